Context: an optimization exercise on an open-source flow, tuned for small area, a short achievable clock period and few clock cycles per item. The choices shown serve that exercise and are no tape-out recipe.
Only simulation tests tie the RTL to the original design; equivalence was not proved.
Order is by start time. A run may have started before the one above it ended, and the first run may already hold edits.
The series may have gaps, and a smaller design here may also do less where the tests do not look.
No activity file was given, so power comes from the tool's default toggle rates.

==> design.v <==
`default_nettype none
package mul_pkg;
	typedef logic [16-1:0] operand_t;
	typedef logic [32-1:0] product_t;
	typedef struct packed {
		logic     valid;
		operand_t a;
		operand_t b;
	} mul_req_t;
	typedef struct packed {
		logic     valid;
		product_t product;
	} mul_rsp_t;
endpackage
`default_nettype wire
`timescale 1ns/1ps
`default_nettype none
module partial_products
(
	input  mul_pkg::operand_t                         a,
	input  mul_pkg::operand_t                         b,
	output mul_pkg::product_t [16-1:0]      rows
);
	for (genvar k = 0; k < 16; k++) begin : g_row
		mul_pkg::operand_t gated;
		mul_pkg::product_t wide;
		assign gated = a & {16{b[k]}};
		assign wide = {{(32-16){1'b0}}, gated};
		assign rows[k] = wide << k;
	end
endmodule
`default_nettype wire
`timescale 1ns/1ps
`default_nettype none
module compress_row_4_2
(
	input  mul_pkg::product_t [3:0] in_rows,
	output mul_pkg::product_t       sum_row,
	output mul_pkg::product_t       carry_row
);
	localparam int W = 32;
	logic [W:0] chain;
	mul_pkg::product_t slice_carry;
	assign chain[0] = 1'b0;
	for (genvar i = 0; i < W; i++) begin : g_slice
		logic x1;
		logic x2;
		logic x3;
		logic x4;
		logic s1;
		assign x1 = in_rows[0][i];
		assign x2 = in_rows[1][i];
		assign x3 = in_rows[2][i];
		assign x4 = in_rows[3][i];
		assign s1 = x1 ^ x2 ^ x3;
		assign chain[i+1] = (x1 & x2) | (x1 & x3) | (x2 & x3);
		assign sum_row[i] = s1 ^ x4 ^ chain[i];
		assign slice_carry[i] = (s1 & x4) | (s1 & chain[i]) | (x4 & chain[i]);
	end
	assign carry_row = {slice_carry[W-2:0], 1'b0};
endmodule
`default_nettype wire
`timescale 1ns/1ps
`default_nettype none
module reduce_stage
#(
	parameter int IN_ROWS = 16
)
(
	input  logic                          clk,
	input  logic                          rst_n,
	input  logic                          in_valid,
	input  mul_pkg::product_t [IN_ROWS-1:0]        in_rows,
	output logic                          out_valid,
	output mul_pkg::product_t [IN_ROWS/2-1:0]      out_rows
);
	localparam int OUT_ROWS = IN_ROWS / 2;
	localparam int GROUPS   = IN_ROWS / 4;
	mul_pkg::product_t [OUT_ROWS-1:0] next_rows;
	for (genvar g = 0; g < GROUPS; g++) begin : g_group
		compress_row_4_2 u_compress (
			.in_rows   (in_rows[4*g+3:4*g]),
			.sum_row   (next_rows[2*g]),
			.carry_row (next_rows[2*g+1])
		);
	end
	always_ff @(posedge clk or negedge rst_n) begin
		if (!rst_n) begin
			out_valid <= 1'b0;
		end else begin
			out_valid <= in_valid;
		end
	end
	always_ff @(posedge clk) begin
		if (in_valid) begin
			out_rows <= next_rows;
		end
	end
endmodule
`default_nettype wire
`timescale 1ns/1ps
`default_nettype none
module prefix_adder
(
	input  logic           clk,
	input  logic           rst_n,
	input  logic           in_valid,
	input  mul_pkg::product_t [1:0] in_rows,
	output mul_pkg::mul_rsp_t       rsp
);
	localparam int W      = 32;
	localparam int LEVELS = $clog2(W);
	wire mul_pkg::product_t gen_lvl  [0:LEVELS];
	wire mul_pkg::product_t prop_lvl [0:LEVELS];
	mul_pkg::product_t sum;
	mul_pkg::product_t carry_in;
	logic     rsp_valid;
	mul_pkg::product_t rsp_product;
	assign gen_lvl[0]  = in_rows[0] & in_rows[1];
	assign prop_lvl[0] = in_rows[0] ^ in_rows[1];
	for (genvar l = 0; l < LEVELS; l++) begin : g_level
		localparam int D = 1 << l;
		for (genvar i = 0; i < W; i++) begin : g_bit
			if (i >= D) begin : g_cell
				assign gen_lvl[l+1][i] = gen_lvl[l][i] |
					(prop_lvl[l][i] & gen_lvl[l][i-D]);
				assign prop_lvl[l+1][i] = prop_lvl[l][i] & prop_lvl[l][i-D];
			end else begin : g_pass
				assign gen_lvl[l+1][i]  = gen_lvl[l][i];
				assign prop_lvl[l+1][i] = prop_lvl[l][i];
			end
		end
	end
	assign carry_in = {gen_lvl[LEVELS][W-2:0], 1'b0};
	assign sum      = prop_lvl[0] ^ carry_in;
	always_ff @(posedge clk or negedge rst_n) begin
		if (!rst_n) begin
			rsp_valid <= 1'b0;
		end else begin
			rsp_valid <= in_valid;
		end
	end
	always_ff @(posedge clk) begin
		if (in_valid) begin
			rsp_product <= sum;
		end
	end
	assign rsp = {rsp_valid, rsp_product};
endmodule
`default_nettype wire
`timescale 1ns/1ps
`default_nettype none
module dadda_mul_top
(
	input  logic     clk,
	input  logic     rst_n,
	input  mul_pkg::mul_req_t req,
	output mul_pkg::mul_rsp_t rsp
);
	mul_pkg::product_t [16-1:0]   pp_rows;
	mul_pkg::product_t [16/2-1:0] l1_rows;
	mul_pkg::product_t [16/4-1:0] l2_rows;
	mul_pkg::product_t [1:0]                l3_rows;
	logic l1_valid;
	logic l2_valid;
	logic l3_valid;
	partial_products u_pp (
		.a    (req.a),
		.b    (req.b),
		.rows (pp_rows)
	);
	reduce_stage #(
		.IN_ROWS (16)
	) u_reduce_l1 (
		.clk       (clk),
		.rst_n     (rst_n),
		.in_valid  (req.valid),
		.in_rows   (pp_rows),
		.out_valid (l1_valid),
		.out_rows  (l1_rows)
	);
	reduce_stage #(
		.IN_ROWS (16/2)
	) u_reduce_l2 (
		.clk       (clk),
		.rst_n     (rst_n),
		.in_valid  (l1_valid),
		.in_rows   (l1_rows),
		.out_valid (l2_valid),
		.out_rows  (l2_rows)
	);
	reduce_stage #(
		.IN_ROWS (16/4)
	) u_reduce_l3 (
		.clk       (clk),
		.rst_n     (rst_n),
		.in_valid  (l2_valid),
		.in_rows   (l2_rows),
		.out_valid (l3_valid),
		.out_rows  (l3_rows)
	);
	prefix_adder u_add (
		.clk      (clk),
		.rst_n    (rst_n),
		.in_valid (l3_valid),
		.in_rows  (l3_rows),
		.rsp      (rsp)
	);
endmodule
`default_nettype wire
`timescale 1ns/1ps
`default_nettype none
module dadda_mul
(
	input  logic        clk,
	input  logic        rst_n,
	input  logic        req_valid,
	input  logic [15:0] req_a,
	input  logic [15:0] req_b,
	output logic        rsp_valid,
	output logic [31:0] rsp_product
);
	mul_pkg::mul_req_t req;
	mul_pkg::mul_rsp_t rsp;
	assign req = {req_valid, req_a, req_b};
	dadda_mul_top u_mul (
		.clk   (clk),
		.rst_n (rst_n),
		.req   (req),
		.rsp   (rsp)
	);
	assign rsp_valid   = rsp.valid;
	assign rsp_product = rsp.product;
endmodule
`default_nettype wire
==> run.sh <==
#!/bin/bash
# synth_recipe.tcl (not shown) runs the flow's synth.tcl, then flattens the netlist and writes it again
# the make line also repeats each setting of config.mk as NAME=value (left out here)
make -C /OpenROAD-flow-scripts/flow DESIGN_CONFIG=/design/flow/config.mk WORK_HOME=/design/flow/orfs CLKGATE_MAP_FILE= SYNTH_SCRIPT=/design/flow/synth_recipe.tcl finish
==> config.mk <==
export PLATFORM = sky130hd
export DESIGN_NAME = dadda_mul
export DESIGN_NICKNAME = dadda_mul
export VERILOG_FILES = /design/flow/design.v
export SDC_FILE = /design/flow/constraint.sdc
export NUM_CORES = 4
export LEC_CHECK = 0
export CAP_MARGIN = 20
export CORE_MARGIN = 2
export CORE_UTILIZATION = 40
export SLEW_MARGIN = 20
==> constraint.sdc <==
create_clock -name core_clock -period 3.0 [get_ports {clk}]
set_input_delay 0.6000 -clock core_clock [delete_from_list [all_inputs] [get_ports {clk}]]
set_output_delay 0.6000 -clock core_clock [all_outputs]
set_load 0.01 [all_outputs]
==> run notes, run 1 <==
status complete, no violations; Buffers on Ports 67; R2R depth 9; DRC errors left 0; H-tree depth 2; Worst Slack Setup Final 0.263 ns; initial antenna violation count 0; final wirelength 30,300 um; Worst VDD drop 347 uV; core area 42,000 sq um; slew margin rel. 53.7%; Tmin final 2.74 ns; worst path arrival time 3.00 ns; crit path launch type flip-flop; largest family of logic cells by synthesized area adder cells; RSZ-0062 raised after global routing false; Seq pwr share 44.7%; CP max FO 4; Clock power frac 25.6%; die height 210 um; fin util 47.2%; Cells after Synth 1,053; PostCTS Resize Cnt 0; HP Class in -> async; clock skew 0.0171 ns; Final period util 91.2%; DR pass1 iterations 4; XOR/XNOR Fraction of Synth Area 1.23%; # rows 75; drt via density 4.83; Pwr Density 781 nW/um^2; largest net degree at the start of global routing 59; Synth area leaders edfxtp_1 (55%), fa_1 (23%), and2_1 (8.7%), ha_1 (4.9%), inv_1 (1.2%); vias 8,305; post-synthesis simple-gate area fraction 10.2%; DR WL/cell 17.6 um; Clock Path Buffers 3; Warnings, synthesis 6; CTS tree done; Yosys top cell by area edfxtp_1; Slew Viols, Final 0; Starting Density 40.5%; Setup Crit Path Kind reg -> reg; Switch Pwr 4540 uW; Final Hold Violating Endpoints 0; final setup vio count 0; CTS sink cnt 317; asr flop ratio synth 1.26%; clock latency (worst-skew pair) 0.52 ns; Leak 0.00768 uW; gr ovfl total 0; Worst Setup End Kind flip-flop; hold slack final 0.292 ns; setup TNS 0 ns; complex-gate fraction of the synthesized area 2.36%; nets@finish 1,457; Sw Share 29.3%; ant diodes 0; Die ar. 44,300 sq um; post-synth top area share 55.2%; clk slew on worst S/H paths 0.06 ns; FF+latch count, synth 317; Max Fclk 365 MHz; net count after synthesis 1,355; hold buffers post-CTS 0; sequential area share after synthesis 55.7%; internal power 11,000 uW; post-synthesis mux area share 0%; share of layout cells above drive strength 1 8.22%; global-route wire length before repair 49,600 um; Inserted Clock Buffers 34; clk root buf clkbuf_16; post-DP HPWL 22,400 um; Area Growth Syn to Fin 16.4%; gp weighted congestion 0.762; number of global-route vias before repair 8,965; buffer count from post-CTS setup fixing 0; post-route ant nets 0; IO Pins 68; Post-synth EDFFs 313; Final Power 15,500 uW; Total GRT Usage 14.4%; Worst Path Required 3.27 ns; R2R setup slack 0.26 ns; Syn Area/Cell 16.2 sq um; Logic pwr share 29.6%; adder-cell share of the synthesized area 28.4%; chip width 210 um; top_reg_cell synth edfxtp_1; Setup Slack @ Placement 0.0459 ns; DR iter-0 viols 333; worst-margin pin slew 0.694 ns; Max-Cap Viols 0; Netlist cell types 42; synthesized cell area 17,000 sq um
==> sequential cells by signal (all words and copies together), names as in the netlist <==
register / flops
u_mul.u_reduce_l3.out_rows: 57
u_mul.u_reduce_l3.out_valid: 1
u_mul.u_reduce_l1.out_rows: 140
u_mul.u_reduce_l2.out_rows: 84
u_mul.u_add.rsp_product: 32
u_mul.u_reduce_l1.out_valid: 1
u_mul.u_reduce_l2.out_valid: 1
u_mul.u_add.rsp_valid: 1
==> cells in the mapped netlist (all sizes together), types with 2 or more instances <==
library cell,instances
nand2b,2
a21o,9
fa,200
ha,67
inv,53
nor2,5
a221oi,3
and2,236
nand4,6
clkbuf,37
and3,3
o21ai,10
edfxtp,313
a21oi,22
a31oi,4
nand2,35
o21bai,2
dfrtp,4
nand3,3
o41ai,2
xor2,9
xnor2,15
==> power by group through the flow <==
stage / clock [uW] / sequential [uW] / combinational, uW
2_1_floorplan: 0 / 7040 / 2850
3_3_place_gp: 0 / 7020 / 4570
3_5_place_dp: 0 / 7050 / 4660
4_1_cts: 4110 / 6960 / 4680
5_1_grt: 4260 / 7060 / 5280
6_report: 3970 / 6930 / 4590
==> area by class of cell <==
cell class                      instances  area (sq um)
Clock buffer                           43           906
Clock inverter                         18           148
Fill cell                            3645         22200
Inverter                               53           199
Multi-Input combinational cell        645          7200
Sequential cell                       317          9500
Tap cell                              539           674
Timing Repair Buffer                  104          1210
==> stage by stage <==
stage	instances	instance area, sq um
detailed placement	1658	18800
CTS	1719	19800
global placement	1658	18800
floorplan	1053	17000
global route	1719	19800
finish	1719	19800
==> layer usage <==
metal  vias to the layer above  global-route usage (%)  wire [um]
li1                       3803                       -          -
met1                      4311                    21.6      15000
met2                       156                    21.7      13400
met3                        35                    2.50       1340
met4                         0                    4.13        548
met5                         -                       0          0
==> logic make-up (layout without fill, tap and decap cells) <==
group	count (synthesis)	in the layout
flops	317	317
fa+ha+maj	267	267
xor+xnor	24	24
compound gates	59	59
buf+inv	91	218
simple gates	295	295
==> worst paths after layout <==
kind	startpoint	to
worst max-delay path	u_mul.u_reduce_l3.out_rows[7]$_DFFE_PP_	u_mul.u_add.rsp_product[31]$_DFFE_PP_
worst min-delay path	rst_n	u_mul.u_add.rsp_valid$_DFF_PN0_
worst max register to register	u_mul.u_reduce_l3.out_rows[7]$_DFFE_PP_	u_mul.u_add.rsp_product[31]$_DFFE_PP_
worst min register to register	u_mul.u_reduce_l1.out_rows[138]$_DFFE_PP_	u_mul.u_reduce_l2.out_rows[74]$_DFFE_PP_
max in group asynchronous	rst_n	u_mul.u_reduce_l1.out_valid$_DFF_PN0_
min in group core_clock	u_mul.u_reduce_l1.out_rows[138]$_DFFE_PP_	u_mul.u_reduce_l2.out_rows[74]$_DFFE_PP_
==> critical path, stage by stage (launching register included) <==
cell and delay, ns:
edfxtp_1 0.37, ha_1 0.24, fa_1 0.46, a21o_1 0.20, a221oi_2 0.33, o21ai_2 0.17
a31oi_1 0.28, o41a_1 0.25, o21ai_2 0.08, xnor2_1 0.12
==> placed cells by master (no fill, tap or decap), drive strengths merged, types with 2 or more instances in the layout <==
| cell type | count |
|---|---|
| clkinvlp | 3 |
| a21oi | 22 |
| clkdlybuf4s50 | 66 |
| dfrtp | 4 |
| and2 | 236 |
| o21ai | 10 |
| buf | 38 |
| and3 | 3 |
| xnor2 | 15 |
| xor2 | 9 |
| nand3 | 3 |
| o41ai | 2 |
| bufinv | 2 |
| nor2 | 5 |
| ha | 67 |
| clkinv | 12 |
| clkbuf | 43 |
| a31oi | 4 |
| a221oi | 3 |
| nand4 | 6 |
| edfxtp | 313 |
| nand2 | 35 |
| fa | 200 |
| o21bai | 2 |
| inv | 54 |
| nand2b | 2 |
| a21o | 9 |
Testbench counts, summed over its fixed seeds: cycles 4,128, items 4,096.
==> run 2: changes to the inputs <==
==> design.v (replaced) <==
`default_nettype none
package mul_pkg;
	typedef logic [16-1:0] operand_t;
	typedef logic [32-1:0] product_t;
	typedef struct packed {
		logic     valid;
		operand_t a;
		operand_t b;
	} mul_req_t;
	typedef struct packed {
		logic     valid;
		product_t product;
	} mul_rsp_t;
endpackage
`default_nettype wire
`timescale 1ns/1ps
`default_nettype none
module dadda_mul
(
	input  logic        clk,
	input  logic        rst_n,
	input  logic        req_valid,
	input  logic [15:0] req_a,
	input  logic [15:0] req_b,
	output logic        rsp_valid,
	output logic [31:0] rsp_product
);
	wire pp1;
	wire pp2;
	wire pp3;
	wire pp4;
	wire pp5;
	wire pp6;
	wire pp7;
	wire pp8;
	wire pp9;
	wire pp10;
	wire pp11;
	wire pp12;
	wire pp13;
	wire pp14;
	wire pp15;
	wire pp16;
	wire pp17;
	wire pp18;
	wire pp19;
	wire pp20;
	wire pp21;
	wire pp22;
	wire pp23;
	wire pp24;
	wire pp25;
	wire pp26;
	wire pp27;
	wire pp28;
	wire pp29;
	wire pp30;
	wire pp31;
	wire pp32;
	wire pp33;
	wire pp34;
	wire pp35;
	wire pp36;
	wire pp37;
	wire pp38;
	wire pp39;
	wire pp40;
	wire pp41;
	wire pp42;
	wire pp43;
	wire pp44;
	wire pp45;
	wire pp46;
	wire pp47;
	wire pp48;
	wire pp49;
	wire pp50;
	wire pp51;
	wire pp52;
	wire pp53;
	wire pp54;
	wire pp55;
	wire pp56;
	wire pp57;
	wire pp58;
	wire pp59;
	wire pp60;
	wire pp61;
	wire pp62;
	wire pp63;
	wire pp64;
	wire pp65;
	wire pp66;
	wire pp67;
	wire pp68;
	wire pp69;
	wire pp70;
	wire pp71;
	wire pp72;
	wire pp73;
	wire pp74;
	wire pp75;
	wire pp76;
	wire pp77;
	wire pp78;
	wire pp79;
	wire pp80;
	wire pp81;
	wire pp82;
	wire pp83;
	wire pp84;
	wire pp85;
	wire pp86;
	wire pp87;
	wire pp88;
	wire pp89;
	wire pp90;
	wire pp91;
	wire pp92;
	wire pp93;
	wire pp94;
	wire pp95;
	wire pp96;
	wire pp97;
	wire pp98;
	wire pp99;
	wire pp100;
	wire pp101;
	wire pp102;
	wire pp103;
	wire pp104;
	wire pp105;
	wire pp106;
	wire pp107;
	wire pp108;
	wire pp109;
	wire pp110;
	wire pp111;
	wire pp112;
	wire pp113;
	wire pp114;
	wire pp115;
	wire pp116;
	wire pp117;
	wire pp118;
	wire pp119;
	wire pp120;
	wire pp121;
	wire pp122;
	wire pp123;
	wire pp124;
	wire pp125;
	wire pp126;
	wire pp127;
	wire pp128;
	wire pp129;
	wire pp130;
	wire pp131;
	wire pp132;
	wire pp133;
	wire pp134;
	wire pp135;
	wire pp136;
	wire pp137;
	wire pp138;
	wire pp139;
	wire pp140;
	wire pp141;
	wire pp142;
	wire pp143;
	wire pp144;
	wire pp145;
	wire pp146;
	wire pp147;
	wire pp148;
	wire pp149;
	wire pp150;
	wire pp151;
	wire pp152;
	wire pp153;
	wire pp154;
	wire pp155;
	wire pp156;
	wire pp157;
	wire pp158;
	wire pp159;
	wire pp160;
	wire pp161;
	wire pp162;
	wire pp163;
	wire pp164;
	wire pp165;
	wire pp166;
	wire pp167;
	wire pp168;
	wire pp169;
	wire pp170;
	wire pp171;
	wire pp172;
	wire pp173;
	wire pp174;
	wire pp175;
	wire pp176;
	wire pp177;
	wire pp178;
	wire pp179;
	wire pp180;
	wire pp181;
	wire pp182;
	wire pp183;
	wire pp184;
	wire pp185;
	wire pp186;
	wire pp187;
	wire pp188;
	wire pp189;
	wire pp190;
	wire pp191;
	wire pp192;
	wire pp193;
	wire pp194;
	wire pp195;
	wire pp196;
	wire pp197;
	wire pp198;
	wire pp199;
	wire pp200;
	wire pp201;
	wire pp202;
	wire pp203;
	wire pp204;
	wire pp205;
	wire pp206;
	wire pp207;
	wire pp208;
	wire pp209;
	wire pp210;
	wire pp211;
	wire pp212;
	wire pp213;
	wire pp214;
	wire pp215;
	wire pp216;
	wire pp217;
	wire pp218;
	wire pp219;
	wire pp220;
	wire pp221;
	wire pp222;
	wire pp223;
	wire pp224;
	wire pp225;
	wire pp226;
	wire pp227;
	wire pp228;
	wire pp229;
	wire pp230;
	wire pp231;
	wire pp232;
	wire pp233;
	wire pp234;
	wire pp235;
	wire pp236;
	wire pp237;
	wire pp238;
	wire pp239;
	wire pp240;
	wire pp241;
	wire pp242;
	wire pp243;
	wire pp244;
	wire pp245;
	wire pp246;
	wire pp247;
	wire pp248;
	wire pp249;
	wire pp250;
	wire pp251;
	wire pp252;
	wire pp253;
	wire pp254;
	wire pp255;
	wire pp256;
	wire s257;
	wire c258;
	wire s259;
	wire c260;
	wire s261;
	wire c262;
	wire s263;
	wire c264;
	wire s265;
	wire c266;
	wire s267;
	wire c268;
	wire s269;
	wire c270;
	wire s271;
	wire c272;
	wire s273;
	wire c274;
	wire s275;
	wire c276;
	wire s277;
	wire c278;
	wire s279;
	wire c280;
	wire s281;
	wire c282;
	wire s283;
	wire c284;
	wire s285;
	wire c286;
	wire s287;
	wire c288;
	wire s289;
	wire c290;
	wire s291;
	wire c292;
	wire s293;
	wire c294;
	wire s295;
	wire c296;
	wire s297;
	wire c298;
	wire s299;
	wire c300;
	wire s301;
	wire c302;
	wire s303;
	wire c304;
	wire s305;
	wire c306;
	wire s307;
	wire c308;
	wire s309;
	wire c310;
	wire s311;
	wire c312;
	wire s313;
	wire c314;
	wire s315;
	wire c316;
	wire s317;
	wire c318;
	wire s319;
	wire c320;
	wire s321;
	wire c322;
	wire s323;
	wire c324;
	wire s325;
	wire c326;
	wire s327;
	wire c328;
	wire s329;
	wire c330;
	wire s331;
	wire c332;
	wire s333;
	wire c334;
	wire s335;
	wire c336;
	wire s337;
	wire c338;
	wire s339;
	wire c340;
	wire s341;
	wire c342;
	wire s343;
	wire c344;
	wire s345;
	wire c346;
	wire s347;
	wire c348;
	wire s349;
	wire c350;
	wire s351;
	wire c352;
	wire s353;
	wire c354;
	wire s355;
	wire c356;
	wire s357;
	wire c358;
	wire s359;
	wire c360;
	wire s361;
	wire c362;
	wire s363;
	wire c364;
	wire s365;
	wire c366;
	wire s367;
	wire c368;
	wire s369;
	wire c370;
	wire s371;
	wire c372;
	wire s373;
	wire c374;
	wire s375;
	wire c376;
	wire s377;
	wire c378;
	wire s379;
	wire c380;
	wire s381;
	wire c382;
	wire s383;
	wire c384;
	wire s385;
	wire c386;
	wire s387;
	wire c388;
	wire s389;
	wire c390;
	wire s391;
	wire c392;
	wire s393;
	wire c394;
	wire s395;
	wire c396;
	wire s397;
	wire c398;
	wire s399;
	wire c400;
	wire s401;
	wire c402;
	wire s403;
	wire c404;
	wire s405;
	wire c406;
	wire s407;
	wire c408;
	wire s409;
	wire c410;
	wire s411;
	wire c412;
	wire s413;
	wire c414;
	wire s415;
	wire c416;
	wire s417;
	wire c418;
	wire s419;
	wire c420;
	wire s421;
	wire c422;
	wire s423;
	wire c424;
	wire s425;
	wire c426;
	wire s427;
	wire c428;
	wire s429;
	wire c430;
	wire s431;
	wire c432;
	wire s433;
	wire c434;
	wire s435;
	wire c436;
	wire s437;
	wire c438;
	wire s439;
	wire c440;
	wire s441;
	wire c442;
	wire s443;
	wire c444;
	wire s445;
	wire c446;
	wire s447;
	wire c448;
	wire s449;
	wire c450;
	wire s451;
	wire c452;
	wire s453;
	wire c454;
	wire s455;
	wire c456;
	wire s457;
	wire c458;
	wire s459;
	wire c460;
	wire s461;
	wire c462;
	wire s463;
	wire c464;
	wire s465;
	wire c466;
	wire s467;
	wire c468;
	wire s469;
	wire c470;
	wire s471;
	wire c472;
	wire s473;
	wire c474;
	wire s475;
	wire c476;
	wire s477;
	wire c478;
	wire s479;
	wire c480;
	wire s481;
	wire c482;
	wire s483;
	wire c484;
	wire s485;
	wire c486;
	wire s487;
	wire c488;
	wire s489;
	wire c490;
	wire s491;
	wire c492;
	wire s493;
	wire c494;
	wire s495;
	wire c496;
	wire s497;
	wire c498;
	wire s499;
	wire c500;
	wire s501;
	wire c502;
	wire s503;
	wire c504;
	wire s505;
	wire c506;
	wire s507;
	wire c508;
	wire s509;
	wire c510;
	wire s511;
	wire c512;
	wire s513;
	wire c514;
	wire s515;
	wire c516;
	wire s517;
	wire c518;
	wire s519;
	wire c520;
	wire s521;
	wire c522;
	wire s523;
	wire c524;
	logic r525;
	logic r526;
	logic r527;
	wire s528;
	wire c529;
	wire s530;
	wire c531;
	logic r532;
	logic r533;
	logic r534;
	wire s535;
	wire c536;
	wire s537;
	wire c538;
	logic r539;
	logic r540;
	logic r541;
	wire s542;
	wire c543;
	wire s544;
	wire c545;
	logic r546;
	logic r547;
	logic r548;
	wire s549;
	wire c550;
	wire s551;
	wire c552;
	wire s553;
	wire c554;
	wire s555;
	wire c556;
	wire s557;
	wire c558;
	wire s559;
	wire c560;
	wire s561;
	wire c562;
	wire s563;
	wire c564;
	wire s565;
	wire c566;
	wire s567;
	wire c568;
	wire s569;
	wire c570;
	wire s571;
	wire c572;
	wire s573;
	wire c574;
	wire s575;
	wire c576;
	wire s577;
	wire c578;
	wire s579;
	wire c580;
	wire s581;
	wire c582;
	wire s583;
	wire c584;
	wire s585;
	wire c586;
	wire s587;
	wire c588;
	wire s589;
	wire c590;
	wire s591;
	wire c592;
	wire s593;
	wire c594;
	wire s595;
	wire c596;
	wire s597;
	wire c598;
	wire s599;
	wire c600;
	logic r601;
	logic r602;
	logic r603;
	wire s604;
	wire c605;
	logic r606;
	logic r607;
	logic r608;
	wire s609;
	wire c610;
	logic r611;
	logic r612;
	logic r613;
	wire s614;
	wire c615;
	logic r616;
	logic r617;
	logic r618;
	wire s619;
	wire c620;
	logic r621;
	logic r622;
	wire s623;
	wire c624;
	logic r625;
	logic r626;
	wire s627;
	wire c628;
	logic r629;
	logic r630;
	wire s631;
	wire c632;
	logic r633;
	logic r634;
	logic r635;
	wire s636;
	wire c637;
	logic r638;
	logic r639;
	logic r640;
	wire s641;
	wire c642;
	logic r643;
	logic r644;
	logic r645;
	wire s646;
	wire c647;
	wire s648;
	wire c649;
	wire s650;
	wire c651;
	wire s652;
	wire c653;
	wire s654;
	wire c655;
	wire s656;
	wire c657;
	wire s658;
	wire c659;
	wire s660;
	wire c661;
	wire s662;
	wire c663;
	wire s664;
	wire c665;
	wire s666;
	wire c667;
	wire s668;
	wire c669;
	wire s670;
	wire c671;
	wire s672;
	wire c673;
	logic r674;
	logic r675;
	logic r676;
	wire s677;
	wire c678;
	logic r679;
	logic r680;
	logic r681;
	wire s682;
	wire c683;
	logic r684;
	logic r685;
	logic r686;
	wire s687;
	wire c688;
	logic r689;
	logic r690;
	logic r691;
	wire s692;
	wire c693;
	logic r694;
	logic r695;
	wire s696;
	wire c697;
	logic r698;
	wire s699;
	wire c700;
	logic r701;
	wire s702;
	wire c703;
	wire s704;
	wire c705;
	wire s706;
	wire c707;
	wire s708;
	wire c709;
	wire s710;
	wire c711;
	wire s712;
	wire c713;
	logic r714;
	wire s715;
	wire c716;
	logic r717;
	wire s718;
	wire c719;
	logic r720;
	logic r721;
	wire s722;
	wire c723;
	logic r724;
	logic r725;
	logic r726;
	wire s727;
	wire c728;
	logic r729;
	logic r730;
	logic r731;
	wire s732;
	wire c733;
	wire s734;
	wire c735;
	wire s736;
	wire c737;
	wire s738;
	wire c739;
	wire s740;
	wire c741;
	wire g742;
	wire p743;
	wire g744;
	wire p745;
	wire g746;
	wire p747;
	wire g748;
	wire p749;
	wire g750;
	wire p751;
	wire g752;
	wire p753;
	wire g754;
	wire p755;
	logic r756;
	logic r757;
	wire g758;
	wire p759;
	logic r760;
	wire g761;
	wire p762;
	wire g763;
	wire p764;
	wire g765;
	wire p766;
	wire g767;
	wire p768;
	wire g769;
	wire p770;
	wire g771;
	wire p772;
	wire g773;
	wire p774;
	wire g775;
	wire p776;
	wire g777;
	wire p778;
	wire g779;
	wire p780;
	wire g781;
	wire p782;
	wire g783;
	wire p784;
	wire g785;
	wire p786;
	wire g787;
	wire p788;
	wire g789;
	wire p790;
	wire g791;
	wire p792;
	wire g793;
	wire p794;
	logic r795;
	wire g796;
	wire p797;
	logic r798;
	logic r799;
	wire g800;
	wire p801;
	logic r802;
	logic r803;
	wire g804;
	wire p805;
	wire g806;
	wire p807;
	wire g808;
	wire p809;
	wire gg810;
	wire gg811;
	wire pg812;
	wire gg813;
	wire pg814;
	logic r815;
	logic r816;
	logic r817;
	logic r818;
	wire gg819;
	wire pg820;
	wire gg821;
	wire pg822;
	wire gg823;
	wire pg824;
	wire gg825;
	wire pg826;
	wire gg827;
	wire pg828;
	wire gg829;
	wire pg830;
	wire gg831;
	wire pg832;
	wire gg833;
	wire pg834;
	wire gg835;
	wire pg836;
	wire gg837;
	wire pg838;
	wire gg839;
	wire pg840;
	logic r841;
	logic r842;
	wire gg843;
	wire pg844;
	wire gg845;
	wire gg846;
	logic r847;
	logic r848;
	wire gg849;
	wire pg850;
	wire gg851;
	wire pg852;
	wire gg853;
	wire pg854;
	wire gg855;
	wire pg856;
	wire gg857;
	wire pg858;
	wire gg859;
	wire pg860;
	wire gg861;
	wire pg862;
	wire gg863;
	wire pg864;
	wire gg865;
	wire pg866;
	wire gg867;
	wire pg868;
	wire gg869;
	wire pg870;
	wire gg871;
	wire pg872;
	logic r873;
	logic r874;
	wire gg875;
	wire pg876;
	wire gg877;
	logic r878;
	wire gg879;
	wire gg880;
	wire gg881;
	wire gg882;
	wire pg883;
	wire gg884;
	wire pg885;
	wire gg886;
	wire pg887;
	wire gg888;
	wire pg889;
	logic r890;
	logic r891;
	logic r892;
	logic r893;
	wire gg894;
	wire pg895;
	logic r896;
	logic r897;
	wire gg898;
	wire pg899;
	logic r900;
	logic r901;
	wire gg902;
	wire pg903;
	logic r904;
	logic r905;
	wire gg906;
	wire pg907;
	wire gg908;
	wire pg909;
	wire gg910;
	wire pg911;
	wire gg912;
	wire pg913;
	wire gg914;
	wire gg915;
	wire gg916;
	wire gg917;
	wire gg918;
	wire gg919;
	wire gg920;
	wire gg921;
	logic r922;
	logic r923;
	wire gg924;
	wire pg925;
	logic r926;
	logic r927;
	wire gg928;
	wire pg929;
	logic r930;
	logic r931;
	wire gg932;
	wire pg933;
	logic r934;
	logic r935;
	wire gg936;
	wire pg937;
	logic r938;
	logic r939;
	wire gg940;
	wire pg941;
	logic r942;
	logic r943;
	wire gg944;
	wire pg945;
	logic r946;
	logic r947;
	wire gg948;
	wire pg949;
	logic r950;
	logic r951;
	logic r952;
	wire gg953;
	logic r954;
	logic r955;
	wire gg956;
	logic r957;
	logic r958;
	wire gg959;
	wire gg960;
	wire gg961;
	wire gg962;
	wire gg963;
	wire gg964;
	wire gg965;
	wire gg966;
	wire gg967;
	wire gg968;
	wire gg969;
	wire gg970;
	wire gg971;
	wire sum972;
	wire sum973;
	wire sum974;
	wire sum975;
	wire sum976;
	wire sum977;
	wire sum978;
	wire sum979;
	wire sum980;
	wire sum981;
	wire sum982;
	wire sum983;
	wire sum984;
	wire sum985;
	logic r986;
	logic r987;
	wire sum988;
	wire sum989;
	logic r990;
	wire sum991;
	logic r992;
	wire sum993;
	logic r994;
	wire sum995;
	wire sum996;
	logic r997;
	wire sum998;
	logic r999;
	wire sum1000;
	logic r1001;
	wire sum1002;
	wire sum1003;
	logic r1004;
	wire sum1005;
	logic r1006;
	wire sum1007;
	logic r1008;
	wire sum1009;
	logic r1010;
	wire sum1011;
	logic r1012;
	wire sum1013;
	logic r1014;
	wire sum1015;
	wire sum1016;
	logic r1017;
	logic r1018;
	logic r1019;
	logic r1020;
	logic r1021;
	logic r1022;
	logic r1023;
	logic r1024;
	logic r1025;
	logic r1026;
	logic r1027;
	logic r1028;
	logic r1029;
	logic r1030;
	logic r1031;
	logic r1032;
	logic r1033;
	logic r1034;
	logic r1035;
	logic r1036;
	logic r1037;
	assign pp1 = ~(req_a[0] & req_b[0]);
	assign pp2 = ~(req_a[1] & req_b[0]);
	assign pp3 = ~(req_a[2] & req_b[0]);
	assign pp4 = ~(req_a[3] & req_b[0]);
	assign pp5 = ~(req_a[4] & req_b[0]);
	assign pp6 = ~(req_a[5] & req_b[0]);
	assign pp7 = ~(req_a[6] & req_b[0]);
	assign pp8 = ~(req_a[7] & req_b[0]);
	assign pp9 = ~(req_a[8] & req_b[0]);
	assign pp10 = ~(req_a[9] & req_b[0]);
	assign pp11 = ~(req_a[10] & req_b[0]);
	assign pp12 = ~(req_a[11] & req_b[0]);
	assign pp13 = ~(req_a[12] & req_b[0]);
	assign pp14 = ~(req_a[13] & req_b[0]);
	assign pp15 = ~(req_a[14] & req_b[0]);
	assign pp16 = ~(req_a[15] & req_b[0]);
	assign pp17 = ~(req_a[0] & req_b[1]);
	assign pp18 = ~(req_a[1] & req_b[1]);
	assign pp19 = ~(req_a[2] & req_b[1]);
	assign pp20 = ~(req_a[3] & req_b[1]);
	assign pp21 = ~(req_a[4] & req_b[1]);
	assign pp22 = ~(req_a[5] & req_b[1]);
	assign pp23 = ~(req_a[6] & req_b[1]);
	assign pp24 = ~(req_a[7] & req_b[1]);
	assign pp25 = ~(req_a[8] & req_b[1]);
	assign pp26 = ~(req_a[9] & req_b[1]);
	assign pp27 = ~(req_a[10] & req_b[1]);
	assign pp28 = ~(req_a[11] & req_b[1]);
	assign pp29 = ~(req_a[12] & req_b[1]);
	assign pp30 = ~(req_a[13] & req_b[1]);
	assign pp31 = ~(req_a[14] & req_b[1]);
	assign pp32 = ~(req_a[15] & req_b[1]);
	assign pp33 = ~(req_a[0] & req_b[2]);
	assign pp34 = ~(req_a[1] & req_b[2]);
	assign pp35 = ~(req_a[2] & req_b[2]);
	assign pp36 = ~(req_a[3] & req_b[2]);
	assign pp37 = ~(req_a[4] & req_b[2]);
	assign pp38 = ~(req_a[5] & req_b[2]);
	assign pp39 = ~(req_a[6] & req_b[2]);
	assign pp40 = ~(req_a[7] & req_b[2]);
	assign pp41 = ~(req_a[8] & req_b[2]);
	assign pp42 = ~(req_a[9] & req_b[2]);
	assign pp43 = ~(req_a[10] & req_b[2]);
	assign pp44 = ~(req_a[11] & req_b[2]);
	assign pp45 = ~(req_a[12] & req_b[2]);
	assign pp46 = ~(req_a[13] & req_b[2]);
	assign pp47 = ~(req_a[14] & req_b[2]);
	assign pp48 = ~(req_a[15] & req_b[2]);
	assign pp49 = ~(req_a[0] & req_b[3]);
	assign pp50 = ~(req_a[1] & req_b[3]);
	assign pp51 = ~(req_a[2] & req_b[3]);
	assign pp52 = ~(req_a[3] & req_b[3]);
	assign pp53 = ~(req_a[4] & req_b[3]);
	assign pp54 = ~(req_a[5] & req_b[3]);
	assign pp55 = ~(req_a[6] & req_b[3]);
	assign pp56 = ~(req_a[7] & req_b[3]);
	assign pp57 = ~(req_a[8] & req_b[3]);
	assign pp58 = ~(req_a[9] & req_b[3]);
	assign pp59 = ~(req_a[10] & req_b[3]);
	assign pp60 = ~(req_a[11] & req_b[3]);
	assign pp61 = ~(req_a[12] & req_b[3]);
	assign pp62 = ~(req_a[13] & req_b[3]);
	assign pp63 = ~(req_a[14] & req_b[3]);
	assign pp64 = ~(req_a[15] & req_b[3]);
	assign pp65 = ~(req_a[0] & req_b[4]);
	assign pp66 = ~(req_a[1] & req_b[4]);
	assign pp67 = ~(req_a[2] & req_b[4]);
	assign pp68 = ~(req_a[3] & req_b[4]);
	assign pp69 = ~(req_a[4] & req_b[4]);
	assign pp70 = ~(req_a[5] & req_b[4]);
	assign pp71 = ~(req_a[6] & req_b[4]);
	assign pp72 = ~(req_a[7] & req_b[4]);
	assign pp73 = ~(req_a[8] & req_b[4]);
	assign pp74 = ~(req_a[9] & req_b[4]);
	assign pp75 = ~(req_a[10] & req_b[4]);
	assign pp76 = ~(req_a[11] & req_b[4]);
	assign pp77 = ~(req_a[12] & req_b[4]);
	assign pp78 = ~(req_a[13] & req_b[4]);
	assign pp79 = ~(req_a[14] & req_b[4]);
	assign pp80 = ~(req_a[15] & req_b[4]);
	assign pp81 = ~(req_a[0] & req_b[5]);
	assign pp82 = ~(req_a[1] & req_b[5]);
	assign pp83 = ~(req_a[2] & req_b[5]);
	assign pp84 = ~(req_a[3] & req_b[5]);
	assign pp85 = ~(req_a[4] & req_b[5]);
	assign pp86 = ~(req_a[5] & req_b[5]);
	assign pp87 = ~(req_a[6] & req_b[5]);
	assign pp88 = ~(req_a[7] & req_b[5]);
	assign pp89 = ~(req_a[8] & req_b[5]);
	assign pp90 = ~(req_a[9] & req_b[5]);
	assign pp91 = ~(req_a[10] & req_b[5]);
	assign pp92 = ~(req_a[11] & req_b[5]);
	assign pp93 = ~(req_a[12] & req_b[5]);
	assign pp94 = ~(req_a[13] & req_b[5]);
	assign pp95 = ~(req_a[14] & req_b[5]);
	assign pp96 = ~(req_a[15] & req_b[5]);
	assign pp97 = ~(req_a[0] & req_b[6]);
	assign pp98 = ~(req_a[1] & req_b[6]);
	assign pp99 = ~(req_a[2] & req_b[6]);
	assign pp100 = ~(req_a[3] & req_b[6]);
	assign pp101 = ~(req_a[4] & req_b[6]);
	assign pp102 = ~(req_a[5] & req_b[6]);
	assign pp103 = ~(req_a[6] & req_b[6]);
	assign pp104 = ~(req_a[7] & req_b[6]);
	assign pp105 = ~(req_a[8] & req_b[6]);
	assign pp106 = ~(req_a[9] & req_b[6]);
	assign pp107 = ~(req_a[10] & req_b[6]);
	assign pp108 = ~(req_a[11] & req_b[6]);
	assign pp109 = ~(req_a[12] & req_b[6]);
	assign pp110 = ~(req_a[13] & req_b[6]);
	assign pp111 = ~(req_a[14] & req_b[6]);
	assign pp112 = ~(req_a[15] & req_b[6]);
	assign pp113 = ~(req_a[0] & req_b[7]);
	assign pp114 = ~(req_a[1] & req_b[7]);
	assign pp115 = ~(req_a[2] & req_b[7]);
	assign pp116 = ~(req_a[3] & req_b[7]);
	assign pp117 = ~(req_a[4] & req_b[7]);
	assign pp118 = ~(req_a[5] & req_b[7]);
	assign pp119 = ~(req_a[6] & req_b[7]);
	assign pp120 = ~(req_a[7] & req_b[7]);
	assign pp121 = ~(req_a[8] & req_b[7]);
	assign pp122 = ~(req_a[9] & req_b[7]);
	assign pp123 = ~(req_a[10] & req_b[7]);
	assign pp124 = ~(req_a[11] & req_b[7]);
	assign pp125 = ~(req_a[12] & req_b[7]);
	assign pp126 = ~(req_a[13] & req_b[7]);
	assign pp127 = ~(req_a[14] & req_b[7]);
	assign pp128 = ~(req_a[15] & req_b[7]);
	assign pp129 = ~(req_a[0] & req_b[8]);
	assign pp130 = ~(req_a[1] & req_b[8]);
	assign pp131 = ~(req_a[2] & req_b[8]);
	assign pp132 = ~(req_a[3] & req_b[8]);
	assign pp133 = ~(req_a[4] & req_b[8]);
	assign pp134 = ~(req_a[5] & req_b[8]);
	assign pp135 = ~(req_a[6] & req_b[8]);
	assign pp136 = ~(req_a[7] & req_b[8]);
	assign pp137 = ~(req_a[8] & req_b[8]);
	assign pp138 = ~(req_a[9] & req_b[8]);
	assign pp139 = ~(req_a[10] & req_b[8]);
	assign pp140 = ~(req_a[11] & req_b[8]);
	assign pp141 = ~(req_a[12] & req_b[8]);
	assign pp142 = ~(req_a[13] & req_b[8]);
	assign pp143 = ~(req_a[14] & req_b[8]);
	assign pp144 = ~(req_a[15] & req_b[8]);
	assign pp145 = ~(req_a[0] & req_b[9]);
	assign pp146 = ~(req_a[1] & req_b[9]);
	assign pp147 = ~(req_a[2] & req_b[9]);
	assign pp148 = ~(req_a[3] & req_b[9]);
	assign pp149 = ~(req_a[4] & req_b[9]);
	assign pp150 = ~(req_a[5] & req_b[9]);
	assign pp151 = ~(req_a[6] & req_b[9]);
	assign pp152 = ~(req_a[7] & req_b[9]);
	assign pp153 = ~(req_a[8] & req_b[9]);
	assign pp154 = ~(req_a[9] & req_b[9]);
	assign pp155 = ~(req_a[10] & req_b[9]);
	assign pp156 = ~(req_a[11] & req_b[9]);
	assign pp157 = ~(req_a[12] & req_b[9]);
	assign pp158 = ~(req_a[13] & req_b[9]);
	assign pp159 = ~(req_a[14] & req_b[9]);
	assign pp160 = ~(req_a[15] & req_b[9]);
	assign pp161 = ~(req_a[0] & req_b[10]);
	assign pp162 = ~(req_a[1] & req_b[10]);
	assign pp163 = ~(req_a[2] & req_b[10]);
	assign pp164 = ~(req_a[3] & req_b[10]);
	assign pp165 = ~(req_a[4] & req_b[10]);
	assign pp166 = ~(req_a[5] & req_b[10]);
	assign pp167 = ~(req_a[6] & req_b[10]);
	assign pp168 = ~(req_a[7] & req_b[10]);
	assign pp169 = ~(req_a[8] & req_b[10]);
	assign pp170 = ~(req_a[9] & req_b[10]);
	assign pp171 = ~(req_a[10] & req_b[10]);
	assign pp172 = ~(req_a[11] & req_b[10]);
	assign pp173 = ~(req_a[12] & req_b[10]);
	assign pp174 = ~(req_a[13] & req_b[10]);
	assign pp175 = ~(req_a[14] & req_b[10]);
	assign pp176 = ~(req_a[15] & req_b[10]);
	assign pp177 = ~(req_a[0] & req_b[11]);
	assign pp178 = ~(req_a[1] & req_b[11]);
	assign pp179 = ~(req_a[2] & req_b[11]);
	assign pp180 = ~(req_a[3] & req_b[11]);
	assign pp181 = ~(req_a[4] & req_b[11]);
	assign pp182 = ~(req_a[5] & req_b[11]);
	assign pp183 = ~(req_a[6] & req_b[11]);
	assign pp184 = ~(req_a[7] & req_b[11]);
	assign pp185 = ~(req_a[8] & req_b[11]);
	assign pp186 = ~(req_a[9] & req_b[11]);
	assign pp187 = ~(req_a[10] & req_b[11]);
	assign pp188 = ~(req_a[11] & req_b[11]);
	assign pp189 = ~(req_a[12] & req_b[11]);
	assign pp190 = ~(req_a[13] & req_b[11]);
	assign pp191 = ~(req_a[14] & req_b[11]);
	assign pp192 = ~(req_a[15] & req_b[11]);
	assign pp193 = ~(req_a[0] & req_b[12]);
	assign pp194 = ~(req_a[1] & req_b[12]);
	assign pp195 = ~(req_a[2] & req_b[12]);
	assign pp196 = ~(req_a[3] & req_b[12]);
	assign pp197 = ~(req_a[4] & req_b[12]);
	assign pp198 = ~(req_a[5] & req_b[12]);
	assign pp199 = ~(req_a[6] & req_b[12]);
	assign pp200 = ~(req_a[7] & req_b[12]);
	assign pp201 = ~(req_a[8] & req_b[12]);
	assign pp202 = ~(req_a[9] & req_b[12]);
	assign pp203 = ~(req_a[10] & req_b[12]);
	assign pp204 = ~(req_a[11] & req_b[12]);
	assign pp205 = ~(req_a[12] & req_b[12]);
	assign pp206 = ~(req_a[13] & req_b[12]);
	assign pp207 = ~(req_a[14] & req_b[12]);
	assign pp208 = ~(req_a[15] & req_b[12]);
	assign pp209 = ~(req_a[0] & req_b[13]);
	assign pp210 = ~(req_a[1] & req_b[13]);
	assign pp211 = ~(req_a[2] & req_b[13]);
	assign pp212 = ~(req_a[3] & req_b[13]);
	assign pp213 = ~(req_a[4] & req_b[13]);
	assign pp214 = ~(req_a[5] & req_b[13]);
	assign pp215 = ~(req_a[6] & req_b[13]);
	assign pp216 = ~(req_a[7] & req_b[13]);
	assign pp217 = ~(req_a[8] & req_b[13]);
	assign pp218 = ~(req_a[9] & req_b[13]);
	assign pp219 = ~(req_a[10] & req_b[13]);
	assign pp220 = ~(req_a[11] & req_b[13]);
	assign pp221 = ~(req_a[12] & req_b[13]);
	assign pp222 = ~(req_a[13] & req_b[13]);
	assign pp223 = ~(req_a[14] & req_b[13]);
	assign pp224 = ~(req_a[15] & req_b[13]);
	assign pp225 = ~(req_a[0] & req_b[14]);
	assign pp226 = ~(req_a[1] & req_b[14]);
	assign pp227 = ~(req_a[2] & req_b[14]);
	assign pp228 = ~(req_a[3] & req_b[14]);
	assign pp229 = ~(req_a[4] & req_b[14]);
	assign pp230 = ~(req_a[5] & req_b[14]);
	assign pp231 = ~(req_a[6] & req_b[14]);
	assign pp232 = ~(req_a[7] & req_b[14]);
	assign pp233 = ~(req_a[8] & req_b[14]);
	assign pp234 = ~(req_a[9] & req_b[14]);
	assign pp235 = ~(req_a[10] & req_b[14]);
	assign pp236 = ~(req_a[11] & req_b[14]);
	assign pp237 = ~(req_a[12] & req_b[14]);
	assign pp238 = ~(req_a[13] & req_b[14]);
	assign pp239 = ~(req_a[14] & req_b[14]);
	assign pp240 = ~(req_a[15] & req_b[14]);
	assign pp241 = ~(req_a[0] & req_b[15]);
	assign pp242 = ~(req_a[1] & req_b[15]);
	assign pp243 = ~(req_a[2] & req_b[15]);
	assign pp244 = ~(req_a[3] & req_b[15]);
	assign pp245 = ~(req_a[4] & req_b[15]);
	assign pp246 = ~(req_a[5] & req_b[15]);
	assign pp247 = ~(req_a[6] & req_b[15]);
	assign pp248 = ~(req_a[7] & req_b[15]);
	assign pp249 = ~(req_a[8] & req_b[15]);
	assign pp250 = ~(req_a[9] & req_b[15]);
	assign pp251 = ~(req_a[10] & req_b[15]);
	assign pp252 = ~(req_a[11] & req_b[15]);
	assign pp253 = ~(req_a[12] & req_b[15]);
	assign pp254 = ~(req_a[13] & req_b[15]);
	assign pp255 = ~(req_a[14] & req_b[15]);
	assign pp256 = ~(req_a[15] & req_b[15]);
	assign s257 = pp14 ^ pp29;
	assign c258 = pp14 | pp29;
	mul_fa u_fa260 (.a(pp15), .b(pp30), .c(pp45), .s(s259), .co(c260));
	assign s261 = pp60 ^ pp75;
	assign c262 = pp60 | pp75;
	mul_fa u_fa264 (.a(pp16), .b(pp31), .c(pp46), .s(s263), .co(c264));
	mul_fa u_fa266 (.a(pp61), .b(pp76), .c(pp91), .s(s265), .co(c266));
	assign s267 = pp106 ^ pp121;
	assign c268 = pp106 | pp121;
	mul_fa u_fa270 (.a(pp32), .b(pp47), .c(pp62), .s(s269), .co(c270));
	mul_fa u_fa272 (.a(pp77), .b(pp92), .c(pp107), .s(s271), .co(c272));
	assign s273 = pp122 ^ pp137;
	assign c274 = pp122 | pp137;
	mul_fa u_fa276 (.a(pp48), .b(pp63), .c(pp78), .s(s275), .co(c276));
	mul_fa u_fa278 (.a(pp93), .b(pp108), .c(pp123), .s(s277), .co(c278));
	mul_fa u_fa280 (.a(pp64), .b(pp79), .c(pp94), .s(s279), .co(c280));
	assign s281 = pp10 ^ pp25;
	assign c282 = pp10 | pp25;
	mul_fa u_fa284 (.a(pp11), .b(pp26), .c(pp41), .s(s283), .co(c284));
	assign s285 = pp56 ^ pp71;
	assign c286 = pp56 | pp71;
	mul_fa u_fa288 (.a(pp12), .b(pp27), .c(pp42), .s(s287), .co(c288));
	mul_fa u_fa290 (.a(pp57), .b(pp72), .c(pp87), .s(s289), .co(c290));
	assign s291 = pp102 ^ pp117;
	assign c292 = pp102 | pp117;
	mul_fa u_fa294 (.a(pp13), .b(pp28), .c(pp43), .s(s293), .co(c294));
	mul_fa u_fa296 (.a(pp58), .b(pp73), .c(pp88), .s(s295), .co(c296));
	mul_fa u_fa298 (.a(pp103), .b(pp118), .c(pp133), .s(s297), .co(c298));
	assign s299 = pp148 ^ pp163;
	assign c300 = pp148 | pp163;
	mul_fa u_fa302 (.a(pp44), .b(pp59), .c(pp74), .s(s301), .co(c302));
	mul_fa u_fa304 (.a(pp89), .b(pp104), .c(pp119), .s(s303), .co(c304));
	mul_fa u_fa306 (.a(pp134), .b(pp149), .c(pp164), .s(s305), .co(c306));
	mul_fa u_fa308 (.a(pp179), .b(pp194), .c(pp209), .s(s307), .co(c308));
	mul_fa u_fa310 (.a(pp90), .b(pp105), .c(pp120), .s(s309), .co(c310));
	mul_fa u_fa312 (.a(pp135), .b(pp150), .c(pp165), .s(s311), .co(c312));
	mul_fa u_fa314 (.a(pp180), .b(pp195), .c(pp210), .s(s313), .co(c314));
	mul_fa u_fa316 (.a(pp225), .b(c258), .c(~s261), .s(s315), .co(c316));
	mul_fa u_fa318 (.a(pp136), .b(pp151), .c(pp166), .s(s317), .co(c318));
	mul_fa u_fa320 (.a(pp181), .b(pp196), .c(pp211), .s(s319), .co(c320));
	mul_fa u_fa322 (.a(pp226), .b(pp241), .c(c262), .s(s321), .co(c322));
	mul_fa u_fa324 (.a(~s267), .b(c260), .c(s263), .s(s323), .co(c324));
	mul_fa u_fa326 (.a(pp152), .b(pp167), .c(pp182), .s(s325), .co(c326));
	mul_fa u_fa328 (.a(pp197), .b(pp212), .c(pp227), .s(s327), .co(c328));
	mul_fa u_fa330 (.a(pp242), .b(c268), .c(~s273), .s(s329), .co(c330));
	mul_fa u_fa332 (.a(c264), .b(c266), .c(s269), .s(s331), .co(c332));
	mul_fa u_fa334 (.a(pp138), .b(pp153), .c(pp168), .s(s333), .co(c334));
	mul_fa u_fa336 (.a(pp183), .b(pp198), .c(pp213), .s(s335), .co(c336));
	mul_fa u_fa338 (.a(pp228), .b(pp243), .c(c274), .s(s337), .co(c338));
	mul_fa u_fa340 (.a(c270), .b(c272), .c(s275), .s(s339), .co(c340));
	mul_fa u_fa342 (.a(pp109), .b(pp124), .c(pp139), .s(s341), .co(c342));
	mul_fa u_fa344 (.a(pp154), .b(pp169), .c(pp184), .s(s343), .co(c344));
	mul_fa u_fa346 (.a(pp199), .b(pp214), .c(pp229), .s(s345), .co(c346));
	mul_fa u_fa348 (.a(pp244), .b(c276), .c(c278), .s(s347), .co(c348));
	mul_fa u_fa350 (.a(pp80), .b(pp95), .c(pp110), .s(s349), .co(c350));
	mul_fa u_fa352 (.a(pp125), .b(pp140), .c(pp155), .s(s351), .co(c352));
	mul_fa u_fa354 (.a(pp170), .b(pp185), .c(pp200), .s(s353), .co(c354));
	mul_fa u_fa356 (.a(pp215), .b(pp230), .c(pp245), .s(s355), .co(c356));
	mul_fa u_fa358 (.a(pp96), .b(pp111), .c(pp126), .s(s357), .co(c358));
	mul_fa u_fa360 (.a(pp141), .b(pp156), .c(pp171), .s(s359), .co(c360));
	mul_fa u_fa362 (.a(pp186), .b(pp201), .c(pp216), .s(s361), .co(c362));
	mul_fa u_fa364 (.a(pp112), .b(pp127), .c(pp142), .s(s363), .co(c364));
	mul_fa u_fa366 (.a(pp157), .b(pp172), .c(pp187), .s(s365), .co(c366));
	mul_fa u_fa368 (.a(pp128), .b(pp143), .c(pp158), .s(s367), .co(c368));
	assign s369 = pp7 ^ pp22;
	assign c370 = pp7 | pp22;
	mul_fa u_fa372 (.a(pp8), .b(pp23), .c(pp38), .s(s371), .co(c372));
	assign s373 = pp53 ^ pp68;
	assign c374 = pp53 | pp68;
	mul_fa u_fa376 (.a(pp9), .b(pp24), .c(pp39), .s(s375), .co(c376));
	mul_fa u_fa378 (.a(pp54), .b(pp69), .c(pp84), .s(s377), .co(c378));
	assign s379 = pp99 ^ pp114;
	assign c380 = pp99 | pp114;
	mul_fa u_fa382 (.a(pp40), .b(pp55), .c(pp70), .s(s381), .co(c382));
	mul_fa u_fa384 (.a(pp85), .b(pp100), .c(pp115), .s(s383), .co(c384));
	mul_fa u_fa386 (.a(pp130), .b(pp145), .c(~s281), .s(s385), .co(c386));
	mul_fa u_fa388 (.a(pp86), .b(pp101), .c(pp116), .s(s387), .co(c388));
	mul_fa u_fa390 (.a(pp131), .b(pp146), .c(pp161), .s(s389), .co(c390));
	mul_fa u_fa392 (.a(c282), .b(~s285), .c(s283), .s(s391), .co(c392));
	mul_fa u_fa394 (.a(pp132), .b(pp147), .c(pp162), .s(s393), .co(c394));
	mul_fa u_fa396 (.a(pp177), .b(c286), .c(~s291), .s(s395), .co(c396));
	mul_fa u_fa398 (.a(c284), .b(s287), .c(s289), .s(s397), .co(c398));
	mul_fa u_fa400 (.a(pp178), .b(pp193), .c(c292), .s(s399), .co(c400));
	mul_fa u_fa402 (.a(~s299), .b(c288), .c(c290), .s(s401), .co(c402));
	mul_fa u_fa404 (.a(s293), .b(s295), .c(s297), .s(s403), .co(c404));
	mul_fa u_fa406 (.a(c300), .b(~s257), .c(c294), .s(s405), .co(c406));
	mul_fa u_fa408 (.a(c296), .b(c298), .c(s301), .s(s407), .co(c408));
	mul_fa u_fa410 (.a(s303), .b(s305), .c(s307), .s(s409), .co(c410));
	mul_fa u_fa412 (.a(c302), .b(c304), .c(c306), .s(s411), .co(c412));
	mul_fa u_fa414 (.a(c308), .b(s259), .c(s309), .s(s413), .co(c414));
	mul_fa u_fa416 (.a(s311), .b(s313), .c(s315), .s(s415), .co(c416));
	mul_fa u_fa418 (.a(c310), .b(c312), .c(c314), .s(s417), .co(c418));
	mul_fa u_fa420 (.a(s265), .b(s317), .c(s319), .s(s419), .co(c420));
	mul_fa u_fa422 (.a(s321), .b(c316), .c(s323), .s(s421), .co(c422));
	mul_fa u_fa424 (.a(c318), .b(c320), .c(s271), .s(s423), .co(c424));
	mul_fa u_fa426 (.a(s325), .b(s327), .c(c322), .s(s425), .co(c426));
	mul_fa u_fa428 (.a(s329), .b(c324), .c(s331), .s(s427), .co(c428));
	mul_fa u_fa430 (.a(c326), .b(c328), .c(s277), .s(s429), .co(c430));
	mul_fa u_fa432 (.a(s333), .b(s335), .c(s337), .s(s431), .co(c432));
	mul_fa u_fa434 (.a(c330), .b(c332), .c(s339), .s(s433), .co(c434));
	mul_fa u_fa436 (.a(c334), .b(c336), .c(s279), .s(s435), .co(c436));
	mul_fa u_fa438 (.a(s341), .b(s343), .c(s345), .s(s437), .co(c438));
	mul_fa u_fa440 (.a(c338), .b(c340), .c(s347), .s(s439), .co(c440));
	mul_fa u_fa442 (.a(c280), .b(c342), .c(c344), .s(s441), .co(c442));
	mul_fa u_fa444 (.a(c346), .b(s349), .c(s351), .s(s443), .co(c444));
	mul_fa u_fa446 (.a(s353), .b(s355), .c(c348), .s(s445), .co(c446));
	mul_fa u_fa448 (.a(pp231), .b(pp246), .c(c350), .s(s447), .co(c448));
	mul_fa u_fa450 (.a(c352), .b(c354), .c(c356), .s(s449), .co(c450));
	mul_fa u_fa452 (.a(s357), .b(s359), .c(s361), .s(s451), .co(c452));
	mul_fa u_fa454 (.a(pp202), .b(pp217), .c(pp232), .s(s453), .co(c454));
	mul_fa u_fa456 (.a(pp247), .b(c358), .c(c360), .s(s455), .co(c456));
	mul_fa u_fa458 (.a(c362), .b(s363), .c(s365), .s(s457), .co(c458));
	mul_fa u_fa460 (.a(pp173), .b(pp188), .c(pp203), .s(s459), .co(c460));
	mul_fa u_fa462 (.a(pp218), .b(pp233), .c(pp248), .s(s461), .co(c462));
	mul_fa u_fa464 (.a(c364), .b(c366), .c(s367), .s(s463), .co(c464));
	mul_fa u_fa466 (.a(pp144), .b(pp159), .c(pp174), .s(s465), .co(c466));
	mul_fa u_fa468 (.a(pp189), .b(pp204), .c(pp219), .s(s467), .co(c468));
	mul_fa u_fa470 (.a(pp234), .b(pp249), .c(c368), .s(s469), .co(c470));
	mul_fa u_fa472 (.a(pp160), .b(pp175), .c(pp190), .s(s471), .co(c472));
	mul_fa u_fa474 (.a(pp205), .b(pp220), .c(pp235), .s(s473), .co(c474));
	mul_fa u_fa476 (.a(pp176), .b(pp191), .c(pp206), .s(s475), .co(c476));
	assign s477 = pp5 ^ pp20;
	assign c478 = pp5 | pp20;
	mul_fa u_fa480 (.a(pp6), .b(pp21), .c(pp36), .s(s479), .co(c480));
	assign s481 = pp51 ^ pp66;
	assign c482 = pp51 | pp66;
	mul_fa u_fa484 (.a(pp37), .b(pp52), .c(pp67), .s(s483), .co(c484));
	mul_fa u_fa486 (.a(pp82), .b(pp97), .c(~s369), .s(s485), .co(c486));
	mul_fa u_fa488 (.a(pp83), .b(pp98), .c(pp113), .s(s487), .co(c488));
	mul_fa u_fa490 (.a(c370), .b(~s373), .c(s371), .s(s489), .co(c490));
	mul_fa u_fa492 (.a(pp129), .b(c374), .c(~s379), .s(s491), .co(c492));
	mul_fa u_fa494 (.a(c372), .b(s375), .c(s377), .s(s493), .co(c494));
	mul_fa u_fa496 (.a(c380), .b(c376), .c(c378), .s(s495), .co(c496));
	mul_fa u_fa498 (.a(s381), .b(s383), .c(s385), .s(s497), .co(c498));
	mul_fa u_fa500 (.a(c382), .b(c384), .c(s387), .s(s499), .co(c500));
	mul_fa u_fa502 (.a(s389), .b(c386), .c(s391), .s(s501), .co(c502));
	mul_fa u_fa504 (.a(c388), .b(c390), .c(s393), .s(s503), .co(c504));
	mul_fa u_fa506 (.a(s395), .b(c392), .c(s397), .s(s505), .co(c506));
	mul_fa u_fa508 (.a(c394), .b(s399), .c(c396), .s(s507), .co(c508));
	mul_fa u_fa510 (.a(s401), .b(c398), .c(s403), .s(s509), .co(c510));
	mul_fa u_fa512 (.a(c400), .b(s405), .c(c402), .s(s511), .co(c512));
	mul_fa u_fa514 (.a(s407), .b(c404), .c(s409), .s(s513), .co(c514));
	mul_fa u_fa516 (.a(c406), .b(c408), .c(s411), .s(s515), .co(c516));
	mul_fa u_fa518 (.a(c410), .b(s413), .c(s415), .s(s517), .co(c518));
	mul_fa u_fa520 (.a(c412), .b(s417), .c(c414), .s(s519), .co(c520));
	mul_fa u_fa522 (.a(s419), .b(c416), .c(s421), .s(s521), .co(c522));
	mul_fa u_fa524 (.a(c418), .b(s423), .c(c420), .s(s523), .co(c524));
	mul_fa u_fa529 (.a(r525), .b(r526), .c(r527), .s(s528), .co(c529));
	mul_fa u_fa531 (.a(c424), .b(s429), .c(c426), .s(s530), .co(c531));
	mul_fa u_fa536 (.a(r532), .b(r533), .c(r534), .s(s535), .co(c536));
	mul_fa u_fa538 (.a(c430), .b(s435), .c(c432), .s(s537), .co(c538));
	mul_fa u_fa543 (.a(r539), .b(r540), .c(r541), .s(s542), .co(c543));
	mul_fa u_fa545 (.a(c436), .b(s441), .c(c438), .s(s544), .co(c545));
	mul_fa u_fa550 (.a(r546), .b(r547), .c(r548), .s(s549), .co(c550));
	mul_fa u_fa552 (.a(s447), .b(c442), .c(s449), .s(s551), .co(c552));
	mul_fa u_fa554 (.a(c444), .b(s451), .c(c446), .s(s553), .co(c554));
	mul_fa u_fa556 (.a(s453), .b(c448), .c(c450), .s(s555), .co(c556));
	mul_fa u_fa558 (.a(s455), .b(c452), .c(s457), .s(s557), .co(c558));
	mul_fa u_fa560 (.a(c454), .b(s459), .c(s461), .s(s559), .co(c560));
	mul_fa u_fa562 (.a(c456), .b(s463), .c(c458), .s(s561), .co(c562));
	mul_fa u_fa564 (.a(c460), .b(c462), .c(s465), .s(s563), .co(c564));
	mul_fa u_fa566 (.a(s467), .b(s469), .c(c464), .s(s565), .co(c566));
	mul_fa u_fa568 (.a(pp250), .b(c466), .c(c468), .s(s567), .co(c568));
	mul_fa u_fa570 (.a(s471), .b(s473), .c(c470), .s(s569), .co(c570));
	mul_fa u_fa572 (.a(pp221), .b(pp236), .c(pp251), .s(s571), .co(c572));
	mul_fa u_fa574 (.a(c472), .b(c474), .c(s475), .s(s573), .co(c574));
	mul_fa u_fa576 (.a(pp192), .b(pp207), .c(pp222), .s(s575), .co(c576));
	mul_fa u_fa578 (.a(pp237), .b(pp252), .c(c476), .s(s577), .co(c578));
	mul_fa u_fa580 (.a(pp208), .b(pp223), .c(pp238), .s(s579), .co(c580));
	assign s581 = pp4 ^ pp19;
	assign c582 = pp4 | pp19;
	mul_fa u_fa584 (.a(pp35), .b(pp50), .c(pp65), .s(s583), .co(c584));
	mul_fa u_fa586 (.a(pp81), .b(c478), .c(~s481), .s(s585), .co(c586));
	mul_fa u_fa588 (.a(c482), .b(c480), .c(s483), .s(s587), .co(c588));
	mul_fa u_fa590 (.a(c484), .b(s487), .c(c486), .s(s589), .co(c590));
	mul_fa u_fa592 (.a(c488), .b(s491), .c(c490), .s(s591), .co(c592));
	mul_fa u_fa594 (.a(c492), .b(s495), .c(c494), .s(s593), .co(c594));
	mul_fa u_fa596 (.a(c496), .b(s499), .c(c498), .s(s595), .co(c596));
	mul_fa u_fa598 (.a(c500), .b(s503), .c(c502), .s(s597), .co(c598));
	mul_fa u_fa600 (.a(c504), .b(s507), .c(c506), .s(s599), .co(c600));
	mul_fa u_fa605 (.a(r601), .b(r602), .c(r603), .s(s604), .co(c605));
	mul_fa u_fa610 (.a(r606), .b(r607), .c(r608), .s(s609), .co(c610));
	mul_fa u_fa615 (.a(r611), .b(r612), .c(r613), .s(s614), .co(c615));
	mul_fa u_fa620 (.a(r616), .b(r617), .c(r618), .s(s619), .co(c620));
	mul_fa u_fa624 (.a(r621), .b(r622), .c(c529), .s(s623), .co(c624));
	mul_fa u_fa628 (.a(r625), .b(r626), .c(c536), .s(s627), .co(c628));
	mul_fa u_fa632 (.a(r629), .b(r630), .c(c543), .s(s631), .co(c632));
	mul_fa u_fa637 (.a(r633), .b(r634), .c(r635), .s(s636), .co(c637));
	mul_fa u_fa642 (.a(r638), .b(r639), .c(r640), .s(s641), .co(c642));
	mul_fa u_fa647 (.a(r643), .b(r644), .c(r645), .s(s646), .co(c647));
	mul_fa u_fa649 (.a(s563), .b(c560), .c(s565), .s(s648), .co(c649));
	mul_fa u_fa651 (.a(c564), .b(s567), .c(s569), .s(s650), .co(c651));
	mul_fa u_fa653 (.a(s571), .b(c568), .c(s573), .s(s652), .co(c653));
	mul_fa u_fa655 (.a(c572), .b(s575), .c(s577), .s(s654), .co(c655));
	mul_fa u_fa657 (.a(pp253), .b(c576), .c(s579), .s(s656), .co(c657));
	mul_fa u_fa659 (.a(pp224), .b(pp239), .c(pp254), .s(s658), .co(c659));
	assign s660 = pp3 ^ pp18;
	assign c661 = pp3 | pp18;
	mul_fa u_fa663 (.a(pp34), .b(pp49), .c(~s581), .s(s662), .co(c663));
	mul_fa u_fa665 (.a(c582), .b(~s477), .c(s583), .s(s664), .co(c665));
	mul_fa u_fa667 (.a(c584), .b(s479), .c(s585), .s(s666), .co(c667));
	mul_fa u_fa669 (.a(c586), .b(s485), .c(s587), .s(s668), .co(c669));
	mul_fa u_fa671 (.a(c588), .b(s489), .c(s589), .s(s670), .co(c671));
	mul_fa u_fa673 (.a(c590), .b(s493), .c(s591), .s(s672), .co(c673));
	mul_fa u_fa678 (.a(r674), .b(r675), .c(r676), .s(s677), .co(c678));
	mul_fa u_fa683 (.a(r679), .b(r680), .c(r681), .s(s682), .co(c683));
	mul_fa u_fa688 (.a(r684), .b(r685), .c(r686), .s(s687), .co(c688));
	mul_fa u_fa693 (.a(r689), .b(r690), .c(r691), .s(s692), .co(c693));
	mul_fa u_fa697 (.a(r694), .b(r695), .c(s604), .s(s696), .co(c697));
	mul_fa u_fa700 (.a(r698), .b(c605), .c(s609), .s(s699), .co(c700));
	mul_fa u_fa703 (.a(r701), .b(c610), .c(s614), .s(s702), .co(c703));
	mul_fa u_fa705 (.a(c615), .b(s528), .c(s619), .s(s704), .co(c705));
	mul_fa u_fa707 (.a(c620), .b(s535), .c(s623), .s(s706), .co(c707));
	mul_fa u_fa709 (.a(s542), .b(c624), .c(s627), .s(s708), .co(c709));
	mul_fa u_fa711 (.a(s549), .b(c628), .c(s631), .s(s710), .co(c711));
	mul_fa u_fa713 (.a(c550), .b(s636), .c(c632), .s(s712), .co(c713));
	mul_fa u_fa716 (.a(r714), .b(c637), .c(s641), .s(s715), .co(c716));
	mul_fa u_fa719 (.a(r717), .b(c642), .c(s646), .s(s718), .co(c719));
	mul_fa u_fa723 (.a(r720), .b(r721), .c(c647), .s(s722), .co(c723));
	mul_fa u_fa728 (.a(r724), .b(r725), .c(r726), .s(s727), .co(c728));
	mul_fa u_fa733 (.a(r729), .b(r730), .c(r731), .s(s732), .co(c733));
	mul_fa u_fa735 (.a(c574), .b(s654), .c(c653), .s(s734), .co(c735));
	mul_fa u_fa737 (.a(c578), .b(s656), .c(c655), .s(s736), .co(c737));
	mul_fa u_fa739 (.a(c580), .b(s658), .c(c657), .s(s738), .co(c739));
	mul_fa u_fa741 (.a(pp240), .b(pp255), .c(c659), .s(s740), .co(c741));
	assign g742 = ~pp2 & ~pp17;
	assign p743 = ~pp2 ^ ~pp17;
	assign g744 = ~pp33 & s660;
	assign p745 = ~pp33 ^ s660;
	assign g746 = ~s662 & ~c661;
	assign p747 = ~s662 ^ ~c661;
	assign g748 = ~s664 & ~c663;
	assign p749 = ~s664 ^ ~c663;
	assign g750 = ~s666 & ~c665;
	assign p751 = ~s666 ^ ~c665;
	assign g752 = ~s668 & ~c667;
	assign p753 = ~s668 ^ ~c667;
	assign g754 = ~s670 & ~c669;
	assign p755 = ~s670 ^ ~c669;
	assign g758 = ~r756 & ~r757;
	assign p759 = ~r756 ^ ~r757;
	assign g761 = ~s677 & ~r760;
	assign p762 = ~s677 ^ ~r760;
	assign g763 = ~s682 & ~c678;
	assign p764 = ~s682 ^ ~c678;
	assign g765 = ~s687 & ~c683;
	assign p766 = ~s687 ^ ~c683;
	assign g767 = ~s692 & ~c688;
	assign p768 = ~s692 ^ ~c688;
	assign g769 = ~s696 & ~c693;
	assign p770 = ~s696 ^ ~c693;
	assign g771 = ~s699 & ~c697;
	assign p772 = ~s699 ^ ~c697;
	assign g773 = ~s702 & ~c700;
	assign p774 = ~s702 ^ ~c700;
	assign g775 = ~s704 & ~c703;
	assign p776 = ~s704 ^ ~c703;
	assign g777 = ~s706 & ~c705;
	assign p778 = ~s706 ^ ~c705;
	assign g779 = ~s708 & ~c707;
	assign p780 = ~s708 ^ ~c707;
	assign g781 = ~s710 & ~c709;
	assign p782 = ~s710 ^ ~c709;
	assign g783 = ~s712 & ~c711;
	assign p784 = ~s712 ^ ~c711;
	assign g785 = ~s715 & ~c713;
	assign p786 = ~s715 ^ ~c713;
	assign g787 = ~s718 & ~c716;
	assign p788 = ~s718 ^ ~c716;
	assign g789 = ~s722 & ~c719;
	assign p790 = ~s722 ^ ~c719;
	assign g791 = ~s727 & ~c723;
	assign p792 = ~s727 ^ ~c723;
	assign g793 = ~s732 & ~c728;
	assign p794 = ~s732 ^ ~c728;
	assign g796 = ~r795 & ~c733;
	assign p797 = ~r795 ^ ~c733;
	assign g800 = ~r798 & ~r799;
	assign p801 = ~r798 ^ ~r799;
	assign g804 = ~r802 & ~r803;
	assign p805 = ~r802 ^ ~r803;
	assign g806 = ~s740 & ~c739;
	assign p807 = ~s740 ^ ~c739;
	assign g808 = ~pp256 & ~c741;
	assign p809 = ~pp256 ^ ~c741;
	assign gg810 = g742 | (p743 & 1'b0);
	assign gg811 = g746 | (p747 & g744);
	assign pg812 = p747 & p745;
	assign gg813 = g750 | (p751 & g748);
	assign pg814 = p751 & p749;
	assign gg819 = r815 | (r816 & r817);
	assign pg820 = r816 & r818;
	assign gg821 = g761 | (p762 & g758);
	assign pg822 = p762 & p759;
	assign gg823 = g765 | (p766 & g763);
	assign pg824 = p766 & p764;
	assign gg825 = g769 | (p770 & g767);
	assign pg826 = p770 & p768;
	assign gg827 = g773 | (p774 & g771);
	assign pg828 = p774 & p772;
	assign gg829 = g777 | (p778 & g775);
	assign pg830 = p778 & p776;
	assign gg831 = g781 | (p782 & g779);
	assign pg832 = p782 & p780;
	assign gg833 = g785 | (p786 & g783);
	assign pg834 = p786 & p784;
	assign gg835 = g789 | (p790 & g787);
	assign pg836 = p790 & p788;
	assign gg837 = g793 | (p794 & g791);
	assign pg838 = p794 & p792;
	assign gg839 = g800 | (p801 & g796);
	assign pg840 = p801 & p797;
	assign gg843 = r841 | (r842 & g804);
	assign pg844 = r842 & p805;
	assign gg845 = g744 | (p745 & gg810);
	assign gg846 = gg811 | (pg812 & gg810);
	assign gg849 = r817 | (r818 & r847);
	assign pg850 = r818 & r848;
	assign gg851 = gg819 | (pg820 & r847);
	assign pg852 = pg820 & r848;
	assign gg853 = g763 | (p764 & gg821);
	assign pg854 = p764 & pg822;
	assign gg855 = gg823 | (pg824 & gg821);
	assign pg856 = pg824 & pg822;
	assign gg857 = g771 | (p772 & gg825);
	assign pg858 = p772 & pg826;
	assign gg859 = gg827 | (pg828 & gg825);
	assign pg860 = pg828 & pg826;
	assign gg861 = g779 | (p780 & gg829);
	assign pg862 = p780 & pg830;
	assign gg863 = gg831 | (pg832 & gg829);
	assign pg864 = pg832 & pg830;
	assign gg865 = g787 | (p788 & gg833);
	assign pg866 = p788 & pg834;
	assign gg867 = gg835 | (pg836 & gg833);
	assign pg868 = pg836 & pg834;
	assign gg869 = g796 | (p797 & gg837);
	assign pg870 = p797 & pg838;
	assign gg871 = gg839 | (pg840 & gg837);
	assign pg872 = pg840 & pg838;
	assign gg875 = r873 | (r874 & gg843);
	assign pg876 = r874 & pg844;
	assign gg877 = g748 | (p749 & gg846);
	assign gg879 = r847 | (r848 & r878);
	assign gg880 = gg849 | (pg850 & r878);
	assign gg881 = gg851 | (pg852 & r878);
	assign gg882 = g767 | (p768 & gg855);
	assign pg883 = p768 & pg856;
	assign gg884 = gg825 | (pg826 & gg855);
	assign pg885 = pg826 & pg856;
	assign gg886 = gg857 | (pg858 & gg855);
	assign pg887 = pg858 & pg856;
	assign gg888 = gg859 | (pg860 & gg855);
	assign pg889 = pg860 & pg856;
	assign gg894 = r890 | (r891 & r892);
	assign pg895 = r891 & r893;
	assign gg898 = r896 | (r897 & r892);
	assign pg899 = r897 & r893;
	assign gg902 = r900 | (r901 & r892);
	assign pg903 = r901 & r893;
	assign gg906 = r904 | (r905 & r892);
	assign pg907 = r905 & r893;
	assign gg908 = g804 | (p805 & gg871);
	assign pg909 = p805 & pg872;
	assign gg910 = gg843 | (pg844 & gg871);
	assign pg911 = pg844 & pg872;
	assign gg912 = gg875 | (pg876 & gg871);
	assign pg913 = pg876 & pg872;
	assign gg914 = g758 | (p759 & gg881);
	assign gg915 = gg821 | (pg822 & gg881);
	assign gg916 = gg853 | (pg854 & gg881);
	assign gg917 = gg855 | (pg856 & gg881);
	assign gg918 = gg882 | (pg883 & gg881);
	assign gg919 = gg884 | (pg885 & gg881);
	assign gg920 = gg886 | (pg887 & gg881);
	assign gg921 = gg888 | (pg889 & gg881);
	assign gg924 = r922 | (r923 & gg906);
	assign pg925 = r923 & pg907;
	assign gg928 = r926 | (r927 & gg906);
	assign pg929 = r927 & pg907;
	assign gg932 = r930 | (r931 & gg906);
	assign pg933 = r931 & pg907;
	assign gg936 = r934 | (r935 & gg906);
	assign pg937 = r935 & pg907;
	assign gg940 = r938 | (r939 & gg906);
	assign pg941 = r939 & pg907;
	assign gg944 = r942 | (r943 & gg906);
	assign pg945 = r943 & pg907;
	assign gg948 = r946 | (r947 & gg906);
	assign pg949 = r947 & pg907;
	assign gg953 = r950 | (r951 & r952);
	assign gg956 = r954 | (r955 & r952);
	assign gg959 = r957 | (r958 & r952);
	assign gg960 = r892 | (r893 & r952);
	assign gg961 = gg894 | (pg895 & r952);
	assign gg962 = gg898 | (pg899 & r952);
	assign gg963 = gg902 | (pg903 & r952);
	assign gg964 = gg906 | (pg907 & r952);
	assign gg965 = gg924 | (pg925 & r952);
	assign gg966 = gg928 | (pg929 & r952);
	assign gg967 = gg932 | (pg933 & r952);
	assign gg968 = gg936 | (pg937 & r952);
	assign gg969 = gg940 | (pg941 & r952);
	assign gg970 = gg944 | (pg945 & r952);
	assign gg971 = gg948 | (pg949 & r952);
	assign sum972 = p743;
	assign sum973 = p745 ^ gg810;
	assign sum974 = p747 ^ gg845;
	assign sum975 = p749 ^ gg846;
	assign sum976 = p751 ^ gg877;
	assign sum977 = r818 ^ gg879;
	assign sum978 = r816 ^ gg880;
	assign sum979 = p759 ^ gg881;
	assign sum980 = p762 ^ gg914;
	assign sum981 = p764 ^ gg915;
	assign sum982 = p766 ^ gg916;
	assign sum983 = p768 ^ gg917;
	assign sum984 = p770 ^ gg918;
	assign sum985 = p772 ^ gg919;
	assign sum988 = r986 ^ r987;
	assign sum989 = r951 ^ r952;
	assign sum991 = r990 ^ gg953;
	assign sum993 = r992 ^ gg956;
	assign sum995 = r994 ^ gg959;
	assign sum996 = r891 ^ gg960;
	assign sum998 = r997 ^ gg961;
	assign sum1000 = r999 ^ gg962;
	assign sum1002 = r1001 ^ gg963;
	assign sum1003 = r923 ^ gg964;
	assign sum1005 = r1004 ^ gg965;
	assign sum1007 = r1006 ^ gg966;
	assign sum1009 = r1008 ^ gg967;
	assign sum1011 = r1010 ^ gg968;
	assign sum1013 = r1012 ^ gg969;
	assign sum1015 = r1014 ^ gg970;
	assign sum1016 = 1'b0 ^ gg971;
	always_ff @(posedge clk) begin
		r525 <= s425;
		r526 <= c422;
		r527 <= s427;
		r532 <= s431;
		r533 <= c428;
		r534 <= s433;
		r539 <= s437;
		r540 <= c434;
		r541 <= s439;
		r546 <= s443;
		r547 <= s445;
		r548 <= c440;
		r601 <= c508;
		r602 <= s511;
		r603 <= c510;
		r606 <= c512;
		r607 <= s515;
		r608 <= c514;
		r611 <= c516;
		r612 <= s519;
		r613 <= c518;
		r616 <= c520;
		r617 <= s523;
		r618 <= c522;
		r621 <= c524;
		r622 <= s530;
		r625 <= c531;
		r626 <= s537;
		r629 <= c538;
		r630 <= s544;
		r633 <= s551;
		r634 <= c545;
		r635 <= s553;
		r638 <= s555;
		r639 <= c552;
		r640 <= s557;
		r643 <= s559;
		r644 <= c556;
		r645 <= c558;
		r674 <= s497;
		r675 <= c592;
		r676 <= s593;
		r679 <= s501;
		r680 <= c594;
		r681 <= s595;
		r684 <= s505;
		r685 <= c596;
		r686 <= s597;
		r689 <= s509;
		r690 <= c598;
		r691 <= s599;
		r694 <= s513;
		r695 <= c600;
		r698 <= s517;
		r701 <= s521;
		r714 <= c554;
		r717 <= s561;
		r720 <= c562;
		r721 <= s648;
		r724 <= c566;
		r725 <= s650;
		r726 <= c649;
		r729 <= c570;
		r730 <= s652;
		r731 <= c651;
		r756 <= s672;
		r757 <= c671;
		r760 <= c673;
		r795 <= s734;
		r798 <= s736;
		r799 <= c735;
		r802 <= s738;
		r803 <= c737;
		r815 <= g754;
		r816 <= p755;
		r817 <= g752;
		r818 <= p753;
		r841 <= g806;
		r842 <= p807;
		r847 <= gg813;
		r848 <= pg814;
		r873 <= g808;
		r874 <= p809;
		r878 <= gg846;
		r890 <= g783;
		r891 <= p784;
		r892 <= gg863;
		r893 <= pg864;
		r896 <= gg833;
		r897 <= pg834;
		r900 <= gg865;
		r901 <= pg866;
		r904 <= gg867;
		r905 <= pg868;
		r922 <= g791;
		r923 <= p792;
		r926 <= gg837;
		r927 <= pg838;
		r930 <= gg869;
		r931 <= pg870;
		r934 <= gg871;
		r935 <= pg872;
		r938 <= gg908;
		r939 <= pg909;
		r942 <= gg910;
		r943 <= pg911;
		r946 <= gg912;
		r947 <= pg913;
		r950 <= g775;
		r951 <= p776;
		r952 <= gg921;
		r954 <= gg829;
		r955 <= pg830;
		r957 <= gg861;
		r958 <= pg862;
		r986 <= p774;
		r987 <= gg920;
		r990 <= p778;
		r992 <= p780;
		r994 <= p782;
		r997 <= p786;
		r999 <= p788;
		r1001 <= p790;
		r1004 <= p794;
		r1006 <= p797;
		r1008 <= p801;
		r1010 <= p805;
		r1012 <= r842;
		r1014 <= r874;
		r1017 <= sum974;
		r1018 <= sum975;
		r1019 <= sum976;
		r1020 <= sum981;
		r1021 <= sum982;
		r1022 <= sum983;
		r1023 <= sum984;
		r1024 <= sum985;
		r1025 <= pp1;
		r1026 <= r1025;
		r1027 <= sum972;
		r1028 <= r1027;
		r1029 <= sum973;
		r1030 <= r1029;
		r1031 <= r1017;
		r1032 <= r1018;
		r1033 <= r1019;
		r1034 <= sum977;
		r1035 <= sum978;
		r1036 <= sum979;
		r1037 <= sum980;
	end
	logic [1:0] vld;
	always_ff @(posedge clk or negedge rst_n) begin
		if (!rst_n) vld <= '0;
		else vld <= {vld[0:0], req_valid};
	end
	assign rsp_valid = vld[1];
	assign rsp_product = {sum1016, sum1015, sum1013, sum1011, sum1009, sum1007, sum1005, sum1003, sum1002, sum1000, sum998, sum996, sum995, sum993, sum991, sum989, sum988, r1024, r1023, r1022, r1021, r1020, r1037, r1036, r1035, r1034, r1033, r1032, r1031, r1030, r1028, ~r1026};
endmodule
module mul_ha (input wire a, input wire b, output wire s, output wire co);
	assign s = a ^ b;
	assign co = a & b;
endmodule
module mul_fa (input wire a, input wire b, input wire c, output wire s, output wire co);
	assign s = a ^ b ^ c;
	assign co = (a & b) | (a & c) | (b & c);
endmodule
`default_nettype wire
--- a/config.mk
+++ b/config.mk
@@ -9,3 +9,5 @@
 export CORE_MARGIN = 2
 export CORE_UTILIZATION = 40
 export SLEW_MARGIN = 20
+export SYNTH_HIERARCHICAL = 1
+export SYNTH_MINIMUM_KEEP_SIZE = 0
==> run 2 against run 1 <==
  * Largest power group is now combinational cells
  * Register-to-register slack better by 0.07 ns
  * Critical endpoint is now r701$_DFF_P_
  * Highest routed layer is now met5
  * Worst hold slack better by 0.036 ns
  * Still clean on timing, DRC and antenna
  * Critical path depth is 2 lower
  * Largest cell class is now multi-input combinational cells
  * Maximum frequency is 7.5% lower
  * Synthesized cell count is 13% lower
==> run notes, run 2 <==
Netlist cell types 33; Worst Setup End Kind flip-flop; clk slew on worst S/H paths 0.07 ns; Final Hold Violating Endpoints 0; DRC errors left 0; Total GRT Usage 17.8%; sequential area share after synthesis 30.3%; CP max FO 10; CTS sink cnt 152; Max-Cap Viols 0; Pwr Density 899 nW/um^2; DR pass1 iterations 5; Warnings, synthesis 7; final wirelength 21,500 um; Commonest cells post-synth nand2_1 (224), fa_1 (198), dfxtp_1 (150); worst-margin pin slew 0.419 ns; gr ovfl total 0; vias 6,240; most frequent cell after synthesis nand2_1; slew margin rel. 71.8%; DR iter-0 viols 346; net count after synthesis 1,192; crit path launch type primary input; clock latency (worst-skew pair) 0.43 ns; post-synth top area share 39.3%; Setup Crit Path Kind in -> reg; CP cell instances clkdlybuf4s50_1 > buf_6 > nand2_1 > fa_1 > fa_1 > fa_1 > fa_1; core area 25,000 sq um; Area Growth Syn to Fin 20.0%; gp weighted congestion 0.888; max reg flops 2; post-DP HPWL 17,200 um; most frequent cells in the layout nand2_1 (224), fa_1 (197), dfxtp_1 (150); fin area 12,100 sq um; largest register by flop count vld; Worst path max stage delay 0.57 ns; clock skew 0.00944 ns; Worst Path Required 3.30 ns; Final period util 98.6%; RSZ-0062 raised after global routing false; Inserted Clock Buffers 17; buffer count from post-CTS setup fixing 0; Die ar. 26,500 sq um; drt via density 4.64; placement-stage cell area 11,500 sq um; Clock Path Buffers 2; top_reg_cell synth dfxtp_1; Syn Area/Cell 11.0 sq um; number of global-route vias before repair 7,059; fin util 48.4%; ant diodes 0; share of layout cells above drive strength 1 11.1%; CP max stage cell fa_1; clk root buf clkbuf_16; fillcell total 2,312; Buffers on Ports 67; largest net degree at the start of global routing 17; setup TNS 0 ns; DR WL/cell 16.0 um; WP buf/inv 2; CP most frequent cell fa_1; FF+latch count, synth 152; Slew Viols, Final 0; # rows 58; initial antenna violation count 1; FF/Latch Area 3050 sq um; HP Class in -> async; chip width 163 um; R2R setup slack 0.33 ns; Cells after Synth 913; worst path arrival time 3.26 ns; crit-path leading delay family adder cells; post-route ant nets 0; global-route wire length before repair 36,000 um; Worst VDD drop 577 uV; CTS tree done; Max Fclk 338 MHz; nets@finish 1,281; Post-synth EDFFs 0; Synth area leaders fa_1 (39%), dfxtp_1 (30%), nand2_1 (8.3%), ha_1 (5.7%), inv_1 (3.4%); Leak 0.00517 uW; status complete, no violations; asr flop ratio synth 1.32%; final setup vio count 0; IO Pins 68; most common cell after layout, fill and taps aside nand2_1; die height 163 um; multi-input logic area 6300 sq um; Tmin final 2.96 ns; synthesized cell area 10,100 sq um; Starting Density 40.4%; H-tree depth 4; Yosys top cell by area fa_1
run 2: changes by cell type in the layout (fill, tap and decap cells not counted), moves of 18 or more:
cell / before / now
nand2_1: 35 / 224
clkbuf_16: 35 / 17
edfxtp_1: 313 / 0
and2_1: 236 / 43
inv_1: 53 / 91
dfxtp_1: 0 / 150
ha_1: 67 / 46
buf_4: 16 / 60
run 2: logic make-up (layout without fill, tap and decap cells):
family	after synthesis	after routing	share of synthesized area, %
AND/OR/NAND/NOR	282	282	11.8
adder cells (fa/ha/maj)	244	244	45.1
buffers and inverters	161	263	7.17
flip-flops	152	152	30.3
AO/OA/AOI/OAI	50	50	3.60
XOR/XNOR	24	24	2.09
run 2: per-module statistics from Yosys (local to each module, per instance):
| module | cells inside | flops+latches |
|---|---|---|
| dadda_mul | 718 | 152 |
| mul_fa | 1 | 0 |
run 2: power breakdown:
group	internal (uW)	total, uW	leakage [uW]	switching, uW
registers	2900	3240	0.00128	338
logic	2780	5500	0.00361	2720
clock network	1180	2120	0.000288	944
total	6860	10900	0.00517	4000
run 2: repair_timing:
action / CTS / global route
endpoints found under the setup margin: 0 / 11
gates resized for setup: 0 / 10
endpoints found under the hold margin: 0 / 0
hold buffers: 0 / 0
run 2: stage by stage:
| stage | setup WS (ns) | instances | power (uW) | hold slack [ns] |
|---|---|---|---|---|
| finish | 0.0415 | 1345 | 10900 | 0.328 |
| global placement | -0.400 | 1313 | 8780 | 0.311 |
| CTS | 0.00143 | 1345 | 11100 | 0.319 |
| floorplan | 0.00560 | 913 | 7390 | 0.304 |
| detailed placement | -0.453 | 1313 | 8910 | 0.312 |
| global route | 0.00995 | 1345 | 12000 | 0.318 |
run 2: worst paths after layout:
| check | from | endpoint | cells past startpoint |
|---|---|---|---|
| max | req_a[15] | r701$_DFF_P_ | 7 |
| min | rst_n | vld[0]$_DFF_PN0_ | 1 |
| max reg2reg | r525$_DFF_P_ | r892$_DFF_P_ | 8 |
| min reg2reg | r1017$_DFF_P_ | r1031$_DFF_P_ | 0 |
| max in group asynchronous | rst_n | vld[1]$_DFF_PN0_ | 1 |
| min in group core_clock | r1017$_DFF_P_ | r1031$_DFF_P_ | 0 |
run 2: area by class of cell:
class | instances | area share (%)
Sequential cell | 152 | 25.3
Timing Repair Buffer | 140 | 11.5
Clock inverter | 15 | 1.31
Inverter | 91 | 2.83
Clock buffer | 17 | 3.52
Tap cell | 330 | 3.42
Multi-Input combinational cell | 600 | 52.2
run 2: layer usage:
metal / wire, um / GRT usage [%] / vias to the layer above
li1: - / - / 2890
met1: 9160 / 22.9 / 3129
met2: 10500 / 29.9 / 187
met3: 1450 / 4.41 / 32
met4: 410 / 5.55 / 2
met5: 11 / 0 / -
Testbench counts for the RTL of run 2, summed over its fixed seeds: cycles 4,112, items 4,096.
==> run 3: changes to the inputs <==
--- a/design.v
+++ b/design.v
@@ -780,13 +780,13 @@
 	wire p753;
 	wire g754;
 	wire p755;
-	logic r756;
-	logic r757;
-	wire g758;
-	wire p759;
-	logic r760;
-	wire g761;
-	wire p762;
+	wire g756;
+	wire p757;
+	logic r758;
+	logic r759;
+	wire g760;
+	wire p761;
+	logic r762;
 	wire g763;
 	wire p764;
 	wire g765;
@@ -819,34 +819,34 @@
 	wire p792;
 	wire g793;
 	wire p794;
-	logic r795;
-	wire g796;
-	wire p797;
-	logic r798;
-	logic r799;
-	wire g800;
-	wire p801;
-	logic r802;
-	logic r803;
-	wire g804;
-	wire p805;
+	wire g795;
+	wire p796;
+	logic r797;
+	wire g798;
+	wire p799;
+	logic r800;
+	logic r801;
+	wire g802;
+	wire p803;
+	logic r804;
+	logic r805;
 	wire g806;
 	wire p807;
 	wire g808;
 	wire p809;
-	wire gg810;
-	wire gg811;
-	wire pg812;
-	wire gg813;
-	wire pg814;
-	logic r815;
-	logic r816;
-	logic r817;
-	logic r818;
-	wire gg819;
-	wire pg820;
-	wire gg821;
-	wire pg822;
+	wire g810;
+	wire p811;
+	wire g812;
+	wire p813;
+	wire gg814;
+	wire gg815;
+	wire pg816;
+	wire gg817;
+	wire pg818;
+	logic r819;
+	logic r820;
+	logic r821;
+	logic r822;
 	wire gg823;
 	wire pg824;
 	wire gg825;
@@ -865,18 +865,18 @@
 	wire pg838;
 	wire gg839;
 	wire pg840;
-	logic r841;
-	logic r842;
+	wire gg841;
+	wire pg842;
 	wire gg843;
 	wire pg844;
-	wire gg845;
-	wire gg846;
-	logic r847;
-	logic r848;
+	logic r845;
+	logic r846;
+	wire gg847;
+	wire pg848;
 	wire gg849;
-	wire pg850;
-	wire gg851;
-	wire pg852;
+	wire gg850;
+	logic r851;
+	logic r852;
 	wire gg853;
 	wire pg854;
 	wire gg855;
@@ -897,29 +897,29 @@
 	wire pg870;
 	wire gg871;
 	wire pg872;
-	logic r873;
-	logic r874;
+	wire gg873;
+	wire pg874;
 	wire gg875;
 	wire pg876;
-	wire gg877;
+	logic r877;
 	logic r878;
 	wire gg879;
-	wire gg880;
+	wire pg880;
 	wire gg881;
-	wire gg882;
-	wire pg883;
+	logic r882;
+	wire gg883;
 	wire gg884;
-	wire pg885;
+	wire gg885;
 	wire gg886;
 	wire pg887;
 	wire gg888;
 	wire pg889;
-	logic r890;
-	logic r891;
-	logic r892;
-	logic r893;
-	wire gg894;
-	wire pg895;
+	wire gg890;
+	wire pg891;
+	wire gg892;
+	wire pg893;
+	logic r894;
+	logic r895;
 	logic r896;
 	logic r897;
 	wire gg898;
@@ -932,24 +932,24 @@
 	logic r905;
 	wire gg906;
 	wire pg907;
-	wire gg908;
-	wire pg909;
+	logic r908;
+	logic r909;
 	wire gg910;
 	wire pg911;
 	wire gg912;
 	wire pg913;
 	wire gg914;
-	wire gg915;
+	wire pg915;
 	wire gg916;
-	wire gg917;
+	wire pg917;
 	wire gg918;
 	wire gg919;
 	wire gg920;
 	wire gg921;
-	logic r922;
-	logic r923;
+	wire gg922;
+	wire gg923;
 	wire gg924;
-	wire pg925;
+	wire gg925;
 	logic r926;
 	logic r927;
 	wire gg928;
@@ -976,17 +976,17 @@
 	wire pg949;
 	logic r950;
 	logic r951;
-	logic r952;
-	wire gg953;
+	wire gg952;
+	wire pg953;
 	logic r954;
 	logic r955;
-	wire gg956;
-	logic r957;
+	logic r956;
+	wire gg957;
 	logic r958;
-	wire gg959;
+	logic r959;
 	wire gg960;
-	wire gg961;
-	wire gg962;
+	logic r961;
+	logic r962;
 	wire gg963;
 	wire gg964;
 	wire gg965;
@@ -996,10 +996,10 @@
 	wire gg969;
 	wire gg970;
 	wire gg971;
-	wire sum972;
-	wire sum973;
-	wire sum974;
-	wire sum975;
+	wire gg972;
+	wire gg973;
+	wire gg974;
+	wire gg975;
 	wire sum976;
 	wire sum977;
 	wire sum978;
@@ -1010,44 +1010,44 @@
 	wire sum983;
 	wire sum984;
 	wire sum985;
-	logic r986;
-	logic r987;
+	wire sum986;
+	wire sum987;
 	wire sum988;
 	wire sum989;
-	logic r990;
-	wire sum991;
+	wire sum990;
+	logic r991;
 	logic r992;
 	wire sum993;
-	logic r994;
-	wire sum995;
+	wire sum994;
+	logic r995;
 	wire sum996;
 	logic r997;
 	wire sum998;
 	logic r999;
 	wire sum1000;
-	logic r1001;
-	wire sum1002;
+	wire sum1001;
+	logic r1002;
 	wire sum1003;
 	logic r1004;
 	wire sum1005;
 	logic r1006;
 	wire sum1007;
-	logic r1008;
-	wire sum1009;
-	logic r1010;
-	wire sum1011;
-	logic r1012;
-	wire sum1013;
-	logic r1014;
-	wire sum1015;
+	wire sum1008;
+	logic r1009;
+	wire sum1010;
+	logic r1011;
+	wire sum1012;
+	logic r1013;
+	wire sum1014;
+	logic r1015;
 	wire sum1016;
 	logic r1017;
-	logic r1018;
+	wire sum1018;
 	logic r1019;
-	logic r1020;
+	wire sum1020;
 	logic r1021;
 	logic r1022;
-	logic r1023;
+	wire sum1023;
 	logic r1024;
 	logic r1025;
 	logic r1026;
@@ -1062,6 +1062,13 @@
 	logic r1035;
 	logic r1036;
 	logic r1037;
+	logic r1038;
+	logic r1039;
+	logic r1040;
+	logic r1041;
+	logic r1042;
+	logic r1043;
+	logic r1044;
 	assign pp1 = ~(req_a[0] & req_b[0]);
 	assign pp2 = ~(req_a[1] & req_b[0]);
 	assign pp3 = ~(req_a[2] & req_b[0]);
@@ -1318,35 +1325,35 @@
 	assign pp254 = ~(req_a[13] & req_b[15]);
 	assign pp255 = ~(req_a[14] & req_b[15]);
 	assign pp256 = ~(req_a[15] & req_b[15]);
-	assign s257 = pp14 ^ pp29;
+	assign s257 = ~(pp14 ^ pp29);
 	assign c258 = pp14 | pp29;
 	mul_fa u_fa260 (.a(pp15), .b(pp30), .c(pp45), .s(s259), .co(c260));
-	assign s261 = pp60 ^ pp75;
+	assign s261 = ~(pp60 ^ pp75);
 	assign c262 = pp60 | pp75;
 	mul_fa u_fa264 (.a(pp16), .b(pp31), .c(pp46), .s(s263), .co(c264));
 	mul_fa u_fa266 (.a(pp61), .b(pp76), .c(pp91), .s(s265), .co(c266));
-	assign s267 = pp106 ^ pp121;
+	assign s267 = ~(pp106 ^ pp121);
 	assign c268 = pp106 | pp121;
 	mul_fa u_fa270 (.a(pp32), .b(pp47), .c(pp62), .s(s269), .co(c270));
 	mul_fa u_fa272 (.a(pp77), .b(pp92), .c(pp107), .s(s271), .co(c272));
-	assign s273 = pp122 ^ pp137;
+	assign s273 = ~(pp122 ^ pp137);
 	assign c274 = pp122 | pp137;
 	mul_fa u_fa276 (.a(pp48), .b(pp63), .c(pp78), .s(s275), .co(c276));
 	mul_fa u_fa278 (.a(pp93), .b(pp108), .c(pp123), .s(s277), .co(c278));
 	mul_fa u_fa280 (.a(pp64), .b(pp79), .c(pp94), .s(s279), .co(c280));
-	assign s281 = pp10 ^ pp25;
+	assign s281 = ~(pp10 ^ pp25);
 	assign c282 = pp10 | pp25;
 	mul_fa u_fa284 (.a(pp11), .b(pp26), .c(pp41), .s(s283), .co(c284));
-	assign s285 = pp56 ^ pp71;
+	assign s285 = ~(pp56 ^ pp71);
 	assign c286 = pp56 | pp71;
 	mul_fa u_fa288 (.a(pp12), .b(pp27), .c(pp42), .s(s287), .co(c288));
 	mul_fa u_fa290 (.a(pp57), .b(pp72), .c(pp87), .s(s289), .co(c290));
-	assign s291 = pp102 ^ pp117;
+	assign s291 = ~(pp102 ^ pp117);
 	assign c292 = pp102 | pp117;
 	mul_fa u_fa294 (.a(pp13), .b(pp28), .c(pp43), .s(s293), .co(c294));
 	mul_fa u_fa296 (.a(pp58), .b(pp73), .c(pp88), .s(s295), .co(c296));
 	mul_fa u_fa298 (.a(pp103), .b(pp118), .c(pp133), .s(s297), .co(c298));
-	assign s299 = pp148 ^ pp163;
+	assign s299 = ~(pp148 ^ pp163);
 	assign c300 = pp148 | pp163;
 	mul_fa u_fa302 (.a(pp44), .b(pp59), .c(pp74), .s(s301), .co(c302));
 	mul_fa u_fa304 (.a(pp89), .b(pp104), .c(pp119), .s(s303), .co(c304));
@@ -1355,14 +1362,14 @@
 	mul_fa u_fa310 (.a(pp90), .b(pp105), .c(pp120), .s(s309), .co(c310));
 	mul_fa u_fa312 (.a(pp135), .b(pp150), .c(pp165), .s(s311), .co(c312));
 	mul_fa u_fa314 (.a(pp180), .b(pp195), .c(pp210), .s(s313), .co(c314));
-	mul_fa u_fa316 (.a(pp225), .b(c258), .c(~s261), .s(s315), .co(c316));
+	mul_fa u_fa316 (.a(pp225), .b(c258), .c(s261), .s(s315), .co(c316));
 	mul_fa u_fa318 (.a(pp136), .b(pp151), .c(pp166), .s(s317), .co(c318));
 	mul_fa u_fa320 (.a(pp181), .b(pp196), .c(pp211), .s(s319), .co(c320));
 	mul_fa u_fa322 (.a(pp226), .b(pp241), .c(c262), .s(s321), .co(c322));
-	mul_fa u_fa324 (.a(~s267), .b(c260), .c(s263), .s(s323), .co(c324));
+	mul_fa u_fa324 (.a(s267), .b(c260), .c(s263), .s(s323), .co(c324));
 	mul_fa u_fa326 (.a(pp152), .b(pp167), .c(pp182), .s(s325), .co(c326));
 	mul_fa u_fa328 (.a(pp197), .b(pp212), .c(pp227), .s(s327), .co(c328));
-	mul_fa u_fa330 (.a(pp242), .b(c268), .c(~s273), .s(s329), .co(c330));
+	mul_fa u_fa330 (.a(pp242), .b(c268), .c(s273), .s(s329), .co(c330));
 	mul_fa u_fa332 (.a(c264), .b(c266), .c(s269), .s(s331), .co(c332));
 	mul_fa u_fa334 (.a(pp138), .b(pp153), .c(pp168), .s(s333), .co(c334));
 	mul_fa u_fa336 (.a(pp183), .b(pp198), .c(pp213), .s(s335), .co(c336));
@@ -1382,28 +1389,28 @@
 	mul_fa u_fa364 (.a(pp112), .b(pp127), .c(pp142), .s(s363), .co(c364));
 	mul_fa u_fa366 (.a(pp157), .b(pp172), .c(pp187), .s(s365), .co(c366));
 	mul_fa u_fa368 (.a(pp128), .b(pp143), .c(pp158), .s(s367), .co(c368));
-	assign s369 = pp7 ^ pp22;
+	assign s369 = ~(pp7 ^ pp22);
 	assign c370 = pp7 | pp22;
 	mul_fa u_fa372 (.a(pp8), .b(pp23), .c(pp38), .s(s371), .co(c372));
-	assign s373 = pp53 ^ pp68;
+	assign s373 = ~(pp53 ^ pp68);
 	assign c374 = pp53 | pp68;
 	mul_fa u_fa376 (.a(pp9), .b(pp24), .c(pp39), .s(s375), .co(c376));
 	mul_fa u_fa378 (.a(pp54), .b(pp69), .c(pp84), .s(s377), .co(c378));
-	assign s379 = pp99 ^ pp114;
+	assign s379 = ~(pp99 ^ pp114);
 	assign c380 = pp99 | pp114;
 	mul_fa u_fa382 (.a(pp40), .b(pp55), .c(pp70), .s(s381), .co(c382));
 	mul_fa u_fa384 (.a(pp85), .b(pp100), .c(pp115), .s(s383), .co(c384));
-	mul_fa u_fa386 (.a(pp130), .b(pp145), .c(~s281), .s(s385), .co(c386));
+	mul_fa u_fa386 (.a(pp130), .b(pp145), .c(s281), .s(s385), .co(c386));
 	mul_fa u_fa388 (.a(pp86), .b(pp101), .c(pp116), .s(s387), .co(c388));
 	mul_fa u_fa390 (.a(pp131), .b(pp146), .c(pp161), .s(s389), .co(c390));
-	mul_fa u_fa392 (.a(c282), .b(~s285), .c(s283), .s(s391), .co(c392));
+	mul_fa u_fa392 (.a(c282), .b(s285), .c(s283), .s(s391), .co(c392));
 	mul_fa u_fa394 (.a(pp132), .b(pp147), .c(pp162), .s(s393), .co(c394));
-	mul_fa u_fa396 (.a(pp177), .b(c286), .c(~s291), .s(s395), .co(c396));
+	mul_fa u_fa396 (.a(pp177), .b(c286), .c(s291), .s(s395), .co(c396));
 	mul_fa u_fa398 (.a(c284), .b(s287), .c(s289), .s(s397), .co(c398));
 	mul_fa u_fa400 (.a(pp178), .b(pp193), .c(c292), .s(s399), .co(c400));
-	mul_fa u_fa402 (.a(~s299), .b(c288), .c(c290), .s(s401), .co(c402));
+	mul_fa u_fa402 (.a(s299), .b(c288), .c(c290), .s(s401), .co(c402));
 	mul_fa u_fa404 (.a(s293), .b(s295), .c(s297), .s(s403), .co(c404));
-	mul_fa u_fa406 (.a(c300), .b(~s257), .c(c294), .s(s405), .co(c406));
+	mul_fa u_fa406 (.a(c300), .b(s257), .c(c294), .s(s405), .co(c406));
 	mul_fa u_fa408 (.a(c296), .b(c298), .c(s301), .s(s407), .co(c408));
 	mul_fa u_fa410 (.a(s303), .b(s305), .c(s307), .s(s409), .co(c410));
 	mul_fa u_fa412 (.a(c302), .b(c304), .c(c306), .s(s411), .co(c412));
@@ -1439,16 +1446,16 @@
 	mul_fa u_fa472 (.a(pp160), .b(pp175), .c(pp190), .s(s471), .co(c472));
 	mul_fa u_fa474 (.a(pp205), .b(pp220), .c(pp235), .s(s473), .co(c474));
 	mul_fa u_fa476 (.a(pp176), .b(pp191), .c(pp206), .s(s475), .co(c476));
-	assign s477 = pp5 ^ pp20;
+	assign s477 = ~(pp5 ^ pp20);
 	assign c478 = pp5 | pp20;
 	mul_fa u_fa480 (.a(pp6), .b(pp21), .c(pp36), .s(s479), .co(c480));
-	assign s481 = pp51 ^ pp66;
+	assign s481 = ~(pp51 ^ pp66);
 	assign c482 = pp51 | pp66;
 	mul_fa u_fa484 (.a(pp37), .b(pp52), .c(pp67), .s(s483), .co(c484));
-	mul_fa u_fa486 (.a(pp82), .b(pp97), .c(~s369), .s(s485), .co(c486));
+	mul_fa u_fa486 (.a(pp82), .b(pp97), .c(s369), .s(s485), .co(c486));
 	mul_fa u_fa488 (.a(pp83), .b(pp98), .c(pp113), .s(s487), .co(c488));
-	mul_fa u_fa490 (.a(c370), .b(~s373), .c(s371), .s(s489), .co(c490));
-	mul_fa u_fa492 (.a(pp129), .b(c374), .c(~s379), .s(s491), .co(c492));
+	mul_fa u_fa490 (.a(c370), .b(s373), .c(s371), .s(s489), .co(c490));
+	mul_fa u_fa492 (.a(pp129), .b(c374), .c(s379), .s(s491), .co(c492));
 	mul_fa u_fa494 (.a(c372), .b(s375), .c(s377), .s(s493), .co(c494));
 	mul_fa u_fa496 (.a(c380), .b(c376), .c(c378), .s(s495), .co(c496));
 	mul_fa u_fa498 (.a(s381), .b(s383), .c(s385), .s(s497), .co(c498));
@@ -1487,10 +1494,10 @@
 	mul_fa u_fa576 (.a(pp192), .b(pp207), .c(pp222), .s(s575), .co(c576));
 	mul_fa u_fa578 (.a(pp237), .b(pp252), .c(c476), .s(s577), .co(c578));
 	mul_fa u_fa580 (.a(pp208), .b(pp223), .c(pp238), .s(s579), .co(c580));
-	assign s581 = pp4 ^ pp19;
+	assign s581 = ~(pp4 ^ pp19);
 	assign c582 = pp4 | pp19;
 	mul_fa u_fa584 (.a(pp35), .b(pp50), .c(pp65), .s(s583), .co(c584));
-	mul_fa u_fa586 (.a(pp81), .b(c478), .c(~s481), .s(s585), .co(c586));
+	mul_fa u_fa586 (.a(pp81), .b(c478), .c(s481), .s(s585), .co(c586));
 	mul_fa u_fa588 (.a(c482), .b(c480), .c(s483), .s(s587), .co(c588));
 	mul_fa u_fa590 (.a(c484), .b(s487), .c(c486), .s(s589), .co(c590));
 	mul_fa u_fa592 (.a(c488), .b(s491), .c(c490), .s(s591), .co(c592));
@@ -1514,10 +1521,10 @@
 	mul_fa u_fa655 (.a(c572), .b(s575), .c(s577), .s(s654), .co(c655));
 	mul_fa u_fa657 (.a(pp253), .b(c576), .c(s579), .s(s656), .co(c657));
 	mul_fa u_fa659 (.a(pp224), .b(pp239), .c(pp254), .s(s658), .co(c659));
-	assign s660 = pp3 ^ pp18;
+	assign s660 = ~(pp3 ^ pp18);
 	assign c661 = pp3 | pp18;
-	mul_fa u_fa663 (.a(pp34), .b(pp49), .c(~s581), .s(s662), .co(c663));
-	mul_fa u_fa665 (.a(c582), .b(~s477), .c(s583), .s(s664), .co(c665));
+	mul_fa u_fa663 (.a(pp34), .b(pp49), .c(s581), .s(s662), .co(c663));
+	mul_fa u_fa665 (.a(c582), .b(s477), .c(s583), .s(s664), .co(c665));
 	mul_fa u_fa667 (.a(c584), .b(s479), .c(s585), .s(s666), .co(c667));
 	mul_fa u_fa669 (.a(c586), .b(s485), .c(s587), .s(s668), .co(c669));
 	mul_fa u_fa671 (.a(c588), .b(s489), .c(s589), .s(s670), .co(c671));
@@ -1543,217 +1550,222 @@
 	mul_fa u_fa737 (.a(c578), .b(s656), .c(c655), .s(s736), .co(c737));
 	mul_fa u_fa739 (.a(c580), .b(s658), .c(c657), .s(s738), .co(c739));
 	mul_fa u_fa741 (.a(pp240), .b(pp255), .c(c659), .s(s740), .co(c741));
-	assign g742 = ~pp2 & ~pp17;
-	assign p743 = ~pp2 ^ ~pp17;
-	assign g744 = ~pp33 & s660;
-	assign p745 = ~pp33 ^ s660;
-	assign g746 = ~s662 & ~c661;
-	assign p747 = ~s662 ^ ~c661;
-	assign g748 = ~s664 & ~c663;
-	assign p749 = ~s664 ^ ~c663;
-	assign g750 = ~s666 & ~c665;
-	assign p751 = ~s666 ^ ~c665;
-	assign g752 = ~s668 & ~c667;
-	assign p753 = ~s668 ^ ~c667;
-	assign g754 = ~s670 & ~c669;
-	assign p755 = ~s670 ^ ~c669;
-	assign g758 = ~r756 & ~r757;
-	assign p759 = ~r756 ^ ~r757;
-	assign g761 = ~s677 & ~r760;
-	assign p762 = ~s677 ^ ~r760;
-	assign g763 = ~s682 & ~c678;
-	assign p764 = ~s682 ^ ~c678;
-	assign g765 = ~s687 & ~c683;
-	assign p766 = ~s687 ^ ~c683;
-	assign g767 = ~s692 & ~c688;
-	assign p768 = ~s692 ^ ~c688;
-	assign g769 = ~s696 & ~c693;
-	assign p770 = ~s696 ^ ~c693;
-	assign g771 = ~s699 & ~c697;
-	assign p772 = ~s699 ^ ~c697;
-	assign g773 = ~s702 & ~c700;
-	assign p774 = ~s702 ^ ~c700;
-	assign g775 = ~s704 & ~c703;
-	assign p776 = ~s704 ^ ~c703;
-	assign g777 = ~s706 & ~c705;
-	assign p778 = ~s706 ^ ~c705;
-	assign g779 = ~s708 & ~c707;
-	assign p780 = ~s708 ^ ~c707;
-	assign g781 = ~s710 & ~c709;
-	assign p782 = ~s710 ^ ~c709;
-	assign g783 = ~s712 & ~c711;
-	assign p784 = ~s712 ^ ~c711;
-	assign g785 = ~s715 & ~c713;
-	assign p786 = ~s715 ^ ~c713;
-	assign g787 = ~s718 & ~c716;
-	assign p788 = ~s718 ^ ~c716;
-	assign g789 = ~s722 & ~c719;
-	assign p790 = ~s722 ^ ~c719;
-	assign g791 = ~s727 & ~c723;
-	assign p792 = ~s727 ^ ~c723;
-	assign g793 = ~s732 & ~c728;
-	assign p794 = ~s732 ^ ~c728;
-	assign g796 = ~r795 & ~c733;
-	assign p797 = ~r795 ^ ~c733;
-	assign g800 = ~r798 & ~r799;
-	assign p801 = ~r798 ^ ~r799;
-	assign g804 = ~r802 & ~r803;
-	assign p805 = ~r802 ^ ~r803;
-	assign g806 = ~s740 & ~c739;
-	assign p807 = ~s740 ^ ~c739;
-	assign g808 = ~pp256 & ~c741;
-	assign p809 = ~pp256 ^ ~c741;
-	assign gg810 = g742 | (p743 & 1'b0);
-	assign gg811 = g746 | (p747 & g744);
-	assign pg812 = p747 & p745;
-	assign gg813 = g750 | (p751 & g748);
-	assign pg814 = p751 & p749;
-	assign gg819 = r815 | (r816 & r817);
-	assign pg820 = r816 & r818;
-	assign gg821 = g761 | (p762 & g758);
-	assign pg822 = p762 & p759;
-	assign gg823 = g765 | (p766 & g763);
-	assign pg824 = p766 & p764;
-	assign gg825 = g769 | (p770 & g767);
-	assign pg826 = p770 & p768;
-	assign gg827 = g773 | (p774 & g771);
-	assign pg828 = p774 & p772;
-	assign gg829 = g777 | (p778 & g775);
-	assign pg830 = p778 & p776;
-	assign gg831 = g781 | (p782 & g779);
-	assign pg832 = p782 & p780;
-	assign gg833 = g785 | (p786 & g783);
-	assign pg834 = p786 & p784;
-	assign gg835 = g789 | (p790 & g787);
-	assign pg836 = p790 & p788;
-	assign gg837 = g793 | (p794 & g791);
-	assign pg838 = p794 & p792;
-	assign gg839 = g800 | (p801 & g796);
-	assign pg840 = p801 & p797;
-	assign gg843 = r841 | (r842 & g804);
-	assign pg844 = r842 & p805;
-	assign gg845 = g744 | (p745 & gg810);
-	assign gg846 = gg811 | (pg812 & gg810);
-	assign gg849 = r817 | (r818 & r847);
-	assign pg850 = r818 & r848;
-	assign gg851 = gg819 | (pg820 & r847);
-	assign pg852 = pg820 & r848;
-	assign gg853 = g763 | (p764 & gg821);
-	assign pg854 = p764 & pg822;
-	assign gg855 = gg823 | (pg824 & gg821);
-	assign pg856 = pg824 & pg822;
-	assign gg857 = g771 | (p772 & gg825);
-	assign pg858 = p772 & pg826;
+	assign g742 = pp1 | 1'b1;
+	assign p743 = pp1 ^ 1'b1;
+	assign g744 = pp2 & pp17;
+	assign p745 = pp2 ^ pp17;
+	assign g746 = pp33 & s660;
+	assign p747 = pp33 ^ s660;
+	assign g748 = s662 & c661;
+	assign p749 = s662 ^ c661;
+	assign g750 = s664 & c663;
+	assign p751 = s664 ^ c663;
+	assign g752 = s666 & c665;
+	assign p753 = s666 ^ c665;
+	assign g754 = s668 & c667;
+	assign p755 = s668 ^ c667;
+	assign g756 = s670 & c669;
+	assign p757 = s670 ^ c669;
+	assign g760 = r758 & r759;
+	assign p761 = r758 ^ r759;
+	assign g763 = s677 & r762;
+	assign p764 = s677 ^ r762;
+	assign g765 = s682 & c678;
+	assign p766 = s682 ^ c678;
+	assign g767 = s687 & c683;
+	assign p768 = s687 ^ c683;
+	assign g769 = s692 & c688;
+	assign p770 = s692 ^ c688;
+	assign g771 = s696 & c693;
+	assign p772 = s696 ^ c693;
+	assign g773 = s699 & c697;
+	assign p774 = s699 ^ c697;
+	assign g775 = s702 & c700;
+	assign p776 = s702 ^ c700;
+	assign g777 = s704 & c703;
+	assign p778 = s704 ^ c703;
+	assign g779 = s706 & c705;
+	assign p780 = s706 ^ c705;
+	assign g781 = s708 & c707;
+	assign p782 = s708 ^ c707;
+	assign g783 = s710 & c709;
+	assign p784 = s710 ^ c709;
+	assign g785 = s712 & c711;
+	assign p786 = s712 ^ c711;
+	assign g787 = s715 & c713;
+	assign p788 = s715 ^ c713;
+	assign g789 = s718 & c716;
+	assign p790 = s718 ^ c716;
+	assign g791 = s722 & c719;
+	assign p792 = s722 ^ c719;
+	assign g793 = s727 & c723;
+	assign p794 = s727 ^ c723;
+	assign g795 = s732 & c728;
+	assign p796 = s732 ^ c728;
+	assign g798 = r797 & c733;
+	assign p799 = r797 ^ c733;
+	assign g802 = r800 & r801;
+	assign p803 = r800 ^ r801;
+	assign g806 = r804 & r805;
+	assign p807 = r804 ^ r805;
+	assign g808 = s740 & c739;
+	assign p809 = s740 ^ c739;
+	assign g810 = pp256 & c741;
+	assign p811 = pp256 ^ c741;
+	assign g812 = 1'b1 & 1'b1;
+	assign p813 = 1'b1 ^ 1'b1;
+	assign gg814 = g744 | (p745 & g742);
+	assign gg815 = g748 | (p749 & g746);
+	assign pg816 = p749 & p747;
+	assign gg817 = g752 | (p753 & g750);
+	assign pg818 = p753 & p751;
+	assign gg823 = r819 | (r820 & r821);
+	assign pg824 = r820 & r822;
+	assign gg825 = g763 | (p764 & g760);
+	assign pg826 = p764 & p761;
+	assign gg827 = g767 | (p768 & g765);
+	assign pg828 = p768 & p766;
+	assign gg829 = g771 | (p772 & g769);
+	assign pg830 = p772 & p770;
+	assign gg831 = g775 | (p776 & g773);
+	assign pg832 = p776 & p774;
+	assign gg833 = g779 | (p780 & g777);
+	assign pg834 = p780 & p778;
+	assign gg835 = g783 | (p784 & g781);
+	assign pg836 = p784 & p782;
+	assign gg837 = g787 | (p788 & g785);
+	assign pg838 = p788 & p786;
+	assign gg839 = g791 | (p792 & g789);
+	assign pg840 = p792 & p790;
+	assign gg841 = g795 | (p796 & g793);
+	assign pg842 = p796 & p794;
+	assign gg843 = g802 | (p803 & g798);
+	assign pg844 = p803 & p799;
+	assign gg847 = r845 | (r846 & g806);
+	assign pg848 = r846 & p807;
+	assign gg849 = g746 | (p747 & gg814);
+	assign gg850 = gg815 | (pg816 & gg814);
+	assign gg853 = r821 | (r822 & r851);
+	assign pg854 = r822 & r852;
+	assign gg855 = gg823 | (pg824 & r851);
+	assign pg856 = pg824 & r852;
+	assign gg857 = g765 | (p766 & gg825);
+	assign pg858 = p766 & pg826;
 	assign gg859 = gg827 | (pg828 & gg825);
 	assign pg860 = pg828 & pg826;
-	assign gg861 = g779 | (p780 & gg829);
-	assign pg862 = p780 & pg830;
+	assign gg861 = g773 | (p774 & gg829);
+	assign pg862 = p774 & pg830;
 	assign gg863 = gg831 | (pg832 & gg829);
 	assign pg864 = pg832 & pg830;
-	assign gg865 = g787 | (p788 & gg833);
-	assign pg866 = p788 & pg834;
+	assign gg865 = g781 | (p782 & gg833);
+	assign pg866 = p782 & pg834;
 	assign gg867 = gg835 | (pg836 & gg833);
 	assign pg868 = pg836 & pg834;
-	assign gg869 = g796 | (p797 & gg837);
-	assign pg870 = p797 & pg838;
+	assign gg869 = g789 | (p790 & gg837);
+	assign pg870 = p790 & pg838;
 	assign gg871 = gg839 | (pg840 & gg837);
 	assign pg872 = pg840 & pg838;
-	assign gg875 = r873 | (r874 & gg843);
-	assign pg876 = r874 & pg844;
-	assign gg877 = g748 | (p749 & gg846);
-	assign gg879 = r847 | (r848 & r878);
-	assign gg880 = gg849 | (pg850 & r878);
-	assign gg881 = gg851 | (pg852 & r878);
-	assign gg882 = g767 | (p768 & gg855);
-	assign pg883 = p768 & pg856;
-	assign gg884 = gg825 | (pg826 & gg855);
-	assign pg885 = pg826 & pg856;
-	assign gg886 = gg857 | (pg858 & gg855);
-	assign pg887 = pg858 & pg856;
-	assign gg888 = gg859 | (pg860 & gg855);
-	assign pg889 = pg860 & pg856;
-	assign gg894 = r890 | (r891 & r892);
-	assign pg895 = r891 & r893;
-	assign gg898 = r896 | (r897 & r892);
-	assign pg899 = r897 & r893;
-	assign gg902 = r900 | (r901 & r892);
-	assign pg903 = r901 & r893;
-	assign gg906 = r904 | (r905 & r892);
-	assign pg907 = r905 & r893;
-	assign gg908 = g804 | (p805 & gg871);
-	assign pg909 = p805 & pg872;
-	assign gg910 = gg843 | (pg844 & gg871);
-	assign pg911 = pg844 & pg872;
-	assign gg912 = gg875 | (pg876 & gg871);
-	assign pg913 = pg876 & pg872;
-	assign gg914 = g758 | (p759 & gg881);
-	assign gg915 = gg821 | (pg822 & gg881);
-	assign gg916 = gg853 | (pg854 & gg881);
-	assign gg917 = gg855 | (pg856 & gg881);
-	assign gg918 = gg882 | (pg883 & gg881);
-	assign gg919 = gg884 | (pg885 & gg881);
-	assign gg920 = gg886 | (pg887 & gg881);
-	assign gg921 = gg888 | (pg889 & gg881);
-	assign gg924 = r922 | (r923 & gg906);
-	assign pg925 = r923 & pg907;
-	assign gg928 = r926 | (r927 & gg906);
-	assign pg929 = r927 & pg907;
-	assign gg932 = r930 | (r931 & gg906);
-	assign pg933 = r931 & pg907;
-	assign gg936 = r934 | (r935 & gg906);
-	assign pg937 = r935 & pg907;
-	assign gg940 = r938 | (r939 & gg906);
-	assign pg941 = r939 & pg907;
-	assign gg944 = r942 | (r943 & gg906);
-	assign pg945 = r943 & pg907;
-	assign gg948 = r946 | (r947 & gg906);
-	assign pg949 = r947 & pg907;
-	assign gg953 = r950 | (r951 & r952);
-	assign gg956 = r954 | (r955 & r952);
-	assign gg959 = r957 | (r958 & r952);
-	assign gg960 = r892 | (r893 & r952);
-	assign gg961 = gg894 | (pg895 & r952);
-	assign gg962 = gg898 | (pg899 & r952);
-	assign gg963 = gg902 | (pg903 & r952);
-	assign gg964 = gg906 | (pg907 & r952);
-	assign gg965 = gg924 | (pg925 & r952);
-	assign gg966 = gg928 | (pg929 & r952);
-	assign gg967 = gg932 | (pg933 & r952);
-	assign gg968 = gg936 | (pg937 & r952);
-	assign gg969 = gg940 | (pg941 & r952);
-	assign gg970 = gg944 | (pg945 & r952);
-	assign gg971 = gg948 | (pg949 & r952);
-	assign sum972 = p743;
-	assign sum973 = p745 ^ gg810;
-	assign sum974 = p747 ^ gg845;
-	assign sum975 = p749 ^ gg846;
-	assign sum976 = p751 ^ gg877;
-	assign sum977 = r818 ^ gg879;
-	assign sum978 = r816 ^ gg880;
-	assign sum979 = p759 ^ gg881;
-	assign sum980 = p762 ^ gg914;
-	assign sum981 = p764 ^ gg915;
-	assign sum982 = p766 ^ gg916;
-	assign sum983 = p768 ^ gg917;
-	assign sum984 = p770 ^ gg918;
-	assign sum985 = p772 ^ gg919;
-	assign sum988 = r986 ^ r987;
-	assign sum989 = r951 ^ r952;
-	assign sum991 = r990 ^ gg953;
-	assign sum993 = r992 ^ gg956;
-	assign sum995 = r994 ^ gg959;
-	assign sum996 = r891 ^ gg960;
-	assign sum998 = r997 ^ gg961;
-	assign sum1000 = r999 ^ gg962;
-	assign sum1002 = r1001 ^ gg963;
-	assign sum1003 = r923 ^ gg964;
-	assign sum1005 = r1004 ^ gg965;
-	assign sum1007 = r1006 ^ gg966;
-	assign sum1009 = r1008 ^ gg967;
-	assign sum1011 = r1010 ^ gg968;
-	assign sum1013 = r1012 ^ gg969;
-	assign sum1015 = r1014 ^ gg970;
-	assign sum1016 = 1'b0 ^ gg971;
+	assign gg873 = g798 | (p799 & gg841);
+	assign pg874 = p799 & pg842;
+	assign gg875 = gg843 | (pg844 & gg841);
+	assign pg876 = pg844 & pg842;
+	assign gg879 = r877 | (r878 & gg847);
+	assign pg880 = r878 & pg848;
+	assign gg881 = g750 | (p751 & gg850);
+	assign gg883 = r851 | (r852 & r882);
+	assign gg884 = gg853 | (pg854 & r882);
+	assign gg885 = gg855 | (pg856 & r882);
+	assign gg886 = g769 | (p770 & gg859);
+	assign pg887 = p770 & pg860;
+	assign gg888 = gg829 | (pg830 & gg859);
+	assign pg889 = pg830 & pg860;
+	assign gg890 = gg861 | (pg862 & gg859);
+	assign pg891 = pg862 & pg860;
+	assign gg892 = gg863 | (pg864 & gg859);
+	assign pg893 = pg864 & pg860;
+	assign gg898 = r894 | (r895 & r896);
+	assign pg899 = r895 & r897;
+	assign gg902 = r900 | (r901 & r896);
+	assign pg903 = r901 & r897;
+	assign gg906 = r904 | (r905 & r896);
+	assign pg907 = r905 & r897;
+	assign gg910 = r908 | (r909 & r896);
+	assign pg911 = r909 & r897;
+	assign gg912 = g806 | (p807 & gg875);
+	assign pg913 = p807 & pg876;
+	assign gg914 = gg847 | (pg848 & gg875);
+	assign pg915 = pg848 & pg876;
+	assign gg916 = gg879 | (pg880 & gg875);
+	assign pg917 = pg880 & pg876;
+	assign gg918 = g760 | (p761 & gg885);
+	assign gg919 = gg825 | (pg826 & gg885);
+	assign gg920 = gg857 | (pg858 & gg885);
+	assign gg921 = gg859 | (pg860 & gg885);
+	assign gg922 = gg886 | (pg887 & gg885);
+	assign gg923 = gg888 | (pg889 & gg885);
+	assign gg924 = gg890 | (pg891 & gg885);
+	assign gg925 = gg892 | (pg893 & gg885);
+	assign gg928 = r926 | (r927 & gg910);
+	assign pg929 = r927 & pg911;
+	assign gg932 = r930 | (r931 & gg910);
+	assign pg933 = r931 & pg911;
+	assign gg936 = r934 | (r935 & gg910);
+	assign pg937 = r935 & pg911;
+	assign gg940 = r938 | (r939 & gg910);
+	assign pg941 = r939 & pg911;
+	assign gg944 = r942 | (r943 & gg910);
+	assign pg945 = r943 & pg911;
+	assign gg948 = r946 | (r947 & gg910);
+	assign pg949 = r947 & pg911;
+	assign gg952 = r950 | (r951 & gg910);
+	assign pg953 = r951 & pg911;
+	assign gg957 = r954 | (r955 & r956);
+	assign gg960 = r958 | (r959 & r956);
+	assign gg963 = r961 | (r962 & r956);
+	assign gg964 = r896 | (r897 & r956);
+	assign gg965 = gg898 | (pg899 & r956);
+	assign gg966 = gg902 | (pg903 & r956);
+	assign gg967 = gg906 | (pg907 & r956);
+	assign gg968 = gg910 | (pg911 & r956);
+	assign gg969 = gg928 | (pg929 & r956);
+	assign gg970 = gg932 | (pg933 & r956);
+	assign gg971 = gg936 | (pg937 & r956);
+	assign gg972 = gg940 | (pg941 & r956);
+	assign gg973 = gg944 | (pg945 & r956);
+	assign gg974 = gg948 | (pg949 & r956);
+	assign gg975 = gg952 | (pg953 & r956);
+	assign sum976 = ~(p743 ^ 1'b1);
+	assign sum977 = ~(p745 ^ g742);
+	assign sum978 = ~(p747 ^ gg814);
+	assign sum979 = ~(p749 ^ gg849);
+	assign sum980 = ~(p751 ^ gg850);
+	assign sum981 = ~(p753 ^ gg881);
+	assign sum982 = ~(r822 ^ gg883);
+	assign sum983 = ~(r820 ^ gg884);
+	assign sum984 = ~(p761 ^ gg885);
+	assign sum985 = ~(p764 ^ gg918);
+	assign sum986 = ~(p766 ^ gg919);
+	assign sum987 = ~(p768 ^ gg920);
+	assign sum988 = ~(p770 ^ gg921);
+	assign sum989 = ~(p772 ^ gg922);
+	assign sum990 = ~(p774 ^ gg923);
+	assign sum993 = ~(r991 ^ r992);
+	assign sum994 = ~(r955 ^ r956);
+	assign sum996 = ~(r995 ^ gg957);
+	assign sum998 = ~(r997 ^ gg960);
+	assign sum1000 = ~(r999 ^ gg963);
+	assign sum1001 = ~(r895 ^ gg964);
+	assign sum1003 = ~(r1002 ^ gg965);
+	assign sum1005 = ~(r1004 ^ gg966);
+	assign sum1007 = ~(r1006 ^ gg967);
+	assign sum1008 = ~(r927 ^ gg968);
+	assign sum1010 = ~(r1009 ^ gg969);
+	assign sum1012 = ~(r1011 ^ gg970);
+	assign sum1014 = ~(r1013 ^ gg971);
+	assign sum1016 = ~(r1015 ^ gg972);
+	assign sum1018 = ~(r1017 ^ gg973);
+	assign sum1020 = ~(r1019 ^ gg974);
+	assign sum1023 = ~(r1022 ^ gg975);
 	always_ff @(posedge clk) begin
 		r525 <= s425;
 		r526 <= c422;
@@ -1820,91 +1832,93 @@
 		r729 <= c570;
 		r730 <= s652;
 		r731 <= c651;
-		r756 <= s672;
-		r757 <= c671;
-		r760 <= c673;
-		r795 <= s734;
-		r798 <= s736;
-		r799 <= c735;
-		r802 <= s738;
-		r803 <= c737;
-		r815 <= g754;
-		r816 <= p755;
-		r817 <= g752;
-		r818 <= p753;
-		r841 <= g806;
-		r842 <= p807;
-		r847 <= gg813;
-		r848 <= pg814;
-		r873 <= g808;
-		r874 <= p809;
-		r878 <= gg846;
-		r890 <= g783;
-		r891 <= p784;
-		r892 <= gg863;
-		r893 <= pg864;
-		r896 <= gg833;
-		r897 <= pg834;
-		r900 <= gg865;
-		r901 <= pg866;
-		r904 <= gg867;
-		r905 <= pg868;
-		r922 <= g791;
-		r923 <= p792;
-		r926 <= gg837;
-		r927 <= pg838;
-		r930 <= gg869;
-		r931 <= pg870;
-		r934 <= gg871;
-		r935 <= pg872;
-		r938 <= gg908;
-		r939 <= pg909;
-		r942 <= gg910;
-		r943 <= pg911;
-		r946 <= gg912;
-		r947 <= pg913;
-		r950 <= g775;
-		r951 <= p776;
-		r952 <= gg921;
-		r954 <= gg829;
-		r955 <= pg830;
-		r957 <= gg861;
-		r958 <= pg862;
-		r986 <= p774;
-		r987 <= gg920;
-		r990 <= p778;
-		r992 <= p780;
-		r994 <= p782;
-		r997 <= p786;
-		r999 <= p788;
-		r1001 <= p790;
-		r1004 <= p794;
-		r1006 <= p797;
-		r1008 <= p801;
-		r1010 <= p805;
-		r1012 <= r842;
-		r1014 <= r874;
-		r1017 <= sum974;
-		r1018 <= sum975;
-		r1019 <= sum976;
-		r1020 <= sum981;
-		r1021 <= sum982;
-		r1022 <= sum983;
-		r1023 <= sum984;
-		r1024 <= sum985;
-		r1025 <= pp1;
-		r1026 <= r1025;
-		r1027 <= sum972;
-		r1028 <= r1027;
-		r1029 <= sum973;
-		r1030 <= r1029;
-		r1031 <= r1017;
-		r1032 <= r1018;
-		r1033 <= r1019;
+		r758 <= s672;
+		r759 <= c671;
+		r762 <= c673;
+		r797 <= s734;
+		r800 <= s736;
+		r801 <= c735;
+		r804 <= s738;
+		r805 <= c737;
+		r819 <= g756;
+		r820 <= p757;
+		r821 <= g754;
+		r822 <= p755;
+		r845 <= g808;
+		r846 <= p809;
+		r851 <= gg817;
+		r852 <= pg818;
+		r877 <= g810;
+		r878 <= p811;
+		r882 <= gg850;
+		r894 <= g785;
+		r895 <= p786;
+		r896 <= gg867;
+		r897 <= pg868;
+		r900 <= gg837;
+		r901 <= pg838;
+		r904 <= gg869;
+		r905 <= pg870;
+		r908 <= gg871;
+		r909 <= pg872;
+		r926 <= g793;
+		r927 <= p794;
+		r930 <= gg841;
+		r931 <= pg842;
+		r934 <= gg873;
+		r935 <= pg874;
+		r938 <= gg875;
+		r939 <= pg876;
+		r942 <= gg912;
+		r943 <= pg913;
+		r946 <= gg914;
+		r947 <= pg915;
+		r950 <= gg916;
+		r951 <= pg917;
+		r954 <= g777;
+		r955 <= p778;
+		r956 <= gg925;
+		r958 <= gg833;
+		r959 <= pg834;
+		r961 <= gg865;
+		r962 <= pg866;
+		r991 <= p776;
+		r992 <= gg924;
+		r995 <= p780;
+		r997 <= p782;
+		r999 <= p784;
+		r1002 <= p788;
+		r1004 <= p790;
+		r1006 <= p792;
+		r1009 <= p796;
+		r1011 <= p799;
+		r1013 <= p803;
+		r1015 <= p807;
+		r1017 <= r846;
+		r1019 <= r878;
+		r1021 <= p813;
+		r1022 <= r1021;
+		r1024 <= sum979;
+		r1025 <= sum980;
+		r1026 <= sum981;
+		r1027 <= sum986;
+		r1028 <= sum987;
+		r1029 <= sum988;
+		r1030 <= sum989;
+		r1031 <= sum990;
+		r1032 <= sum976;
+		r1033 <= r1032;
 		r1034 <= sum977;
-		r1035 <= sum978;
-		r1036 <= sum979;
-		r1037 <= sum980;
+		r1035 <= r1034;
+		r1036 <= sum978;
+		r1037 <= r1036;
+		r1038 <= r1024;
+		r1039 <= r1025;
+		r1040 <= r1026;
+		r1041 <= sum982;
+		r1042 <= sum983;
+		r1043 <= sum984;
+		r1044 <= sum985;
 	end
 	logic [1:0] vld;
 	always_ff @(posedge clk or negedge rst_n) begin
@@ -1912,7 +1926,7 @@
 		else vld <= {vld[0:0], req_valid};
 	end
 	assign rsp_valid = vld[1];
-	assign rsp_product = {sum1016, sum1015, sum1013, sum1011, sum1009, sum1007, sum1005, sum1003, sum1002, sum1000, sum998, sum996, sum995, sum993, sum991, sum989, sum988, r1024, r1023, r1022, r1021, r1020, r1037, r1036, r1035, r1034, r1033, r1032, r1031, r1030, r1028, ~r1026};
+	assign rsp_product = {sum1023, sum1020, sum1018, sum1016, sum1014, sum1012, sum1010, sum1008, sum1007, sum1005, sum1003, sum1001, sum1000, sum998, sum996, sum994, sum993, r1031, r1030, r1029, r1028, r1027, r1044, r1043, r1042, r1041, r1040, r1039, r1038, r1037, r1035, r1033};
 endmodule
 module mul_ha (input wire a, input wire b, output wire s, output wire co);
 	assign s = a ^ b;
--- a/config.mk
+++ b/config.mk
@@ -7,7 +7,8 @@
 export LEC_CHECK = 0
 export CAP_MARGIN = 20
 export CORE_MARGIN = 2
-export CORE_UTILIZATION = 40
+export CORE_UTILIZATION = 60
+export SETUP_SLACK_MARGIN = 0.4
 export SLEW_MARGIN = 20
 export SYNTH_HIERARCHICAL = 1
 export SYNTH_MINIMUM_KEEP_SIZE = 0
==> run 3 against run 2 <==
  * Wire length rose by 5.7%
  * Count of clock-buffer cells in the layout rose by 1
  * Sequential power is 4% higher
  * Global-route usage up 10 points
  * Maximum frequency increased by 13%
  * Total power rose by 8.8%
  * Highest routed layer is now met4
  * Critical path depth rose by 1
  * Combinational power up 14%
  * Synthesized cell count is 4.2% lower
  * Clock power up 3%
==> run notes, run 3 <==
status complete, no violations; asr flop ratio synth 1.32%; Commonest cells post-synth nand2_1 (225), fa_1 (198), dfxtp_1 (150); post-synthesis mux area share 0%; Leak 0.00489 uW; initial antenna violation count 0; most frequent cells in the layout nand2_1 (217), fa_1 (176), dfxtp_1 (149); CTS sink cnt 152; post-synthesis simple-gate area fraction 12.9%; Final Power 11,800 uW; chip width 133 um; adder-cell share of the synthesized area 45.6%; net count after synthesis 1,154; Setup Crit Path Kind in -> reg; Switch Pwr 4510 uW; DR iter-0 viols 323; RSZ-0062 raised after global routing true; most common cell after layout, fill and taps aside nand2_1; Die ar. 17,600 sq um; fillcell total 1,123; DR WL/cell 18.7 um; setup TNS 0 ns; Cells after Synth 875; CTS tree done; Max Fclk 381 MHz; sequential area share after synthesis 30.7%; internal power 7300 uW; CP max FO 6; Final Hold Violating Endpoints 0; die height 133 um; XOR/XNOR Fraction of Synth Area 2.11%; gr ovfl total 0; HP Class reg -> reg; Clock Path Buffers 2; Final period util 87.6%; Yosys top cell by area fa_1; post-DP HPWL 17,200 um; Worst Slack Setup Final 0.373 ns; worst-margin pin slew 0.498 ns; Tmin final 2.63 ns; Total GRT Usage 28.1%; ant diodes 0; largest net degree at the start of global routing 17; synthesized cell area 9960 sq um; Worst Hold Depth 0; Post-synth EDFFs 0; global-route wire length before repair 37,700 um; Sw Share 38.2%; top_reg_cell synth dfxtp_1; Slew Viols, Final 0; final wirelength 22,800 um; largest register by flop count vld; crit path launch type primary input; FF+latch count, synth 152; Worst VDD drop 728 uV; post-synth top area share 39.8%; slew margin rel. 66.7%; Starting Density 60.7%; Setup Slack @ Placement -0.444 ns; Inserted Clock Buffers 17; R2R depth 7; Seq pwr share 28.5%; vias 6,496; H-tree depth 4; clock latency (worst-skew pair) 0.43 ns; Clock power frac 18.4%; max reg flops 2; Synth area leaders fa_1 (40%), dfxtp_1 (30%), nand2_1 (8.5%), ha_1 (5.8%), and2_1 (2.8%); worst path arrival time 2.92 ns; DR pass1 iterations 5; final setup vio count 0; drt via density 5.34; Worst Setup End Kind flip-flop; clock skew 0.00985 ns; clk root buf clkbuf_16; post-route ant nets 0; # rows 47; DRC errors left 0; share of layout cells above drive strength 1 20.6%; largest family of logic cells by synthesized area adder cells; Warnings, synthesis 7; Worst Path Required 3.29 ns; Buffers on Ports 67; Max-Cap Viols 0; Area Growth Syn to Fin 20.4%; Logic pwr share 53.1%; Netlist cell types 36; Pwr Density 985 nW/um^2; IO Pins 68; most frequent cell after synthesis nand2_1; core area 16,400 sq um; Syn Area/Cell 11.4 sq um; number of global-route vias before repair 7,465; clk slew on worst S/H paths 0.07 ns; nets@finish 1,262; gp weighted congestion 0.886; complex-gate fraction of the synthesized area 3.33%
-- run 3: cell count changes after synthesis, sizes merged, moves of 2 or more --
| cell | previous run | this run |
|---|---|---|
| and3 | 5 | 7 |
| clkbuf | 38 | 40 |
| nand3 | 0 | 4 |
| a21oi | 17 | 21 |
| a41oi | 2 | 0 |
| nor3 | 1 | 3 |
| xnor2 | 20 | 4 |
| a21o | 18 | 13 |
| xor2 | 4 | 20 |
| o21bai | 2 | 0 |
| inv | 91 | 37 |
| nand4 | 0 | 3 |
| nand2b | 1 | 4 |
-- run 3: layout make-up --
type	instances	area, sq um	share of cell area, %
repair buffers	162	1400	11.6
clock inverters	14	169	1.41
clock buffers	18	429	3.58
multi-input cells	613	6530	54.4
inverters	37	139	1.16
flip-flops and latches	152	3050	25.5
well taps	220	275	2.30
-- run 3: critical path, cell delays in order --
cell	delay, ns
buf_2	0.10
buf_12	0.11
buf_4	0.14
nand2_1	0.07
fa_1	0.51
fa_1	0.44
fa_1	0.52
fa_1	0.43
-- run 3: worst paths after layout --
kind / startpoint / endpoint / slack, ns
setup / recovery: req_b[0] / r701$_DFF_P_ / 0.37
hold / removal: r1036$_DFF_P_ / r1037$_DFF_P_ / 0.33
setup reg to reg: r527$_DFF_P_ / r896$_DFF_P_ / 0.48
hold reg to reg: r1036$_DFF_P_ / r1037$_DFF_P_ / 0.33
max in group asynchronous: rst_n / vld[1]$_DFF_PN0_ / 2.54
min in group asynchronous: rst_n / vld[0]$_DFF_PN0_ / 0.34
-- run 3: power by group through the flow --
| stage | registers, uW | logic (uW) | clock network [uW] |
|---|---|---|---|
| 3_5_place_dp | 3410 | 6070 | 0 |
| 3_3_place_gp | 3370 | 5780 | 0 |
| 5_1_grt | 3450 | 7040 | 2300 |
| 2_1_floorplan | 3310 | 4520 | 0 |
| 4_1_cts | 3380 | 6270 | 2210 |
| 6_report | 3370 | 6270 | 2180 |
-- run 3: layer usage --
| metal | vias up | GRT usage (%) | wire [um] |
|---|---|---|---|
| met5 | - | 0 | 0 |
| met3 | 36 | 5.90 | 1490 |
| met4 | 0 | 8.78 | 440 |
| met2 | 239 | 46.6 | 11100 |
| li1 | 2881 | - | - |
| met1 | 3340 | 37.4 | 9750 |
-- run 3: per-stage QoR --
stage	cell area [sq um]	util, %	instances	hold slack (ns)
6_report	12000	73.1	1216	0.331
5_1_grt	12000	73.1	1216	0.333
4_1_cts	12000	73.3	1214	0.327
3_5_place_dp	11200	68.2	1164	0.314
3_3_place_gp	11200	68.2	1164	0.314
2_1_floorplan	10200	-	875	0.304
-- run 3: repair_timing --
action | 4_1_cts | 5_1_grt
gates cloned | 2 | 0
gates resized for setup | 97 | 50
hold endpoints to repair | 0 | 0
setup buffers | 16 | 2
hold buffers | 0 | 0
setup endpoints to repair | 76 | 29
pin swaps | 33 | 18
-- run 3: cells by family (layout without fill, tap and decap cells) --
kind of cell,Yosys count,in the layout
xor gates and xnor gates,24,24
adders and majority gates,244,244
and+or+nand+nor,299,299
buffers and inverters,110,231
AOI/OAI and AO/OA,46,46
DFF,152,152
-- run 3: modules after synthesis (local to each module, per instance) --
module	copies in the design	flops+latches
dadda_mul	1	152
mul_fa	195	0
Testbench counts for the RTL of run 3, summed over its fixed seeds: cycles 4,112, items 4,096.
==> run 4: changes to the inputs <==
==> flow/run.sh (new file) <==
#!/bin/bash
set -euo pipefail
export BUFFER_PORTS_ARGS="-buffer_cell sky130_fd_sc_hd__buf_2"
bash standard.sh > standard_flow.log 2>&1
==> standard.sh (new file) <==
#!/bin/bash
# synth_recipe.tcl (not shown) runs the flow's synth.tcl, then flattens the netlist and writes it again
# the make line also repeats each setting of config.mk as NAME=value (left out here)
make -C /OpenROAD-flow-scripts/flow DESIGN_CONFIG=/design/flow/config.mk WORK_HOME=/design/flow/orfs CLKGATE_MAP_FILE= SYNTH_SCRIPT=/design/flow/synth_recipe.tcl "${@:-finish}"
removed: run.sh
==> run 4 against run 3 <==
  * Synthesized cell count is the same
  * Worst hold slack lost 0.059 ns
  * Count of clock-buffer cells in the layout shrank 1
  * Combinational power shrank 7.5%
  * Largest cell class unchanged
  * Highest routed layer unchanged
==> run notes, run 4 <==
final setup vio count 0; gr ovfl total 0; Most Crowded Layer GR met2; Warnings, synthesis 7; DR iter-0 viols 354; largest register by flop count vld; met1 global-route usage 36.7%; max reg flops 2; Clock Path Buffers 2; net count after synthesis 1,154; DR pass1 iterations 5; # rows 47; WP buf/inv 2; crit path launch type primary input; post-synth top area share 39.8%; ant diodes 0; CTS tree done; R2R setup slack 0.43 ns; CP cell instances buf_2 > buf_4 > nand2_1 > fa_1 > fa_1 > fa_1 > fa_1; CTS sink cnt 152; Worst VDD drop 729 uV; clk slew on worst S/H paths 0.07 ns; Pwr Density 1000 nW/um^2; Max Fclk 383 MHz; placement-stage cell area 10,500 sq um; Synth area leaders fa_1 (40%), dfxtp_1 (30%), nand2_1 (8.5%), ha_1 (5.8%), and2_1 (2.8%); hold_sp req_valid; Cells after Synth 875; Post-synth EDFFs 0; drt via density 5.41; HP Class in -> reg; Netlist cell types 36; CP most frequent cell fa_1; FF/Latch Area 3050 sq um; reg-to-reg startpoint r527$_DFF_P_; clock skew 0.00622 ns; worst path arrival time 2.91 ns; number of global-route vias before repair 6,802; global-route wire length before repair 35,000 um; status complete, no violations; FF+latch count, synth 152; synthesized cell area 9960 sq um; Commonest cells post-synth nand2_1 (225), fa_1 (198), dfxtp_1 (150); multi-input logic area 6470 sq um; post-route ant nets 0; clock latency (worst-skew pair) 0.43 ns; met2 global-route usage 42.0%; RSZ-0062 raised after global routing true; final wirelength 21,100 um; Crit path depth 7; R2R depth 7; slew margin rel. 63.7%; Syn Area/Cell 11.4 sq um; Leak 0.00455 uW; hold worst-path end vld[0]$_DFF_PN0_; clk root buf clkbuf_16; DR WL/cell 18.2 um; Yosys top cell by area fa_1; post-DP HPWL 16,600 um; H-tree depth 4; CP max stage cell fa_1; crit-path leading delay family adder cells; Max-Cap Viols 0; Area Growth Syn to Fin 12.3%; vias 6,281; IO Pins 68; asr flop ratio synth 1.32%; Final Power 11,200 uW; Worst Path Required 3.30 ns; core area 16,400 sq um; fin area 11,200 sq um; worst-margin pin slew 0.543 ns; reg2reg end r896$_DFF_P_; met3 usage 5.06%; most common cell after layout, fill and taps aside nand2_1; Worst Hold Depth 1; DRC errors left 0; Worst Setup End Kind flip-flop; gp weighted congestion 0.888; Slew Viols, Final 0; Tmin final 2.61 ns; Final period util 87.0%; die height 133 um; chip width 133 um; buffer count from post-CTS setup fixing 0; Inserted Clock Buffers 17; initial antenna violation count 0; most frequent cell after synthesis nand2_1; Die ar. 17,600 sq um; CP max FO 6; Final Hold Violating Endpoints 0; Worst path max stage delay 0.56 ns; Starting Density 60.7%; most frequent cells in the layout nand2_1 (219), fa_1 (181), dfxtp_1 (149); top_reg_cell synth dfxtp_1; Setup Crit Path Kind in -> reg; fillcell total 1,277; share of layout cells above drive strength 1 18.8%; nets@finish 1,207; largest net degree at the start of global routing 18; sequential area share after synthesis 30.7%; Total GRT Usage 26.1%; Buffers on Ports 67; hold slack final 0.272 ns
run 4: cell counts after synthesis:
Identical to the previous run, type by type.
run 4: cells by family after synthesis:
family / synth area share (%)
XOR/XNOR: 2.11
adder cells (fa/ha/maj): 45.6
AND/OR/NAND/NOR: 12.9
buffers and inverters: 5.43
flip-flops: 30.7
AO/OA/AOI/OAI: 3.33
run 4: worst max path at each step:
stage	startpoint	end	slack, ns
2_1_floorplan	req_b[1]	r701$_DFF_P_	0.22
3_3_place_gp	req_b[1]	r701$_DFF_P_	-0.03
3_5_place_dp	req_b[1]	r701$_DFF_P_	-0.1
4_1_cts	r525$_DFF_P_	r896$_DFF_P_	0.42
5_1_grt	r527$_DFF_P_	r896$_DFF_P_	0.36
6_report	req_a[13]	r701$_DFF_P_	0.39
run 4: worst register-to-register path: stages, from the launching register on:
cell     delay (ns)
dfxtp_2        0.32
fa_2           0.38
fa_1           0.48
fa_1           0.57
ha_4           0.22
a21o_1         0.16
a21o_1         0.17
a21o_1         0.17
run 4: repair_timing:
action | 4_1_cts | 5_1_grt
hold endpoints to repair | 2 | 0
endpoints found under the setup margin | 3 | 6
resized for setup | 4 | 7
hold buffers | 1 | 0
pin swaps | 0 | 6
run 4: metrics by stage:
step                      utilization, %  setup slack, ns  setup TNS (ns)  instances
after floorplan                        -            0.216               0        875
after global placement              64.2          -0.0256         -0.0256       1128
after detailed placement            64.2          -0.0994          -0.164       1128
after CTS                           67.9            0.421               0       1161
after global routing                68.2            0.360               0       1161
final                               68.2            0.389               0       1161
run 4: routing by layer:
metal  wire length, um  part of all wire (%)
met4               293                   1.4
met1              9160                    43
met5                 0                     0
met2             10300                    49
met3              1370                   6.5
run 4: power breakdown:
| group | switching, uW | internal (uW) | total (uW) | leakage (uW) |
|---|---|---|---|---|
| Combinational | 3060 | 2740 | 5800 | 0.00299 |
| Clock | 964 | 1110 | 2070 | 0.000280 |
| Sequential | 374 | 2970 | 3350 | 0.00128 |
run 4: Yosys stat by module (local to each module, per instance):
module / copies in the design / area [sq um] / flip-flops and latches
mul_fa: 195 / 20.0 / 0
dadda_mul: 1 / 6060 / 152
run 4: area by class of cell:
type	count	share of cell area [%]
inverter	37	1.24
tap	220	2.46
clock buffer	17	3.80
timing repair buffer	107	5.93
multi-input combinational	613	57.9
sequential	152	27.3
clock inverter	15	1.37
==> run 5: changes to the inputs <==
--- a/config.mk
+++ b/config.mk
@@ -8,6 +8,7 @@
 export CAP_MARGIN = 20
 export CORE_MARGIN = 2
 export CORE_UTILIZATION = 60
+export CTS_BUF_LIST = sky130_fd_sc_hd__clkbuf_8
 export SETUP_SLACK_MARGIN = 0.4
 export SLEW_MARGIN = 20
 export SYNTH_HIERARCHICAL = 1
==> run 5 against run 4 <==
  * Critical path type is now reg -> reg
  * Global-route usage decreased by 0.44 points
  * Largest cell class unchanged
  * Clock skew up 0.0039 ns
  * Maximum frequency grew 1.6%
  * Largest power group unchanged
  * Critical endpoint is now r896$_DFF_P_
  * Count of clock-buffer cells in the layout unchanged
  * Register-to-register slack about the same
  * Still clean on timing, DRC and antenna
  * Final area fell by 1.7%
  * Total power fell by 5.0%
  * Clock power decreased by 27%
==> run notes, run 5 <==
complex-gate fraction of the synthesized area 3.33%; adder-cell share of the synthesized area 45.6%; Final period util 85.6%; post-DP HPWL 16,600 um; global-route wire length before repair 34,500 um; post-route ant nets 0; clock latency (worst-skew pair) 0.46 ns; Setup Crit Path Kind reg -> reg; slew margin rel. 63.7%; gp weighted congestion 0.888; FF/Latch Area 3060 sq um; Buffers on Ports 67; worst-margin pin slew 0.543 ns; largest family of logic cells by synthesized area adder cells; number of global-route vias before repair 6,774; Inserted Clock Buffers 17; core area 16,400 sq um; multi-input logic area 6480 sq um; Placed Cells 1,128; Worst Hold Depth 1; most frequent cell after synthesis nand2_1; RSZ-0062 raised after global routing true; Max-Cap Viols 0; nets@finish 1,207; DR WL/cell 18.0 um; hold worst-path end vld[0]$_DFF_PN0_; Worst Setup End Kind flip-flop; die height 133 um; clk root buf clkbuf_8; hold slack final 0.238 ns; most common cell after layout, fill and taps aside nand2_1; largest register by flop count vld; chip width 133 um; WP buf/inv 0; gr ovfl total 0; vias 6,256; Yosys top cell by area fa_1; hold_sp req_valid; Slew Viols, Final 0; reg-to-reg startpoint r527$_DFF_P_; Synth area leaders fa_1 (40%), dfxtp_1 (30%), nand2_1 (8.5%), ha_1 (5.8%), and2_1 (2.8%); status complete, no violations; Commonest cells post-synth nand2_1 (225), fa_1 (198), dfxtp_1 (150); largest net degree at the start of global routing 18; CP cell instances fa_2 > fa_1 > fa_1 > ha_4 > a21o_1 > a21o_1 > a21o_1; Post-synth EDFFs 0; DR iter-0 viols 368; R2R setup slack 0.43 ns; initial antenna violation count 0; most frequent cells in the layout nand2_1 (219), fa_1 (181), dfxtp_1 (148); Max Fclk 389 MHz; IO Pins 68; H-tree depth 4; drt via density 5.39; Pwr Density 969 nW/um^2; fillcell total 1,289; crit path launch type flip-flop; Total GRT Usage 25.7%; CP most frequent cell a21o_1; DRC errors left 0; Die ar. 17,600 sq um; Tmin final 2.57 ns; worst path arrival time 2.94 ns; Final Power 10,700 uW; Clock Path Buffers 2; Starting Density 60.7%; buffer count from post-CTS setup fixing 0; setup TNS 0 ns; final setup vio count 0; post-synth top area share 39.8%; synthesized cell area 9960 sq um; post-synthesis simple-gate area fraction 12.9%; CTS tree done; HP Class in -> reg; Warnings, synthesis 7; asr flop ratio synth 1.32%; fin util 67.0%; post-synthesis mux area share 0%; Worst VDD drop 723 uV; FF+latch count, synth 152; clock skew 0.0101 ns; Worst Path Required 3.37 ns; CP max stage cell fa_1; Worst path max stage delay 0.57 ns; # rows 47; R2R depth 7; Leak 0.00446 uW; reg2reg end r896$_DFF_P_; DR pass1 iterations 7; clk slew on worst S/H paths 0.09 ns; sequential area share after synthesis 30.7%; CP max FO 4; top_reg_cell synth dfxtp_1; share of layout cells above drive strength 1 18.9%; Cells after Synth 875; Netlist cell types 36; crit-path leading delay family adder cells; Area Growth Syn to Fin 10.4%; final wirelength 20,900 um; Syn Area/Cell 11.4 sq um; CTS sink cnt 152; XOR/XNOR Fraction of Synth Area 2.11%; net count after synthesis 1,154; ant diodes 0; Final Hold Violating Endpoints 0; non-filler cells, final 1,161; max reg flops 2
[run 5: cell types whose count changed in the layout (fill, tap and decap cells not counted), sizes merged]
cell / delta
buf: +1
clkbuf: -1
[run 5: logic make-up after synthesis]
logic type               Yosys count
buffers and inverters            110
flip-flops                       152
AND/OR/NAND/NOR                  299
adder cells (fa/ha/maj)          244
XOR/XNOR                          24
AO/OA/AOI/OAI                     46
[run 5: stage by stage]
| step | cell area (sq um) | setup slack (ns) |
|---|---|---|
| floorplan | 10200 | 0.216 |
| global placement | 10500 | -0.0256 |
| detailed placement | 10500 | -0.0994 |
| CTS | 10900 | 0.412 |
| global route | 11000 | 0.358 |
| finish | 11000 | 0.431 |
[run 5: what timing repair did]
item | 4_1_cts | 5_1_grt
setup endpoints to repair | 4 | 8
pin swaps | 0 | 6
hold endpoints to repair | 2 | 0
hold buffers | 1 | 0
gates resized for setup | 2 | 8
[run 5: layout make-up]
| cell class | instances | share of cell area [%] |
|---|---|---|
| multi-input cells | 613 | 58.9 |
| flip-flops and latches | 152 | 27.8 |
| repair buffers | 107 | 5.97 |
| well taps | 220 | 2.50 |
| clock buffers | 17 | 2.13 |
| clock inverters | 15 | 1.39 |
| inverters | 37 | 1.26 |
[run 5: worst max path at each step]
stage                       startpoint              end  slack (ns)  cells past startpoint
after floorplan               req_b[1]     r701$_DFF_P_        0.22                      6
after global placement        req_b[1]     r701$_DFF_P_       -0.03                      6
after detailed placement      req_b[1]     r701$_DFF_P_        -0.1                      6
after CTS                 r956$_DFF_P_  rsp_product[30]        0.41                      5
after global routing      r527$_DFF_P_     r896$_DFF_P_        0.36                      7
final                     r527$_DFF_P_     r896$_DFF_P_        0.43                      7
[run 5: Yosys stat by module, one instance, submodules excluded]
module     flops+latches  cell area [sq um]  cells
dadda_mul            152               6060    680
mul_fa                 0               20.0      1
[run 5: where the power goes]
group          switching (uW)  total [uW]  leakage [uW]  internal [uW]
clock network             894        1520      0.000193            621
logic                    3060        5790       0.00299           2740
registers                 372        3340       0.00128           2970
total                    4320       10700       0.00446           6330
[run 5: metal layers]
metal	track usage (%)	up-vias	wire length (um)
li1	-	2769	-
met1	36.4	3252	9100
met2	41.2	208	10200
met3	4.90	27	1360
met4	7.23	0	270
met5	0	-	0
[run 5: worst register-to-register path, delay by kind of cell, from the launching register on]
family	cells	cell delay [ns]
adders and majority gates	4	1.65
AOI/OAI and AO/OA	3	0.49
DFF	1	0.33
==> run 6: changes to the inputs <==
==> design.v (replaced) <==
`default_nettype none
package mul_pkg;
	typedef logic [16-1:0] operand_t;
	typedef logic [32-1:0] product_t;
	typedef struct packed {
		logic     valid;
		operand_t a;
		operand_t b;
	} mul_req_t;
	typedef struct packed {
		logic     valid;
		product_t product;
	} mul_rsp_t;
endpackage
`default_nettype wire
`timescale 1ns/1ps
`default_nettype none
module dadda_mul
(
	input  logic        clk,
	input  logic        rst_n,
	input  logic        req_valid,
	input  logic [15:0] req_a,
	input  logic [15:0] req_b,
	output logic        rsp_valid,
	output logic [31:0] rsp_product
);
	wire pp1;
	wire pp2;
	wire pp3;
	wire pp4;
	wire pp5;
	wire pp6;
	wire pp7;
	wire pp8;
	wire pp9;
	wire pp10;
	wire pp11;
	wire pp12;
	wire pp13;
	wire pp14;
	wire pp15;
	wire pp16;
	wire pp17;
	wire pp18;
	wire pp19;
	wire pp20;
	wire pp21;
	wire pp22;
	wire pp23;
	wire pp24;
	wire pp25;
	wire pp26;
	wire pp27;
	wire pp28;
	wire pp29;
	wire pp30;
	wire pp31;
	wire pp32;
	wire pp33;
	wire pp34;
	wire pp35;
	wire pp36;
	wire pp37;
	wire pp38;
	wire pp39;
	wire pp40;
	wire pp41;
	wire pp42;
	wire pp43;
	wire pp44;
	wire pp45;
	wire pp46;
	wire pp47;
	wire pp48;
	wire pp49;
	wire pp50;
	wire pp51;
	wire pp52;
	wire pp53;
	wire pp54;
	wire pp55;
	wire pp56;
	wire pp57;
	wire pp58;
	wire pp59;
	wire pp60;
	wire pp61;
	wire pp62;
	wire pp63;
	wire pp64;
	wire pp65;
	wire pp66;
	wire pp67;
	wire pp68;
	wire pp69;
	wire pp70;
	wire pp71;
	wire pp72;
	wire pp73;
	wire pp74;
	wire pp75;
	wire pp76;
	wire pp77;
	wire pp78;
	wire pp79;
	wire pp80;
	wire pp81;
	wire pp82;
	wire pp83;
	wire pp84;
	wire pp85;
	wire pp86;
	wire pp87;
	wire pp88;
	wire pp89;
	wire pp90;
	wire pp91;
	wire pp92;
	wire pp93;
	wire pp94;
	wire pp95;
	wire pp96;
	wire pp97;
	wire pp98;
	wire pp99;
	wire pp100;
	wire pp101;
	wire pp102;
	wire pp103;
	wire pp104;
	wire pp105;
	wire pp106;
	wire pp107;
	wire pp108;
	wire pp109;
	wire pp110;
	wire pp111;
	wire pp112;
	wire pp113;
	wire pp114;
	wire pp115;
	wire pp116;
	wire pp117;
	wire pp118;
	wire pp119;
	wire pp120;
	wire pp121;
	wire pp122;
	wire pp123;
	wire pp124;
	wire pp125;
	wire pp126;
	wire pp127;
	wire pp128;
	wire pp129;
	wire pp130;
	wire pp131;
	wire pp132;
	wire pp133;
	wire pp134;
	wire pp135;
	wire pp136;
	wire pp137;
	wire pp138;
	wire pp139;
	wire pp140;
	wire pp141;
	wire pp142;
	wire pp143;
	wire pp144;
	wire pp145;
	wire pp146;
	wire pp147;
	wire pp148;
	wire pp149;
	wire pp150;
	wire pp151;
	wire pp152;
	wire pp153;
	wire pp154;
	wire pp155;
	wire pp156;
	wire pp157;
	wire pp158;
	wire pp159;
	wire pp160;
	wire pp161;
	wire pp162;
	wire pp163;
	wire pp164;
	wire pp165;
	wire pp166;
	wire pp167;
	wire pp168;
	wire pp169;
	wire pp170;
	wire pp171;
	wire pp172;
	wire pp173;
	wire pp174;
	wire pp175;
	wire pp176;
	wire pp177;
	wire pp178;
	wire pp179;
	wire pp180;
	wire pp181;
	wire pp182;
	wire pp183;
	wire pp184;
	wire pp185;
	wire pp186;
	wire pp187;
	wire pp188;
	wire pp189;
	wire pp190;
	wire pp191;
	wire pp192;
	wire pp193;
	wire pp194;
	wire pp195;
	wire pp196;
	wire pp197;
	wire pp198;
	wire pp199;
	wire pp200;
	wire pp201;
	wire pp202;
	wire pp203;
	wire pp204;
	wire pp205;
	wire pp206;
	wire pp207;
	wire pp208;
	wire pp209;
	wire pp210;
	wire pp211;
	wire pp212;
	wire pp213;
	wire pp214;
	wire pp215;
	wire pp216;
	wire pp217;
	wire pp218;
	wire pp219;
	wire pp220;
	wire pp221;
	wire pp222;
	wire pp223;
	wire pp224;
	wire pp225;
	wire pp226;
	wire pp227;
	wire pp228;
	wire pp229;
	wire pp230;
	wire pp231;
	wire pp232;
	wire pp233;
	wire pp234;
	wire pp235;
	wire pp236;
	wire pp237;
	wire pp238;
	wire pp239;
	wire pp240;
	wire pp241;
	wire pp242;
	wire pp243;
	wire pp244;
	wire pp245;
	wire pp246;
	wire pp247;
	wire pp248;
	wire pp249;
	wire pp250;
	wire pp251;
	wire pp252;
	wire pp253;
	wire pp254;
	wire pp255;
	wire pp256;
	wire s257;
	wire c258;
	wire s259;
	wire c260;
	wire s261;
	wire c262;
	wire s263;
	wire c264;
	wire s265;
	wire c266;
	wire s267;
	wire c268;
	wire s269;
	wire c270;
	wire s271;
	wire c272;
	wire s273;
	wire c274;
	wire s275;
	wire c276;
	wire s277;
	wire c278;
	wire s279;
	wire c280;
	wire s281;
	wire c282;
	wire s283;
	wire c284;
	wire s285;
	wire c286;
	wire s287;
	wire c288;
	wire s289;
	wire c290;
	wire s291;
	wire c292;
	wire s293;
	wire c294;
	wire s295;
	wire c296;
	wire s297;
	wire c298;
	wire s299;
	wire c300;
	wire s301;
	wire c302;
	wire s303;
	wire c304;
	wire s305;
	wire c306;
	wire s307;
	wire c308;
	wire s309;
	wire c310;
	wire s311;
	wire c312;
	wire s313;
	wire c314;
	wire s315;
	wire c316;
	wire s317;
	wire c318;
	wire s319;
	wire c320;
	wire s321;
	wire c322;
	wire s323;
	wire c324;
	wire s325;
	wire c326;
	wire s327;
	wire c328;
	wire s329;
	wire c330;
	wire s331;
	wire c332;
	wire s333;
	wire c334;
	wire s335;
	wire c336;
	wire s337;
	wire c338;
	wire s339;
	wire c340;
	wire s341;
	wire c342;
	wire s343;
	wire c344;
	wire s345;
	wire c346;
	wire s347;
	wire c348;
	wire s349;
	wire c350;
	wire s351;
	wire c352;
	wire s353;
	wire c354;
	wire s355;
	wire c356;
	wire s357;
	wire c358;
	wire s359;
	wire c360;
	wire s361;
	wire c362;
	wire s363;
	wire c364;
	wire s365;
	wire c366;
	wire s367;
	wire c368;
	wire s369;
	wire c370;
	wire s371;
	wire c372;
	wire s373;
	wire c374;
	wire s375;
	wire c376;
	wire s377;
	wire c378;
	wire s379;
	wire c380;
	wire s381;
	wire c382;
	wire s383;
	wire c384;
	wire s385;
	wire c386;
	wire s387;
	wire c388;
	wire s389;
	wire c390;
	wire s391;
	wire c392;
	wire s393;
	wire c394;
	wire s395;
	wire c396;
	wire s397;
	wire c398;
	wire s399;
	wire c400;
	wire s401;
	wire c402;
	wire s403;
	wire c404;
	wire s405;
	wire c406;
	wire s407;
	wire c408;
	wire s409;
	wire c410;
	wire s411;
	wire c412;
	wire s413;
	wire c414;
	wire s415;
	wire c416;
	wire s417;
	wire c418;
	wire s419;
	wire c420;
	wire s421;
	wire c422;
	wire s423;
	wire c424;
	wire s425;
	wire c426;
	wire s427;
	wire c428;
	wire s429;
	wire c430;
	wire s431;
	wire c432;
	wire s433;
	wire c434;
	wire s435;
	wire c436;
	wire s437;
	wire c438;
	wire s439;
	wire c440;
	wire s441;
	wire c442;
	wire s443;
	wire c444;
	wire s445;
	wire c446;
	wire s447;
	wire c448;
	wire s449;
	wire c450;
	wire s451;
	wire c452;
	wire s453;
	wire c454;
	wire s455;
	wire c456;
	wire s457;
	wire c458;
	wire s459;
	wire c460;
	wire s461;
	wire c462;
	wire s463;
	wire c464;
	wire s465;
	wire c466;
	wire s467;
	wire c468;
	wire s469;
	wire c470;
	wire s471;
	wire c472;
	wire s473;
	wire c474;
	wire s475;
	wire c476;
	wire s477;
	wire c478;
	wire s479;
	wire c480;
	wire s481;
	wire c482;
	wire s483;
	wire c484;
	wire s485;
	wire c486;
	wire s487;
	wire c488;
	wire s489;
	wire c490;
	wire s491;
	wire c492;
	wire s493;
	wire c494;
	wire s495;
	wire c496;
	wire s497;
	wire c498;
	wire s499;
	wire c500;
	wire s501;
	wire c502;
	wire s503;
	wire c504;
	wire s505;
	wire c506;
	wire s507;
	wire c508;
	wire s509;
	wire c510;
	wire s511;
	wire c512;
	wire s513;
	wire c514;
	wire s515;
	wire c516;
	wire s517;
	wire c518;
	wire s519;
	wire c520;
	wire s521;
	wire c522;
	wire s523;
	wire c524;
	wire s525;
	wire c526;
	wire s527;
	wire c528;
	wire s529;
	wire c530;
	wire s531;
	wire c532;
	wire s533;
	wire c534;
	wire s535;
	wire c536;
	wire s537;
	wire c538;
	wire s539;
	wire c540;
	wire s541;
	wire c542;
	wire s543;
	wire c544;
	wire s545;
	wire c546;
	wire s547;
	wire c548;
	wire s549;
	wire c550;
	wire s551;
	wire c552;
	wire s553;
	wire c554;
	wire s555;
	wire c556;
	wire s557;
	wire c558;
	wire s559;
	wire c560;
	wire s561;
	wire c562;
	wire s563;
	wire c564;
	wire s565;
	wire c566;
	wire s567;
	wire c568;
	wire s569;
	wire c570;
	wire s571;
	wire c572;
	wire s573;
	wire c574;
	wire s575;
	wire c576;
	wire s577;
	wire c578;
	wire s579;
	wire c580;
	wire s581;
	wire c582;
	wire s583;
	wire c584;
	wire s585;
	wire c586;
	wire s587;
	wire c588;
	wire s589;
	wire c590;
	wire s591;
	wire c592;
	wire s593;
	wire c594;
	wire s595;
	wire c596;
	wire s597;
	wire c598;
	wire s599;
	wire c600;
	wire s601;
	wire c602;
	wire s603;
	wire c604;
	wire s605;
	wire c606;
	wire s607;
	wire c608;
	wire s609;
	wire c610;
	wire s611;
	wire c612;
	wire s613;
	wire c614;
	wire s615;
	wire c616;
	wire s617;
	wire c618;
	wire s619;
	wire c620;
	wire s621;
	wire c622;
	wire s623;
	wire c624;
	wire s625;
	wire c626;
	wire s627;
	wire c628;
	wire s629;
	wire c630;
	wire s631;
	wire c632;
	wire s633;
	wire c634;
	wire s635;
	wire c636;
	wire s637;
	wire c638;
	wire s639;
	wire c640;
	wire s641;
	wire c642;
	wire s643;
	wire c644;
	wire s645;
	wire c646;
	wire s647;
	wire c648;
	wire s649;
	wire c650;
	wire s651;
	wire c652;
	wire s653;
	wire c654;
	wire s655;
	wire c656;
	wire s657;
	wire c658;
	wire s659;
	wire c660;
	wire s661;
	wire c662;
	wire s663;
	wire c664;
	wire s665;
	wire c666;
	wire s667;
	wire c668;
	wire s669;
	wire c670;
	wire s671;
	wire c672;
	wire s673;
	wire c674;
	wire s675;
	wire c676;
	wire g677;
	wire p678;
	wire g679;
	wire p680;
	wire g681;
	wire p682;
	wire g683;
	wire p684;
	wire g685;
	wire p686;
	wire g687;
	wire p688;
	wire g689;
	wire p690;
	wire g691;
	wire p692;
	wire g693;
	wire p694;
	wire g695;
	wire p696;
	wire g697;
	wire p698;
	wire g699;
	wire p700;
	wire g701;
	wire p702;
	wire g703;
	wire p704;
	wire g705;
	wire p706;
	wire g707;
	wire p708;
	wire g709;
	wire p710;
	wire g711;
	wire p712;
	wire g713;
	wire p714;
	wire g715;
	wire p716;
	wire g717;
	wire p718;
	wire g719;
	wire p720;
	wire g721;
	wire p722;
	wire g723;
	wire p724;
	wire g725;
	wire p726;
	wire g727;
	wire p728;
	wire g729;
	wire p730;
	wire g731;
	wire p732;
	wire g733;
	wire p734;
	wire g735;
	wire p736;
	wire g737;
	wire p738;
	wire g739;
	wire p740;
	wire gg741;
	wire gg742;
	wire pg743;
	wire gg744;
	wire pg745;
	wire gg746;
	wire pg747;
	wire gg748;
	wire pg749;
	wire gg750;
	wire pg751;
	wire gg752;
	wire pg753;
	wire gg754;
	wire pg755;
	wire gg756;
	wire pg757;
	wire gg758;
	wire pg759;
	wire gg760;
	wire pg761;
	wire gg762;
	wire pg763;
	wire gg764;
	wire pg765;
	wire gg766;
	wire pg767;
	wire gg768;
	wire pg769;
	wire gg770;
	wire gg771;
	wire gg772;
	wire pg773;
	wire gg774;
	wire pg775;
	wire gg776;
	wire pg777;
	wire gg778;
	wire pg779;
	wire gg780;
	wire pg781;
	wire gg782;
	wire pg783;
	wire gg784;
	wire pg785;
	wire gg786;
	wire pg787;
	wire gg788;
	wire pg789;
	wire gg790;
	wire pg791;
	wire gg792;
	wire pg793;
	wire gg794;
	wire pg795;
	wire gg796;
	wire pg797;
	wire gg798;
	wire gg799;
	wire gg800;
	wire gg801;
	wire gg802;
	wire pg803;
	wire gg804;
	wire pg805;
	wire gg806;
	wire pg807;
	wire gg808;
	wire pg809;
	wire gg810;
	wire pg811;
	wire gg812;
	wire pg813;
	wire gg814;
	wire pg815;
	wire gg816;
	wire pg817;
	wire gg818;
	wire pg819;
	wire gg820;
	wire pg821;
	wire gg822;
	wire pg823;
	wire gg824;
	wire gg825;
	wire gg826;
	wire gg827;
	wire gg828;
	wire gg829;
	wire gg830;
	wire gg831;
	wire gg832;
	wire pg833;
	wire gg834;
	wire pg835;
	wire gg836;
	wire pg837;
	wire gg838;
	wire pg839;
	wire gg840;
	wire pg841;
	wire gg842;
	wire pg843;
	wire gg844;
	wire pg845;
	wire gg846;
	wire gg847;
	wire gg848;
	wire gg849;
	wire gg850;
	wire gg851;
	wire gg852;
	wire gg853;
	wire gg854;
	wire gg855;
	wire gg856;
	wire gg857;
	wire gg858;
	wire gg859;
	wire gg860;
	wire sum861;
	wire sum862;
	wire sum863;
	wire sum864;
	wire sum865;
	wire sum866;
	wire sum867;
	wire sum868;
	wire sum869;
	wire sum870;
	wire sum871;
	wire sum872;
	wire sum873;
	wire sum874;
	wire sum875;
	wire sum876;
	wire sum877;
	wire sum878;
	wire sum879;
	wire sum880;
	wire sum881;
	wire sum882;
	wire sum883;
	wire sum884;
	wire sum885;
	wire sum886;
	wire sum887;
	wire sum888;
	wire sum889;
	wire sum890;
	wire sum891;
	wire sum892;
	logic c416_q1;
	logic s419_q1;
	logic s421_q1;
	logic c422_q1;
	logic s425_q1;
	logic s427_q1;
	logic c428_q1;
	logic s431_q1;
	logic s433_q1;
	logic c434_q1;
	logic s437_q1;
	logic s439_q1;
	logic c440_q1;
	logic s443_q1;
	logic s445_q1;
	logic s497_q1;
	logic s501_q1;
	logic c504_q1;
	logic s505_q1;
	logic c506_q1;
	logic s507_q1;
	logic c508_q1;
	logic s509_q1;
	logic c510_q1;
	logic s511_q1;
	logic c512_q1;
	logic s513_q1;
	logic c514_q1;
	logic s515_q1;
	logic c516_q1;
	logic s517_q1;
	logic c518_q1;
	logic s519_q1;
	logic c520_q1;
	logic s523_q1;
	logic c524_q1;
	logic s527_q1;
	logic c528_q1;
	logic s531_q1;
	logic c532_q1;
	logic s535_q1;
	logic c536_q1;
	logic s539_q1;
	logic c540_q1;
	logic s541_q1;
	logic c542_q1;
	logic s543_q1;
	logic c544_q1;
	logic s545_q1;
	logic c546_q1;
	logic s547_q1;
	logic c548_q1;
	logic s549_q1;
	logic c550_q1;
	logic s551_q1;
	logic s553_q1;
	logic c554_q1;
	logic c558_q1;
	logic c562_q1;
	logic c580_q1;
	logic s581_q1;
	logic c582_q1;
	logic s583_q1;
	logic c584_q1;
	logic s585_q1;
	logic c586_q1;
	logic s611_q1;
	logic c612_q1;
	logic s613_q1;
	logic c614_q1;
	logic s615_q1;
	logic c630_q1;
	logic s631_q1;
	logic c632_q1;
	logic s633_q1;
	logic c634_q1;
	logic s671_q1;
	logic c672_q1;
	logic s673_q1;
	logic p678_q1;
	logic p678_q2;
	logic g685_q1;
	logic p686_q1;
	logic g687_q1;
	logic p688_q1;
	logic g689_q1;
	logic p690_q1;
	logic p708_q1;
	logic g709_q1;
	logic p710_q1;
	logic p712_q1;
	logic g713_q1;
	logic p714_q1;
	logic p716_q1;
	logic g717_q1;
	logic p718_q1;
	logic p720_q1;
	logic g721_q1;
	logic p722_q1;
	logic p724_q1;
	logic g725_q1;
	logic p726_q1;
	logic p728_q1;
	logic g729_q1;
	logic p730_q1;
	logic p732_q1;
	logic g733_q1;
	logic p734_q1;
	logic g735_q1;
	logic p736_q1;
	logic p736_q2;
	logic g737_q1;
	logic p738_q1;
	logic p738_q2;
	logic gg756_q1;
	logic pg757_q1;
	logic gg760_q1;
	logic pg761_q1;
	logic gg764_q1;
	logic pg765_q1;
	logic gg771_q1;
	logic gg786_q1;
	logic pg787_q1;
	logic gg790_q1;
	logic pg791_q1;
	logic gg794_q1;
	logic pg795_q1;
	logic gg796_q1;
	logic pg797_q1;
	logic gg820_q1;
	logic pg821_q1;
	logic gg830_q1;
	logic gg831_q1;
	logic sum862_q1;
	logic sum862_q2;
	logic sum863_q1;
	logic sum863_q2;
	logic sum864_q1;
	logic sum864_q2;
	logic sum865_q1;
	logic sum866_q1;
	logic sum867_q1;
	logic sum868_q1;
	logic sum869_q1;
	logic sum870_q1;
	logic sum871_q1;
	logic sum872_q1;
	logic sum873_q1;
	logic sum874_q1;
	logic sum875_q1;
	assign pp1 = ~(req_a[0] & req_b[0]);
	assign pp2 = ~(req_a[1] & req_b[0]);
	assign pp3 = ~(req_a[2] & req_b[0]);
	assign pp4 = ~(req_a[3] & req_b[0]);
	assign pp5 = ~(req_a[4] & req_b[0]);
	assign pp6 = ~(req_a[5] & req_b[0]);
	assign pp7 = ~(req_a[6] & req_b[0]);
	assign pp8 = ~(req_a[7] & req_b[0]);
	assign pp9 = ~(req_a[8] & req_b[0]);
	assign pp10 = ~(req_a[9] & req_b[0]);
	assign pp11 = ~(req_a[10] & req_b[0]);
	assign pp12 = ~(req_a[11] & req_b[0]);
	assign pp13 = ~(req_a[12] & req_b[0]);
	assign pp14 = ~(req_a[13] & req_b[0]);
	assign pp15 = ~(req_a[14] & req_b[0]);
	assign pp16 = ~(req_a[15] & req_b[0]);
	assign pp17 = ~(req_a[0] & req_b[1]);
	assign pp18 = ~(req_a[1] & req_b[1]);
	assign pp19 = ~(req_a[2] & req_b[1]);
	assign pp20 = ~(req_a[3] & req_b[1]);
	assign pp21 = ~(req_a[4] & req_b[1]);
	assign pp22 = ~(req_a[5] & req_b[1]);
	assign pp23 = ~(req_a[6] & req_b[1]);
	assign pp24 = ~(req_a[7] & req_b[1]);
	assign pp25 = ~(req_a[8] & req_b[1]);
	assign pp26 = ~(req_a[9] & req_b[1]);
	assign pp27 = ~(req_a[10] & req_b[1]);
	assign pp28 = ~(req_a[11] & req_b[1]);
	assign pp29 = ~(req_a[12] & req_b[1]);
	assign pp30 = ~(req_a[13] & req_b[1]);
	assign pp31 = ~(req_a[14] & req_b[1]);
	assign pp32 = ~(req_a[15] & req_b[1]);
	assign pp33 = ~(req_a[0] & req_b[2]);
	assign pp34 = ~(req_a[1] & req_b[2]);
	assign pp35 = ~(req_a[2] & req_b[2]);
	assign pp36 = ~(req_a[3] & req_b[2]);
	assign pp37 = ~(req_a[4] & req_b[2]);
	assign pp38 = ~(req_a[5] & req_b[2]);
	assign pp39 = ~(req_a[6] & req_b[2]);
	assign pp40 = ~(req_a[7] & req_b[2]);
	assign pp41 = ~(req_a[8] & req_b[2]);
	assign pp42 = ~(req_a[9] & req_b[2]);
	assign pp43 = ~(req_a[10] & req_b[2]);
	assign pp44 = ~(req_a[11] & req_b[2]);
	assign pp45 = ~(req_a[12] & req_b[2]);
	assign pp46 = ~(req_a[13] & req_b[2]);
	assign pp47 = ~(req_a[14] & req_b[2]);
	assign pp48 = ~(req_a[15] & req_b[2]);
	assign pp49 = ~(req_a[0] & req_b[3]);
	assign pp50 = ~(req_a[1] & req_b[3]);
	assign pp51 = ~(req_a[2] & req_b[3]);
	assign pp52 = ~(req_a[3] & req_b[3]);
	assign pp53 = ~(req_a[4] & req_b[3]);
	assign pp54 = ~(req_a[5] & req_b[3]);
	assign pp55 = ~(req_a[6] & req_b[3]);
	assign pp56 = ~(req_a[7] & req_b[3]);
	assign pp57 = ~(req_a[8] & req_b[3]);
	assign pp58 = ~(req_a[9] & req_b[3]);
	assign pp59 = ~(req_a[10] & req_b[3]);
	assign pp60 = ~(req_a[11] & req_b[3]);
	assign pp61 = ~(req_a[12] & req_b[3]);
	assign pp62 = ~(req_a[13] & req_b[3]);
	assign pp63 = ~(req_a[14] & req_b[3]);
	assign pp64 = ~(req_a[15] & req_b[3]);
	assign pp65 = ~(req_a[0] & req_b[4]);
	assign pp66 = ~(req_a[1] & req_b[4]);
	assign pp67 = ~(req_a[2] & req_b[4]);
	assign pp68 = ~(req_a[3] & req_b[4]);
	assign pp69 = ~(req_a[4] & req_b[4]);
	assign pp70 = ~(req_a[5] & req_b[4]);
	assign pp71 = ~(req_a[6] & req_b[4]);
	assign pp72 = ~(req_a[7] & req_b[4]);
	assign pp73 = ~(req_a[8] & req_b[4]);
	assign pp74 = ~(req_a[9] & req_b[4]);
	assign pp75 = ~(req_a[10] & req_b[4]);
	assign pp76 = ~(req_a[11] & req_b[4]);
	assign pp77 = ~(req_a[12] & req_b[4]);
	assign pp78 = ~(req_a[13] & req_b[4]);
	assign pp79 = ~(req_a[14] & req_b[4]);
	assign pp80 = ~(req_a[15] & req_b[4]);
	assign pp81 = ~(req_a[0] & req_b[5]);
	assign pp82 = ~(req_a[1] & req_b[5]);
	assign pp83 = ~(req_a[2] & req_b[5]);
	assign pp84 = ~(req_a[3] & req_b[5]);
	assign pp85 = ~(req_a[4] & req_b[5]);
	assign pp86 = ~(req_a[5] & req_b[5]);
	assign pp87 = ~(req_a[6] & req_b[5]);
	assign pp88 = ~(req_a[7] & req_b[5]);
	assign pp89 = ~(req_a[8] & req_b[5]);
	assign pp90 = ~(req_a[9] & req_b[5]);
	assign pp91 = ~(req_a[10] & req_b[5]);
	assign pp92 = ~(req_a[11] & req_b[5]);
	assign pp93 = ~(req_a[12] & req_b[5]);
	assign pp94 = ~(req_a[13] & req_b[5]);
	assign pp95 = ~(req_a[14] & req_b[5]);
	assign pp96 = ~(req_a[15] & req_b[5]);
	assign pp97 = ~(req_a[0] & req_b[6]);
	assign pp98 = ~(req_a[1] & req_b[6]);
	assign pp99 = ~(req_a[2] & req_b[6]);
	assign pp100 = ~(req_a[3] & req_b[6]);
	assign pp101 = ~(req_a[4] & req_b[6]);
	assign pp102 = ~(req_a[5] & req_b[6]);
	assign pp103 = ~(req_a[6] & req_b[6]);
	assign pp104 = ~(req_a[7] & req_b[6]);
	assign pp105 = ~(req_a[8] & req_b[6]);
	assign pp106 = ~(req_a[9] & req_b[6]);
	assign pp107 = ~(req_a[10] & req_b[6]);
	assign pp108 = ~(req_a[11] & req_b[6]);
	assign pp109 = ~(req_a[12] & req_b[6]);
	assign pp110 = ~(req_a[13] & req_b[6]);
	assign pp111 = ~(req_a[14] & req_b[6]);
	assign pp112 = ~(req_a[15] & req_b[6]);
	assign pp113 = ~(req_a[0] & req_b[7]);
	assign pp114 = ~(req_a[1] & req_b[7]);
	assign pp115 = ~(req_a[2] & req_b[7]);
	assign pp116 = ~(req_a[3] & req_b[7]);
	assign pp117 = ~(req_a[4] & req_b[7]);
	assign pp118 = ~(req_a[5] & req_b[7]);
	assign pp119 = ~(req_a[6] & req_b[7]);
	assign pp120 = ~(req_a[7] & req_b[7]);
	assign pp121 = ~(req_a[8] & req_b[7]);
	assign pp122 = ~(req_a[9] & req_b[7]);
	assign pp123 = ~(req_a[10] & req_b[7]);
	assign pp124 = ~(req_a[11] & req_b[7]);
	assign pp125 = ~(req_a[12] & req_b[7]);
	assign pp126 = ~(req_a[13] & req_b[7]);
	assign pp127 = ~(req_a[14] & req_b[7]);
	assign pp128 = ~(req_a[15] & req_b[7]);
	assign pp129 = ~(req_a[0] & req_b[8]);
	assign pp130 = ~(req_a[1] & req_b[8]);
	assign pp131 = ~(req_a[2] & req_b[8]);
	assign pp132 = ~(req_a[3] & req_b[8]);
	assign pp133 = ~(req_a[4] & req_b[8]);
	assign pp134 = ~(req_a[5] & req_b[8]);
	assign pp135 = ~(req_a[6] & req_b[8]);
	assign pp136 = ~(req_a[7] & req_b[8]);
	assign pp137 = ~(req_a[8] & req_b[8]);
	assign pp138 = ~(req_a[9] & req_b[8]);
	assign pp139 = ~(req_a[10] & req_b[8]);
	assign pp140 = ~(req_a[11] & req_b[8]);
	assign pp141 = ~(req_a[12] & req_b[8]);
	assign pp142 = ~(req_a[13] & req_b[8]);
	assign pp143 = ~(req_a[14] & req_b[8]);
	assign pp144 = ~(req_a[15] & req_b[8]);
	assign pp145 = ~(req_a[0] & req_b[9]);
	assign pp146 = ~(req_a[1] & req_b[9]);
	assign pp147 = ~(req_a[2] & req_b[9]);
	assign pp148 = ~(req_a[3] & req_b[9]);
	assign pp149 = ~(req_a[4] & req_b[9]);
	assign pp150 = ~(req_a[5] & req_b[9]);
	assign pp151 = ~(req_a[6] & req_b[9]);
	assign pp152 = ~(req_a[7] & req_b[9]);
	assign pp153 = ~(req_a[8] & req_b[9]);
	assign pp154 = ~(req_a[9] & req_b[9]);
	assign pp155 = ~(req_a[10] & req_b[9]);
	assign pp156 = ~(req_a[11] & req_b[9]);
	assign pp157 = ~(req_a[12] & req_b[9]);
	assign pp158 = ~(req_a[13] & req_b[9]);
	assign pp159 = ~(req_a[14] & req_b[9]);
	assign pp160 = ~(req_a[15] & req_b[9]);
	assign pp161 = ~(req_a[0] & req_b[10]);
	assign pp162 = ~(req_a[1] & req_b[10]);
	assign pp163 = ~(req_a[2] & req_b[10]);
	assign pp164 = ~(req_a[3] & req_b[10]);
	assign pp165 = ~(req_a[4] & req_b[10]);
	assign pp166 = ~(req_a[5] & req_b[10]);
	assign pp167 = ~(req_a[6] & req_b[10]);
	assign pp168 = ~(req_a[7] & req_b[10]);
	assign pp169 = ~(req_a[8] & req_b[10]);
	assign pp170 = ~(req_a[9] & req_b[10]);
	assign pp171 = ~(req_a[10] & req_b[10]);
	assign pp172 = ~(req_a[11] & req_b[10]);
	assign pp173 = ~(req_a[12] & req_b[10]);
	assign pp174 = ~(req_a[13] & req_b[10]);
	assign pp175 = ~(req_a[14] & req_b[10]);
	assign pp176 = ~(req_a[15] & req_b[10]);
	assign pp177 = ~(req_a[0] & req_b[11]);
	assign pp178 = ~(req_a[1] & req_b[11]);
	assign pp179 = ~(req_a[2] & req_b[11]);
	assign pp180 = ~(req_a[3] & req_b[11]);
	assign pp181 = ~(req_a[4] & req_b[11]);
	assign pp182 = ~(req_a[5] & req_b[11]);
	assign pp183 = ~(req_a[6] & req_b[11]);
	assign pp184 = ~(req_a[7] & req_b[11]);
	assign pp185 = ~(req_a[8] & req_b[11]);
	assign pp186 = ~(req_a[9] & req_b[11]);
	assign pp187 = ~(req_a[10] & req_b[11]);
	assign pp188 = ~(req_a[11] & req_b[11]);
	assign pp189 = ~(req_a[12] & req_b[11]);
	assign pp190 = ~(req_a[13] & req_b[11]);
	assign pp191 = ~(req_a[14] & req_b[11]);
	assign pp192 = ~(req_a[15] & req_b[11]);
	assign pp193 = ~(req_a[0] & req_b[12]);
	assign pp194 = ~(req_a[1] & req_b[12]);
	assign pp195 = ~(req_a[2] & req_b[12]);
	assign pp196 = ~(req_a[3] & req_b[12]);
	assign pp197 = ~(req_a[4] & req_b[12]);
	assign pp198 = ~(req_a[5] & req_b[12]);
	assign pp199 = ~(req_a[6] & req_b[12]);
	assign pp200 = ~(req_a[7] & req_b[12]);
	assign pp201 = ~(req_a[8] & req_b[12]);
	assign pp202 = ~(req_a[9] & req_b[12]);
	assign pp203 = ~(req_a[10] & req_b[12]);
	assign pp204 = ~(req_a[11] & req_b[12]);
	assign pp205 = ~(req_a[12] & req_b[12]);
	assign pp206 = ~(req_a[13] & req_b[12]);
	assign pp207 = ~(req_a[14] & req_b[12]);
	assign pp208 = ~(req_a[15] & req_b[12]);
	assign pp209 = ~(req_a[0] & req_b[13]);
	assign pp210 = ~(req_a[1] & req_b[13]);
	assign pp211 = ~(req_a[2] & req_b[13]);
	assign pp212 = ~(req_a[3] & req_b[13]);
	assign pp213 = ~(req_a[4] & req_b[13]);
	assign pp214 = ~(req_a[5] & req_b[13]);
	assign pp215 = ~(req_a[6] & req_b[13]);
	assign pp216 = ~(req_a[7] & req_b[13]);
	assign pp217 = ~(req_a[8] & req_b[13]);
	assign pp218 = ~(req_a[9] & req_b[13]);
	assign pp219 = ~(req_a[10] & req_b[13]);
	assign pp220 = ~(req_a[11] & req_b[13]);
	assign pp221 = ~(req_a[12] & req_b[13]);
	assign pp222 = ~(req_a[13] & req_b[13]);
	assign pp223 = ~(req_a[14] & req_b[13]);
	assign pp224 = ~(req_a[15] & req_b[13]);
	assign pp225 = ~(req_a[0] & req_b[14]);
	assign pp226 = ~(req_a[1] & req_b[14]);
	assign pp227 = ~(req_a[2] & req_b[14]);
	assign pp228 = ~(req_a[3] & req_b[14]);
	assign pp229 = ~(req_a[4] & req_b[14]);
	assign pp230 = ~(req_a[5] & req_b[14]);
	assign pp231 = ~(req_a[6] & req_b[14]);
	assign pp232 = ~(req_a[7] & req_b[14]);
	assign pp233 = ~(req_a[8] & req_b[14]);
	assign pp234 = ~(req_a[9] & req_b[14]);
	assign pp235 = ~(req_a[10] & req_b[14]);
	assign pp236 = ~(req_a[11] & req_b[14]);
	assign pp237 = ~(req_a[12] & req_b[14]);
	assign pp238 = ~(req_a[13] & req_b[14]);
	assign pp239 = ~(req_a[14] & req_b[14]);
	assign pp240 = ~(req_a[15] & req_b[14]);
	assign pp241 = ~(req_a[0] & req_b[15]);
	assign pp242 = ~(req_a[1] & req_b[15]);
	assign pp243 = ~(req_a[2] & req_b[15]);
	assign pp244 = ~(req_a[3] & req_b[15]);
	assign pp245 = ~(req_a[4] & req_b[15]);
	assign pp246 = ~(req_a[5] & req_b[15]);
	assign pp247 = ~(req_a[6] & req_b[15]);
	assign pp248 = ~(req_a[7] & req_b[15]);
	assign pp249 = ~(req_a[8] & req_b[15]);
	assign pp250 = ~(req_a[9] & req_b[15]);
	assign pp251 = ~(req_a[10] & req_b[15]);
	assign pp252 = ~(req_a[11] & req_b[15]);
	assign pp253 = ~(req_a[12] & req_b[15]);
	assign pp254 = ~(req_a[13] & req_b[15]);
	assign pp255 = ~(req_a[14] & req_b[15]);
	assign pp256 = ~(req_a[15] & req_b[15]);
	assign s257 = ~(pp14 ^ pp29);
	assign c258 = pp14 | pp29;
	mul_fa u_s259 (.a(pp15), .b(pp30), .c(pp45), .s(s259), .co(c260));
	assign s261 = ~(pp60 ^ pp75);
	assign c262 = pp60 | pp75;
	mul_fa u_s263 (.a(pp16), .b(pp31), .c(pp46), .s(s263), .co(c264));
	mul_fa u_s265 (.a(pp61), .b(pp76), .c(pp91), .s(s265), .co(c266));
	assign s267 = ~(pp106 ^ pp121);
	assign c268 = pp106 | pp121;
	mul_fa u_s269 (.a(pp32), .b(pp47), .c(pp62), .s(s269), .co(c270));
	mul_fa u_s271 (.a(pp77), .b(pp92), .c(pp107), .s(s271), .co(c272));
	assign s273 = ~(pp122 ^ pp137);
	assign c274 = pp122 | pp137;
	mul_fa u_s275 (.a(pp48), .b(pp63), .c(pp78), .s(s275), .co(c276));
	mul_fa u_s277 (.a(pp93), .b(pp108), .c(pp123), .s(s277), .co(c278));
	mul_fa u_s279 (.a(pp64), .b(pp79), .c(pp94), .s(s279), .co(c280));
	assign s281 = ~(pp10 ^ pp25);
	assign c282 = pp10 | pp25;
	mul_fa u_s283 (.a(pp11), .b(pp26), .c(pp41), .s(s283), .co(c284));
	assign s285 = ~(pp56 ^ pp71);
	assign c286 = pp56 | pp71;
	mul_fa u_s287 (.a(pp12), .b(pp27), .c(pp42), .s(s287), .co(c288));
	mul_fa u_s289 (.a(pp57), .b(pp72), .c(pp87), .s(s289), .co(c290));
	assign s291 = ~(pp102 ^ pp117);
	assign c292 = pp102 | pp117;
	mul_fa u_s293 (.a(pp13), .b(pp28), .c(pp43), .s(s293), .co(c294));
	mul_fa u_s295 (.a(pp58), .b(pp73), .c(pp88), .s(s295), .co(c296));
	mul_fa u_s297 (.a(pp103), .b(pp118), .c(pp133), .s(s297), .co(c298));
	assign s299 = ~(pp148 ^ pp163);
	assign c300 = pp148 | pp163;
	mul_fa u_s301 (.a(pp44), .b(pp59), .c(pp74), .s(s301), .co(c302));
	mul_fa u_s303 (.a(pp89), .b(pp104), .c(pp119), .s(s303), .co(c304));
	mul_fa u_s305 (.a(pp134), .b(pp149), .c(pp164), .s(s305), .co(c306));
	mul_fa u_s307 (.a(pp179), .b(pp194), .c(pp209), .s(s307), .co(c308));
	mul_fa u_s309 (.a(pp90), .b(pp105), .c(pp120), .s(s309), .co(c310));
	mul_fa u_s311 (.a(pp135), .b(pp150), .c(pp165), .s(s311), .co(c312));
	mul_fa u_s313 (.a(pp180), .b(pp195), .c(pp210), .s(s313), .co(c314));
	mul_fa u_s315 (.a(pp225), .b(c258), .c(s261), .s(s315), .co(c316));
	mul_fa u_s317 (.a(pp136), .b(pp151), .c(pp166), .s(s317), .co(c318));
	mul_fa u_s319 (.a(pp181), .b(pp196), .c(pp211), .s(s319), .co(c320));
	mul_fa u_s321 (.a(pp226), .b(pp241), .c(c262), .s(s321), .co(c322));
	mul_fa u_s323 (.a(s267), .b(c260), .c(s263), .s(s323), .co(c324));
	mul_fa u_s325 (.a(pp152), .b(pp167), .c(pp182), .s(s325), .co(c326));
	mul_fa u_s327 (.a(pp197), .b(pp212), .c(pp227), .s(s327), .co(c328));
	mul_fa u_s329 (.a(pp242), .b(c268), .c(s273), .s(s329), .co(c330));
	mul_fa u_s331 (.a(c264), .b(c266), .c(s269), .s(s331), .co(c332));
	mul_fa u_s333 (.a(pp138), .b(pp153), .c(pp168), .s(s333), .co(c334));
	mul_fa u_s335 (.a(pp183), .b(pp198), .c(pp213), .s(s335), .co(c336));
	mul_fa u_s337 (.a(pp228), .b(pp243), .c(c274), .s(s337), .co(c338));
	mul_fa u_s339 (.a(c270), .b(c272), .c(s275), .s(s339), .co(c340));
	mul_fa u_s341 (.a(pp109), .b(pp124), .c(pp139), .s(s341), .co(c342));
	mul_fa u_s343 (.a(pp154), .b(pp169), .c(pp184), .s(s343), .co(c344));
	mul_fa u_s345 (.a(pp199), .b(pp214), .c(pp229), .s(s345), .co(c346));
	mul_fa u_s347 (.a(pp244), .b(c276), .c(c278), .s(s347), .co(c348));
	mul_fa u_s349 (.a(pp80), .b(pp95), .c(pp110), .s(s349), .co(c350));
	mul_fa u_s351 (.a(pp125), .b(pp140), .c(pp155), .s(s351), .co(c352));
	mul_fa u_s353 (.a(pp170), .b(pp185), .c(pp200), .s(s353), .co(c354));
	mul_fa u_s355 (.a(pp215), .b(pp230), .c(pp245), .s(s355), .co(c356));
	mul_fa u_s357 (.a(pp96), .b(pp111), .c(pp126), .s(s357), .co(c358));
	mul_fa u_s359 (.a(pp141), .b(pp156), .c(pp171), .s(s359), .co(c360));
	mul_fa u_s361 (.a(pp186), .b(pp201), .c(pp216), .s(s361), .co(c362));
	mul_fa u_s363 (.a(pp112), .b(pp127), .c(pp142), .s(s363), .co(c364));
	mul_fa u_s365 (.a(pp157), .b(pp172), .c(pp187), .s(s365), .co(c366));
	mul_fa u_s367 (.a(pp128), .b(pp143), .c(pp158), .s(s367), .co(c368));
	assign s369 = ~(pp7 ^ pp22);
	assign c370 = pp7 | pp22;
	mul_fa u_s371 (.a(pp8), .b(pp23), .c(pp38), .s(s371), .co(c372));
	assign s373 = ~(pp53 ^ pp68);
	assign c374 = pp53 | pp68;
	mul_fa u_s375 (.a(pp9), .b(pp24), .c(pp39), .s(s375), .co(c376));
	mul_fa u_s377 (.a(pp54), .b(pp69), .c(pp84), .s(s377), .co(c378));
	assign s379 = ~(pp99 ^ pp114);
	assign c380 = pp99 | pp114;
	mul_fa u_s381 (.a(pp40), .b(pp55), .c(pp70), .s(s381), .co(c382));
	mul_fa u_s383 (.a(pp85), .b(pp100), .c(pp115), .s(s383), .co(c384));
	mul_fa u_s385 (.a(pp130), .b(pp145), .c(s281), .s(s385), .co(c386));
	mul_fa u_s387 (.a(pp86), .b(pp101), .c(pp116), .s(s387), .co(c388));
	mul_fa u_s389 (.a(pp131), .b(pp146), .c(pp161), .s(s389), .co(c390));
	mul_fa u_s391 (.a(c282), .b(s285), .c(s283), .s(s391), .co(c392));
	mul_fa u_s393 (.a(pp132), .b(pp147), .c(pp162), .s(s393), .co(c394));
	mul_fa u_s395 (.a(pp177), .b(c286), .c(s291), .s(s395), .co(c396));
	mul_fa u_s397 (.a(c284), .b(s287), .c(s289), .s(s397), .co(c398));
	mul_fa u_s399 (.a(pp178), .b(pp193), .c(c292), .s(s399), .co(c400));
	mul_fa u_s401 (.a(s299), .b(c288), .c(c290), .s(s401), .co(c402));
	mul_fa u_s403 (.a(s293), .b(s295), .c(s297), .s(s403), .co(c404));
	mul_fa u_s405 (.a(c300), .b(s257), .c(c294), .s(s405), .co(c406));
	mul_fa u_s407 (.a(c296), .b(c298), .c(s301), .s(s407), .co(c408));
	mul_fa u_s409 (.a(s303), .b(s305), .c(s307), .s(s409), .co(c410));
	mul_fa u_s411 (.a(c302), .b(c304), .c(c306), .s(s411), .co(c412));
	mul_fa u_s413 (.a(c308), .b(s259), .c(s309), .s(s413), .co(c414));
	mul_fa u_s415 (.a(s311), .b(s313), .c(s315), .s(s415), .co(c416));
	mul_fa u_s417 (.a(c310), .b(c312), .c(c314), .s(s417), .co(c418));
	mul_fa u_s419 (.a(s265), .b(s317), .c(s319), .s(s419), .co(c420));
	mul_fa u_s421 (.a(s321), .b(c316), .c(s323), .s(s421), .co(c422));
	mul_fa u_s423 (.a(c318), .b(c320), .c(s271), .s(s423), .co(c424));
	mul_fa u_s425 (.a(s325), .b(s327), .c(c322), .s(s425), .co(c426));
	mul_fa u_s427 (.a(s329), .b(c324), .c(s331), .s(s427), .co(c428));
	mul_fa u_s429 (.a(c326), .b(c328), .c(s277), .s(s429), .co(c430));
	mul_fa u_s431 (.a(s333), .b(s335), .c(s337), .s(s431), .co(c432));
	mul_fa u_s433 (.a(c330), .b(c332), .c(s339), .s(s433), .co(c434));
	mul_fa u_s435 (.a(c334), .b(c336), .c(s279), .s(s435), .co(c436));
	mul_fa u_s437 (.a(s341), .b(s343), .c(s345), .s(s437), .co(c438));
	mul_fa u_s439 (.a(c338), .b(c340), .c(s347), .s(s439), .co(c440));
	mul_fa u_s441 (.a(c280), .b(c342), .c(c344), .s(s441), .co(c442));
	mul_fa u_s443 (.a(c346), .b(s349), .c(s351), .s(s443), .co(c444));
	mul_fa u_s445 (.a(s353), .b(s355), .c(c348), .s(s445), .co(c446));
	mul_fa u_s447 (.a(pp231), .b(pp246), .c(c350), .s(s447), .co(c448));
	mul_fa u_s449 (.a(c352), .b(c354), .c(c356), .s(s449), .co(c450));
	mul_fa u_s451 (.a(s357), .b(s359), .c(s361), .s(s451), .co(c452));
	mul_fa u_s453 (.a(pp202), .b(pp217), .c(pp232), .s(s453), .co(c454));
	mul_fa u_s455 (.a(pp247), .b(c358), .c(c360), .s(s455), .co(c456));
	mul_fa u_s457 (.a(c362), .b(s363), .c(s365), .s(s457), .co(c458));
	mul_fa u_s459 (.a(pp173), .b(pp188), .c(pp203), .s(s459), .co(c460));
	mul_fa u_s461 (.a(pp218), .b(pp233), .c(pp248), .s(s461), .co(c462));
	mul_fa u_s463 (.a(c364), .b(c366), .c(s367), .s(s463), .co(c464));
	mul_fa u_s465 (.a(pp144), .b(pp159), .c(pp174), .s(s465), .co(c466));
	mul_fa u_s467 (.a(pp189), .b(pp204), .c(pp219), .s(s467), .co(c468));
	mul_fa u_s469 (.a(pp234), .b(pp249), .c(c368), .s(s469), .co(c470));
	mul_fa u_s471 (.a(pp160), .b(pp175), .c(pp190), .s(s471), .co(c472));
	mul_fa u_s473 (.a(pp205), .b(pp220), .c(pp235), .s(s473), .co(c474));
	mul_fa u_s475 (.a(pp176), .b(pp191), .c(pp206), .s(s475), .co(c476));
	assign s477 = ~(pp5 ^ pp20);
	assign c478 = pp5 | pp20;
	mul_fa u_s479 (.a(pp6), .b(pp21), .c(pp36), .s(s479), .co(c480));
	assign s481 = ~(pp51 ^ pp66);
	assign c482 = pp51 | pp66;
	mul_fa u_s483 (.a(pp37), .b(pp52), .c(pp67), .s(s483), .co(c484));
	mul_fa u_s485 (.a(pp82), .b(pp97), .c(s369), .s(s485), .co(c486));
	mul_fa u_s487 (.a(pp83), .b(pp98), .c(pp113), .s(s487), .co(c488));
	mul_fa u_s489 (.a(c370), .b(s373), .c(s371), .s(s489), .co(c490));
	mul_fa u_s491 (.a(pp129), .b(c374), .c(s379), .s(s491), .co(c492));
	mul_fa u_s493 (.a(c372), .b(s375), .c(s377), .s(s493), .co(c494));
	mul_fa u_s495 (.a(c380), .b(c376), .c(c378), .s(s495), .co(c496));
	mul_fa u_s497 (.a(s381), .b(s383), .c(s385), .s(s497), .co(c498));
	mul_fa u_s499 (.a(c382), .b(c384), .c(s387), .s(s499), .co(c500));
	mul_fa u_s501 (.a(s389), .b(c386), .c(s391), .s(s501), .co(c502));
	mul_fa u_s503 (.a(c388), .b(c390), .c(s393), .s(s503), .co(c504));
	mul_fa u_s505 (.a(s395), .b(c392), .c(s397), .s(s505), .co(c506));
	mul_fa u_s507 (.a(c394), .b(s399), .c(c396), .s(s507), .co(c508));
	mul_fa u_s509 (.a(s401), .b(c398), .c(s403), .s(s509), .co(c510));
	mul_fa u_s511 (.a(c400), .b(s405), .c(c402), .s(s511), .co(c512));
	mul_fa u_s513 (.a(s407), .b(c404), .c(s409), .s(s513), .co(c514));
	mul_fa u_s515 (.a(c406), .b(c408), .c(s411), .s(s515), .co(c516));
	mul_fa u_s517 (.a(c410), .b(s413), .c(s415), .s(s517), .co(c518));
	mul_fa u_s519 (.a(c412), .b(s417), .c(c414), .s(s519), .co(c520));
	mul_fa u_s521 (.a(s419_q1), .b(c416_q1), .c(s421_q1), .s(s521), .co(c522));
	mul_fa u_s523 (.a(c418), .b(s423), .c(c420), .s(s523), .co(c524));
	mul_fa u_s525 (.a(s425_q1), .b(c422_q1), .c(s427_q1), .s(s525), .co(c526));
	mul_fa u_s527 (.a(c424), .b(s429), .c(c426), .s(s527), .co(c528));
	mul_fa u_s529 (.a(s431_q1), .b(c428_q1), .c(s433_q1), .s(s529), .co(c530));
	mul_fa u_s531 (.a(c430), .b(s435), .c(c432), .s(s531), .co(c532));
	mul_fa u_s533 (.a(s437_q1), .b(c434_q1), .c(s439_q1), .s(s533), .co(c534));
	mul_fa u_s535 (.a(c436), .b(s441), .c(c438), .s(s535), .co(c536));
	mul_fa u_s537 (.a(s443_q1), .b(s445_q1), .c(c440_q1), .s(s537), .co(c538));
	mul_fa u_s539 (.a(s447), .b(c442), .c(s449), .s(s539), .co(c540));
	mul_fa u_s541 (.a(c444), .b(s451), .c(c446), .s(s541), .co(c542));
	mul_fa u_s543 (.a(s453), .b(c448), .c(c450), .s(s543), .co(c544));
	mul_fa u_s545 (.a(s455), .b(c452), .c(s457), .s(s545), .co(c546));
	mul_fa u_s547 (.a(c454), .b(s459), .c(s461), .s(s547), .co(c548));
	mul_fa u_s549 (.a(c456), .b(s463), .c(c458), .s(s549), .co(c550));
	mul_fa u_s551 (.a(c460), .b(c462), .c(s465), .s(s551), .co(c552));
	mul_fa u_s553 (.a(s467), .b(s469), .c(c464), .s(s553), .co(c554));
	mul_fa u_s555 (.a(pp250), .b(c466), .c(c468), .s(s555), .co(c556));
	mul_fa u_s557 (.a(s471), .b(s473), .c(c470), .s(s557), .co(c558));
	mul_fa u_s559 (.a(pp221), .b(pp236), .c(pp251), .s(s559), .co(c560));
	mul_fa u_s561 (.a(c472), .b(c474), .c(s475), .s(s561), .co(c562));
	mul_fa u_s563 (.a(pp192), .b(pp207), .c(pp222), .s(s563), .co(c564));
	mul_fa u_s565 (.a(pp237), .b(pp252), .c(c476), .s(s565), .co(c566));
	mul_fa u_s567 (.a(pp208), .b(pp223), .c(pp238), .s(s567), .co(c568));
	assign s569 = ~(pp4 ^ pp19);
	assign c570 = pp4 | pp19;
	mul_fa u_s571 (.a(pp35), .b(pp50), .c(pp65), .s(s571), .co(c572));
	mul_fa u_s573 (.a(pp81), .b(c478), .c(s481), .s(s573), .co(c574));
	mul_fa u_s575 (.a(c482), .b(c480), .c(s483), .s(s575), .co(c576));
	mul_fa u_s577 (.a(c484), .b(s487), .c(c486), .s(s577), .co(c578));
	mul_fa u_s579 (.a(c488), .b(s491), .c(c490), .s(s579), .co(c580));
	mul_fa u_s581 (.a(c492), .b(s495), .c(c494), .s(s581), .co(c582));
	mul_fa u_s583 (.a(c496), .b(s499), .c(c498), .s(s583), .co(c584));
	mul_fa u_s585 (.a(c500), .b(s503), .c(c502), .s(s585), .co(c586));
	mul_fa u_s587 (.a(c504_q1), .b(s507_q1), .c(c506_q1), .s(s587), .co(c588));
	mul_fa u_s589 (.a(c508_q1), .b(s511_q1), .c(c510_q1), .s(s589), .co(c590));
	mul_fa u_s591 (.a(c512_q1), .b(s515_q1), .c(c514_q1), .s(s591), .co(c592));
	mul_fa u_s593 (.a(c516_q1), .b(s519_q1), .c(c518_q1), .s(s593), .co(c594));
	mul_fa u_s595 (.a(c520_q1), .b(s523_q1), .c(c522), .s(s595), .co(c596));
	mul_fa u_s597 (.a(c524_q1), .b(s527_q1), .c(c526), .s(s597), .co(c598));
	mul_fa u_s599 (.a(c528_q1), .b(s531_q1), .c(c530), .s(s599), .co(c600));
	mul_fa u_s601 (.a(c532_q1), .b(s535_q1), .c(s537), .s(s601), .co(c602));
	mul_fa u_s603 (.a(s539_q1), .b(c536_q1), .c(s541_q1), .s(s603), .co(c604));
	mul_fa u_s605 (.a(s543_q1), .b(c540_q1), .c(s545_q1), .s(s605), .co(c606));
	mul_fa u_s607 (.a(s547_q1), .b(c544_q1), .c(c546_q1), .s(s607), .co(c608));
	mul_fa u_s609 (.a(s551_q1), .b(c548_q1), .c(s553_q1), .s(s609), .co(c610));
	mul_fa u_s611 (.a(c552), .b(s555), .c(s557), .s(s611), .co(c612));
	mul_fa u_s613 (.a(s559), .b(c556), .c(s561), .s(s613), .co(c614));
	mul_fa u_s615 (.a(c560), .b(s563), .c(s565), .s(s615), .co(c616));
	mul_fa u_s617 (.a(pp253), .b(c564), .c(s567), .s(s617), .co(c618));
	mul_fa u_s619 (.a(pp224), .b(pp239), .c(pp254), .s(s619), .co(c620));
	assign s621 = ~(pp3 ^ pp18);
	assign c622 = pp3 | pp18;
	mul_fa u_s623 (.a(pp34), .b(pp49), .c(s569), .s(s623), .co(c624));
	mul_fa u_s625 (.a(c570), .b(s477), .c(s571), .s(s625), .co(c626));
	mul_fa u_s627 (.a(c572), .b(s479), .c(s573), .s(s627), .co(c628));
	mul_fa u_s629 (.a(s485), .b(c574), .c(s575), .s(s629), .co(c630));
	mul_fa u_s631 (.a(s489), .b(c576), .c(s577), .s(s631), .co(c632));
	mul_fa u_s633 (.a(c578), .b(s493), .c(s579), .s(s633), .co(c634));
	mul_fa u_s635 (.a(s497_q1), .b(c580_q1), .c(s581_q1), .s(s635), .co(c636));
	mul_fa u_s637 (.a(s501_q1), .b(c582_q1), .c(s583_q1), .s(s637), .co(c638));
	mul_fa u_s639 (.a(s505_q1), .b(c584_q1), .c(s585_q1), .s(s639), .co(c640));
	mul_fa u_s641 (.a(s509_q1), .b(c586_q1), .c(s587), .s(s641), .co(c642));
	mul_fa u_s643 (.a(s513_q1), .b(c588), .c(s589), .s(s643), .co(c644));
	mul_fa u_s645 (.a(s517_q1), .b(c590), .c(s591), .s(s645), .co(c646));
	mul_fa u_s647 (.a(s521), .b(c592), .c(s593), .s(s647), .co(c648));
	mul_fa u_s649 (.a(s525), .b(c594), .c(s595), .s(s649), .co(c650));
	mul_fa u_s651 (.a(s529), .b(c596), .c(s597), .s(s651), .co(c652));
	mul_fa u_s653 (.a(s533), .b(c598), .c(s599), .s(s653), .co(c654));
	mul_fa u_s655 (.a(c534), .b(c600), .c(s601), .s(s655), .co(c656));
	mul_fa u_s657 (.a(c538), .b(s603), .c(c602), .s(s657), .co(c658));
	mul_fa u_s659 (.a(c542_q1), .b(s605), .c(c604), .s(s659), .co(c660));
	mul_fa u_s661 (.a(s549_q1), .b(s607), .c(c606), .s(s661), .co(c662));
	mul_fa u_s663 (.a(c550_q1), .b(s609), .c(c608), .s(s663), .co(c664));
	mul_fa u_s665 (.a(c554_q1), .b(s611_q1), .c(c610), .s(s665), .co(c666));
	mul_fa u_s667 (.a(c558_q1), .b(s613_q1), .c(c612_q1), .s(s667), .co(c668));
	mul_fa u_s669 (.a(c562_q1), .b(s615_q1), .c(c614_q1), .s(s669), .co(c670));
	mul_fa u_s671 (.a(c566), .b(s617), .c(c616), .s(s671), .co(c672));
	mul_fa u_s673 (.a(c568), .b(s619), .c(c618), .s(s673), .co(c674));
	mul_fa u_s675 (.a(pp240), .b(pp255), .c(c620), .s(s675), .co(c676));
	assign g677 = pp1 | 1'b1;
	assign p678 = pp1 ^ 1'b1;
	assign g679 = pp2 & pp17;
	assign p680 = pp2 ^ pp17;
	assign g681 = pp33 & s621;
	assign p682 = pp33 ^ s621;
	assign g683 = s623 & c622;
	assign p684 = s623 ^ c622;
	assign g685 = s625 & c624;
	assign p686 = s625 ^ c624;
	assign g687 = s627 & c626;
	assign p688 = s627 ^ c626;
	assign g689 = s629 & c628;
	assign p690 = s629 ^ c628;
	assign g691 = s631_q1 & c630_q1;
	assign p692 = s631_q1 ^ c630_q1;
	assign g693 = s633_q1 & c632_q1;
	assign p694 = s633_q1 ^ c632_q1;
	assign g695 = s635 & c634_q1;
	assign p696 = s635 ^ c634_q1;
	assign g697 = s637 & c636;
	assign p698 = s637 ^ c636;
	assign g699 = s639 & c638;
	assign p700 = s639 ^ c638;
	assign g701 = s641 & c640;
	assign p702 = s641 ^ c640;
	assign g703 = s643 & c642;
	assign p704 = s643 ^ c642;
	assign g705 = s645 & c644;
	assign p706 = s645 ^ c644;
	assign g707 = s647 & c646;
	assign p708 = s647 ^ c646;
	assign g709 = s649 & c648;
	assign p710 = s649 ^ c648;
	assign g711 = s651 & c650;
	assign p712 = s651 ^ c650;
	assign g713 = s653 & c652;
	assign p714 = s653 ^ c652;
	assign g715 = s655 & c654;
	assign p716 = s655 ^ c654;
	assign g717 = s657 & c656;
	assign p718 = s657 ^ c656;
	assign g719 = s659 & c658;
	assign p720 = s659 ^ c658;
	assign g721 = s661 & c660;
	assign p722 = s661 ^ c660;
	assign g723 = s663 & c662;
	assign p724 = s663 ^ c662;
	assign g725 = s665 & c664;
	assign p726 = s665 ^ c664;
	assign g727 = s667 & c666;
	assign p728 = s667 ^ c666;
	assign g729 = s669 & c668;
	assign p730 = s669 ^ c668;
	assign g731 = s671_q1 & c670;
	assign p732 = s671_q1 ^ c670;
	assign g733 = s673_q1 & c672_q1;
	assign p734 = s673_q1 ^ c672_q1;
	assign g735 = s675 & c674;
	assign p736 = s675 ^ c674;
	assign g737 = pp256 & c676;
	assign p738 = pp256 ^ c676;
	assign g739 = 1'b1 & 1'b1;
	assign p740 = 1'b1 ^ 1'b1;
	assign gg741 = g679 | (p680 & g677);
	assign gg742 = g683 | (p684 & g681);
	assign pg743 = p684 & p682;
	assign gg744 = g687_q1 | (p688_q1 & g685_q1);
	assign pg745 = p688_q1 & p686_q1;
	assign gg746 = g691 | (p692 & g689_q1);
	assign pg747 = p692 & p690_q1;
	assign gg748 = g695 | (p696 & g693);
	assign pg749 = p696 & p694;
	assign gg750 = g699 | (p700 & g697);
	assign pg751 = p700 & p698;
	assign gg752 = g703 | (p704 & g701);
	assign pg753 = p704 & p702;
	assign gg754 = g707 | (p708 & g705);
	assign pg755 = p708 & p706;
	assign gg756 = g711 | (p712 & g709);
	assign pg757 = p712 & p710;
	assign gg758 = g715 | (p716 & g713);
	assign pg759 = p716 & p714;
	assign gg760 = g719 | (p720 & g717);
	assign pg761 = p720 & p718;
	assign gg762 = g723 | (p724 & g721);
	assign pg763 = p724 & p722;
	assign gg764 = g727 | (p728 & g725);
	assign pg765 = p728 & p726;
	assign gg766 = g731 | (p732 & g729);
	assign pg767 = p732 & p730;
	assign gg768 = g735_q1 | (p736_q1 & g733);
	assign pg769 = p736_q1 & p734;
	assign gg770 = g681 | (p682 & gg741);
	assign gg771 = gg742 | (pg743 & gg741);
	assign gg772 = g689_q1 | (p690_q1 & gg744);
	assign pg773 = p690_q1 & pg745;
	assign gg774 = gg746 | (pg747 & gg744);
	assign pg775 = pg747 & pg745;
	assign gg776 = g697 | (p698 & gg748);
	assign pg777 = p698 & pg749;
	assign gg778 = gg750 | (pg751 & gg748);
	assign pg779 = pg751 & pg749;
	assign gg780 = g705 | (p706 & gg752);
	assign pg781 = p706 & pg753;
	assign gg782 = gg754 | (pg755 & gg752);
	assign pg783 = pg755 & pg753;
	assign gg784 = g713_q1 | (p714_q1 & gg756_q1);
	assign pg785 = p714_q1 & pg757_q1;
	assign gg786 = gg758 | (pg759 & gg756);
	assign pg787 = pg759 & pg757;
	assign gg788 = g721_q1 | (p722_q1 & gg760_q1);
	assign pg789 = p722_q1 & pg761_q1;
	assign gg790 = gg762 | (pg763 & gg760);
	assign pg791 = pg763 & pg761;
	assign gg792 = g729_q1 | (p730_q1 & gg764_q1);
	assign pg793 = p730_q1 & pg765_q1;
	assign gg794 = gg766 | (pg767 & gg764);
	assign pg795 = pg767 & pg765;
	assign gg796 = g737_q1 | (p738_q1 & gg768);
	assign pg797 = p738_q1 & pg769;
	assign gg798 = g685_q1 | (p686_q1 & gg771_q1);
	assign gg799 = gg744 | (pg745 & gg771_q1);
	assign gg800 = gg772 | (pg773 & gg771_q1);
	assign gg801 = gg774 | (pg775 & gg771_q1);
	assign gg802 = g701 | (p702 & gg778);
	assign pg803 = p702 & pg779;
	assign gg804 = gg752 | (pg753 & gg778);
	assign pg805 = pg753 & pg779;
	assign gg806 = gg780 | (pg781 & gg778);
	assign pg807 = pg781 & pg779;
	assign gg808 = gg782 | (pg783 & gg778);
	assign pg809 = pg783 & pg779;
	assign gg810 = g717_q1 | (p718_q1 & gg786_q1);
	assign pg811 = p718_q1 & pg787_q1;
	assign gg812 = gg760_q1 | (pg761_q1 & gg786_q1);
	assign pg813 = pg761_q1 & pg787_q1;
	assign gg814 = gg788 | (pg789 & gg786_q1);
	assign pg815 = pg789 & pg787_q1;
	assign gg816 = gg790_q1 | (pg791_q1 & gg786_q1);
	assign pg817 = pg791_q1 & pg787_q1;
	assign gg818 = g733_q1 | (p734_q1 & gg794_q1);
	assign pg819 = p734_q1 & pg795_q1;
	assign gg820 = gg768 | (pg769 & gg794);
	assign pg821 = pg769 & pg795;
	assign gg822 = gg796_q1 | (pg797_q1 & gg794_q1);
	assign pg823 = pg797_q1 & pg795_q1;
	assign gg824 = g693 | (p694 & gg801);
	assign gg825 = gg748 | (pg749 & gg801);
	assign gg826 = gg776 | (pg777 & gg801);
	assign gg827 = gg778 | (pg779 & gg801);
	assign gg828 = gg802 | (pg803 & gg801);
	assign gg829 = gg804 | (pg805 & gg801);
	assign gg830 = gg806 | (pg807 & gg801);
	assign gg831 = gg808 | (pg809 & gg801);
	assign gg832 = g725_q1 | (p726_q1 & gg816);
	assign pg833 = p726_q1 & pg817;
	assign gg834 = gg764_q1 | (pg765_q1 & gg816);
	assign pg835 = pg765_q1 & pg817;
	assign gg836 = gg792 | (pg793 & gg816);
	assign pg837 = pg793 & pg817;
	assign gg838 = gg794_q1 | (pg795_q1 & gg816);
	assign pg839 = pg795_q1 & pg817;
	assign gg840 = gg818 | (pg819 & gg816);
	assign pg841 = pg819 & pg817;
	assign gg842 = gg820_q1 | (pg821_q1 & gg816);
	assign pg843 = pg821_q1 & pg817;
	assign gg844 = gg822 | (pg823 & gg816);
	assign pg845 = pg823 & pg817;
	assign gg846 = g709_q1 | (p710_q1 & gg831_q1);
	assign gg847 = gg756_q1 | (pg757_q1 & gg831_q1);
	assign gg848 = gg784 | (pg785 & gg831_q1);
	assign gg849 = gg786_q1 | (pg787_q1 & gg831_q1);
	assign gg850 = gg810 | (pg811 & gg831_q1);
	assign gg851 = gg812 | (pg813 & gg831_q1);
	assign gg852 = gg814 | (pg815 & gg831_q1);
	assign gg853 = gg816 | (pg817 & gg831_q1);
	assign gg854 = gg832 | (pg833 & gg831_q1);
	assign gg855 = gg834 | (pg835 & gg831_q1);
	assign gg856 = gg836 | (pg837 & gg831_q1);
	assign gg857 = gg838 | (pg839 & gg831_q1);
	assign gg858 = gg840 | (pg841 & gg831_q1);
	assign gg859 = gg842 | (pg843 & gg831_q1);
	assign gg860 = gg844 | (pg845 & gg831_q1);
	assign sum861 = p678_q2;
	assign sum862 = ~(p680 ^ g677);
	assign sum863 = ~(p682 ^ gg741);
	assign sum864 = ~(p684 ^ gg770);
	assign sum865 = ~(p686_q1 ^ gg771_q1);
	assign sum866 = ~(p688_q1 ^ gg798);
	assign sum867 = ~(p690_q1 ^ gg799);
	assign sum868 = ~(p692 ^ gg800);
	assign sum869 = ~(p694 ^ gg801);
	assign sum870 = ~(p696 ^ gg824);
	assign sum871 = ~(p698 ^ gg825);
	assign sum872 = ~(p700 ^ gg826);
	assign sum873 = ~(p702 ^ gg827);
	assign sum874 = ~(p704 ^ gg828);
	assign sum875 = ~(p706 ^ gg829);
	assign sum876 = ~(p708_q1 ^ gg830_q1);
	assign sum877 = ~(p710_q1 ^ gg831_q1);
	assign sum878 = ~(p712_q1 ^ gg846);
	assign sum879 = ~(p714_q1 ^ gg847);
	assign sum880 = ~(p716_q1 ^ gg848);
	assign sum881 = ~(p718_q1 ^ gg849);
	assign sum882 = ~(p720_q1 ^ gg850);
	assign sum883 = ~(p722_q1 ^ gg851);
	assign sum884 = ~(p724_q1 ^ gg852);
	assign sum885 = ~(p726_q1 ^ gg853);
	assign sum886 = ~(p728_q1 ^ gg854);
	assign sum887 = ~(p730_q1 ^ gg855);
	assign sum888 = ~(p732_q1 ^ gg856);
	assign sum889 = ~(p734_q1 ^ gg857);
	assign sum890 = ~(p736_q2 ^ gg858);
	assign sum891 = ~(p738_q2 ^ gg859);
	assign sum892 = ~(p740 ^ gg860);
	always_ff @(posedge clk) begin
		c416_q1 <= c416;
		s419_q1 <= s419;
		s421_q1 <= s421;
		c422_q1 <= c422;
		s425_q1 <= s425;
		s427_q1 <= s427;
		c428_q1 <= c428;
		s431_q1 <= s431;
		s433_q1 <= s433;
		c434_q1 <= c434;
		s437_q1 <= s437;
		s439_q1 <= s439;
		c440_q1 <= c440;
		s443_q1 <= s443;
		s445_q1 <= s445;
		s497_q1 <= s497;
		s501_q1 <= s501;
		c504_q1 <= c504;
		s505_q1 <= s505;
		c506_q1 <= c506;
		s507_q1 <= s507;
		c508_q1 <= c508;
		s509_q1 <= s509;
		c510_q1 <= c510;
		s511_q1 <= s511;
		c512_q1 <= c512;
		s513_q1 <= s513;
		c514_q1 <= c514;
		s515_q1 <= s515;
		c516_q1 <= c516;
		s517_q1 <= s517;
		c518_q1 <= c518;
		s519_q1 <= s519;
		c520_q1 <= c520;
		s523_q1 <= s523;
		c524_q1 <= c524;
		s527_q1 <= s527;
		c528_q1 <= c528;
		s531_q1 <= s531;
		c532_q1 <= c532;
		s535_q1 <= s535;
		c536_q1 <= c536;
		s539_q1 <= s539;
		c540_q1 <= c540;
		s541_q1 <= s541;
		c542_q1 <= c542;
		s543_q1 <= s543;
		c544_q1 <= c544;
		s545_q1 <= s545;
		c546_q1 <= c546;
		s547_q1 <= s547;
		c548_q1 <= c548;
		s549_q1 <= s549;
		c550_q1 <= c550;
		s551_q1 <= s551;
		s553_q1 <= s553;
		c554_q1 <= c554;
		c558_q1 <= c558;
		c562_q1 <= c562;
		c580_q1 <= c580;
		s581_q1 <= s581;
		c582_q1 <= c582;
		s583_q1 <= s583;
		c584_q1 <= c584;
		s585_q1 <= s585;
		c586_q1 <= c586;
		s611_q1 <= s611;
		c612_q1 <= c612;
		s613_q1 <= s613;
		c614_q1 <= c614;
		s615_q1 <= s615;
		c630_q1 <= c630;
		s631_q1 <= s631;
		c632_q1 <= c632;
		s633_q1 <= s633;
		c634_q1 <= c634;
		s671_q1 <= s671;
		c672_q1 <= c672;
		s673_q1 <= s673;
		p678_q1 <= p678;
		p678_q2 <= p678_q1;
		g685_q1 <= g685;
		p686_q1 <= p686;
		g687_q1 <= g687;
		p688_q1 <= p688;
		g689_q1 <= g689;
		p690_q1 <= p690;
		p708_q1 <= p708;
		g709_q1 <= g709;
		p710_q1 <= p710;
		p712_q1 <= p712;
		g713_q1 <= g713;
		p714_q1 <= p714;
		p716_q1 <= p716;
		g717_q1 <= g717;
		p718_q1 <= p718;
		p720_q1 <= p720;
		g721_q1 <= g721;
		p722_q1 <= p722;
		p724_q1 <= p724;
		g725_q1 <= g725;
		p726_q1 <= p726;
		p728_q1 <= p728;
		g729_q1 <= g729;
		p730_q1 <= p730;
		p732_q1 <= p732;
		g733_q1 <= g733;
		p734_q1 <= p734;
		g735_q1 <= g735;
		p736_q1 <= p736;
		p736_q2 <= p736_q1;
		g737_q1 <= g737;
		p738_q1 <= p738;
		p738_q2 <= p738_q1;
		gg756_q1 <= gg756;
		pg757_q1 <= pg757;
		gg760_q1 <= gg760;
		pg761_q1 <= pg761;
		gg764_q1 <= gg764;
		pg765_q1 <= pg765;
		gg771_q1 <= gg771;
		gg786_q1 <= gg786;
		pg787_q1 <= pg787;
		gg790_q1 <= gg790;
		pg791_q1 <= pg791;
		gg794_q1 <= gg794;
		pg795_q1 <= pg795;
		gg796_q1 <= gg796;
		pg797_q1 <= pg797;
		gg820_q1 <= gg820;
		pg821_q1 <= pg821;
		gg830_q1 <= gg830;
		gg831_q1 <= gg831;
		sum862_q1 <= sum862;
		sum862_q2 <= sum862_q1;
		sum863_q1 <= sum863;
		sum863_q2 <= sum863_q1;
		sum864_q1 <= sum864;
		sum864_q2 <= sum864_q1;
		sum865_q1 <= sum865;
		sum866_q1 <= sum866;
		sum867_q1 <= sum867;
		sum868_q1 <= sum868;
		sum869_q1 <= sum869;
		sum870_q1 <= sum870;
		sum871_q1 <= sum871;
		sum872_q1 <= sum872;
		sum873_q1 <= sum873;
		sum874_q1 <= sum874;
		sum875_q1 <= sum875;
	end
	logic [1:0] vld;
	always_ff @(posedge clk or negedge rst_n) begin
		if (!rst_n) vld <= '0;
		else vld <= {vld[0:0], req_valid};
	end
	assign rsp_valid = vld[1];
	assign rsp_product = {sum892, sum891, sum890, sum889, sum888, sum887, sum886, sum885, sum884, sum883, sum882, sum881, sum880, sum879, sum878, sum877, sum876, sum875_q1, sum874_q1, sum873_q1, sum872_q1, sum871_q1, sum870_q1, sum869_q1, sum868_q1, sum867_q1, sum866_q1, sum865_q1, sum864_q2, sum863_q2, sum862_q2, sum861};
endmodule
module mul_ha (input wire a, input wire b, output wire s, output wire co);
	assign s = a ^ b;
	assign co = a & b;
endmodule
module mul_fa (input wire a, input wire b, input wire c, output wire s, output wire co);
	assign s = a ^ b ^ c;
	assign co = (a & b) | (a & c) | (b & c);
endmodule
`default_nettype wire
--- a/config.mk
+++ b/config.mk
@@ -9,6 +9,7 @@
 export CORE_MARGIN = 2
 export CORE_UTILIZATION = 60
 export CTS_BUF_LIST = sky130_fd_sc_hd__clkbuf_8
+export PLACE_DENSITY = 0.75
 export SETUP_SLACK_MARGIN = 0.4
 export SLEW_MARGIN = 20
 export SYNTH_HIERARCHICAL = 1
==> run 6 against run 5 <==
  * Maximum frequency rose by 0.76%
  * Still clean
  * Global-route usage fell by 0.78 points
  * Register-to-register slack better by 0.02 ns
  * Final cell count decreased by 2.2%
  * Clock power about the same
  * Sequential share of layout area grew 0.60 points
  * Combinational power shrank 3%
  * Sequential cell count unchanged
  * Total power down 1.7%
  * Clock skew hardly changed
==> run notes, run 6 <==
Post-synth EDFFs 0; CTS tree done; Syn Area/Cell 11.4 sq um; Pwr Density 974 nW/um^2; drt via density 5.38; FF+latch count, synth 152; net count after synthesis 1,142; post-DP HPWL 15,700 um; clock skew 0.0105 ns; CTS sink cnt 152; post-synth top area share 40.0%; chip width 132 um; Cells after Synth 863; core area 16,000 sq um; Netlist cell types 31; non-filler cells, final 1,136; Slew Viols, Final 0; crit path launch type flip-flop; fin area 10,800 sq um; IO Pins 68; fillcell total 1,234; Clock Path Buffers 2; largest net degree at the start of global routing 17; H-tree depth 4; nets@finish 1,185; placement-stage cell area 10,300 sq um; largest register by flop count vld; vias 6,111; Synth area leaders fa_1 (40%), dfxtp_1 (30%), nand2_1 (8.5%), ha_1 (6.0%), buf_4 (2.4%); most common cell after layout, fill and taps aside nand2_1; share of layout cells above drive strength 1 17.0%; final setup vio count 0; Commonest cells post-synth nand2_1 (224), fa_1 (197), dfxtp_1 (150); Tmin final 2.55 ns; Total GRT Usage 24.9%; Yosys top cell by area fa_1; DR pass1 iterations 6; final wirelength 20,300 um; Worst Path Required 3.38 ns; initial antenna violation count 1; post-route ant nets 0; Placed Cells 1,100; Final Power 10,500 uW; sequential area share after synthesis 31.0%; die height 132 um; RSZ-0062 raised after global routing true; DR WL/cell 17.8 um; # rows 46; DR iter-0 viols 469; slew margin rel. 71.8%; clk slew on worst S/H paths 0.09 ns; most frequent cells in the layout nand2_1 (223), fa_1 (184), dfxtp_1 (148); Area Growth Syn to Fin 9.10%; Max-Cap Viols 0; most frequent cell after synthesis nand2_1; global-route wire length before repair 33,300 um; Buffers on Ports 67; gr ovfl total 0; max reg flops 2; Leak 0.00436 uW; Setup Crit Path Kind reg -> reg; number of global-route vias before repair 6,763; top_reg_cell synth dfxtp_1; worst path arrival time 2.93 ns; Die ar. 17,500 sq um; HP Class in -> reg; Max Fclk 392 MHz; clock latency (worst-skew pair) 0.47 ns; setup TNS 0 ns; gp weighted congestion 0.941; status complete, no violations; Final Hold Violating Endpoints 0; clk root buf clkbuf_8; Starting Density 61.6%; worst-margin pin slew 0.422 ns; Worst VDD drop 544 uV; Final period util 85.0%; Warnings, synthesis 7; Inserted Clock Buffers 17; synthesized cell area 9860 sq um; CP max FO 3; DRC errors left 0; asr flop ratio synth 1.32%; Worst Setup End Kind flip-flop
run 6: critical path, stage by stage, from the launching register on:
cell and delay, ns:
dfxtp_1 0.33, fa_1 0.43, fa_1 0.45, fa_1 0.54, ha_4 0.21, a21o_1 0.16
a21o_1 0.17, a21o_1 0.16
run 6: final cells by class:
cell class                 instances  area (sq um)  area share (%)
antenna                            1          2.50          0.0233
clock inverter                    15           156            1.45
sequential                       152          3060            28.4
inverter                          43           161            1.50
tap                              216           270            2.51
multi-input combinational        595          6310            58.7
timing repair buffer              97           563            5.23
clock buffer                      17           234            2.18
run 6: stage by stage:
stage | util, % | setup WS, ns | hold slack, ns
finish | 67.2 | 0.450 | 0.245
CTS | 67.0 | 0.402 | 0.210
global route | 67.2 | 0.360 | 0.229
detailed placement | 64.4 | 0.0726 | 0.312
global placement | 64.4 | 0.122 | 0.310
floorplan | - | 0.274 | 0.304
run 6: final timing paths:
path                                 start               end  slack [ns]  cells after the start
setup / recovery           s425_q1$_DFF_P_  gg786_q1$_DFF_P_        0.45                      7
hold / removal                   req_valid  vld[0]$_DFF_PN0_        0.24                      1
setup reg to reg           s425_q1$_DFF_P_  gg786_q1$_DFF_P_        0.45                      7
hold reg to reg            p678_q1$_DFF_P_   p678_q2$_DFF_P_        0.33                      0
max in group asynchronous            rst_n  vld[0]$_DFF_PN0_        2.46                      2
min in group asynchronous            rst_n  vld[1]$_DFF_PN0_        0.44                      2
run 6: what timing repair did:
| action | CTS | global route |
|---|---|---|
| pin swaps | 4 | 4 |
| hold buffers | 1 | 0 |
| resized for setup | 3 | 7 |
| endpoints found under the hold margin | 2 | 0 |
| setup endpoints to repair | 2 | 6 |
| setup buffers | 2 | 0 |
run 6: where the power goes:
part | internal [uW] | switching [uW] | leakage [uW] | total, uW
combinational | 2710 | 2920 | 0.00289 | 5630
sequential | 2930 | 365 | 0.00128 | 3290
clock | 688 | 865 | 0.000194 | 1550
run 6: routing by layer:
metal	track usage (%)	vias up	share of wire, %
met1	31.6	3073	40
met2	41.3	294	48
met5	0	-	0
met3	7.30	47	9.1
li1	-	2697	-
met4	8.72	0	2.7
run 6: kinds of logic (layout without fill, tap and decap cells):
group,count (synthesis),after routing,share of synthesized area (%)
xor+xnor,23,23,2.04
compound gates,48,48,3.54
fa+ha+maj,244,244,46.0
flops,152,152,31.0
other cells,0,1,0
simple gates,280,280,11.9
buf+inv,116,172,5.63
run 6: Yosys stat by module, one instance, submodules excluded:
module / times used / cell area (sq um) / cells inside / flip-flops and latches
mul_fa: 195 / 20.0 / 1 / 0
dadda_mul: 1 / 5960 / 668 / 152
Testbench counts for the RTL of run 6, summed over its fixed seeds: cycles 4,112, items 4,096.
==> run 7: changes to the inputs <==
--- a/design.v
+++ b/design.v
@@ -917,6 +917,9 @@
 	wire sum890;
 	wire sum891;
 	wire sum892;
+	logic c410_q1;
+	logic s413_q1;
+	logic s415_q1;
 	logic c416_q1;
 	logic s419_q1;
 	logic s421_q1;
@@ -931,9 +934,16 @@
 	logic s439_q1;
 	logic c440_q1;
 	logic s443_q1;
+	logic c444_q1;
 	logic s445_q1;
+	logic c446_q1;
+	logic s451_q1;
+	logic s493_q1;
 	logic s497_q1;
+	logic c500_q1;
 	logic s501_q1;
+	logic c502_q1;
+	logic s503_q1;
 	logic c504_q1;
 	logic s505_q1;
 	logic c506_q1;
@@ -947,8 +957,6 @@
 	logic c514_q1;
 	logic s515_q1;
 	logic c516_q1;
-	logic s517_q1;
-	logic c518_q1;
 	logic s519_q1;
 	logic c520_q1;
 	logic s523_q1;
@@ -961,8 +969,6 @@
 	logic c536_q1;
 	logic s539_q1;
 	logic c540_q1;
-	logic s541_q1;
-	logic c542_q1;
 	logic s543_q1;
 	logic c544_q1;
 	logic s545_q1;
@@ -972,101 +978,133 @@
 	logic s549_q1;
 	logic c550_q1;
 	logic s551_q1;
+	logic c552_q1;
 	logic s553_q1;
 	logic c554_q1;
+	logic s555_q1;
+	logic s557_q1;
 	logic c558_q1;
 	logic c562_q1;
+	logic c566_q1;
+	logic c578_q1;
+	logic s579_q1;
 	logic c580_q1;
 	logic s581_q1;
 	logic c582_q1;
 	logic s583_q1;
 	logic c584_q1;
-	logic s585_q1;
-	logic c586_q1;
-	logic s611_q1;
-	logic c612_q1;
 	logic s613_q1;
 	logic c614_q1;
 	logic s615_q1;
+	logic c616_q1;
+	logic s617_q1;
+	logic c624_q1;
+	logic s625_q1;
+	logic c628_q1;
+	logic s629_q1;
 	logic c630_q1;
 	logic s631_q1;
 	logic c632_q1;
-	logic s633_q1;
-	logic c634_q1;
-	logic s671_q1;
-	logic c672_q1;
 	logic s673_q1;
+	logic c674_q1;
+	logic s675_q1;
 	logic p678_q1;
 	logic p678_q2;
-	logic g685_q1;
-	logic p686_q1;
+	logic p678_q3;
 	logic g687_q1;
 	logic p688_q1;
-	logic g689_q1;
-	logic p690_q1;
+	logic p700_q1;
+	logic g701_q1;
+	logic p702_q1;
+	logic g703_q1;
+	logic p704_q1;
+	logic g705_q1;
+	logic p706_q1;
+	logic g707_q1;
 	logic p708_q1;
 	logic g709_q1;
 	logic p710_q1;
+	logic g711_q1;
 	logic p712_q1;
 	logic g713_q1;
 	logic p714_q1;
+	logic g715_q1;
 	logic p716_q1;
 	logic g717_q1;
 	logic p718_q1;
+	logic g719_q1;
 	logic p720_q1;
 	logic g721_q1;
 	logic p722_q1;
+	logic g723_q1;
 	logic p724_q1;
 	logic g725_q1;
 	logic p726_q1;
+	logic g727_q1;
 	logic p728_q1;
 	logic g729_q1;
 	logic p730_q1;
+	logic g731_q1;
 	logic p732_q1;
 	logic g733_q1;
 	logic p734_q1;
 	logic g735_q1;
 	logic p736_q1;
-	logic p736_q2;
 	logic g737_q1;
+	logic g737_q2;
 	logic p738_q1;
 	logic p738_q2;
-	logic gg756_q1;
-	logic pg757_q1;
-	logic gg760_q1;
-	logic pg761_q1;
-	logic gg764_q1;
-	logic pg765_q1;
-	logic gg771_q1;
-	logic gg786_q1;
-	logic pg787_q1;
-	logic gg790_q1;
-	logic pg791_q1;
-	logic gg794_q1;
-	logic pg795_q1;
-	logic gg796_q1;
-	logic pg797_q1;
-	logic gg820_q1;
-	logic pg821_q1;
-	logic gg830_q1;
-	logic gg831_q1;
+	logic gg741_q1;
+	logic gg742_q1;
+	logic pg743_q1;
+	logic gg778_q1;
+	logic pg779_q1;
+	logic gg801_q1;
+	logic gg826_q1;
 	logic sum862_q1;
 	logic sum862_q2;
+	logic sum862_q3;
 	logic sum863_q1;
 	logic sum863_q2;
+	logic sum863_q3;
 	logic sum864_q1;
 	logic sum864_q2;
+	logic sum864_q3;
 	logic sum865_q1;
+	logic sum865_q2;
 	logic sum866_q1;
+	logic sum866_q2;
 	logic sum867_q1;
+	logic sum867_q2;
 	logic sum868_q1;
+	logic sum868_q2;
 	logic sum869_q1;
+	logic sum869_q2;
 	logic sum870_q1;
+	logic sum870_q2;
 	logic sum871_q1;
+	logic sum871_q2;
 	logic sum872_q1;
 	logic sum873_q1;
 	logic sum874_q1;
 	logic sum875_q1;
+	logic sum876_q1;
+	logic sum877_q1;
+	logic sum878_q1;
+	logic sum879_q1;
+	logic sum880_q1;
+	logic sum881_q1;
+	logic sum882_q1;
+	logic sum883_q1;
+	logic sum884_q1;
+	logic sum885_q1;
+	logic sum886_q1;
+	logic sum887_q1;
+	logic sum888_q1;
+	logic sum889_q1;
+	logic sum890_q1;
+	logic sum891_q1;
+	logic sum892_q1;
 	assign pp1 = ~(req_a[0] & req_b[0]);
 	assign pp2 = ~(req_a[1] & req_b[0]);
 	assign pp3 = ~(req_a[2] & req_b[0]);
@@ -1466,7 +1504,7 @@
 	mul_fa u_s511 (.a(c400), .b(s405), .c(c402), .s(s511), .co(c512));
 	mul_fa u_s513 (.a(s407), .b(c404), .c(s409), .s(s513), .co(c514));
 	mul_fa u_s515 (.a(c406), .b(c408), .c(s411), .s(s515), .co(c516));
-	mul_fa u_s517 (.a(c410), .b(s413), .c(s415), .s(s517), .co(c518));
+	mul_fa u_s517 (.a(c410_q1), .b(s413_q1), .c(s415_q1), .s(s517), .co(c518));
 	mul_fa u_s519 (.a(c412), .b(s417), .c(c414), .s(s519), .co(c520));
 	mul_fa u_s521 (.a(s419_q1), .b(c416_q1), .c(s421_q1), .s(s521), .co(c522));
 	mul_fa u_s523 (.a(c418), .b(s423), .c(c420), .s(s523), .co(c524));
@@ -1478,7 +1516,7 @@
 	mul_fa u_s535 (.a(c436), .b(s441), .c(c438), .s(s535), .co(c536));
 	mul_fa u_s537 (.a(s443_q1), .b(s445_q1), .c(c440_q1), .s(s537), .co(c538));
 	mul_fa u_s539 (.a(s447), .b(c442), .c(s449), .s(s539), .co(c540));
-	mul_fa u_s541 (.a(c444), .b(s451), .c(c446), .s(s541), .co(c542));
+	mul_fa u_s541 (.a(c444_q1), .b(s451_q1), .c(c446_q1), .s(s541), .co(c542));
 	mul_fa u_s543 (.a(s453), .b(c448), .c(c450), .s(s543), .co(c544));
 	mul_fa u_s545 (.a(s455), .b(c452), .c(s457), .s(s545), .co(c546));
 	mul_fa u_s547 (.a(c454), .b(s459), .c(s461), .s(s547), .co(c548));
@@ -1501,20 +1539,20 @@
 	mul_fa u_s579 (.a(c488), .b(s491), .c(c490), .s(s579), .co(c580));
 	mul_fa u_s581 (.a(c492), .b(s495), .c(c494), .s(s581), .co(c582));
 	mul_fa u_s583 (.a(c496), .b(s499), .c(c498), .s(s583), .co(c584));
-	mul_fa u_s585 (.a(c500), .b(s503), .c(c502), .s(s585), .co(c586));
+	mul_fa u_s585 (.a(c500_q1), .b(s503_q1), .c(c502_q1), .s(s585), .co(c586));
 	mul_fa u_s587 (.a(c504_q1), .b(s507_q1), .c(c506_q1), .s(s587), .co(c588));
 	mul_fa u_s589 (.a(c508_q1), .b(s511_q1), .c(c510_q1), .s(s589), .co(c590));
 	mul_fa u_s591 (.a(c512_q1), .b(s515_q1), .c(c514_q1), .s(s591), .co(c592));
-	mul_fa u_s593 (.a(c516_q1), .b(s519_q1), .c(c518_q1), .s(s593), .co(c594));
+	mul_fa u_s593 (.a(c516_q1), .b(s519_q1), .c(c518), .s(s593), .co(c594));
 	mul_fa u_s595 (.a(c520_q1), .b(s523_q1), .c(c522), .s(s595), .co(c596));
 	mul_fa u_s597 (.a(c524_q1), .b(s527_q1), .c(c526), .s(s597), .co(c598));
 	mul_fa u_s599 (.a(c528_q1), .b(s531_q1), .c(c530), .s(s599), .co(c600));
 	mul_fa u_s601 (.a(c532_q1), .b(s535_q1), .c(s537), .s(s601), .co(c602));
-	mul_fa u_s603 (.a(s539_q1), .b(c536_q1), .c(s541_q1), .s(s603), .co(c604));
+	mul_fa u_s603 (.a(s539_q1), .b(c536_q1), .c(s541), .s(s603), .co(c604));
 	mul_fa u_s605 (.a(s543_q1), .b(c540_q1), .c(s545_q1), .s(s605), .co(c606));
 	mul_fa u_s607 (.a(s547_q1), .b(c544_q1), .c(c546_q1), .s(s607), .co(c608));
 	mul_fa u_s609 (.a(s551_q1), .b(c548_q1), .c(s553_q1), .s(s609), .co(c610));
-	mul_fa u_s611 (.a(c552), .b(s555), .c(s557), .s(s611), .co(c612));
+	mul_fa u_s611 (.a(c552_q1), .b(s555_q1), .c(s557_q1), .s(s611), .co(c612));
 	mul_fa u_s613 (.a(s559), .b(c556), .c(s561), .s(s613), .co(c614));
 	mul_fa u_s615 (.a(c560), .b(s563), .c(s565), .s(s615), .co(c616));
 	mul_fa u_s617 (.a(pp253), .b(c564), .c(s567), .s(s617), .co(c618));
@@ -1526,26 +1564,26 @@
 	mul_fa u_s627 (.a(c572), .b(s479), .c(s573), .s(s627), .co(c628));
 	mul_fa u_s629 (.a(s485), .b(c574), .c(s575), .s(s629), .co(c630));
 	mul_fa u_s631 (.a(s489), .b(c576), .c(s577), .s(s631), .co(c632));
-	mul_fa u_s633 (.a(c578), .b(s493), .c(s579), .s(s633), .co(c634));
+	mul_fa u_s633 (.a(c578_q1), .b(s493_q1), .c(s579_q1), .s(s633), .co(c634));
 	mul_fa u_s635 (.a(s497_q1), .b(c580_q1), .c(s581_q1), .s(s635), .co(c636));
 	mul_fa u_s637 (.a(s501_q1), .b(c582_q1), .c(s583_q1), .s(s637), .co(c638));
-	mul_fa u_s639 (.a(s505_q1), .b(c584_q1), .c(s585_q1), .s(s639), .co(c640));
-	mul_fa u_s641 (.a(s509_q1), .b(c586_q1), .c(s587), .s(s641), .co(c642));
+	mul_fa u_s639 (.a(s505_q1), .b(c584_q1), .c(s585), .s(s639), .co(c640));
+	mul_fa u_s641 (.a(s509_q1), .b(c586), .c(s587), .s(s641), .co(c642));
 	mul_fa u_s643 (.a(s513_q1), .b(c588), .c(s589), .s(s643), .co(c644));
-	mul_fa u_s645 (.a(s517_q1), .b(c590), .c(s591), .s(s645), .co(c646));
+	mul_fa u_s645 (.a(s517), .b(c590), .c(s591), .s(s645), .co(c646));
 	mul_fa u_s647 (.a(s521), .b(c592), .c(s593), .s(s647), .co(c648));
 	mul_fa u_s649 (.a(s525), .b(c594), .c(s595), .s(s649), .co(c650));
 	mul_fa u_s651 (.a(s529), .b(c596), .c(s597), .s(s651), .co(c652));
 	mul_fa u_s653 (.a(s533), .b(c598), .c(s599), .s(s653), .co(c654));
 	mul_fa u_s655 (.a(c534), .b(c600), .c(s601), .s(s655), .co(c656));
 	mul_fa u_s657 (.a(c538), .b(s603), .c(c602), .s(s657), .co(c658));
-	mul_fa u_s659 (.a(c542_q1), .b(s605), .c(c604), .s(s659), .co(c660));
+	mul_fa u_s659 (.a(c542), .b(s605), .c(c604), .s(s659), .co(c660));
 	mul_fa u_s661 (.a(s549_q1), .b(s607), .c(c606), .s(s661), .co(c662));
 	mul_fa u_s663 (.a(c550_q1), .b(s609), .c(c608), .s(s663), .co(c664));
-	mul_fa u_s665 (.a(c554_q1), .b(s611_q1), .c(c610), .s(s665), .co(c666));
-	mul_fa u_s667 (.a(c558_q1), .b(s613_q1), .c(c612_q1), .s(s667), .co(c668));
+	mul_fa u_s665 (.a(c554_q1), .b(s611), .c(c610), .s(s665), .co(c666));
+	mul_fa u_s667 (.a(c558_q1), .b(s613_q1), .c(c612), .s(s667), .co(c668));
 	mul_fa u_s669 (.a(c562_q1), .b(s615_q1), .c(c614_q1), .s(s669), .co(c670));
-	mul_fa u_s671 (.a(c566), .b(s617), .c(c616), .s(s671), .co(c672));
+	mul_fa u_s671 (.a(c566_q1), .b(s617_q1), .c(c616_q1), .s(s671), .co(c672));
 	mul_fa u_s673 (.a(c568), .b(s619), .c(c618), .s(s673), .co(c674));
 	mul_fa u_s675 (.a(pp240), .b(pp255), .c(c620), .s(s675), .co(c676));
 	assign g677 = pp1 | 1'b1;
@@ -1556,18 +1594,18 @@
 	assign p682 = pp33 ^ s621;
 	assign g683 = s623 & c622;
 	assign p684 = s623 ^ c622;
-	assign g685 = s625 & c624;
-	assign p686 = s625 ^ c624;
+	assign g685 = s625_q1 & c624_q1;
+	assign p686 = s625_q1 ^ c624_q1;
 	assign g687 = s627 & c626;
 	assign p688 = s627 ^ c626;
-	assign g689 = s629 & c628;
-	assign p690 = s629 ^ c628;
+	assign g689 = s629_q1 & c628_q1;
+	assign p690 = s629_q1 ^ c628_q1;
 	assign g691 = s631_q1 & c630_q1;
 	assign p692 = s631_q1 ^ c630_q1;
-	assign g693 = s633_q1 & c632_q1;
-	assign p694 = s633_q1 ^ c632_q1;
-	assign g695 = s635 & c634_q1;
-	assign p696 = s635 ^ c634_q1;
+	assign g693 = s633 & c632_q1;
+	assign p694 = s633 ^ c632_q1;
+	assign g695 = s635 & c634;
+	assign p696 = s635 ^ c634;
 	assign g697 = s637 & c636;
 	assign p698 = s637 ^ c636;
 	assign g699 = s639 & c638;
@@ -1602,12 +1640,12 @@
 	assign p728 = s667 ^ c666;
 	assign g729 = s669 & c668;
 	assign p730 = s669 ^ c668;
-	assign g731 = s671_q1 & c670;
-	assign p732 = s671_q1 ^ c670;
-	assign g733 = s673_q1 & c672_q1;
-	assign p734 = s673_q1 ^ c672_q1;
-	assign g735 = s675 & c674;
-	assign p736 = s675 ^ c674;
+	assign g731 = s671 & c670;
+	assign p732 = s671 ^ c670;
+	assign g733 = s673_q1 & c672;
+	assign p734 = s673_q1 ^ c672;
+	assign g735 = s675_q1 & c674_q1;
+	assign p736 = s675_q1 ^ c674_q1;
 	assign g737 = pp256 & c676;
 	assign p738 = pp256 ^ c676;
 	assign g739 = 1'b1 & 1'b1;
@@ -1615,140 +1653,140 @@
 	assign gg741 = g679 | (p680 & g677);
 	assign gg742 = g683 | (p684 & g681);
 	assign pg743 = p684 & p682;
-	assign gg744 = g687_q1 | (p688_q1 & g685_q1);
-	assign pg745 = p688_q1 & p686_q1;
-	assign gg746 = g691 | (p692 & g689_q1);
-	assign pg747 = p692 & p690_q1;
+	assign gg744 = g687_q1 | (p688_q1 & g685);
+	assign pg745 = p688_q1 & p686;
+	assign gg746 = g691 | (p692 & g689);
+	assign pg747 = p692 & p690;
 	assign gg748 = g695 | (p696 & g693);
 	assign pg749 = p696 & p694;
 	assign gg750 = g699 | (p700 & g697);
 	assign pg751 = p700 & p698;
-	assign gg752 = g703 | (p704 & g701);
-	assign pg753 = p704 & p702;
-	assign gg754 = g707 | (p708 & g705);
-	assign pg755 = p708 & p706;
-	assign gg756 = g711 | (p712 & g709);
-	assign pg757 = p712 & p710;
-	assign gg758 = g715 | (p716 & g713);
-	assign pg759 = p716 & p714;
-	assign gg760 = g719 | (p720 & g717);
-	assign pg761 = p720 & p718;
-	assign gg762 = g723 | (p724 & g721);
-	assign pg763 = p724 & p722;
-	assign gg764 = g727 | (p728 & g725);
-	assign pg765 = p728 & p726;
-	assign gg766 = g731 | (p732 & g729);
-	assign pg767 = p732 & p730;
-	assign gg768 = g735_q1 | (p736_q1 & g733);
-	assign pg769 = p736_q1 & p734;
+	assign gg752 = g703_q1 | (p704_q1 & g701_q1);
+	assign pg753 = p704_q1 & p702_q1;
+	assign gg754 = g707_q1 | (p708_q1 & g705_q1);
+	assign pg755 = p708_q1 & p706_q1;
+	assign gg756 = g711_q1 | (p712_q1 & g709_q1);
+	assign pg757 = p712_q1 & p710_q1;
+	assign gg758 = g715_q1 | (p716_q1 & g713_q1);
+	assign pg759 = p716_q1 & p714_q1;
+	assign gg760 = g719_q1 | (p720_q1 & g717_q1);
+	assign pg761 = p720_q1 & p718_q1;
+	assign gg762 = g723_q1 | (p724_q1 & g721_q1);
+	assign pg763 = p724_q1 & p722_q1;
+	assign gg764 = g727_q1 | (p728_q1 & g725_q1);
+	assign pg765 = p728_q1 & p726_q1;
+	assign gg766 = g731_q1 | (p732_q1 & g729_q1);
+	assign pg767 = p732_q1 & p730_q1;
+	assign gg768 = g735_q1 | (p736_q1 & g733_q1);
+	assign pg769 = p736_q1 & p734_q1;
 	assign gg770 = g681 | (p682 & gg741);
-	assign gg771 = gg742 | (pg743 & gg741);
-	assign gg772 = g689_q1 | (p690_q1 & gg744);
-	assign pg773 = p690_q1 & pg745;
+	assign gg771 = gg742_q1 | (pg743_q1 & gg741_q1);
+	assign gg772 = g689 | (p690 & gg744);
+	assign pg773 = p690 & pg745;
 	assign gg774 = gg746 | (pg747 & gg744);
 	assign pg775 = pg747 & pg745;
 	assign gg776 = g697 | (p698 & gg748);
 	assign pg777 = p698 & pg749;
 	assign gg778 = gg750 | (pg751 & gg748);
 	assign pg779 = pg751 & pg749;
-	assign gg780 = g705 | (p706 & gg752);
-	assign pg781 = p706 & pg753;
+	assign gg780 = g705_q1 | (p706_q1 & gg752);
+	assign pg781 = p706_q1 & pg753;
 	assign gg782 = gg754 | (pg755 & gg752);
 	assign pg783 = pg755 & pg753;
-	assign gg784 = g713_q1 | (p714_q1 & gg756_q1);
-	assign pg785 = p714_q1 & pg757_q1;
+	assign gg784 = g713_q1 | (p714_q1 & gg756);
+	assign pg785 = p714_q1 & pg757;
 	assign gg786 = gg758 | (pg759 & gg756);
 	assign pg787 = pg759 & pg757;
-	assign gg788 = g721_q1 | (p722_q1 & gg760_q1);
-	assign pg789 = p722_q1 & pg761_q1;
+	assign gg788 = g721_q1 | (p722_q1 & gg760);
+	assign pg789 = p722_q1 & pg761;
 	assign gg790 = gg762 | (pg763 & gg760);
 	assign pg791 = pg763 & pg761;
-	assign gg792 = g729_q1 | (p730_q1 & gg764_q1);
-	assign pg793 = p730_q1 & pg765_q1;
+	assign gg792 = g729_q1 | (p730_q1 & gg764);
+	assign pg793 = p730_q1 & pg765;
 	assign gg794 = gg766 | (pg767 & gg764);
 	assign pg795 = pg767 & pg765;
-	assign gg796 = g737_q1 | (p738_q1 & gg768);
-	assign pg797 = p738_q1 & pg769;
-	assign gg798 = g685_q1 | (p686_q1 & gg771_q1);
-	assign gg799 = gg744 | (pg745 & gg771_q1);
-	assign gg800 = gg772 | (pg773 & gg771_q1);
-	assign gg801 = gg774 | (pg775 & gg771_q1);
-	assign gg802 = g701 | (p702 & gg778);
-	assign pg803 = p702 & pg779;
-	assign gg804 = gg752 | (pg753 & gg778);
-	assign pg805 = pg753 & pg779;
-	assign gg806 = gg780 | (pg781 & gg778);
-	assign pg807 = pg781 & pg779;
-	assign gg808 = gg782 | (pg783 & gg778);
-	assign pg809 = pg783 & pg779;
-	assign gg810 = g717_q1 | (p718_q1 & gg786_q1);
-	assign pg811 = p718_q1 & pg787_q1;
-	assign gg812 = gg760_q1 | (pg761_q1 & gg786_q1);
-	assign pg813 = pg761_q1 & pg787_q1;
-	assign gg814 = gg788 | (pg789 & gg786_q1);
-	assign pg815 = pg789 & pg787_q1;
-	assign gg816 = gg790_q1 | (pg791_q1 & gg786_q1);
-	assign pg817 = pg791_q1 & pg787_q1;
-	assign gg818 = g733_q1 | (p734_q1 & gg794_q1);
-	assign pg819 = p734_q1 & pg795_q1;
+	assign gg796 = g737_q2 | (p738_q2 & gg768);
+	assign pg797 = p738_q2 & pg769;
+	assign gg798 = g685 | (p686 & gg771);
+	assign gg799 = gg744 | (pg745 & gg771);
+	assign gg800 = gg772 | (pg773 & gg771);
+	assign gg801 = gg774 | (pg775 & gg771);
+	assign gg802 = g701_q1 | (p702_q1 & gg778_q1);
+	assign pg803 = p702_q1 & pg779_q1;
+	assign gg804 = gg752 | (pg753 & gg778_q1);
+	assign pg805 = pg753 & pg779_q1;
+	assign gg806 = gg780 | (pg781 & gg778_q1);
+	assign pg807 = pg781 & pg779_q1;
+	assign gg808 = gg782 | (pg783 & gg778_q1);
+	assign pg809 = pg783 & pg779_q1;
+	assign gg810 = g717_q1 | (p718_q1 & gg786);
+	assign pg811 = p718_q1 & pg787;
+	assign gg812 = gg760 | (pg761 & gg786);
+	assign pg813 = pg761 & pg787;
+	assign gg814 = gg788 | (pg789 & gg786);
+	assign pg815 = pg789 & pg787;
+	assign gg816 = gg790 | (pg791 & gg786);
+	assign pg817 = pg791 & pg787;
+	assign gg818 = g733_q1 | (p734_q1 & gg794);
+	assign pg819 = p734_q1 & pg795;
 	assign gg820 = gg768 | (pg769 & gg794);
 	assign pg821 = pg769 & pg795;
-	assign gg822 = gg796_q1 | (pg797_q1 & gg794_q1);
-	assign pg823 = pg797_q1 & pg795_q1;
+	assign gg822 = gg796 | (pg797 & gg794);
+	assign pg823 = pg797 & pg795;
 	assign gg824 = g693 | (p694 & gg801);
 	assign gg825 = gg748 | (pg749 & gg801);
 	assign gg826 = gg776 | (pg777 & gg801);
-	assign gg827 = gg778 | (pg779 & gg801);
-	assign gg828 = gg802 | (pg803 & gg801);
-	assign gg829 = gg804 | (pg805 & gg801);
-	assign gg830 = gg806 | (pg807 & gg801);
-	assign gg831 = gg808 | (pg809 & gg801);
+	assign gg827 = gg778_q1 | (pg779_q1 & gg801_q1);
+	assign gg828 = gg802 | (pg803 & gg801_q1);
+	assign gg829 = gg804 | (pg805 & gg801_q1);
+	assign gg830 = gg806 | (pg807 & gg801_q1);
+	assign gg831 = gg808 | (pg809 & gg801_q1);
 	assign gg832 = g725_q1 | (p726_q1 & gg816);
 	assign pg833 = p726_q1 & pg817;
-	assign gg834 = gg764_q1 | (pg765_q1 & gg816);
-	assign pg835 = pg765_q1 & pg817;
+	assign gg834 = gg764 | (pg765 & gg816);
+	assign pg835 = pg765 & pg817;
 	assign gg836 = gg792 | (pg793 & gg816);
 	assign pg837 = pg793 & pg817;
-	assign gg838 = gg794_q1 | (pg795_q1 & gg816);
-	assign pg839 = pg795_q1 & pg817;
+	assign gg838 = gg794 | (pg795 & gg816);
+	assign pg839 = pg795 & pg817;
 	assign gg840 = gg818 | (pg819 & gg816);
 	assign pg841 = pg819 & pg817;
-	assign gg842 = gg820_q1 | (pg821_q1 & gg816);
-	assign pg843 = pg821_q1 & pg817;
+	assign gg842 = gg820 | (pg821 & gg816);
+	assign pg843 = pg821 & pg817;
 	assign gg844 = gg822 | (pg823 & gg816);
 	assign pg845 = pg823 & pg817;
-	assign gg846 = g709_q1 | (p710_q1 & gg831_q1);
-	assign gg847 = gg756_q1 | (pg757_q1 & gg831_q1);
-	assign gg848 = gg784 | (pg785 & gg831_q1);
-	assign gg849 = gg786_q1 | (pg787_q1 & gg831_q1);
-	assign gg850 = gg810 | (pg811 & gg831_q1);
-	assign gg851 = gg812 | (pg813 & gg831_q1);
-	assign gg852 = gg814 | (pg815 & gg831_q1);
-	assign gg853 = gg816 | (pg817 & gg831_q1);
-	assign gg854 = gg832 | (pg833 & gg831_q1);
-	assign gg855 = gg834 | (pg835 & gg831_q1);
-	assign gg856 = gg836 | (pg837 & gg831_q1);
-	assign gg857 = gg838 | (pg839 & gg831_q1);
-	assign gg858 = gg840 | (pg841 & gg831_q1);
-	assign gg859 = gg842 | (pg843 & gg831_q1);
-	assign gg860 = gg844 | (pg845 & gg831_q1);
-	assign sum861 = p678_q2;
+	assign gg846 = g709_q1 | (p710_q1 & gg831);
+	assign gg847 = gg756 | (pg757 & gg831);
+	assign gg848 = gg784 | (pg785 & gg831);
+	assign gg849 = gg786 | (pg787 & gg831);
+	assign gg850 = gg810 | (pg811 & gg831);
+	assign gg851 = gg812 | (pg813 & gg831);
+	assign gg852 = gg814 | (pg815 & gg831);
+	assign gg853 = gg816 | (pg817 & gg831);
+	assign gg854 = gg832 | (pg833 & gg831);
+	assign gg855 = gg834 | (pg835 & gg831);
+	assign gg856 = gg836 | (pg837 & gg831);
+	assign gg857 = gg838 | (pg839 & gg831);
+	assign gg858 = gg840 | (pg841 & gg831);
+	assign gg859 = gg842 | (pg843 & gg831);
+	assign gg860 = gg844 | (pg845 & gg831);
+	assign sum861 = p678_q3;
 	assign sum862 = ~(p680 ^ g677);
 	assign sum863 = ~(p682 ^ gg741);
 	assign sum864 = ~(p684 ^ gg770);
-	assign sum865 = ~(p686_q1 ^ gg771_q1);
+	assign sum865 = ~(p686 ^ gg771);
 	assign sum866 = ~(p688_q1 ^ gg798);
-	assign sum867 = ~(p690_q1 ^ gg799);
+	assign sum867 = ~(p690 ^ gg799);
 	assign sum868 = ~(p692 ^ gg800);
 	assign sum869 = ~(p694 ^ gg801);
 	assign sum870 = ~(p696 ^ gg824);
 	assign sum871 = ~(p698 ^ gg825);
-	assign sum872 = ~(p700 ^ gg826);
-	assign sum873 = ~(p702 ^ gg827);
-	assign sum874 = ~(p704 ^ gg828);
-	assign sum875 = ~(p706 ^ gg829);
-	assign sum876 = ~(p708_q1 ^ gg830_q1);
-	assign sum877 = ~(p710_q1 ^ gg831_q1);
+	assign sum872 = ~(p700_q1 ^ gg826_q1);
+	assign sum873 = ~(p702_q1 ^ gg827);
+	assign sum874 = ~(p704_q1 ^ gg828);
+	assign sum875 = ~(p706_q1 ^ gg829);
+	assign sum876 = ~(p708_q1 ^ gg830);
+	assign sum877 = ~(p710_q1 ^ gg831);
 	assign sum878 = ~(p712_q1 ^ gg846);
 	assign sum879 = ~(p714_q1 ^ gg847);
 	assign sum880 = ~(p716_q1 ^ gg848);
@@ -1761,10 +1799,13 @@
 	assign sum887 = ~(p730_q1 ^ gg855);
 	assign sum888 = ~(p732_q1 ^ gg856);
 	assign sum889 = ~(p734_q1 ^ gg857);
-	assign sum890 = ~(p736_q2 ^ gg858);
+	assign sum890 = ~(p736_q1 ^ gg858);
 	assign sum891 = ~(p738_q2 ^ gg859);
 	assign sum892 = ~(p740 ^ gg860);
 	always_ff @(posedge clk) begin
+		c410_q1 <= c410;
+		s413_q1 <= s413;
+		s415_q1 <= s415;
 		c416_q1 <= c416;
 		s419_q1 <= s419;
 		s421_q1 <= s421;
@@ -1779,9 +1820,16 @@
 		s439_q1 <= s439;
 		c440_q1 <= c440;
 		s443_q1 <= s443;
+		c444_q1 <= c444;
 		s445_q1 <= s445;
+		c446_q1 <= c446;
+		s451_q1 <= s451;
+		s493_q1 <= s493;
 		s497_q1 <= s497;
+		c500_q1 <= c500;
 		s501_q1 <= s501;
+		c502_q1 <= c502;
+		s503_q1 <= s503;
 		c504_q1 <= c504;
 		s505_q1 <= s505;
 		c506_q1 <= c506;
@@ -1795,8 +1843,6 @@
 		c514_q1 <= c514;
 		s515_q1 <= s515;
 		c516_q1 <= c516;
-		s517_q1 <= s517;
-		c518_q1 <= c518;
 		s519_q1 <= s519;
 		c520_q1 <= c520;
 		s523_q1 <= s523;
@@ -1809,8 +1855,6 @@
 		c536_q1 <= c536;
 		s539_q1 <= s539;
 		c540_q1 <= c540;
-		s541_q1 <= s541;
-		c542_q1 <= c542;
 		s543_q1 <= s543;
 		c544_q1 <= c544;
 		s545_q1 <= s545;
@@ -1820,109 +1864,141 @@
 		s549_q1 <= s549;
 		c550_q1 <= c550;
 		s551_q1 <= s551;
+		c552_q1 <= c552;
 		s553_q1 <= s553;
 		c554_q1 <= c554;
+		s555_q1 <= s555;
+		s557_q1 <= s557;
 		c558_q1 <= c558;
 		c562_q1 <= c562;
+		c566_q1 <= c566;
+		c578_q1 <= c578;
+		s579_q1 <= s579;
 		c580_q1 <= c580;
 		s581_q1 <= s581;
 		c582_q1 <= c582;
 		s583_q1 <= s583;
 		c584_q1 <= c584;
-		s585_q1 <= s585;
-		c586_q1 <= c586;
-		s611_q1 <= s611;
-		c612_q1 <= c612;
 		s613_q1 <= s613;
 		c614_q1 <= c614;
 		s615_q1 <= s615;
+		c616_q1 <= c616;
+		s617_q1 <= s617;
+		c624_q1 <= c624;
+		s625_q1 <= s625;
+		c628_q1 <= c628;
+		s629_q1 <= s629;
 		c630_q1 <= c630;
 		s631_q1 <= s631;
 		c632_q1 <= c632;
-		s633_q1 <= s633;
-		c634_q1 <= c634;
-		s671_q1 <= s671;
-		c672_q1 <= c672;
 		s673_q1 <= s673;
+		c674_q1 <= c674;
+		s675_q1 <= s675;
 		p678_q1 <= p678;
 		p678_q2 <= p678_q1;
-		g685_q1 <= g685;
-		p686_q1 <= p686;
+		p678_q3 <= p678_q2;
 		g687_q1 <= g687;
 		p688_q1 <= p688;
-		g689_q1 <= g689;
-		p690_q1 <= p690;
+		p700_q1 <= p700;
+		g701_q1 <= g701;
+		p702_q1 <= p702;
+		g703_q1 <= g703;
+		p704_q1 <= p704;
+		g705_q1 <= g705;
+		p706_q1 <= p706;
+		g707_q1 <= g707;
 		p708_q1 <= p708;
 		g709_q1 <= g709;
 		p710_q1 <= p710;
+		g711_q1 <= g711;
 		p712_q1 <= p712;
 		g713_q1 <= g713;
 		p714_q1 <= p714;
+		g715_q1 <= g715;
 		p716_q1 <= p716;
 		g717_q1 <= g717;
 		p718_q1 <= p718;
+		g719_q1 <= g719;
 		p720_q1 <= p720;
 		g721_q1 <= g721;
 		p722_q1 <= p722;
+		g723_q1 <= g723;
 		p724_q1 <= p724;
 		g725_q1 <= g725;
 		p726_q1 <= p726;
+		g727_q1 <= g727;
 		p728_q1 <= p728;
 		g729_q1 <= g729;
 		p730_q1 <= p730;
+		g731_q1 <= g731;
 		p732_q1 <= p732;
 		g733_q1 <= g733;
 		p734_q1 <= p734;
 		g735_q1 <= g735;
 		p736_q1 <= p736;
-		p736_q2 <= p736_q1;
 		g737_q1 <= g737;
+		g737_q2 <= g737_q1;
 		p738_q1 <= p738;
 		p738_q2 <= p738_q1;
-		gg756_q1 <= gg756;
-		pg757_q1 <= pg757;
-		gg760_q1 <= gg760;
-		pg761_q1 <= pg761;
-		gg764_q1 <= gg764;
-		pg765_q1 <= pg765;
-		gg771_q1 <= gg771;
-		gg786_q1 <= gg786;
-		pg787_q1 <= pg787;
-		gg790_q1 <= gg790;
-		pg791_q1 <= pg791;
-		gg794_q1 <= gg794;
-		pg795_q1 <= pg795;
-		gg796_q1 <= gg796;
-		pg797_q1 <= pg797;
-		gg820_q1 <= gg820;
-		pg821_q1 <= pg821;
-		gg830_q1 <= gg830;
-		gg831_q1 <= gg831;
+		gg741_q1 <= gg741;
+		gg742_q1 <= gg742;
+		pg743_q1 <= pg743;
+		gg778_q1 <= gg778;
+		pg779_q1 <= pg779;
+		gg801_q1 <= gg801;
+		gg826_q1 <= gg826;
 		sum862_q1 <= sum862;
 		sum862_q2 <= sum862_q1;
+		sum862_q3 <= sum862_q2;
 		sum863_q1 <= sum863;
 		sum863_q2 <= sum863_q1;
+		sum863_q3 <= sum863_q2;
 		sum864_q1 <= sum864;
 		sum864_q2 <= sum864_q1;
+		sum864_q3 <= sum864_q2;
 		sum865_q1 <= sum865;
+		sum865_q2 <= sum865_q1;
 		sum866_q1 <= sum866;
+		sum866_q2 <= sum866_q1;
 		sum867_q1 <= sum867;
+		sum867_q2 <= sum867_q1;
 		sum868_q1 <= sum868;
+		sum868_q2 <= sum868_q1;
 		sum869_q1 <= sum869;
+		sum869_q2 <= sum869_q1;
 		sum870_q1 <= sum870;
+		sum870_q2 <= sum870_q1;
 		sum871_q1 <= sum871;
+		sum871_q2 <= sum871_q1;
 		sum872_q1 <= sum872;
 		sum873_q1 <= sum873;
 		sum874_q1 <= sum874;
 		sum875_q1 <= sum875;
+		sum876_q1 <= sum876;
+		sum877_q1 <= sum877;
+		sum878_q1 <= sum878;
+		sum879_q1 <= sum879;
+		sum880_q1 <= sum880;
+		sum881_q1 <= sum881;
+		sum882_q1 <= sum882;
+		sum883_q1 <= sum883;
+		sum884_q1 <= sum884;
+		sum885_q1 <= sum885;
+		sum886_q1 <= sum886;
+		sum887_q1 <= sum887;
+		sum888_q1 <= sum888;
+		sum889_q1 <= sum889;
+		sum890_q1 <= sum890;
+		sum891_q1 <= sum891;
+		sum892_q1 <= sum892;
 	end
-	logic [1:0] vld;
+	logic [2:0] vld;
 	always_ff @(posedge clk or negedge rst_n) begin
 		if (!rst_n) vld <= '0;
-		else vld <= {vld[0:0], req_valid};
+		else vld <= {vld[1:0], req_valid};
 	end
-	assign rsp_valid = vld[1];
-	assign rsp_product = {sum892, sum891, sum890, sum889, sum888, sum887, sum886, sum885, sum884, sum883, sum882, sum881, sum880, sum879, sum878, sum877, sum876, sum875_q1, sum874_q1, sum873_q1, sum872_q1, sum871_q1, sum870_q1, sum869_q1, sum868_q1, sum867_q1, sum866_q1, sum865_q1, sum864_q2, sum863_q2, sum862_q2, sum861};
+	assign rsp_valid = vld[2];
+	assign rsp_product = {sum892_q1, sum891_q1, sum890_q1, sum889_q1, sum888_q1, sum887_q1, sum886_q1, sum885_q1, sum884_q1, sum883_q1, sum882_q1, sum881_q1, sum880_q1, sum879_q1, sum878_q1, sum877_q1, sum876_q1, sum875_q1, sum874_q1, sum873_q1, sum872_q1, sum871_q2, sum870_q2, sum869_q2, sum868_q2, sum867_q2, sum866_q2, sum865_q2, sum864_q3, sum863_q3, sum862_q3, sum861};
 endmodule
 module mul_ha (input wire a, input wire b, output wire s, output wire co);
 	assign s = a ^ b;
--- a/config.mk
+++ b/config.mk
@@ -10,7 +10,7 @@
 export CORE_UTILIZATION = 60
 export CTS_BUF_LIST = sky130_fd_sc_hd__clkbuf_8
 export PLACE_DENSITY = 0.75
-export SETUP_SLACK_MARGIN = 0.4
+export SETUP_SLACK_MARGIN = 0.8
 export SLEW_MARGIN = 20
 export SYNTH_HIERARCHICAL = 1
 export SYNTH_MINIMUM_KEEP_SIZE = 0
==> run 7 against run 6 <==
  * Still clean on timing, DRC and antenna
  * Count of clock-buffer cells in the layout is the same
  * Combinational power shrank 25%
  * Final area grew 9.6%
  * First-iteration DRC count shrank 18%
  * Critical endpoint is now s509_q1$_DFF_P_
  * Largest power group unchanged
==> run notes, run 7 <==
Buffers on Ports 67; global-route wire length before repair 35,400 um; gp weighted congestion 0.886; Leak 0.00467 uW; top_reg_cell synth dfxtp_1; Worst VDD drop 523 uV; non-filler cells, final 1,185; Worst path max stage delay 0.56 ns; CTS tree done; net count after synthesis 1,206; max reg flops 3; post-synth top area share 36.7%; worst-margin pin slew 0.475 ns; internal power 6380 uW; CTS sink cnt 191; Commonest cells post-synth nand2_1 (232), fa_1 (198), dfxtp_1 (188); largest net degree at the start of global routing 18; Switch Pwr 3620 uW; ant diodes 0; Yosys top cell by area fa_1; # rows 49; most frequent cells in the layout nand2_1 (218), dfxtp_1 (187), fa_1 (149); Die ar. 19,100 sq um; Clock Path Buffers 2; worst path arrival time 2.52 ns; R2R setup slack 0.84 ns; Total GRT Usage 24.0%; Final Hold Violating Endpoints 0; die height 138 um; crit path launch type primary input; core area 17,800 sq um; Warnings, synthesis 7; Clock power frac 16.5%; post-DP HPWL 16,000 um; drt via density 5.38; CP max FO 16; Inserted Clock Buffers 17; fillcell total 1,333; clock skew 0.0108 ns; DRC errors left 0; RSZ-0062 raised after global routing false; synthesized cell area 10,800 sq um; most frequent cell after synthesis nand2_1; largest register by flop count vld; fin area 11,800 sq um; Worst Setup End Kind flip-flop; HP Class in -> reg; Starting Density 60.7%; FF+latch count, synth 191; Slew Viols, Final 0; Synth area leaders fa_1 (37%), dfxtp_1 (35%), nand2_1 (8.1%), ha_1 (5.3%), buf_4 (2.2%); Area Growth Syn to Fin 9.19%; most common cell after layout, fill and taps aside nand2_1; DR WL/cell 18.1 um; gr ovfl total 0; Setup Crit Path Kind in -> reg; placement-stage cell area 11,200 sq um; Post-synth EDFFs 0; Placed Cells 1,152; Logic pwr share 42.0%; Max Fclk 458 MHz; H-tree depth 4; Netlist cell types 52; Max-Cap Viols 0; Syn Area/Cell 11.6 sq um; slew margin rel. 68.4%; clk root buf clkbuf_8; number of global-route vias before repair 7,041; Sw Share 36.2%; CP max stage cell fa_1; Cells after Synth 927; Seq pwr share 41.5%; sequential area share after synthesis 35.6%; DR pass1 iterations 5; clk slew on worst S/H paths 0.09 ns; hold_sp req_valid; setup TNS 0 ns; status complete, no violations; Worst Path Required 3.34 ns; Critical Path Source req_b[6]; initial antenna violation count 2; chip width 138 um; nets@finish 1,222; Pwr Density 848 nW/um^2; share of layout cells above drive strength 1 19.4%; asr flop ratio synth 1.57%; final wirelength 21,400 um; clock latency (worst-skew pair) 0.46 ns; DR iter-0 viols 384; post-route ant nets 0; vias 6,381; Final period util 72.9%; CP most frequent cell fa_1; CP cell instances buf_4 > nand2_1 > fa_1 > fa_1 > fa_1; IO Pins 68; reg-to-reg startpoint c446_q1$_DFF_P_; Tmin final 2.19 ns; final setup vio count 0
==> run 7: final timing paths <==
| kind | end | cells past startpoint |
|---|---|---|
| max | s509_q1$_DFF_P_ | 5 |
| max reg2reg | p718_q1$_DFF_P_ | 4 |
| min | vld[0]$_DFF_PN0_ | 1 |
| min reg2reg | sum870_q2$_DFF_P_ | 0 |
| max in group asynchronous | vld[2]$_DFF_PN0_ | 2 |
| min in group asynchronous | vld[1]$_DFF_PN0_ | 2 |
==> run 7: per-stage QoR <==
stage / setup WS, ns / hold WS (ns) / util [%] / power, uW
after floorplan: 0.543 / 0.304 / - / 7420
after global placement: 0.228 / 0.310 / 63.3 / 8220
after detailed placement: 0.183 / 0.312 / 63.3 / 8430
after CTS: 0.800 / 0.206 / 65.9 / 10100
after global routing: 0.801 / 0.210 / 66.3 / 11000
final: 0.814 / 0.237 / 66.3 / 10000
==> run 7: kinds of logic after synthesis <==
group / share of synthesized area, %
adders and majority gates: 42.1
AOI/OAI and AO/OA: 3.59
buffers and inverters: 5.15
xor gates and xnor gates: 1.62
and+or+nand+nor: 11.9
muxes: 0.104
DFF: 35.6
==> run 7: per-layer routing <==
layer / up-vias / GRT usage [%] / share of wire (%)
met5: - / 0 / 0.061
met4: 2 / 9.13 / 2.1
met3: 41 / 7.10 / 8.6
met2: 273 / 36.6 / 46
met1: 3206 / 32.9 / 44
li1: 2859 / - / -
==> run 7: layout make-up <==
type                       count  area (sq um)  area share (%)
inverter                      43           161            1.37
tap                          229           287            2.43
clock inverter                15           158            1.34
multi-input combinational    620          6640            56.3
sequential                   191          3840            32.6
timing repair buffer          70           468            3.97
clock buffer                  17           234            1.99
==> run 7: power groups by stage <==
stage | clock [uW] | combinational [uW] | sequential [uW]
after detailed placement | 0 | 4210 | 4210
final | 1650 | 4200 | 4150
after global placement | 0 | 4040 | 4180
after CTS | 1710 | 4280 | 4160
after global routing | 1800 | 4910 | 4260
after floorplan | 0 | 3350 | 4080
==> run 7: Yosys stat by module (local to each module, per instance) <==
module,copies in the design,flip-flops and latches,cells,cell area (sq um)
mul_fa,195,0,1,20.0
dadda_mul,1,191,732,6890
==> run 7: repair_timing <==
| item | CTS | global route |
|---|---|---|
| endpoints found under the hold margin | 3 | 0 |
| pin swaps | 1 | 8 |
| gates resized for setup | 24 | 22 |
| hold buffers | 1 | 0 |
| setup buffers | 0 | 0 |
| setup endpoints to repair | 15 | 21 |
==> run 7: worst max-delay path, delay by kind of cell <==
family	cells	cell delay (ns)
AND/OR/NAND/NOR	1	0.13
buffers and inverters	1	0.26
adder cells (fa/ha/maj)	3	1.52
Testbench counts for the RTL of run 7, summed over its fixed seeds: cycles 4,120, items 4,096.
==> run 8: changes to the inputs <==
--- a/config.mk
+++ b/config.mk
@@ -7,7 +7,7 @@
 export LEC_CHECK = 0
 export CAP_MARGIN = 20
 export CORE_MARGIN = 2
-export CORE_UTILIZATION = 60
+export CORE_UTILIZATION = 65
 export CTS_BUF_LIST = sky130_fd_sc_hd__clkbuf_8
 export PLACE_DENSITY = 0.75
 export SETUP_SLACK_MARGIN = 0.8
==> run 8 against run 7 <==
  * Sequential share of layout area rose by 0.055 points
  * Synthesized area did not move
  * First-iteration DRC count is 4.9% lower
  * Largest cell class unchanged
  * Highest routed layer is now met4
==> run notes, run 8 <==
largest register by flop count vld; placement-stage cell area 11,300 sq um; DR pass1 iterations 5; largest net degree at the start of global routing 17; number of global-route vias before repair 6,882; share of layout cells above drive strength 1 19.3%; Buffers on Ports 67; Total GRT Usage 26.1%; clock latency (worst-skew pair) 0.48 ns; global-route wire length before repair 34,800 um; core area 16,400 sq um; FF+latch count, synth 191; HP Class in -> reg; initial antenna violation count 0; Worst Setup End Kind flip-flop; most common cell after layout, fill and taps aside nand2_1; crit path launch type primary input; WP buf/inv 2; post-route ant nets 0; Tmin final 2.20 ns; slew margin rel. 65.4%; Worst Path Required 3.36 ns; post-synth top area share 36.7%; Syn Area/Cell 11.6 sq um; clock skew 0.0151 ns; CP max FO 16; DR WL/cell 17.8 um; Max Fclk 455 MHz; synthesized cell area 10,800 sq um; Warnings, synthesis 7; clk root buf clkbuf_8; post-DP HPWL 15,700 um; worst-margin pin slew 0.519 ns; asr flop ratio synth 1.57%; CP most frequent cell fa_1; fin area 11,800 sq um; Clock Path Buffers 2; Post-synth EDFFs 0; RSZ-0062 raised after global routing true; Inserted Clock Buffers 17; CTS tree done; Setup Crit Path Kind in -> reg; Area Growth Syn to Fin 8.97%; setup TNS 0 ns; Cells after Synth 927; CTS sink cnt 191; DR iter-0 viols 365; Pwr Density 854 nW/um^2; gr ovfl total 0; vias 6,440; gp weighted congestion 0.866; Synth area leaders fa_1 (37%), dfxtp_1 (35%), nand2_1 (8.1%), ha_1 (5.3%), buf_4 (2.2%); Netlist cell types 52; Starting Density 65.8%; fin util 71.7%; worst path arrival time 2.56 ns; CP max stage cell fa_1; Final Hold Violating Endpoints 0; fillcell total 1,149; DRC errors left 0; most frequent cells in the layout nand2_1 (218), dfxtp_1 (188), fa_1 (150); ant diodes 0; Commonest cells post-synth nand2_1 (232), fa_1 (198), dfxtp_1 (188); nets@finish 1,228; IO Pins 68; final setup vio count 0; Yosys top cell by area fa_1; Slew Viols, Final 0; most frequent cell after synthesis nand2_1; clk slew on worst S/H paths 0.09 ns; drt via density 5.45; chip width 133 um; top_reg_cell synth dfxtp_1; final wirelength 21,000 um; Worst path max stage delay 0.48 ns; crit-path leading delay family adder cells; CP cell instances buf_6 > and2_4 > ha_1 > inv_2 > fa_1 > fa_2 > fa_1; # rows 47; Final period util 73.2%; Max-Cap Viols 0; status complete, no violations; net count after synthesis 1,206; buffer count from post-CTS setup fixing 0; max reg flops 3; Worst VDD drop 724 uV; Die ar. 17,700 sq um; hold slack final 0.233 ns; die height 133 um; sequential area share after synthesis 35.6%; Leak 0.00468 uW; H-tree depth 4
[run 8: cell counts after synthesis]
Identical to the previous run, type by type.
[run 8: timing repair]
action / CTS / global route
pin swaps: 0 / 8
resized for setup: 8 / 32
setup endpoints to repair: 4 / 21
hold buffers: 1 / 0
hold endpoints to repair: 3 / 0
[run 8: cell type report]
type | instances | area [sq um] | share of cell area, %
clock buffer | 19 | 262 | 2.22
inverter | 43 | 161 | 1.37
tap | 220 | 275 | 2.34
clock inverter | 12 | 109 | 0.926
timing repair buffer | 76 | 494 | 4.20
sequential | 191 | 3840 | 32.6
multi-input combinational | 620 | 6620 | 56.3
[run 8: kinds of logic (layout without fill, tap and decap cells)]
| kind of cell | count (synthesis) | after routing | share of synthesized area, % |
|---|---|---|---|
| AO/OA/AOI/OAI | 52 | 52 | 3.59 |
| XOR/XNOR | 20 | 20 | 1.62 |
| AND/OR/NAND/NOR | 303 | 303 | 11.9 |
| adder cells (fa/ha/maj) | 244 | 244 | 42.1 |
| buffers and inverters | 116 | 150 | 5.15 |
| flip-flops | 191 | 191 | 35.6 |
| multiplexers | 1 | 1 | 0.104 |
[run 8: worst paths after layout]
path                                 startpoint          endpoint  slack [ns]  cells past startpoint
min in group asynchronous                 rst_n  vld[2]$_DFF_PN0_        0.43                      2
worst min register to register  p678_q2$_DFF_P_   p678_q3$_DFF_P_        0.33                      0
worst min-delay path                  req_valid  vld[0]$_DFF_PN0_        0.23                      1
worst max-delay path                   req_a[8]   s583_q1$_DFF_P_        0.80                      7
max in group asynchronous                 rst_n  vld[0]$_DFF_PN0_        2.46                      2
worst max register to register  c446_q1$_DFF_P_   p718_q1$_DFF_P_        0.82                      4
[run 8: through the flow]
stage	cells	setup slack, ns	power [uW]
2_1_floorplan	927	0.543	7420
3_3_place_gp	1149	0.255	8230
3_5_place_dp	1149	0.239	8470
4_1_cts	1181	0.802	10100
5_1_grt	1181	0.778	11000
6_report	1181	0.803	10000
[run 8: modules after synthesis, one instance, submodules excluded]
module / times used / area (sq um)
dadda_mul: 1 / 6890
mul_fa: 195 / 20.0
[run 8: per-layer routing]
metal	global-route usage, %	up-vias	part of all wire, %
li1	-	2870	-
met1	34.8	3272	41
met2	41.4	257	48
met4	9.80	0	2.5
met3	7.28	41	7.9
met5	0	-	0
[run 8: report_power, final]
group	total, uW	switching (uW)	internal [uW]
clock	1600	904	701
sequential	4140	522	3620
combinational	4290	2260	2030
[run 8: worst register-to-register path, cell delays in order (launching register included)]
cell	delay (ns)
dfxtp_1	0.33
fa_1	0.50
fa_1	0.54
fa_1	0.42
ha_1	0.29
==> run 9: changes to the inputs <==
--- a/design.v
+++ b/design.v
@@ -917,6 +917,12 @@
 	wire sum890;
 	wire sum891;
 	wire sum892;
+	logic pp1_q1;
+	logic pp2_q1;
+	logic pp17_q1;
+	logic pp33_q1;
+	logic pp256_q1;
+	logic pp256_q2;
 	logic c410_q1;
 	logic s413_q1;
 	logic s415_q1;
@@ -998,21 +1004,30 @@
 	logic s615_q1;
 	logic c616_q1;
 	logic s617_q1;
+	logic s621_q1;
+	logic c622_q1;
+	logic s623_q1;
 	logic c624_q1;
 	logic s625_q1;
+	logic c626_q1;
+	logic s627_q1;
 	logic c628_q1;
 	logic s629_q1;
 	logic c630_q1;
 	logic s631_q1;
 	logic c632_q1;
+	logic c672_q1;
 	logic s673_q1;
+	logic s673_q2;
 	logic c674_q1;
+	logic c674_q2;
 	logic s675_q1;
+	logic s675_q2;
+	logic c676_q1;
+	logic c676_q2;
 	logic p678_q1;
 	logic p678_q2;
-	logic p678_q3;
-	logic g687_q1;
-	logic p688_q1;
+	logic p694_q1;
 	logic p700_q1;
 	logic g701_q1;
 	logic p702_q1;
@@ -1046,30 +1061,17 @@
 	logic p730_q1;
 	logic g731_q1;
 	logic p732_q1;
-	logic g733_q1;
-	logic p734_q1;
-	logic g735_q1;
-	logic p736_q1;
-	logic g737_q1;
-	logic g737_q2;
-	logic p738_q1;
-	logic p738_q2;
-	logic gg741_q1;
-	logic gg742_q1;
-	logic pg743_q1;
 	logic gg778_q1;
 	logic pg779_q1;
 	logic gg801_q1;
 	logic gg826_q1;
+	logic gg860_q1;
 	logic sum862_q1;
 	logic sum862_q2;
-	logic sum862_q3;
 	logic sum863_q1;
 	logic sum863_q2;
-	logic sum863_q3;
 	logic sum864_q1;
 	logic sum864_q2;
-	logic sum864_q3;
 	logic sum865_q1;
 	logic sum865_q2;
 	logic sum866_q1;
@@ -1079,7 +1081,6 @@
 	logic sum868_q1;
 	logic sum868_q2;
 	logic sum869_q1;
-	logic sum869_q2;
 	logic sum870_q1;
 	logic sum870_q2;
 	logic sum871_q1;
@@ -1104,7 +1105,6 @@
 	logic sum889_q1;
 	logic sum890_q1;
 	logic sum891_q1;
-	logic sum892_q1;
 	assign pp1 = ~(req_a[0] & req_b[0]);
 	assign pp2 = ~(req_a[1] & req_b[0]);
 	assign pp3 = ~(req_a[2] & req_b[0]);
@@ -1586,18 +1586,18 @@
 	mul_fa u_s671 (.a(c566_q1), .b(s617_q1), .c(c616_q1), .s(s671), .co(c672));
 	mul_fa u_s673 (.a(c568), .b(s619), .c(c618), .s(s673), .co(c674));
 	mul_fa u_s675 (.a(pp240), .b(pp255), .c(c620), .s(s675), .co(c676));
-	assign g677 = pp1 | 1'b1;
-	assign p678 = pp1 ^ 1'b1;
-	assign g679 = pp2 & pp17;
-	assign p680 = pp2 ^ pp17;
-	assign g681 = pp33 & s621;
-	assign p682 = pp33 ^ s621;
-	assign g683 = s623 & c622;
-	assign p684 = s623 ^ c622;
+	assign g677 = pp1_q1 | 1'b1;
+	assign p678 = pp1_q1 ^ 1'b1;
+	assign g679 = pp2_q1 & pp17_q1;
+	assign p680 = pp2_q1 ^ pp17_q1;
+	assign g681 = pp33_q1 & s621_q1;
+	assign p682 = pp33_q1 ^ s621_q1;
+	assign g683 = s623_q1 & c622_q1;
+	assign p684 = s623_q1 ^ c622_q1;
 	assign g685 = s625_q1 & c624_q1;
 	assign p686 = s625_q1 ^ c624_q1;
-	assign g687 = s627 & c626;
-	assign p688 = s627 ^ c626;
+	assign g687 = s627_q1 & c626_q1;
+	assign p688 = s627_q1 ^ c626_q1;
 	assign g689 = s629_q1 & c628_q1;
 	assign p690 = s629_q1 ^ c628_q1;
 	assign g691 = s631_q1 & c630_q1;
@@ -1642,19 +1642,19 @@
 	assign p730 = s669 ^ c668;
 	assign g731 = s671 & c670;
 	assign p732 = s671 ^ c670;
-	assign g733 = s673_q1 & c672;
-	assign p734 = s673_q1 ^ c672;
-	assign g735 = s675_q1 & c674_q1;
-	assign p736 = s675_q1 ^ c674_q1;
-	assign g737 = pp256 & c676;
-	assign p738 = pp256 ^ c676;
+	assign g733 = s673_q2 & c672_q1;
+	assign p734 = s673_q2 ^ c672_q1;
+	assign g735 = s675_q2 & c674_q2;
+	assign p736 = s675_q2 ^ c674_q2;
+	assign g737 = pp256_q2 & c676_q2;
+	assign p738 = pp256_q2 ^ c676_q2;
 	assign g739 = 1'b1 & 1'b1;
 	assign p740 = 1'b1 ^ 1'b1;
 	assign gg741 = g679 | (p680 & g677);
 	assign gg742 = g683 | (p684 & g681);
 	assign pg743 = p684 & p682;
-	assign gg744 = g687_q1 | (p688_q1 & g685);
-	assign pg745 = p688_q1 & p686;
+	assign gg744 = g687 | (p688 & g685);
+	assign pg745 = p688 & p686;
 	assign gg746 = g691 | (p692 & g689);
 	assign pg747 = p692 & p690;
 	assign gg748 = g695 | (p696 & g693);
@@ -1677,10 +1677,10 @@
 	assign pg765 = p728_q1 & p726_q1;
 	assign gg766 = g731_q1 | (p732_q1 & g729_q1);
 	assign pg767 = p732_q1 & p730_q1;
-	assign gg768 = g735_q1 | (p736_q1 & g733_q1);
-	assign pg769 = p736_q1 & p734_q1;
+	assign gg768 = g735 | (p736 & g733);
+	assign pg769 = p736 & p734;
 	assign gg770 = g681 | (p682 & gg741);
-	assign gg771 = gg742_q1 | (pg743_q1 & gg741_q1);
+	assign gg771 = gg742 | (pg743 & gg741);
 	assign gg772 = g689 | (p690 & gg744);
 	assign pg773 = p690 & pg745;
 	assign gg774 = gg746 | (pg747 & gg744);
@@ -1705,8 +1705,8 @@
 	assign pg793 = p730_q1 & pg765;
 	assign gg794 = gg766 | (pg767 & gg764);
 	assign pg795 = pg767 & pg765;
-	assign gg796 = g737_q2 | (p738_q2 & gg768);
-	assign pg797 = p738_q2 & pg769;
+	assign gg796 = g737 | (p738 & gg768);
+	assign pg797 = p738 & pg769;
 	assign gg798 = g685 | (p686 & gg771);
 	assign gg799 = gg744 | (pg745 & gg771);
 	assign gg800 = gg772 | (pg773 & gg771);
@@ -1727,8 +1727,8 @@
 	assign pg815 = pg789 & pg787;
 	assign gg816 = gg790 | (pg791 & gg786);
 	assign pg817 = pg791 & pg787;
-	assign gg818 = g733_q1 | (p734_q1 & gg794);
-	assign pg819 = p734_q1 & pg795;
+	assign gg818 = g733 | (p734 & gg794);
+	assign pg819 = p734 & pg795;
 	assign gg820 = gg768 | (pg769 & gg794);
 	assign pg821 = pg769 & pg795;
 	assign gg822 = gg796 | (pg797 & gg794);
@@ -1770,15 +1770,15 @@
 	assign gg858 = gg840 | (pg841 & gg831);
 	assign gg859 = gg842 | (pg843 & gg831);
 	assign gg860 = gg844 | (pg845 & gg831);
-	assign sum861 = p678_q3;
+	assign sum861 = p678_q2;
 	assign sum862 = ~(p680 ^ g677);
 	assign sum863 = ~(p682 ^ gg741);
 	assign sum864 = ~(p684 ^ gg770);
 	assign sum865 = ~(p686 ^ gg771);
-	assign sum866 = ~(p688_q1 ^ gg798);
+	assign sum866 = ~(p688 ^ gg798);
 	assign sum867 = ~(p690 ^ gg799);
 	assign sum868 = ~(p692 ^ gg800);
-	assign sum869 = ~(p694 ^ gg801);
+	assign sum869 = ~(p694_q1 ^ gg801_q1);
 	assign sum870 = ~(p696 ^ gg824);
 	assign sum871 = ~(p698 ^ gg825);
 	assign sum872 = ~(p700_q1 ^ gg826_q1);
@@ -1798,11 +1798,17 @@
 	assign sum886 = ~(p728_q1 ^ gg854);
 	assign sum887 = ~(p730_q1 ^ gg855);
 	assign sum888 = ~(p732_q1 ^ gg856);
-	assign sum889 = ~(p734_q1 ^ gg857);
-	assign sum890 = ~(p736_q1 ^ gg858);
-	assign sum891 = ~(p738_q2 ^ gg859);
-	assign sum892 = ~(p740 ^ gg860);
+	assign sum889 = ~(p734 ^ gg857);
+	assign sum890 = ~(p736 ^ gg858);
+	assign sum891 = ~(p738 ^ gg859);
+	assign sum892 = ~(p740 ^ gg860_q1);
 	always_ff @(posedge clk) begin
+		pp1_q1 <= pp1;
+		pp2_q1 <= pp2;
+		pp17_q1 <= pp17;
+		pp33_q1 <= pp33;
+		pp256_q1 <= pp256;
+		pp256_q2 <= pp256_q1;
 		c410_q1 <= c410;
 		s413_q1 <= s413;
 		s415_q1 <= s415;
@@ -1884,21 +1890,30 @@
 		s615_q1 <= s615;
 		c616_q1 <= c616;
 		s617_q1 <= s617;
+		s621_q1 <= s621;
+		c622_q1 <= c622;
+		s623_q1 <= s623;
 		c624_q1 <= c624;
 		s625_q1 <= s625;
+		c626_q1 <= c626;
+		s627_q1 <= s627;
 		c628_q1 <= c628;
 		s629_q1 <= s629;
 		c630_q1 <= c630;
 		s631_q1 <= s631;
 		c632_q1 <= c632;
+		c672_q1 <= c672;
 		s673_q1 <= s673;
+		s673_q2 <= s673_q1;
 		c674_q1 <= c674;
+		c674_q2 <= c674_q1;
 		s675_q1 <= s675;
+		s675_q2 <= s675_q1;
+		c676_q1 <= c676;
+		c676_q2 <= c676_q1;
 		p678_q1 <= p678;
 		p678_q2 <= p678_q1;
-		p678_q3 <= p678_q2;
-		g687_q1 <= g687;
-		p688_q1 <= p688;
+		p694_q1 <= p694;
 		p700_q1 <= p700;
 		g701_q1 <= g701;
 		p702_q1 <= p702;
@@ -1932,30 +1947,17 @@
 		p730_q1 <= p730;
 		g731_q1 <= g731;
 		p732_q1 <= p732;
-		g733_q1 <= g733;
-		p734_q1 <= p734;
-		g735_q1 <= g735;
-		p736_q1 <= p736;
-		g737_q1 <= g737;
-		g737_q2 <= g737_q1;
-		p738_q1 <= p738;
-		p738_q2 <= p738_q1;
-		gg741_q1 <= gg741;
-		gg742_q1 <= gg742;
-		pg743_q1 <= pg743;
 		gg778_q1 <= gg778;
 		pg779_q1 <= pg779;
 		gg801_q1 <= gg801;
 		gg826_q1 <= gg826;
+		gg860_q1 <= gg860;
 		sum862_q1 <= sum862;
 		sum862_q2 <= sum862_q1;
-		sum862_q3 <= sum862_q2;
 		sum863_q1 <= sum863;
 		sum863_q2 <= sum863_q1;
-		sum863_q3 <= sum863_q2;
 		sum864_q1 <= sum864;
 		sum864_q2 <= sum864_q1;
-		sum864_q3 <= sum864_q2;
 		sum865_q1 <= sum865;
 		sum865_q2 <= sum865_q1;
 		sum866_q1 <= sum866;
@@ -1965,7 +1967,6 @@
 		sum868_q1 <= sum868;
 		sum868_q2 <= sum868_q1;
 		sum869_q1 <= sum869;
-		sum869_q2 <= sum869_q1;
 		sum870_q1 <= sum870;
 		sum870_q2 <= sum870_q1;
 		sum871_q1 <= sum871;
@@ -1990,7 +1991,6 @@
 		sum889_q1 <= sum889;
 		sum890_q1 <= sum890;
 		sum891_q1 <= sum891;
-		sum892_q1 <= sum892;
 	end
 	logic [2:0] vld;
 	always_ff @(posedge clk or negedge rst_n) begin
@@ -1998,7 +1998,7 @@
 		else vld <= {vld[1:0], req_valid};
 	end
 	assign rsp_valid = vld[2];
-	assign rsp_product = {sum892_q1, sum891_q1, sum890_q1, sum889_q1, sum888_q1, sum887_q1, sum886_q1, sum885_q1, sum884_q1, sum883_q1, sum882_q1, sum881_q1, sum880_q1, sum879_q1, sum878_q1, sum877_q1, sum876_q1, sum875_q1, sum874_q1, sum873_q1, sum872_q1, sum871_q2, sum870_q2, sum869_q2, sum868_q2, sum867_q2, sum866_q2, sum865_q2, sum864_q3, sum863_q3, sum862_q3, sum861};
+	assign rsp_product = {sum892, sum891_q1, sum890_q1, sum889_q1, sum888_q1, sum887_q1, sum886_q1, sum885_q1, sum884_q1, sum883_q1, sum882_q1, sum881_q1, sum880_q1, sum879_q1, sum878_q1, sum877_q1, sum876_q1, sum875_q1, sum874_q1, sum873_q1, sum872_q1, sum871_q2, sum870_q2, sum869_q1, sum868_q2, sum867_q2, sum866_q2, sum865_q2, sum864_q2, sum863_q2, sum862_q2, sum861};
 endmodule
 module mul_ha (input wire a, input wire b, output wire s, output wire co);
 	assign s = a ^ b;
--- a/config.mk
+++ b/config.mk
@@ -7,7 +7,7 @@
 export LEC_CHECK = 0
 export CAP_MARGIN = 20
 export CORE_MARGIN = 2
-export CORE_UTILIZATION = 65
+export CORE_UTILIZATION = 60
 export CTS_BUF_LIST = sky130_fd_sc_hd__clkbuf_8
 export PLACE_DENSITY = 0.75
 export SETUP_SLACK_MARGIN = 0.8
==> run 9 against run 8 <==
  * Clock skew is 0.0070 ns higher
  * Utilization is 4.5 points lower
  * Clock power hardly changed
  * Maximum frequency is 0.38% lower
  * Final area is 0.88% lower
  * Worst setup slack worse by 0.0085 ns
  * Global-route usage is 1.3 points lower
  * Worst hold slack worse by 0.0078 ns
  * Count of clock-buffer cells in the layout is 2 lower
  * Total power is 3.6% lower
  * Register-to-register slack better by 0.04 ns
  * Largest cell class unchanged
  * Highest routed layer unchanged
==> run notes, run 9 <==
status complete, no violations; Post-synth EDFFs 0; clk slew on worst S/H paths 0.10 ns; Leak 0.00460 uW; DR WL/cell 18.0 um; complex-gate fraction of the synthesized area 2.76%; Commonest cells post-synth nand2_1 (232), fa_1 (197), dfxtp_1 (188); Switch Pwr 3550 uW; Worst Hold Depth 1; Total GRT Usage 24.8%; Worst Path Required 3.43 ns; Clock power frac 16.4%; Critical Path Source req_b[4]; Logic pwr share 41.4%; Buffers on Ports 67; DRC errors left 0; slew margin rel. 75.6%; CTS tree done; Slew Viols, Final 0; R2R depth 4; asr flop ratio synth 1.57%; CP cell instances buf_2 > nand2_1 > fa_2 > fa_1 > fa_2; Setup Crit Path Kind in -> reg; CP most frequent cell fa_2; final setup vio count 0; post-route ant nets 0; Tmin final 2.21 ns; Syn Area/Cell 11.7 sq um; IO Pins 68; reg-to-reg startpoint c446_q1$_DFF_P_; Inserted Clock Buffers 17; hold worst-path end vld[0]$_DFF_PN0_; FF/Latch Area 3840 sq um; post-DP HPWL 15,600 um; post-synthesis mux area share 0%; buffer count from post-CTS setup fixing 0; max reg flops 3; Worst VDD drop 517 uV; Worst Setup End Kind flip-flop; CP max stage cell fa_2; most common cell after layout, fill and taps aside nand2_1; placement-stage cell area 11,200 sq um; Synth area leaders fa_1 (37%), dfxtp_1 (35%), nand2_1 (8.2%), ha_1 (5.4%), buf_4 (2.3%); Netlist cell types 39; worst-margin pin slew 0.365 ns; WP buf/inv 1; CTS sink cnt 191; number of global-route vias before repair 6,770; largest net degree at the start of global routing 19; clk root buf clkbuf_8; core area 17,400 sq um; most frequent cells in the layout nand2_1 (206), dfxtp_1 (186), fa_1 (142); top_reg_cell synth dfxtp_1; DR iter-0 viols 534; Pwr Density 830 nW/um^2; ant diodes 0; share of layout cells above drive strength 1 21.3%; Area Growth Syn to Fin 9.38%; Max-Cap Viols 0; sequential area share after synthesis 36.0%; post-synthesis simple-gate area fraction 11.8%; Final Hold Violating Endpoints 0; Warnings, synthesis 7; nets@finish 1,202; XOR/XNOR Fraction of Synth Area 1.89%; multi-input logic area 6550 sq um; chip width 137 um; Clock Path Buffers 2; DR pass1 iterations 5; FF+latch count, synth 191; setup TNS 0 ns; Worst path max stage delay 0.59 ns; reg2reg end p718_q1$_DFF_P_; CP max FO 16; vias 6,270; Max Fclk 453 MHz; net count after synthesis 1,186; Die ar. 18,800 sq um; crit path launch type primary input; post-synth top area share 37.0%; internal power 6130 uW; clock skew 0.0221 ns; global-route wire length before repair 34,400 um; clock latency (worst-skew pair) 0.49 ns; final wirelength 20,900 um; largest register by flop count vld; Sw Share 36.6%; initial antenna violation count 0; crit-path leading delay family adder cells; Cells after Synth 908; fin area 11,700 sq um; Seq pwr share 42.2%; HP Class in -> reg; die height 137 um; RSZ-0062 raised after global routing true; adder-cell share of the synthesized area 42.4%; Starting Density 61.4%; gr ovfl total 0; drt via density 5.40; largest family of logic cells by synthesized area adder cells; R2R setup slack 0.86 ns; gp weighted congestion 0.868; # rows 48; most frequent cell after synthesis nand2_1; worst path arrival time 2.64 ns; fillcell total 1,281; Yosys top cell by area fa_1; hold_sp req_valid; Final period util 73.5%; synthesized cell area 10,700 sq um; H-tree depth 4
## run 9: cell count changes after synthesis, moves of 3 or more
cell	delta
nor3_1	-3
a21oi_1	-3
and2_1	-5
nor2_1	-3
o21ai_0	-3
## run 9: worst max-delay path by stage
stage,to,slack [ns],cells past startpoint
floorplan,s513_q1$_DFF_P_,0.55,6
global placement,s531_q1$_DFF_P_,0.25,7
detailed placement,s631_q1$_DFF_P_,0.20,7
CTS,s629_q1$_DFF_P_,0.80,5
global route,s527_q1$_DFF_P_,0.78,7
finish,s629_q1$_DFF_P_,0.79,5
## run 9: area by class of cell
cell class	count	share of cell area [%]
well taps	225	2.41
multi-input cells	602	56.2
clock inverters	14	1.14
clock buffers	17	2.01
inverters	41	1.32
repair buffers	71	3.98
flip-flops and latches	191	33.0
## run 9: kinds of logic after synthesis
group	count (synthesis)
adders and majority gates	243
DFF	191
and+or+nand+nor	296
xor gates and xnor gates	23
AOI/OAI and AO/OA	40
buffers and inverters	115
## run 9: repair_timing
action,in CTS,in global routing
setup endpoints to repair,7,24
hold buffers,1,0
pin swaps,0,8
hold endpoints to repair,3,0
resized for setup,11,32
## run 9: per-module statistics from Yosys, one instance, submodules excluded
module     flops+latches  cells inside  area (sq um)
dadda_mul            191           713          6750
mul_fa                 0             1          20.0
## run 9: per-layer routing
layer | part of all wire (%) | wire [um] | GRT usage, %
met1 | 41 | 8690 | 32.9
met2 | 49 | 10200 | 39.4
met5 | 0 | 0 | 0
met4 | 1.8 | 373 | 8.13
met3 | 7.9 | 1660 | 7.40
## run 9: metrics by stage
step / setup WS, ns / hold slack [ns] / cells / power (uW) / utilization, %
floorplan: 0.548 / 0.304 / 908 / 7240 / -
global placement: 0.249 / 0.310 / 1129 / 7960 / 64.3
detailed placement: 0.200 / 0.313 / 1129 / 8200 / 64.3
CTS: 0.800 / 0.197 / 1161 / 9810 / 66.6
global route: 0.776 / 0.190 / 1161 / 10600 / 67.2
finish: 0.795 / 0.226 / 1161 / 9680 / 67.2
## run 9: power by group through the flow
stage / clock network (uW) / logic [uW] / registers [uW]
3_5_place_dp: 0 / 4050 / 4150
5_1_grt: 1730 / 4680 / 4200
6_report: 1590 / 4010 / 4080
3_3_place_gp: 0 / 3830 / 4130
2_1_floorplan: 0 / 3210 / 4030
4_1_cts: 1640 / 4070 / 4090
Testbench counts for the RTL of run 9, summed over its fixed seeds: cycles 4,120, items 4,096.

what the ideal ports hide:
The results above use ideal ports. As a check the final layouts listed here were re-extracted and re-timed, cells and wires unchanged.
Step 1 assumes that a clkbuf_16 drives the clock port and a buf_2 every other input.
Step 2 times the ports against the registers' clock, not the clock port: input delays grow and output delays shrink by t, the midpoint of the rising clock arrivals with the driver on.
a / b / c = ideal / step 1 / step 2; a / b = the first two.
run	t, ns	slack for setup (ns)	clock arrival spread, ns	worst data-port slew with drivers (ns)
run 1	0.563	0.263 / 0.263 / 0.009	0.020 / 0.020	0.04
run 2	0.469	0.041 / 0.063 / -0.406	0.011 / 0.012	0.07
run 3	0.464	0.373 / 0.398 / -0.066	0.012 / 0.012	0.05
run 4	0.470	0.389 / 0.413 / -0.057	0.008 / 0.008	0.05
run 5	0.496	0.431 / 0.431 / -0.044	0.012 / 0.013	0.05
run 6	0.509	0.450 / 0.446 / 0.067	0.012 / 0.012	0.11
run 7	0.498	0.814 / 0.808 / 0.310	0.012 / 0.013	0.07
run 8	0.514	0.803 / 0.796 / 0.282	0.018 / 0.018	0.06
run 9	0.514	0.795 / 0.810 / 0.296	0.024 / 0.024	0.05
Met with ideal ports but missed after step 2: setup timing in run 2, run 3, run 4 and run 5. The setup slack of run 8, which loses most, moves by -0.007 ns with the drivers and by -0.521 ns with both steps.
